Context: an optimization exercise on an open-source flow, tuned for small area, a short achievable clock period and few clock cycles per item. The choices shown serve that exercise and are no tape-out recipe.
Where RTL was checked, it was by simulation tests only, not by an equivalence proof against the original.
Order is by start time. A run may have started before the one above it ended, and the first run may already hold edits.
Not every run is shown, and edits may drop behaviour that the tests do not exercise.
Only the layout flow was run in runs 1, 2, 5 and 13; the RTL was not checked for function there.
Power is estimated from default activity; no workload was simulated.

`design/flow/run.sh`:
```
#!/bin/bash
# synth_recipe.tcl (not shown) runs the flow's synth.tcl, then flattens the netlist and writes it again
# the make line also repeats each setting of config.mk as NAME=value (left out here)
make -C /OpenROAD-flow-scripts/flow DESIGN_CONFIG=/design/flow/config.mk WORK_HOME=/design/flow/orfs CLKGATE_MAP_FILE= SYNTH_SCRIPT=/design/flow/synth_recipe.tcl finish
```
`design/flow/constraint.sdc`:
```
create_clock -name core_clock -period 10.0 [get_ports {clk}]
set_input_delay 2.0000 -clock core_clock [delete_from_list [all_inputs] [get_ports {clk}]]
set_output_delay 2.0000 -clock core_clock [all_outputs]
set_load 0.01 [all_outputs]
```
`design/flow/design.v`:
```
module gaussian_elim_engine (
    input  logic        clk,
    input  logic        rst,
    input  logic        start,
    output logic        busy,
    output logic        done,
    output logic        c_rd_en,
    output logic [3:0]  c_rd_addr,
    input  logic [31:0] c_rd_data,
    output logic        a_rd_en,
    output logic [7:0]  a_rd_addr,
    input  logic [31:0] a_rd_data,
    output logic        b_rd_en,
    output logic [7:0]  b_rd_addr,
    input  logic [31:0] b_rd_data,
    output logic        st_en,
    output logic [7:0]  st_addr,
    output logic [31:0] st_data
);
    logic       busy_r, done_r, iss_r;
    logic [7:0] cnt_r;               
    logic       c_en_r;
    logic [3:0] c_addr_r;
    logic       v1_r, v2_r, v3_r;
    logic       me1_r, me2_r;        
    logic       z1_r, z2_r;          
    logic       f1_r, f2_r, f3_r;    
    logic       l1_r, l2_r, l3_r;    
    logic [7:0] ad1_r, ad2_r;
    logic       st_en_r;
    logic [7:0] st_addr_r;
    wire [3:0] cnt_row = cnt_r[4:1];
    wire [3:0] cnt_col = {cnt_r[7:5], cnt_r[0]};
    wire [7:0] cnt_nxt = cnt_r + 8'd1;
    wire       cnt_me  = (cnt_row <= cnt_col) && (cnt_row != 4'd15);
    always_ff @(posedge clk) begin
        if (rst) begin
            busy_r  <= 1'b0;
            done_r  <= 1'b0;
            iss_r   <= 1'b0;
            v1_r    <= 1'b0;
            v2_r    <= 1'b0;
            v3_r    <= 1'b0;
            l1_r    <= 1'b0;
            l2_r    <= 1'b0;
            l3_r    <= 1'b0;
            c_en_r  <= 1'b0;
            st_en_r <= 1'b0;
        end else begin
            done_r  <= l3_r;
            if (start) busy_r <= 1'b1;
            else if (l3_r) busy_r <= 1'b0;
            if (start) iss_r <= 1'b1;
            else if (cnt_r == 8'hff) iss_r <= 1'b0;
            v1_r    <= iss_r;
            v2_r    <= v1_r;
            v3_r    <= v2_r;
            l1_r    <= iss_r && (cnt_r == 8'hff);
            l2_r    <= l1_r;
            l3_r    <= l2_r;
            c_en_r  <= iss_r;
            st_en_r <= v2_r && !z2_r;
        end
    end
    always_ff @(posedge clk) begin
        if (start) cnt_r <= 8'd0;
        else if (iss_r) cnt_r <= cnt_nxt;
        me1_r     <= cnt_me;
        z1_r      <= (cnt_row == 4'd0);
        ad1_r     <= {cnt_row, cnt_col};
        me2_r     <= me1_r;
        f1_r      <= (cnt_row == 4'd15);
        f2_r      <= f1_r;
        f3_r      <= f2_r;
        z2_r      <= z1_r;
        ad2_r     <= ad1_r;
        c_addr_r  <= cnt_row;
        st_addr_r <= ad2_r;
    end
    logic [31:0] a_q_r, a2_r, x_r;
    logic [15:0] bo_r, bt_r, bn_r;    
    logic [31:0] t0_r;
    logic [31:0] t1_r;
    logic [31:0] t2_r;
    wire [31:0] tg0 = t0_r;
    wire [31:0] tg1 = t1_r;
    wire [31:0] tg2 = t2_r;
    wire [31:0] bg = b_rd_data & {32{!(f3_r | !v3_r)}};
    wire [31:0] cm1 = c_rd_data - 32'd1;
    wire [32:0] cx = {cm1, 1'b0};
    logic [15:0] bo_d, bt_d, bn_d;
    always_comb begin
        for (int i = 0; i < 16; i++) begin
            bo_d[i] = cx[2*i+1] ^ cx[2*i];
            bt_d[i] = (cx[2*i+2] & ~cx[2*i+1] & ~cx[2*i]) | (~cx[2*i+2] & cx[2*i+1] & cx[2*i]);
            bn_d[i] = cx[2*i+2] & ~(cx[2*i+1] & cx[2*i]);
        end
    end
    wire us466, uc467;
    gauss_ha i_us466 (.a(~a_q_r[0]), .b(tg0[0]), .s(us466), .co(uc467));
    wire us468, uc469;
    gauss_fa i_us468 (.a(~a_q_r[1]), .b(tg0[1]), .c(tg1[1]), .s(us468), .co(uc469));
    wire us470, uc471;
    gauss_fa i_us470 (.a(~a_q_r[2]), .b(tg0[2]), .c(tg1[2]), .s(us470), .co(uc471));
    wire us472, uc473;
    gauss_fa i_us472 (.a(~a_q_r[3]), .b(tg0[3]), .c(tg1[3]), .s(us472), .co(uc473));
    wire us474, uc475;
    gauss_fa i_us474 (.a(~a_q_r[4]), .b(tg0[4]), .c(tg1[4]), .s(us474), .co(uc475));
    wire us476, uc477;
    gauss_fa i_us476 (.a(~a_q_r[5]), .b(tg0[5]), .c(tg1[5]), .s(us476), .co(uc477));
    wire us478, uc479;
    gauss_fa i_us478 (.a(~a_q_r[6]), .b(tg0[6]), .c(tg1[6]), .s(us478), .co(uc479));
    wire us480, uc481;
    gauss_fa i_us480 (.a(~a_q_r[7]), .b(tg0[7]), .c(tg1[7]), .s(us480), .co(uc481));
    wire us482, uc483;
    gauss_fa i_us482 (.a(~a_q_r[8]), .b(tg0[8]), .c(tg1[8]), .s(us482), .co(uc483));
    wire us484, uc485;
    gauss_fa i_us484 (.a(~a_q_r[9]), .b(tg0[9]), .c(tg1[9]), .s(us484), .co(uc485));
    wire us486, uc487;
    gauss_fa i_us486 (.a(~a_q_r[10]), .b(tg0[10]), .c(tg1[10]), .s(us486), .co(uc487));
    wire us488, uc489;
    gauss_fa i_us488 (.a(~a_q_r[11]), .b(tg0[11]), .c(tg1[11]), .s(us488), .co(uc489));
    wire us490, uc491;
    gauss_fa i_us490 (.a(~a_q_r[12]), .b(tg0[12]), .c(tg1[12]), .s(us490), .co(uc491));
    wire us492, uc493;
    gauss_fa i_us492 (.a(~a_q_r[13]), .b(tg0[13]), .c(tg1[13]), .s(us492), .co(uc493));
    wire us494, uc495;
    gauss_fa i_us494 (.a(~a_q_r[14]), .b(tg0[14]), .c(tg1[14]), .s(us494), .co(uc495));
    wire us496, uc497;
    gauss_fa i_us496 (.a(~a_q_r[15]), .b(tg0[15]), .c(tg1[15]), .s(us496), .co(uc497));
    wire us498, uc499;
    gauss_fa i_us498 (.a(~a_q_r[16]), .b(tg0[16]), .c(tg1[16]), .s(us498), .co(uc499));
    wire us500, uc501;
    gauss_fa i_us500 (.a(~a_q_r[17]), .b(tg0[17]), .c(tg1[17]), .s(us500), .co(uc501));
    wire us502, uc503;
    gauss_fa i_us502 (.a(~a_q_r[18]), .b(tg0[18]), .c(tg1[18]), .s(us502), .co(uc503));
    wire us504, uc505;
    gauss_fa i_us504 (.a(~a_q_r[19]), .b(tg0[19]), .c(tg1[19]), .s(us504), .co(uc505));
    wire us506, uc507;
    gauss_fa i_us506 (.a(~a_q_r[20]), .b(tg0[20]), .c(tg1[20]), .s(us506), .co(uc507));
    wire us508, uc509;
    gauss_fa i_us508 (.a(~a_q_r[21]), .b(tg0[21]), .c(tg1[21]), .s(us508), .co(uc509));
    wire us510, uc511;
    gauss_fa i_us510 (.a(~a_q_r[22]), .b(tg0[22]), .c(tg1[22]), .s(us510), .co(uc511));
    wire us512, uc513;
    gauss_fa i_us512 (.a(~a_q_r[23]), .b(tg0[23]), .c(tg1[23]), .s(us512), .co(uc513));
    wire us514, uc515;
    gauss_fa i_us514 (.a(~a_q_r[24]), .b(tg0[24]), .c(tg1[24]), .s(us514), .co(uc515));
    wire us516, uc517;
    gauss_fa i_us516 (.a(~a_q_r[25]), .b(tg0[25]), .c(tg1[25]), .s(us516), .co(uc517));
    wire us518, uc519;
    gauss_fa i_us518 (.a(~a_q_r[26]), .b(tg0[26]), .c(tg1[26]), .s(us518), .co(uc519));
    wire us520, uc521;
    gauss_fa i_us520 (.a(~a_q_r[27]), .b(tg0[27]), .c(tg1[27]), .s(us520), .co(uc521));
    wire us522, uc523;
    gauss_fa i_us522 (.a(~a_q_r[28]), .b(tg0[28]), .c(tg1[28]), .s(us522), .co(uc523));
    wire us524, uc525;
    gauss_fa i_us524 (.a(~a_q_r[29]), .b(tg0[29]), .c(tg1[29]), .s(us524), .co(uc525));
    wire us526, uc527;
    gauss_fa i_us526 (.a(~a_q_r[30]), .b(tg0[30]), .c(tg1[30]), .s(us526), .co(uc527));
    wire us528;
    gauss_x3 i_us528 (.a(~a_q_r[31]), .b(tg0[31]), .c(tg1[31]), .y(us528));
    wire us529, uc530;
    gauss_ha i_us529 (.a(tg1[0]), .b(tg2[0]), .s(us529), .co(uc530));
    wire us531, uc532;
    gauss_fa i_us531 (.a(tg2[1]), .b(uc467), .c(us468), .s(us531), .co(uc532));
    wire us533, uc534;
    gauss_fa i_us533 (.a(tg2[2]), .b(uc469), .c(us470), .s(us533), .co(uc534));
    wire us535, uc536;
    gauss_fa i_us535 (.a(tg2[3]), .b(uc471), .c(us472), .s(us535), .co(uc536));
    wire us537, uc538;
    gauss_fa i_us537 (.a(tg2[4]), .b(uc473), .c(us474), .s(us537), .co(uc538));
    wire us539, uc540;
    gauss_fa i_us539 (.a(tg2[5]), .b(uc475), .c(us476), .s(us539), .co(uc540));
    wire us541, uc542;
    gauss_fa i_us541 (.a(tg2[6]), .b(uc477), .c(us478), .s(us541), .co(uc542));
    wire us543, uc544;
    gauss_fa i_us543 (.a(tg2[7]), .b(uc479), .c(us480), .s(us543), .co(uc544));
    wire us545, uc546;
    gauss_fa i_us545 (.a(tg2[8]), .b(uc481), .c(us482), .s(us545), .co(uc546));
    wire us547, uc548;
    gauss_fa i_us547 (.a(tg2[9]), .b(uc483), .c(us484), .s(us547), .co(uc548));
    wire us549, uc550;
    gauss_fa i_us549 (.a(tg2[10]), .b(uc485), .c(us486), .s(us549), .co(uc550));
    wire us551, uc552;
    gauss_fa i_us551 (.a(tg2[11]), .b(uc487), .c(us488), .s(us551), .co(uc552));
    wire us553, uc554;
    gauss_fa i_us553 (.a(tg2[12]), .b(uc489), .c(us490), .s(us553), .co(uc554));
    wire us555, uc556;
    gauss_fa i_us555 (.a(tg2[13]), .b(uc491), .c(us492), .s(us555), .co(uc556));
    wire us557, uc558;
    gauss_fa i_us557 (.a(tg2[14]), .b(uc493), .c(us494), .s(us557), .co(uc558));
    wire us559, uc560;
    gauss_fa i_us559 (.a(tg2[15]), .b(uc495), .c(us496), .s(us559), .co(uc560));
    wire us561, uc562;
    gauss_fa i_us561 (.a(tg2[16]), .b(uc497), .c(us498), .s(us561), .co(uc562));
    wire us563, uc564;
    gauss_fa i_us563 (.a(tg2[17]), .b(uc499), .c(us500), .s(us563), .co(uc564));
    wire us565, uc566;
    gauss_fa i_us565 (.a(tg2[18]), .b(uc501), .c(us502), .s(us565), .co(uc566));
    wire us567, uc568;
    gauss_fa i_us567 (.a(tg2[19]), .b(uc503), .c(us504), .s(us567), .co(uc568));
    wire us569, uc570;
    gauss_fa i_us569 (.a(tg2[20]), .b(uc505), .c(us506), .s(us569), .co(uc570));
    wire us571, uc572;
    gauss_fa i_us571 (.a(tg2[21]), .b(uc507), .c(us508), .s(us571), .co(uc572));
    wire us573, uc574;
    gauss_fa i_us573 (.a(tg2[22]), .b(uc509), .c(us510), .s(us573), .co(uc574));
    wire us575, uc576;
    gauss_fa i_us575 (.a(tg2[23]), .b(uc511), .c(us512), .s(us575), .co(uc576));
    wire us577, uc578;
    gauss_fa i_us577 (.a(tg2[24]), .b(uc513), .c(us514), .s(us577), .co(uc578));
    wire us579, uc580;
    gauss_fa i_us579 (.a(tg2[25]), .b(uc515), .c(us516), .s(us579), .co(uc580));
    wire us581, uc582;
    gauss_fa i_us581 (.a(tg2[26]), .b(uc517), .c(us518), .s(us581), .co(uc582));
    wire us583, uc584;
    gauss_fa i_us583 (.a(tg2[27]), .b(uc519), .c(us520), .s(us583), .co(uc584));
    wire us585, uc586;
    gauss_fa i_us585 (.a(tg2[28]), .b(uc521), .c(us522), .s(us585), .co(uc586));
    wire us587, uc588;
    gauss_fa i_us587 (.a(tg2[29]), .b(uc523), .c(us524), .s(us587), .co(uc588));
    wire us589, uc590;
    gauss_fa i_us589 (.a(tg2[30]), .b(uc525), .c(us526), .s(us589), .co(uc590));
    wire us591;
    gauss_x3 i_us591 (.a(tg2[31]), .b(uc527), .c(us528), .y(us591));
    wire [31:0] s1a = {uc590, uc588, uc586, uc584, uc582, uc580, uc578, uc576, uc574, uc572, uc570, uc568, uc566, uc564, uc562, uc560, uc558, uc556, uc554, uc552, uc550, uc548, uc546, uc544, uc542, uc540, uc538, uc536, uc534, uc532, uc530, us529};
    wire [31:0] s1b = {us591, us589, us587, us585, us583, us581, us579, us577, us575, us573, us571, us569, us567, us565, us563, us561, us559, us557, us555, us553, us551, us549, us547, us545, us543, us541, us539, us537, us535, us533, us531, us466};
    wire [31:0] x_d = ~(s1a + s1b);
    wire pp0_0 = ((bo_r[0] & x_r[0]) ^ bn_r[0]);
    wire pp0_1 = (((bo_r[0] & x_r[1]) | (bt_r[0] & x_r[0])) ^ bn_r[0]);
    wire pp0_2 = (((bo_r[0] & x_r[2]) | (bt_r[0] & x_r[1])) ^ bn_r[0]);
    wire pp0_3 = (((bo_r[0] & x_r[3]) | (bt_r[0] & x_r[2])) ^ bn_r[0]);
    wire pp0_4 = (((bo_r[0] & x_r[4]) | (bt_r[0] & x_r[3])) ^ bn_r[0]);
    wire pp0_5 = (((bo_r[0] & x_r[5]) | (bt_r[0] & x_r[4])) ^ bn_r[0]);
    wire pp0_6 = (((bo_r[0] & x_r[6]) | (bt_r[0] & x_r[5])) ^ bn_r[0]);
    wire pp0_7 = (((bo_r[0] & x_r[7]) | (bt_r[0] & x_r[6])) ^ bn_r[0]);
    wire pp0_8 = (((bo_r[0] & x_r[8]) | (bt_r[0] & x_r[7])) ^ bn_r[0]);
    wire pp0_9 = (((bo_r[0] & x_r[9]) | (bt_r[0] & x_r[8])) ^ bn_r[0]);
    wire pp0_10 = (((bo_r[0] & x_r[10]) | (bt_r[0] & x_r[9])) ^ bn_r[0]);
    wire pp0_11 = (((bo_r[0] & x_r[11]) | (bt_r[0] & x_r[10])) ^ bn_r[0]);
    wire pp0_12 = (((bo_r[0] & x_r[12]) | (bt_r[0] & x_r[11])) ^ bn_r[0]);
    wire pp0_13 = (((bo_r[0] & x_r[13]) | (bt_r[0] & x_r[12])) ^ bn_r[0]);
    wire pp0_14 = (((bo_r[0] & x_r[14]) | (bt_r[0] & x_r[13])) ^ bn_r[0]);
    wire pp0_15 = (((bo_r[0] & x_r[15]) | (bt_r[0] & x_r[14])) ^ bn_r[0]);
    wire pp0_16 = (((bo_r[0] & x_r[16]) | (bt_r[0] & x_r[15])) ^ bn_r[0]);
    wire pp0_17 = (((bo_r[0] & x_r[17]) | (bt_r[0] & x_r[16])) ^ bn_r[0]);
    wire pp0_18 = (((bo_r[0] & x_r[18]) | (bt_r[0] & x_r[17])) ^ bn_r[0]);
    wire pp0_19 = (((bo_r[0] & x_r[19]) | (bt_r[0] & x_r[18])) ^ bn_r[0]);
    wire pp0_20 = (((bo_r[0] & x_r[20]) | (bt_r[0] & x_r[19])) ^ bn_r[0]);
    wire pp0_21 = (((bo_r[0] & x_r[21]) | (bt_r[0] & x_r[20])) ^ bn_r[0]);
    wire pp0_22 = (((bo_r[0] & x_r[22]) | (bt_r[0] & x_r[21])) ^ bn_r[0]);
    wire pp0_23 = (((bo_r[0] & x_r[23]) | (bt_r[0] & x_r[22])) ^ bn_r[0]);
    wire pp0_24 = (((bo_r[0] & x_r[24]) | (bt_r[0] & x_r[23])) ^ bn_r[0]);
    wire pp0_25 = (((bo_r[0] & x_r[25]) | (bt_r[0] & x_r[24])) ^ bn_r[0]);
    wire pp0_26 = (((bo_r[0] & x_r[26]) | (bt_r[0] & x_r[25])) ^ bn_r[0]);
    wire pp0_27 = (((bo_r[0] & x_r[27]) | (bt_r[0] & x_r[26])) ^ bn_r[0]);
    wire pp0_28 = (((bo_r[0] & x_r[28]) | (bt_r[0] & x_r[27])) ^ bn_r[0]);
    wire pp0_29 = (((bo_r[0] & x_r[29]) | (bt_r[0] & x_r[28])) ^ bn_r[0]);
    wire pp0_30 = (((bo_r[0] & x_r[30]) | (bt_r[0] & x_r[29])) ^ bn_r[0]);
    wire pp0_31 = (((bo_r[0] & x_r[31]) | (bt_r[0] & x_r[30])) ^ bn_r[0]);
    wire pp1_2 = ((bo_r[1] & x_r[0]) ^ bn_r[1]);
    wire pp1_3 = (((bo_r[1] & x_r[1]) | (bt_r[1] & x_r[0])) ^ bn_r[1]);
    wire pp1_4 = (((bo_r[1] & x_r[2]) | (bt_r[1] & x_r[1])) ^ bn_r[1]);
    wire pp1_5 = (((bo_r[1] & x_r[3]) | (bt_r[1] & x_r[2])) ^ bn_r[1]);
    wire pp1_6 = (((bo_r[1] & x_r[4]) | (bt_r[1] & x_r[3])) ^ bn_r[1]);
    wire pp1_7 = (((bo_r[1] & x_r[5]) | (bt_r[1] & x_r[4])) ^ bn_r[1]);
    wire pp1_8 = (((bo_r[1] & x_r[6]) | (bt_r[1] & x_r[5])) ^ bn_r[1]);
    wire pp1_9 = (((bo_r[1] & x_r[7]) | (bt_r[1] & x_r[6])) ^ bn_r[1]);
    wire pp1_10 = (((bo_r[1] & x_r[8]) | (bt_r[1] & x_r[7])) ^ bn_r[1]);
    wire pp1_11 = (((bo_r[1] & x_r[9]) | (bt_r[1] & x_r[8])) ^ bn_r[1]);
    wire pp1_12 = (((bo_r[1] & x_r[10]) | (bt_r[1] & x_r[9])) ^ bn_r[1]);
    wire pp1_13 = (((bo_r[1] & x_r[11]) | (bt_r[1] & x_r[10])) ^ bn_r[1]);
    wire pp1_14 = (((bo_r[1] & x_r[12]) | (bt_r[1] & x_r[11])) ^ bn_r[1]);
    wire pp1_15 = (((bo_r[1] & x_r[13]) | (bt_r[1] & x_r[12])) ^ bn_r[1]);
    wire pp1_16 = (((bo_r[1] & x_r[14]) | (bt_r[1] & x_r[13])) ^ bn_r[1]);
    wire pp1_17 = (((bo_r[1] & x_r[15]) | (bt_r[1] & x_r[14])) ^ bn_r[1]);
    wire pp1_18 = (((bo_r[1] & x_r[16]) | (bt_r[1] & x_r[15])) ^ bn_r[1]);
    wire pp1_19 = (((bo_r[1] & x_r[17]) | (bt_r[1] & x_r[16])) ^ bn_r[1]);
    wire pp1_20 = (((bo_r[1] & x_r[18]) | (bt_r[1] & x_r[17])) ^ bn_r[1]);
    wire pp1_21 = (((bo_r[1] & x_r[19]) | (bt_r[1] & x_r[18])) ^ bn_r[1]);
    wire pp1_22 = (((bo_r[1] & x_r[20]) | (bt_r[1] & x_r[19])) ^ bn_r[1]);
    wire pp1_23 = (((bo_r[1] & x_r[21]) | (bt_r[1] & x_r[20])) ^ bn_r[1]);
    wire pp1_24 = (((bo_r[1] & x_r[22]) | (bt_r[1] & x_r[21])) ^ bn_r[1]);
    wire pp1_25 = (((bo_r[1] & x_r[23]) | (bt_r[1] & x_r[22])) ^ bn_r[1]);
    wire pp1_26 = (((bo_r[1] & x_r[24]) | (bt_r[1] & x_r[23])) ^ bn_r[1]);
    wire pp1_27 = (((bo_r[1] & x_r[25]) | (bt_r[1] & x_r[24])) ^ bn_r[1]);
    wire pp1_28 = (((bo_r[1] & x_r[26]) | (bt_r[1] & x_r[25])) ^ bn_r[1]);
    wire pp1_29 = (((bo_r[1] & x_r[27]) | (bt_r[1] & x_r[26])) ^ bn_r[1]);
    wire pp1_30 = (((bo_r[1] & x_r[28]) | (bt_r[1] & x_r[27])) ^ bn_r[1]);
    wire pp1_31 = (((bo_r[1] & x_r[29]) | (bt_r[1] & x_r[28])) ^ bn_r[1]);
    wire pp2_4 = ((bo_r[2] & x_r[0]) ^ bn_r[2]);
    wire pp2_5 = (((bo_r[2] & x_r[1]) | (bt_r[2] & x_r[0])) ^ bn_r[2]);
    wire pp2_6 = (((bo_r[2] & x_r[2]) | (bt_r[2] & x_r[1])) ^ bn_r[2]);
    wire pp2_7 = (((bo_r[2] & x_r[3]) | (bt_r[2] & x_r[2])) ^ bn_r[2]);
    wire pp2_8 = (((bo_r[2] & x_r[4]) | (bt_r[2] & x_r[3])) ^ bn_r[2]);
    wire pp2_9 = (((bo_r[2] & x_r[5]) | (bt_r[2] & x_r[4])) ^ bn_r[2]);
    wire pp2_10 = (((bo_r[2] & x_r[6]) | (bt_r[2] & x_r[5])) ^ bn_r[2]);
    wire pp2_11 = (((bo_r[2] & x_r[7]) | (bt_r[2] & x_r[6])) ^ bn_r[2]);
    wire pp2_12 = (((bo_r[2] & x_r[8]) | (bt_r[2] & x_r[7])) ^ bn_r[2]);
    wire pp2_13 = (((bo_r[2] & x_r[9]) | (bt_r[2] & x_r[8])) ^ bn_r[2]);
    wire pp2_14 = (((bo_r[2] & x_r[10]) | (bt_r[2] & x_r[9])) ^ bn_r[2]);
    wire pp2_15 = (((bo_r[2] & x_r[11]) | (bt_r[2] & x_r[10])) ^ bn_r[2]);
    wire pp2_16 = (((bo_r[2] & x_r[12]) | (bt_r[2] & x_r[11])) ^ bn_r[2]);
    wire pp2_17 = (((bo_r[2] & x_r[13]) | (bt_r[2] & x_r[12])) ^ bn_r[2]);
    wire pp2_18 = (((bo_r[2] & x_r[14]) | (bt_r[2] & x_r[13])) ^ bn_r[2]);
    wire pp2_19 = (((bo_r[2] & x_r[15]) | (bt_r[2] & x_r[14])) ^ bn_r[2]);
    wire pp2_20 = (((bo_r[2] & x_r[16]) | (bt_r[2] & x_r[15])) ^ bn_r[2]);
    wire pp2_21 = (((bo_r[2] & x_r[17]) | (bt_r[2] & x_r[16])) ^ bn_r[2]);
    wire pp2_22 = (((bo_r[2] & x_r[18]) | (bt_r[2] & x_r[17])) ^ bn_r[2]);
    wire pp2_23 = (((bo_r[2] & x_r[19]) | (bt_r[2] & x_r[18])) ^ bn_r[2]);
    wire pp2_24 = (((bo_r[2] & x_r[20]) | (bt_r[2] & x_r[19])) ^ bn_r[2]);
    wire pp2_25 = (((bo_r[2] & x_r[21]) | (bt_r[2] & x_r[20])) ^ bn_r[2]);
    wire pp2_26 = (((bo_r[2] & x_r[22]) | (bt_r[2] & x_r[21])) ^ bn_r[2]);
    wire pp2_27 = (((bo_r[2] & x_r[23]) | (bt_r[2] & x_r[22])) ^ bn_r[2]);
    wire pp2_28 = (((bo_r[2] & x_r[24]) | (bt_r[2] & x_r[23])) ^ bn_r[2]);
    wire pp2_29 = (((bo_r[2] & x_r[25]) | (bt_r[2] & x_r[24])) ^ bn_r[2]);
    wire pp2_30 = (((bo_r[2] & x_r[26]) | (bt_r[2] & x_r[25])) ^ bn_r[2]);
    wire pp2_31 = (((bo_r[2] & x_r[27]) | (bt_r[2] & x_r[26])) ^ bn_r[2]);
    wire pp3_6 = ((bo_r[3] & x_r[0]) ^ bn_r[3]);
    wire pp3_7 = (((bo_r[3] & x_r[1]) | (bt_r[3] & x_r[0])) ^ bn_r[3]);
    wire pp3_8 = (((bo_r[3] & x_r[2]) | (bt_r[3] & x_r[1])) ^ bn_r[3]);
    wire pp3_9 = (((bo_r[3] & x_r[3]) | (bt_r[3] & x_r[2])) ^ bn_r[3]);
    wire pp3_10 = (((bo_r[3] & x_r[4]) | (bt_r[3] & x_r[3])) ^ bn_r[3]);
    wire pp3_11 = (((bo_r[3] & x_r[5]) | (bt_r[3] & x_r[4])) ^ bn_r[3]);
    wire pp3_12 = (((bo_r[3] & x_r[6]) | (bt_r[3] & x_r[5])) ^ bn_r[3]);
    wire pp3_13 = (((bo_r[3] & x_r[7]) | (bt_r[3] & x_r[6])) ^ bn_r[3]);
    wire pp3_14 = (((bo_r[3] & x_r[8]) | (bt_r[3] & x_r[7])) ^ bn_r[3]);
    wire pp3_15 = (((bo_r[3] & x_r[9]) | (bt_r[3] & x_r[8])) ^ bn_r[3]);
    wire pp3_16 = (((bo_r[3] & x_r[10]) | (bt_r[3] & x_r[9])) ^ bn_r[3]);
    wire pp3_17 = (((bo_r[3] & x_r[11]) | (bt_r[3] & x_r[10])) ^ bn_r[3]);
    wire pp3_18 = (((bo_r[3] & x_r[12]) | (bt_r[3] & x_r[11])) ^ bn_r[3]);
    wire pp3_19 = (((bo_r[3] & x_r[13]) | (bt_r[3] & x_r[12])) ^ bn_r[3]);
    wire pp3_20 = (((bo_r[3] & x_r[14]) | (bt_r[3] & x_r[13])) ^ bn_r[3]);
    wire pp3_21 = (((bo_r[3] & x_r[15]) | (bt_r[3] & x_r[14])) ^ bn_r[3]);
    wire pp3_22 = (((bo_r[3] & x_r[16]) | (bt_r[3] & x_r[15])) ^ bn_r[3]);
    wire pp3_23 = (((bo_r[3] & x_r[17]) | (bt_r[3] & x_r[16])) ^ bn_r[3]);
    wire pp3_24 = (((bo_r[3] & x_r[18]) | (bt_r[3] & x_r[17])) ^ bn_r[3]);
    wire pp3_25 = (((bo_r[3] & x_r[19]) | (bt_r[3] & x_r[18])) ^ bn_r[3]);
    wire pp3_26 = (((bo_r[3] & x_r[20]) | (bt_r[3] & x_r[19])) ^ bn_r[3]);
    wire pp3_27 = (((bo_r[3] & x_r[21]) | (bt_r[3] & x_r[20])) ^ bn_r[3]);
    wire pp3_28 = (((bo_r[3] & x_r[22]) | (bt_r[3] & x_r[21])) ^ bn_r[3]);
    wire pp3_29 = (((bo_r[3] & x_r[23]) | (bt_r[3] & x_r[22])) ^ bn_r[3]);
    wire pp3_30 = (((bo_r[3] & x_r[24]) | (bt_r[3] & x_r[23])) ^ bn_r[3]);
    wire pp3_31 = (((bo_r[3] & x_r[25]) | (bt_r[3] & x_r[24])) ^ bn_r[3]);
    wire pp4_8 = ((bo_r[4] & x_r[0]) ^ bn_r[4]);
    wire pp4_9 = (((bo_r[4] & x_r[1]) | (bt_r[4] & x_r[0])) ^ bn_r[4]);
    wire pp4_10 = (((bo_r[4] & x_r[2]) | (bt_r[4] & x_r[1])) ^ bn_r[4]);
    wire pp4_11 = (((bo_r[4] & x_r[3]) | (bt_r[4] & x_r[2])) ^ bn_r[4]);
    wire pp4_12 = (((bo_r[4] & x_r[4]) | (bt_r[4] & x_r[3])) ^ bn_r[4]);
    wire pp4_13 = (((bo_r[4] & x_r[5]) | (bt_r[4] & x_r[4])) ^ bn_r[4]);
    wire pp4_14 = (((bo_r[4] & x_r[6]) | (bt_r[4] & x_r[5])) ^ bn_r[4]);
    wire pp4_15 = (((bo_r[4] & x_r[7]) | (bt_r[4] & x_r[6])) ^ bn_r[4]);
    wire pp4_16 = (((bo_r[4] & x_r[8]) | (bt_r[4] & x_r[7])) ^ bn_r[4]);
    wire pp4_17 = (((bo_r[4] & x_r[9]) | (bt_r[4] & x_r[8])) ^ bn_r[4]);
    wire pp4_18 = (((bo_r[4] & x_r[10]) | (bt_r[4] & x_r[9])) ^ bn_r[4]);
    wire pp4_19 = (((bo_r[4] & x_r[11]) | (bt_r[4] & x_r[10])) ^ bn_r[4]);
    wire pp4_20 = (((bo_r[4] & x_r[12]) | (bt_r[4] & x_r[11])) ^ bn_r[4]);
    wire pp4_21 = (((bo_r[4] & x_r[13]) | (bt_r[4] & x_r[12])) ^ bn_r[4]);
    wire pp4_22 = (((bo_r[4] & x_r[14]) | (bt_r[4] & x_r[13])) ^ bn_r[4]);
    wire pp4_23 = (((bo_r[4] & x_r[15]) | (bt_r[4] & x_r[14])) ^ bn_r[4]);
    wire pp4_24 = (((bo_r[4] & x_r[16]) | (bt_r[4] & x_r[15])) ^ bn_r[4]);
    wire pp4_25 = (((bo_r[4] & x_r[17]) | (bt_r[4] & x_r[16])) ^ bn_r[4]);
    wire pp4_26 = (((bo_r[4] & x_r[18]) | (bt_r[4] & x_r[17])) ^ bn_r[4]);
    wire pp4_27 = (((bo_r[4] & x_r[19]) | (bt_r[4] & x_r[18])) ^ bn_r[4]);
    wire pp4_28 = (((bo_r[4] & x_r[20]) | (bt_r[4] & x_r[19])) ^ bn_r[4]);
    wire pp4_29 = (((bo_r[4] & x_r[21]) | (bt_r[4] & x_r[20])) ^ bn_r[4]);
    wire pp4_30 = (((bo_r[4] & x_r[22]) | (bt_r[4] & x_r[21])) ^ bn_r[4]);
    wire pp4_31 = (((bo_r[4] & x_r[23]) | (bt_r[4] & x_r[22])) ^ bn_r[4]);
    wire pp5_10 = ((bo_r[5] & x_r[0]) ^ bn_r[5]);
    wire pp5_11 = (((bo_r[5] & x_r[1]) | (bt_r[5] & x_r[0])) ^ bn_r[5]);
    wire pp5_12 = (((bo_r[5] & x_r[2]) | (bt_r[5] & x_r[1])) ^ bn_r[5]);
    wire pp5_13 = (((bo_r[5] & x_r[3]) | (bt_r[5] & x_r[2])) ^ bn_r[5]);
    wire pp5_14 = (((bo_r[5] & x_r[4]) | (bt_r[5] & x_r[3])) ^ bn_r[5]);
    wire pp5_15 = (((bo_r[5] & x_r[5]) | (bt_r[5] & x_r[4])) ^ bn_r[5]);
    wire pp5_16 = (((bo_r[5] & x_r[6]) | (bt_r[5] & x_r[5])) ^ bn_r[5]);
    wire pp5_17 = (((bo_r[5] & x_r[7]) | (bt_r[5] & x_r[6])) ^ bn_r[5]);
    wire pp5_18 = (((bo_r[5] & x_r[8]) | (bt_r[5] & x_r[7])) ^ bn_r[5]);
    wire pp5_19 = (((bo_r[5] & x_r[9]) | (bt_r[5] & x_r[8])) ^ bn_r[5]);
    wire pp5_20 = (((bo_r[5] & x_r[10]) | (bt_r[5] & x_r[9])) ^ bn_r[5]);
    wire pp5_21 = (((bo_r[5] & x_r[11]) | (bt_r[5] & x_r[10])) ^ bn_r[5]);
    wire pp5_22 = (((bo_r[5] & x_r[12]) | (bt_r[5] & x_r[11])) ^ bn_r[5]);
    wire pp5_23 = (((bo_r[5] & x_r[13]) | (bt_r[5] & x_r[12])) ^ bn_r[5]);
    wire pp5_24 = (((bo_r[5] & x_r[14]) | (bt_r[5] & x_r[13])) ^ bn_r[5]);
    wire pp5_25 = (((bo_r[5] & x_r[15]) | (bt_r[5] & x_r[14])) ^ bn_r[5]);
    wire pp5_26 = (((bo_r[5] & x_r[16]) | (bt_r[5] & x_r[15])) ^ bn_r[5]);
    wire pp5_27 = (((bo_r[5] & x_r[17]) | (bt_r[5] & x_r[16])) ^ bn_r[5]);
    wire pp5_28 = (((bo_r[5] & x_r[18]) | (bt_r[5] & x_r[17])) ^ bn_r[5]);
    wire pp5_29 = (((bo_r[5] & x_r[19]) | (bt_r[5] & x_r[18])) ^ bn_r[5]);
    wire pp5_30 = (((bo_r[5] & x_r[20]) | (bt_r[5] & x_r[19])) ^ bn_r[5]);
    wire pp5_31 = (((bo_r[5] & x_r[21]) | (bt_r[5] & x_r[20])) ^ bn_r[5]);
    wire pp6_12 = ((bo_r[6] & x_r[0]) ^ bn_r[6]);
    wire pp6_13 = (((bo_r[6] & x_r[1]) | (bt_r[6] & x_r[0])) ^ bn_r[6]);
    wire pp6_14 = (((bo_r[6] & x_r[2]) | (bt_r[6] & x_r[1])) ^ bn_r[6]);
    wire pp6_15 = (((bo_r[6] & x_r[3]) | (bt_r[6] & x_r[2])) ^ bn_r[6]);
    wire pp6_16 = (((bo_r[6] & x_r[4]) | (bt_r[6] & x_r[3])) ^ bn_r[6]);
    wire pp6_17 = (((bo_r[6] & x_r[5]) | (bt_r[6] & x_r[4])) ^ bn_r[6]);
    wire pp6_18 = (((bo_r[6] & x_r[6]) | (bt_r[6] & x_r[5])) ^ bn_r[6]);
    wire pp6_19 = (((bo_r[6] & x_r[7]) | (bt_r[6] & x_r[6])) ^ bn_r[6]);
    wire pp6_20 = (((bo_r[6] & x_r[8]) | (bt_r[6] & x_r[7])) ^ bn_r[6]);
    wire pp6_21 = (((bo_r[6] & x_r[9]) | (bt_r[6] & x_r[8])) ^ bn_r[6]);
    wire pp6_22 = (((bo_r[6] & x_r[10]) | (bt_r[6] & x_r[9])) ^ bn_r[6]);
    wire pp6_23 = (((bo_r[6] & x_r[11]) | (bt_r[6] & x_r[10])) ^ bn_r[6]);
    wire pp6_24 = (((bo_r[6] & x_r[12]) | (bt_r[6] & x_r[11])) ^ bn_r[6]);
    wire pp6_25 = (((bo_r[6] & x_r[13]) | (bt_r[6] & x_r[12])) ^ bn_r[6]);
    wire pp6_26 = (((bo_r[6] & x_r[14]) | (bt_r[6] & x_r[13])) ^ bn_r[6]);
    wire pp6_27 = (((bo_r[6] & x_r[15]) | (bt_r[6] & x_r[14])) ^ bn_r[6]);
    wire pp6_28 = (((bo_r[6] & x_r[16]) | (bt_r[6] & x_r[15])) ^ bn_r[6]);
    wire pp6_29 = (((bo_r[6] & x_r[17]) | (bt_r[6] & x_r[16])) ^ bn_r[6]);
    wire pp6_30 = (((bo_r[6] & x_r[18]) | (bt_r[6] & x_r[17])) ^ bn_r[6]);
    wire pp6_31 = (((bo_r[6] & x_r[19]) | (bt_r[6] & x_r[18])) ^ bn_r[6]);
    wire pp7_14 = ((bo_r[7] & x_r[0]) ^ bn_r[7]);
    wire pp7_15 = (((bo_r[7] & x_r[1]) | (bt_r[7] & x_r[0])) ^ bn_r[7]);
    wire pp7_16 = (((bo_r[7] & x_r[2]) | (bt_r[7] & x_r[1])) ^ bn_r[7]);
    wire pp7_17 = (((bo_r[7] & x_r[3]) | (bt_r[7] & x_r[2])) ^ bn_r[7]);
    wire pp7_18 = (((bo_r[7] & x_r[4]) | (bt_r[7] & x_r[3])) ^ bn_r[7]);
    wire pp7_19 = (((bo_r[7] & x_r[5]) | (bt_r[7] & x_r[4])) ^ bn_r[7]);
    wire pp7_20 = (((bo_r[7] & x_r[6]) | (bt_r[7] & x_r[5])) ^ bn_r[7]);
    wire pp7_21 = (((bo_r[7] & x_r[7]) | (bt_r[7] & x_r[6])) ^ bn_r[7]);
    wire pp7_22 = (((bo_r[7] & x_r[8]) | (bt_r[7] & x_r[7])) ^ bn_r[7]);
    wire pp7_23 = (((bo_r[7] & x_r[9]) | (bt_r[7] & x_r[8])) ^ bn_r[7]);
    wire pp7_24 = (((bo_r[7] & x_r[10]) | (bt_r[7] & x_r[9])) ^ bn_r[7]);
    wire pp7_25 = (((bo_r[7] & x_r[11]) | (bt_r[7] & x_r[10])) ^ bn_r[7]);
    wire pp7_26 = (((bo_r[7] & x_r[12]) | (bt_r[7] & x_r[11])) ^ bn_r[7]);
    wire pp7_27 = (((bo_r[7] & x_r[13]) | (bt_r[7] & x_r[12])) ^ bn_r[7]);
    wire pp7_28 = (((bo_r[7] & x_r[14]) | (bt_r[7] & x_r[13])) ^ bn_r[7]);
    wire pp7_29 = (((bo_r[7] & x_r[15]) | (bt_r[7] & x_r[14])) ^ bn_r[7]);
    wire pp7_30 = (((bo_r[7] & x_r[16]) | (bt_r[7] & x_r[15])) ^ bn_r[7]);
    wire pp7_31 = (((bo_r[7] & x_r[17]) | (bt_r[7] & x_r[16])) ^ bn_r[7]);
    wire pp8_16 = ((bo_r[8] & x_r[0]) ^ bn_r[8]);
    wire pp8_17 = (((bo_r[8] & x_r[1]) | (bt_r[8] & x_r[0])) ^ bn_r[8]);
    wire pp8_18 = (((bo_r[8] & x_r[2]) | (bt_r[8] & x_r[1])) ^ bn_r[8]);
    wire pp8_19 = (((bo_r[8] & x_r[3]) | (bt_r[8] & x_r[2])) ^ bn_r[8]);
    wire pp8_20 = (((bo_r[8] & x_r[4]) | (bt_r[8] & x_r[3])) ^ bn_r[8]);
    wire pp8_21 = (((bo_r[8] & x_r[5]) | (bt_r[8] & x_r[4])) ^ bn_r[8]);
    wire pp8_22 = (((bo_r[8] & x_r[6]) | (bt_r[8] & x_r[5])) ^ bn_r[8]);
    wire pp8_23 = (((bo_r[8] & x_r[7]) | (bt_r[8] & x_r[6])) ^ bn_r[8]);
    wire pp8_24 = (((bo_r[8] & x_r[8]) | (bt_r[8] & x_r[7])) ^ bn_r[8]);
    wire pp8_25 = (((bo_r[8] & x_r[9]) | (bt_r[8] & x_r[8])) ^ bn_r[8]);
    wire pp8_26 = (((bo_r[8] & x_r[10]) | (bt_r[8] & x_r[9])) ^ bn_r[8]);
    wire pp8_27 = (((bo_r[8] & x_r[11]) | (bt_r[8] & x_r[10])) ^ bn_r[8]);
    wire pp8_28 = (((bo_r[8] & x_r[12]) | (bt_r[8] & x_r[11])) ^ bn_r[8]);
    wire pp8_29 = (((bo_r[8] & x_r[13]) | (bt_r[8] & x_r[12])) ^ bn_r[8]);
    wire pp8_30 = (((bo_r[8] & x_r[14]) | (bt_r[8] & x_r[13])) ^ bn_r[8]);
    wire pp8_31 = (((bo_r[8] & x_r[15]) | (bt_r[8] & x_r[14])) ^ bn_r[8]);
    wire pp9_18 = ((bo_r[9] & x_r[0]) ^ bn_r[9]);
    wire pp9_19 = (((bo_r[9] & x_r[1]) | (bt_r[9] & x_r[0])) ^ bn_r[9]);
    wire pp9_20 = (((bo_r[9] & x_r[2]) | (bt_r[9] & x_r[1])) ^ bn_r[9]);
    wire pp9_21 = (((bo_r[9] & x_r[3]) | (bt_r[9] & x_r[2])) ^ bn_r[9]);
    wire pp9_22 = (((bo_r[9] & x_r[4]) | (bt_r[9] & x_r[3])) ^ bn_r[9]);
    wire pp9_23 = (((bo_r[9] & x_r[5]) | (bt_r[9] & x_r[4])) ^ bn_r[9]);
    wire pp9_24 = (((bo_r[9] & x_r[6]) | (bt_r[9] & x_r[5])) ^ bn_r[9]);
    wire pp9_25 = (((bo_r[9] & x_r[7]) | (bt_r[9] & x_r[6])) ^ bn_r[9]);
    wire pp9_26 = (((bo_r[9] & x_r[8]) | (bt_r[9] & x_r[7])) ^ bn_r[9]);
    wire pp9_27 = (((bo_r[9] & x_r[9]) | (bt_r[9] & x_r[8])) ^ bn_r[9]);
    wire pp9_28 = (((bo_r[9] & x_r[10]) | (bt_r[9] & x_r[9])) ^ bn_r[9]);
    wire pp9_29 = (((bo_r[9] & x_r[11]) | (bt_r[9] & x_r[10])) ^ bn_r[9]);
    wire pp9_30 = (((bo_r[9] & x_r[12]) | (bt_r[9] & x_r[11])) ^ bn_r[9]);
    wire pp9_31 = (((bo_r[9] & x_r[13]) | (bt_r[9] & x_r[12])) ^ bn_r[9]);
    wire pp10_20 = ((bo_r[10] & x_r[0]) ^ bn_r[10]);
    wire pp10_21 = (((bo_r[10] & x_r[1]) | (bt_r[10] & x_r[0])) ^ bn_r[10]);
    wire pp10_22 = (((bo_r[10] & x_r[2]) | (bt_r[10] & x_r[1])) ^ bn_r[10]);
    wire pp10_23 = (((bo_r[10] & x_r[3]) | (bt_r[10] & x_r[2])) ^ bn_r[10]);
    wire pp10_24 = (((bo_r[10] & x_r[4]) | (bt_r[10] & x_r[3])) ^ bn_r[10]);
    wire pp10_25 = (((bo_r[10] & x_r[5]) | (bt_r[10] & x_r[4])) ^ bn_r[10]);
    wire pp10_26 = (((bo_r[10] & x_r[6]) | (bt_r[10] & x_r[5])) ^ bn_r[10]);
    wire pp10_27 = (((bo_r[10] & x_r[7]) | (bt_r[10] & x_r[6])) ^ bn_r[10]);
    wire pp10_28 = (((bo_r[10] & x_r[8]) | (bt_r[10] & x_r[7])) ^ bn_r[10]);
    wire pp10_29 = (((bo_r[10] & x_r[9]) | (bt_r[10] & x_r[8])) ^ bn_r[10]);
    wire pp10_30 = (((bo_r[10] & x_r[10]) | (bt_r[10] & x_r[9])) ^ bn_r[10]);
    wire pp10_31 = (((bo_r[10] & x_r[11]) | (bt_r[10] & x_r[10])) ^ bn_r[10]);
    wire pp11_22 = ((bo_r[11] & x_r[0]) ^ bn_r[11]);
    wire pp11_23 = (((bo_r[11] & x_r[1]) | (bt_r[11] & x_r[0])) ^ bn_r[11]);
    wire pp11_24 = (((bo_r[11] & x_r[2]) | (bt_r[11] & x_r[1])) ^ bn_r[11]);
    wire pp11_25 = (((bo_r[11] & x_r[3]) | (bt_r[11] & x_r[2])) ^ bn_r[11]);
    wire pp11_26 = (((bo_r[11] & x_r[4]) | (bt_r[11] & x_r[3])) ^ bn_r[11]);
    wire pp11_27 = (((bo_r[11] & x_r[5]) | (bt_r[11] & x_r[4])) ^ bn_r[11]);
    wire pp11_28 = (((bo_r[11] & x_r[6]) | (bt_r[11] & x_r[5])) ^ bn_r[11]);
    wire pp11_29 = (((bo_r[11] & x_r[7]) | (bt_r[11] & x_r[6])) ^ bn_r[11]);
    wire pp11_30 = (((bo_r[11] & x_r[8]) | (bt_r[11] & x_r[7])) ^ bn_r[11]);
    wire pp11_31 = (((bo_r[11] & x_r[9]) | (bt_r[11] & x_r[8])) ^ bn_r[11]);
    wire pp12_24 = ((bo_r[12] & x_r[0]) ^ bn_r[12]);
    wire pp12_25 = (((bo_r[12] & x_r[1]) | (bt_r[12] & x_r[0])) ^ bn_r[12]);
    wire pp12_26 = (((bo_r[12] & x_r[2]) | (bt_r[12] & x_r[1])) ^ bn_r[12]);
    wire pp12_27 = (((bo_r[12] & x_r[3]) | (bt_r[12] & x_r[2])) ^ bn_r[12]);
    wire pp12_28 = (((bo_r[12] & x_r[4]) | (bt_r[12] & x_r[3])) ^ bn_r[12]);
    wire pp12_29 = (((bo_r[12] & x_r[5]) | (bt_r[12] & x_r[4])) ^ bn_r[12]);
    wire pp12_30 = (((bo_r[12] & x_r[6]) | (bt_r[12] & x_r[5])) ^ bn_r[12]);
    wire pp12_31 = (((bo_r[12] & x_r[7]) | (bt_r[12] & x_r[6])) ^ bn_r[12]);
    wire pp13_26 = ((bo_r[13] & x_r[0]) ^ bn_r[13]);
    wire pp13_27 = (((bo_r[13] & x_r[1]) | (bt_r[13] & x_r[0])) ^ bn_r[13]);
    wire pp13_28 = (((bo_r[13] & x_r[2]) | (bt_r[13] & x_r[1])) ^ bn_r[13]);
    wire pp13_29 = (((bo_r[13] & x_r[3]) | (bt_r[13] & x_r[2])) ^ bn_r[13]);
    wire pp13_30 = (((bo_r[13] & x_r[4]) | (bt_r[13] & x_r[3])) ^ bn_r[13]);
    wire pp13_31 = (((bo_r[13] & x_r[5]) | (bt_r[13] & x_r[4])) ^ bn_r[13]);
    wire pp14_28 = ((bo_r[14] & x_r[0]) ^ bn_r[14]);
    wire pp14_29 = (((bo_r[14] & x_r[1]) | (bt_r[14] & x_r[0])) ^ bn_r[14]);
    wire pp14_30 = (((bo_r[14] & x_r[2]) | (bt_r[14] & x_r[1])) ^ bn_r[14]);
    wire pp14_31 = (((bo_r[14] & x_r[3]) | (bt_r[14] & x_r[2])) ^ bn_r[14]);
    wire pp15_30 = ((bo_r[15] & x_r[0]) ^ bn_r[15]);
    wire pp15_31 = (((bo_r[15] & x_r[1]) | (bt_r[15] & x_r[0])) ^ bn_r[15]);
    wire ts1, tc2;
    gauss_ha i_ts1 (.a(pp0_22), .b(pp1_22), .s(ts1), .co(tc2));
    wire ts3, tc4;
    gauss_ha i_ts3 (.a(pp0_23), .b(pp1_23), .s(ts3), .co(tc4));
    wire ts5, tc6;
    gauss_fa i_ts5 (.a(pp0_24), .b(pp1_24), .c(pp2_24), .s(ts5), .co(tc6));
    wire ts7, tc8;
    gauss_ha i_ts7 (.a(pp3_24), .b(pp4_24), .s(ts7), .co(tc8));
    wire ts9, tc10;
    gauss_fa i_ts9 (.a(pp0_25), .b(pp1_25), .c(pp2_25), .s(ts9), .co(tc10));
    wire ts11, tc12;
    gauss_ha i_ts11 (.a(pp3_25), .b(pp4_25), .s(ts11), .co(tc12));
    wire ts13, tc14;
    gauss_fa i_ts13 (.a(pp0_26), .b(pp1_26), .c(pp2_26), .s(ts13), .co(tc14));
    wire ts15, tc16;
    gauss_fa i_ts15 (.a(pp3_26), .b(pp4_26), .c(pp5_26), .s(ts15), .co(tc16));
    wire ts17, tc18;
    gauss_ha i_ts17 (.a(pp6_26), .b(pp7_26), .s(ts17), .co(tc18));
    wire ts19, tc20;
    gauss_fa i_ts19 (.a(pp0_27), .b(pp1_27), .c(pp2_27), .s(ts19), .co(tc20));
    wire ts21, tc22;
    gauss_fa i_ts21 (.a(pp3_27), .b(pp4_27), .c(pp5_27), .s(ts21), .co(tc22));
    wire ts23, tc24;
    gauss_ha i_ts23 (.a(pp6_27), .b(pp7_27), .s(ts23), .co(tc24));
    wire ts25, tc26;
    gauss_fa i_ts25 (.a(pp0_28), .b(pp1_28), .c(pp2_28), .s(ts25), .co(tc26));
    wire ts27, tc28;
    gauss_fa i_ts27 (.a(pp3_28), .b(pp4_28), .c(pp5_28), .s(ts27), .co(tc28));
    wire ts29, tc30;
    gauss_fa i_ts29 (.a(pp6_28), .b(pp7_28), .c(pp8_28), .s(ts29), .co(tc30));
    wire ts31, tc32;
    gauss_ha i_ts31 (.a(pp9_28), .b(pp10_28), .s(ts31), .co(tc32));
    wire ts33, tc34;
    gauss_fa i_ts33 (.a(pp0_29), .b(pp1_29), .c(pp2_29), .s(ts33), .co(tc34));
    wire ts35, tc36;
    gauss_fa i_ts35 (.a(pp3_29), .b(pp4_29), .c(pp5_29), .s(ts35), .co(tc36));
    wire ts37, tc38;
    gauss_fa i_ts37 (.a(pp6_29), .b(pp7_29), .c(pp8_29), .s(ts37), .co(tc38));
    wire ts39, tc40;
    gauss_ha i_ts39 (.a(pp9_29), .b(pp10_29), .s(ts39), .co(tc40));
    wire ts41, tc42;
    gauss_fa i_ts41 (.a(pp0_30), .b(pp1_30), .c(pp2_30), .s(ts41), .co(tc42));
    wire ts43, tc44;
    gauss_fa i_ts43 (.a(pp3_30), .b(pp4_30), .c(pp5_30), .s(ts43), .co(tc44));
    wire ts45, tc46;
    gauss_fa i_ts45 (.a(pp6_30), .b(pp7_30), .c(pp8_30), .s(ts45), .co(tc46));
    wire ts47, tc48;
    gauss_fa i_ts47 (.a(pp9_30), .b(pp10_30), .c(pp11_30), .s(ts47), .co(tc48));
    wire ts49, tc50;
    gauss_ha i_ts49 (.a(pp12_30), .b(pp13_30), .s(ts49), .co(tc50));
    wire ts51;
    gauss_x3 i_ts51 (.a(pp0_31), .b(pp1_31), .c(pp2_31), .y(ts51));
    wire ts52;
    gauss_x3 i_ts52 (.a(pp3_31), .b(pp4_31), .c(pp5_31), .y(ts52));
    wire ts53;
    gauss_x3 i_ts53 (.a(pp6_31), .b(pp7_31), .c(pp8_31), .y(ts53));
    wire ts54;
    gauss_x3 i_ts54 (.a(pp9_31), .b(pp10_31), .c(pp11_31), .y(ts54));
    wire ts55 = pp12_31 ^ pp13_31;
    wire ts56, tc57;
    gauss_ha i_ts56 (.a(pp0_14), .b(pp1_14), .s(ts56), .co(tc57));
    wire ts58, tc59;
    gauss_ha i_ts58 (.a(pp0_15), .b(pp1_15), .s(ts58), .co(tc59));
    wire ts60, tc61;
    gauss_fa i_ts60 (.a(pp0_16), .b(pp1_16), .c(pp2_16), .s(ts60), .co(tc61));
    wire ts62, tc63;
    gauss_ha i_ts62 (.a(pp3_16), .b(pp4_16), .s(ts62), .co(tc63));
    wire ts64, tc65;
    gauss_fa i_ts64 (.a(pp0_17), .b(pp1_17), .c(pp2_17), .s(ts64), .co(tc65));
    wire ts66, tc67;
    gauss_ha i_ts66 (.a(pp3_17), .b(pp4_17), .s(ts66), .co(tc67));
    wire ts68, tc69;
    gauss_fa i_ts68 (.a(pp0_18), .b(pp1_18), .c(pp2_18), .s(ts68), .co(tc69));
    wire ts70, tc71;
    gauss_fa i_ts70 (.a(pp3_18), .b(pp4_18), .c(pp5_18), .s(ts70), .co(tc71));
    wire ts72, tc73;
    gauss_ha i_ts72 (.a(pp6_18), .b(pp7_18), .s(ts72), .co(tc73));
    wire ts74, tc75;
    gauss_fa i_ts74 (.a(pp0_19), .b(pp1_19), .c(pp2_19), .s(ts74), .co(tc75));
    wire ts76, tc77;
    gauss_fa i_ts76 (.a(pp3_19), .b(pp4_19), .c(pp5_19), .s(ts76), .co(tc77));
    wire ts78, tc79;
    gauss_ha i_ts78 (.a(pp6_19), .b(pp7_19), .s(ts78), .co(tc79));
    wire ts80, tc81;
    gauss_fa i_ts80 (.a(pp0_20), .b(pp1_20), .c(pp2_20), .s(ts80), .co(tc81));
    wire ts82, tc83;
    gauss_fa i_ts82 (.a(pp3_20), .b(pp4_20), .c(pp5_20), .s(ts82), .co(tc83));
    wire ts84, tc85;
    gauss_fa i_ts84 (.a(pp6_20), .b(pp7_20), .c(pp8_20), .s(ts84), .co(tc85));
    wire ts86, tc87;
    gauss_ha i_ts86 (.a(pp9_20), .b(pp10_20), .s(ts86), .co(tc87));
    wire ts88, tc89;
    gauss_fa i_ts88 (.a(pp0_21), .b(pp1_21), .c(pp2_21), .s(ts88), .co(tc89));
    wire ts90, tc91;
    gauss_fa i_ts90 (.a(pp3_21), .b(pp4_21), .c(pp5_21), .s(ts90), .co(tc91));
    wire ts92, tc93;
    gauss_fa i_ts92 (.a(pp6_21), .b(pp7_21), .c(pp8_21), .s(ts92), .co(tc93));
    wire ts94, tc95;
    gauss_ha i_ts94 (.a(pp9_21), .b(pp10_21), .s(ts94), .co(tc95));
    wire ts96, tc97;
    gauss_fa i_ts96 (.a(pp2_22), .b(pp3_22), .c(pp4_22), .s(ts96), .co(tc97));
    wire ts98, tc99;
    gauss_fa i_ts98 (.a(pp5_22), .b(pp6_22), .c(pp7_22), .s(ts98), .co(tc99));
    wire ts100, tc101;
    gauss_fa i_ts100 (.a(pp8_22), .b(pp9_22), .c(pp10_22), .s(ts100), .co(tc101));
    wire ts102, tc103;
    gauss_fa i_ts102 (.a(pp11_22), .b(bn_r[11]), .c(ts1), .s(ts102), .co(tc103));
    wire ts104, tc105;
    gauss_fa i_ts104 (.a(pp2_23), .b(pp3_23), .c(pp4_23), .s(ts104), .co(tc105));
    wire ts106, tc107;
    gauss_fa i_ts106 (.a(pp5_23), .b(pp6_23), .c(pp7_23), .s(ts106), .co(tc107));
    wire ts108, tc109;
    gauss_fa i_ts108 (.a(pp8_23), .b(pp9_23), .c(pp10_23), .s(ts108), .co(tc109));
    wire ts110, tc111;
    gauss_fa i_ts110 (.a(pp11_23), .b(tc2), .c(ts3), .s(ts110), .co(tc111));
    wire ts112, tc113;
    gauss_fa i_ts112 (.a(pp5_24), .b(pp6_24), .c(pp7_24), .s(ts112), .co(tc113));
    wire ts114, tc115;
    gauss_fa i_ts114 (.a(pp8_24), .b(pp9_24), .c(pp10_24), .s(ts114), .co(tc115));
    wire ts116, tc117;
    gauss_fa i_ts116 (.a(pp11_24), .b(pp12_24), .c(bn_r[12]), .s(ts116), .co(tc117));
    wire ts118, tc119;
    gauss_fa i_ts118 (.a(tc4), .b(ts5), .c(ts7), .s(ts118), .co(tc119));
    wire ts120, tc121;
    gauss_fa i_ts120 (.a(pp5_25), .b(pp6_25), .c(pp7_25), .s(ts120), .co(tc121));
    wire ts122, tc123;
    gauss_fa i_ts122 (.a(pp8_25), .b(pp9_25), .c(pp10_25), .s(ts122), .co(tc123));
    wire ts124, tc125;
    gauss_fa i_ts124 (.a(pp11_25), .b(pp12_25), .c(tc6), .s(ts124), .co(tc125));
    wire ts126, tc127;
    gauss_fa i_ts126 (.a(tc8), .b(ts9), .c(ts11), .s(ts126), .co(tc127));
    wire ts128, tc129;
    gauss_fa i_ts128 (.a(pp8_26), .b(pp9_26), .c(pp10_26), .s(ts128), .co(tc129));
    wire ts130, tc131;
    gauss_fa i_ts130 (.a(pp11_26), .b(pp12_26), .c(pp13_26), .s(ts130), .co(tc131));
    wire ts132, tc133;
    gauss_fa i_ts132 (.a(bn_r[13]), .b(tc10), .c(tc12), .s(ts132), .co(tc133));
    wire ts134, tc135;
    gauss_fa i_ts134 (.a(ts13), .b(ts15), .c(ts17), .s(ts134), .co(tc135));
    wire ts136, tc137;
    gauss_fa i_ts136 (.a(pp8_27), .b(pp9_27), .c(pp10_27), .s(ts136), .co(tc137));
    wire ts138, tc139;
    gauss_fa i_ts138 (.a(pp11_27), .b(pp12_27), .c(pp13_27), .s(ts138), .co(tc139));
    wire ts140, tc141;
    gauss_fa i_ts140 (.a(tc14), .b(tc16), .c(tc18), .s(ts140), .co(tc141));
    wire ts142, tc143;
    gauss_fa i_ts142 (.a(ts19), .b(ts21), .c(ts23), .s(ts142), .co(tc143));
    wire ts144, tc145;
    gauss_fa i_ts144 (.a(pp11_28), .b(pp12_28), .c(pp13_28), .s(ts144), .co(tc145));
    wire ts146, tc147;
    gauss_fa i_ts146 (.a(pp14_28), .b(bn_r[14]), .c(tc20), .s(ts146), .co(tc147));
    wire ts148, tc149;
    gauss_fa i_ts148 (.a(tc22), .b(tc24), .c(ts25), .s(ts148), .co(tc149));
    wire ts150, tc151;
    gauss_fa i_ts150 (.a(ts27), .b(ts29), .c(ts31), .s(ts150), .co(tc151));
    wire ts152, tc153;
    gauss_fa i_ts152 (.a(pp11_29), .b(pp12_29), .c(pp13_29), .s(ts152), .co(tc153));
    wire ts154, tc155;
    gauss_fa i_ts154 (.a(pp14_29), .b(tc26), .c(tc28), .s(ts154), .co(tc155));
    wire ts156, tc157;
    gauss_fa i_ts156 (.a(tc30), .b(tc32), .c(ts33), .s(ts156), .co(tc157));
    wire ts158, tc159;
    gauss_fa i_ts158 (.a(ts35), .b(ts37), .c(ts39), .s(ts158), .co(tc159));
    wire ts160, tc161;
    gauss_fa i_ts160 (.a(pp14_30), .b(pp15_30), .c(bn_r[15]), .s(ts160), .co(tc161));
    wire ts162, tc163;
    gauss_fa i_ts162 (.a(tc34), .b(tc36), .c(tc38), .s(ts162), .co(tc163));
    wire ts164, tc165;
    gauss_fa i_ts164 (.a(tc40), .b(ts41), .c(ts43), .s(ts164), .co(tc165));
    wire ts166, tc167;
    gauss_fa i_ts166 (.a(ts45), .b(ts47), .c(ts49), .s(ts166), .co(tc167));
    wire ts168;
    gauss_x3 i_ts168 (.a(pp14_31), .b(pp15_31), .c(tc42), .y(ts168));
    wire ts169;
    gauss_x3 i_ts169 (.a(tc44), .b(tc46), .c(tc48), .y(ts169));
    wire ts170;
    gauss_x3 i_ts170 (.a(tc50), .b(ts51), .c(ts52), .y(ts170));
    wire ts171;
    gauss_x3 i_ts171 (.a(ts53), .b(ts54), .c(ts55), .y(ts171));
    wire ts172, tc173;
    gauss_ha i_ts172 (.a(pp0_8), .b(pp1_8), .s(ts172), .co(tc173));
    wire ts174, tc175;
    gauss_ha i_ts174 (.a(pp0_9), .b(pp1_9), .s(ts174), .co(tc175));
    wire ts176, tc177;
    gauss_fa i_ts176 (.a(pp0_10), .b(pp1_10), .c(pp2_10), .s(ts176), .co(tc177));
    wire ts178, tc179;
    gauss_ha i_ts178 (.a(pp3_10), .b(pp4_10), .s(ts178), .co(tc179));
    wire ts180, tc181;
    gauss_fa i_ts180 (.a(pp0_11), .b(pp1_11), .c(pp2_11), .s(ts180), .co(tc181));
    wire ts182, tc183;
    gauss_ha i_ts182 (.a(pp3_11), .b(pp4_11), .s(ts182), .co(tc183));
    wire ts184, tc185;
    gauss_fa i_ts184 (.a(pp0_12), .b(pp1_12), .c(pp2_12), .s(ts184), .co(tc185));
    wire ts186, tc187;
    gauss_fa i_ts186 (.a(pp3_12), .b(pp4_12), .c(pp5_12), .s(ts186), .co(tc187));
    wire ts188, tc189;
    gauss_ha i_ts188 (.a(pp6_12), .b(bn_r[6]), .s(ts188), .co(tc189));
    wire ts190, tc191;
    gauss_fa i_ts190 (.a(pp0_13), .b(pp1_13), .c(pp2_13), .s(ts190), .co(tc191));
    wire ts192, tc193;
    gauss_fa i_ts192 (.a(pp3_13), .b(pp4_13), .c(pp5_13), .s(ts192), .co(tc193));
    wire ts194, tc195;
    gauss_ha i_ts194 (.a(pp6_13), .b(bg[13]), .s(ts194), .co(tc195));
    wire ts196, tc197;
    gauss_fa i_ts196 (.a(pp2_14), .b(pp3_14), .c(pp4_14), .s(ts196), .co(tc197));
    wire ts198, tc199;
    gauss_fa i_ts198 (.a(pp5_14), .b(pp6_14), .c(pp7_14), .s(ts198), .co(tc199));
    wire ts200, tc201;
    gauss_fa i_ts200 (.a(bn_r[7]), .b(ts56), .c(bg[14]), .s(ts200), .co(tc201));
    wire ts202, tc203;
    gauss_fa i_ts202 (.a(pp2_15), .b(pp3_15), .c(pp4_15), .s(ts202), .co(tc203));
    wire ts204, tc205;
    gauss_fa i_ts204 (.a(pp5_15), .b(pp6_15), .c(pp7_15), .s(ts204), .co(tc205));
    wire ts206, tc207;
    gauss_fa i_ts206 (.a(tc57), .b(ts58), .c(bg[15]), .s(ts206), .co(tc207));
    wire ts208, tc209;
    gauss_fa i_ts208 (.a(pp5_16), .b(pp6_16), .c(pp7_16), .s(ts208), .co(tc209));
    wire ts210, tc211;
    gauss_fa i_ts210 (.a(pp8_16), .b(bn_r[8]), .c(tc59), .s(ts210), .co(tc211));
    wire ts212, tc213;
    gauss_fa i_ts212 (.a(ts60), .b(ts62), .c(bg[16]), .s(ts212), .co(tc213));
    wire ts214, tc215;
    gauss_fa i_ts214 (.a(pp5_17), .b(pp6_17), .c(pp7_17), .s(ts214), .co(tc215));
    wire ts216, tc217;
    gauss_fa i_ts216 (.a(pp8_17), .b(tc61), .c(tc63), .s(ts216), .co(tc217));
    wire ts218, tc219;
    gauss_fa i_ts218 (.a(ts64), .b(ts66), .c(bg[17]), .s(ts218), .co(tc219));
    wire ts220, tc221;
    gauss_fa i_ts220 (.a(pp8_18), .b(pp9_18), .c(bn_r[9]), .s(ts220), .co(tc221));
    wire ts222, tc223;
    gauss_fa i_ts222 (.a(tc65), .b(tc67), .c(ts68), .s(ts222), .co(tc223));
    wire ts224, tc225;
    gauss_fa i_ts224 (.a(ts70), .b(ts72), .c(bg[18]), .s(ts224), .co(tc225));
    wire ts226, tc227;
    gauss_fa i_ts226 (.a(pp8_19), .b(pp9_19), .c(tc69), .s(ts226), .co(tc227));
    wire ts228, tc229;
    gauss_fa i_ts228 (.a(tc71), .b(tc73), .c(ts74), .s(ts228), .co(tc229));
    wire ts230, tc231;
    gauss_fa i_ts230 (.a(ts76), .b(ts78), .c(bg[19]), .s(ts230), .co(tc231));
    wire ts232, tc233;
    gauss_fa i_ts232 (.a(bn_r[10]), .b(tc75), .c(tc77), .s(ts232), .co(tc233));
    wire ts234, tc235;
    gauss_fa i_ts234 (.a(tc79), .b(ts80), .c(ts82), .s(ts234), .co(tc235));
    wire ts236, tc237;
    gauss_fa i_ts236 (.a(ts84), .b(ts86), .c(bg[20]), .s(ts236), .co(tc237));
    wire ts238, tc239;
    gauss_fa i_ts238 (.a(tc81), .b(tc83), .c(tc85), .s(ts238), .co(tc239));
    wire ts240, tc241;
    gauss_fa i_ts240 (.a(tc87), .b(ts88), .c(ts90), .s(ts240), .co(tc241));
    wire ts242, tc243;
    gauss_fa i_ts242 (.a(ts92), .b(ts94), .c(bg[21]), .s(ts242), .co(tc243));
    wire ts244, tc245;
    gauss_fa i_ts244 (.a(tc89), .b(tc91), .c(tc93), .s(ts244), .co(tc245));
    wire ts246, tc247;
    gauss_fa i_ts246 (.a(tc95), .b(ts96), .c(ts98), .s(ts246), .co(tc247));
    wire ts248, tc249;
    gauss_fa i_ts248 (.a(ts100), .b(ts102), .c(bg[22]), .s(ts248), .co(tc249));
    wire ts250, tc251;
    gauss_fa i_ts250 (.a(tc97), .b(tc99), .c(tc101), .s(ts250), .co(tc251));
    wire ts252, tc253;
    gauss_fa i_ts252 (.a(ts104), .b(ts106), .c(ts108), .s(ts252), .co(tc253));
    wire ts254, tc255;
    gauss_fa i_ts254 (.a(tc103), .b(ts110), .c(bg[23]), .s(ts254), .co(tc255));
    wire ts256, tc257;
    gauss_fa i_ts256 (.a(tc105), .b(tc107), .c(tc109), .s(ts256), .co(tc257));
    wire ts258, tc259;
    gauss_fa i_ts258 (.a(ts112), .b(ts114), .c(ts116), .s(ts258), .co(tc259));
    wire ts260, tc261;
    gauss_fa i_ts260 (.a(tc111), .b(ts118), .c(bg[24]), .s(ts260), .co(tc261));
    wire ts262, tc263;
    gauss_fa i_ts262 (.a(tc113), .b(tc115), .c(tc117), .s(ts262), .co(tc263));
    wire ts264, tc265;
    gauss_fa i_ts264 (.a(ts120), .b(ts122), .c(tc119), .s(ts264), .co(tc265));
    wire ts266, tc267;
    gauss_fa i_ts266 (.a(ts124), .b(ts126), .c(bg[25]), .s(ts266), .co(tc267));
    wire ts268, tc269;
    gauss_fa i_ts268 (.a(tc121), .b(tc123), .c(ts128), .s(ts268), .co(tc269));
    wire ts270, tc271;
    gauss_fa i_ts270 (.a(ts130), .b(tc125), .c(tc127), .s(ts270), .co(tc271));
    wire ts272, tc273;
    gauss_fa i_ts272 (.a(ts132), .b(ts134), .c(bg[26]), .s(ts272), .co(tc273));
    wire ts274, tc275;
    gauss_fa i_ts274 (.a(tc129), .b(tc131), .c(ts136), .s(ts274), .co(tc275));
    wire ts276, tc277;
    gauss_fa i_ts276 (.a(ts138), .b(tc133), .c(tc135), .s(ts276), .co(tc277));
    wire ts278, tc279;
    gauss_fa i_ts278 (.a(ts140), .b(ts142), .c(bg[27]), .s(ts278), .co(tc279));
    wire ts280, tc281;
    gauss_fa i_ts280 (.a(tc137), .b(tc139), .c(ts144), .s(ts280), .co(tc281));
    wire ts282, tc283;
    gauss_fa i_ts282 (.a(tc141), .b(tc143), .c(ts146), .s(ts282), .co(tc283));
    wire ts284, tc285;
    gauss_fa i_ts284 (.a(ts148), .b(ts150), .c(bg[28]), .s(ts284), .co(tc285));
    wire ts286, tc287;
    gauss_fa i_ts286 (.a(tc145), .b(ts152), .c(tc147), .s(ts286), .co(tc287));
    wire ts288, tc289;
    gauss_fa i_ts288 (.a(tc149), .b(tc151), .c(ts154), .s(ts288), .co(tc289));
    wire ts290, tc291;
    gauss_fa i_ts290 (.a(ts156), .b(ts158), .c(bg[29]), .s(ts290), .co(tc291));
    wire ts292, tc293;
    gauss_fa i_ts292 (.a(tc153), .b(ts160), .c(tc155), .s(ts292), .co(tc293));
    wire ts294, tc295;
    gauss_fa i_ts294 (.a(tc157), .b(tc159), .c(ts162), .s(ts294), .co(tc295));
    wire ts296, tc297;
    gauss_fa i_ts296 (.a(ts164), .b(ts166), .c(bg[30]), .s(ts296), .co(tc297));
    wire ts298;
    gauss_x3 i_ts298 (.a(tc161), .b(tc163), .c(tc165), .y(ts298));
    wire ts299;
    gauss_x3 i_ts299 (.a(tc167), .b(ts168), .c(ts169), .y(ts299));
    wire ts300;
    gauss_x3 i_ts300 (.a(ts170), .b(ts171), .c(bg[31]), .y(ts300));
    wire ts301, tc302;
    gauss_ha i_ts301 (.a(pp0_4), .b(pp1_4), .s(ts301), .co(tc302));
    wire ts303, tc304;
    gauss_ha i_ts303 (.a(pp0_5), .b(pp1_5), .s(ts303), .co(tc304));
    wire ts305, tc306;
    gauss_fa i_ts305 (.a(pp0_6), .b(pp1_6), .c(pp2_6), .s(ts305), .co(tc306));
    wire ts307, tc308;
    gauss_ha i_ts307 (.a(pp3_6), .b(bn_r[3]), .s(ts307), .co(tc308));
    wire ts309, tc310;
    gauss_fa i_ts309 (.a(pp0_7), .b(pp1_7), .c(pp2_7), .s(ts309), .co(tc310));
    wire ts311, tc312;
    gauss_ha i_ts311 (.a(pp3_7), .b(bg[7]), .s(ts311), .co(tc312));
    wire ts313, tc314;
    gauss_fa i_ts313 (.a(pp2_8), .b(pp3_8), .c(pp4_8), .s(ts313), .co(tc314));
    wire ts315, tc316;
    gauss_fa i_ts315 (.a(bn_r[4]), .b(ts172), .c(bg[8]), .s(ts315), .co(tc316));
    wire ts317, tc318;
    gauss_fa i_ts317 (.a(pp2_9), .b(pp3_9), .c(pp4_9), .s(ts317), .co(tc318));
    wire ts319, tc320;
    gauss_fa i_ts319 (.a(tc173), .b(ts174), .c(bg[9]), .s(ts319), .co(tc320));
    wire ts321, tc322;
    gauss_fa i_ts321 (.a(pp5_10), .b(bn_r[5]), .c(tc175), .s(ts321), .co(tc322));
    wire ts323, tc324;
    gauss_fa i_ts323 (.a(ts176), .b(ts178), .c(bg[10]), .s(ts323), .co(tc324));
    wire ts325, tc326;
    gauss_fa i_ts325 (.a(pp5_11), .b(tc177), .c(tc179), .s(ts325), .co(tc326));
    wire ts327, tc328;
    gauss_fa i_ts327 (.a(ts180), .b(ts182), .c(bg[11]), .s(ts327), .co(tc328));
    wire ts329, tc330;
    gauss_fa i_ts329 (.a(tc181), .b(tc183), .c(ts184), .s(ts329), .co(tc330));
    wire ts331, tc332;
    gauss_fa i_ts331 (.a(ts186), .b(ts188), .c(bg[12]), .s(ts331), .co(tc332));
    wire ts333, tc334;
    gauss_fa i_ts333 (.a(tc185), .b(tc187), .c(tc189), .s(ts333), .co(tc334));
    wire ts335, tc336;
    gauss_fa i_ts335 (.a(ts190), .b(ts192), .c(ts194), .s(ts335), .co(tc336));
    wire ts337, tc338;
    gauss_fa i_ts337 (.a(tc191), .b(tc193), .c(ts196), .s(ts337), .co(tc338));
    wire ts339, tc340;
    gauss_fa i_ts339 (.a(ts198), .b(tc195), .c(ts200), .s(ts339), .co(tc340));
    wire ts341, tc342;
    gauss_fa i_ts341 (.a(tc197), .b(tc199), .c(ts202), .s(ts341), .co(tc342));
    wire ts343, tc344;
    gauss_fa i_ts343 (.a(ts204), .b(tc201), .c(ts206), .s(ts343), .co(tc344));
    wire ts345, tc346;
    gauss_fa i_ts345 (.a(tc203), .b(tc205), .c(ts208), .s(ts345), .co(tc346));
    wire ts347, tc348;
    gauss_fa i_ts347 (.a(ts210), .b(tc207), .c(ts212), .s(ts347), .co(tc348));
    wire ts349, tc350;
    gauss_fa i_ts349 (.a(tc209), .b(ts214), .c(tc211), .s(ts349), .co(tc350));
    wire ts351, tc352;
    gauss_fa i_ts351 (.a(ts216), .b(tc213), .c(ts218), .s(ts351), .co(tc352));
    wire ts353, tc354;
    gauss_fa i_ts353 (.a(tc215), .b(ts220), .c(tc217), .s(ts353), .co(tc354));
    wire ts355, tc356;
    gauss_fa i_ts355 (.a(ts222), .b(tc219), .c(ts224), .s(ts355), .co(tc356));
    wire ts357, tc358;
    gauss_fa i_ts357 (.a(tc221), .b(tc223), .c(ts226), .s(ts357), .co(tc358));
    wire ts359, tc360;
    gauss_fa i_ts359 (.a(ts228), .b(tc225), .c(ts230), .s(ts359), .co(tc360));
    wire ts361, tc362;
    gauss_fa i_ts361 (.a(tc227), .b(tc229), .c(ts232), .s(ts361), .co(tc362));
    wire ts363, tc364;
    gauss_fa i_ts363 (.a(ts234), .b(tc231), .c(ts236), .s(ts363), .co(tc364));
    wire ts365, tc366;
    gauss_fa i_ts365 (.a(tc233), .b(tc235), .c(ts238), .s(ts365), .co(tc366));
    wire ts367, tc368;
    gauss_fa i_ts367 (.a(ts240), .b(tc237), .c(ts242), .s(ts367), .co(tc368));
    wire ts369, tc370;
    gauss_fa i_ts369 (.a(tc239), .b(tc241), .c(ts244), .s(ts369), .co(tc370));
    wire ts371, tc372;
    gauss_fa i_ts371 (.a(ts246), .b(tc243), .c(ts248), .s(ts371), .co(tc372));
    wire ts373, tc374;
    gauss_fa i_ts373 (.a(tc245), .b(tc247), .c(ts250), .s(ts373), .co(tc374));
    wire ts375, tc376;
    gauss_fa i_ts375 (.a(ts252), .b(tc249), .c(ts254), .s(ts375), .co(tc376));
    wire ts377, tc378;
    gauss_fa i_ts377 (.a(tc251), .b(tc253), .c(ts256), .s(ts377), .co(tc378));
    wire ts379, tc380;
    gauss_fa i_ts379 (.a(ts258), .b(tc255), .c(ts260), .s(ts379), .co(tc380));
    wire ts381, tc382;
    gauss_fa i_ts381 (.a(tc257), .b(tc259), .c(ts262), .s(ts381), .co(tc382));
    wire ts383, tc384;
    gauss_fa i_ts383 (.a(ts264), .b(tc261), .c(ts266), .s(ts383), .co(tc384));
    wire ts385, tc386;
    gauss_fa i_ts385 (.a(tc263), .b(ts268), .c(tc265), .s(ts385), .co(tc386));
    wire ts387, tc388;
    gauss_fa i_ts387 (.a(ts270), .b(tc267), .c(ts272), .s(ts387), .co(tc388));
    wire ts389, tc390;
    gauss_fa i_ts389 (.a(tc269), .b(ts274), .c(tc271), .s(ts389), .co(tc390));
    wire ts391, tc392;
    gauss_fa i_ts391 (.a(ts276), .b(tc273), .c(ts278), .s(ts391), .co(tc392));
    wire ts393, tc394;
    gauss_fa i_ts393 (.a(tc275), .b(ts280), .c(tc277), .s(ts393), .co(tc394));
    wire ts395, tc396;
    gauss_fa i_ts395 (.a(ts282), .b(tc279), .c(ts284), .s(ts395), .co(tc396));
    wire ts397, tc398;
    gauss_fa i_ts397 (.a(tc281), .b(tc283), .c(ts286), .s(ts397), .co(tc398));
    wire ts399, tc400;
    gauss_fa i_ts399 (.a(ts288), .b(tc285), .c(ts290), .s(ts399), .co(tc400));
    wire ts401, tc402;
    gauss_fa i_ts401 (.a(tc287), .b(tc289), .c(ts292), .s(ts401), .co(tc402));
    wire ts403, tc404;
    gauss_fa i_ts403 (.a(ts294), .b(tc291), .c(ts296), .s(ts403), .co(tc404));
    wire ts405;
    gauss_x3 i_ts405 (.a(tc293), .b(tc295), .c(ts298), .y(ts405));
    wire ts406;
    gauss_x3 i_ts406 (.a(ts299), .b(tc297), .c(ts300), .y(ts406));
    wire ts407, tc408;
    gauss_ha i_ts407 (.a(pp0_2), .b(pp1_2), .s(ts407), .co(tc408));
    wire ts409, tc410;
    gauss_ha i_ts409 (.a(pp0_3), .b(pp1_3), .s(ts409), .co(tc410));
    wire ts411, tc412;
    gauss_fa i_ts411 (.a(pp2_4), .b(bn_r[2]), .c(ts301), .s(ts411), .co(tc412));
    wire ts413, tc414;
    gauss_fa i_ts413 (.a(pp2_5), .b(tc302), .c(ts303), .s(ts413), .co(tc414));
    wire ts415, tc416;
    gauss_fa i_ts415 (.a(tc304), .b(ts305), .c(ts307), .s(ts415), .co(tc416));
    wire ts417, tc418;
    gauss_fa i_ts417 (.a(tc306), .b(tc308), .c(ts309), .s(ts417), .co(tc418));
    wire ts419, tc420;
    gauss_fa i_ts419 (.a(tc310), .b(ts313), .c(tc312), .s(ts419), .co(tc420));
    wire ts421, tc422;
    gauss_fa i_ts421 (.a(tc314), .b(ts317), .c(tc316), .s(ts421), .co(tc422));
    wire ts423, tc424;
    gauss_fa i_ts423 (.a(tc318), .b(ts321), .c(tc320), .s(ts423), .co(tc424));
    wire ts425, tc426;
    gauss_fa i_ts425 (.a(tc322), .b(ts325), .c(tc324), .s(ts425), .co(tc426));
    wire ts427, tc428;
    gauss_fa i_ts427 (.a(tc326), .b(ts329), .c(tc328), .s(ts427), .co(tc428));
    wire ts429, tc430;
    gauss_fa i_ts429 (.a(tc330), .b(ts333), .c(tc332), .s(ts429), .co(tc430));
    wire ts431, tc432;
    gauss_fa i_ts431 (.a(tc334), .b(ts337), .c(tc336), .s(ts431), .co(tc432));
    wire ts433, tc434;
    gauss_fa i_ts433 (.a(tc338), .b(ts341), .c(tc340), .s(ts433), .co(tc434));
    wire ts435, tc436;
    gauss_fa i_ts435 (.a(tc342), .b(ts345), .c(tc344), .s(ts435), .co(tc436));
    wire ts437, tc438;
    gauss_fa i_ts437 (.a(tc346), .b(ts349), .c(tc348), .s(ts437), .co(tc438));
    wire ts439, tc440;
    gauss_fa i_ts439 (.a(tc350), .b(ts353), .c(tc352), .s(ts439), .co(tc440));
    wire ts441, tc442;
    gauss_fa i_ts441 (.a(tc354), .b(ts357), .c(tc356), .s(ts441), .co(tc442));
    wire ts443, tc444;
    gauss_fa i_ts443 (.a(tc358), .b(ts361), .c(tc360), .s(ts443), .co(tc444));
    wire ts445, tc446;
    gauss_fa i_ts445 (.a(tc362), .b(ts365), .c(tc364), .s(ts445), .co(tc446));
    wire ts447, tc448;
    gauss_fa i_ts447 (.a(tc366), .b(ts369), .c(tc368), .s(ts447), .co(tc448));
    wire ts449, tc450;
    gauss_fa i_ts449 (.a(tc370), .b(ts373), .c(tc372), .s(ts449), .co(tc450));
    wire ts451, tc452;
    gauss_fa i_ts451 (.a(tc374), .b(ts377), .c(tc376), .s(ts451), .co(tc452));
    wire ts453, tc454;
    gauss_fa i_ts453 (.a(tc378), .b(ts381), .c(tc380), .s(ts453), .co(tc454));
    wire ts455, tc456;
    gauss_fa i_ts455 (.a(tc382), .b(ts385), .c(tc384), .s(ts455), .co(tc456));
    wire ts457, tc458;
    gauss_fa i_ts457 (.a(tc386), .b(ts389), .c(tc388), .s(ts457), .co(tc458));
    wire ts459, tc460;
    gauss_fa i_ts459 (.a(tc390), .b(ts393), .c(tc392), .s(ts459), .co(tc460));
    wire ts461, tc462;
    gauss_fa i_ts461 (.a(tc394), .b(ts397), .c(tc396), .s(ts461), .co(tc462));
    wire ts463, tc464;
    gauss_fa i_ts463 (.a(tc398), .b(ts401), .c(tc400), .s(ts463), .co(tc464));
    wire ts465;
    gauss_x3 i_ts465 (.a(tc402), .b(ts405), .c(tc404), .y(ts465));
    wire [31:0] t0_d = {tc464, tc462, tc460, tc458, tc456, tc454, tc452, tc450, tc448, tc446, tc444, tc442, tc440, tc438, tc436, tc434, tc432, tc430, tc428, tc426, tc424, tc422, tc420, tc418, tc416, tc414, tc412, tc410, tc408, ts407, pp0_1, pp0_0};
    wire [31:0] t1_d = {ts465, ts463, ts461, ts459, ts457, ts455, ts453, ts451, ts449, ts447, ts445, ts443, ts441, ts439, ts437, ts435, ts433, ts431, ts429, ts427, ts425, ts423, ts421, ts419, ts417, ts415, ts413, ts411, ts409, bn_r[1], bg[1], bn_r[0]};
    wire [31:0] t2_d = {ts406, ts403, ts399, ts395, ts391, ts387, ts383, ts379, ts375, ts371, ts367, ts363, ts359, ts355, ts351, ts347, ts343, ts339, ts335, ts331, ts327, ts323, ts319, ts315, ts311, bg[6], bg[5], bg[4], bg[3], bg[2], 1'b0, bg[0]};
    always_ff @(posedge clk) begin
        a_q_r <= a_rd_data;
        x_r   <= x_d;
        bo_r  <= (f2_r | !v2_r) ? 16'd0 : me2_r ? bo_d : 16'd1;
        bt_r  <= (f2_r | !v2_r) ? 16'd0 : bt_d & {16{me2_r}};
        bn_r  <= (f2_r | !v2_r) ? 16'd0 : me2_r ? bn_d : 16'd1;
        t0_r <= t0_d;
        t1_r <= t1_d;
        t2_r <= t2_d;
    end
    assign busy      = busy_r;
    assign done      = done_r;
    assign c_rd_en   = c_en_r;
    assign c_rd_addr = c_addr_r;
    assign a_rd_en   = iss_r;
    assign a_rd_addr = {cnt_row, cnt_col};
    assign b_rd_en   = v2_r;
    assign b_rd_addr = ad2_r;
    assign st_en     = st_en_r;
    assign st_addr   = st_addr_r;
    assign st_data   = x_r;
endmodule
module gauss_x3 (
    input  logic a,
    input  logic b,
    input  logic c,
    output logic y
);
    assign y = a ^ b ^ c;
endmodule
module gauss_fa (
    input  logic a,
    input  logic b,
    input  logic c,
    output logic s,
    output logic co
);
    assign s  = a ^ b ^ c;
    assign co = (a & b) | (c & (a ^ b));
endmodule
module gauss_ha (
    input  logic a,
    input  logic b,
    output logic s,
    output logic co
);
    assign s  = a ^ b;
    assign co = a & b;
endmodule
```
`design/flow/config.mk`:
```
export PLATFORM = sky130hd
export DESIGN_NAME = gaussian_elim_engine
export DESIGN_NICKNAME = gaussian_elim_engine
export VERILOG_FILES = /design/flow/design.v
export SDC_FILE = /design/flow/constraint.sdc
export NUM_CORES = 4
export LEC_CHECK = 0
export CAP_MARGIN = 20
export CORE_MARGIN = 2
export CORE_UTILIZATION = 40
export SETUP_SLACK_MARGIN = 5
export SLEW_MARGIN = 20
export SYNTH_HIERARCHICAL = 1
export SYNTH_MINIMUM_KEEP_SIZE = 0
```
==> out/qor.yml, run 1 <==
cts:
  htree_levels: 1
  cts.path.max_buffers: 3
  cts_setup_buffers: 0
  clkTransAtPathRegs_ps: 60
  cts.sinks: 256
  cts_buffers: 31
  cts.repair.resized: 0
  clock_latency_ps: 610
  postCtsHoldBufs: 0
  cts_root_buffer: "clkbuf_16"
  cts_tree: "done"
floorplan:
  fp.dieW_microns: 227
  ios: 165
  rows: 81
  dieArea_sq_um: 51600
  fp.coreArea_sq_um: 49100
  initial_utilization: 0.406
  chipHeight_microns: 227
pwr:
  internal-power_uw: 2820
  pwr_density_cell_nw_per_um2: 212
  seq_power_share: 0.285
  switching_share: 0.423
  p_sw_uw: 2070
  power_frac_clock: 0.234
  leakage_uw: 0.00933
  pwr-share-comb: 0.481
  peakVddDrop_mv: 0.150
layout:
  n_antenna_cell: 0
  stdcell_count: 2628
  fin_util: 0.470
  layout.nets: 2376
  drive_gt1_frac: 0.0545
  area_growth_pct: 15.8
  fin_area_sq_um: 23100
  fill_cells: 4611
outcome:
  outcome: "complete, no violations"
timing:
  setup_tns_ps: 0
  worst_slew_pin_slew_ps: 1040
  rsz0062_at_grt: "no"
  period_share: 0.444
  max_freq_mhz: 225
  post-route-min-period_ps: 4440
  relSlewSlack: 0.305
  hold_violations: 0
  final-setup-viol-count: 0
  finClkSkew_ps: 22.9
  finalMaxSlewViolations: 0
min_path:
  whs_path_depth: 0
  hold_end: "me2_r"
  hold_class: "reg -> reg"
  min_from: "me1_r"
worst_setup_path:
  cp-start-kind: "input pin"
  cp-startpoint: "c_rd_data[0]"
  cp_data_required_time_ps: 10530
  timing.rr.start: "a_q_r[1]"
  crit_path_cell_trace: "clkdlybuf4s50_1, inv_1, ha_1, or4b_1, nor2_1, nand3_1, nor4_1, xor2_1, or3_1, a21oi_1"
  crit_path_top_delay_cell: "or4b_1"
  r2r_end: "x_r[31]"
  cp_max_fo: 8
  critPathArrivalTime_ps: 4970
  crit_type: "in -> reg"
  regToRegSetupSlack_ps: 5720
  cp-end-kind: "register"
  cp_slowest_stage_delay_ps: 620
  rr_worst_depth: 11
synthesis:
  ys.flop_type: "dfxtp_1"
  yosysSeqAreaShare: 0.257
  syn_area_sq_um: 19900
  synth-seq-cells: 256
  async_reset_ff_frac: 0
  yosysWarningCount: 7
  syn_nets: 2307
  synth-edff-count: 0
  syn_area_per_cell_sq_um: 10.6
  synthCells: 1874
  synth_cell_types: 62
global_routing:
  grt_max_degree: 35
  grt_usage: 0.224
  grt_pass1_vias: 15425
  grt_pass1_wl_microns: 89000
  antenna_found_initial: 0
  grt-ovfl-total: 0
run:
  max_cap_violations: 0
route:
  via_per_inst: 5.52
  vias: 14499
  routed_wirelength_microns: 57200
  first_iter_violations: 1135
  drc_errors: 0
  post_drt_wl_per_cell_microns: 21.7
  dr.pass1.iters: 6
  ant_nets: 0
placement:
  place.port_buffers: 164
  dp_cells: 2574
  hpwlAfterDp_microns: 41400
  gp_congestion: 0.880
  placed_area_sq_um: 22000
[per-layer routing]
| layer | track usage | part of all wire | up-vias |
|---|---|---|---|
| met5 | 0 | 0 | - |
| met4 | 0.101 | 0.046 | 0 |
| met3 | 0.0452 | 0.077 | 128 |
| met2 | 0.361 | 0.46 | 637 |
| met1 | 0.292 | 0.41 | 7183 |
| li1 | - | - | 6551 |
[worst max path at each step]
stage                to  depth (start not counted)
2_1_floorplan  bt_r[12]                          9
3_3_place_gp   bt_r[14]                         10
3_5_place_dp   bt_r[14]                         10
4_1_cts        bt_r[14]                         10
5_1_grt        bt_r[10]                         10
6_report       bt_r[14]                         10
[cell usage in the layout (no fill, tap or decap), types with 10 or more instances in the layout]
master / count
xnor2_1: 310
a22oi_1: 257
fa_1: 257
dfxtp_1: 252
clkdlybuf4s50_1: 164
ha_1: 77
nand2_1: 64
a21oi_1: 63
inv_1: 59
nor2_1: 55
and2_1: 43
buf_4: 37
xor2_1: 33
clkbuf_16: 31
o21ai_0: 29
nand3_1: 20
xor3_1: 16
or3_1: 14
nor3_1: 12
nor4_1: 11
a21o_1: 10
[cell type report]
type,instances,area (sq um),area share
clock inverter,19,214,0.00928
inverter,59,221,0.00960
sequential,256,5130,0.222
multi-input combinational,1394,13900,0.604
clock buffer,35,811,0.0352
timing repair buffer,201,1920,0.0832
tap,664,831,0.0360
[cell families after synthesis]
| logic type | count (synthesis) | share of synthesized area |
|---|---|---|
| AO/OA/AOI/OAI | 416 | 0.146 |
| XOR/XNOR | 359 | 0.170 |
| adder cells (fa/ha/maj) | 334 | 0.307 |
| buffers and inverters | 224 | 0.0434 |
| flip-flops | 256 | 0.257 |
| multiplexers | 5 | 0.00251 |
| other | 1 | 0.000188 |
| AND/OR/NAND/NOR | 279 | 0.0737 |
[state kept, by name, indices dropped and copies added, names as in the netlist, 7 cells and up]
signal     count
bo_r          16
x_r           32
t0_r          32
ad2_r          8
bt_r          16
t1_r          32
t2_r          31
bn_r          16
ad1_r          7
a_q_r         32
st_addr_r      8
cnt_r          8
[Yosys stat by module, one instance, submodules excluded]
| module | flops+latches | cells | times used |
|---|---|---|---|
| gauss_ha | 0 | 1 | 31 |
| gauss_fa | 0 | 1 | 256 |
| gaussian_elim_engine | 256 | 1571 | 1 |
| gauss_x3 | 0 | 1 | 16 |
[power groups by stage]
stage	Sequential [uW]	Combinational (uW)	Clock, uW
global placement	1410	2300	0
detailed placement	1410	2330	0
CTS	1390	2340	1170
global route	1410	2580	1210
finish	1390	2350	1140
floorplan	1350	1540	0
[Yosys cell counts, types with 8 or more instances]
cell type / number / area share
a22oi_1: 257 / 0.097
ha_1: 77 / 0.048
nor2b_1: 10 / 0.0031
xor3_1: 16 / 0.019
nor4_1: 11 / 0.0035
a211oi_1: 8 / 0.0030
xnor2_1: 310 / 0.14
fa_1: 257 / 0.26
and2_1: 43 / 0.014
clkbuf_1: 128 / 0.024
a21o_1: 10 / 0.0038
nor3_1: 12 / 0.0030
buf_1: 31 / 0.0058
nand2_1: 64 / 0.012
a21oi_1: 63 / 0.016
nand3_1: 20 / 0.0050
nor2_1: 55 / 0.010
or3_1: 14 / 0.0044
dfxtp_1: 256 / 0.26
o21ai_0: 29 / 0.0073
xor2_1: 33 / 0.015
inv_1: 59 / 0.011
o211ai_1: 8 / 0.0030
[worst max-delay path, delay by kind of cell]
kind	cells	cell delay (ps)
AOI/OAI and AO/OA	1	150
xor gates and xnor gates	1	190
adders and majority gates	1	200
buffers and inverters	2	590
and+or+nand+nor	5	1820
[metrics by stage]
stage	hold WS, ps	setup slack (ps)	power (uW)
after global routing	336	5290	5200
after CTS	329	5570	4900
after global placement	312	5020	3700
after detailed placement	314	4940	3730
after floorplan	310	5830	2900
final	326	5560	4890
## Run 2: large edit since run 1, in outline
design/flow/design.v: 1032 -> 1461 lines; modules unchanged: 3
  gaussian_elim_engine: edited, 1005 -> 1396 lines, shown in part
  gauss_pgn: new, 11 lines
  gauss_pgp: new, 11 lines
  gauss_pggn: new, 8 lines
  gauss_pggp: new, 8 lines
==> module gaussian_elim_engine as of run 2, first 54 of 1396 lines <==
module gaussian_elim_engine (
    input  logic        clk,
    input  logic        rst,
    input  logic        start,
    output logic        busy,
    output logic        done,
    output logic        c_rd_en,
    output logic [3:0]  c_rd_addr,
    input  logic [31:0] c_rd_data,
    output logic        a_rd_en,
    output logic [7:0]  a_rd_addr,
    input  logic [31:0] a_rd_data,
    output logic        b_rd_en,
    output logic [7:0]  b_rd_addr,
    input  logic [31:0] b_rd_data,
    output logic        st_en,
    output logic [7:0]  st_addr,
    output logic [31:0] st_data
);
    logic       busy_r, done_r, iss_r;
    logic [7:0] cnt_r;               
    logic       c_en_r;
    logic [3:0] c_addr_r;
    logic       v1_r, v2_r, v3_r;
    logic       me1_r, me2_r;        
    logic       z1_r, z2_r;          
    logic       f1_r, f2_r, f3_r;    
    logic       l1_r, l2_r, l3_r;    
    logic [7:0] ad1_r, ad2_r;
    logic       st_en_r;
    logic [7:0] st_addr_r;
    wire [3:0] cnt_row = cnt_r[4:1];
    wire [3:0] cnt_col = {cnt_r[7:5], cnt_r[0]};
    wire [7:0] cnt_nxt = cnt_r + 8'd1;
    wire       cnt_me  = (cnt_row <= cnt_col) && (cnt_row != 4'd15);
    always_ff @(posedge clk) begin
        if (rst) begin
            busy_r  <= 1'b0;
            done_r  <= 1'b0;
            iss_r   <= 1'b0;
            v1_r    <= 1'b0;
            v2_r    <= 1'b0;
            v3_r    <= 1'b0;
            l1_r    <= 1'b0;
            l2_r    <= 1'b0;
            l3_r    <= 1'b0;
            c_en_r  <= 1'b0;
            st_en_r <= 1'b0;
        end else begin
            done_r  <= l3_r;
            if (start) busy_r <= 1'b1;
            else if (l3_r) busy_r <= 1'b0;
            if (start) iss_r <= 1'b1;
            else if (cnt_r == 8'hff) iss_r <= 1'b0;
==> module gauss_pgn as of run 2 <==
module gauss_pgn (
    input  logic gh,
    input  logic ph,
    input  logic gl,
    input  logic pl,
    output logic g,
    output logic p
);
    assign g = ~(gh | (ph & gl));
    assign p = ~(ph & pl);
endmodule
==> module gauss_pgp as of run 2 <==
module gauss_pgp (
    input  logic gh,
    input  logic ph,
    input  logic gl,
    input  logic pl,
    output logic g,
    output logic p
);
    assign g = ~(gh & (ph | gl));
    assign p = ~(ph | pl);
endmodule
==> module gauss_pggn as of run 2 <==
module gauss_pggn (
    input  logic gh,
    input  logic ph,
    input  logic gl,
    output logic g
);
    assign g = ~(gh | (ph & gl));
endmodule
==> module gauss_pggp as of run 2 <==
module gauss_pggp (
    input  logic gh,
    input  logic ph,
    input  logic gl,
    output logic g
);
    assign g = ~(gh & (ph | gl));
endmodule
==> run 2 against run 1 <==
- largest cell class unchanged
- routed wire length up 7.7%
- power up 39%
- critical path type is now reg -> reg
- count of clock-buffer cells in the layout up 10
- critical endpoint is now t1_r[30]
==> out/qor.yml, run 2 <==
cts:
  cts.path.max_buffers: 3  # unchanged
  htree_levels: 2  # +1
  cts_setup_buffers: 0  # unchanged
  cts_buffers: 35  # +13%
  cts_root_buffer: "clkbuf_16"
  cts.sinks: 289  # +13%
  cts_tree: "done"
  clock_latency_ps: 560  # -50 ps
  postCtsHoldBufs: 0  # unchanged
  cts.repair.resized: 0  # unchanged
  clkTransAtPathRegs_ps: 60  # about the same
route:
  routed_wirelength_microns: 61500  # +7.7%
  via_per_inst: 5.47  # -0.86%
  ant_nets: 0  # unchanged
  drc_errors: 0  # unchanged
  dr.pass1.iters: 8  # +2
  vias: 14774  # +1.9%
  first_iter_violations: 1370  # +21%
  post_drt_wl_per_cell_microns: 22.8  # +4.8%
worst_setup_path:
  critPathArrivalTime_ps: 4360  # -610 ps
  cp_slowest_stage_delay_ps: 630  # about the same
  r2r_end: "t1_r[30]"
  path_buf_inv: 1  # -1
  cp_data_required_time_ps: 10420  # -110 ps
  rr_worst_depth: 8  # -3
  regToRegSetupSlack_ps: 6070  # +350 ps
  cp-end-kind: "register"
  crit_path_cell_trace: "clkinv_1, o22ai_1, xor2_1, fa_1, fa_1, fa_1, fa_1, fa_1"
  cp-start-kind: "register"
  crit_type: "reg -> reg"
  cp_top_family: "adder cells"
  cp_max_fo: 19  # +11
  cp_common_cell: "fa_1"
  timing.rr.start: "bo_r[6]"
  crit_path_top_delay_cell: "fa_1"
synthesis:
  async_reset_ff_frac: 0  # unchanged
  ys.flop_type: "dfxtp_1"
  syn_area_sq_um: 20800  # +4.4%
  synthCells: 1895  # +1.1%
  synth_top_area_cell: "dfxtp_1"
  synth_cell_types: 38  # -39%
  syn_area_per_cell_sq_um: 11.0  # +3.2%
  netlist_top_cells_area: "dfxtp_1, fa_1, xor2_1"
  synth-edff-count: 0  # unchanged
  synth.most_common_cell: "dfxtp_1"
  synth_common_cells: "dfxtp_1, fa_1, xor2_1"
  syn_nets: 2365  # +2.5%
  synth-seq-cells: 289  # +13%
  synth_top_area_frac: 0.278  # +0.0200
  yosysSeqAreaShare: 0.278  # +0.0210
  yosysWarningCount: 7  # unchanged
floorplan:
  fp.coreArea_sq_um: 51300  # +4.6%
  rows: 83  # +2.5%
  initial_utilization: 0.405  # -0.000834
  ios: 165  # unchanged
  dieArea_sq_um: 53800  # +4.3%
  chipHeight_microns: 232  # +2.1%
  fp.dieW_microns: 232  # +2.1%
pwr:
  switching_share: 0.465  # +0.0419
  peakVddDrop_mv: 0.187  # +25%
  power_frac_clock: 0.203  # -0.031
  pwr_density_cell_nw_per_um2: 281  # +33%
  p_sw_uw: 3170  # +53%
  internal-power_uw: 3650  # +29%
  seq_power_share: 0.238  # -0.047
  leakage_uw: 0.0113  # +21%
  pwr-share-comb: 0.560  # +0.079
layout:
  n_antenna_cell: 0  # unchanged
  mostFrequentLayoutCells: "dfxtp_1, fa_1, xor2_1"
  drive_gt1_frac: 0.106  # +0.0519
  layout.nets: 2465  # +3.7%
  area_growth_pct: 16.6
  fill_cells: 4755  # +3.1%
  final_common_cell: "dfxtp_1"
  fin_area_sq_um: 24200  # +5.1%
  multi_input_area_sq_um: 14100  # +1.3%
  register_area_sq_um: 5790  # +13%
timing:
  relSlewSlack: 0.327  # +0.0216
  hold_violations: 0  # unchanged
  rsz0062_at_grt: "no"
  period_share: 0.393  # -0.0511
  max_freq_mhz: 254  # +13%
  post-route-min-period_ps: 3930  # -511 ps
  final-setup-viol-count: 0  # unchanged
  finalMaxSlewViolations: 0  # unchanged
  finClkSkew_ps: 19.9  # -2.99 ps
  worst_slew_pin_slew_ps: 1010  # -32.4 ps
  setup_tns_ps: 0  # unchanged
min_path:
  hold_class: "reg -> reg"
  hold_end: "ad2_r[0]"
  min_from: "ad1_r[0]"
  whs_path_depth: 0  # unchanged
global_routing:
  grt_max_degree: 34  # -2.9%
  antenna_found_initial: 3  # +3
  grt-ovfl-total: 0  # unchanged
  grt_pass1_wl_microns: 94300  # +5.9%
  grt_usage: 0.231  # +0.00677
  grt_pass1_vias: 15546  # +0.78%
placement:
  place.port_buffers: 164  # unchanged
  placed_area_sq_um: 23000  # +4.2%
  gp_congestion: 0.957  # +8.7%
  hpwlAfterDp_microns: 46800  # +13%
outcome:
  outcome: "complete, no violations"
run:
  max_cap_violations: 0  # unchanged
## run 2: area by class of cell
type / count / area share
tap: 680 / 0.0351
timing repair buffer: 201 / 0.0792
multi-input combinational: 1389 / 0.582
clock buffer: 45 / 0.0398
clock inverter: 18 / 0.0125
inverter: 79 / 0.0122
sequential: 289 / 0.239
## run 2: worst max path at each step
stage                       start  endpoint  cells past startpoint
finish                    bo_r[6]  t1_r[30]                      8
global route              bo_r[6]  t1_r[30]                      8
CTS                       bo_r[6]  t1_r[30]                      8
detailed placement  b_rd_data[13]  t1_r[14]                      5
global placement    b_rd_data[13]  t1_r[14]                      5
floorplan                xn_r[15]  t1_r[30]                      9
## run 2: per-layer routing
layer  routed length [microns]  share of wire  track usage
met4                      2050          0.033       0.0793
met2                     28000           0.45        0.360
met1                     26600           0.43        0.314
met5                        26        0.00042            0
met3                      4890          0.079       0.0554
## run 2: logic make-up after synthesis
family	Yosys count	share of synthesized area
buf+inv	217	0.0433
compound gates	408	0.135
simple gates	284	0.0678
other cells	1	0.000180
fa+ha+maj	371	0.327
flops	289	0.278
xor+xnor	325	0.149
## run 2: worst register-to-register path, cell delays in order (launching register included)
cell and delay (ps):
dfxtp_1 330, clkinv_1 470, o22ai_1 410, xor2_1 230, fa_1 480, fa_1 630, fa_1 450, fa_1 390
fa_1 430
## run 2: modules after synthesis, one instance, submodules excluded, excerpt
| module | cell area (sq um) | cells | flip-flops and latches | copies in the design |
|---|---|---|---|---|
| gauss_x3 | 23.8 | 1 | 0 | 17 |
| gauss_pggp | 5.00 | 1 | 0 | 10 |
| gauss_fa | 20.0 | 1 | 0 | 286 |
| gaussian_elim_engine | 12400 | 1309 | 289 | 1 |
| gauss_pggn | 8.76 | 1 | 0 | 20 |
| gauss_ha | 12.5 | 1 | 0 | 65 |
| gauss_pgn | 12.5 | 2 | 0 | 52 |
## run 2: power by group through the flow
stage | clock network [uW] | logic [uW] | registers, uW
after detailed placement | 0 | 3800 | 1640
after CTS | 1420 | 3820 | 1620
final | 1380 | 3810 | 1620
after floorplan | 0 | 2450 | 1590
after global placement | 0 | 3770 | 1640
after global routing | 1460 | 4090 | 1640
## run 2: stage by stage
step | util | hold WS, ps | std cells | setup slack [ps] | total power (uW)
detailed placement | 0.448 | 313 | 2638 | 5890 | 5440
global route | 0.472 | 331 | 2701 | 5850 | 7190
global placement | 0.448 | 313 | 2638 | 5940 | 5410
finish | 0.472 | 327 | 2701 | 6070 | 6810
CTS | 0.472 | 327 | 2701 | 6130 | 6850
floorplan | - | 310 | 1895 | 6490 | 4040
==> run 3, diff against run 2 <==
==> design/flow/design.v (replaced) <==
module gaussian_elim_engine (
    input  logic        clk,
    input  logic        rst,
    input  logic        start,
    output logic        busy,
    output logic        done,
    output logic        c_rd_en,
    output logic [3:0]  c_rd_addr,
    input  logic [31:0] c_rd_data,
    output logic        a_rd_en,
    output logic [7:0]  a_rd_addr,
    input  logic [31:0] a_rd_data,
    output logic        b_rd_en,
    output logic [7:0]  b_rd_addr,
    input  logic [31:0] b_rd_data,
    output logic        st_en,
    output logic [7:0]  st_addr,
    output logic [31:0] st_data
);
    logic       busy_r, done_r, iss_r;
    logic [7:0] cnt_r;               
    logic       c_en_r;
    logic [3:0] c_addr_r;
    logic       v1_r, v2_r, v3_r;
    logic       me1_r, me2_r;        
    logic       z1_r, z2_r;          
    logic       f1_r, f2_r, f3_r;    
    logic       l1_r, l2_r, l3_r;    
    logic [7:0] ad1_r, ad2_r;
    logic       st_en_r;
    logic [7:0] st_addr_r;
    wire [3:0] cnt_row = cnt_r[4:1];
    wire [3:0] cnt_col = {cnt_r[7:5], cnt_r[0]};
    wire [7:0] cnt_nxt = cnt_r + 8'd1;
    wire       cnt_me  = (cnt_row <= cnt_col) && (cnt_row != 4'd15);
    always_ff @(posedge clk) begin
        if (rst) begin
            busy_r  <= 1'b0;
            done_r  <= 1'b0;
            iss_r   <= 1'b0;
            v1_r    <= 1'b0;
            v2_r    <= 1'b0;
            v3_r    <= 1'b0;
            l1_r    <= 1'b0;
            l2_r    <= 1'b0;
            l3_r    <= 1'b0;
            c_en_r  <= 1'b0;
            st_en_r <= 1'b0;
        end else begin
            done_r  <= l2_r;
            if (start) busy_r <= 1'b1;
            else if (l2_r) busy_r <= 1'b0;
            if (start) iss_r <= 1'b1;
            else if (cnt_r == 8'hff) iss_r <= 1'b0;
            v1_r    <= iss_r;
            v2_r    <= v1_r;
            v3_r    <= v2_r;
            l1_r    <= iss_r && (cnt_r == 8'hff);
            l2_r    <= l1_r;
            l3_r    <= l2_r;
            c_en_r  <= start || (iss_r && cnt_r != 8'hff);
            st_en_r <= v1_r && !z1_r;
        end
    end
    always_ff @(posedge clk) begin
        if (start) cnt_r <= 8'd0;
        else if (iss_r) cnt_r <= cnt_nxt;
        me1_r     <= cnt_me;
        z1_r      <= (cnt_row == 4'd0);
        ad1_r     <= {cnt_row, cnt_col};
        me2_r     <= me1_r;
        f1_r      <= (cnt_row == 4'd15);
        f2_r      <= f1_r;
        f3_r      <= f2_r;
        z2_r      <= z1_r;
        ad2_r     <= ad1_r;
        c_addr_r  <= start ? 4'd0 : cnt_nxt[4:1];
        st_addr_r <= ad1_r;
    end
    logic [31:0] a_q_r, a2_r, x_r;
    logic [15:0] bo_r, bt_r, bn_r;    
    logic [31:0] t0_r;
    logic [31:0] t1_r;
    wire [31:0] tg0 = t0_r;
    wire [31:0] tg1 = t1_r;
    wire [31:0] bg = b_rd_data & {32{!(f2_r | !v2_r)}};
    wire [31:0] cm1 = c_rd_data - 32'd1;
    wire [32:0] cx = {cm1, 1'b0};
    logic [15:0] bo_d, bt_d, bn_d;
    always_comb begin
        for (int i = 0; i < 16; i++) begin
            bo_d[i] = cx[2*i+1] ^ cx[2*i];
            bt_d[i] = (cx[2*i+2] & ~cx[2*i+1] & ~cx[2*i]) | (~cx[2*i+2] & cx[2*i+1] & cx[2*i]);
            bn_d[i] = cx[2*i+2] & ~(cx[2*i+1] & cx[2*i]);
        end
    end
    wire us529, uc530;
    gauss_fa i_us529 (.a(~a_rd_data[0]), .b(tg0[0]), .c(tg1[0]), .s(us529), .co(uc530));
    wire us531, uc532;
    gauss_fa i_us531 (.a(~a_rd_data[1]), .b(tg0[1]), .c(tg1[1]), .s(us531), .co(uc532));
    wire us533, uc534;
    gauss_fa i_us533 (.a(~a_rd_data[2]), .b(tg0[2]), .c(tg1[2]), .s(us533), .co(uc534));
    wire us535, uc536;
    gauss_fa i_us535 (.a(~a_rd_data[3]), .b(tg0[3]), .c(tg1[3]), .s(us535), .co(uc536));
    wire us537, uc538;
    gauss_fa i_us537 (.a(~a_rd_data[4]), .b(tg0[4]), .c(tg1[4]), .s(us537), .co(uc538));
    wire us539, uc540;
    gauss_fa i_us539 (.a(~a_rd_data[5]), .b(tg0[5]), .c(tg1[5]), .s(us539), .co(uc540));
    wire us541, uc542;
    gauss_fa i_us541 (.a(~a_rd_data[6]), .b(tg0[6]), .c(tg1[6]), .s(us541), .co(uc542));
    wire us543, uc544;
    gauss_fa i_us543 (.a(~a_rd_data[7]), .b(tg0[7]), .c(tg1[7]), .s(us543), .co(uc544));
    wire us545, uc546;
    gauss_fa i_us545 (.a(~a_rd_data[8]), .b(tg0[8]), .c(tg1[8]), .s(us545), .co(uc546));
    wire us547, uc548;
    gauss_fa i_us547 (.a(~a_rd_data[9]), .b(tg0[9]), .c(tg1[9]), .s(us547), .co(uc548));
    wire us549, uc550;
    gauss_fa i_us549 (.a(~a_rd_data[10]), .b(tg0[10]), .c(tg1[10]), .s(us549), .co(uc550));
    wire us551, uc552;
    gauss_fa i_us551 (.a(~a_rd_data[11]), .b(tg0[11]), .c(tg1[11]), .s(us551), .co(uc552));
    wire us553, uc554;
    gauss_fa i_us553 (.a(~a_rd_data[12]), .b(tg0[12]), .c(tg1[12]), .s(us553), .co(uc554));
    wire us555, uc556;
    gauss_fa i_us555 (.a(~a_rd_data[13]), .b(tg0[13]), .c(tg1[13]), .s(us555), .co(uc556));
    wire us557, uc558;
    gauss_fa i_us557 (.a(~a_rd_data[14]), .b(tg0[14]), .c(tg1[14]), .s(us557), .co(uc558));
    wire us559, uc560;
    gauss_fa i_us559 (.a(~a_rd_data[15]), .b(tg0[15]), .c(tg1[15]), .s(us559), .co(uc560));
    wire us561, uc562;
    gauss_fa i_us561 (.a(~a_rd_data[16]), .b(tg0[16]), .c(tg1[16]), .s(us561), .co(uc562));
    wire us563, uc564;
    gauss_fa i_us563 (.a(~a_rd_data[17]), .b(tg0[17]), .c(tg1[17]), .s(us563), .co(uc564));
    wire us565, uc566;
    gauss_fa i_us565 (.a(~a_rd_data[18]), .b(tg0[18]), .c(tg1[18]), .s(us565), .co(uc566));
    wire us567, uc568;
    gauss_fa i_us567 (.a(~a_rd_data[19]), .b(tg0[19]), .c(tg1[19]), .s(us567), .co(uc568));
    wire us569, uc570;
    gauss_fa i_us569 (.a(~a_rd_data[20]), .b(tg0[20]), .c(tg1[20]), .s(us569), .co(uc570));
    wire us571, uc572;
    gauss_fa i_us571 (.a(~a_rd_data[21]), .b(tg0[21]), .c(tg1[21]), .s(us571), .co(uc572));
    wire us573, uc574;
    gauss_fa i_us573 (.a(~a_rd_data[22]), .b(tg0[22]), .c(tg1[22]), .s(us573), .co(uc574));
    wire us575, uc576;
    gauss_fa i_us575 (.a(~a_rd_data[23]), .b(tg0[23]), .c(tg1[23]), .s(us575), .co(uc576));
    wire us577, uc578;
    gauss_fa i_us577 (.a(~a_rd_data[24]), .b(tg0[24]), .c(tg1[24]), .s(us577), .co(uc578));
    wire us579, uc580;
    gauss_fa i_us579 (.a(~a_rd_data[25]), .b(tg0[25]), .c(tg1[25]), .s(us579), .co(uc580));
    wire us581, uc582;
    gauss_fa i_us581 (.a(~a_rd_data[26]), .b(tg0[26]), .c(tg1[26]), .s(us581), .co(uc582));
    wire us583, uc584;
    gauss_fa i_us583 (.a(~a_rd_data[27]), .b(tg0[27]), .c(tg1[27]), .s(us583), .co(uc584));
    wire us585, uc586;
    gauss_fa i_us585 (.a(~a_rd_data[28]), .b(tg0[28]), .c(tg1[28]), .s(us585), .co(uc586));
    wire us587, uc588;
    gauss_fa i_us587 (.a(~a_rd_data[29]), .b(tg0[29]), .c(tg1[29]), .s(us587), .co(uc588));
    wire us589, uc590;
    gauss_fa i_us589 (.a(~a_rd_data[30]), .b(tg0[30]), .c(tg1[30]), .s(us589), .co(uc590));
    wire us591;
    gauss_x3 i_us591 (.a(~a_rd_data[31]), .b(tg0[31]), .c(tg1[31]), .y(us591));
    wire [31:0] s1a = {us591, us589, us587, us585, us583, us581, us579, us577, us575, us573, us571, us569, us567, us565, us563, us561, us559, us557, us555, us553, us551, us549, us547, us545, us543, us541, us539, us537, us535, us533, us531, us529};
    wire [31:0] s1b = {uc590, uc588, uc586, uc584, uc582, uc580, uc578, uc576, uc574, uc572, uc570, uc568, uc566, uc564, uc562, uc560, uc558, uc556, uc554, uc552, uc550, uc548, uc546, uc544, uc542, uc540, uc538, uc536, uc534, uc532, uc530, 1'b0};
    wire [31:0] x_d = ~(s1a + s1b);
    wire pp0_0 = ((bo_r[0] & x_r[0]) ^ bn_r[0]);
    wire pp0_1 = (((bo_r[0] & x_r[1]) | (bt_r[0] & x_r[0])) ^ bn_r[0]);
    wire pp0_2 = (((bo_r[0] & x_r[2]) | (bt_r[0] & x_r[1])) ^ bn_r[0]);
    wire pp0_3 = (((bo_r[0] & x_r[3]) | (bt_r[0] & x_r[2])) ^ bn_r[0]);
    wire pp0_4 = (((bo_r[0] & x_r[4]) | (bt_r[0] & x_r[3])) ^ bn_r[0]);
    wire pp0_5 = (((bo_r[0] & x_r[5]) | (bt_r[0] & x_r[4])) ^ bn_r[0]);
    wire pp0_6 = (((bo_r[0] & x_r[6]) | (bt_r[0] & x_r[5])) ^ bn_r[0]);
    wire pp0_7 = (((bo_r[0] & x_r[7]) | (bt_r[0] & x_r[6])) ^ bn_r[0]);
    wire pp0_8 = (((bo_r[0] & x_r[8]) | (bt_r[0] & x_r[7])) ^ bn_r[0]);
    wire pp0_9 = (((bo_r[0] & x_r[9]) | (bt_r[0] & x_r[8])) ^ bn_r[0]);
    wire pp0_10 = (((bo_r[0] & x_r[10]) | (bt_r[0] & x_r[9])) ^ bn_r[0]);
    wire pp0_11 = (((bo_r[0] & x_r[11]) | (bt_r[0] & x_r[10])) ^ bn_r[0]);
    wire pp0_12 = (((bo_r[0] & x_r[12]) | (bt_r[0] & x_r[11])) ^ bn_r[0]);
    wire pp0_13 = (((bo_r[0] & x_r[13]) | (bt_r[0] & x_r[12])) ^ bn_r[0]);
    wire pp0_14 = (((bo_r[0] & x_r[14]) | (bt_r[0] & x_r[13])) ^ bn_r[0]);
    wire pp0_15 = (((bo_r[0] & x_r[15]) | (bt_r[0] & x_r[14])) ^ bn_r[0]);
    wire pp0_16 = (((bo_r[0] & x_r[16]) | (bt_r[0] & x_r[15])) ^ bn_r[0]);
    wire pp0_17 = (((bo_r[0] & x_r[17]) | (bt_r[0] & x_r[16])) ^ bn_r[0]);
    wire pp0_18 = (((bo_r[0] & x_r[18]) | (bt_r[0] & x_r[17])) ^ bn_r[0]);
    wire pp0_19 = (((bo_r[0] & x_r[19]) | (bt_r[0] & x_r[18])) ^ bn_r[0]);
    wire pp0_20 = (((bo_r[0] & x_r[20]) | (bt_r[0] & x_r[19])) ^ bn_r[0]);
    wire pp0_21 = (((bo_r[0] & x_r[21]) | (bt_r[0] & x_r[20])) ^ bn_r[0]);
    wire pp0_22 = (((bo_r[0] & x_r[22]) | (bt_r[0] & x_r[21])) ^ bn_r[0]);
    wire pp0_23 = (((bo_r[0] & x_r[23]) | (bt_r[0] & x_r[22])) ^ bn_r[0]);
    wire pp0_24 = (((bo_r[0] & x_r[24]) | (bt_r[0] & x_r[23])) ^ bn_r[0]);
    wire pp0_25 = (((bo_r[0] & x_r[25]) | (bt_r[0] & x_r[24])) ^ bn_r[0]);
    wire pp0_26 = (((bo_r[0] & x_r[26]) | (bt_r[0] & x_r[25])) ^ bn_r[0]);
    wire pp0_27 = (((bo_r[0] & x_r[27]) | (bt_r[0] & x_r[26])) ^ bn_r[0]);
    wire pp0_28 = (((bo_r[0] & x_r[28]) | (bt_r[0] & x_r[27])) ^ bn_r[0]);
    wire pp0_29 = (((bo_r[0] & x_r[29]) | (bt_r[0] & x_r[28])) ^ bn_r[0]);
    wire pp0_30 = (((bo_r[0] & x_r[30]) | (bt_r[0] & x_r[29])) ^ bn_r[0]);
    wire pp0_31 = (((bo_r[0] & x_r[31]) | (bt_r[0] & x_r[30])) ^ bn_r[0]);
    wire pp1_2 = ((bo_r[1] & x_r[0]) ^ bn_r[1]);
    wire pp1_3 = (((bo_r[1] & x_r[1]) | (bt_r[1] & x_r[0])) ^ bn_r[1]);
    wire pp1_4 = (((bo_r[1] & x_r[2]) | (bt_r[1] & x_r[1])) ^ bn_r[1]);
    wire pp1_5 = (((bo_r[1] & x_r[3]) | (bt_r[1] & x_r[2])) ^ bn_r[1]);
    wire pp1_6 = (((bo_r[1] & x_r[4]) | (bt_r[1] & x_r[3])) ^ bn_r[1]);
    wire pp1_7 = (((bo_r[1] & x_r[5]) | (bt_r[1] & x_r[4])) ^ bn_r[1]);
    wire pp1_8 = (((bo_r[1] & x_r[6]) | (bt_r[1] & x_r[5])) ^ bn_r[1]);
    wire pp1_9 = (((bo_r[1] & x_r[7]) | (bt_r[1] & x_r[6])) ^ bn_r[1]);
    wire pp1_10 = (((bo_r[1] & x_r[8]) | (bt_r[1] & x_r[7])) ^ bn_r[1]);
    wire pp1_11 = (((bo_r[1] & x_r[9]) | (bt_r[1] & x_r[8])) ^ bn_r[1]);
    wire pp1_12 = (((bo_r[1] & x_r[10]) | (bt_r[1] & x_r[9])) ^ bn_r[1]);
    wire pp1_13 = (((bo_r[1] & x_r[11]) | (bt_r[1] & x_r[10])) ^ bn_r[1]);
    wire pp1_14 = (((bo_r[1] & x_r[12]) | (bt_r[1] & x_r[11])) ^ bn_r[1]);
    wire pp1_15 = (((bo_r[1] & x_r[13]) | (bt_r[1] & x_r[12])) ^ bn_r[1]);
    wire pp1_16 = (((bo_r[1] & x_r[14]) | (bt_r[1] & x_r[13])) ^ bn_r[1]);
    wire pp1_17 = (((bo_r[1] & x_r[15]) | (bt_r[1] & x_r[14])) ^ bn_r[1]);
    wire pp1_18 = (((bo_r[1] & x_r[16]) | (bt_r[1] & x_r[15])) ^ bn_r[1]);
    wire pp1_19 = (((bo_r[1] & x_r[17]) | (bt_r[1] & x_r[16])) ^ bn_r[1]);
    wire pp1_20 = (((bo_r[1] & x_r[18]) | (bt_r[1] & x_r[17])) ^ bn_r[1]);
    wire pp1_21 = (((bo_r[1] & x_r[19]) | (bt_r[1] & x_r[18])) ^ bn_r[1]);
    wire pp1_22 = (((bo_r[1] & x_r[20]) | (bt_r[1] & x_r[19])) ^ bn_r[1]);
    wire pp1_23 = (((bo_r[1] & x_r[21]) | (bt_r[1] & x_r[20])) ^ bn_r[1]);
    wire pp1_24 = (((bo_r[1] & x_r[22]) | (bt_r[1] & x_r[21])) ^ bn_r[1]);
    wire pp1_25 = (((bo_r[1] & x_r[23]) | (bt_r[1] & x_r[22])) ^ bn_r[1]);
    wire pp1_26 = (((bo_r[1] & x_r[24]) | (bt_r[1] & x_r[23])) ^ bn_r[1]);
    wire pp1_27 = (((bo_r[1] & x_r[25]) | (bt_r[1] & x_r[24])) ^ bn_r[1]);
    wire pp1_28 = (((bo_r[1] & x_r[26]) | (bt_r[1] & x_r[25])) ^ bn_r[1]);
    wire pp1_29 = (((bo_r[1] & x_r[27]) | (bt_r[1] & x_r[26])) ^ bn_r[1]);
    wire pp1_30 = (((bo_r[1] & x_r[28]) | (bt_r[1] & x_r[27])) ^ bn_r[1]);
    wire pp1_31 = (((bo_r[1] & x_r[29]) | (bt_r[1] & x_r[28])) ^ bn_r[1]);
    wire pp2_4 = ((bo_r[2] & x_r[0]) ^ bn_r[2]);
    wire pp2_5 = (((bo_r[2] & x_r[1]) | (bt_r[2] & x_r[0])) ^ bn_r[2]);
    wire pp2_6 = (((bo_r[2] & x_r[2]) | (bt_r[2] & x_r[1])) ^ bn_r[2]);
    wire pp2_7 = (((bo_r[2] & x_r[3]) | (bt_r[2] & x_r[2])) ^ bn_r[2]);
    wire pp2_8 = (((bo_r[2] & x_r[4]) | (bt_r[2] & x_r[3])) ^ bn_r[2]);
    wire pp2_9 = (((bo_r[2] & x_r[5]) | (bt_r[2] & x_r[4])) ^ bn_r[2]);
    wire pp2_10 = (((bo_r[2] & x_r[6]) | (bt_r[2] & x_r[5])) ^ bn_r[2]);
    wire pp2_11 = (((bo_r[2] & x_r[7]) | (bt_r[2] & x_r[6])) ^ bn_r[2]);
    wire pp2_12 = (((bo_r[2] & x_r[8]) | (bt_r[2] & x_r[7])) ^ bn_r[2]);
    wire pp2_13 = (((bo_r[2] & x_r[9]) | (bt_r[2] & x_r[8])) ^ bn_r[2]);
    wire pp2_14 = (((bo_r[2] & x_r[10]) | (bt_r[2] & x_r[9])) ^ bn_r[2]);
    wire pp2_15 = (((bo_r[2] & x_r[11]) | (bt_r[2] & x_r[10])) ^ bn_r[2]);
    wire pp2_16 = (((bo_r[2] & x_r[12]) | (bt_r[2] & x_r[11])) ^ bn_r[2]);
    wire pp2_17 = (((bo_r[2] & x_r[13]) | (bt_r[2] & x_r[12])) ^ bn_r[2]);
    wire pp2_18 = (((bo_r[2] & x_r[14]) | (bt_r[2] & x_r[13])) ^ bn_r[2]);
    wire pp2_19 = (((bo_r[2] & x_r[15]) | (bt_r[2] & x_r[14])) ^ bn_r[2]);
    wire pp2_20 = (((bo_r[2] & x_r[16]) | (bt_r[2] & x_r[15])) ^ bn_r[2]);
    wire pp2_21 = (((bo_r[2] & x_r[17]) | (bt_r[2] & x_r[16])) ^ bn_r[2]);
    wire pp2_22 = (((bo_r[2] & x_r[18]) | (bt_r[2] & x_r[17])) ^ bn_r[2]);
    wire pp2_23 = (((bo_r[2] & x_r[19]) | (bt_r[2] & x_r[18])) ^ bn_r[2]);
    wire pp2_24 = (((bo_r[2] & x_r[20]) | (bt_r[2] & x_r[19])) ^ bn_r[2]);
    wire pp2_25 = (((bo_r[2] & x_r[21]) | (bt_r[2] & x_r[20])) ^ bn_r[2]);
    wire pp2_26 = (((bo_r[2] & x_r[22]) | (bt_r[2] & x_r[21])) ^ bn_r[2]);
    wire pp2_27 = (((bo_r[2] & x_r[23]) | (bt_r[2] & x_r[22])) ^ bn_r[2]);
    wire pp2_28 = (((bo_r[2] & x_r[24]) | (bt_r[2] & x_r[23])) ^ bn_r[2]);
    wire pp2_29 = (((bo_r[2] & x_r[25]) | (bt_r[2] & x_r[24])) ^ bn_r[2]);
    wire pp2_30 = (((bo_r[2] & x_r[26]) | (bt_r[2] & x_r[25])) ^ bn_r[2]);
    wire pp2_31 = (((bo_r[2] & x_r[27]) | (bt_r[2] & x_r[26])) ^ bn_r[2]);
    wire pp3_6 = ((bo_r[3] & x_r[0]) ^ bn_r[3]);
    wire pp3_7 = (((bo_r[3] & x_r[1]) | (bt_r[3] & x_r[0])) ^ bn_r[3]);
    wire pp3_8 = (((bo_r[3] & x_r[2]) | (bt_r[3] & x_r[1])) ^ bn_r[3]);
    wire pp3_9 = (((bo_r[3] & x_r[3]) | (bt_r[3] & x_r[2])) ^ bn_r[3]);
    wire pp3_10 = (((bo_r[3] & x_r[4]) | (bt_r[3] & x_r[3])) ^ bn_r[3]);
    wire pp3_11 = (((bo_r[3] & x_r[5]) | (bt_r[3] & x_r[4])) ^ bn_r[3]);
    wire pp3_12 = (((bo_r[3] & x_r[6]) | (bt_r[3] & x_r[5])) ^ bn_r[3]);
    wire pp3_13 = (((bo_r[3] & x_r[7]) | (bt_r[3] & x_r[6])) ^ bn_r[3]);
    wire pp3_14 = (((bo_r[3] & x_r[8]) | (bt_r[3] & x_r[7])) ^ bn_r[3]);
    wire pp3_15 = (((bo_r[3] & x_r[9]) | (bt_r[3] & x_r[8])) ^ bn_r[3]);
    wire pp3_16 = (((bo_r[3] & x_r[10]) | (bt_r[3] & x_r[9])) ^ bn_r[3]);
    wire pp3_17 = (((bo_r[3] & x_r[11]) | (bt_r[3] & x_r[10])) ^ bn_r[3]);
    wire pp3_18 = (((bo_r[3] & x_r[12]) | (bt_r[3] & x_r[11])) ^ bn_r[3]);
    wire pp3_19 = (((bo_r[3] & x_r[13]) | (bt_r[3] & x_r[12])) ^ bn_r[3]);
    wire pp3_20 = (((bo_r[3] & x_r[14]) | (bt_r[3] & x_r[13])) ^ bn_r[3]);
    wire pp3_21 = (((bo_r[3] & x_r[15]) | (bt_r[3] & x_r[14])) ^ bn_r[3]);
    wire pp3_22 = (((bo_r[3] & x_r[16]) | (bt_r[3] & x_r[15])) ^ bn_r[3]);
    wire pp3_23 = (((bo_r[3] & x_r[17]) | (bt_r[3] & x_r[16])) ^ bn_r[3]);
    wire pp3_24 = (((bo_r[3] & x_r[18]) | (bt_r[3] & x_r[17])) ^ bn_r[3]);
    wire pp3_25 = (((bo_r[3] & x_r[19]) | (bt_r[3] & x_r[18])) ^ bn_r[3]);
    wire pp3_26 = (((bo_r[3] & x_r[20]) | (bt_r[3] & x_r[19])) ^ bn_r[3]);
    wire pp3_27 = (((bo_r[3] & x_r[21]) | (bt_r[3] & x_r[20])) ^ bn_r[3]);
    wire pp3_28 = (((bo_r[3] & x_r[22]) | (bt_r[3] & x_r[21])) ^ bn_r[3]);
    wire pp3_29 = (((bo_r[3] & x_r[23]) | (bt_r[3] & x_r[22])) ^ bn_r[3]);
    wire pp3_30 = (((bo_r[3] & x_r[24]) | (bt_r[3] & x_r[23])) ^ bn_r[3]);
    wire pp3_31 = (((bo_r[3] & x_r[25]) | (bt_r[3] & x_r[24])) ^ bn_r[3]);
    wire pp4_8 = ((bo_r[4] & x_r[0]) ^ bn_r[4]);
    wire pp4_9 = (((bo_r[4] & x_r[1]) | (bt_r[4] & x_r[0])) ^ bn_r[4]);
    wire pp4_10 = (((bo_r[4] & x_r[2]) | (bt_r[4] & x_r[1])) ^ bn_r[4]);
    wire pp4_11 = (((bo_r[4] & x_r[3]) | (bt_r[4] & x_r[2])) ^ bn_r[4]);
    wire pp4_12 = (((bo_r[4] & x_r[4]) | (bt_r[4] & x_r[3])) ^ bn_r[4]);
    wire pp4_13 = (((bo_r[4] & x_r[5]) | (bt_r[4] & x_r[4])) ^ bn_r[4]);
    wire pp4_14 = (((bo_r[4] & x_r[6]) | (bt_r[4] & x_r[5])) ^ bn_r[4]);
    wire pp4_15 = (((bo_r[4] & x_r[7]) | (bt_r[4] & x_r[6])) ^ bn_r[4]);
    wire pp4_16 = (((bo_r[4] & x_r[8]) | (bt_r[4] & x_r[7])) ^ bn_r[4]);
    wire pp4_17 = (((bo_r[4] & x_r[9]) | (bt_r[4] & x_r[8])) ^ bn_r[4]);
    wire pp4_18 = (((bo_r[4] & x_r[10]) | (bt_r[4] & x_r[9])) ^ bn_r[4]);
    wire pp4_19 = (((bo_r[4] & x_r[11]) | (bt_r[4] & x_r[10])) ^ bn_r[4]);
    wire pp4_20 = (((bo_r[4] & x_r[12]) | (bt_r[4] & x_r[11])) ^ bn_r[4]);
    wire pp4_21 = (((bo_r[4] & x_r[13]) | (bt_r[4] & x_r[12])) ^ bn_r[4]);
    wire pp4_22 = (((bo_r[4] & x_r[14]) | (bt_r[4] & x_r[13])) ^ bn_r[4]);
    wire pp4_23 = (((bo_r[4] & x_r[15]) | (bt_r[4] & x_r[14])) ^ bn_r[4]);
    wire pp4_24 = (((bo_r[4] & x_r[16]) | (bt_r[4] & x_r[15])) ^ bn_r[4]);
    wire pp4_25 = (((bo_r[4] & x_r[17]) | (bt_r[4] & x_r[16])) ^ bn_r[4]);
    wire pp4_26 = (((bo_r[4] & x_r[18]) | (bt_r[4] & x_r[17])) ^ bn_r[4]);
    wire pp4_27 = (((bo_r[4] & x_r[19]) | (bt_r[4] & x_r[18])) ^ bn_r[4]);
    wire pp4_28 = (((bo_r[4] & x_r[20]) | (bt_r[4] & x_r[19])) ^ bn_r[4]);
    wire pp4_29 = (((bo_r[4] & x_r[21]) | (bt_r[4] & x_r[20])) ^ bn_r[4]);
    wire pp4_30 = (((bo_r[4] & x_r[22]) | (bt_r[4] & x_r[21])) ^ bn_r[4]);
    wire pp4_31 = (((bo_r[4] & x_r[23]) | (bt_r[4] & x_r[22])) ^ bn_r[4]);
    wire pp5_10 = ((bo_r[5] & x_r[0]) ^ bn_r[5]);
    wire pp5_11 = (((bo_r[5] & x_r[1]) | (bt_r[5] & x_r[0])) ^ bn_r[5]);
    wire pp5_12 = (((bo_r[5] & x_r[2]) | (bt_r[5] & x_r[1])) ^ bn_r[5]);
    wire pp5_13 = (((bo_r[5] & x_r[3]) | (bt_r[5] & x_r[2])) ^ bn_r[5]);
    wire pp5_14 = (((bo_r[5] & x_r[4]) | (bt_r[5] & x_r[3])) ^ bn_r[5]);
    wire pp5_15 = (((bo_r[5] & x_r[5]) | (bt_r[5] & x_r[4])) ^ bn_r[5]);
    wire pp5_16 = (((bo_r[5] & x_r[6]) | (bt_r[5] & x_r[5])) ^ bn_r[5]);
    wire pp5_17 = (((bo_r[5] & x_r[7]) | (bt_r[5] & x_r[6])) ^ bn_r[5]);
    wire pp5_18 = (((bo_r[5] & x_r[8]) | (bt_r[5] & x_r[7])) ^ bn_r[5]);
    wire pp5_19 = (((bo_r[5] & x_r[9]) | (bt_r[5] & x_r[8])) ^ bn_r[5]);
    wire pp5_20 = (((bo_r[5] & x_r[10]) | (bt_r[5] & x_r[9])) ^ bn_r[5]);
    wire pp5_21 = (((bo_r[5] & x_r[11]) | (bt_r[5] & x_r[10])) ^ bn_r[5]);
    wire pp5_22 = (((bo_r[5] & x_r[12]) | (bt_r[5] & x_r[11])) ^ bn_r[5]);
    wire pp5_23 = (((bo_r[5] & x_r[13]) | (bt_r[5] & x_r[12])) ^ bn_r[5]);
    wire pp5_24 = (((bo_r[5] & x_r[14]) | (bt_r[5] & x_r[13])) ^ bn_r[5]);
    wire pp5_25 = (((bo_r[5] & x_r[15]) | (bt_r[5] & x_r[14])) ^ bn_r[5]);
    wire pp5_26 = (((bo_r[5] & x_r[16]) | (bt_r[5] & x_r[15])) ^ bn_r[5]);
    wire pp5_27 = (((bo_r[5] & x_r[17]) | (bt_r[5] & x_r[16])) ^ bn_r[5]);
    wire pp5_28 = (((bo_r[5] & x_r[18]) | (bt_r[5] & x_r[17])) ^ bn_r[5]);
    wire pp5_29 = (((bo_r[5] & x_r[19]) | (bt_r[5] & x_r[18])) ^ bn_r[5]);
    wire pp5_30 = (((bo_r[5] & x_r[20]) | (bt_r[5] & x_r[19])) ^ bn_r[5]);
    wire pp5_31 = (((bo_r[5] & x_r[21]) | (bt_r[5] & x_r[20])) ^ bn_r[5]);
    wire pp6_12 = ((bo_r[6] & x_r[0]) ^ bn_r[6]);
    wire pp6_13 = (((bo_r[6] & x_r[1]) | (bt_r[6] & x_r[0])) ^ bn_r[6]);
    wire pp6_14 = (((bo_r[6] & x_r[2]) | (bt_r[6] & x_r[1])) ^ bn_r[6]);
    wire pp6_15 = (((bo_r[6] & x_r[3]) | (bt_r[6] & x_r[2])) ^ bn_r[6]);
    wire pp6_16 = (((bo_r[6] & x_r[4]) | (bt_r[6] & x_r[3])) ^ bn_r[6]);
    wire pp6_17 = (((bo_r[6] & x_r[5]) | (bt_r[6] & x_r[4])) ^ bn_r[6]);
    wire pp6_18 = (((bo_r[6] & x_r[6]) | (bt_r[6] & x_r[5])) ^ bn_r[6]);
    wire pp6_19 = (((bo_r[6] & x_r[7]) | (bt_r[6] & x_r[6])) ^ bn_r[6]);
    wire pp6_20 = (((bo_r[6] & x_r[8]) | (bt_r[6] & x_r[7])) ^ bn_r[6]);
    wire pp6_21 = (((bo_r[6] & x_r[9]) | (bt_r[6] & x_r[8])) ^ bn_r[6]);
    wire pp6_22 = (((bo_r[6] & x_r[10]) | (bt_r[6] & x_r[9])) ^ bn_r[6]);
    wire pp6_23 = (((bo_r[6] & x_r[11]) | (bt_r[6] & x_r[10])) ^ bn_r[6]);
    wire pp6_24 = (((bo_r[6] & x_r[12]) | (bt_r[6] & x_r[11])) ^ bn_r[6]);
    wire pp6_25 = (((bo_r[6] & x_r[13]) | (bt_r[6] & x_r[12])) ^ bn_r[6]);
    wire pp6_26 = (((bo_r[6] & x_r[14]) | (bt_r[6] & x_r[13])) ^ bn_r[6]);
    wire pp6_27 = (((bo_r[6] & x_r[15]) | (bt_r[6] & x_r[14])) ^ bn_r[6]);
    wire pp6_28 = (((bo_r[6] & x_r[16]) | (bt_r[6] & x_r[15])) ^ bn_r[6]);
    wire pp6_29 = (((bo_r[6] & x_r[17]) | (bt_r[6] & x_r[16])) ^ bn_r[6]);
    wire pp6_30 = (((bo_r[6] & x_r[18]) | (bt_r[6] & x_r[17])) ^ bn_r[6]);
    wire pp6_31 = (((bo_r[6] & x_r[19]) | (bt_r[6] & x_r[18])) ^ bn_r[6]);
    wire pp7_14 = ((bo_r[7] & x_r[0]) ^ bn_r[7]);
    wire pp7_15 = (((bo_r[7] & x_r[1]) | (bt_r[7] & x_r[0])) ^ bn_r[7]);
    wire pp7_16 = (((bo_r[7] & x_r[2]) | (bt_r[7] & x_r[1])) ^ bn_r[7]);
    wire pp7_17 = (((bo_r[7] & x_r[3]) | (bt_r[7] & x_r[2])) ^ bn_r[7]);
    wire pp7_18 = (((bo_r[7] & x_r[4]) | (bt_r[7] & x_r[3])) ^ bn_r[7]);
    wire pp7_19 = (((bo_r[7] & x_r[5]) | (bt_r[7] & x_r[4])) ^ bn_r[7]);
    wire pp7_20 = (((bo_r[7] & x_r[6]) | (bt_r[7] & x_r[5])) ^ bn_r[7]);
    wire pp7_21 = (((bo_r[7] & x_r[7]) | (bt_r[7] & x_r[6])) ^ bn_r[7]);
    wire pp7_22 = (((bo_r[7] & x_r[8]) | (bt_r[7] & x_r[7])) ^ bn_r[7]);
    wire pp7_23 = (((bo_r[7] & x_r[9]) | (bt_r[7] & x_r[8])) ^ bn_r[7]);
    wire pp7_24 = (((bo_r[7] & x_r[10]) | (bt_r[7] & x_r[9])) ^ bn_r[7]);
    wire pp7_25 = (((bo_r[7] & x_r[11]) | (bt_r[7] & x_r[10])) ^ bn_r[7]);
    wire pp7_26 = (((bo_r[7] & x_r[12]) | (bt_r[7] & x_r[11])) ^ bn_r[7]);
    wire pp7_27 = (((bo_r[7] & x_r[13]) | (bt_r[7] & x_r[12])) ^ bn_r[7]);
    wire pp7_28 = (((bo_r[7] & x_r[14]) | (bt_r[7] & x_r[13])) ^ bn_r[7]);
    wire pp7_29 = (((bo_r[7] & x_r[15]) | (bt_r[7] & x_r[14])) ^ bn_r[7]);
    wire pp7_30 = (((bo_r[7] & x_r[16]) | (bt_r[7] & x_r[15])) ^ bn_r[7]);
    wire pp7_31 = (((bo_r[7] & x_r[17]) | (bt_r[7] & x_r[16])) ^ bn_r[7]);
    wire pp8_16 = ((bo_r[8] & x_r[0]) ^ bn_r[8]);
    wire pp8_17 = (((bo_r[8] & x_r[1]) | (bt_r[8] & x_r[0])) ^ bn_r[8]);
    wire pp8_18 = (((bo_r[8] & x_r[2]) | (bt_r[8] & x_r[1])) ^ bn_r[8]);
    wire pp8_19 = (((bo_r[8] & x_r[3]) | (bt_r[8] & x_r[2])) ^ bn_r[8]);
    wire pp8_20 = (((bo_r[8] & x_r[4]) | (bt_r[8] & x_r[3])) ^ bn_r[8]);
    wire pp8_21 = (((bo_r[8] & x_r[5]) | (bt_r[8] & x_r[4])) ^ bn_r[8]);
    wire pp8_22 = (((bo_r[8] & x_r[6]) | (bt_r[8] & x_r[5])) ^ bn_r[8]);
    wire pp8_23 = (((bo_r[8] & x_r[7]) | (bt_r[8] & x_r[6])) ^ bn_r[8]);
    wire pp8_24 = (((bo_r[8] & x_r[8]) | (bt_r[8] & x_r[7])) ^ bn_r[8]);
    wire pp8_25 = (((bo_r[8] & x_r[9]) | (bt_r[8] & x_r[8])) ^ bn_r[8]);
    wire pp8_26 = (((bo_r[8] & x_r[10]) | (bt_r[8] & x_r[9])) ^ bn_r[8]);
    wire pp8_27 = (((bo_r[8] & x_r[11]) | (bt_r[8] & x_r[10])) ^ bn_r[8]);
    wire pp8_28 = (((bo_r[8] & x_r[12]) | (bt_r[8] & x_r[11])) ^ bn_r[8]);
    wire pp8_29 = (((bo_r[8] & x_r[13]) | (bt_r[8] & x_r[12])) ^ bn_r[8]);
    wire pp8_30 = (((bo_r[8] & x_r[14]) | (bt_r[8] & x_r[13])) ^ bn_r[8]);
    wire pp8_31 = (((bo_r[8] & x_r[15]) | (bt_r[8] & x_r[14])) ^ bn_r[8]);
    wire pp9_18 = ((bo_r[9] & x_r[0]) ^ bn_r[9]);
    wire pp9_19 = (((bo_r[9] & x_r[1]) | (bt_r[9] & x_r[0])) ^ bn_r[9]);
    wire pp9_20 = (((bo_r[9] & x_r[2]) | (bt_r[9] & x_r[1])) ^ bn_r[9]);
    wire pp9_21 = (((bo_r[9] & x_r[3]) | (bt_r[9] & x_r[2])) ^ bn_r[9]);
    wire pp9_22 = (((bo_r[9] & x_r[4]) | (bt_r[9] & x_r[3])) ^ bn_r[9]);
    wire pp9_23 = (((bo_r[9] & x_r[5]) | (bt_r[9] & x_r[4])) ^ bn_r[9]);
    wire pp9_24 = (((bo_r[9] & x_r[6]) | (bt_r[9] & x_r[5])) ^ bn_r[9]);
    wire pp9_25 = (((bo_r[9] & x_r[7]) | (bt_r[9] & x_r[6])) ^ bn_r[9]);
    wire pp9_26 = (((bo_r[9] & x_r[8]) | (bt_r[9] & x_r[7])) ^ bn_r[9]);
    wire pp9_27 = (((bo_r[9] & x_r[9]) | (bt_r[9] & x_r[8])) ^ bn_r[9]);
    wire pp9_28 = (((bo_r[9] & x_r[10]) | (bt_r[9] & x_r[9])) ^ bn_r[9]);
    wire pp9_29 = (((bo_r[9] & x_r[11]) | (bt_r[9] & x_r[10])) ^ bn_r[9]);
    wire pp9_30 = (((bo_r[9] & x_r[12]) | (bt_r[9] & x_r[11])) ^ bn_r[9]);
    wire pp9_31 = (((bo_r[9] & x_r[13]) | (bt_r[9] & x_r[12])) ^ bn_r[9]);
    wire pp10_20 = ((bo_r[10] & x_r[0]) ^ bn_r[10]);
    wire pp10_21 = (((bo_r[10] & x_r[1]) | (bt_r[10] & x_r[0])) ^ bn_r[10]);
    wire pp10_22 = (((bo_r[10] & x_r[2]) | (bt_r[10] & x_r[1])) ^ bn_r[10]);
    wire pp10_23 = (((bo_r[10] & x_r[3]) | (bt_r[10] & x_r[2])) ^ bn_r[10]);
    wire pp10_24 = (((bo_r[10] & x_r[4]) | (bt_r[10] & x_r[3])) ^ bn_r[10]);
    wire pp10_25 = (((bo_r[10] & x_r[5]) | (bt_r[10] & x_r[4])) ^ bn_r[10]);
    wire pp10_26 = (((bo_r[10] & x_r[6]) | (bt_r[10] & x_r[5])) ^ bn_r[10]);
    wire pp10_27 = (((bo_r[10] & x_r[7]) | (bt_r[10] & x_r[6])) ^ bn_r[10]);
    wire pp10_28 = (((bo_r[10] & x_r[8]) | (bt_r[10] & x_r[7])) ^ bn_r[10]);
    wire pp10_29 = (((bo_r[10] & x_r[9]) | (bt_r[10] & x_r[8])) ^ bn_r[10]);
    wire pp10_30 = (((bo_r[10] & x_r[10]) | (bt_r[10] & x_r[9])) ^ bn_r[10]);
    wire pp10_31 = (((bo_r[10] & x_r[11]) | (bt_r[10] & x_r[10])) ^ bn_r[10]);
    wire pp11_22 = ((bo_r[11] & x_r[0]) ^ bn_r[11]);
    wire pp11_23 = (((bo_r[11] & x_r[1]) | (bt_r[11] & x_r[0])) ^ bn_r[11]);
    wire pp11_24 = (((bo_r[11] & x_r[2]) | (bt_r[11] & x_r[1])) ^ bn_r[11]);
    wire pp11_25 = (((bo_r[11] & x_r[3]) | (bt_r[11] & x_r[2])) ^ bn_r[11]);
    wire pp11_26 = (((bo_r[11] & x_r[4]) | (bt_r[11] & x_r[3])) ^ bn_r[11]);
    wire pp11_27 = (((bo_r[11] & x_r[5]) | (bt_r[11] & x_r[4])) ^ bn_r[11]);
    wire pp11_28 = (((bo_r[11] & x_r[6]) | (bt_r[11] & x_r[5])) ^ bn_r[11]);
    wire pp11_29 = (((bo_r[11] & x_r[7]) | (bt_r[11] & x_r[6])) ^ bn_r[11]);
    wire pp11_30 = (((bo_r[11] & x_r[8]) | (bt_r[11] & x_r[7])) ^ bn_r[11]);
    wire pp11_31 = (((bo_r[11] & x_r[9]) | (bt_r[11] & x_r[8])) ^ bn_r[11]);
    wire pp12_24 = ((bo_r[12] & x_r[0]) ^ bn_r[12]);
    wire pp12_25 = (((bo_r[12] & x_r[1]) | (bt_r[12] & x_r[0])) ^ bn_r[12]);
    wire pp12_26 = (((bo_r[12] & x_r[2]) | (bt_r[12] & x_r[1])) ^ bn_r[12]);
    wire pp12_27 = (((bo_r[12] & x_r[3]) | (bt_r[12] & x_r[2])) ^ bn_r[12]);
    wire pp12_28 = (((bo_r[12] & x_r[4]) | (bt_r[12] & x_r[3])) ^ bn_r[12]);
    wire pp12_29 = (((bo_r[12] & x_r[5]) | (bt_r[12] & x_r[4])) ^ bn_r[12]);
    wire pp12_30 = (((bo_r[12] & x_r[6]) | (bt_r[12] & x_r[5])) ^ bn_r[12]);
    wire pp12_31 = (((bo_r[12] & x_r[7]) | (bt_r[12] & x_r[6])) ^ bn_r[12]);
    wire pp13_26 = ((bo_r[13] & x_r[0]) ^ bn_r[13]);
    wire pp13_27 = (((bo_r[13] & x_r[1]) | (bt_r[13] & x_r[0])) ^ bn_r[13]);
    wire pp13_28 = (((bo_r[13] & x_r[2]) | (bt_r[13] & x_r[1])) ^ bn_r[13]);
    wire pp13_29 = (((bo_r[13] & x_r[3]) | (bt_r[13] & x_r[2])) ^ bn_r[13]);
    wire pp13_30 = (((bo_r[13] & x_r[4]) | (bt_r[13] & x_r[3])) ^ bn_r[13]);
    wire pp13_31 = (((bo_r[13] & x_r[5]) | (bt_r[13] & x_r[4])) ^ bn_r[13]);
    wire pp14_28 = ((bo_r[14] & x_r[0]) ^ bn_r[14]);
    wire pp14_29 = (((bo_r[14] & x_r[1]) | (bt_r[14] & x_r[0])) ^ bn_r[14]);
    wire pp14_30 = (((bo_r[14] & x_r[2]) | (bt_r[14] & x_r[1])) ^ bn_r[14]);
    wire pp14_31 = (((bo_r[14] & x_r[3]) | (bt_r[14] & x_r[2])) ^ bn_r[14]);
    wire pp15_30 = ((bo_r[15] & x_r[0]) ^ bn_r[15]);
    wire pp15_31 = (((bo_r[15] & x_r[1]) | (bt_r[15] & x_r[0])) ^ bn_r[15]);
    wire ts1, tc2;
    gauss_ha i_ts1 (.a(pp0_22), .b(pp1_22), .s(ts1), .co(tc2));
    wire ts3, tc4;
    gauss_ha i_ts3 (.a(pp0_23), .b(pp1_23), .s(ts3), .co(tc4));
    wire ts5, tc6;
    gauss_fa i_ts5 (.a(pp0_24), .b(pp1_24), .c(pp2_24), .s(ts5), .co(tc6));
    wire ts7, tc8;
    gauss_ha i_ts7 (.a(pp3_24), .b(pp4_24), .s(ts7), .co(tc8));
    wire ts9, tc10;
    gauss_fa i_ts9 (.a(pp0_25), .b(pp1_25), .c(pp2_25), .s(ts9), .co(tc10));
    wire ts11, tc12;
    gauss_ha i_ts11 (.a(pp3_25), .b(pp4_25), .s(ts11), .co(tc12));
    wire ts13, tc14;
    gauss_fa i_ts13 (.a(pp0_26), .b(pp1_26), .c(pp2_26), .s(ts13), .co(tc14));
    wire ts15, tc16;
    gauss_fa i_ts15 (.a(pp3_26), .b(pp4_26), .c(pp5_26), .s(ts15), .co(tc16));
    wire ts17, tc18;
    gauss_ha i_ts17 (.a(pp6_26), .b(pp7_26), .s(ts17), .co(tc18));
    wire ts19, tc20;
    gauss_fa i_ts19 (.a(pp0_27), .b(pp1_27), .c(pp2_27), .s(ts19), .co(tc20));
    wire ts21, tc22;
    gauss_fa i_ts21 (.a(pp3_27), .b(pp4_27), .c(pp5_27), .s(ts21), .co(tc22));
    wire ts23, tc24;
    gauss_ha i_ts23 (.a(pp6_27), .b(pp7_27), .s(ts23), .co(tc24));
    wire ts25, tc26;
    gauss_fa i_ts25 (.a(pp0_28), .b(pp1_28), .c(pp2_28), .s(ts25), .co(tc26));
    wire ts27, tc28;
    gauss_fa i_ts27 (.a(pp3_28), .b(pp4_28), .c(pp5_28), .s(ts27), .co(tc28));
    wire ts29, tc30;
    gauss_fa i_ts29 (.a(pp6_28), .b(pp7_28), .c(pp8_28), .s(ts29), .co(tc30));
    wire ts31, tc32;
    gauss_ha i_ts31 (.a(pp9_28), .b(pp10_28), .s(ts31), .co(tc32));
    wire ts33, tc34;
    gauss_fa i_ts33 (.a(pp0_29), .b(pp1_29), .c(pp2_29), .s(ts33), .co(tc34));
    wire ts35, tc36;
    gauss_fa i_ts35 (.a(pp3_29), .b(pp4_29), .c(pp5_29), .s(ts35), .co(tc36));
    wire ts37, tc38;
    gauss_fa i_ts37 (.a(pp6_29), .b(pp7_29), .c(pp8_29), .s(ts37), .co(tc38));
    wire ts39, tc40;
    gauss_ha i_ts39 (.a(pp9_29), .b(pp10_29), .s(ts39), .co(tc40));
    wire ts41, tc42;
    gauss_fa i_ts41 (.a(pp0_30), .b(pp1_30), .c(pp2_30), .s(ts41), .co(tc42));
    wire ts43, tc44;
    gauss_fa i_ts43 (.a(pp3_30), .b(pp4_30), .c(pp5_30), .s(ts43), .co(tc44));
    wire ts45, tc46;
    gauss_fa i_ts45 (.a(pp6_30), .b(pp7_30), .c(pp8_30), .s(ts45), .co(tc46));
    wire ts47, tc48;
    gauss_fa i_ts47 (.a(pp9_30), .b(pp10_30), .c(pp11_30), .s(ts47), .co(tc48));
    wire ts49, tc50;
    gauss_ha i_ts49 (.a(pp12_30), .b(pp13_30), .s(ts49), .co(tc50));
    wire ts51;
    gauss_x3 i_ts51 (.a(pp0_31), .b(pp1_31), .c(pp2_31), .y(ts51));
    wire ts52;
    gauss_x3 i_ts52 (.a(pp3_31), .b(pp4_31), .c(pp5_31), .y(ts52));
    wire ts53;
    gauss_x3 i_ts53 (.a(pp6_31), .b(pp7_31), .c(pp8_31), .y(ts53));
    wire ts54;
    gauss_x3 i_ts54 (.a(pp9_31), .b(pp10_31), .c(pp11_31), .y(ts54));
    wire ts55 = pp12_31 ^ pp13_31;
    wire ts56, tc57;
    gauss_ha i_ts56 (.a(pp0_14), .b(pp1_14), .s(ts56), .co(tc57));
    wire ts58, tc59;
    gauss_ha i_ts58 (.a(pp0_15), .b(pp1_15), .s(ts58), .co(tc59));
    wire ts60, tc61;
    gauss_fa i_ts60 (.a(pp0_16), .b(pp1_16), .c(pp2_16), .s(ts60), .co(tc61));
    wire ts62, tc63;
    gauss_ha i_ts62 (.a(pp3_16), .b(pp4_16), .s(ts62), .co(tc63));
    wire ts64, tc65;
    gauss_fa i_ts64 (.a(pp0_17), .b(pp1_17), .c(pp2_17), .s(ts64), .co(tc65));
    wire ts66, tc67;
    gauss_ha i_ts66 (.a(pp3_17), .b(pp4_17), .s(ts66), .co(tc67));
    wire ts68, tc69;
    gauss_fa i_ts68 (.a(pp0_18), .b(pp1_18), .c(pp2_18), .s(ts68), .co(tc69));
    wire ts70, tc71;
    gauss_fa i_ts70 (.a(pp3_18), .b(pp4_18), .c(pp5_18), .s(ts70), .co(tc71));
    wire ts72, tc73;
    gauss_ha i_ts72 (.a(pp6_18), .b(pp7_18), .s(ts72), .co(tc73));
    wire ts74, tc75;
    gauss_fa i_ts74 (.a(pp0_19), .b(pp1_19), .c(pp2_19), .s(ts74), .co(tc75));
    wire ts76, tc77;
    gauss_fa i_ts76 (.a(pp3_19), .b(pp4_19), .c(pp5_19), .s(ts76), .co(tc77));
    wire ts78, tc79;
    gauss_ha i_ts78 (.a(pp6_19), .b(pp7_19), .s(ts78), .co(tc79));
    wire ts80, tc81;
    gauss_fa i_ts80 (.a(pp0_20), .b(pp1_20), .c(pp2_20), .s(ts80), .co(tc81));
    wire ts82, tc83;
    gauss_fa i_ts82 (.a(pp3_20), .b(pp4_20), .c(pp5_20), .s(ts82), .co(tc83));
    wire ts84, tc85;
    gauss_fa i_ts84 (.a(pp6_20), .b(pp7_20), .c(pp8_20), .s(ts84), .co(tc85));
    wire ts86, tc87;
    gauss_ha i_ts86 (.a(pp9_20), .b(pp10_20), .s(ts86), .co(tc87));
    wire ts88, tc89;
    gauss_fa i_ts88 (.a(pp0_21), .b(pp1_21), .c(pp2_21), .s(ts88), .co(tc89));
    wire ts90, tc91;
    gauss_fa i_ts90 (.a(pp3_21), .b(pp4_21), .c(pp5_21), .s(ts90), .co(tc91));
    wire ts92, tc93;
    gauss_fa i_ts92 (.a(pp6_21), .b(pp7_21), .c(pp8_21), .s(ts92), .co(tc93));
    wire ts94, tc95;
    gauss_ha i_ts94 (.a(pp9_21), .b(pp10_21), .s(ts94), .co(tc95));
    wire ts96, tc97;
    gauss_fa i_ts96 (.a(pp2_22), .b(pp3_22), .c(pp4_22), .s(ts96), .co(tc97));
    wire ts98, tc99;
    gauss_fa i_ts98 (.a(pp5_22), .b(pp6_22), .c(pp7_22), .s(ts98), .co(tc99));
    wire ts100, tc101;
    gauss_fa i_ts100 (.a(pp8_22), .b(pp9_22), .c(pp10_22), .s(ts100), .co(tc101));
    wire ts102, tc103;
    gauss_fa i_ts102 (.a(pp11_22), .b(bn_r[11]), .c(ts1), .s(ts102), .co(tc103));
    wire ts104, tc105;
    gauss_fa i_ts104 (.a(pp2_23), .b(pp3_23), .c(pp4_23), .s(ts104), .co(tc105));
    wire ts106, tc107;
    gauss_fa i_ts106 (.a(pp5_23), .b(pp6_23), .c(pp7_23), .s(ts106), .co(tc107));
    wire ts108, tc109;
    gauss_fa i_ts108 (.a(pp8_23), .b(pp9_23), .c(pp10_23), .s(ts108), .co(tc109));
    wire ts110, tc111;
    gauss_fa i_ts110 (.a(pp11_23), .b(tc2), .c(ts3), .s(ts110), .co(tc111));
    wire ts112, tc113;
    gauss_fa i_ts112 (.a(pp5_24), .b(pp6_24), .c(pp7_24), .s(ts112), .co(tc113));
    wire ts114, tc115;
    gauss_fa i_ts114 (.a(pp8_24), .b(pp9_24), .c(pp10_24), .s(ts114), .co(tc115));
    wire ts116, tc117;
    gauss_fa i_ts116 (.a(pp11_24), .b(pp12_24), .c(bn_r[12]), .s(ts116), .co(tc117));
    wire ts118, tc119;
    gauss_fa i_ts118 (.a(tc4), .b(ts5), .c(ts7), .s(ts118), .co(tc119));
    wire ts120, tc121;
    gauss_fa i_ts120 (.a(pp5_25), .b(pp6_25), .c(pp7_25), .s(ts120), .co(tc121));
    wire ts122, tc123;
    gauss_fa i_ts122 (.a(pp8_25), .b(pp9_25), .c(pp10_25), .s(ts122), .co(tc123));
    wire ts124, tc125;
    gauss_fa i_ts124 (.a(pp11_25), .b(pp12_25), .c(tc6), .s(ts124), .co(tc125));
    wire ts126, tc127;
    gauss_fa i_ts126 (.a(tc8), .b(ts9), .c(ts11), .s(ts126), .co(tc127));
    wire ts128, tc129;
    gauss_fa i_ts128 (.a(pp8_26), .b(pp9_26), .c(pp10_26), .s(ts128), .co(tc129));
    wire ts130, tc131;
    gauss_fa i_ts130 (.a(pp11_26), .b(pp12_26), .c(pp13_26), .s(ts130), .co(tc131));
    wire ts132, tc133;
    gauss_fa i_ts132 (.a(bn_r[13]), .b(tc10), .c(tc12), .s(ts132), .co(tc133));
    wire ts134, tc135;
    gauss_fa i_ts134 (.a(ts13), .b(ts15), .c(ts17), .s(ts134), .co(tc135));
    wire ts136, tc137;
    gauss_fa i_ts136 (.a(pp8_27), .b(pp9_27), .c(pp10_27), .s(ts136), .co(tc137));
    wire ts138, tc139;
    gauss_fa i_ts138 (.a(pp11_27), .b(pp12_27), .c(pp13_27), .s(ts138), .co(tc139));
    wire ts140, tc141;
    gauss_fa i_ts140 (.a(tc14), .b(tc16), .c(tc18), .s(ts140), .co(tc141));
    wire ts142, tc143;
    gauss_fa i_ts142 (.a(ts19), .b(ts21), .c(ts23), .s(ts142), .co(tc143));
    wire ts144, tc145;
    gauss_fa i_ts144 (.a(pp11_28), .b(pp12_28), .c(pp13_28), .s(ts144), .co(tc145));
    wire ts146, tc147;
    gauss_fa i_ts146 (.a(pp14_28), .b(bn_r[14]), .c(tc20), .s(ts146), .co(tc147));
    wire ts148, tc149;
    gauss_fa i_ts148 (.a(tc22), .b(tc24), .c(ts25), .s(ts148), .co(tc149));
    wire ts150, tc151;
    gauss_fa i_ts150 (.a(ts27), .b(ts29), .c(ts31), .s(ts150), .co(tc151));
    wire ts152, tc153;
    gauss_fa i_ts152 (.a(pp11_29), .b(pp12_29), .c(pp13_29), .s(ts152), .co(tc153));
    wire ts154, tc155;
    gauss_fa i_ts154 (.a(pp14_29), .b(tc26), .c(tc28), .s(ts154), .co(tc155));
    wire ts156, tc157;
    gauss_fa i_ts156 (.a(tc30), .b(tc32), .c(ts33), .s(ts156), .co(tc157));
    wire ts158, tc159;
    gauss_fa i_ts158 (.a(ts35), .b(ts37), .c(ts39), .s(ts158), .co(tc159));
    wire ts160, tc161;
    gauss_fa i_ts160 (.a(pp14_30), .b(pp15_30), .c(bn_r[15]), .s(ts160), .co(tc161));
    wire ts162, tc163;
    gauss_fa i_ts162 (.a(tc34), .b(tc36), .c(tc38), .s(ts162), .co(tc163));
    wire ts164, tc165;
    gauss_fa i_ts164 (.a(tc40), .b(ts41), .c(ts43), .s(ts164), .co(tc165));
    wire ts166, tc167;
    gauss_fa i_ts166 (.a(ts45), .b(ts47), .c(ts49), .s(ts166), .co(tc167));
    wire ts168;
    gauss_x3 i_ts168 (.a(pp14_31), .b(pp15_31), .c(tc42), .y(ts168));
    wire ts169;
    gauss_x3 i_ts169 (.a(tc44), .b(tc46), .c(tc48), .y(ts169));
    wire ts170;
    gauss_x3 i_ts170 (.a(tc50), .b(ts51), .c(ts52), .y(ts170));
    wire ts171;
    gauss_x3 i_ts171 (.a(ts53), .b(ts54), .c(ts55), .y(ts171));
    wire ts172, tc173;
    gauss_ha i_ts172 (.a(pp0_8), .b(pp1_8), .s(ts172), .co(tc173));
    wire ts174, tc175;
    gauss_ha i_ts174 (.a(pp0_9), .b(pp1_9), .s(ts174), .co(tc175));
    wire ts176, tc177;
    gauss_fa i_ts176 (.a(pp0_10), .b(pp1_10), .c(pp2_10), .s(ts176), .co(tc177));
    wire ts178, tc179;
    gauss_ha i_ts178 (.a(pp3_10), .b(pp4_10), .s(ts178), .co(tc179));
    wire ts180, tc181;
    gauss_fa i_ts180 (.a(pp0_11), .b(pp1_11), .c(pp2_11), .s(ts180), .co(tc181));
    wire ts182, tc183;
    gauss_ha i_ts182 (.a(pp3_11), .b(pp4_11), .s(ts182), .co(tc183));
    wire ts184, tc185;
    gauss_fa i_ts184 (.a(pp0_12), .b(pp1_12), .c(pp2_12), .s(ts184), .co(tc185));
    wire ts186, tc187;
    gauss_fa i_ts186 (.a(pp3_12), .b(pp4_12), .c(pp5_12), .s(ts186), .co(tc187));
    wire ts188, tc189;
    gauss_ha i_ts188 (.a(pp6_12), .b(bn_r[6]), .s(ts188), .co(tc189));
    wire ts190, tc191;
    gauss_fa i_ts190 (.a(pp0_13), .b(pp1_13), .c(pp2_13), .s(ts190), .co(tc191));
    wire ts192, tc193;
    gauss_fa i_ts192 (.a(pp3_13), .b(pp4_13), .c(pp5_13), .s(ts192), .co(tc193));
    wire ts194, tc195;
    gauss_ha i_ts194 (.a(pp6_13), .b(bg[13]), .s(ts194), .co(tc195));
    wire ts196, tc197;
    gauss_fa i_ts196 (.a(pp2_14), .b(pp3_14), .c(pp4_14), .s(ts196), .co(tc197));
    wire ts198, tc199;
    gauss_fa i_ts198 (.a(pp5_14), .b(pp6_14), .c(pp7_14), .s(ts198), .co(tc199));
    wire ts200, tc201;
    gauss_fa i_ts200 (.a(bn_r[7]), .b(ts56), .c(bg[14]), .s(ts200), .co(tc201));
    wire ts202, tc203;
    gauss_fa i_ts202 (.a(pp2_15), .b(pp3_15), .c(pp4_15), .s(ts202), .co(tc203));
    wire ts204, tc205;
    gauss_fa i_ts204 (.a(pp5_15), .b(pp6_15), .c(pp7_15), .s(ts204), .co(tc205));
    wire ts206, tc207;
    gauss_fa i_ts206 (.a(tc57), .b(ts58), .c(bg[15]), .s(ts206), .co(tc207));
    wire ts208, tc209;
    gauss_fa i_ts208 (.a(pp5_16), .b(pp6_16), .c(pp7_16), .s(ts208), .co(tc209));
    wire ts210, tc211;
    gauss_fa i_ts210 (.a(pp8_16), .b(bn_r[8]), .c(tc59), .s(ts210), .co(tc211));
    wire ts212, tc213;
    gauss_fa i_ts212 (.a(ts60), .b(ts62), .c(bg[16]), .s(ts212), .co(tc213));
    wire ts214, tc215;
    gauss_fa i_ts214 (.a(pp5_17), .b(pp6_17), .c(pp7_17), .s(ts214), .co(tc215));
    wire ts216, tc217;
    gauss_fa i_ts216 (.a(pp8_17), .b(tc61), .c(tc63), .s(ts216), .co(tc217));
    wire ts218, tc219;
    gauss_fa i_ts218 (.a(ts64), .b(ts66), .c(bg[17]), .s(ts218), .co(tc219));
    wire ts220, tc221;
    gauss_fa i_ts220 (.a(pp8_18), .b(pp9_18), .c(bn_r[9]), .s(ts220), .co(tc221));
    wire ts222, tc223;
    gauss_fa i_ts222 (.a(tc65), .b(tc67), .c(ts68), .s(ts222), .co(tc223));
    wire ts224, tc225;
    gauss_fa i_ts224 (.a(ts70), .b(ts72), .c(bg[18]), .s(ts224), .co(tc225));
    wire ts226, tc227;
    gauss_fa i_ts226 (.a(pp8_19), .b(pp9_19), .c(tc69), .s(ts226), .co(tc227));
    wire ts228, tc229;
    gauss_fa i_ts228 (.a(tc71), .b(tc73), .c(ts74), .s(ts228), .co(tc229));
    wire ts230, tc231;
    gauss_fa i_ts230 (.a(ts76), .b(ts78), .c(bg[19]), .s(ts230), .co(tc231));
    wire ts232, tc233;
    gauss_fa i_ts232 (.a(bn_r[10]), .b(tc75), .c(tc77), .s(ts232), .co(tc233));
    wire ts234, tc235;
    gauss_fa i_ts234 (.a(tc79), .b(ts80), .c(ts82), .s(ts234), .co(tc235));
    wire ts236, tc237;
    gauss_fa i_ts236 (.a(ts84), .b(ts86), .c(bg[20]), .s(ts236), .co(tc237));
    wire ts238, tc239;
    gauss_fa i_ts238 (.a(tc81), .b(tc83), .c(tc85), .s(ts238), .co(tc239));
    wire ts240, tc241;
    gauss_fa i_ts240 (.a(tc87), .b(ts88), .c(ts90), .s(ts240), .co(tc241));
    wire ts242, tc243;
    gauss_fa i_ts242 (.a(ts92), .b(ts94), .c(bg[21]), .s(ts242), .co(tc243));
    wire ts244, tc245;
    gauss_fa i_ts244 (.a(tc89), .b(tc91), .c(tc93), .s(ts244), .co(tc245));
    wire ts246, tc247;
    gauss_fa i_ts246 (.a(tc95), .b(ts96), .c(ts98), .s(ts246), .co(tc247));
    wire ts248, tc249;
    gauss_fa i_ts248 (.a(ts100), .b(ts102), .c(bg[22]), .s(ts248), .co(tc249));
    wire ts250, tc251;
    gauss_fa i_ts250 (.a(tc97), .b(tc99), .c(tc101), .s(ts250), .co(tc251));
    wire ts252, tc253;
    gauss_fa i_ts252 (.a(ts104), .b(ts106), .c(ts108), .s(ts252), .co(tc253));
    wire ts254, tc255;
    gauss_fa i_ts254 (.a(tc103), .b(ts110), .c(bg[23]), .s(ts254), .co(tc255));
    wire ts256, tc257;
    gauss_fa i_ts256 (.a(tc105), .b(tc107), .c(tc109), .s(ts256), .co(tc257));
    wire ts258, tc259;
    gauss_fa i_ts258 (.a(ts112), .b(ts114), .c(ts116), .s(ts258), .co(tc259));
    wire ts260, tc261;
    gauss_fa i_ts260 (.a(tc111), .b(ts118), .c(bg[24]), .s(ts260), .co(tc261));
    wire ts262, tc263;
    gauss_fa i_ts262 (.a(tc113), .b(tc115), .c(tc117), .s(ts262), .co(tc263));
    wire ts264, tc265;
    gauss_fa i_ts264 (.a(ts120), .b(ts122), .c(tc119), .s(ts264), .co(tc265));
    wire ts266, tc267;
    gauss_fa i_ts266 (.a(ts124), .b(ts126), .c(bg[25]), .s(ts266), .co(tc267));
    wire ts268, tc269;
    gauss_fa i_ts268 (.a(tc121), .b(tc123), .c(ts128), .s(ts268), .co(tc269));
    wire ts270, tc271;
    gauss_fa i_ts270 (.a(ts130), .b(tc125), .c(tc127), .s(ts270), .co(tc271));
    wire ts272, tc273;
    gauss_fa i_ts272 (.a(ts132), .b(ts134), .c(bg[26]), .s(ts272), .co(tc273));
    wire ts274, tc275;
    gauss_fa i_ts274 (.a(tc129), .b(tc131), .c(ts136), .s(ts274), .co(tc275));
    wire ts276, tc277;
    gauss_fa i_ts276 (.a(ts138), .b(tc133), .c(tc135), .s(ts276), .co(tc277));
    wire ts278, tc279;
    gauss_fa i_ts278 (.a(ts140), .b(ts142), .c(bg[27]), .s(ts278), .co(tc279));
    wire ts280, tc281;
    gauss_fa i_ts280 (.a(tc137), .b(tc139), .c(ts144), .s(ts280), .co(tc281));
    wire ts282, tc283;
    gauss_fa i_ts282 (.a(tc141), .b(tc143), .c(ts146), .s(ts282), .co(tc283));
    wire ts284, tc285;
    gauss_fa i_ts284 (.a(ts148), .b(ts150), .c(bg[28]), .s(ts284), .co(tc285));
    wire ts286, tc287;
    gauss_fa i_ts286 (.a(tc145), .b(ts152), .c(tc147), .s(ts286), .co(tc287));
    wire ts288, tc289;
    gauss_fa i_ts288 (.a(tc149), .b(tc151), .c(ts154), .s(ts288), .co(tc289));
    wire ts290, tc291;
    gauss_fa i_ts290 (.a(ts156), .b(ts158), .c(bg[29]), .s(ts290), .co(tc291));
    wire ts292, tc293;
    gauss_fa i_ts292 (.a(tc153), .b(ts160), .c(tc155), .s(ts292), .co(tc293));
    wire ts294, tc295;
    gauss_fa i_ts294 (.a(tc157), .b(tc159), .c(ts162), .s(ts294), .co(tc295));
    wire ts296, tc297;
    gauss_fa i_ts296 (.a(ts164), .b(ts166), .c(bg[30]), .s(ts296), .co(tc297));
    wire ts298;
    gauss_x3 i_ts298 (.a(tc161), .b(tc163), .c(tc165), .y(ts298));
    wire ts299;
    gauss_x3 i_ts299 (.a(tc167), .b(ts168), .c(ts169), .y(ts299));
    wire ts300;
    gauss_x3 i_ts300 (.a(ts170), .b(ts171), .c(bg[31]), .y(ts300));
    wire ts301, tc302;
    gauss_ha i_ts301 (.a(pp0_4), .b(pp1_4), .s(ts301), .co(tc302));
    wire ts303, tc304;
    gauss_ha i_ts303 (.a(pp0_5), .b(pp1_5), .s(ts303), .co(tc304));
    wire ts305, tc306;
    gauss_fa i_ts305 (.a(pp0_6), .b(pp1_6), .c(pp2_6), .s(ts305), .co(tc306));
    wire ts307, tc308;
    gauss_ha i_ts307 (.a(pp3_6), .b(bn_r[3]), .s(ts307), .co(tc308));
    wire ts309, tc310;
    gauss_fa i_ts309 (.a(pp0_7), .b(pp1_7), .c(pp2_7), .s(ts309), .co(tc310));
    wire ts311, tc312;
    gauss_ha i_ts311 (.a(pp3_7), .b(bg[7]), .s(ts311), .co(tc312));
    wire ts313, tc314;
    gauss_fa i_ts313 (.a(pp2_8), .b(pp3_8), .c(pp4_8), .s(ts313), .co(tc314));
    wire ts315, tc316;
    gauss_fa i_ts315 (.a(bn_r[4]), .b(ts172), .c(bg[8]), .s(ts315), .co(tc316));
    wire ts317, tc318;
    gauss_fa i_ts317 (.a(pp2_9), .b(pp3_9), .c(pp4_9), .s(ts317), .co(tc318));
    wire ts319, tc320;
    gauss_fa i_ts319 (.a(tc173), .b(ts174), .c(bg[9]), .s(ts319), .co(tc320));
    wire ts321, tc322;
    gauss_fa i_ts321 (.a(pp5_10), .b(bn_r[5]), .c(tc175), .s(ts321), .co(tc322));
    wire ts323, tc324;
    gauss_fa i_ts323 (.a(ts176), .b(ts178), .c(bg[10]), .s(ts323), .co(tc324));
    wire ts325, tc326;
    gauss_fa i_ts325 (.a(pp5_11), .b(tc177), .c(tc179), .s(ts325), .co(tc326));
    wire ts327, tc328;
    gauss_fa i_ts327 (.a(ts180), .b(ts182), .c(bg[11]), .s(ts327), .co(tc328));
    wire ts329, tc330;
    gauss_fa i_ts329 (.a(tc181), .b(tc183), .c(ts184), .s(ts329), .co(tc330));
    wire ts331, tc332;
    gauss_fa i_ts331 (.a(ts186), .b(ts188), .c(bg[12]), .s(ts331), .co(tc332));
    wire ts333, tc334;
    gauss_fa i_ts333 (.a(tc185), .b(tc187), .c(tc189), .s(ts333), .co(tc334));
    wire ts335, tc336;
    gauss_fa i_ts335 (.a(ts190), .b(ts192), .c(ts194), .s(ts335), .co(tc336));
    wire ts337, tc338;
    gauss_fa i_ts337 (.a(tc191), .b(tc193), .c(ts196), .s(ts337), .co(tc338));
    wire ts339, tc340;
    gauss_fa i_ts339 (.a(ts198), .b(tc195), .c(ts200), .s(ts339), .co(tc340));
    wire ts341, tc342;
    gauss_fa i_ts341 (.a(tc197), .b(tc199), .c(ts202), .s(ts341), .co(tc342));
    wire ts343, tc344;
    gauss_fa i_ts343 (.a(ts204), .b(tc201), .c(ts206), .s(ts343), .co(tc344));
    wire ts345, tc346;
    gauss_fa i_ts345 (.a(tc203), .b(tc205), .c(ts208), .s(ts345), .co(tc346));
    wire ts347, tc348;
    gauss_fa i_ts347 (.a(ts210), .b(tc207), .c(ts212), .s(ts347), .co(tc348));
    wire ts349, tc350;
    gauss_fa i_ts349 (.a(tc209), .b(ts214), .c(tc211), .s(ts349), .co(tc350));
    wire ts351, tc352;
    gauss_fa i_ts351 (.a(ts216), .b(tc213), .c(ts218), .s(ts351), .co(tc352));
    wire ts353, tc354;
    gauss_fa i_ts353 (.a(tc215), .b(ts220), .c(tc217), .s(ts353), .co(tc354));
    wire ts355, tc356;
    gauss_fa i_ts355 (.a(ts222), .b(tc219), .c(ts224), .s(ts355), .co(tc356));
    wire ts357, tc358;
    gauss_fa i_ts357 (.a(tc221), .b(tc223), .c(ts226), .s(ts357), .co(tc358));
    wire ts359, tc360;
    gauss_fa i_ts359 (.a(ts228), .b(tc225), .c(ts230), .s(ts359), .co(tc360));
    wire ts361, tc362;
    gauss_fa i_ts361 (.a(tc227), .b(tc229), .c(ts232), .s(ts361), .co(tc362));
    wire ts363, tc364;
    gauss_fa i_ts363 (.a(ts234), .b(tc231), .c(ts236), .s(ts363), .co(tc364));
    wire ts365, tc366;
    gauss_fa i_ts365 (.a(tc233), .b(tc235), .c(ts238), .s(ts365), .co(tc366));
    wire ts367, tc368;
    gauss_fa i_ts367 (.a(ts240), .b(tc237), .c(ts242), .s(ts367), .co(tc368));
    wire ts369, tc370;
    gauss_fa i_ts369 (.a(tc239), .b(tc241), .c(ts244), .s(ts369), .co(tc370));
    wire ts371, tc372;
    gauss_fa i_ts371 (.a(ts246), .b(tc243), .c(ts248), .s(ts371), .co(tc372));
    wire ts373, tc374;
    gauss_fa i_ts373 (.a(tc245), .b(tc247), .c(ts250), .s(ts373), .co(tc374));
    wire ts375, tc376;
    gauss_fa i_ts375 (.a(ts252), .b(tc249), .c(ts254), .s(ts375), .co(tc376));
    wire ts377, tc378;
    gauss_fa i_ts377 (.a(tc251), .b(tc253), .c(ts256), .s(ts377), .co(tc378));
    wire ts379, tc380;
    gauss_fa i_ts379 (.a(ts258), .b(tc255), .c(ts260), .s(ts379), .co(tc380));
    wire ts381, tc382;
    gauss_fa i_ts381 (.a(tc257), .b(tc259), .c(ts262), .s(ts381), .co(tc382));
    wire ts383, tc384;
    gauss_fa i_ts383 (.a(ts264), .b(tc261), .c(ts266), .s(ts383), .co(tc384));
    wire ts385, tc386;
    gauss_fa i_ts385 (.a(tc263), .b(ts268), .c(tc265), .s(ts385), .co(tc386));
    wire ts387, tc388;
    gauss_fa i_ts387 (.a(ts270), .b(tc267), .c(ts272), .s(ts387), .co(tc388));
    wire ts389, tc390;
    gauss_fa i_ts389 (.a(tc269), .b(ts274), .c(tc271), .s(ts389), .co(tc390));
    wire ts391, tc392;
    gauss_fa i_ts391 (.a(ts276), .b(tc273), .c(ts278), .s(ts391), .co(tc392));
    wire ts393, tc394;
    gauss_fa i_ts393 (.a(tc275), .b(ts280), .c(tc277), .s(ts393), .co(tc394));
    wire ts395, tc396;
    gauss_fa i_ts395 (.a(ts282), .b(tc279), .c(ts284), .s(ts395), .co(tc396));
    wire ts397, tc398;
    gauss_fa i_ts397 (.a(tc281), .b(tc283), .c(ts286), .s(ts397), .co(tc398));
    wire ts399, tc400;
    gauss_fa i_ts399 (.a(ts288), .b(tc285), .c(ts290), .s(ts399), .co(tc400));
    wire ts401, tc402;
    gauss_fa i_ts401 (.a(tc287), .b(tc289), .c(ts292), .s(ts401), .co(tc402));
    wire ts403, tc404;
    gauss_fa i_ts403 (.a(ts294), .b(tc291), .c(ts296), .s(ts403), .co(tc404));
    wire ts405;
    gauss_x3 i_ts405 (.a(tc293), .b(tc295), .c(ts298), .y(ts405));
    wire ts406;
    gauss_x3 i_ts406 (.a(ts299), .b(tc297), .c(ts300), .y(ts406));
    wire ts407, tc408;
    gauss_ha i_ts407 (.a(pp0_2), .b(pp1_2), .s(ts407), .co(tc408));
    wire ts409, tc410;
    gauss_ha i_ts409 (.a(pp0_3), .b(pp1_3), .s(ts409), .co(tc410));
    wire ts411, tc412;
    gauss_fa i_ts411 (.a(pp2_4), .b(bn_r[2]), .c(ts301), .s(ts411), .co(tc412));
    wire ts413, tc414;
    gauss_fa i_ts413 (.a(pp2_5), .b(tc302), .c(ts303), .s(ts413), .co(tc414));
    wire ts415, tc416;
    gauss_fa i_ts415 (.a(tc304), .b(ts305), .c(ts307), .s(ts415), .co(tc416));
    wire ts417, tc418;
    gauss_fa i_ts417 (.a(tc306), .b(tc308), .c(ts309), .s(ts417), .co(tc418));
    wire ts419, tc420;
    gauss_fa i_ts419 (.a(tc310), .b(ts313), .c(tc312), .s(ts419), .co(tc420));
    wire ts421, tc422;
    gauss_fa i_ts421 (.a(tc314), .b(ts317), .c(tc316), .s(ts421), .co(tc422));
    wire ts423, tc424;
    gauss_fa i_ts423 (.a(tc318), .b(ts321), .c(tc320), .s(ts423), .co(tc424));
    wire ts425, tc426;
    gauss_fa i_ts425 (.a(tc322), .b(ts325), .c(tc324), .s(ts425), .co(tc426));
    wire ts427, tc428;
    gauss_fa i_ts427 (.a(tc326), .b(ts329), .c(tc328), .s(ts427), .co(tc428));
    wire ts429, tc430;
    gauss_fa i_ts429 (.a(tc330), .b(ts333), .c(tc332), .s(ts429), .co(tc430));
    wire ts431, tc432;
    gauss_fa i_ts431 (.a(tc334), .b(ts337), .c(tc336), .s(ts431), .co(tc432));
    wire ts433, tc434;
    gauss_fa i_ts433 (.a(tc338), .b(ts341), .c(tc340), .s(ts433), .co(tc434));
    wire ts435, tc436;
    gauss_fa i_ts435 (.a(tc342), .b(ts345), .c(tc344), .s(ts435), .co(tc436));
    wire ts437, tc438;
    gauss_fa i_ts437 (.a(tc346), .b(ts349), .c(tc348), .s(ts437), .co(tc438));
    wire ts439, tc440;
    gauss_fa i_ts439 (.a(tc350), .b(ts353), .c(tc352), .s(ts439), .co(tc440));
    wire ts441, tc442;
    gauss_fa i_ts441 (.a(tc354), .b(ts357), .c(tc356), .s(ts441), .co(tc442));
    wire ts443, tc444;
    gauss_fa i_ts443 (.a(tc358), .b(ts361), .c(tc360), .s(ts443), .co(tc444));
    wire ts445, tc446;
    gauss_fa i_ts445 (.a(tc362), .b(ts365), .c(tc364), .s(ts445), .co(tc446));
    wire ts447, tc448;
    gauss_fa i_ts447 (.a(tc366), .b(ts369), .c(tc368), .s(ts447), .co(tc448));
    wire ts449, tc450;
    gauss_fa i_ts449 (.a(tc370), .b(ts373), .c(tc372), .s(ts449), .co(tc450));
    wire ts451, tc452;
    gauss_fa i_ts451 (.a(tc374), .b(ts377), .c(tc376), .s(ts451), .co(tc452));
    wire ts453, tc454;
    gauss_fa i_ts453 (.a(tc378), .b(ts381), .c(tc380), .s(ts453), .co(tc454));
    wire ts455, tc456;
    gauss_fa i_ts455 (.a(tc382), .b(ts385), .c(tc384), .s(ts455), .co(tc456));
    wire ts457, tc458;
    gauss_fa i_ts457 (.a(tc386), .b(ts389), .c(tc388), .s(ts457), .co(tc458));
    wire ts459, tc460;
    gauss_fa i_ts459 (.a(tc390), .b(ts393), .c(tc392), .s(ts459), .co(tc460));
    wire ts461, tc462;
    gauss_fa i_ts461 (.a(tc394), .b(ts397), .c(tc396), .s(ts461), .co(tc462));
    wire ts463, tc464;
    gauss_fa i_ts463 (.a(tc398), .b(ts401), .c(tc400), .s(ts463), .co(tc464));
    wire ts465;
    gauss_x3 i_ts465 (.a(tc402), .b(ts405), .c(tc404), .y(ts465));
    wire ts466, tc467;
    gauss_ha i_ts466 (.a(pp0_0), .b(bn_r[0]), .s(ts466), .co(tc467));
    wire ts468, tc469;
    gauss_ha i_ts468 (.a(pp0_1), .b(bg[1]), .s(ts468), .co(tc469));
    wire ts470, tc471;
    gauss_fa i_ts470 (.a(bn_r[1]), .b(ts407), .c(bg[2]), .s(ts470), .co(tc471));
    wire ts472, tc473;
    gauss_fa i_ts472 (.a(tc408), .b(ts409), .c(bg[3]), .s(ts472), .co(tc473));
    wire ts474, tc475;
    gauss_fa i_ts474 (.a(tc410), .b(ts411), .c(bg[4]), .s(ts474), .co(tc475));
    wire ts476, tc477;
    gauss_fa i_ts476 (.a(tc412), .b(ts413), .c(bg[5]), .s(ts476), .co(tc477));
    wire ts478, tc479;
    gauss_fa i_ts478 (.a(tc414), .b(ts415), .c(bg[6]), .s(ts478), .co(tc479));
    wire ts480, tc481;
    gauss_fa i_ts480 (.a(tc416), .b(ts417), .c(ts311), .s(ts480), .co(tc481));
    wire ts482, tc483;
    gauss_fa i_ts482 (.a(tc418), .b(ts315), .c(ts419), .s(ts482), .co(tc483));
    wire ts484, tc485;
    gauss_fa i_ts484 (.a(ts319), .b(tc420), .c(ts421), .s(ts484), .co(tc485));
    wire ts486, tc487;
    gauss_fa i_ts486 (.a(ts323), .b(tc422), .c(ts423), .s(ts486), .co(tc487));
    wire ts488, tc489;
    gauss_fa i_ts488 (.a(ts327), .b(tc424), .c(ts425), .s(ts488), .co(tc489));
    wire ts490, tc491;
    gauss_fa i_ts490 (.a(ts331), .b(tc426), .c(ts427), .s(ts490), .co(tc491));
    wire ts492, tc493;
    gauss_fa i_ts492 (.a(tc428), .b(ts429), .c(ts335), .s(ts492), .co(tc493));
    wire ts494, tc495;
    gauss_fa i_ts494 (.a(tc430), .b(ts339), .c(ts431), .s(ts494), .co(tc495));
    wire ts496, tc497;
    gauss_fa i_ts496 (.a(ts343), .b(tc432), .c(ts433), .s(ts496), .co(tc497));
    wire ts498, tc499;
    gauss_fa i_ts498 (.a(ts347), .b(tc434), .c(ts435), .s(ts498), .co(tc499));
    wire ts500, tc501;
    gauss_fa i_ts500 (.a(ts351), .b(tc436), .c(ts437), .s(ts500), .co(tc501));
    wire ts502, tc503;
    gauss_fa i_ts502 (.a(ts355), .b(tc438), .c(ts439), .s(ts502), .co(tc503));
    wire ts504, tc505;
    gauss_fa i_ts504 (.a(ts359), .b(tc440), .c(ts441), .s(ts504), .co(tc505));
    wire ts506, tc507;
    gauss_fa i_ts506 (.a(ts363), .b(tc442), .c(ts443), .s(ts506), .co(tc507));
    wire ts508, tc509;
    gauss_fa i_ts508 (.a(ts367), .b(tc444), .c(ts445), .s(ts508), .co(tc509));
    wire ts510, tc511;
    gauss_fa i_ts510 (.a(ts371), .b(tc446), .c(ts447), .s(ts510), .co(tc511));
    wire ts512, tc513;
    gauss_fa i_ts512 (.a(ts375), .b(tc448), .c(ts449), .s(ts512), .co(tc513));
    wire ts514, tc515;
    gauss_fa i_ts514 (.a(ts379), .b(tc450), .c(ts451), .s(ts514), .co(tc515));
    wire ts516, tc517;
    gauss_fa i_ts516 (.a(ts383), .b(tc452), .c(ts453), .s(ts516), .co(tc517));
    wire ts518, tc519;
    gauss_fa i_ts518 (.a(ts387), .b(tc454), .c(ts455), .s(ts518), .co(tc519));
    wire ts520, tc521;
    gauss_fa i_ts520 (.a(ts391), .b(tc456), .c(ts457), .s(ts520), .co(tc521));
    wire ts522, tc523;
    gauss_fa i_ts522 (.a(ts395), .b(tc458), .c(ts459), .s(ts522), .co(tc523));
    wire ts524, tc525;
    gauss_fa i_ts524 (.a(ts399), .b(tc460), .c(ts461), .s(ts524), .co(tc525));
    wire ts526, tc527;
    gauss_fa i_ts526 (.a(ts403), .b(tc462), .c(ts463), .s(ts526), .co(tc527));
    wire ts528;
    gauss_x3 i_ts528 (.a(ts406), .b(tc464), .c(ts465), .y(ts528));
    wire [31:0] t0_d = {tc527, tc525, tc523, tc521, tc519, tc517, tc515, tc513, tc511, tc509, tc507, tc505, tc503, tc501, tc499, tc497, tc495, tc493, tc491, tc489, tc487, tc485, tc483, tc481, tc479, tc477, tc475, tc473, tc471, tc469, tc467, ts466};
    wire [31:0] t1_d = {ts528, ts526, ts524, ts522, ts520, ts518, ts516, ts514, ts512, ts510, ts508, ts506, ts504, ts502, ts500, ts498, ts496, ts494, ts492, ts490, ts488, ts486, ts484, ts482, ts480, ts478, ts476, ts474, ts472, ts470, ts468, bg[0]};
    always_ff @(posedge clk) begin
        x_r   <= x_d;
        bo_r  <= (f1_r | !v1_r) ? 16'd0 : me1_r ? bo_d : 16'd1;
        bt_r  <= (f1_r | !v1_r) ? 16'd0 : bt_d & {16{me1_r}};
        bn_r  <= (f1_r | !v1_r) ? 16'd0 : me1_r ? bn_d : 16'd1;
        t0_r <= t0_d;
        t1_r <= t1_d;
    end
    assign busy      = busy_r;
    assign done      = done_r;
    assign c_rd_en   = c_en_r;
    assign c_rd_addr = c_addr_r;
    assign a_rd_en   = iss_r;
    assign a_rd_addr = {cnt_row, cnt_col};
    assign b_rd_en   = v1_r;
    assign b_rd_addr = ad1_r;
    assign st_en     = st_en_r;
    assign st_addr   = st_addr_r;
    assign st_data   = x_r;
endmodule
module gauss_x3 (
    input  logic a,
    input  logic b,
    input  logic c,
    output logic y
);
    assign y = a ^ b ^ c;
endmodule
module gauss_fa (
    input  logic a,
    input  logic b,
    input  logic c,
    output logic s,
    output logic co
);
    assign s  = a ^ b ^ c;
    assign co = (a & b) | (c & (a ^ b));
endmodule
module gauss_ha (
    input  logic a,
    input  logic b,
    output logic s,
    output logic co
);
    assign s  = a ^ b;
    assign co = a & b;
endmodule
==> run 3 against run 2 <==
- largest power group unchanged
- register-to-register slack got worse by 590 ps
- first-iteration DRC count is 18% lower
- count of clock-buffer cells in the layout shrank 27
- synthesized cell count fell by 8.1%
- power fell by 27%
- clock skew increased by 8.4 ps
- sequential power shrank about 30%
- sequential cell count shrank 104
- cell count fell by 10%
- combinational power shrank 18%
- global-route usage down 0.050 points
- synthesized area decreased by 13%
==> out/qor.yml, run 3 <==
cts:
  cts_buffers: 17  # -51%
  cts.path.max_buffers: 2  # -1
  clkTransAtPathRegs_ps: 80  # +20 ps
  cts_root_buffer: "clkbuf_16"
  cts_tree: "done"
  clock_latency_ps: 520  # -40 ps
  cts.sinks: 185  # -36%
  htree_levels: 4  # +2
layout:
  fill_cells: 4224  # -11%
  final_common_cell: "xnor2_1"
  n_antenna_cell: 0  # unchanged
  layout.nets: 2244  # -9.0%
  mostFrequentLayoutCells: "xnor2_1, a22oi_1, fa_1"
  reg.largest.list: "t0_r x32, t1_r x32, x_r x32"
  area_growth_pct: 15.7
  register_area_sq_um: 3710  # -36%
  drive_gt1_frac: 0.0564  # -0.0499
  multi_input_area_sq_um: 13800  # -2.5%
synthesis:
  ys.flop_type: "dfxtp_1"
  synth-seq-cells: 185  # -36%
  synth_comb_area_leader: "adder cells"
  syn_area_sq_um: 18200  # -13%
  synth.most_common_cell: "xnor2_1"
  async_reset_ff_frac: 0  # unchanged
  synth_xor_area_frac: 0.189  # +0.0396
  muxShareOfSynthArea: 0.000551  # +0.000551
  yosysSeqAreaShare: 0.204  # -0.0743
  synth-adder-area-share: 0.336  # +0.00912
  netlist_top_cells_area: "fa_1, dfxtp_1, xnor2_1"
  synth_top_area_frac: 0.283  # +0.00502
  synthCells: 1741  # -8.1%
  syn_area_per_cell_sq_um: 10.4  # -4.9%
  synth-edff-count: 0  # unchanged
  yosysWarningCount: 7  # unchanged
  synth_common_cells: "xnor2_1, a22oi_1, fa_1"
  synth_cell_types: 58  # +53%
  synth_top_area_cell: "fa_1"
  synth-compound-area-share: 0.154  # +0.0192
  synth_simple_gate_area_share: 0.0731  # +0.00533
  syn_nets: 2173  # -8.1%
timing:
  period_share: 0.489  # +0.0959
  hold_violations: 0  # unchanged
  post-route-min-period_ps: 4890  # +959 ps
  rsz0062_at_grt: "no"
  finalMaxSlewViolations: 0  # unchanged
  finClkSkew_ps: 28.3  # +8.38 ps
  relSlewSlack: 0.264  # -0.0626
  setup_tns_ps: 0  # unchanged
  max_freq_mhz: 205  # -20%
  final-setup-viol-count: 0  # unchanged
  holdWs_ps: 355  # +28.0 ps
  worst_slew_pin_slew_ps: 1100  # +93.7 ps
route:
  vias: 13502  # -8.6%
  ant_nets: 0  # unchanged
  post_drt_wl_per_cell_microns: 21.8  # -4.4%
  drc_errors: 0  # unchanged
  via_per_inst: 5.57  # +1.8%
  routed_wirelength_microns: 52800  # -14%
  first_iter_violations: 1122  # -18%
  dr.pass1.iters: 7  # -1
min_path:
  hold_class: "reg -> reg"
worst_setup_path:
  r2r_end: "t1_r[28]"
  critPathArrivalTime_ps: 5320  # +960 ps
  rr_worst_depth: 8  # unchanged
  cp-end-kind: "register"
  crit_end: "x_r[31]"
  cp-start-kind: "input pin"
  timing.rr.start: "bo_r[5]"
  cp_data_required_time_ps: 10430  # about the same
  cp-startpoint: "a_rd_data[1]"
  regToRegSetupSlack_ps: 5480  # -590 ps
  cp_max_fo: 4  # -15
  crit_type: "in -> reg"
global_routing:
  antenna_found_initial: 1  # -2
  grt-ovfl-total: 0  # unchanged
  grt_max_degree: 37  # +8.8%
  grt_usage: 0.231  # -0.000502
  grt_pass1_wl_microns: 82800  # -12%
  grt_pass1_vias: 14224  # -8.5%
pwr:
  fin_total_pwr_uw: 4960  # -27%
  leakage_uw: 0.00836  # -26%
  peakVddDrop_mv: 0.165  # -12%
  pwr_density_cell_nw_per_um2: 236  # -16%
floorplan:
  chipHeight_microns: 217  # -6.4%
  rows: 78  # -6.0%
  ios: 165  # unchanged
  initial_utilization: 0.403  # -0.00248
  fp.dieW_microns: 217  # -6.4%
  fp.coreArea_sq_um: 45100  # -12%
  dieArea_sq_um: 47100  # -12%
placement:
  place.port_buffers: 164  # unchanged
  gp_congestion: 0.864  # -9.7%
  hpwlAfterDp_microns: 38700  # -17%
outcome:
  outcome: "complete, no violations"
run:
  max_cap_violations: 0  # unchanged
## run 3: changes by cell type after synthesis, sizes merged, moves of 48 or more
cell | previous run | this run
xnor2 | 30 | 314
a22oi | 0 | 258
xor2 | 278 | 34
clkbuf | 70 | 121
o22ai | 256 | 3
dfxtp | 289 | 185
nand2 | 103 | 55
## run 3: final cells by class
class | instances | share of cell area
multi-input combinational | 1346 | 0.655
sequential | 185 | 0.176
timing repair buffer | 207 | 0.0937
tap | 600 | 0.0357
clock buffer | 18 | 0.0204
inverter | 55 | 0.00983
clock inverter | 14 | 0.00882
## run 3: modules after synthesis, one instance, submodules excluded
module,area (sq um),copies in the design
gauss_ha,12.5,31
gaussian_elim_engine,12300,1
gauss_x3,23.8,16
gauss_fa,20.0,256
## run 3: through the flow
step | worst slack [ps] | area, sq um | std cells | utilization
5_1_grt | 5000 | 21000 | 2425 | 0.466
3_5_place_dp | 3560 | 20300 | 2388 | 0.449
4_1_cts | 4990 | 20900 | 2423 | 0.464
3_3_place_gp | 3650 | 20300 | 2388 | 0.449
2_1_floorplan | 5070 | 18200 | 1741 | -
6_report | 5110 | 21000 | 2425 | 0.466
## run 3: logic make-up (layout without fill, tap and decap cells)
group           count (synthesis)  after routing
compound gates                393            393
xor+xnor                      364            364
fa+ha+maj                     333            333
simple gates                  255            255
buf+inv                       210            294
flops                         185            185
mux                             1              1
## run 3: how the worst min path moves through the flow
stage          cells after the start      endpoint     start
2_1_floorplan                      0          f2_r      f1_r
6_report                           0  st_addr_r[6]  ad1_r[6]
4_1_cts                            0  st_addr_r[6]  ad1_r[6]
3_5_place_dp                       0  st_addr_r[6]  ad1_r[6]
3_3_place_gp                       0  st_addr_r[5]  ad1_r[5]
5_1_grt                            0  st_addr_r[6]  ad1_r[6]
## run 3: what timing repair did
action                     in CTS  in global routing
hold buffers                    0                  0
gates cloned                    0                  0
setup buffers                   3                  2
setup endpoints to repair       9                  4
pin swaps                       3                  7
resized for setup               8                 13
## run 3: power by group
part / internal, uW / switching (uW)
combinational: 1360 / 1760
sequential: 954 / 176
clock: 341 / 366
total: 2660 / 2300
## run 3: worst max-delay path: stages
cell and delay, ps:
clkdlybuf4s50_1 450, inv_1 50, fa_1 480, ha_4 200
fa_2 410, a211oi_4 310, o21ai_2 110, a32oi_2 210
buf_6 150, o22ai_4 110, a2111oi_4 380, o31ai_1 130
a21oi_1 180, xnor2_1 130
## run 3: routing by layer
layer / GRT usage / up-vias / share of wire
met5: 0 / - / 0
met4: 0.0986 / 0 / 0.034
met3: 0.0505 / 109 / 0.072
met2: 0.367 / 533 / 0.47
met1: 0.303 / 6765 / 0.42
li1: - / 6095 / -
Testbench counts for the RTL of run 3, summed over its fixed seeds: cycles 16,632, runs 64.
==> run 4: too many edits to list; what changed since run 3 <==
design/flow/design.v: 1027 -> 1463 lines; modules unchanged: 3
  gaussian_elim_engine: edited, 1000 -> 1398 lines, shown in part
  gauss_pgn: new, 11 lines
  gauss_pgp: new, 11 lines
  gauss_pggn: new, 8 lines
  gauss_pggp: new, 8 lines
==> module gaussian_elim_engine, changes in run 4, first 53 of 2125 lines <==
@@ -48,7 +48,7 @@
             st_en_r <= 1'b0;
         end else begin
-            done_r  <= l2_r;
+            done_r  <= l3_r;
             if (start) busy_r <= 1'b1;
-            else if (l2_r) busy_r <= 1'b0;
+            else if (l3_r) busy_r <= 1'b0;
             if (start) iss_r <= 1'b1;
             else if (cnt_r == 8'hff) iss_r <= 1'b0;
@@ -59,6 +59,6 @@
             l2_r    <= l1_r;
             l3_r    <= l2_r;
-            c_en_r  <= start || (iss_r && cnt_r != 8'hff);
-            st_en_r <= v1_r && !z1_r;
+            c_en_r  <= iss_r;
+            st_en_r <= v2_r && !z2_r;
         end
     end
@@ -75,16 +75,19 @@
         z2_r      <= z1_r;
         ad2_r     <= ad1_r;
-        c_addr_r  <= start ? 4'd0 : cnt_nxt[4:1];
-        st_addr_r <= ad1_r;
+        c_addr_r  <= cnt_row;
+        st_addr_r <= ad2_r;
     end
-    logic [31:0] a_q_r, a2_r, x_r;
-    logic [15:0] bo_r, bt_r, bn_r;    
+    logic [31:0] a_q_r, a2_r, x_r, xn_r;
+    logic [15:0] bon_r, btn_r, bn_r;  
+    wire  [15:0] bo_r = ~bon_r;
+    wire  [15:0] bt_r = ~btn_r;
     logic [31:0] t0_r;
     logic [31:0] t1_r;
+    logic [31:0] t2_r;
     wire [31:0] tg0 = t0_r;
     wire [31:0] tg1 = t1_r;
-    wire [31:0] bg = b_rd_data & {32{!(f2_r | !v2_r)}};
-    wire [31:0] cm1 = c_rd_data - 32'd1;
-    wire [32:0] cx = {cm1, 1'b0};
+    wire [31:0] tg2 = t2_r;
+    wire [31:0] bg = b_rd_data & {32{!(f3_r | !v3_r)}};
+    wire [32:0] cx = {c_rd_data, 1'b0};
     logic [15:0] bo_d, bt_d, bn_d;
     always_comb begin
@@ -95,895 +98,1290 @@
         end
     end
-    wire us529, uc530;
-    gauss_fa i_us529 (.a(~a_rd_data[0]), .b(tg0[0]), .c(tg1[0]), .s(us529), .co(uc530));
     wire us531, uc532;
-    gauss_fa i_us531 (.a(~a_rd_data[1]), .b(tg0[1]), .c(tg1[1]), .s(us531), .co(uc532));
==> module gauss_pgn as of run 4 <==
module gauss_pgn (
    input  logic gh,
    input  logic ph,
    input  logic gl,
    input  logic pl,
    output logic g,
    output logic p
);
    assign g = ~(gh | (ph & gl));
    assign p = ~(ph & pl);
endmodule
==> module gauss_pgp as of run 4 <==
module gauss_pgp (
    input  logic gh,
    input  logic ph,
    input  logic gl,
    input  logic pl,
    output logic g,
    output logic p
);
    assign g = ~(gh & (ph | gl));
    assign p = ~(ph | pl);
endmodule
==> module gauss_pggn as of run 4 <==
module gauss_pggn (
    input  logic gh,
    input  logic ph,
    input  logic gl,
    output logic g
);
    assign g = ~(gh | (ph & gl));
endmodule
==> module gauss_pggp as of run 4 <==
module gauss_pggp (
    input  logic gh,
    input  logic ph,
    input  logic gl,
    output logic g
);
    assign g = ~(gh & (ph | gl));
endmodule
==> run 4 against run 3 <==
- final area is 14% higher
- clock power is about 80% higher
- sequential cell count is 104 higher
- synthesized area is 14% higher
- register-to-register slack better by 670 ps
- die area is 13% higher
- global-route usage is 0.51 points higher
- routed wire length is 18% higher
- via count is 7.4% higher
- fmax is 27% higher
- sequential share of layout area is 6.5 points higher
==> out/qor.yml, run 4 <==
timing:
  post-route-min-period_ps: 3850  # -1040 ps
  max_freq_mhz: 260  # +27%
  final-setup-viol-count: 0  # unchanged
  finClkSkew_ps: 11.2  # -17.1 ps
  worst_slew_pin_slew_ps: 1030  # -73.0 ps
  finalMaxSlewViolations: 0  # unchanged
  setup_ws_ps: 6150  # +1040 ps
  period_share: 0.385  # -0.104
  relSlewSlack: 0.313  # +0.0488
  rsz0062_at_grt: "no"
  hold_violations: 0  # unchanged
  setup_tns_ps: 0  # unchanged
floorplan:
  dieArea_sq_um: 53500  # +13%
  ios: 165  # unchanged
  chipHeight_microns: 231  # +6.5%
  fp.coreArea_sq_um: 51200  # +14%
  rows: 83  # +6.4%
  fp.dieW_microns: 231  # +6.5%
  initial_utilization: 0.403  # +0.000615
pwr:
  peakVddDrop_mv: 0.140  # -15%
  leakage_uw: 0.0112  # +34%
  fin_total_pwr_uw: 6710  # +35%
  internal-power_uw: 3540  # +33%
  power_frac_clock: 0.189  # +0.047
  pwr_density_cell_nw_per_um2: 280  # +19%
  seq_power_share: 0.240  # +0.012
  switching_share: 0.473  # +0.00824
  pwr-share-comb: 0.571  # -0.059
  p_sw_uw: 3170  # +38%
synthesis:
  syn_area_sq_um: 20700  # +14%
  yosysSeqAreaShare: 0.280  # +0.0762
  ys.flop_type: "dfxtp_1"
  synth_top_area_cell: "dfxtp_1"
  synth_common_cells: "xor2_1, dfxtp_1, fa_1"
  synthCells: 1872  # +7.5%
  synth_top_area_frac: 0.280  # -0.00317
  syn_area_per_cell_sq_um: 11.0  # +5.8%
  yosysWarningCount: 7  # unchanged
  synth-edff-count: 0  # unchanged
  synth_cell_types: 36  # -38%
  synth.most_common_cell: "xor2_1"
  synth-seq-cells: 289  # +56%
  async_reset_ff_frac: 0  # unchanged
  syn_nets: 2342  # +7.8%
  netlist_top_cells_area: "dfxtp_1, fa_1, xor2_1"
cts:
  cts.sinks: 289  # +56%
  cts.repair.resized: 0  # -8
  clkTransAtPathRegs_ps: 60  # -20 ps
  cts_root_buffer: "clkbuf_16"
  postCtsHoldBufs: 0  # unchanged
  cts_buffers: 31  # +14
  cts.path.max_buffers: 3  # +1
  clock_latency_ps: 610  # +90 ps
  cts_tree: "done"
  cts_setup_buffers: 0  # -3
  htree_levels: 1  # -3
route:
  routed_wirelength_microns: 62300  # +18%
  vias: 14504  # +7.4%
  dr.pass1.iters: 5  # -2
  ant_nets: 0  # unchanged
  post_drt_wl_per_cell_microns: 23.4  # +7.3%
  first_iter_violations: 1357  # +21%
  via_per_inst: 5.44  # -2.3%
  drc_errors: 0  # unchanged
layout:
  multi_input_area_sq_um: 14000  # +2.0%
  register_area_sq_um: 5790  # +56%
  final_common_cell: "xor2_1"
  layout.nets: 2429  # +8.2%
  area_growth_pct: 15.9
  fill_cells: 4678  # +11%
  drive_gt1_frac: 0.108  # +0.0514
  mostFrequentLayoutCells: "xor2_1, dfxtp_1, fa_1"
worst_setup_path:
  cp-start-kind: "register"
  cp_data_required_time_ps: 10480  # +50 ps
  crit_type: "reg -> reg"
  critPathArrivalTime_ps: 4330  # -990 ps
  cp_max_fo: 21  # +17
  cp-end-kind: "register"
outcome:
  outcome: "complete, no violations"
placement:
  place.port_buffers: 164  # unchanged
  hpwlAfterDp_microns: 46500  # +20%
  gp_congestion: 0.964  # +12%
  dp_worst_setup_slack_ps: 5950  # +2390 ps
min_path:
  hold_class: "reg -> reg"
global_routing:
  antenna_found_initial: 1  # unchanged
  grt_usage: 0.236  # +0.00506
  grt_max_degree: 36  # -2.7%
  grt_pass1_wl_microns: 95800  # +16%
  grt_pass1_vias: 15480  # +8.8%
  grt-ovfl-total: 0  # unchanged
run:
  max_cap_violations: 0  # unchanged
==> run 4: cell count changes after synthesis, sizes merged, moves of 26 or more <==
cell    change
buf        +41
a22oi     -258
o21ai      +51
xnor2     -300
dfxtp     +104
clkbuf     -47
nand2      +61
o22ai     +253
xor2      +260
fa         +29
nor3b      +26
==> run 4: cell type report <==
type                       instances  area share
multi-input combinational       1387       0.587
sequential                       289       0.242
timing repair buffer             203      0.0808
clock buffer                      38      0.0356
tap                              680      0.0356
clock inverter                    20      0.0119
inverter                          47     0.00737
antenna                            2    0.000209
==> run 4: power groups by stage <==
stage	clock, uW	sequential [uW]	combinational [uW]
after detailed placement	0	1630	3810
after global placement	0	1630	3800
after CTS	1300	1610	3830
after global routing	1340	1630	4120
after floorplan	0	1590	2440
final	1270	1610	3830
==> run 4: final timing paths <==
path	start	to	slack, ps	cells past startpoint
min reg2reg	z1_r	z2_r	320	0
min	z1_r	z2_r	320	0
max reg2reg	btn_r[5]	t1_r[29]	6150	7
max	btn_r[5]	t1_r[29]	6150	7
==> run 4: per-stage QoR <==
| step | hold WS, ps | cells | util | instance area (sq um) |
|---|---|---|---|---|
| floorplan | 310 | 1872 | - | 20700 |
| global placement | 313 | 2606 | 0.445 | 22800 |
| detailed placement | 312 | 2606 | 0.445 | 22800 |
| CTS | 325 | 2664 | 0.467 | 23900 |
| global route | 329 | 2664 | 0.467 | 23900 |
| finish | 324 | 2666 | 0.467 | 23900 |
==> run 4: worst max-delay path: stages (launching register included) <==
cell     delay (ps)
dfxtp_1         860
o22ai_1         220
xor2_1          220
fa_1            470
fa_1            520
fa_1            530
fa_1            450
fa_1            440
==> run 4: kinds of logic (layout without fill, tap and decap cells) <==
| group | Yosys count | after routing | share of synthesized area |
|---|---|---|---|
| fa+ha+maj | 371 | 371 | 0.329 |
| other cells | 1 | 3 | 0.000182 |
| buf+inv | 196 | 308 | 0.0403 |
| simple gates | 282 | 282 | 0.0648 |
| xor+xnor | 325 | 325 | 0.150 |
| compound gates | 408 | 408 | 0.136 |
| flops | 289 | 289 | 0.280 |
==> run 4: modules after synthesis (local to each module, per instance), excerpt <==
module	area, sq um	copies in the design	flip-flops and latches	cells
gauss_pggp	5.00	10	0	1
gaussian_elim_engine	12300	1	289	1286
gauss_pgn	12.5	52	0	2
gauss_fa	20.0	286	0	1
gauss_x3	23.8	17	0	1
gauss_pggn	8.76	20	0	1
gauss_pgp	12.5	42	0	2
==> run 4: layer usage <==
metal | vias to the layer above | global-route usage | wire (microns)
li1 | 6512 | - | -
met1 | 7250 | 0.322 | 26900
met2 | 631 | 0.372 | 28100
met3 | 111 | 0.0570 | 5340
met4 | 0 | 0.0673 | 1930
met5 | - | 0 | 0
Testbench counts for the RTL of run 4, summed over its fixed seeds: cycles 16,696, runs 64.
==> run 5, diff against run 4 <==
--- a/design/flow/design.v
+++ b/design/flow/design.v
@@ -48,7 +48,7 @@
             st_en_r <= 1'b0;
         end else begin
-            done_r  <= l3_r;
+            done_r  <= l2_r;
             if (start) busy_r <= 1'b1;
-            else if (l3_r) busy_r <= 1'b0;
+            else if (l2_r) busy_r <= 1'b0;
             if (start) iss_r <= 1'b1;
             else if (cnt_r == 8'hff) iss_r <= 1'b0;
@@ -59,6 +59,6 @@
             l2_r    <= l1_r;
             l3_r    <= l2_r;
-            c_en_r  <= iss_r;
-            st_en_r <= v2_r && !z2_r;
+            c_en_r  <= start || (iss_r && cnt_r != 8'hff);
+            st_en_r <= v1_r && !z1_r;
         end
     end
@@ -75,6 +75,6 @@
         z2_r      <= z1_r;
         ad2_r     <= ad1_r;
-        c_addr_r  <= cnt_row;
-        st_addr_r <= ad2_r;
+        c_addr_r  <= start ? 4'd0 : cnt_nxt[4:1];
+        st_addr_r <= ad1_r;
     end
     logic [31:0] a_q_r, a2_r, x_r, xn_r;
@@ -84,9 +84,7 @@
     logic [31:0] t0_r;
     logic [31:0] t1_r;
-    logic [31:0] t2_r;
     wire [31:0] tg0 = t0_r;
     wire [31:0] tg1 = t1_r;
-    wire [31:0] tg2 = t2_r;
-    wire [31:0] bg = b_rd_data & {32{!(f3_r | !v3_r)}};
+    wire [31:0] bg = b_rd_data & {32{!(f2_r | !v2_r)}};
     wire [32:0] cx = {c_rd_data, 1'b0};
     logic [15:0] bo_d, bt_d, bn_d;
@@ -98,136 +96,72 @@
         end
     end
-    wire us531, uc532;
-    gauss_ha i_us531 (.a(~a_q_r[0]), .b(tg0[0]), .s(us531), .co(uc532));
-    wire us533, uc534;
-    gauss_fa i_us533 (.a(~a_q_r[1]), .b(tg0[1]), .c(tg1[1]), .s(us533), .co(uc534));
-    wire us535, uc536;
-    gauss_fa i_us535 (.a(~a_q_r[2]), .b(tg0[2]), .c(tg1[2]), .s(us535), .co(uc536));
-    wire us537, uc538;
-    gauss_fa i_us537 (.a(~a_q_r[3]), .b(tg0[3]), .c(tg1[3]), .s(us537), .co(uc538));
-    wire us539, uc540;
-    gauss_fa i_us539 (.a(~a_q_r[4]), .b(tg0[4]), .c(tg1[4]), .s(us539), .co(uc540));
-    wire us541, uc542;
-    gauss_fa i_us541 (.a(~a_q_r[5]), .b(tg0[5]), .c(tg1[5]), .s(us541), .co(uc542));
-    wire us543, uc544;
-    gauss_fa i_us543 (.a(~a_q_r[6]), .b(tg0[6]), .c(tg1[6]), .s(us543), .co(uc544));
-    wire us545, uc546;
-    gauss_fa i_us545 (.a(~a_q_r[7]), .b(tg0[7]), .c(tg1[7]), .s(us545), .co(uc546));
-    wire us547, uc548;
-    gauss_fa i_us547 (.a(~a_q_r[8]), .b(tg0[8]), .c(tg1[8]), .s(us547), .co(uc548));
-    wire us549, uc550;
-    gauss_fa i_us549 (.a(~a_q_r[9]), .b(tg0[9]), .c(tg1[9]), .s(us549), .co(uc550));
-    wire us551, uc552;
-    gauss_fa i_us551 (.a(~a_q_r[10]), .b(tg0[10]), .c(tg1[10]), .s(us551), .co(uc552));
-    wire us553, uc554;
-    gauss_fa i_us553 (.a(~a_q_r[11]), .b(tg0[11]), .c(tg1[11]), .s(us553), .co(uc554));
-    wire us555, uc556;
-    gauss_fa i_us555 (.a(~a_q_r[12]), .b(tg0[12]), .c(tg1[12]), .s(us555), .co(uc556));
-    wire us557, uc558;
-    gauss_fa i_us557 (.a(~a_q_r[13]), .b(tg0[13]), .c(tg1[13]), .s(us557), .co(uc558));
-    wire us559, uc560;
-    gauss_fa i_us559 (.a(~a_q_r[14]), .b(tg0[14]), .c(tg1[14]), .s(us559), .co(uc560));
-    wire us561, uc562;
-    gauss_fa i_us561 (.a(~a_q_r[15]), .b(tg0[15]), .c(tg1[15]), .s(us561), .co(uc562));
-    wire us563, uc564;
-    gauss_fa i_us563 (.a(~a_q_r[16]), .b(tg0[16]), .c(tg1[16]), .s(us563), .co(uc564));
-    wire us565, uc566;
-    gauss_fa i_us565 (.a(~a_q_r[17]), .b(tg0[17]), .c(tg1[17]), .s(us565), .co(uc566));
-    wire us567, uc568;
-    gauss_fa i_us567 (.a(~a_q_r[18]), .b(tg0[18]), .c(tg1[18]), .s(us567), .co(uc568));
-    wire us569, uc570;
-    gauss_fa i_us569 (.a(~a_q_r[19]), .b(tg0[19]), .c(tg1[19]), .s(us569), .co(uc570));
-    wire us571, uc572;
-    gauss_fa i_us571 (.a(~a_q_r[20]), .b(tg0[20]), .c(tg1[20]), .s(us571), .co(uc572));
-    wire us573, uc574;
-    gauss_fa i_us573 (.a(~a_q_r[21]), .b(tg0[21]), .c(tg1[21]), .s(us573), .co(uc574));
-    wire us575, uc576;
-    gauss_fa i_us575 (.a(~a_q_r[22]), .b(tg0[22]), .c(tg1[22]), .s(us575), .co(uc576));
-    wire us577, uc578;
-    gauss_fa i_us577 (.a(~a_q_r[23]), .b(tg0[23]), .c(tg1[23]), .s(us577), .co(uc578));
-    wire us579, uc580;
-    gauss_fa i_us579 (.a(~a_q_r[24]), .b(tg0[24]), .c(tg1[24]), .s(us579), .co(uc580));
-    wire us581, uc582;
-    gauss_fa i_us581 (.a(~a_q_r[25]), .b(tg0[25]), .c(tg1[25]), .s(us581), .co(uc582));
-    wire us583, uc584;
-    gauss_fa i_us583 (.a(~a_q_r[26]), .b(tg0[26]), .c(tg1[26]), .s(us583), .co(uc584));
-    wire us585, uc586;
-    gauss_fa i_us585 (.a(~a_q_r[27]), .b(tg0[27]), .c(tg1[27]), .s(us585), .co(uc586));
-    wire us587, uc588;
-    gauss_fa i_us587 (.a(~a_q_r[28]), .b(tg0[28]), .c(tg1[28]), .s(us587), .co(uc588));
-    wire us589, uc590;
-    gauss_fa i_us589 (.a(~a_q_r[29]), .b(tg0[29]), .c(tg1[29]), .s(us589), .co(uc590));
-    wire us591, uc592;
-    gauss_fa i_us591 (.a(~a_q_r[30]), .b(tg0[30]), .c(tg1[30]), .s(us591), .co(uc592));
-    wire us593;
-    gauss_x3 i_us593 (.a(~a_q_r[31]), .b(tg0[31]), .c(tg1[31]), .y(us593));
     wire us594, uc595;
-    gauss_ha i_us594 (.a(tg1[0]), .b(tg2[0]), .s(us594), .co(uc595));
+    gauss_fa i_us594 (.a(~a_rd_data[0]), .b(tg0[0]), .c(tg1[0]), .s(us594), .co(uc595));
     wire us596, uc597;
-    gauss_fa i_us596 (.a(tg2[1]), .b(uc532), .c(us533), .s(us596), .co(uc597));
+    gauss_fa i_us596 (.a(~a_rd_data[1]), .b(tg0[1]), .c(tg1[1]), .s(us596), .co(uc597));
     wire us598, uc599;
-    gauss_fa i_us598 (.a(tg2[2]), .b(uc534), .c(us535), .s(us598), .co(uc599));
+    gauss_fa i_us598 (.a(~a_rd_data[2]), .b(tg0[2]), .c(tg1[2]), .s(us598), .co(uc599));
     wire us600, uc601;
-    gauss_fa i_us600 (.a(tg2[3]), .b(uc536), .c(us537), .s(us600), .co(uc601));
+    gauss_fa i_us600 (.a(~a_rd_data[3]), .b(tg0[3]), .c(tg1[3]), .s(us600), .co(uc601));
     wire us602, uc603;
-    gauss_fa i_us602 (.a(tg2[4]), .b(uc538), .c(us539), .s(us602), .co(uc603));
+    gauss_fa i_us602 (.a(~a_rd_data[4]), .b(tg0[4]), .c(tg1[4]), .s(us602), .co(uc603));
     wire us604, uc605;
-    gauss_fa i_us604 (.a(tg2[5]), .b(uc540), .c(us541), .s(us604), .co(uc605));
+    gauss_fa i_us604 (.a(~a_rd_data[5]), .b(tg0[5]), .c(tg1[5]), .s(us604), .co(uc605));
     wire us606, uc607;
-    gauss_fa i_us606 (.a(tg2[6]), .b(uc542), .c(us543), .s(us606), .co(uc607));
+    gauss_fa i_us606 (.a(~a_rd_data[6]), .b(tg0[6]), .c(tg1[6]), .s(us606), .co(uc607));
     wire us608, uc609;
-    gauss_fa i_us608 (.a(tg2[7]), .b(uc544), .c(us545), .s(us608), .co(uc609));
+    gauss_fa i_us608 (.a(~a_rd_data[7]), .b(tg0[7]), .c(tg1[7]), .s(us608), .co(uc609));
     wire us610, uc611;
-    gauss_fa i_us610 (.a(tg2[8]), .b(uc546), .c(us547), .s(us610), .co(uc611));
+    gauss_fa i_us610 (.a(~a_rd_data[8]), .b(tg0[8]), .c(tg1[8]), .s(us610), .co(uc611));
     wire us612, uc613;
-    gauss_fa i_us612 (.a(tg2[9]), .b(uc548), .c(us549), .s(us612), .co(uc613));
+    gauss_fa i_us612 (.a(~a_rd_data[9]), .b(tg0[9]), .c(tg1[9]), .s(us612), .co(uc613));
     wire us614, uc615;
-    gauss_fa i_us614 (.a(tg2[10]), .b(uc550), .c(us551), .s(us614), .co(uc615));
+    gauss_fa i_us614 (.a(~a_rd_data[10]), .b(tg0[10]), .c(tg1[10]), .s(us614), .co(uc615));
     wire us616, uc617;
-    gauss_fa i_us616 (.a(tg2[11]), .b(uc552), .c(us553), .s(us616), .co(uc617));
+    gauss_fa i_us616 (.a(~a_rd_data[11]), .b(tg0[11]), .c(tg1[11]), .s(us616), .co(uc617));
     wire us618, uc619;
-    gauss_fa i_us618 (.a(tg2[12]), .b(uc554), .c(us555), .s(us618), .co(uc619));
+    gauss_fa i_us618 (.a(~a_rd_data[12]), .b(tg0[12]), .c(tg1[12]), .s(us618), .co(uc619));
     wire us620, uc621;
-    gauss_fa i_us620 (.a(tg2[13]), .b(uc556), .c(us557), .s(us620), .co(uc621));
+    gauss_fa i_us620 (.a(~a_rd_data[13]), .b(tg0[13]), .c(tg1[13]), .s(us620), .co(uc621));
     wire us622, uc623;
-    gauss_fa i_us622 (.a(tg2[14]), .b(uc558), .c(us559), .s(us622), .co(uc623));
+    gauss_fa i_us622 (.a(~a_rd_data[14]), .b(tg0[14]), .c(tg1[14]), .s(us622), .co(uc623));
     wire us624, uc625;
-    gauss_fa i_us624 (.a(tg2[15]), .b(uc560), .c(us561), .s(us624), .co(uc625));
+    gauss_fa i_us624 (.a(~a_rd_data[15]), .b(tg0[15]), .c(tg1[15]), .s(us624), .co(uc625));
     wire us626, uc627;
-    gauss_fa i_us626 (.a(tg2[16]), .b(uc562), .c(us563), .s(us626), .co(uc627));
+    gauss_fa i_us626 (.a(~a_rd_data[16]), .b(tg0[16]), .c(tg1[16]), .s(us626), .co(uc627));
     wire us628, uc629;
-    gauss_fa i_us628 (.a(tg2[17]), .b(uc564), .c(us565), .s(us628), .co(uc629));
+    gauss_fa i_us628 (.a(~a_rd_data[17]), .b(tg0[17]), .c(tg1[17]), .s(us628), .co(uc629));
     wire us630, uc631;
-    gauss_fa i_us630 (.a(tg2[18]), .b(uc566), .c(us567), .s(us630), .co(uc631));
+    gauss_fa i_us630 (.a(~a_rd_data[18]), .b(tg0[18]), .c(tg1[18]), .s(us630), .co(uc631));
     wire us632, uc633;
-    gauss_fa i_us632 (.a(tg2[19]), .b(uc568), .c(us569), .s(us632), .co(uc633));
+    gauss_fa i_us632 (.a(~a_rd_data[19]), .b(tg0[19]), .c(tg1[19]), .s(us632), .co(uc633));
     wire us634, uc635;
-    gauss_fa i_us634 (.a(tg2[20]), .b(uc570), .c(us571), .s(us634), .co(uc635));
+    gauss_fa i_us634 (.a(~a_rd_data[20]), .b(tg0[20]), .c(tg1[20]), .s(us634), .co(uc635));
     wire us636, uc637;
-    gauss_fa i_us636 (.a(tg2[21]), .b(uc572), .c(us573), .s(us636), .co(uc637));
+    gauss_fa i_us636 (.a(~a_rd_data[21]), .b(tg0[21]), .c(tg1[21]), .s(us636), .co(uc637));
     wire us638, uc639;
-    gauss_fa i_us638 (.a(tg2[22]), .b(uc574), .c(us575), .s(us638), .co(uc639));
+    gauss_fa i_us638 (.a(~a_rd_data[22]), .b(tg0[22]), .c(tg1[22]), .s(us638), .co(uc639));
     wire us640, uc641;
-    gauss_fa i_us640 (.a(tg2[23]), .b(uc576), .c(us577), .s(us640), .co(uc641));
+    gauss_fa i_us640 (.a(~a_rd_data[23]), .b(tg0[23]), .c(tg1[23]), .s(us640), .co(uc641));
     wire us642, uc643;
-    gauss_fa i_us642 (.a(tg2[24]), .b(uc578), .c(us579), .s(us642), .co(uc643));
+    gauss_fa i_us642 (.a(~a_rd_data[24]), .b(tg0[24]), .c(tg1[24]), .s(us642), .co(uc643));
     wire us644, uc645;
-    gauss_fa i_us644 (.a(tg2[25]), .b(uc580), .c(us581), .s(us644), .co(uc645));
+    gauss_fa i_us644 (.a(~a_rd_data[25]), .b(tg0[25]), .c(tg1[25]), .s(us644), .co(uc645));
     wire us646, uc647;
-    gauss_fa i_us646 (.a(tg2[26]), .b(uc582), .c(us583), .s(us646), .co(uc647));
+    gauss_fa i_us646 (.a(~a_rd_data[26]), .b(tg0[26]), .c(tg1[26]), .s(us646), .co(uc647));
     wire us648, uc649;
-    gauss_fa i_us648 (.a(tg2[27]), .b(uc584), .c(us585), .s(us648), .co(uc649));
+    gauss_fa i_us648 (.a(~a_rd_data[27]), .b(tg0[27]), .c(tg1[27]), .s(us648), .co(uc649));
     wire us650, uc651;
-    gauss_fa i_us650 (.a(tg2[28]), .b(uc586), .c(us587), .s(us650), .co(uc651));
+    gauss_fa i_us650 (.a(~a_rd_data[28]), .b(tg0[28]), .c(tg1[28]), .s(us650), .co(uc651));
     wire us652, uc653;
-    gauss_fa i_us652 (.a(tg2[29]), .b(uc588), .c(us589), .s(us652), .co(uc653));
+    gauss_fa i_us652 (.a(~a_rd_data[29]), .b(tg0[29]), .c(tg1[29]), .s(us652), .co(uc653));
     wire us654, uc655;
-    gauss_fa i_us654 (.a(tg2[30]), .b(uc590), .c(us591), .s(us654), .co(uc655));
+    gauss_fa i_us654 (.a(~a_rd_data[30]), .b(tg0[30]), .c(tg1[30]), .s(us654), .co(uc655));
     wire us656;
-    gauss_x3 i_us656 (.a(tg2[31]), .b(uc592), .c(us593), .y(us656));
-    wire [31:0] s1a = {uc655, uc653, uc651, uc649, uc647, uc645, uc643, uc641, uc639, uc637, uc635, uc633, uc631, uc629, uc627, uc625, uc623, uc621, uc619, uc617, uc615, uc613, uc611, uc609, uc607, uc605, uc603, uc601, uc599, uc597, uc595, us594};
-    wire [31:0] s1b = {us656, us654, us652, us650, us648, us646, us644, us642, us640, us638, us636, us634, us632, us630, us628, us626, us624, us622, us620, us618, us616, us614, us612, us610, us608, us606, us604, us602, us600, us598, us596, us531};
-    wire [31:0] ksa = {uc655, uc653, uc651, uc649, uc647, uc645, uc643, uc641, uc639, uc637, uc635, uc633, uc631, uc629, uc627, uc625, uc623, uc621, uc619, uc617, uc615, uc613, uc611, uc609, uc607, uc605, uc603, uc601, uc599, uc597, uc595, us594};
-    wire [31:0] ksb = {us656, us654, us652, us650, us648, us646, us644, us642, us640, us638, us636, us634, us632, us630, us628, us626, us624, us622, us620, us618, us616, us614, us612, us610, us608, us606, us604, us602, us600, us598, us596, us531};
+    gauss_x3 i_us656 (.a(~a_rd_data[31]), .b(tg0[31]), .c(tg1[31]), .y(us656));
+    wire [31:0] s1a = {us656, us654, us652, us650, us648, us646, us644, us642, us640, us638, us636, us634, us632, us630, us628, us626, us624, us622, us620, us618, us616, us614, us612, us610, us608, us606, us604, us602, us600, us598, us596, us594};
+    wire [31:0] s1b = {uc655, uc653, uc651, uc649, uc647, uc645, uc643, uc641, uc639, uc637, uc635, uc633, uc631, uc629, uc627, uc625, uc623, uc621, uc619, uc617, uc615, uc613, uc611, uc609, uc607, uc605, uc603, uc601, uc599, uc597, uc595, 1'b0};
+    wire [31:0] ksa = {us656, us654, us652, us650, us648, us646, us644, us642, us640, us638, us636, us634, us632, us630, us628, us626, us624, us622, us620, us618, us616, us614, us612, us610, us608, us606, us604, us602, us600, us598, us596, us594};
+    wire [31:0] ksb = {uc655, uc653, uc651, uc649, uc647, uc645, uc643, uc641, uc639, uc637, uc635, uc633, uc631, uc629, uc627, uc625, uc623, uc621, uc619, uc617, uc615, uc613, uc611, uc609, uc607, uc605, uc603, uc601, uc599, uc597, uc595, 1'b0};
     wire kg0_0, kp0_0;
     gauss_ha i_kh0 (.a(ksa[0]), .b(ksb[0]), .s(kp0_0), .co(kg0_0));
@@ -1371,17 +1305,78 @@
     wire ts530;
     gauss_x3 i_ts530 (.a(tc463), .b(ts466), .c(tc465), .y(ts530));
-    wire [31:0] t0_d = {tc529, tc527, tc525, tc523, tc521, tc519, tc517, tc515, tc513, tc511, tc509, tc507, tc505, tc503, tc501, tc499, tc497, tc495, tc493, tc491, tc489, tc487, tc485, tc483, tc481, tc479, tc477, tc475, tc473, tc471, tc469, ts468};
-    wire [31:0] t1_d = {ts530, ts528, ts526, ts524, ts522, ts520, ts518, ts516, ts514, ts512, ts510, ts508, ts506, ts504, ts502, ts500, ts498, ts496, ts494, ts492, ts490, ts488, ts486, ts484, ts482, ts480, ts478, ts476, ts474, ts472, ts470, ts352};
-    wire [31:0] t2_d = {ts467, ts464, ts460, ts456, ts452, ts448, ts444, ts440, ts436, ts432, ts428, ts424, ts420, ts416, ts412, ts408, ts404, ts400, ts396, ts392, ts388, ts384, ts380, ts376, ts372, ts368, ts364, bg[4], bg[3], bg[2], bg[1], bg[0]};
+    wire ts531, tc532;
+    gauss_ha i_ts531 (.a(ts468), .b(ts352), .s(ts531), .co(tc532));
+    wire ts533, tc534;
+    gauss_fa i_ts533 (.a(tc469), .b(ts470), .c(bg[1]), .s(ts533), .co(tc534));
+    wire ts535, tc536;
+    gauss_fa i_ts535 (.a(tc471), .b(ts472), .c(bg[2]), .s(ts535), .co(tc536));
+    wire ts537, tc538;
+    gauss_fa i_ts537 (.a(tc473), .b(ts474), .c(bg[3]), .s(ts537), .co(tc538));
+    wire ts539, tc540;
+    gauss_fa i_ts539 (.a(tc475), .b(ts476), .c(bg[4]), .s(ts539), .co(tc540));
+    wire ts541, tc542;
+    gauss_fa i_ts541 (.a(tc477), .b(ts478), .c(ts364), .s(ts541), .co(tc542));
+    wire ts543, tc544;
+    gauss_fa i_ts543 (.a(tc479), .b(ts368), .c(ts480), .s(ts543), .co(tc544));
+    wire ts545, tc546;
+    gauss_fa i_ts545 (.a(ts372), .b(tc481), .c(ts482), .s(ts545), .co(tc546));
+    wire ts547, tc548;
+    gauss_fa i_ts547 (.a(ts376), .b(tc483), .c(ts484), .s(ts547), .co(tc548));
+    wire ts549, tc550;
+    gauss_fa i_ts549 (.a(ts380), .b(tc485), .c(ts486), .s(ts549), .co(tc550));
+    wire ts551, tc552;
+    gauss_fa i_ts551 (.a(ts384), .b(tc487), .c(ts488), .s(ts551), .co(tc552));
+    wire ts553, tc554;
+    gauss_fa i_ts553 (.a(tc489), .b(ts490), .c(ts388), .s(ts553), .co(tc554));
+    wire ts555, tc556;
+    gauss_fa i_ts555 (.a(tc491), .b(ts392), .c(ts492), .s(ts555), .co(tc556));
+    wire ts557, tc558;
+    gauss_fa i_ts557 (.a(ts396), .b(tc493), .c(ts494), .s(ts557), .co(tc558));
+    wire ts559, tc560;
+    gauss_fa i_ts559 (.a(ts400), .b(tc495), .c(ts496), .s(ts559), .co(tc560));
+    wire ts561, tc562;
+    gauss_fa i_ts561 (.a(ts404), .b(tc497), .c(ts498), .s(ts561), .co(tc562));
+    wire ts563, tc564;
+    gauss_fa i_ts563 (.a(ts408), .b(tc499), .c(ts500), .s(ts563), .co(tc564));
+    wire ts565, tc566;
+    gauss_fa i_ts565 (.a(ts412), .b(tc501), .c(ts502), .s(ts565), .co(tc566));
+    wire ts567, tc568;
+    gauss_fa i_ts567 (.a(ts416), .b(tc503), .c(ts504), .s(ts567), .co(tc568));
+    wire ts569, tc570;
+    gauss_fa i_ts569 (.a(ts420), .b(tc505), .c(ts506), .s(ts569), .co(tc570));
+    wire ts571, tc572;
+    gauss_fa i_ts571 (.a(ts424), .b(tc507), .c(ts508), .s(ts571), .co(tc572));
+    wire ts573, tc574;
+    gauss_fa i_ts573 (.a(ts428), .b(tc509), .c(ts510), .s(ts573), .co(tc574));
+    wire ts575, tc576;
+    gauss_fa i_ts575 (.a(ts432), .b(tc511), .c(ts512), .s(ts575), .co(tc576));
+    wire ts577, tc578;
+    gauss_fa i_ts577 (.a(ts436), .b(tc513), .c(ts514), .s(ts577), .co(tc578));
+    wire ts579, tc580;
+    gauss_fa i_ts579 (.a(ts440), .b(tc515), .c(ts516), .s(ts579), .co(tc580));
+    wire ts581, tc582;
+    gauss_fa i_ts581 (.a(ts444), .b(tc517), .c(ts518), .s(ts581), .co(tc582));
+    wire ts583, tc584;
+    gauss_fa i_ts583 (.a(ts448), .b(tc519), .c(ts520), .s(ts583), .co(tc584));
+    wire ts585, tc586;
+    gauss_fa i_ts585 (.a(ts452), .b(tc521), .c(ts522), .s(ts585), .co(tc586));
+    wire ts587, tc588;
+    gauss_fa i_ts587 (.a(ts456), .b(tc523), .c(ts524), .s(ts587), .co(tc588));
+    wire ts589, tc590;
+    gauss_fa i_ts589 (.a(ts460), .b(tc525), .c(ts526), .s(ts589), .co(tc590));
+    wire ts591, tc592;
+    gauss_fa i_ts591 (.a(ts464), .b(tc527), .c(ts528), .s(ts591), .co(tc592));
+    wire ts593;
+    gauss_x3 i_ts593 (.a(ts467), .b(tc529), .c(ts530), .y(ts593));
+    wire [31:0] t0_d = {tc592, tc590, tc588, tc586, tc584, tc582, tc580, tc578, tc576, tc574, tc572, tc570, tc568, tc566, tc564, tc562, tc560, tc558, tc556, tc554, tc552, tc550, tc548, tc546, tc544, tc542, tc540, tc538, tc536, tc534, tc532, ts531};
+    wire [31:0] t1_d = {ts593, ts591, ts589, ts587, ts585, ts583, ts581, ts579, ts577, ts575, ts573, ts571, ts569, ts567, ts565, ts563, ts561, ts559, ts557, ts555, ts553, ts551, ts549, ts547, ts545, ts543, ts541, ts539, ts537, ts535, ts533, bg[0]};
     always_ff @(posedge clk) begin
-        a_q_r <= a_rd_data;
         x_r   <= x_d;    
-        xn_r  <= y_d | {32{(f2_r | !v2_r)}};    
-        bon_r <= ~(bo_d & {16{me2_r & !(f2_r | !v2_r)}});
-        btn_r <= ~(bt_d & {16{me2_r & !(f2_r | !v2_r)}});
-        bn_r  <= bn_d & {16{me2_r & !(f2_r | !v2_r)}};
+        xn_r  <= y_d | {32{(f1_r | !v1_r)}};    
+        bon_r <= ~(bo_d & {16{me1_r & !(f1_r | !v1_r)}});
+        btn_r <= ~(bt_d & {16{me1_r & !(f1_r | !v1_r)}});
+        bn_r  <= bn_d & {16{me1_r & !(f1_r | !v1_r)}};
         t0_r <= t0_d;
         t1_r <= t1_d;
-        t2_r <= t2_d;
     end
     assign busy      = busy_r;
@@ -1391,6 +1386,6 @@
     assign a_rd_en   = iss_r;
     assign a_rd_addr = {cnt_row, cnt_col};
-    assign b_rd_en   = v2_r;
-    assign b_rd_addr = ad2_r;
+    assign b_rd_en   = v1_r;
+    assign b_rd_addr = ad1_r;
     assign st_en     = st_en_r;
     assign st_addr   = st_addr_r;
==> run 5 against run 4 <==
- synthesized cell count down 3.4%
- first-iteration DRC count down 10%
- critical path type is now in -> reg
- highest routed layer unchanged
- count of clock-buffer cells in the layout down 7
- sequential cell count down 72
- utilization up 0.14 points
- sequential power down 14%
- critical path depth up 4
- fmax down 18%
- clock power down 16%
- largest cell class unchanged
- hold slack better by 25 ps
==> out/qor.yml, run 5 <==
worst_setup_path:
  crit_type: "in -> reg"
  timing.rr.start: "bon_r[6]"
  cp-start-kind: "input pin"
  regToRegSetupSlack_ps: 5560  # -590 ps
  critPathArrivalTime_ps: 5130  # +800 ps
  cp-end-kind: "register"
  r2r_end: "t1_r[29]"
  cp_data_required_time_ps: 10440  # -40 ps
  cp_max_fo: 4  # -81%
  rr_worst_depth: 8  # +1
timing:
  setup_tns_ps: 0  # unchanged
  rsz0062_at_grt: "no"
  hold_violations: 0  # unchanged
  finClkSkew_ps: 20.6  # +9.47 ps
  period_share: 0.468  # +0.0833
  max_freq_mhz: 214  # -18%
  finalMaxSlewViolations: 0  # unchanged
  relSlewSlack: 0.273  # -0.0404
  final-setup-viol-count: 0  # unchanged
  holdWs_ps: 350  # +25.2 ps
  worst_slew_pin_slew_ps: 1090  # +60.5 ps
  post-route-min-period_ps: 4680  # +833 ps
layout:
  multi_input_area_sq_um: 14100  # +0.39%
  fill_cells: 4456  # -4.7%
  register_area_sq_um: 4350  # -25%
  layout.nets: 2364  # -2.7%
  area_growth_pct: 15.9  # about the same
  mostFrequentLayoutCells: "xor2_1, fa_1, o22ai_1"
  n_antenna_cell: 0  # -2
  drive_gt1_frac: 0.111  # +0.00284
  final_common_cell: "xor2_1"
synthesis:
  synth-seq-cells: 217  # -25%
  ys.flop_type: "dfxtp_1"
  yosysSeqAreaShare: 0.225  # -0.0546
  synth-compound-area-share: 0.146  # +0.0100
  syn_area_sq_um: 19300  # -6.7%
  synth-adder-area-share: 0.353  # +0.0241
  synthCells: 1809  # -3.4%
  syn_nets: 2279  # -2.7%
  netlist_top_cells_area: "fa_1, dfxtp_1, xor2_1"
  synth_top_area_frac: 0.298  # +0.0181
  muxShareOfSynthArea: 0  # unchanged
  synth_comb_area_leader: "adder cells"
  yosysWarningCount: 7  # unchanged
  syn_area_per_cell_sq_um: 10.6  # -3.5%
  synth_common_cells: "xor2_1, fa_1, o22ai_1"
  synth_top_area_cell: "fa_1"
  synth.most_common_cell: "xor2_1"
  synth_cell_types: 37  # +2.8%
  synth-edff-count: 0  # unchanged
  synth_simple_gate_area_share: 0.0699  # +0.00506
  synth_xor_area_frac: 0.162  # +0.0122
  async_reset_ff_frac: 0  # unchanged
cts:
  cts.path.max_buffers: 3  # unchanged
  cts_tree: "done"
  cts_root_buffer: "clkbuf_16"
  cts_buffers: 27  # -13%
  cts.repair.resized: 0  # unchanged
  clkTransAtPathRegs_ps: 60  # about the same
  htree_levels: 1  # unchanged
  cts.sinks: 217  # -25%
  postCtsHoldBufs: 0  # unchanged
  clock_latency_ps: 590  # -20 ps
  cts_setup_buffers: 0  # unchanged
min_path:
  hold_class: "reg -> reg"
  hold_end: "st_addr_r[2]"
  whs_path_depth: 0  # unchanged
  min_from: "ad1_r[2]"
floorplan:
  chipHeight_microns: 223  # -3.4%
  fp.dieW_microns: 223  # -3.4%
  dieArea_sq_um: 49900  # -6.6%
  rows: 80  # -3.6%
  fp.coreArea_sq_um: 47600  # -6.9%
  initial_utilization: 0.404  # +0.000926
  ios: 165  # unchanged
global_routing:
  grt-ovfl-total: 0  # unchanged
  grt_usage: 0.246  # +0.0107
  antenna_found_initial: 0  # -1
  grt_pass1_vias: 15247  # -1.5%
  grt_pass1_wl_microns: 93600  # -2.3%
  grt_max_degree: 34  # -5.6%
route:
  ant_nets: 0  # unchanged
  routed_wirelength_microns: 61100  # -1.9%
  drc_errors: 0  # unchanged
  via_per_inst: 5.65  # +3.9%
  dr.pass1.iters: 5  # unchanged
  first_iter_violations: 1220  # -10%
  post_drt_wl_per_cell_microns: 24.2  # +3.4%
  vias: 14301  # -1.4%
pwr:
  pwr_density_cell_nw_per_um2: 289  # +3.0%
  leakage_uw: 0.0105  # -6.4%
  peakVddDrop_mv: 0.137  # -1.9%
placement:
  gp_congestion: 0.891  # -7.5%
  hpwlAfterDp_microns: 44800  # -3.8%
  place.port_buffers: 164  # unchanged
outcome:
  outcome: "complete, no violations"
run:
  max_cap_violations: 0  # unchanged
-- run 5: cell count changes in the layout (fill, tap and decap cells not counted), moves of 3 or more --
| cell | change |
|---|---|
| nor2_1 | +5 |
| clkinv_2 | -7 |
| nor2b_1 | -3 |
| inv_6 | +5 |
| dfxtp_1 | -75 |
| clkbuf_16 | -4 |
| dfxtp_2 | +3 |
-- run 5: how the worst max path moves through the flow --
| stage | startpoint | to | slack [ps] |
|---|---|---|---|
| floorplan | a_rd_data[2] | xn_r[31] | 6020 |
| global placement | a_rd_data[1] | xn_r[31] | 4640 |
| detailed placement | a_rd_data[1] | xn_r[31] | 4710 |
| CTS | a_rd_data[2] | xn_r[31] | 5320 |
| global route | a_rd_data[2] | xn_r[31] | 5230 |
| finish | a_rd_data[1] | xn_r[31] | 5320 |
-- run 5: cell type report --
type | count | share of cell area
multi-input cells | 1397 | 0.631
repair buffers | 204 | 0.0878
flip-flops and latches | 217 | 0.195
inverters | 47 | 0.00790
clock inverters | 19 | 0.0118
clock buffers | 31 | 0.0323
well taps | 615 | 0.0344
-- run 5: per-module statistics from Yosys, one instance, submodules excluded --
module                flip-flops and latches  area, sq um  cells  copies in the design
gauss_pgn                                  0         12.5      2                    52
gauss_ha                                   0         12.5      1                    64
gauss_pggp                                 0         5.00      1                    10
gauss_pgp                                  0         12.5      2                    42
gauss_fa                                   0         20.0      1                   287
gaussian_elim_engine                     217        10900   1223                     1
gauss_pggn                                 0         8.76      1                    20
gauss_x3                                   0         23.8      1                    17
-- run 5: logic make-up after synthesis --
family          count (synthesis)
buf+inv                       195
flops                         217
other cells                     2
simple gates                  286
fa+ha+maj                     371
xor+xnor                      328
compound gates                410
-- run 5: power by group --
group / total, uW / switching (uW) / internal (uW) / leakage [uW]
combinational: 4000 / 2490 / 1510 / 0.00826
sequential: 1380 / 220 / 1160 / 0.00179
clock: 1070 / 431 / 636 / 0.000470
-- run 5: critical path, stage by stage --
cell             delay, ps
clkdlybuf4s50_1        450
inv_1                   50
fa_1                   490
ha_1                   380
a21oi_2                200
o21ai_1                210
a21oi_2                280
o21ai_1                180
a21oi_2                470
xor2_1                 310
nand2_1                 90
-- run 5: metrics by stage --
step	std cells	instance area, sq um	power, uW	util	setup slack (ps)
after floorplan	1809	19300	4020	-	6020
after global placement	2479	21300	5380	0.448	4640
after detailed placement	2480	21400	5390	0.448	4710
after CTS	2530	22300	6480	0.469	5320
after global routing	2530	22300	6920	0.469	5230
final	2530	22300	6450	0.469	5320
-- run 5: per-layer routing --
metal	vias up	part of all wire	track usage
li1	6304	-	-
met1	7149	0.44	0.339
met2	710	0.45	0.391
met3	138	0.079	0.0435
met4	0	0.037	0.0871
met5	-	0	0
==> run 6, diff against run 5 <==
==> design/flow/design.v: back to that of run 4 <==
--- a/design/flow/config.mk
+++ b/design/flow/config.mk
@@ -9,4 +9,5 @@
 export CORE_MARGIN = 2
 export CORE_UTILIZATION = 40
+export CTS_BUF_LIST = sky130_fd_sc_hd__clkbuf_8
 export SETUP_SLACK_MARGIN = 5
 export SLEW_MARGIN = 20
==> run 6 against run 5 <==
- still clean
- via count rose by 2.0%
- highest routed layer unchanged
- sequential share of layout area increased by 4.8 points
- sequential power up 17%
- largest power group unchanged
- combinational power decreased by 4%
- sequential cell count grew 72
- utilization shrank 0.23 points
- final area increased by 6.9%
- power up 2.3%
- critical endpoint is now t1_r[29]
==> out/qor.yml, run 6 <==
outcome:
  outcome: "complete, no violations"
synthesis:
  yosysSeqAreaShare: 0.280  # +0.0546
  synthCells: 1872  # +3.5%
  synth_common_cells: "xor2_1, dfxtp_1, fa_1"
  ys.flop_type: "dfxtp_1"
  syn_area_sq_um: 20700  # +7.2%
  syn_nets: 2342  # +2.8%
  synth_cell_types: 36  # -2.7%
  synth_top_area_frac: 0.280  # -0.0181
  synth_top_area_cell: "dfxtp_1"
  yosysWarningCount: 7  # unchanged
  netlist_top_cells_area: "dfxtp_1, fa_1, xor2_1"
  synth-seq-cells: 289  # +33%
  syn_area_per_cell_sq_um: 11.0  # +3.6%
  async_reset_ff_frac: 0  # unchanged
  synth-edff-count: 0  # unchanged
  synth.most_common_cell: "xor2_1"
cts:
  cts.repair.resized: 0  # unchanged
  postCtsHoldBufs: 0  # unchanged
  cts_buffers: 51  # +89%
  cts.sinks: 289  # +33%
  cts.path.max_buffers: 3  # unchanged
  htree_levels: 2  # +1
  cts_root_buffer: "clkbuf_8"
  clock_latency_ps: 640  # +50 ps
  cts_setup_buffers: 0  # unchanged
  clkTransAtPathRegs_ps: 60  # about the same
  cts_tree: "done"
run:
  max_cap_violations: 0  # unchanged
global_routing:
  grt_usage: 0.238  # -0.00815
  grt_max_degree: 36  # +5.9%
  grt_pass1_vias: 15666  # +2.7%
  grt-ovfl-total: 0  # unchanged
  grt_pass1_wl_microns: 96400  # +3.0%
  antenna_found_initial: 1  # +1
route:
  via_per_inst: 5.40  # -4.5%
  drc_errors: 0  # unchanged
  vias: 14586  # +2.0%
  routed_wirelength_microns: 62600  # +2.4%
  dr.pass1.iters: 5  # unchanged
  ant_nets: 0  # unchanged
  first_iter_violations: 1417  # +16%
  post_drt_wl_per_cell_microns: 23.2  # -4.0%
timing:
  setup_ws_ps: 6170  # +852 ps
  final-setup-viol-count: 0  # unchanged
  relSlewSlack: 0.312  # +0.0393
  max_freq_mhz: 261  # +22%
  hold_violations: 0  # unchanged
  finalMaxSlewViolations: 0  # unchanged
  setup_tns_ps: 0  # unchanged
  worst_slew_pin_slew_ps: 1030  # -58.8 ps
  finClkSkew_ps: 30.7  # +10.0 ps
  rsz0062_at_grt: "no"
  period_share: 0.383  # -0.0852
  post-route-min-period_ps: 3830  # -852 ps
floorplan:
  fp.dieW_microns: 231  # +3.5%
  dieArea_sq_um: 53500  # +7.1%
  fp.coreArea_sq_um: 51200  # +7.5%
  ios: 165  # unchanged
  chipHeight_microns: 231  # +3.5%
  initial_utilization: 0.403  # -0.000926
  rows: 83  # +3.8%
worst_setup_path:
  cp-end-kind: "register"
  regToRegSetupSlack_ps: 6170  # +610 ps
  rr_worst_depth: 7  # -1
  critPathArrivalTime_ps: 4320  # -810 ps
  crit_type: "reg -> reg"
  cp_max_fo: 21  # +17
  cp-start-kind: "register"
  cp_data_required_time_ps: 10490  # +50 ps
layout:
  fin_util: 0.466  # -0.00232
  final_common_cell: "xor2_1"
  mostFrequentLayoutCells: "xor2_1, dfxtp_1, fa_1"
  layout.nets: 2449  # +3.6%
  area_growth_pct: 15.6
  drive_gt1_frac: 0.116  # +0.00575
  fill_cells: 4709  # +5.7%
pwr:
  pwr_density_cell_nw_per_um2: 276  # -4.3%
  peakVddDrop_mv: 0.141  # +2.5%
  leakage_uw: 0.0113  # +7.4%
placement:
  dp_worst_setup_slack_ps: 5950  # +1240 ps
  gp_congestion: 0.964  # +8.2%
  place.port_buffers: 164  # unchanged
  hpwlAfterDp_microns: 46500  # +3.9%
min_path:
  whs_path_depth: 0  # unchanged
  hold_class: "reg -> reg"
run 6: worst max-delay path: stages, from the launching register on:
cell     delay (ps)
dfxtp_1         840
o22ai_1         210
xor2_1          220
fa_1            470
fa_1            520
fa_1            530
fa_1            450
fa_1            440
run 6: layout make-up:
cell class | instances | area, sq um | area share
Antenna cell | 3 | 7.51 | 0.000314
Clock buffer | 66 | 908 | 0.0380
Clock inverter | 26 | 178 | 0.00744
Inverter | 47 | 176 | 0.00739
Multi-Input combinational cell | 1387 | 14000 | 0.588
Sequential cell | 289 | 5790 | 0.242
Tap cell | 680 | 851 | 0.0356
Timing Repair Buffer | 203 | 1930 | 0.0810
run 6: routing by layer:
metal	part of all wire	routed length, microns	global-route usage
met1	0.43	26800	0.321
met2	0.45	28500	0.375
met3	0.087	5450	0.0605
met4	0.031	1910	0.0736
met5	0	0	0
run 6: final timing paths:
check	start	to
worst max-delay path	btn_r[5]	t1_r[29]
worst min register to register	f1_r	f2_r
worst max register to register	btn_r[5]	t1_r[29]
worst min-delay path	f1_r	f2_r
run 6: per-module statistics from Yosys, one instance, submodules excluded:
module,cell area (sq um),copies in the design,cells,flip-flops and latches
gauss_fa,20.0,286,1,0
gauss_ha,12.5,65,1,0
gauss_x3,23.8,17,1,0
gauss_pgp,12.5,42,2,0
gauss_pgn,12.5,52,2,0
gauss_pggp,5.00,10,1,0
gaussian_elim_engine,12300,1,1286,289
gauss_pggn,8.76,20,1,0
run 6: cells by family after synthesis:
family	after synthesis	share of synthesized area
AND/OR/NAND/NOR	282	0.0648
AO/OA/AOI/OAI	408	0.136
buffers and inverters	196	0.0403
XOR/XNOR	325	0.150
other	1	0.000182
flip-flops	289	0.280
adder cells (fa/ha/maj)	371	0.329
run 6: through the flow:
step | power, uW | area [sq um] | hold slack (ps) | std cells
global route | 6990 | 23900 | 332 | 2698
global placement | 5430 | 22800 | 313 | 2606
finish | 6600 | 23900 | 325 | 2701
floorplan | 4040 | 20700 | 310 | 1872
detailed placement | 5440 | 22800 | 312 | 2606
CTS | 6620 | 23900 | 326 | 2698
run 6: report_power, final:
| part | switching [uW] | internal, uW | total (uW) |
|---|---|---|---|
| clock network | 504 | 644 | 1150 |
| registers | 181 | 1430 | 1610 |
| logic | 2500 | 1350 | 3850 |
| total | 3180 | 3420 | 6600 |
Testbench counts for the RTL of run 6, summed over its fixed seeds: cycles 16,696, runs 64.
==> run 7, diff against run 6 <==
==> design/flow/flow/run.sh (new file) <==
#!/bin/bash
# The standard layout (standard.sh), with the port buffers that ORFS adds
# made of sky130_fd_sc_hd__buf_2 cells instead of the default pick.
set -euo pipefail
sed 's|"\${@:-finish}"|BUFFER_PORTS_ARGS="-buffer_cell sky130_fd_sc_hd__buf_2" "${@:-finish}"|' standard.sh > standard_bufports.sh
grep -q BUFFER_PORTS_ARGS standard_bufports.sh
bash standard_bufports.sh > standard.log 2>&1
==> design/flow/standard.sh (new file) <==
#!/bin/bash
# synth_recipe.tcl (not shown) runs the flow's synth.tcl, then flattens the netlist and writes it again
# the make line also repeats each setting of config.mk as NAME=value (left out here)
make -C /OpenROAD-flow-scripts/flow DESIGN_CONFIG=/design/flow/config.mk WORK_HOME=/design/flow/orfs CLKGATE_MAP_FILE= SYNTH_SCRIPT=/design/flow/synth_recipe.tcl "${@:-finish}"
--- a/design/flow/config.mk
+++ b/design/flow/config.mk
@@ -9,5 +9,4 @@
 export CORE_MARGIN = 2
 export CORE_UTILIZATION = 40
-export CTS_BUF_LIST = sky130_fd_sc_hd__clkbuf_8
 export SETUP_SLACK_MARGIN = 5
 export SLEW_MARGIN = 20
removed: design/flow/run.sh
==> run 7 against run 6 <==
- count of clock-buffer cells in the layout fell by 26
- die area did not move
- cell count down 1.0%
- critical path type unchanged
- synthesized cell count stayed put
- power up 0.82%
- fmax grew 0.14%
- first-iteration DRC count down 7.1%
- sequential power barely moved
- critical endpoint is now t1_r[30]
- final area down 2.8%
- via count up 1.2%
- register-to-register slack about the same
- global-route usage is 0.12 points higher
- largest cell class unchanged
- largest power group unchanged
==> out/qor.yml, run 7 <==
timing:
  period_share: 0.382  # -0.000534
  finClkSkew_ps: 19.9  # -10.8 ps
  relSlewSlack: 0.369  # +0.0567
  holdWs_ps: 320  # -4.94 ps
  max_freq_mhz: 262  # +0.14%
  worst_slew_pin_slew_ps: 947  # -83.7 ps
  final-setup-viol-count: 0  # unchanged
  setup_tns_ps: 0  # unchanged
  post-route-min-period_ps: 3820  # -5.34 ps
  hold_violations: 0  # unchanged
  finalMaxSlewViolations: 0  # unchanged
  rsz0062_at_grt: "no"
floorplan:
  dieArea_sq_um: 53500  # unchanged
  rows: 83  # unchanged
  chipHeight_microns: 231  # unchanged
  initial_utilization: 0.403  # unchanged
  fp.coreArea_sq_um: 51200  # unchanged
  ios: 165  # unchanged
  fp.dieW_microns: 231  # unchanged
pwr:
  leakage_uw: 0.0114  # +0.49%
  peakVddDrop_mv: 0.149  # +5.9%
  pwr_density_cell_nw_per_um2: 287  # +3.8%
route:
  first_iter_violations: 1317  # -7.1%
  vias: 14757  # +1.2%
  via_per_inst: 5.52  # +2.2%
  drc_errors: 0  # unchanged
  routed_wirelength_microns: 63000  # +0.64%
  dr.pass1.iters: 5  # unchanged
  post_drt_wl_per_cell_microns: 23.6  # +1.7%
  ant_nets: 0  # unchanged
placement:
  gp_congestion: 0.901  # -6.5%
  place.port_buffers: 164  # unchanged
  hpwlAfterDp_microns: 46000  # -1.2%
worst_setup_path:
  cp-start-kind: "register"
  cp-end-kind: "register"
  cp_data_required_time_ps: 10410  # -80 ps
  crit_type: "reg -> reg"
  cp_max_fo: 18  # -14%
  critPathArrivalTime_ps: 4240  # -80 ps
cts:
  postCtsHoldBufs: 0  # unchanged
  cts_root_buffer: "clkbuf_16"
  cts_buffers: 34  # -33%
  cts_setup_buffers: 0  # unchanged
  cts.sinks: 289  # unchanged
  cts_tree: "done"
  clkTransAtPathRegs_ps: 60  # about the same
  htree_levels: 2  # unchanged
  cts.path.max_buffers: 3  # unchanged
  clock_latency_ps: 550  # -90 ps
  cts.repair.resized: 0  # unchanged
global_routing:
  grt_use_met2: 0.368  # -0.00767
  grt_pass1_wl_microns: 97000  # +0.60%
  grt_usage: 0.239  # +0.00119
  grtUsageMet1: 0.322  # +0.000450
  grt_pass1_vias: 15938  # +1.7%
  grt-ovfl-total: 0  # unchanged
  grt_max_degree: 36  # unchanged
  grt-busiest-layer: "met2"
  grtUsageMet3: 0.0616  # +0.00111
  antenna_found_initial: 8  # +7
layout:
  area_growth_pct: 12.4
  drive_gt1_frac: 0.193  # +0.0761
  layout.nets: 2434  # -0.61%
  final_common_cell: "xor2_1"
  mostFrequentLayoutCells: "xor2_1, dfxtp_1, fa_1"
  fill_cells: 4753  # +0.93%
min_path:
  hold_class: "reg -> reg"
synthesis:
  syn_nets: 2342  # unchanged
  yosysWarningCount: 7  # unchanged
  syn_area_sq_um: 20700  # unchanged
  yosysSeqAreaShare: 0.280  # unchanged
  synth_common_cells: "xor2_1, dfxtp_1, fa_1"
  syn_area_per_cell_sq_um: 11.0  # unchanged
  synth_cell_types: 36  # unchanged
  synthCells: 1872  # unchanged
  netlist_top_cells_area: "dfxtp_1, fa_1, xor2_1"
  synth.most_common_cell: "xor2_1"
  ys.flop_type: "dfxtp_1"
  synth-seq-cells: 289  # unchanged
  synth_top_area_frac: 0.280  # unchanged
  synth-edff-count: 0  # unchanged
  async_reset_ff_frac: 0  # unchanged
  synth_top_area_cell: "dfxtp_1"
outcome:
  outcome: "complete, no violations"
run:
  max_cap_violations: 0  # unchanged
[run 7: modules after synthesis (local to each module, per instance), excerpt]
| module | area, sq um | times used | cells inside | flops+latches |
|---|---|---|---|---|
| gauss_ha | 12.5 | 65 | 1 | 0 |
| gauss_pggn | 8.76 | 20 | 1 | 0 |
| gauss_pggp | 5.00 | 10 | 1 | 0 |
| gauss_pgp | 12.5 | 42 | 2 | 0 |
| gauss_x3 | 23.8 | 17 | 1 | 0 |
| gaussian_elim_engine | 12300 | 1 | 1286 | 289 |
[run 7: path summary, 6_finish.rpt]
path / start / to / slack [ps] / cells after the start
worst max register to register: bon_r[7] / t1_r[30] / 6180 / 7
worst min-delay path: ad1_r[1] / ad2_r[1] / 320 / 0
worst min register to register: ad1_r[1] / ad2_r[1] / 320 / 0
worst max-delay path: bon_r[7] / t1_r[30] / 6180 / 7
[run 7: cell families (layout without fill, tap and decap cells)]
kind of cell               after synthesis  in the layout  synth area share
AOI/OAI and AO/OA                      408            408             0.136
adders and majority gates              371            371             0.329
xor gates and xnor gates               325            325             0.150
DFF                                    289            289             0.280
and+or+nand+nor                        282            282            0.0648
buffers and inverters                  196            313            0.0403
other                                    1              5          0.000182
[run 7: area by class of cell]
| class | instances | area, sq um | area share |
|---|---|---|---|
| Antenna cell | 4 | 10.0 | 0.000431 |
| Clock buffer | 40 | 913 | 0.0394 |
| Clock inverter | 21 | 298 | 0.0128 |
| Inverter | 47 | 176 | 0.00760 |
| Multi-Input combinational cell | 1387 | 14000 | 0.605 |
| Sequential cell | 289 | 5790 | 0.249 |
| Tap cell | 680 | 851 | 0.0367 |
| Timing Repair Buffer | 205 | 1130 | 0.0486 |
[run 7: worst max-delay path, stage by stage, from the launching register on]
cell     delay, ps
dfxtp_1        820
o22ai_1        220
xor2_1         260
fa_1           490
fa_1           630
fa_1           450
fa_1           390
fa_1           440
[run 7: power breakdown]
part | leakage, uW | internal, uW | total (uW) | switching, uW
logic | 0.00838 | 1260 | 3690 | 2430
clock network | 0.000593 | 819 | 1340 | 520
registers | 0.00238 | 1420 | 1630 | 201
total | 0.0114 | 3500 | 6660 | 3150
[run 7: through the flow]
| step | cells | total power [uW] | area [sq um] | worst slack (ps) | utilization |
|---|---|---|---|---|---|
| after floorplan | 1872 | 4040 | 20700 | 6490 | - |
| after global placement | 2608 | 5310 | 22000 | 6300 | 0.429 |
| after detailed placement | 2608 | 5330 | 22000 | 6220 | 0.429 |
| after CTS | 2669 | 6700 | 23200 | 6200 | 0.453 |
| after global routing | 2671 | 7050 | 23200 | 6070 | 0.453 |
| final | 2673 | 6660 | 23200 | 6180 | 0.453 |
[run 7: routing by layer]
layer / part of all wire / wire length [microns] / up-vias
li1: - / - / 6506
met1: 0.42 / 26800 / 7335
met2: 0.44 / 27900 / 744
met3: 0.092 / 5820 / 162
met4: 0.039 / 2430 / 10
met5: 0.0015 / 93 / -
==> run 8, diff against run 7 <==
==> design/flow/flow/run.sh (replaced) <==
#!/bin/bash
# The standard layout (standard.sh), with the port buffers that ORFS adds
# made of sky130_fd_sc_hd__buf_1 cells instead of the default pick.
set -euo pipefail
sed 's|"\${@:-finish}"|BUFFER_PORTS_ARGS="-buffer_cell sky130_fd_sc_hd__buf_1" "${@:-finish}"|' standard.sh > standard_bufports.sh
grep -q BUFFER_PORTS_ARGS standard_bufports.sh
bash standard_bufports.sh > standard.log 2>&1
--- a/design/flow/config.mk
+++ b/design/flow/config.mk
@@ -8,5 +8,5 @@
 export CAP_MARGIN = 20
 export CORE_MARGIN = 2
-export CORE_UTILIZATION = 40
+export CORE_UTILIZATION = 60
 export SETUP_SLACK_MARGIN = 5
 export SLEW_MARGIN = 20
==> run 8 against run 7 <==
- critical endpoint is now t1_r[29]
- power down 4.3%
- count of clock-buffer cells in the layout unchanged
- fmax is 1.1% lower
- first-iteration DRC count grew 15%
- critical path depth unchanged
- synthesized cell count is the same
- utilization grew 22 points
- setup slack worse by 41 ps
==> out/qor.yml, run 8 <==
floorplan:
  fp.coreArea_sq_um: 33700  # -34%
  rows: 67  # -19%
  fp.dieW_microns: 190  # -18%
  initial_utilization: 0.613  # +0.209
  dieArea_sq_um: 35900  # -33%
  ios: 165  # unchanged
  chipHeight_microns: 190  # -18%
synthesis:
  netlist_top_cells_area: "dfxtp_1, fa_1, xor2_1"
  synth.most_common_cell: "xor2_1"
  syn_nets: 2342  # unchanged
  ys.flop_type: "dfxtp_1"
  async_reset_ff_frac: 0  # unchanged
  synth-seq-cells: 289  # unchanged
  synth_cell_types: 36  # unchanged
  yosysSeqAreaShare: 0.280  # unchanged
  synth_top_area_cell: "dfxtp_1"
  synth_top_area_frac: 0.280  # unchanged
  synth_common_cells: "xor2_1, dfxtp_1, fa_1"
  synth-edff-count: 0  # unchanged
  synthCells: 1872  # unchanged
  yosysWarningCount: 7  # unchanged
  syn_area_sq_um: 20700  # unchanged
  syn_area_per_cell_sq_um: 11.0  # unchanged
cts:
  clock_latency_ps: 580  # +30 ps
  cts.sinks: 289  # unchanged
  cts.repair.resized: 0  # unchanged
  cts_setup_buffers: 0  # unchanged
  cts.path.max_buffers: 3  # unchanged
  cts_root_buffer: "clkbuf_16"
  htree_levels: 1  # -1
  cts_tree: "done"
  postCtsHoldBufs: 0  # unchanged
  clkTransAtPathRegs_ps: 70  # about the same
  cts_buffers: 30  # -12%
timing:
  period_share: 0.386  # +0.00408
  rsz0062_at_grt: "no"
  hold_violations: 0  # unchanged
  finalMaxSlewViolations: 0  # unchanged
  post-route-min-period_ps: 3860  # +40.8 ps
  setup_tns_ps: 0  # unchanged
  relSlewSlack: 0.319  # -0.0494
  holdWs_ps: 321  # +0.910 ps
  max_freq_mhz: 259  # -1.1%
  finClkSkew_ps: 12.5  # -7.35 ps
  worst_slew_pin_slew_ps: 1020  # +72.8 ps
  final-setup-viol-count: 0  # unchanged
min_path:
  hold_class: "reg -> reg"
  hold_end: "me2_r"
  whs_path_depth: 0  # unchanged
  min_from: "me1_r"
worst_setup_path:
  crit_path_cell_trace: "o22ai_1, xor2_1, fa_1, fa_1, fa_1, fa_1, fa_1"
  rr_worst_depth: 7  # unchanged
  cp-end-kind: "register"
  crit_type: "reg -> reg"
  critPathArrivalTime_ps: 4320  # +80 ps
  crit_path_top_delay_cell: "dfxtp_1"
  cp_data_required_time_ps: 10460  # +50 ps
  timing.rr.start: "xn_r[15]"
  r2r_end: "t1_r[29]"
  regToRegSetupSlack_ps: 6140  # -40 ps
  cp_common_cell: "fa_1"
  cp_slowest_stage_delay_ps: 920  # +100 ps
  cp_max_fo: 18  # unchanged
  cp-start-kind: "register"
pwr:
  pwr_density_cell_nw_per_um2: 282  # -1.6%
  fin_total_pwr_uw: 6370  # -4.3%
  peakVddDrop_mv: 0.247  # +66%
  leakage_uw: 0.0108  # -5.0%
global_routing:
  grt_pass1_vias: 15546  # -2.5%
  antenna_found_initial: 1  # -7
  grt_pass1_wl_microns: 92300  # -4.9%
  grt_max_degree: 35  # -2.8%
  grt_usage: 0.341  # +0.102
  grt-ovfl-total: 0  # unchanged
route:
  via_per_inst: 6.13  # +11%
  routed_wirelength_microns: 59600  # -5.3%
  post_drt_wl_per_cell_microns: 24.5  # +4.1%
  dr.pass1.iters: 6  # +1
  first_iter_violations: 1520  # +15%
  vias: 14908  # +1.0%
  drc_errors: 0  # unchanged
  ant_nets: 0  # unchanged
placement:
  gp_congestion: 0.911  # +1.2%
  place.port_buffers: 164  # unchanged
  hpwlAfterDp_microns: 44500  # -3.1%
run:
  max_cap_violations: 0  # unchanged
layout:
  n_antenna_cell: 0  # -4
  layout.nets: 2430  # -0.16%
  area_growth_pct: 9.33
  drive_gt1_frac: 0.108  # -0.0842
  mostFrequentLayoutCells: "xor2_1, dfxtp_1, fa_1"
  final_common_cell: "xor2_1"
outcome:
  outcome: "complete, no violations"
==> run 8: logic make-up after synthesis <==
family	Yosys count	synth area share
buf+inv	196	0.0403
compound gates	408	0.136
flops	289	0.280
other cells	1	0.000182
xor+xnor	325	0.150
fa+ha+maj	371	0.329
simple gates	282	0.0648
==> run 8: report_power, final <==
part / switching (uW) / internal (uW)
logic: 2280 / 1240
registers: 221 / 1420
clock network: 482 / 728
total: 2980 / 3390
==> run 8: through the flow <==
stage / utilization / instances / cell area [sq um] / setup WS [ps]
final: 0.670 / 2432 / 22600 / 6140
after global routing: 0.670 / 2432 / 22600 / 6030
after CTS: 0.670 / 2432 / 22600 / 6170
after detailed placement: 0.638 / 2376 / 21500 / 6160
after global placement: 0.638 / 2376 / 21500 / 6250
after floorplan: - / 1872 / 20700 / 6490
==> run 8: routing by layer <==
layer	GRT usage	vias up	routed length, microns
met4	0.132	0	2650
met5	0	-	0
li1	-	6499	-
met2	0.535	891	26800
met1	0.473	7349	24400
met3	0.0662	169	5770
==> run 8: area by class of cell <==
type | instances | area (sq um)
inverter | 47 | 176
sequential | 289 | 5790
multi-input combinational | 1387 | 14000
timing repair buffer | 205 | 923
fill | 2722 | 11100
clock inverter | 16 | 203
tap | 448 | 561
clock buffer | 40 | 890
==> run 8: how the worst max path moves through the flow <==
stage / startpoint / endpoint / slack, ps / cells past startpoint
CTS: btn_r[6] / t1_r[30] / 6170 / 7
floorplan: xn_r[15] / t1_r[30] / 6490 / 9
global route: bon_r[7] / t1_r[29] / 6030 / 7
detailed placement: btn_r[6] / t1_r[30] / 6160 / 7
global placement: xn_r[15] / t1_r[30] / 6250 / 7
finish: xn_r[15] / t1_r[29] / 6140 / 7
==> run 8: worst max-delay path, delay by kind of cell (launching register included) <==
family,cells,cell delay [ps]
AOI/OAI and AO/OA,1,170
xor gates and xnor gates,1,290
adders and majority gates,5,2350
DFF,1,920
==> run 8: modules after synthesis (local to each module, per instance) <==
module                cells inside  flops+latches
gauss_pgn                        2              0
gauss_fa                         1              0
gaussian_elim_engine          1286            289
gauss_ha                         1              0
gauss_pggp                       1              0
gauss_pgp                        2              0
gauss_x3                         1              0
gauss_pggn                       1              0
==> run 9, diff against run 8 <==
--- a/design/flow/config.mk
+++ b/design/flow/config.mk
@@ -8,5 +8,5 @@
 export CAP_MARGIN = 20
 export CORE_MARGIN = 2
-export CORE_UTILIZATION = 60
+export CORE_UTILIZATION = 40
 export SETUP_SLACK_MARGIN = 5
 export SLEW_MARGIN = 20
==> run 9 against run 8 <==
- first-iteration DRC count down 6.1%
- cell count increased by 9.8%
- count of clock-buffer cells in the layout rose by 6
- routed wire length up 6.2%
- die area increased by 49%
- final area is 1.6% higher
- setup slack better by 47 ps
- critical path type unchanged
==> out/qor.yml, run 9 <==
floorplan:
  ios: 165  # unchanged
  fp.coreArea_sq_um: 51200  # +52%
  rows: 83  # +24%
  initial_utilization: 0.403  # -0.209
  fp.dieW_microns: 231  # +22%
  dieArea_sq_um: 53500  # +49%
  chipHeight_microns: 231  # +22%
pwr:
  peakVddDrop_mv: 0.154  # -38%
  internal-power_uw: 3420  # +0.94%
  pwr-share-comb: 0.557  # +0.005
  seq_power_share: 0.249  # -0.009
  leakage_uw: 0.0108  # +0.42%
  fin_total_pwr_uw: 6560  # +3.0%
  switching_share: 0.479  # +0.0104
  power_frac_clock: 0.195  # +0.005
  pwr_density_cell_nw_per_um2: 286  # +1.4%
  p_sw_uw: 3140  # +5.3%
layout:
  final_common_cell: "xor2_1"
  drive_gt1_frac: 0.108  # -0.000327
  layout.nets: 2434  # +0.16%
  stdcell_count: 2671  # +9.8%
  mostFrequentLayoutCells: "xor2_1, dfxtp_1, fa_1"
  fin_area_sq_um: 22900  # +1.6%
  area_growth_pct: 11.1
synthesis:
  synth.most_common_cell: "xor2_1"
  syn_area_per_cell_sq_um: 11.0  # unchanged
  synth_top_area_cell: "dfxtp_1"
  syn_area_sq_um: 20700  # unchanged
  synth-seq-cells: 289  # unchanged
  synthCells: 1872  # unchanged
  synth-edff-count: 0  # unchanged
  async_reset_ff_frac: 0  # unchanged
  synth_top_area_frac: 0.280  # unchanged
  yosysSeqAreaShare: 0.280  # unchanged
  netlist_top_cells_area: "dfxtp_1, fa_1, xor2_1"
  ys.flop_type: "dfxtp_1"
  syn_nets: 2342  # unchanged
  synth_cell_types: 36  # unchanged
  yosysWarningCount: 7  # unchanged
  synth_common_cells: "xor2_1, dfxtp_1, fa_1"
timing:
  hold_violations: 0  # unchanged
  holdWs_ps: 325  # +4.42 ps
  worst_slew_pin_slew_ps: 1080  # +57.8 ps
  rsz0062_at_grt: "no"
  finalMaxSlewViolations: 0  # unchanged
  period_share: 0.382  # -0.00469
  final-setup-viol-count: 0  # unchanged
  setup_tns_ps: 0  # unchanged
  max_freq_mhz: 262  # +1.2%
  post-route-min-period_ps: 3820  # -46.9 ps
  relSlewSlack: 0.281  # -0.0386
  finClkSkew_ps: 18.7  # +6.23 ps
route:
  drc_errors: 0  # unchanged
  first_iter_violations: 1428  # -6.1%
  via_per_inst: 5.54  # -9.7%
  vias: 14787  # -0.81%
  routed_wirelength_microns: 63300  # +6.2%
  dr.pass1.iters: 6  # unchanged
  post_drt_wl_per_cell_microns: 23.7  # -3.3%
  ant_nets: 0  # unchanged
global_routing:
  grt_max_degree: 36  # +2.9%
  antenna_found_initial: 5  # +4
  grt_pass1_vias: 15750  # +1.3%
  grt_pass1_wl_microns: 96300  # +4.4%
  grt-ovfl-total: 0  # unchanged
  grt_usage: 0.239  # -0.102
min_path:
  hold_class: "reg -> reg"
worst_setup_path:
  cp_slowest_stage_delay_ps: 900  # -20 ps
  cp_data_required_time_ps: 10440  # -20 ps
  critPathArrivalTime_ps: 4260  # -60 ps
  crit_path_cell_trace: "o22ai_1, xor2_1, fa_1, fa_1, fa_1, fa_1, fa_1"
  cp-end-kind: "register"
  crit_path_top_delay_cell: "dfxtp_1"
  cp_max_fo: 15  # -3
  crit_type: "reg -> reg"
  cp-start-kind: "register"
  cp_common_cell: "fa_1"
cts:
  cts.path.max_buffers: 3  # unchanged
  cts_root_buffer: "clkbuf_16"
  cts.repair.resized: 0  # unchanged
  clock_latency_ps: 560  # -20 ps
  cts_setup_buffers: 0  # unchanged
  cts_buffers: 35  # +17%
  htree_levels: 2  # +1
  postCtsHoldBufs: 0  # unchanged
  clkTransAtPathRegs_ps: 60  # about the same
  cts.sinks: 289  # unchanged
  cts_tree: "done"
placement:
  placed_area_sq_um: 21800  # +1.3%
  dp_cells: 2607  # +9.7%
  gp_congestion: 0.879  # -3.6%
  hpwlAfterDp_microns: 46000  # +3.3%
  place.port_buffers: 164  # unchanged
outcome:
  outcome: "complete, no violations"
run:
  max_cap_violations: 0  # unchanged
-- run 9: cell count changes in the layout (fill, tap and decap cells not counted), sizes merged --
cell | previous run | this run
buf | 205 | 204
clkbuf | 40 | 46
bufinv | 4 | 3
diode | 0 | 1
clkinv | 5 | 11
clkinvlp | 6 | 1
inv | 48 | 49
-- run 9: area by class of cell --
type	instances	area, sq um
multi-input cells	1387	14000
flip-flops and latches	289	5790
clock inverters	17	206
clock buffers	46	957
fillers	4807	28300
repair buffers	204	916
diodes	1	2.50
well taps	680	851
inverters	47	176
-- run 9: cell families (layout without fill, tap and decap cells) --
| group | count (synthesis) | count (layout) | synth area share |
|---|---|---|---|
| adder cells (fa/ha/maj) | 371 | 371 | 0.329 |
| XOR/XNOR | 325 | 325 | 0.150 |
| AND/OR/NAND/NOR | 282 | 282 | 0.0648 |
| flip-flops | 289 | 289 | 0.280 |
| other | 1 | 2 | 0.000182 |
| buffers and inverters | 196 | 314 | 0.0403 |
| AO/OA/AOI/OAI | 408 | 408 | 0.136 |
-- run 9: Yosys stat by module, one instance, submodules excluded --
module	flip-flops and latches	cell area, sq um
gauss_fa	0	20.0
gauss_ha	0	12.5
gauss_pggn	0	8.76
gauss_pggp	0	5.00
gauss_pgn	0	12.5
gauss_pgp	0	12.5
gauss_x3	0	23.8
gaussian_elim_engine	289	12300
-- run 9: power groups by stage --
stage | sequential [uW] | combinational, uW | clock, uW
after global routing | 1650 | 3960 | 1360
final | 1630 | 3650 | 1280
after floorplan | 1590 | 2440 | 0
after global placement | 1650 | 3640 | 0
after detailed placement | 1650 | 3650 | 0
after CTS | 1620 | 3670 | 1320
-- run 9: path summary, 6_finish.rpt --
| check | slack, ps | depth (start not counted) | start | endpoint |
|---|---|---|---|---|
| max | 6180 | 7 | xn_r[18] | t1_r[28] |
| min | 320 | 0 | ad1_r[3] | ad2_r[3] |
| min reg2reg | 320 | 0 | ad1_r[3] | ad2_r[3] |
| max reg2reg | 6180 | 7 | xn_r[18] | t1_r[28] |
-- run 9: worst max-delay path: cells and delay by family (launching register included) --
kind            cells  cell delay, ps
fa+ha+maj           5            2390
xor+xnor            1             190
compound gates      1             220
flops               1             900
-- run 9: layer usage --
metal | share of wire | track usage | vias up | wire length, microns
li1 | - | - | 6510 | -
met1 | 0.43 | 0.317 | 7352 | 26900
met2 | 0.44 | 0.368 | 749 | 28000
met3 | 0.095 | 0.0722 | 170 | 6040
met4 | 0.037 | 0.0887 | 6 | 2320
met5 | 0.00054 | 0 | - | 34
-- run 9: per-stage QoR --
| step | setup WS, ps | util |
|---|---|---|
| final | 6180 | 0.448 |
| after floorplan | 6490 | - |
| after CTS | 6220 | 0.448 |
| after global routing | 6070 | 0.448 |
| after detailed placement | 6220 | 0.425 |
| after global placement | 6280 | 0.425 |
==> run 10, diff against run 9 <==
--- a/design/flow/design.v
+++ b/design/flow/design.v
@@ -586,34 +586,34 @@
     wire pp0_30 = (((bo_r[0] & ~xn_r[30]) | (bt_r[0] & ~xn_r[29])) ^ bn_r[0]);
     wire pp0_31 = (((bo_r[0] & ~xn_r[31]) | (bt_r[0] & ~xn_r[30])) ^ bn_r[0]);
-    wire pp1_2 = ((bo_r[1] & ~xn_r[0]) ^ bn_r[1]);
-    wire pp1_3 = (((bo_r[1] & ~xn_r[1]) | (bt_r[1] & ~xn_r[0])) ^ bn_r[1]);
-    wire pp1_4 = (((bo_r[1] & ~xn_r[2]) | (bt_r[1] & ~xn_r[1])) ^ bn_r[1]);
-    wire pp1_5 = (((bo_r[1] & ~xn_r[3]) | (bt_r[1] & ~xn_r[2])) ^ bn_r[1]);
-    wire pp1_6 = (((bo_r[1] & ~xn_r[4]) | (bt_r[1] & ~xn_r[3])) ^ bn_r[1]);
-    wire pp1_7 = (((bo_r[1] & ~xn_r[5]) | (bt_r[1] & ~xn_r[4])) ^ bn_r[1]);
-    wire pp1_8 = (((bo_r[1] & ~xn_r[6]) | (bt_r[1] & ~xn_r[5])) ^ bn_r[1]);
-    wire pp1_9 = (((bo_r[1] & ~xn_r[7]) | (bt_r[1] & ~xn_r[6])) ^ bn_r[1]);
-    wire pp1_10 = (((bo_r[1] & ~xn_r[8]) | (bt_r[1] & ~xn_r[7])) ^ bn_r[1]);
-    wire pp1_11 = (((bo_r[1] & ~xn_r[9]) | (bt_r[1] & ~xn_r[8])) ^ bn_r[1]);
-    wire pp1_12 = (((bo_r[1] & ~xn_r[10]) | (bt_r[1] & ~xn_r[9])) ^ bn_r[1]);
-    wire pp1_13 = (((bo_r[1] & ~xn_r[11]) | (bt_r[1] & ~xn_r[10])) ^ bn_r[1]);
-    wire pp1_14 = (((bo_r[1] & ~xn_r[12]) | (bt_r[1] & ~xn_r[11])) ^ bn_r[1]);
-    wire pp1_15 = (((bo_r[1] & ~xn_r[13]) | (bt_r[1] & ~xn_r[12])) ^ bn_r[1]);
-    wire pp1_16 = (((bo_r[1] & ~xn_r[14]) | (bt_r[1] & ~xn_r[13])) ^ bn_r[1]);
-    wire pp1_17 = (((bo_r[1] & ~xn_r[15]) | (bt_r[1] & ~xn_r[14])) ^ bn_r[1]);
-    wire pp1_18 = (((bo_r[1] & ~xn_r[16]) | (bt_r[1] & ~xn_r[15])) ^ bn_r[1]);
-    wire pp1_19 = (((bo_r[1] & ~xn_r[17]) | (bt_r[1] & ~xn_r[16])) ^ bn_r[1]);
-    wire pp1_20 = (((bo_r[1] & ~xn_r[18]) | (bt_r[1] & ~xn_r[17])) ^ bn_r[1]);
-    wire pp1_21 = (((bo_r[1] & ~xn_r[19]) | (bt_r[1] & ~xn_r[18])) ^ bn_r[1]);
-    wire pp1_22 = (((bo_r[1] & ~xn_r[20]) | (bt_r[1] & ~xn_r[19])) ^ bn_r[1]);
-    wire pp1_23 = (((bo_r[1] & ~xn_r[21]) | (bt_r[1] & ~xn_r[20])) ^ bn_r[1]);
-    wire pp1_24 = (((bo_r[1] & ~xn_r[22]) | (bt_r[1] & ~xn_r[21])) ^ bn_r[1]);
-    wire pp1_25 = (((bo_r[1] & ~xn_r[23]) | (bt_r[1] & ~xn_r[22])) ^ bn_r[1]);
-    wire pp1_26 = (((bo_r[1] & ~xn_r[24]) | (bt_r[1] & ~xn_r[23])) ^ bn_r[1]);
-    wire pp1_27 = (((bo_r[1] & ~xn_r[25]) | (bt_r[1] & ~xn_r[24])) ^ bn_r[1]);
-    wire pp1_28 = (((bo_r[1] & ~xn_r[26]) | (bt_r[1] & ~xn_r[25])) ^ bn_r[1]);
-    wire pp1_29 = (((bo_r[1] & ~xn_r[27]) | (bt_r[1] & ~xn_r[26])) ^ bn_r[1]);
-    wire pp1_30 = (((bo_r[1] & ~xn_r[28]) | (bt_r[1] & ~xn_r[27])) ^ bn_r[1]);
-    wire pp1_31 = (((bo_r[1] & ~xn_r[29]) | (bt_r[1] & ~xn_r[28])) ^ bn_r[1]);
+    wire pp1_2 = ((bo_r[1] & x_r[0]) ^ bn_r[1]);
+    wire pp1_3 = (((bo_r[1] & x_r[1]) | (bt_r[1] & x_r[0])) ^ bn_r[1]);
+    wire pp1_4 = (((bo_r[1] & x_r[2]) | (bt_r[1] & x_r[1])) ^ bn_r[1]);
+    wire pp1_5 = (((bo_r[1] & x_r[3]) | (bt_r[1] & x_r[2])) ^ bn_r[1]);
+    wire pp1_6 = (((bo_r[1] & x_r[4]) | (bt_r[1] & x_r[3])) ^ bn_r[1]);
+    wire pp1_7 = (((bo_r[1] & x_r[5]) | (bt_r[1] & x_r[4])) ^ bn_r[1]);
+    wire pp1_8 = (((bo_r[1] & x_r[6]) | (bt_r[1] & x_r[5])) ^ bn_r[1]);
+    wire pp1_9 = (((bo_r[1] & x_r[7]) | (bt_r[1] & x_r[6])) ^ bn_r[1]);
+    wire pp1_10 = (((bo_r[1] & x_r[8]) | (bt_r[1] & x_r[7])) ^ bn_r[1]);
+    wire pp1_11 = (((bo_r[1] & x_r[9]) | (bt_r[1] & x_r[8])) ^ bn_r[1]);
+    wire pp1_12 = (((bo_r[1] & x_r[10]) | (bt_r[1] & x_r[9])) ^ bn_r[1]);
+    wire pp1_13 = (((bo_r[1] & x_r[11]) | (bt_r[1] & x_r[10])) ^ bn_r[1]);
+    wire pp1_14 = (((bo_r[1] & x_r[12]) | (bt_r[1] & x_r[11])) ^ bn_r[1]);
+    wire pp1_15 = (((bo_r[1] & x_r[13]) | (bt_r[1] & x_r[12])) ^ bn_r[1]);
+    wire pp1_16 = (((bo_r[1] & x_r[14]) | (bt_r[1] & x_r[13])) ^ bn_r[1]);
+    wire pp1_17 = (((bo_r[1] & x_r[15]) | (bt_r[1] & x_r[14])) ^ bn_r[1]);
+    wire pp1_18 = (((bo_r[1] & x_r[16]) | (bt_r[1] & x_r[15])) ^ bn_r[1]);
+    wire pp1_19 = (((bo_r[1] & x_r[17]) | (bt_r[1] & x_r[16])) ^ bn_r[1]);
+    wire pp1_20 = (((bo_r[1] & x_r[18]) | (bt_r[1] & x_r[17])) ^ bn_r[1]);
+    wire pp1_21 = (((bo_r[1] & x_r[19]) | (bt_r[1] & x_r[18])) ^ bn_r[1]);
+    wire pp1_22 = (((bo_r[1] & x_r[20]) | (bt_r[1] & x_r[19])) ^ bn_r[1]);
+    wire pp1_23 = (((bo_r[1] & x_r[21]) | (bt_r[1] & x_r[20])) ^ bn_r[1]);
+    wire pp1_24 = (((bo_r[1] & x_r[22]) | (bt_r[1] & x_r[21])) ^ bn_r[1]);
+    wire pp1_25 = (((bo_r[1] & x_r[23]) | (bt_r[1] & x_r[22])) ^ bn_r[1]);
+    wire pp1_26 = (((bo_r[1] & x_r[24]) | (bt_r[1] & x_r[23])) ^ bn_r[1]);
+    wire pp1_27 = (((bo_r[1] & x_r[25]) | (bt_r[1] & x_r[24])) ^ bn_r[1]);
+    wire pp1_28 = (((bo_r[1] & x_r[26]) | (bt_r[1] & x_r[25])) ^ bn_r[1]);
+    wire pp1_29 = (((bo_r[1] & x_r[27]) | (bt_r[1] & x_r[26])) ^ bn_r[1]);
+    wire pp1_30 = (((bo_r[1] & x_r[28]) | (bt_r[1] & x_r[27])) ^ bn_r[1]);
+    wire pp1_31 = (((bo_r[1] & x_r[29]) | (bt_r[1] & x_r[28])) ^ bn_r[1]);
     wire pp2_4 = ((bo_r[2] & ~xn_r[0]) ^ bn_r[2]);
     wire pp2_5 = (((bo_r[2] & ~xn_r[1]) | (bt_r[2] & ~xn_r[0])) ^ bn_r[2]);
@@ -644,30 +644,30 @@
     wire pp2_30 = (((bo_r[2] & ~xn_r[26]) | (bt_r[2] & ~xn_r[25])) ^ bn_r[2]);
     wire pp2_31 = (((bo_r[2] & ~xn_r[27]) | (bt_r[2] & ~xn_r[26])) ^ bn_r[2]);
-    wire pp3_6 = ((bo_r[3] & ~xn_r[0]) ^ bn_r[3]);
-    wire pp3_7 = (((bo_r[3] & ~xn_r[1]) | (bt_r[3] & ~xn_r[0])) ^ bn_r[3]);
-    wire pp3_8 = (((bo_r[3] & ~xn_r[2]) | (bt_r[3] & ~xn_r[1])) ^ bn_r[3]);
-    wire pp3_9 = (((bo_r[3] & ~xn_r[3]) | (bt_r[3] & ~xn_r[2])) ^ bn_r[3]);
-    wire pp3_10 = (((bo_r[3] & ~xn_r[4]) | (bt_r[3] & ~xn_r[3])) ^ bn_r[3]);
-    wire pp3_11 = (((bo_r[3] & ~xn_r[5]) | (bt_r[3] & ~xn_r[4])) ^ bn_r[3]);
-    wire pp3_12 = (((bo_r[3] & ~xn_r[6]) | (bt_r[3] & ~xn_r[5])) ^ bn_r[3]);
-    wire pp3_13 = (((bo_r[3] & ~xn_r[7]) | (bt_r[3] & ~xn_r[6])) ^ bn_r[3]);
-    wire pp3_14 = (((bo_r[3] & ~xn_r[8]) | (bt_r[3] & ~xn_r[7])) ^ bn_r[3]);
-    wire pp3_15 = (((bo_r[3] & ~xn_r[9]) | (bt_r[3] & ~xn_r[8])) ^ bn_r[3]);
-    wire pp3_16 = (((bo_r[3] & ~xn_r[10]) | (bt_r[3] & ~xn_r[9])) ^ bn_r[3]);
-    wire pp3_17 = (((bo_r[3] & ~xn_r[11]) | (bt_r[3] & ~xn_r[10])) ^ bn_r[3]);
-    wire pp3_18 = (((bo_r[3] & ~xn_r[12]) | (bt_r[3] & ~xn_r[11])) ^ bn_r[3]);
-    wire pp3_19 = (((bo_r[3] & ~xn_r[13]) | (bt_r[3] & ~xn_r[12])) ^ bn_r[3]);
-    wire pp3_20 = (((bo_r[3] & ~xn_r[14]) | (bt_r[3] & ~xn_r[13])) ^ bn_r[3]);
-    wire pp3_21 = (((bo_r[3] & ~xn_r[15]) | (bt_r[3] & ~xn_r[14])) ^ bn_r[3]);
-    wire pp3_22 = (((bo_r[3] & ~xn_r[16]) | (bt_r[3] & ~xn_r[15])) ^ bn_r[3]);
-    wire pp3_23 = (((bo_r[3] & ~xn_r[17]) | (bt_r[3] & ~xn_r[16])) ^ bn_r[3]);
-    wire pp3_24 = (((bo_r[3] & ~xn_r[18]) | (bt_r[3] & ~xn_r[17])) ^ bn_r[3]);
-    wire pp3_25 = (((bo_r[3] & ~xn_r[19]) | (bt_r[3] & ~xn_r[18])) ^ bn_r[3]);
-    wire pp3_26 = (((bo_r[3] & ~xn_r[20]) | (bt_r[3] & ~xn_r[19])) ^ bn_r[3]);
-    wire pp3_27 = (((bo_r[3] & ~xn_r[21]) | (bt_r[3] & ~xn_r[20])) ^ bn_r[3]);
-    wire pp3_28 = (((bo_r[3] & ~xn_r[22]) | (bt_r[3] & ~xn_r[21])) ^ bn_r[3]);
-    wire pp3_29 = (((bo_r[3] & ~xn_r[23]) | (bt_r[3] & ~xn_r[22])) ^ bn_r[3]);
-    wire pp3_30 = (((bo_r[3] & ~xn_r[24]) | (bt_r[3] & ~xn_r[23])) ^ bn_r[3]);
-    wire pp3_31 = (((bo_r[3] & ~xn_r[25]) | (bt_r[3] & ~xn_r[24])) ^ bn_r[3]);
+    wire pp3_6 = ((bo_r[3] & x_r[0]) ^ bn_r[3]);
+    wire pp3_7 = (((bo_r[3] & x_r[1]) | (bt_r[3] & x_r[0])) ^ bn_r[3]);
+    wire pp3_8 = (((bo_r[3] & x_r[2]) | (bt_r[3] & x_r[1])) ^ bn_r[3]);
+    wire pp3_9 = (((bo_r[3] & x_r[3]) | (bt_r[3] & x_r[2])) ^ bn_r[3]);
+    wire pp3_10 = (((bo_r[3] & x_r[4]) | (bt_r[3] & x_r[3])) ^ bn_r[3]);
+    wire pp3_11 = (((bo_r[3] & x_r[5]) | (bt_r[3] & x_r[4])) ^ bn_r[3]);
+    wire pp3_12 = (((bo_r[3] & x_r[6]) | (bt_r[3] & x_r[5])) ^ bn_r[3]);
+    wire pp3_13 = (((bo_r[3] & x_r[7]) | (bt_r[3] & x_r[6])) ^ bn_r[3]);
+    wire pp3_14 = (((bo_r[3] & x_r[8]) | (bt_r[3] & x_r[7])) ^ bn_r[3]);
+    wire pp3_15 = (((bo_r[3] & x_r[9]) | (bt_r[3] & x_r[8])) ^ bn_r[3]);
+    wire pp3_16 = (((bo_r[3] & x_r[10]) | (bt_r[3] & x_r[9])) ^ bn_r[3]);
+    wire pp3_17 = (((bo_r[3] & x_r[11]) | (bt_r[3] & x_r[10])) ^ bn_r[3]);
+    wire pp3_18 = (((bo_r[3] & x_r[12]) | (bt_r[3] & x_r[11])) ^ bn_r[3]);
+    wire pp3_19 = (((bo_r[3] & x_r[13]) | (bt_r[3] & x_r[12])) ^ bn_r[3]);
+    wire pp3_20 = (((bo_r[3] & x_r[14]) | (bt_r[3] & x_r[13])) ^ bn_r[3]);
+    wire pp3_21 = (((bo_r[3] & x_r[15]) | (bt_r[3] & x_r[14])) ^ bn_r[3]);
+    wire pp3_22 = (((bo_r[3] & x_r[16]) | (bt_r[3] & x_r[15])) ^ bn_r[3]);
+    wire pp3_23 = (((bo_r[3] & x_r[17]) | (bt_r[3] & x_r[16])) ^ bn_r[3]);
+    wire pp3_24 = (((bo_r[3] & x_r[18]) | (bt_r[3] & x_r[17])) ^ bn_r[3]);
+    wire pp3_25 = (((bo_r[3] & x_r[19]) | (bt_r[3] & x_r[18])) ^ bn_r[3]);
+    wire pp3_26 = (((bo_r[3] & x_r[20]) | (bt_r[3] & x_r[19])) ^ bn_r[3]);
+    wire pp3_27 = (((bo_r[3] & x_r[21]) | (bt_r[3] & x_r[20])) ^ bn_r[3]);
+    wire pp3_28 = (((bo_r[3] & x_r[22]) | (bt_r[3] & x_r[21])) ^ bn_r[3]);
+    wire pp3_29 = (((bo_r[3] & x_r[23]) | (bt_r[3] & x_r[22])) ^ bn_r[3]);
+    wire pp3_30 = (((bo_r[3] & x_r[24]) | (bt_r[3] & x_r[23])) ^ bn_r[3]);
+    wire pp3_31 = (((bo_r[3] & x_r[25]) | (bt_r[3] & x_r[24])) ^ bn_r[3]);
     wire pp4_8 = ((bo_r[4] & ~xn_r[0]) ^ bn_r[4]);
     wire pp4_9 = (((bo_r[4] & ~xn_r[1]) | (bt_r[4] & ~xn_r[0])) ^ bn_r[4]);
@@ -694,26 +694,26 @@
     wire pp4_30 = (((bo_r[4] & ~xn_r[22]) | (bt_r[4] & ~xn_r[21])) ^ bn_r[4]);
     wire pp4_31 = (((bo_r[4] & ~xn_r[23]) | (bt_r[4] & ~xn_r[22])) ^ bn_r[4]);
-    wire pp5_10 = ((bo_r[5] & ~xn_r[0]) ^ bn_r[5]);
-    wire pp5_11 = (((bo_r[5] & ~xn_r[1]) | (bt_r[5] & ~xn_r[0])) ^ bn_r[5]);
-    wire pp5_12 = (((bo_r[5] & ~xn_r[2]) | (bt_r[5] & ~xn_r[1])) ^ bn_r[5]);
-    wire pp5_13 = (((bo_r[5] & ~xn_r[3]) | (bt_r[5] & ~xn_r[2])) ^ bn_r[5]);
-    wire pp5_14 = (((bo_r[5] & ~xn_r[4]) | (bt_r[5] & ~xn_r[3])) ^ bn_r[5]);
-    wire pp5_15 = (((bo_r[5] & ~xn_r[5]) | (bt_r[5] & ~xn_r[4])) ^ bn_r[5]);
-    wire pp5_16 = (((bo_r[5] & ~xn_r[6]) | (bt_r[5] & ~xn_r[5])) ^ bn_r[5]);
-    wire pp5_17 = (((bo_r[5] & ~xn_r[7]) | (bt_r[5] & ~xn_r[6])) ^ bn_r[5]);
-    wire pp5_18 = (((bo_r[5] & ~xn_r[8]) | (bt_r[5] & ~xn_r[7])) ^ bn_r[5]);
-    wire pp5_19 = (((bo_r[5] & ~xn_r[9]) | (bt_r[5] & ~xn_r[8])) ^ bn_r[5]);
-    wire pp5_20 = (((bo_r[5] & ~xn_r[10]) | (bt_r[5] & ~xn_r[9])) ^ bn_r[5]);
-    wire pp5_21 = (((bo_r[5] & ~xn_r[11]) | (bt_r[5] & ~xn_r[10])) ^ bn_r[5]);
-    wire pp5_22 = (((bo_r[5] & ~xn_r[12]) | (bt_r[5] & ~xn_r[11])) ^ bn_r[5]);
-    wire pp5_23 = (((bo_r[5] & ~xn_r[13]) | (bt_r[5] & ~xn_r[12])) ^ bn_r[5]);
-    wire pp5_24 = (((bo_r[5] & ~xn_r[14]) | (bt_r[5] & ~xn_r[13])) ^ bn_r[5]);
-    wire pp5_25 = (((bo_r[5] & ~xn_r[15]) | (bt_r[5] & ~xn_r[14])) ^ bn_r[5]);
-    wire pp5_26 = (((bo_r[5] & ~xn_r[16]) | (bt_r[5] & ~xn_r[15])) ^ bn_r[5]);
-    wire pp5_27 = (((bo_r[5] & ~xn_r[17]) | (bt_r[5] & ~xn_r[16])) ^ bn_r[5]);
-    wire pp5_28 = (((bo_r[5] & ~xn_r[18]) | (bt_r[5] & ~xn_r[17])) ^ bn_r[5]);
-    wire pp5_29 = (((bo_r[5] & ~xn_r[19]) | (bt_r[5] & ~xn_r[18])) ^ bn_r[5]);
-    wire pp5_30 = (((bo_r[5] & ~xn_r[20]) | (bt_r[5] & ~xn_r[19])) ^ bn_r[5]);
-    wire pp5_31 = (((bo_r[5] & ~xn_r[21]) | (bt_r[5] & ~xn_r[20])) ^ bn_r[5]);
+    wire pp5_10 = ((bo_r[5] & x_r[0]) ^ bn_r[5]);
+    wire pp5_11 = (((bo_r[5] & x_r[1]) | (bt_r[5] & x_r[0])) ^ bn_r[5]);
+    wire pp5_12 = (((bo_r[5] & x_r[2]) | (bt_r[5] & x_r[1])) ^ bn_r[5]);
+    wire pp5_13 = (((bo_r[5] & x_r[3]) | (bt_r[5] & x_r[2])) ^ bn_r[5]);
+    wire pp5_14 = (((bo_r[5] & x_r[4]) | (bt_r[5] & x_r[3])) ^ bn_r[5]);
+    wire pp5_15 = (((bo_r[5] & x_r[5]) | (bt_r[5] & x_r[4])) ^ bn_r[5]);
+    wire pp5_16 = (((bo_r[5] & x_r[6]) | (bt_r[5] & x_r[5])) ^ bn_r[5]);
+    wire pp5_17 = (((bo_r[5] & x_r[7]) | (bt_r[5] & x_r[6])) ^ bn_r[5]);
+    wire pp5_18 = (((bo_r[5] & x_r[8]) | (bt_r[5] & x_r[7])) ^ bn_r[5]);
+    wire pp5_19 = (((bo_r[5] & x_r[9]) | (bt_r[5] & x_r[8])) ^ bn_r[5]);
+    wire pp5_20 = (((bo_r[5] & x_r[10]) | (bt_r[5] & x_r[9])) ^ bn_r[5]);
+    wire pp5_21 = (((bo_r[5] & x_r[11]) | (bt_r[5] & x_r[10])) ^ bn_r[5]);
+    wire pp5_22 = (((bo_r[5] & x_r[12]) | (bt_r[5] & x_r[11])) ^ bn_r[5]);
+    wire pp5_23 = (((bo_r[5] & x_r[13]) | (bt_r[5] & x_r[12])) ^ bn_r[5]);
+    wire pp5_24 = (((bo_r[5] & x_r[14]) | (bt_r[5] & x_r[13])) ^ bn_r[5]);
+    wire pp5_25 = (((bo_r[5] & x_r[15]) | (bt_r[5] & x_r[14])) ^ bn_r[5]);
+    wire pp5_26 = (((bo_r[5] & x_r[16]) | (bt_r[5] & x_r[15])) ^ bn_r[5]);
+    wire pp5_27 = (((bo_r[5] & x_r[17]) | (bt_r[5] & x_r[16])) ^ bn_r[5]);
+    wire pp5_28 = (((bo_r[5] & x_r[18]) | (bt_r[5] & x_r[17])) ^ bn_r[5]);
+    wire pp5_29 = (((bo_r[5] & x_r[19]) | (bt_r[5] & x_r[18])) ^ bn_r[5]);
+    wire pp5_30 = (((bo_r[5] & x_r[20]) | (bt_r[5] & x_r[19])) ^ bn_r[5]);
+    wire pp5_31 = (((bo_r[5] & x_r[21]) | (bt_r[5] & x_r[20])) ^ bn_r[5]);
     wire pp6_12 = ((bo_r[6] & ~xn_r[0]) ^ bn_r[6]);
     wire pp6_13 = (((bo_r[6] & ~xn_r[1]) | (bt_r[6] & ~xn_r[0])) ^ bn_r[6]);
@@ -736,22 +736,22 @@
     wire pp6_30 = (((bo_r[6] & ~xn_r[18]) | (bt_r[6] & ~xn_r[17])) ^ bn_r[6]);
     wire pp6_31 = (((bo_r[6] & ~xn_r[19]) | (bt_r[6] & ~xn_r[18])) ^ bn_r[6]);
-    wire pp7_14 = ((bo_r[7] & ~xn_r[0]) ^ bn_r[7]);
-    wire pp7_15 = (((bo_r[7] & ~xn_r[1]) | (bt_r[7] & ~xn_r[0])) ^ bn_r[7]);
-    wire pp7_16 = (((bo_r[7] & ~xn_r[2]) | (bt_r[7] & ~xn_r[1])) ^ bn_r[7]);
-    wire pp7_17 = (((bo_r[7] & ~xn_r[3]) | (bt_r[7] & ~xn_r[2])) ^ bn_r[7]);
-    wire pp7_18 = (((bo_r[7] & ~xn_r[4]) | (bt_r[7] & ~xn_r[3])) ^ bn_r[7]);
-    wire pp7_19 = (((bo_r[7] & ~xn_r[5]) | (bt_r[7] & ~xn_r[4])) ^ bn_r[7]);
-    wire pp7_20 = (((bo_r[7] & ~xn_r[6]) | (bt_r[7] & ~xn_r[5])) ^ bn_r[7]);
-    wire pp7_21 = (((bo_r[7] & ~xn_r[7]) | (bt_r[7] & ~xn_r[6])) ^ bn_r[7]);
-    wire pp7_22 = (((bo_r[7] & ~xn_r[8]) | (bt_r[7] & ~xn_r[7])) ^ bn_r[7]);
-    wire pp7_23 = (((bo_r[7] & ~xn_r[9]) | (bt_r[7] & ~xn_r[8])) ^ bn_r[7]);
-    wire pp7_24 = (((bo_r[7] & ~xn_r[10]) | (bt_r[7] & ~xn_r[9])) ^ bn_r[7]);
-    wire pp7_25 = (((bo_r[7] & ~xn_r[11]) | (bt_r[7] & ~xn_r[10])) ^ bn_r[7]);
-    wire pp7_26 = (((bo_r[7] & ~xn_r[12]) | (bt_r[7] & ~xn_r[11])) ^ bn_r[7]);
-    wire pp7_27 = (((bo_r[7] & ~xn_r[13]) | (bt_r[7] & ~xn_r[12])) ^ bn_r[7]);
-    wire pp7_28 = (((bo_r[7] & ~xn_r[14]) | (bt_r[7] & ~xn_r[13])) ^ bn_r[7]);
-    wire pp7_29 = (((bo_r[7] & ~xn_r[15]) | (bt_r[7] & ~xn_r[14])) ^ bn_r[7]);
-    wire pp7_30 = (((bo_r[7] & ~xn_r[16]) | (bt_r[7] & ~xn_r[15])) ^ bn_r[7]);
-    wire pp7_31 = (((bo_r[7] & ~xn_r[17]) | (bt_r[7] & ~xn_r[16])) ^ bn_r[7]);
+    wire pp7_14 = ((bo_r[7] & x_r[0]) ^ bn_r[7]);
+    wire pp7_15 = (((bo_r[7] & x_r[1]) | (bt_r[7] & x_r[0])) ^ bn_r[7]);
+    wire pp7_16 = (((bo_r[7] & x_r[2]) | (bt_r[7] & x_r[1])) ^ bn_r[7]);
+    wire pp7_17 = (((bo_r[7] & x_r[3]) | (bt_r[7] & x_r[2])) ^ bn_r[7]);
+    wire pp7_18 = (((bo_r[7] & x_r[4]) | (bt_r[7] & x_r[3])) ^ bn_r[7]);
+    wire pp7_19 = (((bo_r[7] & x_r[5]) | (bt_r[7] & x_r[4])) ^ bn_r[7]);
+    wire pp7_20 = (((bo_r[7] & x_r[6]) | (bt_r[7] & x_r[5])) ^ bn_r[7]);
+    wire pp7_21 = (((bo_r[7] & x_r[7]) | (bt_r[7] & x_r[6])) ^ bn_r[7]);
+    wire pp7_22 = (((bo_r[7] & x_r[8]) | (bt_r[7] & x_r[7])) ^ bn_r[7]);
+    wire pp7_23 = (((bo_r[7] & x_r[9]) | (bt_r[7] & x_r[8])) ^ bn_r[7]);
+    wire pp7_24 = (((bo_r[7] & x_r[10]) | (bt_r[7] & x_r[9])) ^ bn_r[7]);
+    wire pp7_25 = (((bo_r[7] & x_r[11]) | (bt_r[7] & x_r[10])) ^ bn_r[7]);
+    wire pp7_26 = (((bo_r[7] & x_r[12]) | (bt_r[7] & x_r[11])) ^ bn_r[7]);
+    wire pp7_27 = (((bo_r[7] & x_r[13]) | (bt_r[7] & x_r[12])) ^ bn_r[7]);
+    wire pp7_28 = (((bo_r[7] & x_r[14]) | (bt_r[7] & x_r[13])) ^ bn_r[7]);
+    wire pp7_29 = (((bo_r[7] & x_r[15]) | (bt_r[7] & x_r[14])) ^ bn_r[7]);
+    wire pp7_30 = (((bo_r[7] & x_r[16]) | (bt_r[7] & x_r[15])) ^ bn_r[7]);
+    wire pp7_31 = (((bo_r[7] & x_r[17]) | (bt_r[7] & x_r[16])) ^ bn_r[7]);
     wire pp8_16 = ((bo_r[8] & ~xn_r[0]) ^ bn_r[8]);
     wire pp8_17 = (((bo_r[8] & ~xn_r[1]) | (bt_r[8] & ~xn_r[0])) ^ bn_r[8]);
@@ -770,18 +770,18 @@
     wire pp8_30 = (((bo_r[8] & ~xn_r[14]) | (bt_r[8] & ~xn_r[13])) ^ bn_r[8]);
     wire pp8_31 = (((bo_r[8] & ~xn_r[15]) | (bt_r[8] & ~xn_r[14])) ^ bn_r[8]);
-    wire pp9_18 = ((bo_r[9] & ~xn_r[0]) ^ bn_r[9]);
-    wire pp9_19 = (((bo_r[9] & ~xn_r[1]) | (bt_r[9] & ~xn_r[0])) ^ bn_r[9]);
-    wire pp9_20 = (((bo_r[9] & ~xn_r[2]) | (bt_r[9] & ~xn_r[1])) ^ bn_r[9]);
-    wire pp9_21 = (((bo_r[9] & ~xn_r[3]) | (bt_r[9] & ~xn_r[2])) ^ bn_r[9]);
-    wire pp9_22 = (((bo_r[9] & ~xn_r[4]) | (bt_r[9] & ~xn_r[3])) ^ bn_r[9]);
-    wire pp9_23 = (((bo_r[9] & ~xn_r[5]) | (bt_r[9] & ~xn_r[4])) ^ bn_r[9]);
-    wire pp9_24 = (((bo_r[9] & ~xn_r[6]) | (bt_r[9] & ~xn_r[5])) ^ bn_r[9]);
-    wire pp9_25 = (((bo_r[9] & ~xn_r[7]) | (bt_r[9] & ~xn_r[6])) ^ bn_r[9]);
-    wire pp9_26 = (((bo_r[9] & ~xn_r[8]) | (bt_r[9] & ~xn_r[7])) ^ bn_r[9]);
-    wire pp9_27 = (((bo_r[9] & ~xn_r[9]) | (bt_r[9] & ~xn_r[8])) ^ bn_r[9]);
-    wire pp9_28 = (((bo_r[9] & ~xn_r[10]) | (bt_r[9] & ~xn_r[9])) ^ bn_r[9]);
-    wire pp9_29 = (((bo_r[9] & ~xn_r[11]) | (bt_r[9] & ~xn_r[10])) ^ bn_r[9]);
-    wire pp9_30 = (((bo_r[9] & ~xn_r[12]) | (bt_r[9] & ~xn_r[11])) ^ bn_r[9]);
-    wire pp9_31 = (((bo_r[9] & ~xn_r[13]) | (bt_r[9] & ~xn_r[12])) ^ bn_r[9]);
+    wire pp9_18 = ((bo_r[9] & x_r[0]) ^ bn_r[9]);
+    wire pp9_19 = (((bo_r[9] & x_r[1]) | (bt_r[9] & x_r[0])) ^ bn_r[9]);
+    wire pp9_20 = (((bo_r[9] & x_r[2]) | (bt_r[9] & x_r[1])) ^ bn_r[9]);
+    wire pp9_21 = (((bo_r[9] & x_r[3]) | (bt_r[9] & x_r[2])) ^ bn_r[9]);
+    wire pp9_22 = (((bo_r[9] & x_r[4]) | (bt_r[9] & x_r[3])) ^ bn_r[9]);
+    wire pp9_23 = (((bo_r[9] & x_r[5]) | (bt_r[9] & x_r[4])) ^ bn_r[9]);
+    wire pp9_24 = (((bo_r[9] & x_r[6]) | (bt_r[9] & x_r[5])) ^ bn_r[9]);
+    wire pp9_25 = (((bo_r[9] & x_r[7]) | (bt_r[9] & x_r[6])) ^ bn_r[9]);
+    wire pp9_26 = (((bo_r[9] & x_r[8]) | (bt_r[9] & x_r[7])) ^ bn_r[9]);
+    wire pp9_27 = (((bo_r[9] & x_r[9]) | (bt_r[9] & x_r[8])) ^ bn_r[9]);
+    wire pp9_28 = (((bo_r[9] & x_r[10]) | (bt_r[9] & x_r[9])) ^ bn_r[9]);
+    wire pp9_29 = (((bo_r[9] & x_r[11]) | (bt_r[9] & x_r[10])) ^ bn_r[9]);
+    wire pp9_30 = (((bo_r[9] & x_r[12]) | (bt_r[9] & x_r[11])) ^ bn_r[9]);
+    wire pp9_31 = (((bo_r[9] & x_r[13]) | (bt_r[9] & x_r[12])) ^ bn_r[9]);
     wire pp10_20 = ((bo_r[10] & ~xn_r[0]) ^ bn_r[10]);
     wire pp10_21 = (((bo_r[10] & ~xn_r[1]) | (bt_r[10] & ~xn_r[0])) ^ bn_r[10]);
@@ -796,14 +796,14 @@
     wire pp10_30 = (((bo_r[10] & ~xn_r[10]) | (bt_r[10] & ~xn_r[9])) ^ bn_r[10]);
     wire pp10_31 = (((bo_r[10] & ~xn_r[11]) | (bt_r[10] & ~xn_r[10])) ^ bn_r[10]);
-    wire pp11_22 = ((bo_r[11] & ~xn_r[0]) ^ bn_r[11]);
-    wire pp11_23 = (((bo_r[11] & ~xn_r[1]) | (bt_r[11] & ~xn_r[0])) ^ bn_r[11]);
-    wire pp11_24 = (((bo_r[11] & ~xn_r[2]) | (bt_r[11] & ~xn_r[1])) ^ bn_r[11]);
-    wire pp11_25 = (((bo_r[11] & ~xn_r[3]) | (bt_r[11] & ~xn_r[2])) ^ bn_r[11]);
-    wire pp11_26 = (((bo_r[11] & ~xn_r[4]) | (bt_r[11] & ~xn_r[3])) ^ bn_r[11]);
-    wire pp11_27 = (((bo_r[11] & ~xn_r[5]) | (bt_r[11] & ~xn_r[4])) ^ bn_r[11]);
-    wire pp11_28 = (((bo_r[11] & ~xn_r[6]) | (bt_r[11] & ~xn_r[5])) ^ bn_r[11]);
-    wire pp11_29 = (((bo_r[11] & ~xn_r[7]) | (bt_r[11] & ~xn_r[6])) ^ bn_r[11]);
-    wire pp11_30 = (((bo_r[11] & ~xn_r[8]) | (bt_r[11] & ~xn_r[7])) ^ bn_r[11]);
-    wire pp11_31 = (((bo_r[11] & ~xn_r[9]) | (bt_r[11] & ~xn_r[8])) ^ bn_r[11]);
+    wire pp11_22 = ((bo_r[11] & x_r[0]) ^ bn_r[11]);
+    wire pp11_23 = (((bo_r[11] & x_r[1]) | (bt_r[11] & x_r[0])) ^ bn_r[11]);
+    wire pp11_24 = (((bo_r[11] & x_r[2]) | (bt_r[11] & x_r[1])) ^ bn_r[11]);
+    wire pp11_25 = (((bo_r[11] & x_r[3]) | (bt_r[11] & x_r[2])) ^ bn_r[11]);
+    wire pp11_26 = (((bo_r[11] & x_r[4]) | (bt_r[11] & x_r[3])) ^ bn_r[11]);
+    wire pp11_27 = (((bo_r[11] & x_r[5]) | (bt_r[11] & x_r[4])) ^ bn_r[11]);
+    wire pp11_28 = (((bo_r[11] & x_r[6]) | (bt_r[11] & x_r[5])) ^ bn_r[11]);
+    wire pp11_29 = (((bo_r[11] & x_r[7]) | (bt_r[11] & x_r[6])) ^ bn_r[11]);
+    wire pp11_30 = (((bo_r[11] & x_r[8]) | (bt_r[11] & x_r[7])) ^ bn_r[11]);
+    wire pp11_31 = (((bo_r[11] & x_r[9]) | (bt_r[11] & x_r[8])) ^ bn_r[11]);
     wire pp12_24 = ((bo_r[12] & ~xn_r[0]) ^ bn_r[12]);
     wire pp12_25 = (((bo_r[12] & ~xn_r[1]) | (bt_r[12] & ~xn_r[0])) ^ bn_r[12]);
@@ -814,16 +814,16 @@
     wire pp12_30 = (((bo_r[12] & ~xn_r[6]) | (bt_r[12] & ~xn_r[5])) ^ bn_r[12]);
     wire pp12_31 = (((bo_r[12] & ~xn_r[7]) | (bt_r[12] & ~xn_r[6])) ^ bn_r[12]);
-    wire pp13_26 = ((bo_r[13] & ~xn_r[0]) ^ bn_r[13]);
-    wire pp13_27 = (((bo_r[13] & ~xn_r[1]) | (bt_r[13] & ~xn_r[0])) ^ bn_r[13]);
-    wire pp13_28 = (((bo_r[13] & ~xn_r[2]) | (bt_r[13] & ~xn_r[1])) ^ bn_r[13]);
-    wire pp13_29 = (((bo_r[13] & ~xn_r[3]) | (bt_r[13] & ~xn_r[2])) ^ bn_r[13]);
-    wire pp13_30 = (((bo_r[13] & ~xn_r[4]) | (bt_r[13] & ~xn_r[3])) ^ bn_r[13]);
-    wire pp13_31 = (((bo_r[13] & ~xn_r[5]) | (bt_r[13] & ~xn_r[4])) ^ bn_r[13]);
+    wire pp13_26 = ((bo_r[13] & x_r[0]) ^ bn_r[13]);
+    wire pp13_27 = (((bo_r[13] & x_r[1]) | (bt_r[13] & x_r[0])) ^ bn_r[13]);
+    wire pp13_28 = (((bo_r[13] & x_r[2]) | (bt_r[13] & x_r[1])) ^ bn_r[13]);
+    wire pp13_29 = (((bo_r[13] & x_r[3]) | (bt_r[13] & x_r[2])) ^ bn_r[13]);
+    wire pp13_30 = (((bo_r[13] & x_r[4]) | (bt_r[13] & x_r[3])) ^ bn_r[13]);
+    wire pp13_31 = (((bo_r[13] & x_r[5]) | (bt_r[13] & x_r[4])) ^ bn_r[13]);
     wire pp14_28 = ((bo_r[14] & ~xn_r[0]) ^ bn_r[14]);
     wire pp14_29 = (((bo_r[14] & ~xn_r[1]) | (bt_r[14] & ~xn_r[0])) ^ bn_r[14]);
     wire pp14_30 = (((bo_r[14] & ~xn_r[2]) | (bt_r[14] & ~xn_r[1])) ^ bn_r[14]);
     wire pp14_31 = (((bo_r[14] & ~xn_r[3]) | (bt_r[14] & ~xn_r[2])) ^ bn_r[14]);
-    wire pp15_30 = ((bo_r[15] & ~xn_r[0]) ^ bn_r[15]);
-    wire pp15_31 = (((bo_r[15] & ~xn_r[1]) | (bt_r[15] & ~xn_r[0])) ^ bn_r[15]);
+    wire pp15_30 = ((bo_r[15] & x_r[0]) ^ bn_r[15]);
+    wire pp15_31 = (((bo_r[15] & x_r[1]) | (bt_r[15] & x_r[0])) ^ bn_r[15]);
     wire ts1, tc2;
     gauss_ha i_ts1 (.a(pp0_20), .b(pp1_20), .s(ts1), .co(tc2));
==> run 10 against run 9 <==
- via count about the same
- final area decreased by 0.29%
- cell count increased by 0.41%
- sequential power increased by 9%
- combinational power increased by 25%
- global-route usage increased by 1.7 points
- register-to-register slack improved by 20 ps
- clock power decreased by 4%
- sequential cell count unchanged
- synthesized area increased by 0.22%
- utilization decreased by 0.13 points
- fmax increased by 0.44%
==> out/qor.yml, run 10 <==
route:
  dr.max_layer_used: "met5"
  routed_wirelength_microns: 67500  # +6.6%
  post_drt_wl_per_cell_microns: 25.2  # +6.2%
  ant_nets: 0  # unchanged
  dr.pass1.iters: 7  # +1
  first_iter_violations: 1378  # -3.5%
  met3_wirelength_microns: 7470  # +24%
  via_per_inst: 5.51  # -0.45%
  drc_errors: 0  # unchanged
  route.met2.wl_microns: 28800  # +2.8%
  met1Wirelength_microns: 28500  # +6.1%
  vias: 14781  # -0.041%
min_path:
  hold_end: "ad2_r[0]"
  hold_class: "reg -> reg"
  min_from: "ad1_r[0]"
  whs_path_depth: 0  # unchanged
pwr:
  p_sw_uw: 3970  # +26%
  internal-power_uw: 3590  # +5.1%
  power_frac_clock: 0.162  # -0.033
  pwr-share-comb: 0.604  # +0.047
  leakage_uw: 0.0109  # +0.59%
  peakVddDrop_mv: 0.186  # +21%
  seq_power_share: 0.233  # -0.016
  switching_share: 0.525  # +0.0461
  pwr_density_cell_nw_per_um2: 331  # +16%
cts:
  cts_root_buffer: "clkbuf_16"
  clock_latency_ps: 570  # about the same
  cts.sinks: 289  # unchanged
  cts_tree: "done"
  cts_setup_buffers: 0  # unchanged
  cts.path.max_buffers: 3  # unchanged
  clkTransAtPathRegs_ps: 60  # about the same
  cts_buffers: 34  # -2.9%
  htree_levels: 2  # unchanged
  cts.repair.resized: 0  # unchanged
  postCtsHoldBufs: 0  # unchanged
synthesis:
  synth_top_area_cell: "dfxtp_1"
  synth_common_cells: "dfxtp_1, fa_1, xor2_1"
  async_reset_ff_frac: 0  # unchanged
  netlist_top_cells_area: "dfxtp_1, fa_1, xor2_1"
  syn_area_sq_um: 20700  # +0.22%
  synthCells: 1884  # +0.64%
  synth-edff-count: 0  # unchanged
  syn_nets: 2354  # +0.51%
  synth_top_area_frac: 0.279  # -0.000626
  yosysSeqAreaShare: 0.279  # -0.000626
  syn_area_per_cell_sq_um: 11.0  # -0.41%
  synth-seq-cells: 289  # unchanged
  synth_cell_types: 37  # +2.8%
  synth.most_common_cell: "dfxtp_1"
  yosysWarningCount: 7  # unchanged
  ys.flop_type: "dfxtp_1"
placement:
  gp_congestion: 0.973  # +11%
  hpwlAfterDp_microns: 52800  # +15%
  dp_cells: 2622  # +0.58%
  place.port_buffers: 164  # unchanged
global_routing:
  grt-ovfl-total: 0  # unchanged
  grt_pass1_vias: 15671  # -0.50%
  grt_max_degree: 36  # unchanged
  antenna_found_initial: 2  # -3
  grt_pass1_wl_microns: 101000  # +5.2%
  grt_usage: 0.256  # +0.0165
worst_setup_path:
  cp-end-kind: "register"
  r2r_end: "t1_r[27]"
  timing.rr.start: "xn_r[14]"
  cp_common_cell: "fa_1"
  cp_top_family: "adder cells"
  cp_max_fo: 11  # -4
  crit_path_top_delay_cell: "dfxtp_1"
  critPathArrivalTime_ps: 4230  # -30 ps
  regToRegSetupSlack_ps: 6200  # +20 ps
  cp-start-kind: "register"
  path_buf_inv: 0  # unchanged
  cp_slowest_stage_delay_ps: 850  # -50 ps
  rr_worst_depth: 7  # unchanged
  crit_type: "reg -> reg"
  crit_path_cell_trace: "o22ai_1, xor2_1, fa_1, fa_1, fa_1, fa_1, fa_1"
  cp_data_required_time_ps: 10430  # about the same
floorplan:
  fp.coreArea_sq_um: 51200  # unchanged
  ios: 165  # unchanged
  dieArea_sq_um: 53600  # +0.22%
  chipHeight_microns: 231  # +0.11%
  rows: 83  # unchanged
  fp.dieW_microns: 231  # +0.11%
  initial_utilization: 0.404  # +0.000904
timing:
  finalMaxSlewViolations: 0  # unchanged
  rsz0062_at_grt: "no"
  post-route-min-period_ps: 3800  # -16.8 ps
  relSlewSlack: 0.349  # +0.0688
  max_freq_mhz: 263  # +0.44%
  period_share: 0.380  # -0.00168
  hold_violations: 0  # unchanged
  worst_slew_pin_slew_ps: 975  # -103 ps
  setup_tns_ps: 0  # unchanged
  finClkSkew_ps: 22.9  # +4.21 ps
  final-setup-viol-count: 0  # unchanged
layout:
  mostFrequentLayoutCells: "dfxtp_1, xor2_1, fa_1"
  fill_cells: 4824  # +0.35%
  stdcell_count: 2682  # +0.41%
  drive_gt1_frac: 0.0989  # -0.00914
  multi_input_area_sq_um: 14100  # +0.13%
  n_antenna_cell: 0  # -1
  final_common_cell: "dfxtp_1"
  layout.nets: 2448  # +0.58%
  area_growth_pct: 10.5
  register_area_sq_um: 5790  # unchanged
outcome:
  outcome: "complete, no violations"
run:
  max_cap_violations: 0  # unchanged
-- run 10: cell types whose count changed after synthesis, sizes merged, moves of 4 or more --
cell,previous run,this run
inv,47,73
buf,75,60
nand2b,2,10
xnor2,14,22
xor2,294,286
nor2,75,68
clkbuf,74,70
clkinv,0,4
-- run 10: how the worst max path moves through the flow --
stage                   from       end  slack [ps]  cells past startpoint
2_1_floorplan  b_rd_data[20]  t1_r[21]        6500                      4
3_3_place_gp        bon_r[7]  t1_r[30]        6270                      7
3_5_place_dp        bon_r[6]  t1_r[30]        6240                      7
4_1_cts             bon_r[6]  t1_r[30]        6230                      7
5_1_grt             btn_r[6]  t1_r[30]        6080                      7
6_report            xn_r[14]  t1_r[27]        6200                      7
-- run 10: per-stage QoR --
step	hold slack [ps]	total power (uW)	utilization	worst slack, ps	cell area (sq um)
2_1_floorplan	310	4550	-	6500	20700
3_3_place_gp	312	6260	0.425	6270	21800
3_5_place_dp	312	6280	0.425	6240	21800
4_1_cts	326	7540	0.447	6230	22900
5_1_grt	335	7940	0.447	6080	22900
6_report	325	7560	0.447	6200	22900
-- run 10: final cells by class --
cell class / count / share of cell area
repair buffers: 188 / 0.0348
clock buffers: 45 / 0.0416
flip-flops and latches: 289 / 0.253
well taps: 680 / 0.0372
inverters: 77 / 0.0126
clock inverters: 15 / 0.00596
multi-input cells: 1388 / 0.615
-- run 10: kinds of logic (layout without fill, tap and decap cells) --
logic type,after synthesis,in the layout,synth area share
adder cells (fa/ha/maj),371,371,0.328
other,1,1,0.000181
XOR/XNOR,325,325,0.150
buffers and inverters,207,325,0.0416
AND/OR/NAND/NOR,283,283,0.0656
flip-flops,289,289,0.279
AO/OA/AOI/OAI,408,408,0.135
-- run 10: layer usage --
metal | global-route usage | vias to the layer above
li1 | - | 6539
met1 | 0.344 | 7374
met2 | 0.379 | 736
met3 | 0.0892 | 130
met4 | 0.0931 | 2
met5 | 0 | -
-- run 10: worst reg2reg max path, stage by stage, from the launching register on --
cell     delay [ps]
dfxtp_1         850
o22ai_1         230
xor2_1          210
fa_1            610
fa_1            450
fa_1            490
fa_1            390
fa_1            430
-- run 10: modules after synthesis, one instance, submodules excluded --
module                flip-flops and latches  area (sq um)  cells  copies in the design
gauss_fa                                   0          20.0      1                   286
gauss_ha                                   0          12.5      1                    65
gauss_pggn                                 0          8.76      1                    20
gauss_pggp                                 0          5.00      1                    10
gauss_pgn                                  0          12.5      2                    52
gauss_pgp                                  0          12.5      2                    42
gauss_x3                                   0          23.8      1                    17
gaussian_elim_engine                     289         12400   1298                     1
-- run 10: power by group through the flow --
stage	sequential, uW	combinational, uW	clock (uW)
after floorplan	1640	2910	0
after global placement	1780	4480	0
after detailed placement	1780	4500	0
after CTS	1760	4530	1260
after global routing	1790	4850	1300
final	1770	4570	1230
Testbench counts for the RTL of run 10, summed over its fixed seeds: cycles 16,696, runs 64.
==> run 11, diff against run 10 <==
==> design/flow/flow/run.sh (replaced) <==
#!/bin/bash
# The standard layout (standard.sh) with two changes: the port buffers that
# ORFS adds are sky130_fd_sc_hd__buf_1 cells, and clock tree synthesis adds no
# dummy loads.
set -euo pipefail
sed 's|"\${@:-finish}"|BUFFER_PORTS_ARGS="-buffer_cell sky130_fd_sc_hd__buf_1" CTS_ARGS="-sink_clustering_enable -repair_clock_nets -dont_use_dummy_load" "${@:-finish}"|' standard.sh > standard_mod.sh
grep -q dont_use_dummy_load standard_mod.sh
bash standard_mod.sh > standard.log 2>&1
==> run 11 against run 10 <==
- combinational power barely moved
- power fell by 2.2%
- utilization fell by 0.46 points
- clock power fell by 14%
- setup slack got worse by 18 ps
- final area fell by 1.0%
- first-iteration DRC count fell by 8.3%
- critical path type unchanged
- non-clock buffer count did not move
==> out/qor.yml, run 11 <==
pwr:
  pwr_density_cell_nw_per_um2: 327  # -1.2%
  peakVddDrop_mv: 0.189  # +1.8%
  leakage_uw: 0.0108  # -1.1%
  fin_total_pwr_uw: 7400  # -2.2%
floorplan:
  fp.dieW_microns: 231  # unchanged
  ios: 165  # unchanged
  rows: 83  # unchanged
  chipHeight_microns: 231  # unchanged
  fp.coreArea_sq_um: 51200  # unchanged
  initial_utilization: 0.404  # unchanged
  dieArea_sq_um: 53600  # unchanged
cts:
  cts.path.max_buffers: 3  # unchanged
  clock_latency_ps: 560  # about the same
  clkTransAtPathRegs_ps: 60  # about the same
  cts_setup_buffers: 0  # unchanged
  htree_levels: 2  # unchanged
  cts_tree: "done"
  cts_root_buffer: "clkbuf_16"
  postCtsHoldBufs: 0  # unchanged
  cts.sinks: 289  # unchanged
  cts.repair.resized: 0  # unchanged
  cts_buffers: 34  # unchanged
route:
  dr.pass1.iters: 7  # unchanged
  post_drt_wl_per_cell_microns: 25.3  # +0.52%
  via_per_inst: 5.54  # +0.53%
  first_iter_violations: 1264  # -8.3%
  routed_wirelength_microns: 67200  # -0.42%
  ant_nets: 0  # unchanged
  vias: 14721  # -0.41%
  drc_errors: 0  # unchanged
outcome:
  outcome: "complete, no violations"
synthesis:
  synth_top_area_frac: 0.279  # unchanged
  syn_area_per_cell_sq_um: 11.0  # unchanged
  yosysWarningCount: 7  # unchanged
  synth_top_area_cell: "dfxtp_1"
  synth-edff-count: 0  # unchanged
  async_reset_ff_frac: 0  # unchanged
  syn_nets: 2354  # unchanged
  ys.flop_type: "dfxtp_1"
  netlist_top_cells_area: "dfxtp_1, fa_1, xor2_1"
  synth-seq-cells: 289  # unchanged
  syn_area_sq_um: 20700  # unchanged
  synth_cell_types: 37  # unchanged
  yosysSeqAreaShare: 0.279  # unchanged
  synthCells: 1884  # unchanged
  synth.most_common_cell: "dfxtp_1"
  synth_common_cells: "dfxtp_1, fa_1, xor2_1"
layout:
  fill_cells: 4846  # +0.46%
  layout.nets: 2448  # unchanged
  drive_gt1_frac: 0.0896  # -0.00933
  final_common_cell: "dfxtp_1"
  area_growth_pct: 9.35
  mostFrequentLayoutCells: "dfxtp_1, xor2_1, fa_1"
timing:
  setup_tns_ps: 0  # unchanged
  finClkSkew_ps: 69.4  # +46.5 ps
  hold_violations: 0  # unchanged
  rsz0062_at_grt: "no"
  relSlewSlack: 0.341  # -0.00865
  max_freq_mhz: 262  # -0.47%
  final-setup-viol-count: 0  # unchanged
  period_share: 0.382  # +0.00179
  post-route-min-period_ps: 3820  # +17.9 ps
  worst_slew_pin_slew_ps: 988  # +13.0 ps
  finalMaxSlewViolations: 0  # unchanged
global_routing:
  grt_usage: 0.255  # -0.00104
  grt_pass1_vias: 15589  # -0.52%
  grt-ovfl-total: 0  # unchanged
  grt_max_degree: 36  # unchanged
  antenna_found_initial: 1  # -1
  grt_pass1_wl_microns: 101000  # -0.41%
worst_setup_path:
  timing.rr.start: "xn_r[14]"
  cp-start-kind: "register"
  crit_path_top_delay_cell: "dfxtp_1"
  crit_type: "reg -> reg"
  cp_max_fo: 11  # unchanged
  r2r_end: "t1_r[27]"
  cp_data_required_time_ps: 10390  # -40 ps
  crit_path_cell_trace: "o22ai_1, xor2_1, fa_1, fa_1, fa_1, fa_1, fa_1"
  critPathArrivalTime_ps: 4210  # -20 ps
  rr_worst_depth: 7  # unchanged
  cp_slowest_stage_delay_ps: 850  # about the same
  cp_common_cell: "fa_1"
  cp-end-kind: "register"
  regToRegSetupSlack_ps: 6180  # -20 ps
placement:
  place.port_buffers: 164  # unchanged
  gp_congestion: 0.973  # unchanged
  hpwlAfterDp_microns: 52800  # unchanged
min_path:
  whs_path_depth: 0  # unchanged
  min_from: "ad1_r[3]"
  hold_class: "reg -> reg"
  hold_end: "ad2_r[3]"
run:
  max_cap_violations: 0  # unchanged
==> run 11: how the worst max path moves through the flow <==
stage	startpoint	end	slack [ps]
global placement	bon_r[7]	t1_r[30]	6270
floorplan	b_rd_data[20]	t1_r[21]	6500
global route	btn_r[6]	t1_r[29]	6060
detailed placement	bon_r[6]	t1_r[30]	6240
finish	xn_r[14]	t1_r[27]	6180
CTS	bon_r[6]	t1_r[29]	6210
==> run 11: layer usage <==
layer / up-vias / part of all wire / track usage
li1: 6505 / - / -
met1: 7321 / 0.42 / 0.344
met2: 762 / 0.43 / 0.378
met3: 131 / 0.11 / 0.0862
met4: 2 / 0.039 / 0.0919
met5: - / 0.00016 / 0
==> run 11: final cells by class <==
type,instances,area (sq um),share of cell area
inverters,77,289,0.0128
diodes,1,2.50,0.000111
multi-input cells,1388,14100,0.621
repair buffers,188,796,0.0352
clock buffers,34,851,0.0376
well taps,680,851,0.0376
flip-flops and latches,289,5790,0.256
==> run 11: cell families (layout without fill, tap and decap cells) <==
kind of cell,after synthesis,count (layout),share of synthesized area
XOR/XNOR,325,325,0.150
AO/OA/AOI/OAI,408,408,0.135
other,1,2,0.000181
adder cells (fa/ha/maj),371,371,0.328
AND/OR/NAND/NOR,283,283,0.0656
buffers and inverters,207,299,0.0416
flip-flops,289,289,0.279
==> run 11: per-module statistics from Yosys, one instance, submodules excluded, excerpt <==
module	cell area, sq um	copies in the design
gauss_pggp	5.00	10
gauss_ha	12.5	65
gauss_pgn	12.5	52
gauss_pggn	8.76	20
gauss_pgp	12.5	42
gauss_x3	23.8	17
gauss_fa	20.0	286
==> run 11: critical path: cells and delay by family (launching register included) <==
kind / cells / cell delay, ps
AOI/OAI and AO/OA: 1 / 220
xor gates and xnor gates: 1 / 210
DFF: 1 / 850
adders and majority gates: 5 / 2380
==> run 11: power breakdown <==
group / leakage [uW] / switching, uW / internal [uW] / total [uW]
Clock: 0.000419 / 466 / 596 / 1060
Combinational: 0.00797 / 3110 / 1460 / 4570
Sequential: 0.00238 / 314 / 1450 / 1770
Total: 0.0108 / 3890 / 3510 / 7400
==> run 11: stage by stage <==
step	util	std cells	setup slack, ps	instance area [sq um]	hold WS [ps]
after floorplan	-	1884	6500	20700	310
after global placement	0.425	2622	6270	21800	312
after detailed placement	0.425	2622	6240	21800	312
after CTS	0.442	2656	6210	22600	324
after global routing	0.442	2656	6060	22600	324
final	0.442	2657	6180	22600	317
==> run 12, diff against run 11 <==
==> design/flow/flow/run.sh (replaced) <==
#!/bin/bash
# The standard layout (standard.sh) with two changes: the port buffers that
# ORFS adds are sky130_fd_sc_hd__buf_1 cells, and clock tree synthesis adds no
# dummy loads and clusters at most 30 sinks within 100 um.
set -euo pipefail
sed 's|"\${@:-finish}"|BUFFER_PORTS_ARGS="-buffer_cell sky130_fd_sc_hd__buf_1" CTS_ARGS="-sink_clustering_enable -repair_clock_nets -dont_use_dummy_load -sink_clustering_size 30 -sink_clustering_max_diameter 100" "${@:-finish}"|' standard.sh > standard_mod.sh
grep -q dont_use_dummy_load standard_mod.sh
bash standard_mod.sh > standard.log 2>&1
==> run 12 against run 11 <==
- global-route usage is 0.34 points lower
- cell count fell by 0.60%
- critical endpoint is now t1_r[30]
- clock power down about 30%
==> out/qor.yml, run 12 <==
pwr:
  power_frac_clock: 0.105  # -0.038
  pwr-share-comb: 0.645  # +0.027
  internal-power_uw: 3240  # -7.5%
  p_sw_uw: 3820  # -1.9%
  switching_share: 0.541  # +0.0145
  leakage_uw: 0.0106  # -1.7%
  peakVddDrop_mv: 0.185  # -2.1%
  pwr_density_cell_nw_per_um2: 317  # -3.0%
  seq_power_share: 0.250  # +0.011
route:
  dr.pass1.iters: 5  # -2
  post_drt_wl_per_cell_microns: 25.3  # -0.13%
  ant_nets: 0  # unchanged
  routed_wirelength_microns: 66700  # -0.73%
  first_iter_violations: 1308  # +3.5%
  drc_errors: 0  # unchanged
  vias: 14596  # -0.85%
  via_per_inst: 5.53  # -0.25%
cts:
  cts.path.max_buffers: 3  # unchanged
  htree_levels: 1  # -1
  cts.repair.resized: 0  # unchanged
  cts_root_buffer: "clkbuf_16"
  clkTransAtPathRegs_ps: 110  # +50 ps
  cts_tree: "done"
  cts.sinks: 289  # unchanged
  cts_buffers: 19  # -44%
  postCtsHoldBufs: 0  # unchanged
  cts_setup_buffers: 0  # unchanged
  clock_latency_ps: 580  # +20 ps
timing:
  rsz0062_at_grt: "no"
  holdWs_ps: 338  # +21.4 ps
  worst_slew_pin_slew_ps: 969  # -18.2 ps
  finClkSkew_ps: 90.5  # +21.1 ps
  finalMaxSlewViolations: 0  # unchanged
  setup_tns_ps: 0  # unchanged
  period_share: 0.385  # +0.00323
  hold_violations: 0  # unchanged
  final-setup-viol-count: 0  # unchanged
  max_freq_mhz: 260  # -0.84%
  post-route-min-period_ps: 3850  # +32.3 ps
  relSlewSlack: 0.353  # +0.0122
layout:
  area_growth_pct: 7.53
  final_common_cell: "dfxtp_1"
  n_antenna_cell: 0  # -1
  stdcell_count: 2641  # -0.60%
  layout.nets: 2433  # -0.61%
  fill_cells: 4876  # +0.62%
  drive_gt1_frac: 0.0826  # -0.00696
  mostFrequentLayoutCells: "dfxtp_1, xor2_1, fa_1"
floorplan:
  chipHeight_microns: 231  # unchanged
  dieArea_sq_um: 53600  # unchanged
  fp.coreArea_sq_um: 51200  # unchanged
  initial_utilization: 0.404  # unchanged
  fp.dieW_microns: 231  # unchanged
  rows: 83  # unchanged
  ios: 165  # unchanged
synthesis:
  yosysWarningCount: 7  # unchanged
  syn_nets: 2354  # unchanged
  syn_area_sq_um: 20700  # unchanged
  synth_cell_types: 37  # unchanged
  yosysSeqAreaShare: 0.279  # unchanged
  syn_area_per_cell_sq_um: 11.0  # unchanged
  synth-edff-count: 0  # unchanged
  synth_top_area_frac: 0.279  # unchanged
  synthCells: 1884  # unchanged
  synth.most_common_cell: "dfxtp_1"
  ys.flop_type: "dfxtp_1"
  async_reset_ff_frac: 0  # unchanged
  netlist_top_cells_area: "dfxtp_1, fa_1, xor2_1"
  synth_common_cells: "dfxtp_1, fa_1, xor2_1"
  synth_top_area_cell: "dfxtp_1"
  synth-seq-cells: 289  # unchanged
global_routing:
  grt_pass1_wl_microns: 99900  # -0.98%
  antenna_found_initial: 1  # unchanged
  grt_usage: 0.251  # -0.00338
  grt_pass1_vias: 15483  # -0.68%
  grt-ovfl-total: 0  # unchanged
  grt_max_degree: 36  # unchanged
worst_setup_path:
  path_buf_inv: 0  # unchanged
  cp_data_required_time_ps: 10380  # about the same
  cp_top_family: "adder cells"
  cp_slowest_stage_delay_ps: 850  # about the same
  cp_common_cell: "fa_1"
  cp-start-kind: "register"
  crit_path_cell_trace: "o22ai_1, xor2_1, fa_1, fa_1, fa_1, fa_1, fa_1"
  cp_max_fo: 20  # +9
  crit_type: "reg -> reg"
  cp-end-kind: "register"
  critPathArrivalTime_ps: 4230  # +20 ps
  crit_path_top_delay_cell: "dfxtp_1"
min_path:
  hold_class: "reg -> reg"
placement:
  hpwlAfterDp_microns: 52800  # unchanged
  dp_cells: 2622  # unchanged
  place.port_buffers: 164  # unchanged
  gp_congestion: 0.973  # unchanged
run:
  max_cap_violations: 0  # unchanged
outcome:
  outcome: "complete, no violations"
[run 12: cell counts after synthesis]
No cell type changed its count.
[run 12: modules after synthesis, one instance, submodules excluded]
module	copies in the design	flip-flops and latches
gauss_x3	17	0
gauss_ha	65	0
gauss_pgn	52	0
gauss_fa	286	0
gauss_pggp	10	0
gauss_pgp	42	0
gaussian_elim_engine	1	289
gauss_pggn	20	0
[run 12: final timing paths]
check / start / endpoint / slack, ps / cells past startpoint
setup / recovery: bon_r[6] / t1_r[30] / 6150 / 7
hold / removal: ad1_r[0] / ad2_r[0] / 340 / 0
setup reg to reg: bon_r[6] / t1_r[30] / 6150 / 7
hold reg to reg: ad1_r[0] / ad2_r[0] / 340 / 0
[run 12: logic make-up (layout without fill, tap and decap cells)]
group	after synthesis	count (layout)	synth area share
AOI/OAI and AO/OA	408	408	0.135
xor gates and xnor gates	325	325	0.150
adders and majority gates	371	371	0.328
buffers and inverters	207	284	0.0416
DFF	289	289	0.279
other	1	1	0.000181
and+or+nand+nor	283	283	0.0656
[run 12: per-layer routing]
layer | track usage | vias up | routed length (microns)
li1 | - | 6469 | -
met1 | 0.341 | 7304 | 28200
met2 | 0.374 | 718 | 28600
met3 | 0.0849 | 103 | 7510
met4 | 0.0859 | 2 | 2420
met5 | 0 | - | 13
[run 12: power groups by stage]
stage | clock, uW | combinational [uW] | sequential, uW
2_1_floorplan | 0 | 2910 | 1640
3_3_place_gp | 0 | 4480 | 1780
5_1_grt | 799 | 4840 | 1790
3_5_place_dp | 0 | 4500 | 1780
4_1_cts | 766 | 4520 | 1750
6_report | 744 | 4550 | 1760
[run 12: layout make-up]
type	count	area, sq um	area share
flip-flops and latches	289	5790	0.260
well taps	680	851	0.0382
repair buffers	188	796	0.0358
multi-input cells	1388	14100	0.632
clock buffers	19	475	0.0214
inverters	77	289	0.0130
[run 12: through the flow]
step	utilization	worst slack [ps]	area (sq um)	total power (uW)
after floorplan	-	6500	20700	4550
after global placement	0.425	6270	21800	6260
after detailed placement	0.425	6240	21800	6280
after CTS	0.435	6160	22300	7040
after global routing	0.435	6000	22300	7420
final	0.435	6150	22300	7060
==> run 13, diff against run 12 <==
--- a/design/flow/design.v
+++ b/design/flow/design.v
@@ -78,5 +78,5 @@
         st_addr_r <= ad2_r;
     end
-    logic [31:0] a_q_r, a2_r, x_r, xn_r;
+    logic [31:0] a_q_r, a2_r, x_r, xn_r, x2_r;
     logic [15:0] bon_r, btn_r, bn_r;  
     wire  [15:0] bo_r = ~bon_r;
@@ -616,104 +616,104 @@
     wire pp1_30 = (((bo_r[1] & x_r[28]) | (bt_r[1] & x_r[27])) ^ bn_r[1]);
     wire pp1_31 = (((bo_r[1] & x_r[29]) | (bt_r[1] & x_r[28])) ^ bn_r[1]);
-    wire pp2_4 = ((bo_r[2] & ~xn_r[0]) ^ bn_r[2]);
-    wire pp2_5 = (((bo_r[2] & ~xn_r[1]) | (bt_r[2] & ~xn_r[0])) ^ bn_r[2]);
-    wire pp2_6 = (((bo_r[2] & ~xn_r[2]) | (bt_r[2] & ~xn_r[1])) ^ bn_r[2]);
-    wire pp2_7 = (((bo_r[2] & ~xn_r[3]) | (bt_r[2] & ~xn_r[2])) ^ bn_r[2]);
-    wire pp2_8 = (((bo_r[2] & ~xn_r[4]) | (bt_r[2] & ~xn_r[3])) ^ bn_r[2]);
-    wire pp2_9 = (((bo_r[2] & ~xn_r[5]) | (bt_r[2] & ~xn_r[4])) ^ bn_r[2]);
-    wire pp2_10 = (((bo_r[2] & ~xn_r[6]) | (bt_r[2] & ~xn_r[5])) ^ bn_r[2]);
-    wire pp2_11 = (((bo_r[2] & ~xn_r[7]) | (bt_r[2] & ~xn_r[6])) ^ bn_r[2]);
-    wire pp2_12 = (((bo_r[2] & ~xn_r[8]) | (bt_r[2] & ~xn_r[7])) ^ bn_r[2]);
-    wire pp2_13 = (((bo_r[2] & ~xn_r[9]) | (bt_r[2] & ~xn_r[8])) ^ bn_r[2]);
-    wire pp2_14 = (((bo_r[2] & ~xn_r[10]) | (bt_r[2] & ~xn_r[9])) ^ bn_r[2]);
-    wire pp2_15 = (((bo_r[2] & ~xn_r[11]) | (bt_r[2] & ~xn_r[10])) ^ bn_r[2]);
-    wire pp2_16 = (((bo_r[2] & ~xn_r[12]) | (bt_r[2] & ~xn_r[11])) ^ bn_r[2]);
-    wire pp2_17 = (((bo_r[2] & ~xn_r[13]) | (bt_r[2] & ~xn_r[12])) ^ bn_r[2]);
-    wire pp2_18 = (((bo_r[2] & ~xn_r[14]) | (bt_r[2] & ~xn_r[13])) ^ bn_r[2]);
-    wire pp2_19 = (((bo_r[2] & ~xn_r[15]) | (bt_r[2] & ~xn_r[14])) ^ bn_r[2]);
-    wire pp2_20 = (((bo_r[2] & ~xn_r[16]) | (bt_r[2] & ~xn_r[15])) ^ bn_r[2]);
-    wire pp2_21 = (((bo_r[2] & ~xn_r[17]) | (bt_r[2] & ~xn_r[16])) ^ bn_r[2]);
-    wire pp2_22 = (((bo_r[2] & ~xn_r[18]) | (bt_r[2] & ~xn_r[17])) ^ bn_r[2]);
-    wire pp2_23 = (((bo_r[2] & ~xn_r[19]) | (bt_r[2] & ~xn_r[18])) ^ bn_r[2]);
-    wire pp2_24 = (((bo_r[2] & ~xn_r[20]) | (bt_r[2] & ~xn_r[19])) ^ bn_r[2]);
-    wire pp2_25 = (((bo_r[2] & ~xn_r[21]) | (bt_r[2] & ~xn_r[20])) ^ bn_r[2]);
-    wire pp2_26 = (((bo_r[2] & ~xn_r[22]) | (bt_r[2] & ~xn_r[21])) ^ bn_r[2]);
-    wire pp2_27 = (((bo_r[2] & ~xn_r[23]) | (bt_r[2] & ~xn_r[22])) ^ bn_r[2]);
-    wire pp2_28 = (((bo_r[2] & ~xn_r[24]) | (bt_r[2] & ~xn_r[23])) ^ bn_r[2]);
-    wire pp2_29 = (((bo_r[2] & ~xn_r[25]) | (bt_r[2] & ~xn_r[24])) ^ bn_r[2]);
-    wire pp2_30 = (((bo_r[2] & ~xn_r[26]) | (bt_r[2] & ~xn_r[25])) ^ bn_r[2]);
-    wire pp2_31 = (((bo_r[2] & ~xn_r[27]) | (bt_r[2] & ~xn_r[26])) ^ bn_r[2]);
-    wire pp3_6 = ((bo_r[3] & x_r[0]) ^ bn_r[3]);
-    wire pp3_7 = (((bo_r[3] & x_r[1]) | (bt_r[3] & x_r[0])) ^ bn_r[3]);
-    wire pp3_8 = (((bo_r[3] & x_r[2]) | (bt_r[3] & x_r[1])) ^ bn_r[3]);
-    wire pp3_9 = (((bo_r[3] & x_r[3]) | (bt_r[3] & x_r[2])) ^ bn_r[3]);
-    wire pp3_10 = (((bo_r[3] & x_r[4]) | (bt_r[3] & x_r[3])) ^ bn_r[3]);
-    wire pp3_11 = (((bo_r[3] & x_r[5]) | (bt_r[3] & x_r[4])) ^ bn_r[3]);
-    wire pp3_12 = (((bo_r[3] & x_r[6]) | (bt_r[3] & x_r[5])) ^ bn_r[3]);
-    wire pp3_13 = (((bo_r[3] & x_r[7]) | (bt_r[3] & x_r[6])) ^ bn_r[3]);
-    wire pp3_14 = (((bo_r[3] & x_r[8]) | (bt_r[3] & x_r[7])) ^ bn_r[3]);
-    wire pp3_15 = (((bo_r[3] & x_r[9]) | (bt_r[3] & x_r[8])) ^ bn_r[3]);
-    wire pp3_16 = (((bo_r[3] & x_r[10]) | (bt_r[3] & x_r[9])) ^ bn_r[3]);
-    wire pp3_17 = (((bo_r[3] & x_r[11]) | (bt_r[3] & x_r[10])) ^ bn_r[3]);
-    wire pp3_18 = (((bo_r[3] & x_r[12]) | (bt_r[3] & x_r[11])) ^ bn_r[3]);
-    wire pp3_19 = (((bo_r[3] & x_r[13]) | (bt_r[3] & x_r[12])) ^ bn_r[3]);
-    wire pp3_20 = (((bo_r[3] & x_r[14]) | (bt_r[3] & x_r[13])) ^ bn_r[3]);
-    wire pp3_21 = (((bo_r[3] & x_r[15]) | (bt_r[3] & x_r[14])) ^ bn_r[3]);
-    wire pp3_22 = (((bo_r[3] & x_r[16]) | (bt_r[3] & x_r[15])) ^ bn_r[3]);
-    wire pp3_23 = (((bo_r[3] & x_r[17]) | (bt_r[3] & x_r[16])) ^ bn_r[3]);
-    wire pp3_24 = (((bo_r[3] & x_r[18]) | (bt_r[3] & x_r[17])) ^ bn_r[3]);
-    wire pp3_25 = (((bo_r[3] & x_r[19]) | (bt_r[3] & x_r[18])) ^ bn_r[3]);
-    wire pp3_26 = (((bo_r[3] & x_r[20]) | (bt_r[3] & x_r[19])) ^ bn_r[3]);
-    wire pp3_27 = (((bo_r[3] & x_r[21]) | (bt_r[3] & x_r[20])) ^ bn_r[3]);
-    wire pp3_28 = (((bo_r[3] & x_r[22]) | (bt_r[3] & x_r[21])) ^ bn_r[3]);
-    wire pp3_29 = (((bo_r[3] & x_r[23]) | (bt_r[3] & x_r[22])) ^ bn_r[3]);
-    wire pp3_30 = (((bo_r[3] & x_r[24]) | (bt_r[3] & x_r[23])) ^ bn_r[3]);
-    wire pp3_31 = (((bo_r[3] & x_r[25]) | (bt_r[3] & x_r[24])) ^ bn_r[3]);
-    wire pp4_8 = ((bo_r[4] & ~xn_r[0]) ^ bn_r[4]);
-    wire pp4_9 = (((bo_r[4] & ~xn_r[1]) | (bt_r[4] & ~xn_r[0])) ^ bn_r[4]);
-    wire pp4_10 = (((bo_r[4] & ~xn_r[2]) | (bt_r[4] & ~xn_r[1])) ^ bn_r[4]);
-    wire pp4_11 = (((bo_r[4] & ~xn_r[3]) | (bt_r[4] & ~xn_r[2])) ^ bn_r[4]);
-    wire pp4_12 = (((bo_r[4] & ~xn_r[4]) | (bt_r[4] & ~xn_r[3])) ^ bn_r[4]);
-    wire pp4_13 = (((bo_r[4] & ~xn_r[5]) | (bt_r[4] & ~xn_r[4])) ^ bn_r[4]);
-    wire pp4_14 = (((bo_r[4] & ~xn_r[6]) | (bt_r[4] & ~xn_r[5])) ^ bn_r[4]);
-    wire pp4_15 = (((bo_r[4] & ~xn_r[7]) | (bt_r[4] & ~xn_r[6])) ^ bn_r[4]);
-    wire pp4_16 = (((bo_r[4] & ~xn_r[8]) | (bt_r[4] & ~xn_r[7])) ^ bn_r[4]);
-    wire pp4_17 = (((bo_r[4] & ~xn_r[9]) | (bt_r[4] & ~xn_r[8])) ^ bn_r[4]);
-    wire pp4_18 = (((bo_r[4] & ~xn_r[10]) | (bt_r[4] & ~xn_r[9])) ^ bn_r[4]);
-    wire pp4_19 = (((bo_r[4] & ~xn_r[11]) | (bt_r[4] & ~xn_r[10])) ^ bn_r[4]);
-    wire pp4_20 = (((bo_r[4] & ~xn_r[12]) | (bt_r[4] & ~xn_r[11])) ^ bn_r[4]);
-    wire pp4_21 = (((bo_r[4] & ~xn_r[13]) | (bt_r[4] & ~xn_r[12])) ^ bn_r[4]);
-    wire pp4_22 = (((bo_r[4] & ~xn_r[14]) | (bt_r[4] & ~xn_r[13])) ^ bn_r[4]);
-    wire pp4_23 = (((bo_r[4] & ~xn_r[15]) | (bt_r[4] & ~xn_r[14])) ^ bn_r[4]);
-    wire pp4_24 = (((bo_r[4] & ~xn_r[16]) | (bt_r[4] & ~xn_r[15])) ^ bn_r[4]);
-    wire pp4_25 = (((bo_r[4] & ~xn_r[17]) | (bt_r[4] & ~xn_r[16])) ^ bn_r[4]);
-    wire pp4_26 = (((bo_r[4] & ~xn_r[18]) | (bt_r[4] & ~xn_r[17])) ^ bn_r[4]);
-    wire pp4_27 = (((bo_r[4] & ~xn_r[19]) | (bt_r[4] & ~xn_r[18])) ^ bn_r[4]);
-    wire pp4_28 = (((bo_r[4] & ~xn_r[20]) | (bt_r[4] & ~xn_r[19])) ^ bn_r[4]);
-    wire pp4_29 = (((bo_r[4] & ~xn_r[21]) | (bt_r[4] & ~xn_r[20])) ^ bn_r[4]);
-    wire pp4_30 = (((bo_r[4] & ~xn_r[22]) | (bt_r[4] & ~xn_r[21])) ^ bn_r[4]);
-    wire pp4_31 = (((bo_r[4] & ~xn_r[23]) | (bt_r[4] & ~xn_r[22])) ^ bn_r[4]);
-    wire pp5_10 = ((bo_r[5] & x_r[0]) ^ bn_r[5]);
-    wire pp5_11 = (((bo_r[5] & x_r[1]) | (bt_r[5] & x_r[0])) ^ bn_r[5]);
-    wire pp5_12 = (((bo_r[5] & x_r[2]) | (bt_r[5] & x_r[1])) ^ bn_r[5]);
-    wire pp5_13 = (((bo_r[5] & x_r[3]) | (bt_r[5] & x_r[2])) ^ bn_r[5]);
-    wire pp5_14 = (((bo_r[5] & x_r[4]) | (bt_r[5] & x_r[3])) ^ bn_r[5]);
-    wire pp5_15 = (((bo_r[5] & x_r[5]) | (bt_r[5] & x_r[4])) ^ bn_r[5]);
-    wire pp5_16 = (((bo_r[5] & x_r[6]) | (bt_r[5] & x_r[5])) ^ bn_r[5]);
-    wire pp5_17 = (((bo_r[5] & x_r[7]) | (bt_r[5] & x_r[6])) ^ bn_r[5]);
-    wire pp5_18 = (((bo_r[5] & x_r[8]) | (bt_r[5] & x_r[7])) ^ bn_r[5]);
-    wire pp5_19 = (((bo_r[5] & x_r[9]) | (bt_r[5] & x_r[8])) ^ bn_r[5]);
-    wire pp5_20 = (((bo_r[5] & x_r[10]) | (bt_r[5] & x_r[9])) ^ bn_r[5]);
-    wire pp5_21 = (((bo_r[5] & x_r[11]) | (bt_r[5] & x_r[10])) ^ bn_r[5]);
-    wire pp5_22 = (((bo_r[5] & x_r[12]) | (bt_r[5] & x_r[11])) ^ bn_r[5]);
-    wire pp5_23 = (((bo_r[5] & x_r[13]) | (bt_r[5] & x_r[12])) ^ bn_r[5]);
-    wire pp5_24 = (((bo_r[5] & x_r[14]) | (bt_r[5] & x_r[13])) ^ bn_r[5]);
-    wire pp5_25 = (((bo_r[5] & x_r[15]) | (bt_r[5] & x_r[14])) ^ bn_r[5]);
-    wire pp5_26 = (((bo_r[5] & x_r[16]) | (bt_r[5] & x_r[15])) ^ bn_r[5]);
-    wire pp5_27 = (((bo_r[5] & x_r[17]) | (bt_r[5] & x_r[16])) ^ bn_r[5]);
-    wire pp5_28 = (((bo_r[5] & x_r[18]) | (bt_r[5] & x_r[17])) ^ bn_r[5]);
-    wire pp5_29 = (((bo_r[5] & x_r[19]) | (bt_r[5] & x_r[18])) ^ bn_r[5]);
-    wire pp5_30 = (((bo_r[5] & x_r[20]) | (bt_r[5] & x_r[19])) ^ bn_r[5]);
-    wire pp5_31 = (((bo_r[5] & x_r[21]) | (bt_r[5] & x_r[20])) ^ bn_r[5]);
+    wire pp2_4 = ((bo_r[2] & x2_r[0]) ^ bn_r[2]);
+    wire pp2_5 = (((bo_r[2] & x2_r[1]) | (bt_r[2] & x2_r[0])) ^ bn_r[2]);
+    wire pp2_6 = (((bo_r[2] & x2_r[2]) | (bt_r[2] & x2_r[1])) ^ bn_r[2]);
+    wire pp2_7 = (((bo_r[2] & x2_r[3]) | (bt_r[2] & x2_r[2])) ^ bn_r[2]);
+    wire pp2_8 = (((bo_r[2] & x2_r[4]) | (bt_r[2] & x2_r[3])) ^ bn_r[2]);
+    wire pp2_9 = (((bo_r[2] & x2_r[5]) | (bt_r[2] & x2_r[4])) ^ bn_r[2]);
+    wire pp2_10 = (((bo_r[2] & x2_r[6]) | (bt_r[2] & x2_r[5])) ^ bn_r[2]);
+    wire pp2_11 = (((bo_r[2] & x2_r[7]) | (bt_r[2] & x2_r[6])) ^ bn_r[2]);
+    wire pp2_12 = (((bo_r[2] & x2_r[8]) | (bt_r[2] & x2_r[7])) ^ bn_r[2]);
+    wire pp2_13 = (((bo_r[2] & x2_r[9]) | (bt_r[2] & x2_r[8])) ^ bn_r[2]);
+    wire pp2_14 = (((bo_r[2] & x2_r[10]) | (bt_r[2] & x2_r[9])) ^ bn_r[2]);
+    wire pp2_15 = (((bo_r[2] & x2_r[11]) | (bt_r[2] & x2_r[10])) ^ bn_r[2]);
+    wire pp2_16 = (((bo_r[2] & x2_r[12]) | (bt_r[2] & x2_r[11])) ^ bn_r[2]);
+    wire pp2_17 = (((bo_r[2] & x2_r[13]) | (bt_r[2] & x2_r[12])) ^ bn_r[2]);
+    wire pp2_18 = (((bo_r[2] & x2_r[14]) | (bt_r[2] & x2_r[13])) ^ bn_r[2]);
+    wire pp2_19 = (((bo_r[2] & x2_r[15]) | (bt_r[2] & x2_r[14])) ^ bn_r[2]);
+    wire pp2_20 = (((bo_r[2] & x2_r[16]) | (bt_r[2] & x2_r[15])) ^ bn_r[2]);
+    wire pp2_21 = (((bo_r[2] & x2_r[17]) | (bt_r[2] & x2_r[16])) ^ bn_r[2]);
+    wire pp2_22 = (((bo_r[2] & x2_r[18]) | (bt_r[2] & x2_r[17])) ^ bn_r[2]);
+    wire pp2_23 = (((bo_r[2] & x2_r[19]) | (bt_r[2] & x2_r[18])) ^ bn_r[2]);
+    wire pp2_24 = (((bo_r[2] & x2_r[20]) | (bt_r[2] & x2_r[19])) ^ bn_r[2]);
+    wire pp2_25 = (((bo_r[2] & x2_r[21]) | (bt_r[2] & x2_r[20])) ^ bn_r[2]);
+    wire pp2_26 = (((bo_r[2] & x2_r[22]) | (bt_r[2] & x2_r[21])) ^ bn_r[2]);
+    wire pp2_27 = (((bo_r[2] & x2_r[23]) | (bt_r[2] & x2_r[22])) ^ bn_r[2]);
+    wire pp2_28 = (((bo_r[2] & x2_r[24]) | (bt_r[2] & x2_r[23])) ^ bn_r[2]);
+    wire pp2_29 = (((bo_r[2] & x2_r[25]) | (bt_r[2] & x2_r[24])) ^ bn_r[2]);
+    wire pp2_30 = (((bo_r[2] & x2_r[26]) | (bt_r[2] & x2_r[25])) ^ bn_r[2]);
+    wire pp2_31 = (((bo_r[2] & x2_r[27]) | (bt_r[2] & x2_r[26])) ^ bn_r[2]);
+    wire pp3_6 = ((bo_r[3] & ~xn_r[0]) ^ bn_r[3]);
+    wire pp3_7 = (((bo_r[3] & ~xn_r[1]) | (bt_r[3] & ~xn_r[0])) ^ bn_r[3]);
+    wire pp3_8 = (((bo_r[3] & ~xn_r[2]) | (bt_r[3] & ~xn_r[1])) ^ bn_r[3]);
+    wire pp3_9 = (((bo_r[3] & ~xn_r[3]) | (bt_r[3] & ~xn_r[2])) ^ bn_r[3]);
+    wire pp3_10 = (((bo_r[3] & ~xn_r[4]) | (bt_r[3] & ~xn_r[3])) ^ bn_r[3]);
+    wire pp3_11 = (((bo_r[3] & ~xn_r[5]) | (bt_r[3] & ~xn_r[4])) ^ bn_r[3]);
+    wire pp3_12 = (((bo_r[3] & ~xn_r[6]) | (bt_r[3] & ~xn_r[5])) ^ bn_r[3]);
+    wire pp3_13 = (((bo_r[3] & ~xn_r[7]) | (bt_r[3] & ~xn_r[6])) ^ bn_r[3]);
+    wire pp3_14 = (((bo_r[3] & ~xn_r[8]) | (bt_r[3] & ~xn_r[7])) ^ bn_r[3]);
+    wire pp3_15 = (((bo_r[3] & ~xn_r[9]) | (bt_r[3] & ~xn_r[8])) ^ bn_r[3]);
+    wire pp3_16 = (((bo_r[3] & ~xn_r[10]) | (bt_r[3] & ~xn_r[9])) ^ bn_r[3]);
+    wire pp3_17 = (((bo_r[3] & ~xn_r[11]) | (bt_r[3] & ~xn_r[10])) ^ bn_r[3]);
+    wire pp3_18 = (((bo_r[3] & ~xn_r[12]) | (bt_r[3] & ~xn_r[11])) ^ bn_r[3]);
+    wire pp3_19 = (((bo_r[3] & ~xn_r[13]) | (bt_r[3] & ~xn_r[12])) ^ bn_r[3]);
+    wire pp3_20 = (((bo_r[3] & ~xn_r[14]) | (bt_r[3] & ~xn_r[13])) ^ bn_r[3]);
+    wire pp3_21 = (((bo_r[3] & ~xn_r[15]) | (bt_r[3] & ~xn_r[14])) ^ bn_r[3]);
+    wire pp3_22 = (((bo_r[3] & ~xn_r[16]) | (bt_r[3] & ~xn_r[15])) ^ bn_r[3]);
+    wire pp3_23 = (((bo_r[3] & ~xn_r[17]) | (bt_r[3] & ~xn_r[16])) ^ bn_r[3]);
+    wire pp3_24 = (((bo_r[3] & ~xn_r[18]) | (bt_r[3] & ~xn_r[17])) ^ bn_r[3]);
+    wire pp3_25 = (((bo_r[3] & ~xn_r[19]) | (bt_r[3] & ~xn_r[18])) ^ bn_r[3]);
+    wire pp3_26 = (((bo_r[3] & ~xn_r[20]) | (bt_r[3] & ~xn_r[19])) ^ bn_r[3]);
+    wire pp3_27 = (((bo_r[3] & ~xn_r[21]) | (bt_r[3] & ~xn_r[20])) ^ bn_r[3]);
+    wire pp3_28 = (((bo_r[3] & ~xn_r[22]) | (bt_r[3] & ~xn_r[21])) ^ bn_r[3]);
+    wire pp3_29 = (((bo_r[3] & ~xn_r[23]) | (bt_r[3] & ~xn_r[22])) ^ bn_r[3]);
+    wire pp3_30 = (((bo_r[3] & ~xn_r[24]) | (bt_r[3] & ~xn_r[23])) ^ bn_r[3]);
+    wire pp3_31 = (((bo_r[3] & ~xn_r[25]) | (bt_r[3] & ~xn_r[24])) ^ bn_r[3]);
+    wire pp4_8 = ((bo_r[4] & x_r[0]) ^ bn_r[4]);
+    wire pp4_9 = (((bo_r[4] & x_r[1]) | (bt_r[4] & x_r[0])) ^ bn_r[4]);
+    wire pp4_10 = (((bo_r[4] & x_r[2]) | (bt_r[4] & x_r[1])) ^ bn_r[4]);
+    wire pp4_11 = (((bo_r[4] & x_r[3]) | (bt_r[4] & x_r[2])) ^ bn_r[4]);
+    wire pp4_12 = (((bo_r[4] & x_r[4]) | (bt_r[4] & x_r[3])) ^ bn_r[4]);
+    wire pp4_13 = (((bo_r[4] & x_r[5]) | (bt_r[4] & x_r[4])) ^ bn_r[4]);
+    wire pp4_14 = (((bo_r[4] & x_r[6]) | (bt_r[4] & x_r[5])) ^ bn_r[4]);
+    wire pp4_15 = (((bo_r[4] & x_r[7]) | (bt_r[4] & x_r[6])) ^ bn_r[4]);
+    wire pp4_16 = (((bo_r[4] & x_r[8]) | (bt_r[4] & x_r[7])) ^ bn_r[4]);
+    wire pp4_17 = (((bo_r[4] & x_r[9]) | (bt_r[4] & x_r[8])) ^ bn_r[4]);
+    wire pp4_18 = (((bo_r[4] & x_r[10]) | (bt_r[4] & x_r[9])) ^ bn_r[4]);
+    wire pp4_19 = (((bo_r[4] & x_r[11]) | (bt_r[4] & x_r[10])) ^ bn_r[4]);
+    wire pp4_20 = (((bo_r[4] & x_r[12]) | (bt_r[4] & x_r[11])) ^ bn_r[4]);
+    wire pp4_21 = (((bo_r[4] & x_r[13]) | (bt_r[4] & x_r[12])) ^ bn_r[4]);
+    wire pp4_22 = (((bo_r[4] & x_r[14]) | (bt_r[4] & x_r[13])) ^ bn_r[4]);
+    wire pp4_23 = (((bo_r[4] & x_r[15]) | (bt_r[4] & x_r[14])) ^ bn_r[4]);
+    wire pp4_24 = (((bo_r[4] & x_r[16]) | (bt_r[4] & x_r[15])) ^ bn_r[4]);
+    wire pp4_25 = (((bo_r[4] & x_r[17]) | (bt_r[4] & x_r[16])) ^ bn_r[4]);
+    wire pp4_26 = (((bo_r[4] & x_r[18]) | (bt_r[4] & x_r[17])) ^ bn_r[4]);
+    wire pp4_27 = (((bo_r[4] & x_r[19]) | (bt_r[4] & x_r[18])) ^ bn_r[4]);
+    wire pp4_28 = (((bo_r[4] & x_r[20]) | (bt_r[4] & x_r[19])) ^ bn_r[4]);
+    wire pp4_29 = (((bo_r[4] & x_r[21]) | (bt_r[4] & x_r[20])) ^ bn_r[4]);
+    wire pp4_30 = (((bo_r[4] & x_r[22]) | (bt_r[4] & x_r[21])) ^ bn_r[4]);
+    wire pp4_31 = (((bo_r[4] & x_r[23]) | (bt_r[4] & x_r[22])) ^ bn_r[4]);
+    wire pp5_10 = ((bo_r[5] & x2_r[0]) ^ bn_r[5]);
+    wire pp5_11 = (((bo_r[5] & x2_r[1]) | (bt_r[5] & x2_r[0])) ^ bn_r[5]);
+    wire pp5_12 = (((bo_r[5] & x2_r[2]) | (bt_r[5] & x2_r[1])) ^ bn_r[5]);
+    wire pp5_13 = (((bo_r[5] & x2_r[3]) | (bt_r[5] & x2_r[2])) ^ bn_r[5]);
+    wire pp5_14 = (((bo_r[5] & x2_r[4]) | (bt_r[5] & x2_r[3])) ^ bn_r[5]);
+    wire pp5_15 = (((bo_r[5] & x2_r[5]) | (bt_r[5] & x2_r[4])) ^ bn_r[5]);
+    wire pp5_16 = (((bo_r[5] & x2_r[6]) | (bt_r[5] & x2_r[5])) ^ bn_r[5]);
+    wire pp5_17 = (((bo_r[5] & x2_r[7]) | (bt_r[5] & x2_r[6])) ^ bn_r[5]);
+    wire pp5_18 = (((bo_r[5] & x2_r[8]) | (bt_r[5] & x2_r[7])) ^ bn_r[5]);
+    wire pp5_19 = (((bo_r[5] & x2_r[9]) | (bt_r[5] & x2_r[8])) ^ bn_r[5]);
+    wire pp5_20 = (((bo_r[5] & x2_r[10]) | (bt_r[5] & x2_r[9])) ^ bn_r[5]);
+    wire pp5_21 = (((bo_r[5] & x2_r[11]) | (bt_r[5] & x2_r[10])) ^ bn_r[5]);
+    wire pp5_22 = (((bo_r[5] & x2_r[12]) | (bt_r[5] & x2_r[11])) ^ bn_r[5]);
+    wire pp5_23 = (((bo_r[5] & x2_r[13]) | (bt_r[5] & x2_r[12])) ^ bn_r[5]);
+    wire pp5_24 = (((bo_r[5] & x2_r[14]) | (bt_r[5] & x2_r[13])) ^ bn_r[5]);
+    wire pp5_25 = (((bo_r[5] & x2_r[15]) | (bt_r[5] & x2_r[14])) ^ bn_r[5]);
+    wire pp5_26 = (((bo_r[5] & x2_r[16]) | (bt_r[5] & x2_r[15])) ^ bn_r[5]);
+    wire pp5_27 = (((bo_r[5] & x2_r[17]) | (bt_r[5] & x2_r[16])) ^ bn_r[5]);
+    wire pp5_28 = (((bo_r[5] & x2_r[18]) | (bt_r[5] & x2_r[17])) ^ bn_r[5]);
+    wire pp5_29 = (((bo_r[5] & x2_r[19]) | (bt_r[5] & x2_r[18])) ^ bn_r[5]);
+    wire pp5_30 = (((bo_r[5] & x2_r[20]) | (bt_r[5] & x2_r[19])) ^ bn_r[5]);
+    wire pp5_31 = (((bo_r[5] & x2_r[21]) | (bt_r[5] & x2_r[20])) ^ bn_r[5]);
     wire pp6_12 = ((bo_r[6] & ~xn_r[0]) ^ bn_r[6]);
     wire pp6_13 = (((bo_r[6] & ~xn_r[1]) | (bt_r[6] & ~xn_r[0])) ^ bn_r[6]);
@@ -754,56 +754,56 @@
     wire pp7_30 = (((bo_r[7] & x_r[16]) | (bt_r[7] & x_r[15])) ^ bn_r[7]);
     wire pp7_31 = (((bo_r[7] & x_r[17]) | (bt_r[7] & x_r[16])) ^ bn_r[7]);
-    wire pp8_16 = ((bo_r[8] & ~xn_r[0]) ^ bn_r[8]);
-    wire pp8_17 = (((bo_r[8] & ~xn_r[1]) | (bt_r[8] & ~xn_r[0])) ^ bn_r[8]);
-    wire pp8_18 = (((bo_r[8] & ~xn_r[2]) | (bt_r[8] & ~xn_r[1])) ^ bn_r[8]);
-    wire pp8_19 = (((bo_r[8] & ~xn_r[3]) | (bt_r[8] & ~xn_r[2])) ^ bn_r[8]);
-    wire pp8_20 = (((bo_r[8] & ~xn_r[4]) | (bt_r[8] & ~xn_r[3])) ^ bn_r[8]);
-    wire pp8_21 = (((bo_r[8] & ~xn_r[5]) | (bt_r[8] & ~xn_r[4])) ^ bn_r[8]);
-    wire pp8_22 = (((bo_r[8] & ~xn_r[6]) | (bt_r[8] & ~xn_r[5])) ^ bn_r[8]);
-    wire pp8_23 = (((bo_r[8] & ~xn_r[7]) | (bt_r[8] & ~xn_r[6])) ^ bn_r[8]);
-    wire pp8_24 = (((bo_r[8] & ~xn_r[8]) | (bt_r[8] & ~xn_r[7])) ^ bn_r[8]);
-    wire pp8_25 = (((bo_r[8] & ~xn_r[9]) | (bt_r[8] & ~xn_r[8])) ^ bn_r[8]);
-    wire pp8_26 = (((bo_r[8] & ~xn_r[10]) | (bt_r[8] & ~xn_r[9])) ^ bn_r[8]);
-    wire pp8_27 = (((bo_r[8] & ~xn_r[11]) | (bt_r[8] & ~xn_r[10])) ^ bn_r[8]);
-    wire pp8_28 = (((bo_r[8] & ~xn_r[12]) | (bt_r[8] & ~xn_r[11])) ^ bn_r[8]);
-    wire pp8_29 = (((bo_r[8] & ~xn_r[13]) | (bt_r[8] & ~xn_r[12])) ^ bn_r[8]);
-    wire pp8_30 = (((bo_r[8] & ~xn_r[14]) | (bt_r[8] & ~xn_r[13])) ^ bn_r[8]);
-    wire pp8_31 = (((bo_r[8] & ~xn_r[15]) | (bt_r[8] & ~xn_r[14])) ^ bn_r[8]);
-    wire pp9_18 = ((bo_r[9] & x_r[0]) ^ bn_r[9]);
-    wire pp9_19 = (((bo_r[9] & x_r[1]) | (bt_r[9] & x_r[0])) ^ bn_r[9]);
-    wire pp9_20 = (((bo_r[9] & x_r[2]) | (bt_r[9] & x_r[1])) ^ bn_r[9]);
-    wire pp9_21 = (((bo_r[9] & x_r[3]) | (bt_r[9] & x_r[2])) ^ bn_r[9]);
-    wire pp9_22 = (((bo_r[9] & x_r[4]) | (bt_r[9] & x_r[3])) ^ bn_r[9]);
-    wire pp9_23 = (((bo_r[9] & x_r[5]) | (bt_r[9] & x_r[4])) ^ bn_r[9]);
-    wire pp9_24 = (((bo_r[9] & x_r[6]) | (bt_r[9] & x_r[5])) ^ bn_r[9]);
-    wire pp9_25 = (((bo_r[9] & x_r[7]) | (bt_r[9] & x_r[6])) ^ bn_r[9]);
-    wire pp9_26 = (((bo_r[9] & x_r[8]) | (bt_r[9] & x_r[7])) ^ bn_r[9]);
-    wire pp9_27 = (((bo_r[9] & x_r[9]) | (bt_r[9] & x_r[8])) ^ bn_r[9]);
-    wire pp9_28 = (((bo_r[9] & x_r[10]) | (bt_r[9] & x_r[9])) ^ bn_r[9]);
-    wire pp9_29 = (((bo_r[9] & x_r[11]) | (bt_r[9] & x_r[10])) ^ bn_r[9]);
-    wire pp9_30 = (((bo_r[9] & x_r[12]) | (bt_r[9] & x_r[11])) ^ bn_r[9]);
-    wire pp9_31 = (((bo_r[9] & x_r[13]) | (bt_r[9] & x_r[12])) ^ bn_r[9]);
-    wire pp10_20 = ((bo_r[10] & ~xn_r[0]) ^ bn_r[10]);
-    wire pp10_21 = (((bo_r[10] & ~xn_r[1]) | (bt_r[10] & ~xn_r[0])) ^ bn_r[10]);
-    wire pp10_22 = (((bo_r[10] & ~xn_r[2]) | (bt_r[10] & ~xn_r[1])) ^ bn_r[10]);
-    wire pp10_23 = (((bo_r[10] & ~xn_r[3]) | (bt_r[10] & ~xn_r[2])) ^ bn_r[10]);
-    wire pp10_24 = (((bo_r[10] & ~xn_r[4]) | (bt_r[10] & ~xn_r[3])) ^ bn_r[10]);
-    wire pp10_25 = (((bo_r[10] & ~xn_r[5]) | (bt_r[10] & ~xn_r[4])) ^ bn_r[10]);
-    wire pp10_26 = (((bo_r[10] & ~xn_r[6]) | (bt_r[10] & ~xn_r[5])) ^ bn_r[10]);
-    wire pp10_27 = (((bo_r[10] & ~xn_r[7]) | (bt_r[10] & ~xn_r[6])) ^ bn_r[10]);
-    wire pp10_28 = (((bo_r[10] & ~xn_r[8]) | (bt_r[10] & ~xn_r[7])) ^ bn_r[10]);
-    wire pp10_29 = (((bo_r[10] & ~xn_r[9]) | (bt_r[10] & ~xn_r[8])) ^ bn_r[10]);
-    wire pp10_30 = (((bo_r[10] & ~xn_r[10]) | (bt_r[10] & ~xn_r[9])) ^ bn_r[10]);
-    wire pp10_31 = (((bo_r[10] & ~xn_r[11]) | (bt_r[10] & ~xn_r[10])) ^ bn_r[10]);
-    wire pp11_22 = ((bo_r[11] & x_r[0]) ^ bn_r[11]);
-    wire pp11_23 = (((bo_r[11] & x_r[1]) | (bt_r[11] & x_r[0])) ^ bn_r[11]);
-    wire pp11_24 = (((bo_r[11] & x_r[2]) | (bt_r[11] & x_r[1])) ^ bn_r[11]);
-    wire pp11_25 = (((bo_r[11] & x_r[3]) | (bt_r[11] & x_r[2])) ^ bn_r[11]);
-    wire pp11_26 = (((bo_r[11] & x_r[4]) | (bt_r[11] & x_r[3])) ^ bn_r[11]);
-    wire pp11_27 = (((bo_r[11] & x_r[5]) | (bt_r[11] & x_r[4])) ^ bn_r[11]);
-    wire pp11_28 = (((bo_r[11] & x_r[6]) | (bt_r[11] & x_r[5])) ^ bn_r[11]);
-    wire pp11_29 = (((bo_r[11] & x_r[7]) | (bt_r[11] & x_r[6])) ^ bn_r[11]);
-    wire pp11_30 = (((bo_r[11] & x_r[8]) | (bt_r[11] & x_r[7])) ^ bn_r[11]);
-    wire pp11_31 = (((bo_r[11] & x_r[9]) | (bt_r[11] & x_r[8])) ^ bn_r[11]);
+    wire pp8_16 = ((bo_r[8] & x2_r[0]) ^ bn_r[8]);
+    wire pp8_17 = (((bo_r[8] & x2_r[1]) | (bt_r[8] & x2_r[0])) ^ bn_r[8]);
+    wire pp8_18 = (((bo_r[8] & x2_r[2]) | (bt_r[8] & x2_r[1])) ^ bn_r[8]);
+    wire pp8_19 = (((bo_r[8] & x2_r[3]) | (bt_r[8] & x2_r[2])) ^ bn_r[8]);
+    wire pp8_20 = (((bo_r[8] & x2_r[4]) | (bt_r[8] & x2_r[3])) ^ bn_r[8]);
+    wire pp8_21 = (((bo_r[8] & x2_r[5]) | (bt_r[8] & x2_r[4])) ^ bn_r[8]);
+    wire pp8_22 = (((bo_r[8] & x2_r[6]) | (bt_r[8] & x2_r[5])) ^ bn_r[8]);
+    wire pp8_23 = (((bo_r[8] & x2_r[7]) | (bt_r[8] & x2_r[6])) ^ bn_r[8]);
+    wire pp8_24 = (((bo_r[8] & x2_r[8]) | (bt_r[8] & x2_r[7])) ^ bn_r[8]);
+    wire pp8_25 = (((bo_r[8] & x2_r[9]) | (bt_r[8] & x2_r[8])) ^ bn_r[8]);
+    wire pp8_26 = (((bo_r[8] & x2_r[10]) | (bt_r[8] & x2_r[9])) ^ bn_r[8]);
+    wire pp8_27 = (((bo_r[8] & x2_r[11]) | (bt_r[8] & x2_r[10])) ^ bn_r[8]);
+    wire pp8_28 = (((bo_r[8] & x2_r[12]) | (bt_r[8] & x2_r[11])) ^ bn_r[8]);
+    wire pp8_29 = (((bo_r[8] & x2_r[13]) | (bt_r[8] & x2_r[12])) ^ bn_r[8]);
+    wire pp8_30 = (((bo_r[8] & x2_r[14]) | (bt_r[8] & x2_r[13])) ^ bn_r[8]);
+    wire pp8_31 = (((bo_r[8] & x2_r[15]) | (bt_r[8] & x2_r[14])) ^ bn_r[8]);
+    wire pp9_18 = ((bo_r[9] & ~xn_r[0]) ^ bn_r[9]);
+    wire pp9_19 = (((bo_r[9] & ~xn_r[1]) | (bt_r[9] & ~xn_r[0])) ^ bn_r[9]);
+    wire pp9_20 = (((bo_r[9] & ~xn_r[2]) | (bt_r[9] & ~xn_r[1])) ^ bn_r[9]);
+    wire pp9_21 = (((bo_r[9] & ~xn_r[3]) | (bt_r[9] & ~xn_r[2])) ^ bn_r[9]);
+    wire pp9_22 = (((bo_r[9] & ~xn_r[4]) | (bt_r[9] & ~xn_r[3])) ^ bn_r[9]);
+    wire pp9_23 = (((bo_r[9] & ~xn_r[5]) | (bt_r[9] & ~xn_r[4])) ^ bn_r[9]);
+    wire pp9_24 = (((bo_r[9] & ~xn_r[6]) | (bt_r[9] & ~xn_r[5])) ^ bn_r[9]);
+    wire pp9_25 = (((bo_r[9] & ~xn_r[7]) | (bt_r[9] & ~xn_r[6])) ^ bn_r[9]);
+    wire pp9_26 = (((bo_r[9] & ~xn_r[8]) | (bt_r[9] & ~xn_r[7])) ^ bn_r[9]);
+    wire pp9_27 = (((bo_r[9] & ~xn_r[9]) | (bt_r[9] & ~xn_r[8])) ^ bn_r[9]);
+    wire pp9_28 = (((bo_r[9] & ~xn_r[10]) | (bt_r[9] & ~xn_r[9])) ^ bn_r[9]);
+    wire pp9_29 = (((bo_r[9] & ~xn_r[11]) | (bt_r[9] & ~xn_r[10])) ^ bn_r[9]);
+    wire pp9_30 = (((bo_r[9] & ~xn_r[12]) | (bt_r[9] & ~xn_r[11])) ^ bn_r[9]);
+    wire pp9_31 = (((bo_r[9] & ~xn_r[13]) | (bt_r[9] & ~xn_r[12])) ^ bn_r[9]);
+    wire pp10_20 = ((bo_r[10] & x_r[0]) ^ bn_r[10]);
+    wire pp10_21 = (((bo_r[10] & x_r[1]) | (bt_r[10] & x_r[0])) ^ bn_r[10]);
+    wire pp10_22 = (((bo_r[10] & x_r[2]) | (bt_r[10] & x_r[1])) ^ bn_r[10]);
+    wire pp10_23 = (((bo_r[10] & x_r[3]) | (bt_r[10] & x_r[2])) ^ bn_r[10]);
+    wire pp10_24 = (((bo_r[10] & x_r[4]) | (bt_r[10] & x_r[3])) ^ bn_r[10]);
+    wire pp10_25 = (((bo_r[10] & x_r[5]) | (bt_r[10] & x_r[4])) ^ bn_r[10]);
+    wire pp10_26 = (((bo_r[10] & x_r[6]) | (bt_r[10] & x_r[5])) ^ bn_r[10]);
+    wire pp10_27 = (((bo_r[10] & x_r[7]) | (bt_r[10] & x_r[6])) ^ bn_r[10]);
+    wire pp10_28 = (((bo_r[10] & x_r[8]) | (bt_r[10] & x_r[7])) ^ bn_r[10]);
+    wire pp10_29 = (((bo_r[10] & x_r[9]) | (bt_r[10] & x_r[8])) ^ bn_r[10]);
+    wire pp10_30 = (((bo_r[10] & x_r[10]) | (bt_r[10] & x_r[9])) ^ bn_r[10]);
+    wire pp10_31 = (((bo_r[10] & x_r[11]) | (bt_r[10] & x_r[10])) ^ bn_r[10]);
+    wire pp11_22 = ((bo_r[11] & x2_r[0]) ^ bn_r[11]);
+    wire pp11_23 = (((bo_r[11] & x2_r[1]) | (bt_r[11] & x2_r[0])) ^ bn_r[11]);
+    wire pp11_24 = (((bo_r[11] & x2_r[2]) | (bt_r[11] & x2_r[1])) ^ bn_r[11]);
+    wire pp11_25 = (((bo_r[11] & x2_r[3]) | (bt_r[11] & x2_r[2])) ^ bn_r[11]);
+    wire pp11_26 = (((bo_r[11] & x2_r[4]) | (bt_r[11] & x2_r[3])) ^ bn_r[11]);
+    wire pp11_27 = (((bo_r[11] & x2_r[5]) | (bt_r[11] & x2_r[4])) ^ bn_r[11]);
+    wire pp11_28 = (((bo_r[11] & x2_r[6]) | (bt_r[11] & x2_r[5])) ^ bn_r[11]);
+    wire pp11_29 = (((bo_r[11] & x2_r[7]) | (bt_r[11] & x2_r[6])) ^ bn_r[11]);
+    wire pp11_30 = (((bo_r[11] & x2_r[8]) | (bt_r[11] & x2_r[7])) ^ bn_r[11]);
+    wire pp11_31 = (((bo_r[11] & x2_r[9]) | (bt_r[11] & x2_r[8])) ^ bn_r[11]);
     wire pp12_24 = ((bo_r[12] & ~xn_r[0]) ^ bn_r[12]);
     wire pp12_25 = (((bo_r[12] & ~xn_r[1]) | (bt_r[12] & ~xn_r[0])) ^ bn_r[12]);
@@ -820,10 +820,10 @@
     wire pp13_30 = (((bo_r[13] & x_r[4]) | (bt_r[13] & x_r[3])) ^ bn_r[13]);
     wire pp13_31 = (((bo_r[13] & x_r[5]) | (bt_r[13] & x_r[4])) ^ bn_r[13]);
-    wire pp14_28 = ((bo_r[14] & ~xn_r[0]) ^ bn_r[14]);
-    wire pp14_29 = (((bo_r[14] & ~xn_r[1]) | (bt_r[14] & ~xn_r[0])) ^ bn_r[14]);
-    wire pp14_30 = (((bo_r[14] & ~xn_r[2]) | (bt_r[14] & ~xn_r[1])) ^ bn_r[14]);
-    wire pp14_31 = (((bo_r[14] & ~xn_r[3]) | (bt_r[14] & ~xn_r[2])) ^ bn_r[14]);
-    wire pp15_30 = ((bo_r[15] & x_r[0]) ^ bn_r[15]);
-    wire pp15_31 = (((bo_r[15] & x_r[1]) | (bt_r[15] & x_r[0])) ^ bn_r[15]);
+    wire pp14_28 = ((bo_r[14] & x2_r[0]) ^ bn_r[14]);
+    wire pp14_29 = (((bo_r[14] & x2_r[1]) | (bt_r[14] & x2_r[0])) ^ bn_r[14]);
+    wire pp14_30 = (((bo_r[14] & x2_r[2]) | (bt_r[14] & x2_r[1])) ^ bn_r[14]);
+    wire pp14_31 = (((bo_r[14] & x2_r[3]) | (bt_r[14] & x2_r[2])) ^ bn_r[14]);
+    wire pp15_30 = ((bo_r[15] & ~xn_r[0]) ^ bn_r[15]);
+    wire pp15_31 = (((bo_r[15] & ~xn_r[1]) | (bt_r[15] & ~xn_r[0])) ^ bn_r[15]);
     wire ts1, tc2;
     gauss_ha i_ts1 (.a(pp0_20), .b(pp1_20), .s(ts1), .co(tc2));
@@ -1378,4 +1378,5 @@
         x_r   <= x_d;    
         xn_r  <= y_d | {32{(f2_r | !v2_r)}};    
+        x2_r  <= x_d & ~{32{(f2_r | !v2_r)}};   
         bon_r <= ~(bo_d & {16{me2_r & !(f2_r | !v2_r)}});
         btn_r <= ~(bt_d & {16{me2_r & !(f2_r | !v2_r)}});
==> design/flow/flow/run.sh (replaced) <==
#!/bin/bash
# The standard layout (standard.sh) with two changes: the port buffers that
# ORFS adds are sky130_fd_sc_hd__buf_1 cells, and clock tree synthesis adds no
# dummy loads.
set -euo pipefail
sed 's|"\${@:-finish}"|BUFFER_PORTS_ARGS="-buffer_cell sky130_fd_sc_hd__buf_1" CTS_ARGS="-sink_clustering_enable -repair_clock_nets -dont_use_dummy_load" "${@:-finish}"|' standard.sh > standard_mod.sh
grep -q dont_use_dummy_load standard_mod.sh
bash standard_mod.sh > standard.log 2>&1
==> run 13 against run 12 <==
- synthesized area grew 3.3%
- sequential cell count grew 28
- critical path depth is the same
- setup slack gained 14 ps
- synthesized cell count grew 3.5%
- sequential power grew 7%
- power grew 5.4%
- largest power group unchanged
- critical path type unchanged
- critical endpoint unchanged
==> out/qor.yml, run 13 <==
outcome:
  outcome: "complete, no violations"
route:
  vias: 15110  # +3.5%
  routed_wirelength_microns: 67600  # +1.3%
  drc_errors: 0  # unchanged
  first_iter_violations: 1295  # -0.99%
  post_drt_wl_per_cell_microns: 24.6  # -2.7%
  dr.pass1.iters: 5  # unchanged
  via_per_inst: 5.50  # -0.55%
  ant_nets: 0  # unchanged
worst_setup_path:
  cp_data_required_time_ps: 10410  # +30 ps
  cp-startpoint: "btn_r[6]"
  cp_max_fo: 19  # -5.0%
  cp-start-kind: "register"
  critPathArrivalTime_ps: 4250  # +20 ps
  crit_type: "reg -> reg"
  cp-end-kind: "register"
  timing.rr.start: "btn_r[6]"
layout:
  n_antenna_cell: 0  # unchanged
  register_area_sq_um: 6350  # +9.7%
  final_common_cell: "dfxtp_1"
  drive_gt1_frac: 0.0869  # +0.00424
  fill_cells: 4983  # +2.2%
  fin_util: 0.445  # +0.0107
  mostFrequentLayoutCells: "dfxtp_1, fa_1, xor2_1"
  area_growth_pct: 9.73
  layout.nets: 2533  # +4.1%
  multi_input_area_sq_um: 14100  # about the same
global_routing:
  antenna_found_initial: 1  # unchanged
  grt_pass1_vias: 15901  # +2.7%
  grt_pass1_wl_microns: 102000  # +2.1%
  grt-ovfl-total: 0  # unchanged
  grt_max_degree: 36  # unchanged
  grt_usage: 0.246  # -0.00502
synthesis:
  syn_area_per_cell_sq_um: 11.0  # -0.24%
  ys.flop_type: "dfxtp_1"
  synth_top_area_cell: "dfxtp_1"
  synth-compound-area-share: 0.131  # -0.00421
  synth_cell_types: 38  # +2.7%
  syn_nets: 2420  # +2.8%
  synth_comb_area_leader: "adder cells"
  synth_top_area_frac: 0.297  # +0.0174
  synth_simple_gate_area_share: 0.0639  # -0.00166
  async_reset_ff_frac: 0  # unchanged
  synth_xor_area_frac: 0.145  # -0.00473
  synth-edff-count: 0  # unchanged
  synth_common_cells: "dfxtp_1, fa_1, xor2_1"
  synth-adder-area-share: 0.318  # -0.0103
  synthCells: 1950  # +3.5%
  muxShareOfSynthArea: 0  # unchanged
  yosysWarningCount: 7  # unchanged
  synth-seq-cells: 317  # +9.7%
  netlist_top_cells_area: "dfxtp_1, fa_1, xor2_1"
  yosysSeqAreaShare: 0.297  # +0.0174
  synth.most_common_cell: "dfxtp_1"
  syn_area_sq_um: 21400  # +3.3%
floorplan:
  fp.dieW_microns: 235  # +1.6%
  rows: 84  # +1.2%
  ios: 165  # unchanged
  initial_utilization: 0.406  # +0.00162
  dieArea_sq_um: 55300  # +3.2%
  chipHeight_microns: 235  # +1.6%
  fp.coreArea_sq_um: 52700  # +2.8%
cts:
  cts_root_buffer: "clkbuf_16"
  cts.sinks: 317  # +9.7%
  cts_tree: "done"
  clkTransAtPathRegs_ps: 50  # -60 ps
  postCtsHoldBufs: 0  # unchanged
  cts.path.max_buffers: 3  # unchanged
  cts_setup_buffers: 0  # unchanged
  cts.repair.resized: 0  # unchanged
  clock_latency_ps: 570  # about the same
  cts_buffers: 36  # +17
  htree_levels: 2  # +1
pwr:
  peakVddDrop_mv: 0.202  # +8.9%
  leakage_uw: 0.0112  # +6.2%
  pwr_density_cell_nw_per_um2: 317  # about the same
min_path:
  min_from: "z1_r"
  hold_class: "reg -> reg"
timing:
  worst_slew_pin_slew_ps: 1050  # +76.7 ps
  relSlewSlack: 0.302  # -0.0512
  finalMaxSlewViolations: 0  # unchanged
  rsz0062_at_grt: "no"
  setup_tns_ps: 0  # unchanged
  period_share: 0.384  # -0.00139
  hold_violations: 0  # unchanged
  max_freq_mhz: 261  # +0.36%
  final-setup-viol-count: 0  # unchanged
  post-route-min-period_ps: 3840  # -13.9 ps
  finClkSkew_ps: 63.9  # -26.6 ps
placement:
  hpwlAfterDp_microns: 54500  # +3.2%
  gp_congestion: 0.949  # -2.4%
  place.port_buffers: 164  # unchanged
run:
  max_cap_violations: 0  # unchanged
==> run 13: cell types whose count changed after synthesis, moves of 2 or more <==
cell	previous run	this run
clkbuf_1	68	70
xor2_1	286	284
xnor2_1	22	24
inv_1	73	124
buf_2	53	30
clkbuf_2	2	0
nand2b_1	10	12
dfxtp_1	289	317
buf_1	3	7
or3_2	0	2
or3_1	3	0
clkinv_1	4	8
==> run 13: modules after synthesis, one instance, submodules excluded <==
module                cells  area [sq um]  copies in the design
gaussian_elim_engine   1364         13000                     1
gauss_x3                  1          23.8                    17
gauss_fa                  1          20.0                   286
gauss_ha                  1          12.5                    65
gauss_pgn                 2          12.5                    52
gauss_pgp                 2          12.5                    42
gauss_pggn                1          8.76                    20
gauss_pggp                1          5.00                    10
==> run 13: worst max-delay path: stages (launching register included) <==
cell	delay (ps)
dfxtp_1	830
o22ai_1	230
xor2_1	210
fa_1	530
fa_1	460
fa_1	470
fa_1	540
fa_1	420
==> run 13: layout make-up <==
class                      instances  area share
clock buffer                      36      0.0384
inverter                         132      0.0211
multi-input combinational       1390       0.600
sequential                       317       0.271
tap                              688      0.0367
timing repair buffer             186      0.0333
==> run 13: worst paths after layout <==
path                            endpoint  cells past startpoint  slack [ps]
worst max-delay path            t1_r[30]                      7        6160
worst min-delay path                z2_r                      0         320
worst max register to register  t1_r[30]                      7        6160
worst min register to register      z2_r                      0         320
==> run 13: cell families after synthesis <==
kind of cell | Yosys count
adders and majority gates | 371
xor gates and xnor gates | 325
and+or+nand+nor | 285
other | 1
buffers and inverters | 243
DFF | 317
AOI/OAI and AO/OA | 408
==> run 13: per-layer routing <==
layer / vias up / share of wire / global-route usage
met3: 124 / 0.10 / 0.0734
met2: 794 / 0.44 / 0.375
met5: - / 0 / 0
met4: 0 / 0.039 / 0.0940
met1: 7475 / 0.42 / 0.330
li1: 6717 / - / -
==> run 13: stage by stage <==
stage / instance area (sq um) / power [uW] / hold slack [ps] / cells / setup WS [ps]
2_1_floorplan: 21400 / 4610 / 310 / 1950 / 6470
3_3_place_gp: 22600 / 6290 / 313 / 2713 / 6200
3_5_place_dp: 22600 / 6310 / 314 / 2713 / 6220
4_1_cts: 23500 / 7460 / 324 / 2749 / 6220
5_1_grt: 23500 / 7860 / 326 / 2749 / 6010
6_report: 23500 / 7440 / 324 / 2749 / 6160
==> run 13: where the power goes <==
part	switching (uW)	internal, uW	total [uW]	leakage [uW]
sequential	293	1600	1890	0.00261
combinational	3000	1430	4430	0.00819
clock	485	631	1120	0.000444
total	3780	3660	7440	0.0112
==> run 14, diff against run 13 <==
==> design/flow/design.v: back to that of run 10 <==
==> design/flow/flow/run.sh (replaced) <==
#!/bin/bash
# The standard layout (standard.sh) with two changes: the port buffers that
# ORFS adds are sky130_fd_sc_hd__buf_1 cells, and clock tree synthesis adds no
# dummy loads and clusters at most 40 sinks within 60 um.
set -euo pipefail
sed 's|"\${@:-finish}"|BUFFER_PORTS_ARGS="-buffer_cell sky130_fd_sc_hd__buf_1" CTS_ARGS="-sink_clustering_enable -repair_clock_nets -dont_use_dummy_load -sink_clustering_size 40 -sink_clustering_max_diameter 60" "${@:-finish}"|' standard.sh > standard_mod.sh
grep -q dont_use_dummy_load standard_mod.sh
bash standard_mod.sh > standard.log 2>&1
==> run 14 against run 13 <==
- utilization decreased by 0.53 points
- still clean
- clock power decreased by 14%
- final area decreased by 3.9%
- via count decreased by 3.3%
- die area decreased by 3.1%
- cell count decreased by 3.5%
==> out/qor.yml, run 14 <==
floorplan:
  fp.coreArea_sq_um: 51200  # -2.8%
  initial_utilization: 0.404  # -0.00162
  rows: 83  # -1.2%
  ios: 165  # unchanged
  fp.dieW_microns: 231  # -1.6%
  dieArea_sq_um: 53600  # -3.1%
  chipHeight_microns: 231  # -1.6%
placement:
  placed_area_sq_um: 21800  # -3.4%
  place.port_buffers: 164  # unchanged
  gp_congestion: 0.973  # +2.5%
  hpwlAfterDp_microns: 52800  # -3.1%
route:
  first_iter_violations: 1374  # +6.1%
  met3_wirelength_microns: 7430  # +8.0%
  routed_wirelength_microns: 66800  # -1.1%
  met1Wirelength_microns: 28400  # +0.53%
  dr.pass1.iters: 5  # unchanged
  post_drt_wl_per_cell_microns: 25.2  # +2.5%
  drc_errors: 0  # unchanged
  vias: 14616  # -3.3%
  dr.max_layer_used: "met5"
  route.met2.wl_microns: 28500  # -4.5%
  ant_nets: 0  # unchanged
  via_per_inst: 5.51  # +0.27%
cts:
  cts.repair.resized: 0  # unchanged
  clkTransAtPathRegs_ps: 70  # +20 ps
  cts_setup_buffers: 0  # unchanged
  cts_tree: "done"
  cts_buffers: 30  # -17%
  cts.path.max_buffers: 3  # unchanged
  cts.sinks: 289  # -8.8%
  cts_root_buffer: "clkbuf_16"
  postCtsHoldBufs: 0  # unchanged
  clock_latency_ps: 640  # +70 ps
  htree_levels: 1  # -1
global_routing:
  grt_pass1_wl_microns: 99900  # -2.1%
  grt_usage: 0.251  # +0.00488
  grt_max_degree: 36  # unchanged
  antenna_found_initial: 1  # unchanged
  grt-ovfl-total: 0  # unchanged
  grt_pass1_vias: 15522  # -2.4%
timing:
  final-setup-viol-count: 0  # unchanged
  post-route-min-period_ps: 3810  # -28.4 ps
  hold_violations: 0  # unchanged
  relSlewSlack: 0.352  # +0.0504
  period_share: 0.381  # -0.00284
  max_freq_mhz: 263  # +0.74%
  finalMaxSlewViolations: 0  # unchanged
  setup_tns_ps: 0  # unchanged
  worst_slew_pin_slew_ps: 971  # -75.5 ps
  finClkSkew_ps: 102  # +38.3 ps
  rsz0062_at_grt: "no"
layout:
  n_antenna_cell: 0  # unchanged
  layout.nets: 2444  # -3.5%
  area_growth_pct: 8.86
  fin_area_sq_um: 22500  # -3.9%
  mostFrequentLayoutCells: "dfxtp_1, xor2_1, fa_1"
  drive_gt1_frac: 0.0877  # +0.000877
  fill_cells: 4866  # -2.3%
  final_common_cell: "dfxtp_1"
synthesis:
  yosysWarningCount: 7  # unchanged
  synth_simple_gate_area_share: 0.0656  # +0.00166
  synth_xor_area_frac: 0.150  # +0.00473
  syn_area_sq_um: 20700  # -3.2%
  synth_comb_area_leader: "adder cells"
  synth-edff-count: 0  # unchanged
  synth-adder-area-share: 0.328  # +0.0103
  synth_top_area_frac: 0.279  # -0.0174
  synthCells: 1884  # -3.4%
  synth_cell_types: 37  # -2.6%
  netlist_top_cells_area: "dfxtp_1, fa_1, xor2_1"
  synth-compound-area-share: 0.135  # +0.00421
  muxShareOfSynthArea: 0  # unchanged
  synth_top_area_cell: "dfxtp_1"
  async_reset_ff_frac: 0  # unchanged
  syn_nets: 2354  # -2.7%
  synth_common_cells: "dfxtp_1, fa_1, xor2_1"
  syn_area_per_cell_sq_um: 11.0  # +0.24%
  yosysSeqAreaShare: 0.279  # -0.0174
  ys.flop_type: "dfxtp_1"
  synth-seq-cells: 289  # -8.8%
  synth.most_common_cell: "dfxtp_1"
worst_setup_path:
  critPathArrivalTime_ps: 4260  # about the same
  cp-start-kind: "register"
  regToRegSetupSlack_ps: 6190  # +30 ps
  cp-end-kind: "register"
  crit_type: "reg -> reg"
  cp_data_required_time_ps: 10450  # +40 ps
  cp_max_fo: 11  # -8
pwr:
  peakVddDrop_mv: 0.187  # -7.1%
  pwr_density_cell_nw_per_um2: 323  # +1.8%
  leakage_uw: 0.0107  # -4.7%
min_path:
  hold_class: "reg -> reg"
run:
  max_cap_violations: 0  # unchanged
outcome:
  outcome: "complete, no violations"
run 14: cell types whose count changed after synthesis, sizes merged, moves of 2 or more:
cell,before,now
inv,124,73
dfxtp,317,289
buf,41,60
clkinv,8,4
nand2b,12,10
nand3,3,1
nand4,3,5
xnor2,24,22
xor2,284,286
run 14: where the power goes:
| group | internal (uW) | switching [uW] |
|---|---|---|
| Clock | 518 | 440 |
| Combinational | 1460 | 3090 |
| Sequential | 1450 | 316 |
run 14: per-module statistics from Yosys (local to each module, per instance):
module / area (sq um) / flops+latches / copies in the design / cells inside
gauss_ha: 12.5 / 0 / 65 / 1
gaussian_elim_engine: 12400 / 289 / 1 / 1298
gauss_pgp: 12.5 / 0 / 42 / 2
gauss_pggp: 5.00 / 0 / 10 / 1
gauss_pgn: 12.5 / 0 / 52 / 2
gauss_pggn: 8.76 / 0 / 20 / 1
gauss_fa: 20.0 / 0 / 286 / 1
gauss_x3: 23.8 / 0 / 17 / 1
run 14: cell families (layout without fill, tap and decap cells):
group | Yosys count | count (layout)
AO/OA/AOI/OAI | 408 | 408
AND/OR/NAND/NOR | 283 | 283
buffers and inverters | 207 | 295
other | 1 | 1
XOR/XNOR | 325 | 325
flip-flops | 289 | 289
adder cells (fa/ha/maj) | 371 | 371
run 14: layer usage:
metal  vias up  global-route usage
met5         -                   0
met4         2              0.0899
met3       108              0.0874
met2       710               0.370
met1      7298               0.340
li1       6498                   -
run 14: final timing paths:
| check | startpoint | end | depth (start not counted) |
|---|---|---|---|
| worst max-delay path | xn_r[14] | t1_r[27] | 7 |
| worst min-delay path | ad1_r[0] | ad2_r[0] | 0 |
| worst max register to register | xn_r[14] | t1_r[27] | 7 |
| worst min register to register | ad1_r[0] | ad2_r[0] | 0 |
run 14: per-stage QoR:
stage | hold slack (ps) | cells | worst slack, ps | util | power, uW
2_1_floorplan | 310 | 1884 | 6500 | - | 4550
3_3_place_gp | 312 | 2622 | 6270 | 0.425 | 6260
3_5_place_dp | 312 | 2622 | 6240 | 0.425 | 6280
4_1_cts | 329 | 2652 | 6200 | 0.440 | 7260
5_1_grt | 340 | 2652 | 6050 | 0.440 | 7650
6_report | 329 | 2652 | 6190 | 0.440 | 7270
run 14: area by class of cell:
type / instances / area, sq um / area share
tap: 680 / 851 / 0.0378
multi-input combinational: 1388 / 14100 / 0.624
sequential: 289 / 5790 / 0.257
inverter: 77 / 289 / 0.0128
timing repair buffer: 188 / 796 / 0.0353
clock buffer: 30 / 751 / 0.0333
run 14: worst max-delay path, stage by stage (launching register included):
cell and delay (ps):
dfxtp_1 840, o22ai_1 220, xor2_1 210, fa_1 610, fa_1 450, fa_1 490, fa_1 400, fa_1 430
Testbench counts for the RTL of run 14, summed over its fixed seeds: cycles 16,696, runs 64.
==> run 15, diff against run 14 <==
--- a/design/flow/config.mk
+++ b/design/flow/config.mk
@@ -6,9 +6,9 @@
 export NUM_CORES = 4
 export LEC_CHECK = 0
-export CAP_MARGIN = 20
+export CAP_MARGIN = 5
 export CORE_MARGIN = 2
 export CORE_UTILIZATION = 40
 export SETUP_SLACK_MARGIN = 5
-export SLEW_MARGIN = 20
+export SLEW_MARGIN = 5
 export SYNTH_HIERARCHICAL = 1
 export SYNTH_MINIMUM_KEEP_SIZE = 0
==> run 15 against run 14 <==
- synthesized cell count is the same
- final area unchanged
- power unchanged
- synthesized area did not move
- largest cell class unchanged
==> out/qor.yml, run 15 <==
global_routing:
  grt_max_degree: 36  # unchanged
  grt_pass1_wl_microns: 99900  # unchanged
  grt_usage: 0.251  # unchanged
  antenna_found_initial: 1  # unchanged
  grt_pass1_vias: 15522  # unchanged
  grt-ovfl-total: 0  # unchanged
cts:
  cts_tree: "done"
  cts.sinks: 289  # unchanged
  clkTransAtPathRegs_ps: 70  # about the same
  postCtsHoldBufs: 0  # unchanged
  cts_root_buffer: "clkbuf_16"
  cts.path.max_buffers: 3  # unchanged
  clock_latency_ps: 640  # about the same
  cts_setup_buffers: 0  # unchanged
  cts_buffers: 30  # unchanged
  cts.repair.resized: 0  # unchanged
  htree_levels: 1  # unchanged
timing:
  max_freq_mhz: 263  # unchanged
  period_share: 0.381  # unchanged
  hold_violations: 0  # unchanged
  rsz0062_at_grt: "no"
  post-route-min-period_ps: 3810  # unchanged
  relSlewSlack: 0.352  # unchanged
  worst_slew_pin_slew_ps: 971  # unchanged
  holdWs_ps: 329  # unchanged
  setup_tns_ps: 0  # unchanged
  final-setup-viol-count: 0  # unchanged
  finClkSkew_ps: 102  # unchanged
  finalMaxSlewViolations: 0  # unchanged
floorplan:
  fp.coreArea_sq_um: 51200  # unchanged
  ios: 165  # unchanged
  fp.dieW_microns: 231  # unchanged
  dieArea_sq_um: 53600  # unchanged
  chipHeight_microns: 231  # unchanged
  initial_utilization: 0.404  # unchanged
  rows: 83  # unchanged
pwr:
  pwr-share-comb: 0.626  # about the same
  peakVddDrop_mv: 0.187  # unchanged
  p_sw_uw: 3850  # unchanged
  internal-power_uw: 3430  # unchanged
  seq_power_share: 0.243  # about the same
  switching_share: 0.529  # unchanged
  fin_total_pwr_uw: 7270  # unchanged
  power_frac_clock: 0.132  # about the same
  leakage_uw: 0.0107  # unchanged
  pwr_density_cell_nw_per_um2: 323  # unchanged
synthesis:
  syn_area_per_cell_sq_um: 11.0  # unchanged
  synth_simple_gate_area_share: 0.0656  # unchanged
  synth_cell_types: 37  # unchanged
  synth_xor_area_frac: 0.150  # unchanged
  synth-seq-cells: 289  # unchanged
  synthCells: 1884  # unchanged
  muxShareOfSynthArea: 0  # unchanged
  synth-adder-area-share: 0.328  # unchanged
  synth.most_common_cell: "dfxtp_1"
  synth_top_area_cell: "dfxtp_1"
  synth_top_area_frac: 0.279  # unchanged
  synth-compound-area-share: 0.135  # unchanged
  yosysWarningCount: 7  # unchanged
  yosysSeqAreaShare: 0.279  # unchanged
  synth_common_cells: "dfxtp_1, fa_1, xor2_1"
  synth-edff-count: 0  # unchanged
  syn_area_sq_um: 20700  # unchanged
  synth_comb_area_leader: "adder cells"
  ys.flop_type: "dfxtp_1"
  netlist_top_cells_area: "dfxtp_1, fa_1, xor2_1"
  async_reset_ff_frac: 0  # unchanged
  syn_nets: 2354  # unchanged
worst_setup_path:
  crit_path_top_delay_cell: "dfxtp_1"
  crit_path_cell_trace: "o22ai_1, xor2_1, fa_1, fa_1, fa_1, fa_1, fa_1"
  cp_top_family: "adder cells"
  cp_max_fo: 11  # unchanged
  path_buf_inv: 0  # unchanged
  cp-start-kind: "register"
  cp_slowest_stage_delay_ps: 840  # about the same
  crit_type: "reg -> reg"
  critPathArrivalTime_ps: 4260  # about the same
  cp_common_cell: "fa_1"
  cp_data_required_time_ps: 10450  # about the same
  cp-end-kind: "register"
  regToRegSetupSlack_ps: 6190  # about the same
route:
  first_iter_violations: 1374  # unchanged
  via_per_inst: 5.51  # unchanged
  dr.pass1.iters: 5  # unchanged
  post_drt_wl_per_cell_microns: 25.2  # unchanged
  routed_wirelength_microns: 66800  # unchanged
  ant_nets: 0  # unchanged
  vias: 14616  # unchanged
  drc_errors: 0  # unchanged
layout:
  area_growth_pct: 8.86  # unchanged
  fill_cells: 4866  # unchanged
  mostFrequentLayoutCells: "dfxtp_1, xor2_1, fa_1"
  fin_util: 0.440  # unchanged
  final_common_cell: "dfxtp_1"
  stdcell_count: 2652  # unchanged
  drive_gt1_frac: 0.0877  # unchanged
  layout.nets: 2444  # unchanged
  n_antenna_cell: 0  # unchanged
outcome:
  outcome: "complete, no violations"
run:
  max_cap_violations: 0  # unchanged
placement:
  dp_cells: 2622  # unchanged
  place.port_buffers: 164  # unchanged
  hpwlAfterDp_microns: 52800  # unchanged
  gp_congestion: 0.973  # unchanged
min_path:
  hold_class: "reg -> reg"
run 15: cell counts after synthesis:
Identical to the previous run, type by type.
run 15: layout make-up:
cell class	count	area, sq um	area share
inverters	77	289	0.0128
well taps	680	851	0.0378
clock buffers	30	751	0.0333
repair buffers	188	796	0.0353
multi-input cells	1388	14100	0.624
flip-flops and latches	289	5790	0.257
run 15: final timing paths:
| check | from | endpoint | cells past startpoint |
|---|---|---|---|
| worst max-delay path | xn_r[14] | t1_r[27] | 7 |
| worst min-delay path | ad1_r[0] | ad2_r[0] | 0 |
| worst max register to register | xn_r[14] | t1_r[27] | 7 |
| worst min register to register | ad1_r[0] | ad2_r[0] | 0 |
run 15: logic make-up (layout without fill, tap and decap cells):
family | count (synthesis) | in the layout
AOI/OAI and AO/OA | 408 | 408
other | 1 | 1
xor gates and xnor gates | 325 | 325
buffers and inverters | 207 | 295
and+or+nand+nor | 283 | 283
adders and majority gates | 371 | 371
DFF | 289 | 289
run 15: power groups by stage:
stage / clock (uW) / sequential, uW / combinational, uW
finish: 958 / 1770 / 4550
detailed placement: 0 / 1780 / 4500
floorplan: 0 / 1640 / 2910
global placement: 0 / 1780 / 4480
global route: 1020 / 1790 / 4840
CTS: 983 / 1760 / 4520
run 15: metrics by stage:
step / instance area (sq um) / worst slack (ps)
final: 22500 / 6190
after global routing: 22500 / 6050
after CTS: 22500 / 6200
after detailed placement: 21800 / 6240
after global placement: 21800 / 6270
after floorplan: 20700 / 6500
run 15: routing by layer:
| layer | routed length [microns] | GRT usage | vias up | part of all wire |
|---|---|---|---|---|
| li1 | - | - | 6498 | - |
| met1 | 28400 | 0.340 | 7298 | 0.42 |
| met2 | 28500 | 0.370 | 710 | 0.43 |
| met3 | 7430 | 0.0874 | 108 | 0.11 |
| met4 | 2530 | 0.0899 | 2 | 0.038 |
| met5 | 13 | 0 | - | 0.00019 |
run 15: per-module statistics from Yosys, one instance, submodules excluded:
| module | cell area [sq um] | flip-flops and latches | copies in the design |
|---|---|---|---|
| gauss_fa | 20.0 | 0 | 286 |
| gauss_pggn | 8.76 | 0 | 20 |
| gaussian_elim_engine | 12400 | 289 | 1 |
| gauss_x3 | 23.8 | 0 | 17 |
| gauss_pgp | 12.5 | 0 | 42 |
| gauss_ha | 12.5 | 0 | 65 |
| gauss_pgn | 12.5 | 0 | 52 |
| gauss_pggp | 5.00 | 0 | 10 |
run 15: worst reg2reg max path, cell delays in order (launching register included):
cell	delay [ps]
dfxtp_1	840
o22ai_1	230
xor2_1	210
fa_1	610
fa_1	450
fa_1	490
fa_1	400
fa_1	430

## static timing again, ports no longer ideal
The results above use ideal ports. As a check the final layouts listed here were re-extracted and re-timed, cells and wires unchanged.
Step 1, drivers: a clkbuf_16 drives clk and a buf_2 each remaining input, both assumed.
Step 2 adds t to the input delays and takes it off the output delays; t is the mean of the earliest and latest rising clock arrival at the registers after step 1. Input paths then give back, and output paths get back, about the clock's delay inside the block.
Three values: no drivers, after step 1, after step 2; two values: the first two.
run	t, ns	setup WS [ns]	hold WS [ns]	worst data-port slew with drivers (ns)
run 1	0.659	5.559 / 5.593 / 4.935	0.326 / 0.326 / 0.326	0.05
run 2	0.607	6.070 / 6.070 / 5.921	0.327 / 0.327 / 0.327	0.07
run 3	0.560	5.110 / 5.114 / 4.554	0.355 / 0.355 / 0.355	0.05
run 4	0.661	6.152 / 6.147 / 5.944	0.324 / 0.324 / 0.324	0.07
run 5	0.629	5.319 / 5.350 / 4.720	0.350 / 0.350 / 0.350	0.05
run 6	0.686	6.171 / 6.136 / 5.916	0.325 / 0.325 / 0.325	0.07
run 7	0.596	6.176 / 6.176 / 6.176	0.320 / 0.320 / 0.320	0.07
run 8	0.629	6.136 / 6.136 / 6.136	0.321 / 0.321 / 0.321	0.06
run 9	0.609	6.183 / 6.183 / 6.180	0.325 / 0.325 / 0.325	0.07
run 10	0.623	6.199 / 6.199 / 6.199	0.325 / 0.325 / 0.325	0.05
run 11	0.595	6.181 / 6.181 / 6.181	0.317 / 0.317 / 0.317	0.05
run 12	0.600	6.149 / 6.149 / 6.149	0.338 / 0.338 / 0.338	0.05
run 13	0.594	6.163 / 6.163 / 6.163	0.324 / 0.324 / 0.324	0.05
run 14	0.645	6.191 / 6.191 / 6.191	0.329 / 0.329 / 0.329	0.05
run 15	0.645	6.191 / 6.191 / 6.191	0.329 / 0.329 / 0.329	0.05
After both steps setup and hold are still met in every run listed. For run 1, which loses most, drivers alone change the setup slack by +0.034 ns; drivers and shift together by -0.624 ns.
